Background: an optimization exercise with open tools, aiming at small area, a short achievable clock period and few clock cycles. Do not read the settings as production practice.
Where RTL was checked, it was by simulation tests only, not by an equivalence proof against the original.
Order is by start time. A run may have started before the one above it ended, and the first run may already hold edits.
The series may have gaps, and a smaller design here may also do less where the tests do not look.
For runs 2, 3, 6 to 8, 10 to 14, 21 and 26, only the layout was checked, not whether the RTL still works.

--- flow/config.mk ---
export PLATFORM = sky130hd
export DESIGN_NAME = gap_fc_top
export DESIGN_NICKNAME = gap_fc_top
export VERILOG_FILES = /design/flow/design.v
export SDC_FILE = /design/flow/constraint.sdc
export NUM_CORES = 4
export LEC_CHECK = 0
export CAP_MARGIN = 20
export CORE_MARGIN = 2
export CORE_UTILIZATION = 40
export SLEW_MARGIN = 20
--- flow/constraint.sdc ---
create_clock -name core_clock -period 15.0 [get_ports {clk}]
set_input_delay 3.0000 -clock core_clock [delete_from_list [all_inputs] [get_ports {clk}]]
set_output_delay 3.0000 -clock core_clock [all_outputs]
set_load 0.01 [all_outputs]
--- flow/design.v ---
    localparam int DATA_W    = 8;
    localparam int ACC_W     = 32;
    localparam int ADDR_W    = 16;
    localparam int DIM_W     = 16;
    localparam int IN_CH     = 8;
    localparam int OUT_CH    = 4;
    localparam int CH_IDX_W  = 3;
    localparam int OUT_IDX_W = 2;
    localparam int PW_ADDR_W = 8;
    localparam int SEL_W     = 2;
    localparam logic [SEL_W-1:0] SEL_FC_W    = 2'd0;
    localparam logic [SEL_W-1:0] SEL_FC_RQ   = 2'd1;
    localparam logic [SEL_W-1:0] SEL_FC_BIAS = 2'd2;
    localparam logic [SEL_W-1:0] SEL_GAP_RQ  = 2'd3;
    localparam int POOL_ST_W = 2;
    localparam logic [POOL_ST_W-1:0] PS_IDLE  = 2'd0;
    localparam logic [POOL_ST_W-1:0] PS_READ  = 2'd1;
    localparam logic [POOL_ST_W-1:0] PS_DRAIN = 2'd2;
    localparam logic [POOL_ST_W-1:0] PS_WRITE = 2'd3;
    localparam int FC_ST_W = 3;
    localparam logic [FC_ST_W-1:0] FS_IDLE = 3'd0;
    localparam logic [FC_ST_W-1:0] FS_BIAS = 3'd1;
    localparam logic [FC_ST_W-1:0] FS_MAC  = 3'd2;
    localparam logic [FC_ST_W-1:0] FS_EMIT = 3'd3;
    localparam logic [FC_ST_W-1:0] FS_REL  = 3'd4;
    function automatic logic signed [7:0] requant(input logic signed [31:0] acc,
                                                  input logic [31:0] rq);
        logic signed [15:0] mult;
        logic [4:0]         shift;
        logic signed [47:0] prod;
        logic signed [47:0] shifted;
        mult    = rq[15:0];
        shift   = rq[20:16];
        prod    = acc * mult;
        shifted = prod >>> shift;                
        if (shifted > 48'sd127) begin
            requant = 8'sh7f;
        end else if (shifted < -48'sd128) begin
            requant = 8'sh80;
        end else begin
            requant = shifted[7:0];
        end
    endfunction
`timescale 1ns/1ps
module param_regs (
    input  logic               clk,
    input  logic               rst_n,
    input  logic               param_wr_en,
    input  logic [1:0]         param_wr_sel,
    input  logic [7:0]         param_wr_addr,
    input  logic [31:0]        param_wr_data,
    output logic [31:0]        gap_rq,
    input  logic [1:0]         w_out_idx,
    input  logic [2:0]         w_in_idx,
    output logic signed [7:0]  w_byte,
    output logic signed [31:0] fc_bias,
    output logic [31:0]        fc_rq
);
    localparam int DATA_W    = 8;
    localparam int ACC_W     = 32;
    localparam int ADDR_W    = 16;
    localparam int DIM_W     = 16;
    localparam int IN_CH     = 8;
    localparam int OUT_CH    = 4;
    localparam int CH_IDX_W  = 3;
    localparam int OUT_IDX_W = 2;
    localparam int PW_ADDR_W = 8;
    localparam int SEL_W     = 2;
    localparam logic [SEL_W-1:0] SEL_FC_W    = 2'd0;
    localparam logic [SEL_W-1:0] SEL_FC_RQ   = 2'd1;
    localparam logic [SEL_W-1:0] SEL_FC_BIAS = 2'd2;
    localparam logic [SEL_W-1:0] SEL_GAP_RQ  = 2'd3;
    localparam int POOL_ST_W = 2;
    localparam logic [POOL_ST_W-1:0] PS_IDLE  = 2'd0;
    localparam logic [POOL_ST_W-1:0] PS_READ  = 2'd1;
    localparam logic [POOL_ST_W-1:0] PS_DRAIN = 2'd2;
    localparam logic [POOL_ST_W-1:0] PS_WRITE = 2'd3;
    localparam int FC_ST_W = 3;
    localparam logic [FC_ST_W-1:0] FS_IDLE = 3'd0;
    localparam logic [FC_ST_W-1:0] FS_BIAS = 3'd1;
    localparam logic [FC_ST_W-1:0] FS_MAC  = 3'd2;
    localparam logic [FC_ST_W-1:0] FS_EMIT = 3'd3;
    localparam logic [FC_ST_W-1:0] FS_REL  = 3'd4;
    function automatic logic signed [7:0] requant(input logic signed [31:0] acc,
                                                  input logic [31:0] rq);
        logic signed [15:0] mult;
        logic [4:0]         shift;
        logic signed [47:0] prod;
        logic signed [47:0] shifted;
        mult    = rq[15:0];
        shift   = rq[20:16];
        prod    = acc * mult;
        shifted = prod >>> shift;                
        if (shifted > 48'sd127) begin
            requant = 8'sh7f;
        end else if (shifted < -48'sd128) begin
            requant = 8'sh80;
        end else begin
            requant = shifted[7:0];
        end
    endfunction
    logic signed [DATA_W-1:0] w_mem [0:OUT_CH*IN_CH-1];
    logic signed [ACC_W-1:0]  bias_mem [0:OUT_CH-1];
    logic [31:0]              rq_mem [0:OUT_CH-1];
    logic [OUT_IDX_W+CH_IDX_W-3:0] w_word;
    logic [OUT_IDX_W-1:0]          out_sel;
    logic                          w_addr_ok;
    logic                          o_addr_ok;
    assign w_word    = param_wr_addr[OUT_IDX_W+CH_IDX_W-3:0];
    assign out_sel   = param_wr_addr[OUT_IDX_W-1:0];
    assign w_addr_ok = param_wr_addr < PW_ADDR_W'(OUT_CH * IN_CH / 4);
    assign o_addr_ok = param_wr_addr < PW_ADDR_W'(OUT_CH);
    always_ff @(posedge clk or negedge rst_n) begin
        if (!rst_n) begin
            for (int i = 0; i < OUT_CH * IN_CH; i++) begin
                w_mem[i] <= '0;
            end
            for (int o = 0; o < OUT_CH; o++) begin
                bias_mem[o] <= '0;
                rq_mem[o]   <= '0;
            end
            gap_rq <= '0;
        end else if (param_wr_en) begin
            case (param_wr_sel)
                SEL_FC_W: begin
                    if (w_addr_ok) begin
                        for (int l = 0; l < 4; l++) begin
                            w_mem[{w_word, 2'(l)}] <= param_wr_data[8*l +: 8];  
                        end
                    end
                end
                SEL_FC_RQ: begin
                    if (o_addr_ok) begin
                        rq_mem[out_sel] <= param_wr_data;
                    end
                end
                SEL_FC_BIAS: begin
                    if (o_addr_ok) begin
                        bias_mem[out_sel] <= param_wr_data;
                    end
                end
                SEL_GAP_RQ: begin
                    gap_rq <= param_wr_data;
                end
            endcase
        end
    end
    assign w_byte  = w_mem[{w_out_idx, w_in_idx}];              
    assign fc_bias = bias_mem[w_out_idx];
    assign fc_rq   = rq_mem[w_out_idx];
endmodule
`timescale 1ns/1ps
module gap_pool (
    input  logic              clk,
    input  logic              rst_n,
    input  logic              start,
    input  logic [15:0]       pix_count,
    input  logic [15:0]       fm_base,
    input  logic [31:0]       gap_rq,
    output logic              busy,
    output logic              fm_rd_en,
    output logic [15:0]       fm_rd_addr,
    input  logic signed [7:0] fm_rd_data,
    output logic              cbuf_wr_en,
    output logic [2:0]        cbuf_wr_idx,
    output logic signed [7:0] cbuf_wr_data,
    output logic              cbuf_wr_last,     
    input  logic              cbuf_wr_ready
);
    localparam int DATA_W    = 8;
    localparam int ACC_W     = 32;
    localparam int ADDR_W    = 16;
    localparam int DIM_W     = 16;
    localparam int IN_CH     = 8;
    localparam int OUT_CH    = 4;
    localparam int CH_IDX_W  = 3;
    localparam int OUT_IDX_W = 2;
    localparam int PW_ADDR_W = 8;
    localparam int SEL_W     = 2;
    localparam logic [SEL_W-1:0] SEL_FC_W    = 2'd0;
    localparam logic [SEL_W-1:0] SEL_FC_RQ   = 2'd1;
    localparam logic [SEL_W-1:0] SEL_FC_BIAS = 2'd2;
    localparam logic [SEL_W-1:0] SEL_GAP_RQ  = 2'd3;
    localparam int POOL_ST_W = 2;
    localparam logic [POOL_ST_W-1:0] PS_IDLE  = 2'd0;
    localparam logic [POOL_ST_W-1:0] PS_READ  = 2'd1;
    localparam logic [POOL_ST_W-1:0] PS_DRAIN = 2'd2;
    localparam logic [POOL_ST_W-1:0] PS_WRITE = 2'd3;
    localparam int FC_ST_W = 3;
    localparam logic [FC_ST_W-1:0] FS_IDLE = 3'd0;
    localparam logic [FC_ST_W-1:0] FS_BIAS = 3'd1;
    localparam logic [FC_ST_W-1:0] FS_MAC  = 3'd2;
    localparam logic [FC_ST_W-1:0] FS_EMIT = 3'd3;
    localparam logic [FC_ST_W-1:0] FS_REL  = 3'd4;
    function automatic logic signed [7:0] requant(input logic signed [31:0] acc,
                                                  input logic [31:0] rq);
        logic signed [15:0] mult;
        logic [4:0]         shift;
        logic signed [47:0] prod;
        logic signed [47:0] shifted;
        mult    = rq[15:0];
        shift   = rq[20:16];
        prod    = acc * mult;
        shifted = prod >>> shift;                
        if (shifted > 48'sd127) begin
            requant = 8'sh7f;
        end else if (shifted < -48'sd128) begin
            requant = 8'sh80;
        end else begin
            requant = shifted[7:0];
        end
    endfunction
    logic [POOL_ST_W-1:0]    state;
    logic [DIM_W-1:0]        pix_q;
    logic [DIM_W-1:0]        pix_idx;
    logic [ADDR_W-1:0]       rd_addr;
    logic [CH_IDX_W-1:0]     ch_idx;
    logic                    data_vld;
    logic                    last_pix;
    logic                    last_ch;
    logic                    accept;
    logic signed [ACC_W-1:0] sum;
    assign last_pix = pix_idx == pix_q - DIM_W'(1);
    assign last_ch  = ch_idx == CH_IDX_W'(IN_CH - 1);
    assign busy     = (state != PS_IDLE) || !cbuf_wr_ready;     
    assign accept   = start && !busy;
    assign fm_rd_en   = state == PS_READ;
    assign fm_rd_addr = rd_addr;
    assign cbuf_wr_en   = state == PS_WRITE;
    assign cbuf_wr_idx  = ch_idx;
    assign cbuf_wr_data = requant(sum, gap_rq);
    assign cbuf_wr_last = (state == PS_WRITE) && last_ch;
    always_ff @(posedge clk) begin
        if (accept) begin
            pix_q   <= pix_count;
            rd_addr <= fm_base;
        end else if (fm_rd_en) begin
            rd_addr <= rd_addr + ADDR_W'(1);
        end
    end
    always_ff @(posedge clk or negedge rst_n) begin
        if (!rst_n) begin
            state    <= PS_IDLE;
            pix_idx  <= '0;
            ch_idx   <= '0;
            data_vld <= 1'b0;
            sum      <= '0;
        end else begin
            data_vld <= fm_rd_en;                               
            if (data_vld) begin
                sum <= sum + {{(ACC_W-DATA_W){fm_rd_data[DATA_W-1]}}, fm_rd_data};
            end
            case (state)
                PS_IDLE: begin
                    if (accept) begin
                        pix_idx <= '0;
                        ch_idx  <= '0;
                        state   <= PS_READ;
                    end
                end
                PS_READ: begin
                    pix_idx <= pix_idx + DIM_W'(1);
                    if (last_pix) begin
                        pix_idx <= '0;
                        state   <= PS_DRAIN;
                    end
                end
                PS_DRAIN: begin
                    state <= PS_WRITE;                          
                end
                default: begin
                    sum    <= '0;
                    ch_idx <= ch_idx + CH_IDX_W'(1);
                    state  <= last_ch ? PS_IDLE : PS_READ;
                end
            endcase
        end
    end
endmodule
`timescale 1ns/1ps
module chan_pingpong (
    input  logic              clk,
    input  logic              rst_n,
    input  logic              cbuf_wr_en,
    input  logic [2:0]        cbuf_wr_idx,
    input  logic signed [7:0] cbuf_wr_data,
    input  logic              cbuf_wr_last,
    output logic              cbuf_wr_ready,
    input  logic [2:0]        cbuf_rd_idx,
    output logic signed [7:0] cbuf_rd_data,
    output logic              cbuf_rd_valid,
    input  logic              cbuf_rd_release   
);
    localparam int DATA_W    = 8;
    localparam int ACC_W     = 32;
    localparam int ADDR_W    = 16;
    localparam int DIM_W     = 16;
    localparam int IN_CH     = 8;
    localparam int OUT_CH    = 4;
    localparam int CH_IDX_W  = 3;
    localparam int OUT_IDX_W = 2;
    localparam int PW_ADDR_W = 8;
    localparam int SEL_W     = 2;
    localparam logic [SEL_W-1:0] SEL_FC_W    = 2'd0;
    localparam logic [SEL_W-1:0] SEL_FC_RQ   = 2'd1;
    localparam logic [SEL_W-1:0] SEL_FC_BIAS = 2'd2;
    localparam logic [SEL_W-1:0] SEL_GAP_RQ  = 2'd3;
    localparam int POOL_ST_W = 2;
    localparam logic [POOL_ST_W-1:0] PS_IDLE  = 2'd0;
    localparam logic [POOL_ST_W-1:0] PS_READ  = 2'd1;
    localparam logic [POOL_ST_W-1:0] PS_DRAIN = 2'd2;
    localparam logic [POOL_ST_W-1:0] PS_WRITE = 2'd3;
    localparam int FC_ST_W = 3;
    localparam logic [FC_ST_W-1:0] FS_IDLE = 3'd0;
    localparam logic [FC_ST_W-1:0] FS_BIAS = 3'd1;
    localparam logic [FC_ST_W-1:0] FS_MAC  = 3'd2;
    localparam logic [FC_ST_W-1:0] FS_EMIT = 3'd3;
    localparam logic [FC_ST_W-1:0] FS_REL  = 3'd4;
    function automatic logic signed [7:0] requant(input logic signed [31:0] acc,
                                                  input logic [31:0] rq);
        logic signed [15:0] mult;
        logic [4:0]         shift;
        logic signed [47:0] prod;
        logic signed [47:0] shifted;
        mult    = rq[15:0];
        shift   = rq[20:16];
        prod    = acc * mult;
        shifted = prod >>> shift;                
        if (shifted > 48'sd127) begin
            requant = 8'sh7f;
        end else if (shifted < -48'sd128) begin
            requant = 8'sh80;
        end else begin
            requant = shifted[7:0];
        end
    endfunction
    logic signed [DATA_W-1:0] mem [0:2*IN_CH-1];    
    logic [1:0] full;
    logic       wr_ptr;
    logic       rd_ptr;
    always_ff @(posedge clk) begin
        if (cbuf_wr_en) begin
            mem[{wr_ptr, cbuf_wr_idx}] <= cbuf_wr_data;
        end
    end
    always_ff @(posedge clk or negedge rst_n) begin
        if (!rst_n) begin
            full   <= '0;
            wr_ptr <= 1'b0;
            rd_ptr <= 1'b0;
        end else begin
            if (cbuf_wr_en && cbuf_wr_last) begin
                full[wr_ptr] <= 1'b1;
                wr_ptr       <= !wr_ptr;
            end
            if (cbuf_rd_release) begin
                full[rd_ptr] <= 1'b0;
                rd_ptr       <= !rd_ptr;
            end
        end
    end
    assign cbuf_wr_ready = !full[wr_ptr];
    assign cbuf_rd_valid = full[rd_ptr];
    assign cbuf_rd_data  = mem[{rd_ptr, cbuf_rd_idx}];             
endmodule
`timescale 1ns/1ps
module fc_layer (
    input  logic               clk,
    input  logic               rst_n,
    output logic [2:0]         cbuf_rd_idx,
    output logic               cbuf_rd_release,
    input  logic signed [7:0]  cbuf_rd_data,
    input  logic               cbuf_rd_valid,
    output logic [1:0]         w_out_idx,
    output logic [2:0]         w_in_idx,
    input  logic signed [7:0]  w_byte,
    input  logic signed [31:0] fc_bias,
    input  logic [31:0]        fc_rq,
    output logic               res_valid,
    output logic [1:0]         res_idx,
    output logic signed [7:0]  res_data,
    output logic               done
);
    localparam int DATA_W    = 8;
    localparam int ACC_W     = 32;
    localparam int ADDR_W    = 16;
    localparam int DIM_W     = 16;
    localparam int IN_CH     = 8;
    localparam int OUT_CH    = 4;
    localparam int CH_IDX_W  = 3;
    localparam int OUT_IDX_W = 2;
    localparam int PW_ADDR_W = 8;
    localparam int SEL_W     = 2;
    localparam logic [SEL_W-1:0] SEL_FC_W    = 2'd0;
    localparam logic [SEL_W-1:0] SEL_FC_RQ   = 2'd1;
    localparam logic [SEL_W-1:0] SEL_FC_BIAS = 2'd2;
    localparam logic [SEL_W-1:0] SEL_GAP_RQ  = 2'd3;
    localparam int POOL_ST_W = 2;
    localparam logic [POOL_ST_W-1:0] PS_IDLE  = 2'd0;
    localparam logic [POOL_ST_W-1:0] PS_READ  = 2'd1;
    localparam logic [POOL_ST_W-1:0] PS_DRAIN = 2'd2;
    localparam logic [POOL_ST_W-1:0] PS_WRITE = 2'd3;
    localparam int FC_ST_W = 3;
    localparam logic [FC_ST_W-1:0] FS_IDLE = 3'd0;
    localparam logic [FC_ST_W-1:0] FS_BIAS = 3'd1;
    localparam logic [FC_ST_W-1:0] FS_MAC  = 3'd2;
    localparam logic [FC_ST_W-1:0] FS_EMIT = 3'd3;
    localparam logic [FC_ST_W-1:0] FS_REL  = 3'd4;
    function automatic logic signed [7:0] requant(input logic signed [31:0] acc,
                                                  input logic [31:0] rq);
        logic signed [15:0] mult;
        logic [4:0]         shift;
        logic signed [47:0] prod;
        logic signed [47:0] shifted;
        mult    = rq[15:0];
        shift   = rq[20:16];
        prod    = acc * mult;
        shifted = prod >>> shift;                
        if (shifted > 48'sd127) begin
            requant = 8'sh7f;
        end else if (shifted < -48'sd128) begin
            requant = 8'sh80;
        end else begin
            requant = shifted[7:0];
        end
    endfunction
    logic [FC_ST_W-1:0]      state;
    logic [OUT_IDX_W-1:0]    out_idx;
    logic [CH_IDX_W-1:0]     in_idx;
    logic                    last_in;
    logic                    last_out;
    logic signed [ACC_W-1:0] acc;
    logic signed [ACC_W-1:0] prod;
    assign last_in  = in_idx == CH_IDX_W'(IN_CH - 1);
    assign last_out = out_idx == OUT_IDX_W'(OUT_CH - 1);
    assign prod     = cbuf_rd_data * w_byte;
    assign w_out_idx   = out_idx;
    assign w_in_idx    = in_idx;
    assign cbuf_rd_idx = in_idx;                                
    assign res_valid = state == FS_EMIT;
    assign res_idx   = out_idx;
    assign res_data  = requant(acc, fc_rq);
    assign cbuf_rd_release = state == FS_REL;
    assign done            = state == FS_REL;
    always_ff @(posedge clk) begin
        if (state == FS_BIAS) begin
            acc <= fc_bias;
        end else if (state == FS_MAC) begin
            acc <= acc + prod;
        end
    end
    always_ff @(posedge clk or negedge rst_n) begin
        if (!rst_n) begin
            state   <= FS_IDLE;
            out_idx <= '0;
            in_idx  <= '0;
        end else begin
            case (state)
                FS_IDLE: begin
                    if (cbuf_rd_valid) begin
                        out_idx <= '0;
                        state   <= FS_BIAS;
                    end
                end
                FS_BIAS: begin
                    in_idx <= '0;
                    state  <= FS_MAC;
                end
                FS_MAC: begin
                    in_idx <= in_idx + CH_IDX_W'(1);
                    if (last_in) begin
                        state <= FS_EMIT;
                    end
                end
                FS_EMIT: begin
                    out_idx <= out_idx + OUT_IDX_W'(1);
                    state   <= last_out ? FS_REL : FS_BIAS;
                end
                default: begin
                    state <= FS_IDLE;                           
                end
            endcase
        end
    end
endmodule
`timescale 1ns/1ps
module gap_fc_top (
    input  logic              clk,
    input  logic              rst_n,
    input  logic              start,
    input  logic [15:0]       pix_count,
    input  logic [15:0]       fm_base,
    output logic              busy,
    output logic              done,
    output logic              fm_rd_en,
    output logic [15:0]       fm_rd_addr,
    input  logic signed [7:0] fm_rd_data,
    input  logic              param_wr_en,
    input  logic [1:0]        param_wr_sel,
    input  logic [7:0]        param_wr_addr,
    input  logic [31:0]       param_wr_data,
    output logic              res_valid,
    output logic [1:0]        res_idx,
    output logic signed [7:0] res_data
);
    logic [31:0]        gap_rq;
    logic [31:0]        fc_rq;
    logic signed [7:0]  w_byte;
    logic signed [31:0] fc_bias;
    logic [1:0]         w_out_idx;
    logic [2:0]         w_in_idx;
    logic               cbuf_wr_en;
    logic [2:0]         cbuf_wr_idx;
    logic signed [7:0]  cbuf_wr_data;
    logic               cbuf_wr_last;
    logic               cbuf_wr_ready;
    logic [2:0]         cbuf_rd_idx;
    logic signed [7:0]  cbuf_rd_data;
    logic               cbuf_rd_valid;
    logic               cbuf_rd_release;
    param_regs u_params (
        .clk(clk),
        .rst_n(rst_n),
        .param_wr_en(param_wr_en),
        .param_wr_sel(param_wr_sel),
        .param_wr_addr(param_wr_addr),
        .param_wr_data(param_wr_data),
        .gap_rq(gap_rq),
        .w_out_idx(w_out_idx),
        .w_in_idx(w_in_idx),
        .w_byte(w_byte),
        .fc_bias(fc_bias),
        .fc_rq(fc_rq)
    );
    gap_pool u_pool (
        .clk(clk),
        .rst_n(rst_n),
        .start(start),
        .pix_count(pix_count),
        .fm_base(fm_base),
        .gap_rq(gap_rq),
        .busy(busy),
        .fm_rd_en(fm_rd_en),
        .fm_rd_addr(fm_rd_addr),
        .fm_rd_data(fm_rd_data),
        .cbuf_wr_en(cbuf_wr_en),
        .cbuf_wr_idx(cbuf_wr_idx),
        .cbuf_wr_data(cbuf_wr_data),
        .cbuf_wr_last(cbuf_wr_last),
        .cbuf_wr_ready(cbuf_wr_ready)
    );
    chan_pingpong u_buf (
        .clk(clk),
        .rst_n(rst_n),
        .cbuf_wr_en(cbuf_wr_en),
        .cbuf_wr_idx(cbuf_wr_idx),
        .cbuf_wr_data(cbuf_wr_data),
        .cbuf_wr_last(cbuf_wr_last),
        .cbuf_wr_ready(cbuf_wr_ready),
        .cbuf_rd_idx(cbuf_rd_idx),
        .cbuf_rd_data(cbuf_rd_data),
        .cbuf_rd_valid(cbuf_rd_valid),
        .cbuf_rd_release(cbuf_rd_release)
    );
    fc_layer u_fc (
        .clk(clk),
        .rst_n(rst_n),
        .cbuf_rd_idx(cbuf_rd_idx),
        .cbuf_rd_release(cbuf_rd_release),
        .cbuf_rd_data(cbuf_rd_data),
        .cbuf_rd_valid(cbuf_rd_valid),
        .w_out_idx(w_out_idx),
        .w_in_idx(w_in_idx),
        .w_byte(w_byte),
        .fc_bias(fc_bias),
        .fc_rq(fc_rq),
        .res_valid(res_valid),
        .res_idx(res_idx),
        .res_data(res_data),
        .done(done)
    );
endmodule
--- flow/run.sh ---
#!/bin/bash
# synth_recipe.tcl (not shown) runs the flow's synth.tcl, then flattens the netlist and writes it again
# the make line also repeats each setting of config.mk as NAME=value (left out here)
make -C /OpenROAD-flow-scripts/flow DESIGN_CONFIG=/design/flow/config.mk WORK_HOME=/design/flow/orfs CLKGATE_MAP_FILE= SYNTH_SCRIPT=/design/flow/synth_recipe.tcl finish
==> metrics.md, run 1 <==
| Metric | Value |
|---|---|
| Core area | `0.207 mm^2` |
| Seq/Total Area, Yosys | `a little under a quarter` |
| Die height | `460 um` |
| WL per Instance | `22.0 um` |
| First drt pass iteration count | `9` |
| Worst-path clk slew | `around 0.07 ns` |
| Max-slew headroom | `19.3%` |
| Post-Synthesis Cells | `8,400` |
| Primary FF master, synth | `dfrtp_1` |
| Detailed Route WL | `roughly 240,000 um` |
| Distinct cells, synth | `118` |
| Vias | `between 60,000 and 70,000` |
| Top-count cell post-synth | `inv_1` |
| Worst Path Arrival | `11.52 ns` |
| Global-route wire length before repair | `384,000 um` |
| Pin count of the biggest net entering global routing | `170` |
| Final setup violation count | `0` |
| Crit path largest cell delay | `0.58 ns` |
| Max frequency | `0.0689 GHz` |
| Clock Sinks | `between 700 and 800` |
| Std cell rows | `roughly 170` |
| FFs w/ async S/R, synth | `74.3%` |
| Initial drt markers | `5,165` |
| Final min period | `14.52 ns` |
| Worst setup SP type | `flop` |
| Post-Syn Area per Cell | `9.90 um^2` |
| Largest family of logic cells by synthesized area | `adder cells` |
| Complex-gate fraction of the synthesized area | `a little under an eighth` |
| Boundary Pins | `116` |
| Setup tns final | `0 ns` |
| Largest buffer count on any clock path | `3` |
| Initial core utilization | `40.2%` |
| CP endpoint kind | `output pin` |
| Total track usage | `23.0%` |
| Clock root buffer | `clkbuf_16` |
| PortBufs | `115` |
| Portion of netlist area occupied by mux cells | `10.1%` |
| Cells after DPL | `10,852` |
| Gr ovfl total | `0` |
| Clock skew | `between 0.03 and 0.04 ns` |
| CP Class | `reg -> out` |
| Max Slew Vio Count | `0` |
| Number of enable flip-flop cells after synthesis | `192` |
| Post-layout util | `43.5%` |
| Die area | `0.212 mm^2` |
| Width of the die | `between 400 and 500 um` |
| Most common cell on crit path | `fa_1` |
| Post-synthesis cell area | `0.0832 mm^2` |
| Nets | `slightly below 10,000` |
| Residual DRC | `0` |
| Cts hold-fix bufs | `0` |
| Htree depth | `3` |
| Top cells by area, synth | `fa_1 (25%), dfrtp_1 (17%), mux2_2 (7.1%)` |
| Status | `complete, no violations` |
| Top cell type's share of synthesized area | `24.8%` |
| Share of cells above drive strength 1 | `approximately an eighth` |
| Critical Path Fanout Max | `31` |
| Vias per cell | `5.71` |
| Syn_nets | `9,855` |
| Tightest Hold Check Type | `reg -> reg` |
| Top cells by count, synth | `inv_1 (1,096), fa_1 (1,030), and2_1 (873), nand2_1 (575), dfrtp_1 (555)` |
| Simple-gate portion of the synthesized area | `between 10% and 20%` |
| Final Hold Vio Count | `0` |
| Clock latency (worst-skew pair) | `0.69 ns` |
| Measured slew at the worst slew-check pin | `1.21 ns` |
| Maxcap violations | `0` |
| Area delta synth->final | `8.22%` |
| Final period utilization | `a little over nine tenths` |
| Hold WS | `between 0.5 and 0.6 ns` |
| CTS Buf Count | `75` |
| Filler instances | `a little under 20,000` |
| Final HPWL DP | `181,000 um` |
| Post-route ant nets | `0` |
| Adder-Cell Fraction of Synth Area | `29.9%` |
| Initial antenna violation count | `9` |
| Post-Layout Cell Count | `11,002` |
| Number of global-route vias before repair | `65,626` |
| Most area-hungry cell type in the Yosys netlist | `fa_1` |
| Critical path's slowest cell | `clkdlybuf4s50_1` |
| CP required | `12.00 ns` |
| Xor/xnor share of the synthesized area | `under 10%` |
| CTS tree | `done` |
| Yosys warns | `7` |
| Final Wtd Congestion | `roughly 0.92` |
| Seq cells post-synth | `747` |
## path summary, 6_finish.rpt
kind | slack, ns | endpoint | from | depth (start not counted)
max | 0.48 | res_data[5] | u_fc.out_idx[1]$_DFFE_PN0P_ | 32
min | 0.51 | u_params.w_mem[9][6]$_DFFE_PN0P_ | u_params.w_mem[9][6]$_DFFE_PN0P_ | 1
max reg2reg | 3.29 | u_fc.acc[30]$_DFFE_PP_ | u_fc.in_idx[0]$_DFFE_PN0P_ | 36
min reg2reg | 0.51 | u_params.w_mem[9][6]$_DFFE_PN0P_ | u_params.w_mem[9][6]$_DFFE_PN0P_ | 1
max in group asynchronous | 10.11 | u_pool.sum[6]$_DFFE_PN0P_ | rst_n | 4
min in group asynchronous | 2.19 | u_params.bias_mem[3][15]$_DFFE_PN0P_ | rst_n | 1
## critical path, delay by kind of cell (launching register included)
kind                       cells  cell delay (ns)
adders and majority gates      8             3.84
AOI/OAI and AO/OA             11             2.78
and+or+nand+nor                6             1.83
buffers and inverters          6             1.66
muxes                          1             0.38
DFF                            1             0.33
## cell usage in the layout, fill, tap and decap left out, types with 29 or more instances in the layout
cell type,n
a211oi_1,60
a21o_1,64
a21oi_1,241
a21oi_2,31
a221oi_1,30
a222oi_1,61
a22o_1,31
a22oi_1,58
a31oi_1,38
and2_1,872
and3_1,58
buf_4,133
clkbuf_16,79
clkdlybuf4s50_1,111
dfrtp_1,543
edfxtp_1,192
fa_1,1029
ha_1,334
inv_1,1096
mux2_2,525
mux2i_1,113
mux4_2,58
nand2_1,575
nand2b_1,38
nand3_1,97
nand4_1,71
nor2_1,403
nor3_1,107
nor4_1,31
o211ai_1,85
o21a_1,54
o21ai_0,211
or2_2,29
or3_1,44
xnor2_1,136
xor2_1,59
## kinds of logic after synthesis
family / count (synthesis)
XOR/XNOR: 197
multiplexers: 703
AO/OA/AOI/OAI: 1354
AND/OR/NAND/NOR: 2432
adder cells (fa/ha/maj): 1369
buffers and inverters: 1598
flip-flops: 747
## state kept, by name, indices dropped and copies added, names as in the netlist, 2 cells and up
name,flops
u_params.w_mem,256
u_buf.mem,128
u_params.bias_mem,128
u_params.rq_mem,84
u_fc.acc,32
u_pool.sum,32
u_params.gap_rq,21
u_pool.pix_idx,16
u_pool.pix_q,16
u_pool.rd_addr,16
u_fc.in_idx,3
u_fc.state,3
u_pool.ch_idx,3
u_buf.full,2
u_fc.out_idx,2
u_pool.state,2
## per-stage QoR
| stage | cell area, um^2 | setup slack, ns |
|---|---|---|
| after floorplan | 83200 | 1.96 |
| after global placement | 87000 | 0.687 |
| after detailed placement | 86900 | 0.484 |
| after CTS | 89600 | 0.0000870 |
| after global routing | 90000 | -0.00101 |
| final | 90000 | 0.478 |
## what timing repair did
action,in CTS,in global routing
pin swaps,0,6
setup buffers,0,6
setup endpoints to repair,7,7
gates resized for setup,4,52
hold endpoints to repair,0,0
## layer usage
layer / track usage, % / routed length (um)
met4: 5.29 / 5560
met5: 0 / 9
met3: 2.80 / 12900
met2: 38.3 / 116000
met1: 31.8 / 108000
## area by class of cell
type,count,area (um^2),share of cell area [%]
timing repair buffer,252,2210,2.46
inverter,1101,4140,4.60
tap,2704,3380,3.76
clock buffer,105,2180,2.42
clock inverter,35,458,0.509
multi-input combinational,6055,57900,64.4
sequential,747,19700,21.9
antenna,3,7.51,0.00834
Testbench counts, summed over its fixed seeds: cycles 26,651.
Power of run 1 is not shown: default switching activity piles up to over one toggle a cycle in this logic, so the estimate is an artifact.
==> run 2: changes to the inputs <==
==> flow/design.v (replaced) <==
    function automatic logic [7:0] shift_clamp(input logic signed [47:0] p,
                                               input logic [4:0] s);
        logic signed [47:0] t;
        t = p >>> s;
        if (t > 48'sd127)       shift_clamp = 8'h7f;
        else if (t < -48'sd128) shift_clamp = 8'h80;
        else                    shift_clamp = t[7:0];
    endfunction
`timescale 1ns/1ps
module param_regs (
    input  logic               clk,
    input  logic               rst_n,
    input  logic               param_wr_en,
    input  logic [1:0]         param_wr_sel,
    input  logic [7:0]         param_wr_addr,
    input  logic [31:0]        param_wr_data,
    input  logic [1:0]         w_o,
    input  logic [2:0]         w_c,
    output logic signed [7:0]  w_byte,
    input  logic [1:0]         f_o,
    output logic [31:0]        f_bias,
    output logic [15:0]        f_m,
    output logic [4:0]         f_s,
    output logic               f_v,
    output logic [15:0]        g_m,
    output logic [4:0]         g_s,
    output logic               g_v
);
    logic [7:0]  w_mem [0:31];
    logic [31:0] b_mem [0:3];
    logic [15:0] m_mem [0:3];
    logic [4:0]  s_mem [0:3];
    logic [15:0] gm_q;
    logic [4:0]  gs_q;
    logic [7:0]  wv;
    logic [3:0]  bv;
    logic [3:0]  rv;
    logic        gv;
    logic w_ok, o_ok;
    assign w_ok = param_wr_addr < 8'd8;
    assign o_ok = param_wr_addr < 8'd4;
    always_ff @(posedge clk) begin
        if (param_wr_en) begin
            case (param_wr_sel)
                2'd0: if (w_ok) for (int l = 0; l < 4; l++) w_mem[{param_wr_addr[2:0], 2'(l)}] <= param_wr_data[8*l +: 8];
                2'd1: if (o_ok) begin
                    m_mem[param_wr_addr[1:0]] <= param_wr_data[15:0];
                    s_mem[param_wr_addr[1:0]] <= param_wr_data[20:16];
                end
                2'd2: if (o_ok) b_mem[param_wr_addr[1:0]] <= param_wr_data;
                default: begin
                    gm_q <= param_wr_data[15:0];
                    gs_q <= param_wr_data[20:16];
                end
            endcase
        end
    end
    always_ff @(posedge clk or negedge rst_n) begin
        if (!rst_n) begin
            wv <= '0;
            bv <= '0;
            rv <= '0;
            gv <= 1'b0;
        end else if (param_wr_en) begin
            case (param_wr_sel)
                2'd0: if (w_ok) wv[param_wr_addr[2:0]] <= 1'b1;
                2'd1: if (o_ok) rv[param_wr_addr[1:0]] <= 1'b1;
                2'd2: if (o_ok) bv[param_wr_addr[1:0]] <= 1'b1;
                default: gv <= 1'b1;
            endcase
        end
    end
    assign w_byte = wv[{w_o, w_c[2]}] ? w_mem[{w_o, w_c}] : 8'd0;
    assign f_bias = bv[f_o] ? b_mem[f_o] : 32'd0;
    assign f_m    = m_mem[f_o];
    assign f_s    = s_mem[f_o];
    assign f_v    = rv[f_o];
    assign g_m    = gm_q;
    assign g_s    = gs_q;
    assign g_v    = gv;
endmodule
`timescale 1ns/1ps
module gap_pool (
    input  logic              clk,
    input  logic              rst_n,
    input  logic              start,
    input  logic [15:0]       pix_count,
    input  logic [15:0]       fm_base,
    output logic              busy,
    output logic              fm_rd_en,
    output logic [15:0]       fm_rd_addr,
    input  logic signed [7:0] fm_rd_data,
    output logic              h_valid,
    output logic [23:0]       h_data,
    input  logic              h_take
);
    logic        rd_active;
    logic        rd_en;
    logic [15:0] addr;
    logic [15:0] pix_q;
    logic        pix1_q;
    logic [15:0] cnt;
    logic        last_q;
    logic        lastimg_q;
    logic        first_q;
    logic [2:0]  ch;
    logic [1:0]  occ;
    logic accept, issue_cont, ch_end, img_end, want_start, credit_ok, start_ok;
    logic [15:0] n_cnt;
    logic        n_last;
    logic [2:0]  n_ch;
    assign busy       = rd_active && !(rd_en && lastimg_q);
    assign accept     = start && !busy;
    assign issue_cont = rd_en && !last_q;
    assign ch_end     = rd_en && last_q;
    assign img_end    = rd_en && lastimg_q;
    assign want_start = (ch_end && !lastimg_q) || (img_end && accept) ||
                        (rd_active && !rd_en) || (!rd_active && accept);
    assign credit_ok  = (occ != 2'd2) || h_take;
    assign start_ok   = want_start && credit_ok;
    assign fm_rd_en   = rd_en;
    assign fm_rd_addr = addr;
    always_comb begin
        n_cnt  = cnt;
        n_last = last_q;
        n_ch   = ch;
        if (accept) begin
            n_cnt  = pix_count;
            n_last = pix_count == 16'd1;
            n_ch   = 3'd0;
        end else if (rd_en) begin
            if (last_q) begin
                n_cnt  = pix_q;
                n_last = pix1_q;
                n_ch   = ch + 3'd1;
            end else begin
                n_cnt  = cnt - 16'd1;
                n_last = cnt == 16'd2;
            end
        end
    end
    always_ff @(posedge clk) begin
        if (accept) begin
            pix_q  <= pix_count;
            pix1_q <= pix_count == 16'd1;
            addr   <= fm_base;
        end else if (rd_en) begin
            addr <= addr + 16'd1;
        end
        cnt       <= n_cnt;
        last_q    <= n_last;
        ch        <= n_ch;
        lastimg_q <= n_last && (n_ch == 3'd7);
    end
    always_ff @(posedge clk or negedge rst_n) begin
        if (!rst_n) begin
            rd_active <= 1'b0;
            rd_en     <= 1'b0;
            first_q   <= 1'b0;
            occ       <= 2'd0;
        end else begin
            rd_active <= rd_active ? !(img_end && !accept) : accept;
            rd_en     <= issue_cont || start_ok;
            first_q   <= start_ok;
            occ       <= occ + {1'b0, start_ok} - {1'b0, h_take};
        end
    end
    logic        p1_v, p1_f, p1_l;
    logic        p2_v, p2_f, p2_l;
    logic [7:0]  din;
    logic [23:0] sum;
    logic [23:0] add;
    logic        sfull;
    logic        fin, h_free;
    assign add    = (p2_f ? 24'd0 : sum) + {{16{din[7]}}, din};
    assign fin    = p2_v && p2_l;
    assign h_free = !h_valid || h_take;
    always_ff @(posedge clk) begin
        din <= fm_rd_data;
        p1_f <= first_q;
        p1_l <= last_q;
        p2_f <= p1_f;
        p2_l <= p1_l;
        if (p2_v) sum <= add;
        if (fin && h_free) h_data <= add;
        else if (sfull && h_free) h_data <= sum;
    end
    always_ff @(posedge clk or negedge rst_n) begin
        if (!rst_n) begin
            p1_v    <= 1'b0;
            p2_v    <= 1'b0;
            sfull   <= 1'b0;
            h_valid <= 1'b0;
        end else begin
            p1_v <= rd_en;
            p2_v <= p1_v;
            if ((fin || sfull) && h_free) begin
                h_valid <= 1'b1;
                sfull   <= 1'b0;
            end else begin
                if (h_take) h_valid <= 1'b0;
                if (fin) sfull <= 1'b1;
            end
        end
    end
endmodule
`timescale 1ns/1ps
module fc_layer (
    input  logic               clk,
    input  logic               rst_n,
    input  logic               h_valid,
    input  logic [23:0]        h_data,
    output logic               h_take,
    output logic [1:0]         w_o,
    output logic [2:0]         w_c,
    input  logic signed [7:0]  w_byte,
    output logic [1:0]         f_o,
    input  logic [31:0]        f_bias,
    input  logic [15:0]        f_m,
    input  logic [4:0]         f_s,
    input  logic               f_v,
    input  logic [15:0]        g_m,
    input  logic [4:0]         g_s,
    input  logic               g_v,
    output logic               res_valid,
    output logic [1:0]         res_idx,
    output logic signed [7:0]  res_data,
    output logic               done
);
    function automatic logic [7:0] shift_clamp(input logic signed [47:0] p,
                                               input logic [4:0] s);
        logic signed [47:0] t;
        t = p >>> s;
        if (t > 48'sd127)       shift_clamp = 8'h7f;
        else if (t < -48'sd128) shift_clamp = 8'h80;
        else                    shift_clamp = t[7:0];
    endfunction
    logic [3:0]  gcnt;         
    logic [1:0]  fcnt;         
    logic        e_busy;
    logic [1:0]  e_step;
    logic        can_load, ld_gap, ld_fc, load;
    logic        fc_ok;
    logic        m_busy;
    logic [1:0]  m_o;
    logic [2:0]  m_c;
    logic        m_done;       
    assign can_load = !e_busy || (e_step == 2'd3);
    assign ld_gap   = can_load && !gcnt[3] && h_valid;
    assign fc_ok    = m_done || (m_busy && (m_c == 3'd7) && (m_o != 2'd0));
    assign ld_fc    = can_load && gcnt[3] && fc_ok;
    assign load     = ld_gap || ld_fc;
    assign h_take   = ld_gap;
    assign f_o      = fcnt;
    always_ff @(posedge clk or negedge rst_n) begin
        if (!rst_n) begin
            gcnt   <= '0;
            fcnt   <= '0;
            e_busy <= 1'b0;
            e_step <= '0;
        end else begin
            if (load) begin
                e_busy <= 1'b1;
                e_step <= 2'd0;
            end else if (e_busy) begin
                e_step <= e_step + 2'd1;
                if (e_step == 2'd3) e_busy <= 1'b0;
            end
            if (ld_gap) gcnt <= gcnt + 4'd1;
            if (ld_fc) begin
                fcnt <= fcnt + 2'd1;
                if (fcnt == 2'd3) gcnt <= '0;
            end
        end
    end
    logic [31:0] x;
    logic [16:0] mr;
    logic [31:0] r;
    logic [15:0] l;
    logic [4:0]  e_s;
    logic        e_gap, e_v;
    logic [1:0]  e_o;
    logic signed [18:0] s_sel;
    logic signed [32:0] mag0, mag1;
    logic        neg0, neg1;
    logic signed [35:0] t;
    logic signed [35:0] rin;
    function automatic logic signed [32:0] bmag(input logic [31:0] xx, input logic [2:0] m);
        case (m)
            3'b001, 3'b010, 3'b101, 3'b110: bmag = {xx[31], xx};
            3'b011, 3'b100:                 bmag = {xx, 1'b0};
            default:                        bmag = '0;
        endcase
    endfunction
    assign mag0 = bmag(x, mr[2:0]);
    assign mag1 = bmag(x, mr[4:2]);
    assign neg0 = mr[2] && !(mr[1] && mr[0]);
    assign neg1 = mr[4] && !(mr[3] && mr[2]);
    assign rin  = (e_step == 2'd0) ? 36'sd0 : {{4{r[31]}}, r};
    assign t    = rin
                + (neg0 ? ~{{3{mag0[32]}}, mag0} : {{3{mag0[32]}}, mag0})
                + ((neg1 ? ~{{3{mag1[32]}}, mag1} : {{3{mag1[32]}}, mag1}) <<< 2)
                + {35'd0, neg0} + {33'd0, neg1, 2'b00};
    always_ff @(posedge clk) begin
        if (load) begin
            if (ld_gap) begin
                x   <= {{8{h_data[23]}}, h_data};
                mr  <= {g_m, 1'b0};
                e_s <= g_s;
                e_v <= g_v;
            end else begin
                x   <= f_bias + {{13{s_sel[18]}}, s_sel};
                mr  <= {f_m, 1'b0};
                e_s <= f_s;
                e_v <= f_v;
            end
            e_gap <= ld_gap;
            e_o   <= fcnt;
        end else begin
            mr <= {4'd0, mr[16:4]};
        end
        r <= t[35:4];
        l <= {t[3:0], l[15:4]};
    end
    logic        w_v;
    logic        w_gap, w_ok;
    logic [1:0]  w_oo;
    logic [4:0]  w_s;
    logic [7:0]  y;
    assign y = w_ok ? shift_clamp({r, l}, w_s) : 8'd0;
    always_ff @(posedge clk) begin
        if (e_busy && e_step == 2'd3) begin
            w_gap <= e_gap;
            w_ok  <= e_v;
            w_oo  <= e_o;
            w_s   <= e_s;
        end
    end
    always_ff @(posedge clk or negedge rst_n) begin
        if (!rst_n) w_v <= 1'b0;
        else        w_v <= e_busy && (e_step == 2'd3);
    end
    logic signed [7:0]  pooled;
    logic signed [15:0] prod;
    logic signed [18:0] acc [0:3];
    logic signed [18:0] acc_cur;
    assign w_o     = m_o;
    assign w_c     = m_c;
    assign prod    = pooled * w_byte;
    assign acc_cur = (m_c == 3'd0) ? 19'sd0 : acc[m_o];
    assign s_sel   = acc[fcnt];
    always_ff @(posedge clk) begin
        if (w_v && w_gap) pooled <= y;
        if (m_busy) acc[m_o] <= acc_cur + {{3{prod[15]}}, prod};
    end
    always_ff @(posedge clk or negedge rst_n) begin
        if (!rst_n) begin
            m_busy <= 1'b0;
            m_o    <= '0;
            m_c    <= '0;
            m_done <= 1'b0;
        end else begin
            if (m_busy) begin
                m_o <= m_o + 2'd1;
                if (m_o == 2'd3) begin
                    m_busy <= 1'b0;
                    m_c    <= m_c + 3'd1;
                    if (m_c == 3'd7) m_done <= 1'b1;
                end
            end
            if (w_v && w_gap) begin
                m_busy <= 1'b1;
                m_o    <= 2'd0;
            end
            if (ld_fc && fcnt == 2'd3) m_done <= 1'b0;
        end
    end
    always_ff @(posedge clk) begin
        if (w_v && !w_gap) begin
            res_idx  <= w_oo;
            res_data <= y;
        end
    end
    always_ff @(posedge clk or negedge rst_n) begin
        if (!rst_n) begin
            res_valid <= 1'b0;
            done      <= 1'b0;
        end else begin
            res_valid <= w_v && !w_gap;
            done      <= w_v && !w_gap && (w_oo == 2'd3);
        end
    end
endmodule
`timescale 1ns/1ps
module gap_fc_top (
    input  logic              clk,
    input  logic              rst_n,
    input  logic              start,
    input  logic [15:0]       pix_count,
    input  logic [15:0]       fm_base,
    output logic              busy,
    output logic              done,
    output logic              fm_rd_en,
    output logic [15:0]       fm_rd_addr,
    input  logic signed [7:0] fm_rd_data,
    input  logic              param_wr_en,
    input  logic [1:0]        param_wr_sel,
    input  logic [7:0]        param_wr_addr,
    input  logic [31:0]       param_wr_data,
    output logic              res_valid,
    output logic [1:0]        res_idx,
    output logic signed [7:0] res_data
);
    logic               h_valid;
    logic [23:0]        h_data;
    logic               h_take;
    logic [1:0]         w_o;
    logic [2:0]         w_c;
    logic signed [7:0]  w_byte;
    logic [1:0]         f_o;
    logic [31:0]        f_bias;
    logic [15:0]        f_m;
    logic [4:0]         f_s;
    logic               f_v;
    logic [15:0]        g_m;
    logic [4:0]         g_s;
    logic               g_v;
    param_regs u_params (
        .clk(clk), .rst_n(rst_n),
        .param_wr_en(param_wr_en), .param_wr_sel(param_wr_sel),
        .param_wr_addr(param_wr_addr), .param_wr_data(param_wr_data),
        .w_o(w_o), .w_c(w_c), .w_byte(w_byte),
        .f_o(f_o), .f_bias(f_bias), .f_m(f_m), .f_s(f_s), .f_v(f_v),
        .g_m(g_m), .g_s(g_s), .g_v(g_v)
    );
    gap_pool u_pool (
        .clk(clk), .rst_n(rst_n),
        .start(start), .pix_count(pix_count), .fm_base(fm_base), .busy(busy),
        .fm_rd_en(fm_rd_en), .fm_rd_addr(fm_rd_addr), .fm_rd_data(fm_rd_data),
        .h_valid(h_valid), .h_data(h_data), .h_take(h_take)
    );
    fc_layer u_fc (
        .clk(clk), .rst_n(rst_n),
        .h_valid(h_valid), .h_data(h_data), .h_take(h_take),
        .w_o(w_o), .w_c(w_c), .w_byte(w_byte),
        .f_o(f_o), .f_bias(f_bias), .f_m(f_m), .f_s(f_s), .f_v(f_v),
        .g_m(g_m), .g_s(g_s), .g_v(g_v),
        .res_valid(res_valid), .res_idx(res_idx), .res_data(res_data), .done(done)
    );
endmodule
==> metrics.md, run 2 <==
| Metric | Value |
|---|---|
| Pin count of the biggest net entering global routing | `72` |
| Post-CTS sizing | `0` |
| Worst Path Arrival | `9.90 ns` |
| Filler instances | `9,956` |
| Status | `complete, no violations` |
| Worst setup SP type | `flop` |
| R2r worst-path depth | `28` |
| CTS tree | `done` |
| Most area-hungry cell type in the Yosys netlist | `edfxtp_1` |
| Seq cells post-synth | `857` |
| Number of post-CTS setup repair buffers | `0` |
| Core area | `0.113 mm^2` |
| Gr ovfl total | `0` |
| Final HPWL DP | `74,600 um` |
| Worst r2r src | `u_fc.m_c[0]$_DFFE_PN0P_` |
| Critical Path Fanout Max | `36` |
| Top cells by count, synth | `edfxtp_1 (730), nand2_1 (244), mux4_2 (218), o21ai_0 (218), ha_1 (188)` |
| Detailed Route WL | `around 110,000 um` |
| Final period utilization | `63.0%` |
| Post-Layout Cell Count | `approximately 5,000` |
| Nets | `3,847` |
| Number of enable flip-flop cells after synthesis | `730` |
| Critical path origin | `u_fc.m_c[0]$_DFFE_PN0P_` |
| Final Hold Vio Count | `0` |
| Worst Setup EP | `u_fc.acc[1][18]$_DFFE_PP_` |
| Setup slack, reg-to-reg | `5.55 ns` |
| Width of the die | `342 um` |
| Cells after DPL | `4,884` |
| Max-slew headroom | `29.8%` |
| Max frequency | `0.106 GHz` |
| PortBufs | `115` |
| Measured slew at the worst slew-check pin | `1.05 ns` |
| Area delta synth->final | `13.3%` |
| Place WS | `5.62 ns` |
| Critical path's slowest cell | `dfrtp_4` |
| WL per Instance | `21.7 um` |
| Vias | `27,703` |
| Top cell type's share of synthesized area | `48.0%` |
| Leading cell type in the layout, fill and taps excluded | `edfxtp_1` |
| FFs w/ async S/R, synth | `5.25%` |
| Std cell rows | `123` |
| CTS Buf Count | `91` |
| Post-synthesis cell area | `0.0456 mm^2` |
| Die height | `342 um` |
| Initial antenna violation count | `8` |
| Maxcap violations | `0` |
| Max reg flops | `about 260` |
| Post-layout util | `45.8%` |
| Reg2reg end | `u_fc.acc[1][18]$_DFFE_PP_` |
| Boundary Pins | `116` |
| Clock skew | `0.0425 ns` |
| Seq/Total Area, Yosys | `54.1%` |
| Initial drt markers | `2,191` |
| Tightest Hold Check Type | `reg -> reg` |
| Worst-path clk slew | `~0.060 ns` |
| Number of global-route vias before repair | `28,035` |
| RSZ-0062 raised after global routing | `false` |
| Final setup violation count | `0` |
| Share of cells above drive strength 1 | `14.4%` |
| Setup tns final | `0 ns` |
| Initial core utilization | `roughly 40%` |
| Top-count cell post-synth | `edfxtp_1` |
| Final Wtd Congestion | `0.893` |
| CP endpoint kind | `flop` |
| Primary FF master, synth | `edfxtp_1` |
| Distinct cells, synth | `74` |
| Post-Syn Area per Cell | `13.5 um^2` |
| CP required | `around 15 ns` |
| Max Slew Vio Count | `0` |
| Final min period | `9.45 ns` |
| Yosys warns | `3` |
| Total track usage | `19.0%` |
| CP Class | `reg -> reg` |
| Clock root buffer | `clkbuf_16` |
| Vias per cell | `5.48` |
| Largest buffer count on any clock path | `3` |
| Global-route wire length before repair | `171,000 um` |
| Crit path largest cell delay | `approximately 0.9 ns` |
| Die area | `around 0.12 mm^2` |
| Clock Sinks | `857` |
| Cts hold-fix bufs | `0` |
| Post-Synthesis Cells | `3,372` |
| Syn_nets | `3,740` |
| Top cells by area, synth | `edfxtp_1 (48%), mux4_2 (11%), ha_1 (5.2%)` |
| Htree depth | `3` |
| First drt pass iteration count | `5` |
| Most frequent cells in the layout | `edfxtp_1 (730), nand2_1 (243), mux4_2 (218)` |
| Clock latency (worst-skew pair) | `0.68 ns` |
| Post-route ant nets | `0` |
| Residual DRC | `0` |
| Final WS setup | `5.55 ns` |
run 2: cell count changes after synthesis, moves of 87 or more:
| cell | delta |
|---|---|
| inv_1 | -949 |
| fa_1 | -936 |
| and2_1 | -795 |
| edfxtp_1 | +538 |
| dfrtp_1 | -510 |
| mux2_2 | -486 |
| nand2_1 | -331 |
| clkbuf_1 | -283 |
| nor2_1 | -240 |
| mux4_2 | +160 |
| ha_1 | -151 |
| a21oi_1 | -119 |
| nor2b_1 | +87 |
run 2: cell type report:
type	count	area [um^2]	area share (%)
Antenna cell	1	2.50	0.00484
Multi-Input combinational cell	2216	19900	38.5
Clock inverter	63	742	1.44
Inverter	150	563	1.09
Timing Repair Buffer	163	1540	2.98
Tap cell	1500	1880	3.63
Sequential cell	857	24700	47.8
Clock buffer	108	2370	4.59
run 2: worst max-delay path, delay by kind of cell, from the launching register on:
family / cells / cell delay, ns
XOR/XNOR: 2 / 0.52
multiplexers: 2 / 1.07
AND/OR/NAND/NOR: 5 / 0.76
buffers and inverters: 3 / 0.72
adder cells (fa/ha/maj): 6 / 2.63
flip-flops: 1 / 0.90
AO/OA/AOI/OAI: 10 / 2.55
run 2: worst min-delay path by stage:
stage	from	end	cells after the start
6_report	u_pool.p1_f$_DFF_P_	u_pool.p2_f$_DFF_P_	0
5_1_grt	u_pool.p1_f$_DFF_P_	u_pool.p2_f$_DFF_P_	0
4_1_cts	u_pool.p1_f$_DFF_P_	u_pool.p2_f$_DFF_P_	0
3_5_place_dp	u_pool.p1_f$_DFF_P_	u_pool.p2_f$_DFF_P_	0
3_3_place_gp	u_pool.p1_f$_DFF_P_	u_pool.p2_f$_DFF_P_	0
2_1_floorplan	u_pool.p1_f$_DFF_P_	u_pool.p2_f$_DFF_P_	0
run 2: cell families after synthesis:
logic type	after synthesis	share of synthesized area (%)
flip-flops	857	54.1
AND/OR/NAND/NOR	791	8.56
AO/OA/AOI/OAI	615	8.19
multiplexers	318	13.2
buffers and inverters	299	2.58
adder cells (fa/ha/maj)	282	9.28
XOR/XNOR	210	4.03
run 2: per-stage QoR:
stage	hold WS, ns	area [um^2]
2_1_floorplan	0.310	45600
3_3_place_gp	0.312	48500
3_5_place_dp	0.323	48500
4_1_cts	0.344	51600
5_1_grt	0.357	51700
6_report	0.342	51700
run 2: layer usage:
| layer | up-vias | track usage, % | part of all wire, % | wire length, um |
|---|---|---|---|---|
| met4 | 0 | 5.67 | 2.8 | 3120 |
| met1 | 13955 | 26.6 | 45 | 49100 |
| li1 | 12888 | - | - | - |
| met3 | 144 | 2.72 | 5.0 | 5510 |
| met2 | 716 | 30.9 | 47 | 52200 |
| met5 | - | 0 | 0 | 0 |
Power of run 2 is not shown: the default activity estimate is doubtful for this run.
==> run 3: changes to the inputs <==
--- a/flow/design.v
+++ b/flow/design.v
@@ -1,9 +1,22 @@
-    function automatic logic [7:0] shift_clamp(input logic signed [47:0] p,
-                                               input logic [4:0] s);
-        logic signed [47:0] t;
-        t = p >>> s;
-        if (t > 48'sd127)       shift_clamp = 8'h7f;
-        else if (t < -48'sd128) shift_clamp = 8'h80;
-        else                    shift_clamp = t[7:0];
+    function automatic logic [7:0] shift_clamp(input logic [47:0] p, input logic [4:0] s);
+        logic [38:0] a0;
+        logic [22:0] a1;
+        logic [14:0] a2;
+        logic [10:0] a3;
+        logic [8:0]  a4;
+        logic [7:0]  a5;
+        logic [39:0] d;
+        logic [39:0] mask;
+        logic        sat;
+        a0 = p[38:0];
+        a1 = s[4] ? a0[38:16] : a0[22:0];
+        a2 = s[3] ? a1[22:8]  : a1[14:0];
+        a3 = s[2] ? a2[14:4]  : a2[10:0];
+        a4 = s[1] ? a3[10:2]  : a3[8:0];
+        a5 = s[0] ? a4[8:1]   : a4[7:0];
+        d    = p[46:7] ^ {40{p[47]}};
+        mask = {40{1'b1}} << s;
+        sat  = |(d & mask);
+        shift_clamp = sat ? {p[47], {7{!p[47]}}} : a5;
     endfunction
 `timescale 1ns/1ps
@@ -97,4 +110,5 @@
     logic        rd_active;
     logic        rd_en;
+    logic        busy_q;
     logic [15:0] addr;
     logic [15:0] pix_q;
@@ -110,5 +124,6 @@
     logic        n_last;
     logic [2:0]  n_ch;
-    assign busy       = rd_active && !(rd_en && lastimg_q);
+    logic n_active, n_rd_en, n_lastimg;
+    assign busy       = busy_q;
     assign accept     = start && !busy;
     assign issue_cont = rd_en && !last_q;
@@ -151,15 +166,20 @@
         last_q    <= n_last;
         ch        <= n_ch;
-        lastimg_q <= n_last && (n_ch == 3'd7);
+        lastimg_q <= n_lastimg;
     end
+    assign n_lastimg = n_last && (n_ch == 3'd7);
+    assign n_active  = rd_active ? !(img_end && !accept) : accept;
+    assign n_rd_en   = issue_cont || start_ok;
     always_ff @(posedge clk or negedge rst_n) begin
         if (!rst_n) begin
             rd_active <= 1'b0;
             rd_en     <= 1'b0;
+            busy_q    <= 1'b0;
             first_q   <= 1'b0;
             occ       <= 2'd0;
         end else begin
-            rd_active <= rd_active ? !(img_end && !accept) : accept;
-            rd_en     <= issue_cont || start_ok;
+            rd_active <= n_active;
+            rd_en     <= n_rd_en;
+            busy_q    <= n_active && !(n_rd_en && n_lastimg);
             first_q   <= start_ok;
             occ       <= occ + {1'b0, start_ok} - {1'b0, h_take};
@@ -228,11 +248,24 @@
     output logic               done
 );
-    function automatic logic [7:0] shift_clamp(input logic signed [47:0] p,
-                                               input logic [4:0] s);
-        logic signed [47:0] t;
-        t = p >>> s;
-        if (t > 48'sd127)       shift_clamp = 8'h7f;
-        else if (t < -48'sd128) shift_clamp = 8'h80;
-        else                    shift_clamp = t[7:0];
+    function automatic logic [7:0] shift_clamp(input logic [47:0] p, input logic [4:0] s);
+        logic [38:0] a0;
+        logic [22:0] a1;
+        logic [14:0] a2;
+        logic [10:0] a3;
+        logic [8:0]  a4;
+        logic [7:0]  a5;
+        logic [39:0] d;
+        logic [39:0] mask;
+        logic        sat;
+        a0 = p[38:0];
+        a1 = s[4] ? a0[38:16] : a0[22:0];
+        a2 = s[3] ? a1[22:8]  : a1[14:0];
+        a3 = s[2] ? a2[14:4]  : a2[10:0];
+        a4 = s[1] ? a3[10:2]  : a3[8:0];
+        a5 = s[0] ? a4[8:1]   : a4[7:0];
+        d    = p[46:7] ^ {40{p[47]}};
+        mask = {40{1'b1}} << s;
+        sat  = |(d & mask);
+        shift_clamp = sat ? {p[47], {7{!p[47]}}} : a5;
     endfunction
     logic [3:0]  gcnt;         
@@ -345,11 +378,13 @@
     logic signed [18:0] acc [0:3];
     logic signed [18:0] acc_cur;
-    assign w_o     = m_o;
-    assign w_c     = m_c;
-    assign prod    = pooled * w_byte;
+    logic signed [7:0]  w_q;
+    assign w_o     = m_busy ? m_o + 2'd1 : 2'd0;
+    assign w_c     = (m_busy && m_o == 2'd3) ? m_c + 3'd1 : m_c;
+    assign prod    = pooled * w_q;
     assign acc_cur = (m_c == 3'd0) ? 19'sd0 : acc[m_o];
     assign s_sel   = acc[fcnt];
     always_ff @(posedge clk) begin
         if (w_v && w_gap) pooled <= y;
+        w_q <= w_byte;
         if (m_busy) acc[m_o] <= acc_cur + {{3{prod[15]}}, prod};
     end
==> metrics.md, run 3 <==
| Metric | Value |
|---|---|
| FFs w/ async S/R, synth | `5.31%` |
| Boundary Pins | `116` |
| Post-synthesis cell area | `0.0447 mm^2` |
| Most area-hungry cell type in the Yosys netlist | `edfxtp_1` |
| Global-route wire length before repair | `160,000 um` |
| Maxcap violations | `0` |
| Htree depth | `3` |
| Final HPWL DP | `69,400 um` |
| Seq/Total Area, Yosys | `55.7%` |
| Top-count cell post-synth | `edfxtp_1` |
| Final period utilization | `42.1%` |
| Max reg flops | `between 200 and 300` |
| Final Hold Vio Count | `0` |
| Max frequency | `roughly 0.16 GHz` |
| First drt pass iteration count | `6` |
| CP required | `15.42 ns` |
| Number of enable flip-flop cells after synthesis | `730` |
| Initial core utilization | `between 40% and 50%` |
| Post-Syn Area per Cell | `13.7 um^2` |
| RSZ-0062 raised after global routing | `false` |
| Largest buffer count on any clock path | `3` |
| Post-Synthesis Cells | `3,272` |
| Final setup violation count | `0` |
| Initial antenna violation count | `4` |
| Die height | `338 um` |
| WL per Instance | `between 20 and 25 um` |
| Setup tns final | `0 ns` |
| PortBufs | `115` |
| Post-Layout Cell Count | `4,966` |
| Tightest Hold Check Type | `reg -> reg` |
| Vias per cell | `5.35` |
| Clock root buffer | `clkbuf_16` |
| Die area | `0.114 mm^2` |
| CTS Buf Count | `94` |
| Detailed Route WL | `103,000 um` |
| Placement Cell Area | `0.0476 mm^2` |
| Worst Path Arrival | `between 6 and 7 ns` |
| Residual DRC | `0` |
| Leading cell type in the layout, fill and taps excluded | `edfxtp_1` |
| Vias | `26,577` |
| Total track usage | `17.9%` |
| Initial drt markers | `just under 2,000` |
| Worst-path clk slew | `0.05 ns` |
| Max Slew Vio Count | `0` |
| Pin count of the biggest net entering global routing | `a little under 80` |
| Core area | `between 0.1 and 0.15 mm^2` |
| Clock Sinks | `866` |
| Final Wtd Congestion | `0.845` |
| Clock skew | `0.0375 ns` |
| Final min period | `around 6.3 ns` |
| Status | `complete, no violations` |
| Hold WS | `0.324 ns` |
| CTS tree | `done` |
| Primary FF master, synth | `edfxtp_1` |
| Std cell rows | `roughly 120` |
| Clock latency (worst-skew pair) | `0.69 ns` |
| Post-route ant nets | `0` |
| # diodes | `0` |
| Top cells by count, synth | `edfxtp_1 (730), nand2_1 (229), ha_1 (191), mux4_2 (183), o21ai_0 (177)` |
| Cts hold-fix bufs | `0` |
| Yosys warns | `3` |
| Number of post-CTS setup repair buffers | `0` |
| Syn_nets | `3,642` |
| Top cell type's share of synthesized area | `roughly half` |
| Setup slack, reg-to-reg | `slightly below 9 ns` |
| Top cells by area, synth | `edfxtp_1 (49%), mux4_2 (9.2%), ha_1 (5.4%)` |
| Max-slew headroom | `between 20 and 30%` |
| Post-route cell area | `0.0509 mm^2` |
| Cells after DPL | `4,789` |
| Gr ovfl total | `0` |
| CP endpoint kind | `flop` |
| Area delta synth->final | `14.0%` |
| CP Class | `reg -> reg` |
| Post-CTS sizing | `0` |
| Number of global-route vias before repair | `27,122` |
| Critical Path Fanout Max | `8` |
| Measured slew at the worst slew-check pin | `between 1 and 1.5 ns` |
| Worst setup SP type | `flop` |
| Share of cells above drive strength 1 | `13.7%` |
| Seq cells post-synth | `between 800 and 900` |
| Nets | `3,770` |
| Most frequent cells in the layout | `edfxtp_1 (730), nand2_1 (227), ha_1 (191)` |
| Distinct cells, synth | `92` |
| Width of the die | `338 um` |
[run 3: cell types whose count changed after synthesis, sizes merged, moves of 13 or more]
cell | previous run | this run
mux4 | 223 | 183
mux2i | 56 | 19
o21ai | 221 | 191
clkbuf | 99 | 74
a21oi | 154 | 135
nor3 | 31 | 48
nand2 | 244 | 230
a31oi | 18 | 31
[run 3: final timing paths]
check / start / endpoint / cells past startpoint
setup / recovery: u_fc.pooled[5]$_DFFE_PP_ / u_fc.acc[3][18]$_DFFE_PP_ / 24
hold / removal: u_pool.p1_f$_DFF_P_ / u_pool.p2_f$_DFF_P_ / 0
setup reg to reg: u_fc.pooled[5]$_DFFE_PP_ / u_fc.acc[3][18]$_DFFE_PP_ / 24
hold reg to reg: u_pool.p1_f$_DFF_P_ / u_pool.p2_f$_DFF_P_ / 0
max in group asynchronous: rst_n / u_fc.fcnt[0]$_DFFE_PN0P_ / 2
min in group asynchronous: rst_n / u_params.wv[3]$_DFFE_PN0P_ / 2
[run 3: final cells by class]
| class | count | area (um^2) |
|---|---|---|
| Multi-Input combinational cell | 2122 | 18800 |
| Clock buffer | 118 | 2550 |
| Tap cell | 1488 | 1860 |
| Inverter | 157 | 589 |
| Fill cell | 9749 | 59700 |
| Sequential cell | 866 | 24900 |
| Timing Repair Buffer | 159 | 1510 |
| Clock inverter | 56 | 736 |
[run 3: critical path, cell delays in order (launching register included)]
cell,delay (ns)
edfxtp_1,0.50
and2_1,0.23
fa_1,0.53
inv_1,0.05
fa_1,0.54
inv_1,0.05
fa_1,0.50
inv_1,0.06
fa_1,0.48
inv_1,0.04
ha_1,0.29
a21oi_1,0.23
o21bai_1,0.10
a21oi_1,0.23
o21bai_1,0.09
a21oi_1,0.21
o21ai_0,0.11
a21oi_1,0.17
xnor2_1,0.14
ha_1,0.28
or3_1,0.31
o21ai_0,0.08
a21oi_1,0.11
or4_1,0.46
a41o_1,0.27
[run 3: through the flow]
step | utilization (%) | setup WS (ns)
after floorplan | - | 8.36
after detailed placement | 43.0 | 8.70
after CTS | 46.0 | 8.66
after global routing | 46.0 | 8.21
after global placement | 43.0 | 8.72
final | 46.0 | 8.68
[run 3: cells by family after synthesis]
family,after synthesis,synth area share (%)
muxes,232,10.4
adders and majority gates,284,9.52
buffers and inverters,284,2.47
xor gates and xnor gates,198,3.90
DFF,866,55.7
and+or+nand+nor,774,8.63
AOI/OAI and AO/OA,634,9.38
[run 3: metal layers]
layer	vias to the layer above	share of wire, %	GRT usage, %
met5	-	0.011	0
met4	2	1.6	4.20
met3	111	4.2	2.36
met2	521	48	30.0
met1	13372	46	24.7
li1	12571	-	-
Power of run 3 is not shown: the default activity estimate is doubtful for this run.
==> run 4: changes to the inputs <==
--- a/flow/design.v
+++ b/flow/design.v
@@ -34,4 +34,5 @@
     output logic [31:0]        f_bias,
     output logic [15:0]        f_m,
+    input  logic [1:0]         r_o,
     output logic [4:0]         f_s,
     output logic               f_v,
@@ -87,6 +88,6 @@
     assign f_bias = bv[f_o] ? b_mem[f_o] : 32'd0;
     assign f_m    = m_mem[f_o];
-    assign f_s    = s_mem[f_o];
-    assign f_v    = rv[f_o];
+    assign f_s    = s_mem[r_o];
+    assign f_v    = rv[r_o];
     assign g_m    = gm_q;
     assign g_s    = gs_q;
@@ -238,4 +239,5 @@
     input  logic [31:0]        f_bias,
     input  logic [15:0]        f_m,
+    output logic [1:0]         r_o,
     input  logic [4:0]         f_s,
     input  logic               f_v,
@@ -275,11 +277,10 @@
     logic        can_load, ld_gap, ld_fc, load;
     logic        fc_ok;
-    logic        m_busy;
-    logic [1:0]  m_o;
-    logic [2:0]  m_c;
     logic        m_done;       
+    logic        a_v, a_first, a_last;
+    logic [1:0]  a_o;
     assign can_load = !e_busy || (e_step == 2'd3);
     assign ld_gap   = can_load && !gcnt[3] && h_valid;
-    assign fc_ok    = m_done || (m_busy && (m_c == 3'd7) && (m_o != 2'd0));
+    assign fc_ok    = m_done || (a_v && a_last && (a_o != 2'd0));
     assign ld_fc    = can_load && gcnt[3] && fc_ok;
     assign load     = ld_gap || ld_fc;
@@ -307,49 +308,43 @@
         end
     end
+    function automatic logic [2:0] bdec(input logic [2:0] m);
+        case (m)
+            3'b001, 3'b010: bdec = 3'b001;
+            3'b011:         bdec = 3'b010;
+            3'b100:         bdec = 3'b110;
+            3'b101, 3'b110: bdec = 3'b101;
+            default:        bdec = 3'b000;
+        endcase
+    endfunction
     logic [31:0] x;
     logic [16:0] mr;
+    logic [5:0]  ctl;          
     logic [31:0] r;
     logic [15:0] l;
-    logic [4:0]  e_s;
-    logic        e_gap, e_v;
+    logic        e_gap;
     logic [1:0]  e_o;
+    logic [15:0] m_new;
     logic signed [18:0] s_sel;
-    logic signed [32:0] mag0, mag1;
-    logic        neg0, neg1;
-    logic signed [35:0] t;
-    logic signed [35:0] rin;
-    function automatic logic signed [32:0] bmag(input logic [31:0] xx, input logic [2:0] m);
-        case (m)
-            3'b001, 3'b010, 3'b101, 3'b110: bmag = {xx[31], xx};
-            3'b011, 3'b100:                 bmag = {xx, 1'b0};
-            default:                        bmag = '0;
-        endcase
-    endfunction
-    assign mag0 = bmag(x, mr[2:0]);
-    assign mag1 = bmag(x, mr[4:2]);
-    assign neg0 = mr[2] && !(mr[1] && mr[0]);
-    assign neg1 = mr[4] && !(mr[3] && mr[2]);
-    assign rin  = (e_step == 2'd0) ? 36'sd0 : {{4{r[31]}}, r};
-    assign t    = rin
-                + (neg0 ? ~{{3{mag0[32]}}, mag0} : {{3{mag0[32]}}, mag0})
-                + ((neg1 ? ~{{3{mag1[32]}}, mag1} : {{3{mag1[32]}}, mag1}) <<< 2)
-                + {35'd0, neg0} + {33'd0, neg1, 2'b00};
+    logic [32:0] mag0, mag1;
+    logic [35:0] pp0, pp1;
+    logic [35:0] t;
+    logic [35:0] rin;
+    assign m_new = ld_gap ? g_m : f_m;
+    assign mag0  = ctl[0] ? {x[31], x} : ctl[1] ? {x, 1'b0} : 33'd0;
+    assign mag1  = ctl[3] ? {x[31], x} : ctl[4] ? {x, 1'b0} : 33'd0;
+    assign pp0   = {{3{mag0[32]}}, mag0} ^ {36{ctl[2]}};
+    assign pp1   = {{1{mag1[32]}}, mag1, 2'b00} ^ {{34{ctl[5]}}, 2'b00};
+    assign rin   = (e_step == 2'd0) ? 36'd0 : {{4{r[31]}}, r};
+    assign t     = rin + pp0 + pp1 + {33'd0, ctl[5], 1'b0, ctl[2]};
     always_ff @(posedge clk) begin
         if (load) begin
-            if (ld_gap) begin
-                x   <= {{8{h_data[23]}}, h_data};
-                mr  <= {g_m, 1'b0};
-                e_s <= g_s;
-                e_v <= g_v;
-            end else begin
-                x   <= f_bias + {{13{s_sel[18]}}, s_sel};
-                mr  <= {f_m, 1'b0};
-                e_s <= f_s;
-                e_v <= f_v;
-            end
+            x     <= ld_gap ? {{8{h_data[23]}}, h_data} : f_bias + {{13{s_sel[18]}}, s_sel};
+            mr    <= {m_new, 1'b0};
+            ctl   <= {bdec(m_new[3:1]), bdec({m_new[1:0], 1'b0})};
             e_gap <= ld_gap;
             e_o   <= fcnt;
         end else begin
-            mr <= {4'd0, mr[16:4]};
+            mr  <= {4'd0, mr[16:4]};
+            ctl <= {bdec(mr[8:6]), bdec(mr[6:4])};
         end
         r <= t[35:4];
@@ -357,15 +352,17 @@
     end
     logic        w_v;
-    logic        w_gap, w_ok;
+    logic        w_gap;
     logic [1:0]  w_oo;
     logic [4:0]  w_s;
+    logic        w_ok;
     logic [7:0]  y;
-    assign y = w_ok ? shift_clamp({r, l}, w_s) : 8'd0;
+    assign r_o  = w_oo;
+    assign w_s  = w_gap ? g_s : f_s;
+    assign w_ok = w_gap ? g_v : f_v;
+    assign y    = w_ok ? shift_clamp({r, l}, w_s) : 8'd0;
     always_ff @(posedge clk) begin
         if (e_busy && e_step == 2'd3) begin
             w_gap <= e_gap;
-            w_ok  <= e_v;
             w_oo  <= e_o;
-            w_s   <= e_s;
         end
     end
@@ -375,37 +372,46 @@
     end
     logic signed [7:0]  pooled;
-    logic signed [15:0] prod;
-    logic signed [18:0] acc [0:3];
-    logic signed [18:0] acc_cur;
     logic signed [7:0]  w_q;
-    assign w_o     = m_busy ? m_o + 2'd1 : 2'd0;
-    assign w_c     = (m_busy && m_o == 2'd3) ? m_c + 3'd1 : m_c;
-    assign prod    = pooled * w_q;
-    assign acc_cur = (m_c == 3'd0) ? 19'sd0 : acc[m_o];
-    assign s_sel   = acc[fcnt];
+    logic signed [15:0] prod_q;
+    logic signed [18:0] acc [0:3];
+    logic [2:0]  m_c;
+    logic        f_busy;
+    logic [1:0]  f_oo;
+    logic        f_go;
+    logic [1:0]  f_cur;
+    logic        p_v, p_first, p_last;
+    logic [1:0]  p_o;
+    assign f_go  = (w_v && w_gap) || f_busy;
+    assign f_cur = f_busy ? f_oo : 2'd0;
+    assign w_o   = f_cur;
+    assign w_c   = m_c;
+    assign s_sel = acc[fcnt];
     always_ff @(posedge clk) begin
         if (w_v && w_gap) pooled <= y;
-        w_q <= w_byte;
-        if (m_busy) acc[m_o] <= acc_cur + {{3{prod[15]}}, prod};
+        w_q     <= w_byte;
+        p_o     <= f_cur;
+        p_first <= m_c == 3'd0;
+        p_last  <= m_c == 3'd7;
+        prod_q  <= pooled * w_q;
+        a_o     <= p_o;
+        a_first <= p_first;
+        a_last  <= p_last;
+        if (a_v) acc[a_o] <= (a_first ? 19'sd0 : acc[a_o]) + {{3{prod_q[15]}}, prod_q};
     end
     always_ff @(posedge clk or negedge rst_n) begin
         if (!rst_n) begin
-            m_busy <= 1'b0;
-            m_o    <= '0;
+            f_busy <= 1'b0;
+            f_oo   <= '0;
             m_c    <= '0;
+            p_v    <= 1'b0;
+            a_v    <= 1'b0;
             m_done <= 1'b0;
         end else begin
-            if (m_busy) begin
-                m_o <= m_o + 2'd1;
-                if (m_o == 2'd3) begin
-                    m_busy <= 1'b0;
-                    m_c    <= m_c + 3'd1;
-                    if (m_c == 3'd7) m_done <= 1'b1;
-                end
-            end
-            if (w_v && w_gap) begin
-                m_busy <= 1'b1;
-                m_o    <= 2'd0;
-            end
+            f_busy <= f_go && (f_cur != 2'd3);
+            f_oo   <= f_cur + 2'd1;
+            if (f_go && f_cur == 2'd3) m_c <= m_c + 3'd1;
+            p_v <= f_go;
+            a_v <= p_v;
+            if (a_v && a_last && a_o == 2'd3) m_done <= 1'b1;
             if (ld_fc && fcnt == 2'd3) m_done <= 1'b0;
         end
@@ -456,4 +462,5 @@
     logic [31:0]        f_bias;
     logic [15:0]        f_m;
+    logic [1:0]         r_o;
     logic [4:0]         f_s;
     logic               f_v;
@@ -466,5 +473,5 @@
         .param_wr_addr(param_wr_addr), .param_wr_data(param_wr_data),
         .w_o(w_o), .w_c(w_c), .w_byte(w_byte),
-        .f_o(f_o), .f_bias(f_bias), .f_m(f_m), .f_s(f_s), .f_v(f_v),
+        .f_o(f_o), .f_bias(f_bias), .f_m(f_m), .r_o(r_o), .f_s(f_s), .f_v(f_v),
         .g_m(g_m), .g_s(g_s), .g_v(g_v)
     );
@@ -479,5 +486,5 @@
         .h_valid(h_valid), .h_data(h_data), .h_take(h_take),
         .w_o(w_o), .w_c(w_c), .w_byte(w_byte),
-        .f_o(f_o), .f_bias(f_bias), .f_m(f_m), .f_s(f_s), .f_v(f_v),
+        .f_o(f_o), .f_bias(f_bias), .f_m(f_m), .r_o(r_o), .f_s(f_s), .f_v(f_v),
         .g_m(g_m), .g_s(g_s), .g_v(g_v),
         .res_valid(res_valid), .res_idx(res_idx), .res_data(res_data), .done(done)
--- a/flow/config.mk
+++ b/flow/config.mk
@@ -6,6 +6,6 @@
 export NUM_CORES = 4
 export LEC_CHECK = 0
-export CAP_MARGIN = 20
+export CAP_MARGIN = 50
 export CORE_MARGIN = 2
 export CORE_UTILIZATION = 40
-export SLEW_MARGIN = 20
+export SLEW_MARGIN = 70
==> metrics.md, run 4 <==
| Metric | Value |
|---|---|
| Seq cells post-synth | `884` |
| Distinct cells, synth | `83` |
| Post-route cell area | `0.0513 mm^2` |
| Htree depth | `3` |
| FFs w/ async S/R, synth | `5.43%` |
| Post-Syn Area per Cell | `13.7 um^2` |
| Post-synthesis cell area | `approximately 0.044 mm^2` |
| Final min period | `5.10 ns` |
| Top cells by area, synth | `edfxtp_1 (49%), mux4_2 (8.7%), ha_1 (5.5%)` |
| Met1 global-route usage | `25.5%` |
| Worst Path Arrival | `5.45 ns` |
| Top cells by count, synth | `edfxtp_1 (718), nand2_1 (273), ha_1 (196), inv_1 (172), mux4_2 (172)` |
| Number of enable flip-flop cells after synthesis | `718` |
| Initial antenna violation count | `5` |
| Syn_nets | `3,625` |
| Final Wtd Congestion | `roughly 0.8` |
| Final WS setup | `9.90 ns` |
| Final setup violation count | `0` |
| Number of global-route vias before repair | `26,151` |
| Global-route wire length before repair | `~160,000 um` |
| CTS Buf Count | `94` |
| Cts hold-fix bufs | `0` |
| Primary FF master, synth | `edfxtp_1` |
| PortBufs | `115` |
| Std cell rows | `122` |
| First drt pass iteration count | `5` |
| Most area-hungry cell type in the Yosys netlist | `edfxtp_1` |
| CP Class | `in -> reg` |
| Gr ovfl total | `0` |
| Width of the die | `approximately 340 um` |
| Most common cell on crit path | `buf_4` |
| GR Layer Usage met2 | `28.8%` |
| Seq/Total Area, Yosys | `56.6%` |
| Status | `complete, no violations` |
| Met3 usage in global routing | `2.50%` |
| WP buf/inv | `4` |
| CP required | `15.36 ns` |
| Post-route ant nets | `0` |
| Area of the multi-input gates | `roughly 0.018 mm^2` |
| Worst setup SP type | `input port` |
| Top cell type's share of synthesized area | `48.6%` |
| Max reg flops | `256` |
| Place WS | `9.20 ns` |
| Nets | `roughly 3,800` |
| Die area | `0.114 mm^2` |
| Top-count cell post-synth | `edfxtp_1` |
| Crit path largest cell delay | `about 0.41 ns` |
| Core area | `0.110 mm^2` |
| Boundary Pins | `~120` |
| Total track usage | `18.1%` |
| Initial core utilization | `40.2%` |
| Max-slew headroom | `70.5%` |
| Placement Cell Area | `roughly 0.048 mm^2` |
| CTS tree | `done` |
| Largest delay share family, worst path | `simple AND/OR/NAND/NOR gates` |
| Area delta synth->final | `15.6%` |
| Yosys warns | `3` |
| Share of cells above drive strength 1 | `15.5%` |
| Critical path's slowest cell | `clkdlybuf4s50_1` |
| CP Cell Sequence | `clkdlybuf4s50_1 -> nor4_1 -> nand3b_1 -> or3_1 -> inv_1 -> nand2_1 -> nor2_4 -> buf_4 -> buf_4` |
| Residual DRC | `0` |
| Gr busiest metal | `met2` |
| Clock Sinks | `884` |
| Most frequent cells in the layout | `edfxtp_1 (718), nand2_1 (271), ha_1 (196)` |
| Critical Path Fanout Max | `12` |
| Measured slew at the worst slew-check pin | `approximately 0.44 ns` |
| RSZ-0062 raised after global routing | `false` |
| Leading cell type in the layout, fill and taps excluded | `edfxtp_1` |
| Final period utilization | `between 30% and 40%` |
| Clock skew | `around 0.042 ns` |
| Pin count of the biggest net entering global routing | `78` |
| Filler instances | `approximately 10,000` |
| WL per Instance | `20.4 um` |
| Number of post-CTS setup repair buffers | `0` |
| Setup tns final | `0 ns` |
| Clock root buffer | `clkbuf_16` |
| Post-CTS sizing | `0` |
| CP endpoint kind | `flop` |
| Clock latency (worst-skew pair) | `0.68 ns` |
| Final Hold Vio Count | `0` |
| Post-Synthesis Cells | `3,250` |
| Die height | `337 um` |
| Initial drt markers | `1,957` |
| Tightest Hold Check Type | `reg -> reg` |
| Maxcap violations | `0` |
| Max Slew Vio Count | `0` |
| Vias | `26,111` |
| Storage cell area | `~0.025 mm^2` |
| Vias per cell | `5.23` |
| Detailed Route WL | `102,000 um` |
| Final HPWL DP | `71,300 um` |
| Largest buffer count on any clock path | `3` |
| Worst-path clk slew | `0.06 ns` |
| Max frequency | `0.196 GHz` |
run 4: cell types whose count changed after synthesis, sizes merged, moves of 18 or more:
cell   delta
mux2i    +23
o21a     -18
nor3     -20
nand2    +43
o21ai    -60
and2     -19
dfxtp    +28
xnor2    +71
a21oi    +29
xor2     -47
nor2     -28
run 4: kinds of logic after synthesis:
logic type	Yosys count	share of synthesized area, %
fa+ha+maj	290	9.74
flops	884	56.6
mux	233	10.2
xor+xnor	222	4.38
buf+inv	297	2.63
compound gates	555	7.91
simple gates	769	8.51
run 4: final timing paths:
kind	start	end	slack, ns	depth (start not counted)
max in group asynchronous	rst_n	u_pool.p2_v$_DFF_PN0_	12.18	4
max	param_wr_addr[6]	u_params.w_mem[24][0]$_DFFE_PP_	9.90	9
max reg2reg	u_fc.e_step[0]$_DFFE_PN0P_	u_fc.r[30]$_DFF_P_	10.14	20
min	u_fc.p_last$_DFF_P_	u_fc.a_last$_DFF_P_	0.33	0
min reg2reg	u_fc.p_last$_DFF_P_	u_fc.a_last$_DFF_P_	0.33	0
min in group asynchronous	rst_n	u_fc.e_step[0]$_DFFE_PN0P_	2.36	3
run 4: per-stage QoR:
stage / hold slack [ns] / utilization (%) / instances
floorplan: 0.310 / - / 3250
global placement: 0.313 / 42.8 / 4766
detailed placement: 0.312 / 43.6 / 4816
CTS: 0.327 / 46.3 / 4992
global route: 0.331 / 46.5 / 4996
finish: 0.326 / 46.5 / 4997
run 4: area by class of cell:
type / instances / area share (%)
inverters: 173 / 1.27
repair buffers: 206 / 4.25
clock inverters: 50 / 0.992
clock buffers: 126 / 4.96
well taps: 1488 / 3.63
flip-flops and latches: 884 / 49.0
multi-input cells: 2069 / 35.9
diodes: 1 / 0.00488
run 4: routing by layer:
metal,vias up,part of all wire [%]
met2,572,47
met3,140,4.6
li1,12433,-
met1,12962,46
met4,4,2.9
met5,-,0.022
Testbench counts for the RTL of run 4, summed over its fixed seeds: cycles 25,333.
Power of run 4 is not shown: the default activity estimate is doubtful for this run.
==> run 5: changes to the inputs <==
--- a/flow/config.mk
+++ b/flow/config.mk
@@ -6,6 +6,6 @@
 export NUM_CORES = 4
 export LEC_CHECK = 0
-export CAP_MARGIN = 50
+export CAP_MARGIN = 20
 export CORE_MARGIN = 2
 export CORE_UTILIZATION = 40
-export SLEW_MARGIN = 70
+export SLEW_MARGIN = 20
==> metrics.md, run 5 <==
| Metric | Value |
|---|---|
| Status | `complete, no violations` |
| Post-route ant nets | `0` |
| CP required | `15.60 ns` |
| Complex-gate fraction of the synthesized area | `between 7 and 8%` |
| CP Class | `reg -> reg` |
| Top cells by count, synth | `edfxtp_1 (718), nand2_1 (273), ha_1 (196), inv_1 (172), mux4_2 (172)` |
| Final min period | `5.92 ns` |
| Share of cells above drive strength 1 | `12.5%` |
| WL per Instance | `about 20 um` |
| First drt pass iteration count | `7` |
| Max reg flops | `about 260` |
| Maxcap violations | `0` |
| Setup tns final | `0 ns` |
| RSZ-0062 raised after global routing | `false` |
| Max frequency | `0.169 GHz` |
| Tightest Hold Check Type | `reg -> reg` |
| CP endpoint kind | `flop` |
| Yosys warns | `3` |
| CTS tree | `done` |
| Detailed Route WL | `100,000 um` |
| Std cell rows | `122` |
| Adder-Cell Fraction of Synth Area | `9.74%` |
| Final Wtd Congestion | `0.815` |
| Width of the die | `337 um` |
| Clock skew | `0.0272 ns` |
| Post-CTS sizing | `0` |
| Measured slew at the worst slew-check pin | `1.14 ns` |
| Final WS setup | `9.08 ns` |
| Most area-hungry cell type in the Yosys netlist | `edfxtp_1` |
| Clock Sinks | `roughly 880` |
| Final setup violation count | `0` |
| Worst-path clk slew | `0.06 ns` |
| R2r worst-path depth | `19` |
| Most frequent cells in the layout | `edfxtp_1 (718), nand2_1 (272), ha_1 (196)` |
| Critical path origin | `u_fc.ctl[0]$_DFF_P_` |
| Seq cells post-synth | `884` |
| Hold Path Stages | `0` |
| Initial core utilization | `40.2%` |
| Number of post-CTS setup repair buffers | `0` |
| Nets | `approximately 3,800` |
| Max Slew Vio Count | `0` |
| Syn_nets | `3,625` |
| Worst Path Arrival | `6.53 ns` |
| Final HPWL DP | `68,800 um` |
| Pin count of the biggest net entering global routing | `slightly below 80` |
| Initial antenna violation count | `4` |
| Clock latency (worst-skew pair) | `roughly 0.7 ns` |
| CTS Buf Count | `95` |
| Largest family of logic cells by synthesized area | `multiplexers` |
| Top cell type's share of synthesized area | `between 40% and 50%` |
| Place WS | `8.99 ns` |
| Gr ovfl total | `0` |
| Distinct cells, synth | `83` |
| Global-route wire length before repair | `156,000 um` |
| Number of enable flip-flop cells after synthesis | `718` |
| Final Hold Vio Count | `0` |
| Critical Path Fanout Max | `35` |
| Worst setup SP type | `flop` |
| Die height | `337 um` |
| Core area | `0.110 mm^2` |
| Total track usage | `17.9%` |
| Primary FF master, synth | `edfxtp_1` |
| Seq/Total Area, Yosys | `a little under three fifths` |
| Vias per cell | `5.21` |
| Largest buffer count on any clock path | `3` |
| FFs w/ async S/R, synth | `5.43%` |
| Post-Syn Area per Cell | `13.7 um^2` |
| Post-Synthesis Cells | `roughly 3,300` |
| Top-count cell post-synth | `edfxtp_1` |
| Worst r2r src | `u_fc.ctl[0]$_DFF_P_` |
| Area delta synth->final | `13.8%` |
| Leading cell type in the layout, fill and taps excluded | `edfxtp_1` |
| PortBufs | `roughly 120` |
| Post-synthesis cell area | `0.0444 mm^2` |
| Residual DRC | `0` |
| Boundary Pins | `roughly 120` |
| Hold Path Origin | `u_fc.p_o[1]$_DFF_P_` |
| Xor/xnor share of the synthesized area | `about 4.4%` |
| Max-slew headroom | `between 20% and 30%` |
| Final period utilization | `39.5%` |
| Initial drt markers | `1,947` |
| Cts hold-fix bufs | `0` |
| Number of global-route vias before repair | `26,090` |
| Htree depth | `3` |
| Simple-gate portion of the synthesized area | `8.51%` |
| Portion of netlist area occupied by mux cells | `approximately 10%` |
| Vias | `between 20,000 and 30,000` |
| Top cells by area, synth | `edfxtp_1 (49%), mux4_2 (8.7%), ha_1 (5.5%)` |
| Die area | `0.114 mm^2` |
| Clock root buffer | `clkbuf_16` |
-- run 5: cell counts after synthesis --
No cell type changed its count.
-- run 5: cell families (layout without fill, tap and decap cells) --
group,count (synthesis),count (layout)
flip-flops,884,884
buffers and inverters,297,501
adder cells (fa/ha/maj),290,290
XOR/XNOR,222,222
multiplexers,233,233
AND/OR/NAND/NOR,769,769
other,0,2
AO/OA/AOI/OAI,555,555
-- run 5: final timing paths --
| kind | to | slack [ns] |
|---|---|---|
| worst max register to register | u_fc.r[30]$_DFF_P_ | 9.08 |
| worst min-delay path | u_fc.a_o[1]$_DFF_P_ | 0.33 |
| min in group asynchronous | u_fc.done$_DFF_PN0_ | 2.51 |
| worst max-delay path | u_fc.r[30]$_DFF_P_ | 9.08 |
| worst min register to register | u_fc.a_o[1]$_DFF_P_ | 0.33 |
| max in group asynchronous | u_fc.fcnt[0]$_DFFE_PN0P_ | 11.84 |
-- run 5: area by class of cell --
type / count / area (um^2)
fillers: 9814 / 59800
flip-flops and latches: 884 / 25100
multi-input cells: 2069 / 18200
clock buffers: 128 / 2680
well taps: 1488 / 1860
repair buffers: 153 / 1430
inverters: 173 / 649
clock inverters: 47 / 559
diodes: 2 / 5.00
-- run 5: critical path, stage by stage (launching register included) --
cell and delay, ns:
dfxtp_1 0.65, nor2b_2 0.97, a22oi_1 0.19, xor2_1 0.22
fa_1 0.57, inv_1 0.05, fa_1 0.44, ha_1 0.22
inv_1 0.07, fa_1 0.19, nand2b_1 0.13, a21oi_1 0.10
nor4_1 0.32, o221ai_1 0.24, a221o_1 0.39, a31o_2 0.29
a21boi_1 0.17, o21ai_0 0.16, o41ai_1 0.32, xnor2_1 0.15
-- run 5: per-layer routing --
| metal | track usage (%) | wire (um) | part of all wire [%] | up-vias |
|---|---|---|---|---|
| met3 | 2.08 | 3750 | 3.7 | 126 |
| met2 | 28.9 | 47400 | 47 | 497 |
| met4 | 5.21 | 2280 | 2.3 | 0 |
| met1 | 25.6 | 47000 | 47 | 12828 |
| met5 | 0 | 0 | 0 | - |
| li1 | - | - | - | 12310 |
-- run 5: metrics by stage --
stage / area [um^2] / hold slack [ns] / util [%] / std cells
global placement: 47300 / 0.313 / 42.8 / 4766
finish: 50500 / 0.327 / 45.8 / 4944
CTS: 50500 / 0.330 / 45.8 / 4941
global route: 50500 / 0.340 / 45.8 / 4942
floorplan: 44400 / 0.310 / - / 3250
detailed placement: 47300 / 0.315 / 42.8 / 4766
Power of run 5 is not shown: the default activity estimate is doubtful for this run.
==> run 6: changes to the inputs <==
--- a/flow/design.v
+++ b/flow/design.v
@@ -51,19 +51,32 @@
     logic [3:0]  rv;
     logic        gv;
-    logic w_ok, o_ok;
-    assign w_ok = param_wr_addr < 8'd8;
-    assign o_ok = param_wr_addr < 8'd4;
+    logic        wr_q;
+    logic [1:0]  sel_q;
+    logic        w_ok, o_ok;
+    logic [2:0]  a_q;
+    logic [31:0] d_q;
+    always_ff @(posedge clk or negedge rst_n) begin
+        if (!rst_n) wr_q <= 1'b0;
+        else        wr_q <= param_wr_en;
+    end
     always_ff @(posedge clk) begin
-        if (param_wr_en) begin
-            case (param_wr_sel)
-                2'd0: if (w_ok) for (int l = 0; l < 4; l++) w_mem[{param_wr_addr[2:0], 2'(l)}] <= param_wr_data[8*l +: 8];
+        sel_q <= param_wr_sel;
+        w_ok  <= param_wr_addr < 8'd8;
+        o_ok  <= param_wr_addr < 8'd4;
+        a_q   <= param_wr_addr[2:0];
+        d_q   <= param_wr_data;
+    end
+    always_ff @(posedge clk) begin
+        if (wr_q) begin
+            case (sel_q)
+                2'd0: if (w_ok) for (int l = 0; l < 4; l++) w_mem[{a_q, 2'(l)}] <= d_q[8*l +: 8];
                 2'd1: if (o_ok) begin
-                    m_mem[param_wr_addr[1:0]] <= param_wr_data[15:0];
-                    s_mem[param_wr_addr[1:0]] <= param_wr_data[20:16];
+                    m_mem[a_q[1:0]] <= d_q[15:0];
+                    s_mem[a_q[1:0]] <= d_q[20:16];
                 end
-                2'd2: if (o_ok) b_mem[param_wr_addr[1:0]] <= param_wr_data;
+                2'd2: if (o_ok) b_mem[a_q[1:0]] <= d_q;
                 default: begin
-                    gm_q <= param_wr_data[15:0];
-                    gs_q <= param_wr_data[20:16];
+                    gm_q <= d_q[15:0];
+                    gs_q <= d_q[20:16];
                 end
             endcase
@@ -76,9 +89,9 @@
             rv <= '0;
             gv <= 1'b0;
-        end else if (param_wr_en) begin
-            case (param_wr_sel)
-                2'd0: if (w_ok) wv[param_wr_addr[2:0]] <= 1'b1;
-                2'd1: if (o_ok) rv[param_wr_addr[1:0]] <= 1'b1;
-                2'd2: if (o_ok) bv[param_wr_addr[1:0]] <= 1'b1;
+        end else if (wr_q) begin
+            case (sel_q)
+                2'd0: if (w_ok) wv[a_q] <= 1'b1;
+                2'd1: if (o_ok) rv[a_q[1:0]] <= 1'b1;
+                2'd2: if (o_ok) bv[a_q[1:0]] <= 1'b1;
                 default: gv <= 1'b1;
             endcase
@@ -282,5 +295,5 @@
     assign can_load = !e_busy || (e_step == 2'd3);
     assign ld_gap   = can_load && !gcnt[3] && h_valid;
-    assign fc_ok    = m_done || (a_v && a_last && (a_o != 2'd0));
+    assign fc_ok    = m_done || (a_v && a_last && a_o[1]);
     assign ld_fc    = can_load && gcnt[3] && fc_ok;
     assign load     = ld_gap || ld_fc;
@@ -330,14 +343,21 @@
     logic [35:0] t;
     logic [35:0] rin;
+    logic [35:0] cs_s, cs_c;
+    logic [36:0] t_ci;
+    logic        e_first;
+    logic [31:0] xsum_q;
     assign m_new = ld_gap ? g_m : f_m;
     assign mag0  = ctl[0] ? {x[31], x} : ctl[1] ? {x, 1'b0} : 33'd0;
     assign mag1  = ctl[3] ? {x[31], x} : ctl[4] ? {x, 1'b0} : 33'd0;
     assign pp0   = {{3{mag0[32]}}, mag0} ^ {36{ctl[2]}};
-    assign pp1   = {{1{mag1[32]}}, mag1, 2'b00} ^ {{34{ctl[5]}}, 2'b00};
-    assign rin   = (e_step == 2'd0) ? 36'd0 : {{4{r[31]}}, r};
-    assign t     = rin + pp0 + pp1 + {33'd0, ctl[5], 1'b0, ctl[2]};
+    assign pp1   = ({{1{mag1[32]}}, mag1, 2'b00} ^ {{34{ctl[5]}}, 2'b00}) | {34'd0, ctl[5], ctl[5]};
+    assign rin   = e_first ? 36'd0 : {{4{r[31]}}, r};
+    assign cs_s  = rin ^ pp0 ^ pp1;
+    assign cs_c  = {(rin[34:0] & pp0[34:0]) | (rin[34:0] & pp1[34:0]) | (pp0[34:0] & pp1[34:0]), ctl[5]};
+    assign t_ci  = {cs_s, 1'b1} + {cs_c, ctl[2]};
+    assign t     = t_ci[36:1];
     always_ff @(posedge clk) begin
         if (load) begin
-            x     <= ld_gap ? {{8{h_data[23]}}, h_data} : f_bias + {{13{s_sel[18]}}, s_sel};
+            x     <= ld_gap ? {{8{h_data[23]}}, h_data} : xsum_q;
             mr    <= {m_new, 1'b0};
             ctl   <= {bdec(m_new[3:1]), bdec({m_new[1:0], 1'b0})};
@@ -350,4 +370,9 @@
         r <= t[35:4];
         l <= {t[3:0], l[15:4]};
+        xsum_q <= f_bias + {{13{s_sel[18]}}, s_sel};
+    end
+    always_ff @(posedge clk or negedge rst_n) begin
+        if (!rst_n) e_first <= 1'b0;
+        else        e_first <= load;
     end
     logic        w_v;
@@ -373,5 +398,33 @@
     logic signed [7:0]  pooled;
     logic signed [7:0]  w_q;
-    logic signed [15:0] prod_q;
+    logic [18:0] ps_q, pc_q;
+    logic [18:0] bp [0:3];
+    logic [18:0] nb;
+    logic [18:0] c1s, c1c, c2s, c2c, c3s, c3c;
+    logic [18:0] a_s, a_x, a_y;
+    logic [18:0] acc_in;
+    always_comb begin
+        logic [2:0] d;
+        logic [8:0] m;
+        for (int k = 0; k < 4; k++) begin
+            d = (k == 0) ? {w_q[1:0], 1'b0} : w_q[2*k+1 -: 3];
+            case (d)
+                3'b001, 3'b010, 3'b101, 3'b110: m = {pooled[7], pooled};
+                3'b011, 3'b100:                 m = {pooled, 1'b0};
+                default:                        m = 9'd0;
+            endcase
+            if (d[2] && !(d[1] && d[0])) m = ~m;
+            bp[k] = 19'($signed(m)) << (2 * k);
+            nb[2*k]   = d[2] && !(d[1] && d[0]);
+            nb[2*k+1] = 1'b0;
+        end
+        nb[18:8] = '0;
+        c1s = bp[0] ^ bp[1] ^ bp[2];
+        c1c = {(bp[0][17:0] & bp[1][17:0]) | (bp[0][17:0] & bp[2][17:0]) | (bp[1][17:0] & bp[2][17:0]), 1'b0};
+        c2s = c1s ^ c1c ^ bp[3];
+        c2c = {(c1s[17:0] & c1c[17:0]) | (c1s[17:0] & bp[3][17:0]) | (c1c[17:0] & bp[3][17:0]), 1'b0};
+        c3s = c2s ^ c2c ^ nb;
+        c3c = {(c2s[17:0] & c2c[17:0]) | (c2s[17:0] & nb[17:0]) | (c2c[17:0] & nb[17:0]), 1'b0};
+    end
     logic signed [18:0] acc [0:3];
     logic [2:0]  m_c;
@@ -382,4 +435,8 @@
     logic        p_v, p_first, p_last;
     logic [1:0]  p_o;
+    assign a_s    = a_first ? 19'd0 : acc[a_o];
+    assign a_x    = a_s ^ ps_q ^ pc_q;
+    assign a_y    = {(a_s[17:0] & ps_q[17:0]) | (a_s[17:0] & pc_q[17:0]) | (ps_q[17:0] & pc_q[17:0]), 1'b0};
+    assign acc_in = a_x + a_y;
     assign f_go  = (w_v && w_gap) || f_busy;
     assign f_cur = f_busy ? f_oo : 2'd0;
@@ -393,9 +450,10 @@
         p_first <= m_c == 3'd0;
         p_last  <= m_c == 3'd7;
-        prod_q  <= pooled * w_q;
+        ps_q    <= c3s;
+        pc_q    <= c3c;
         a_o     <= p_o;
         a_first <= p_first;
         a_last  <= p_last;
-        if (a_v) acc[a_o] <= (a_first ? 19'sd0 : acc[a_o]) + {{3{prod_q[15]}}, prod_q};
+        if (a_v) acc[a_o] <= acc_in;
     end
     always_ff @(posedge clk or negedge rst_n) begin
--- a/flow/config.mk
+++ b/flow/config.mk
@@ -6,6 +6,6 @@
 export NUM_CORES = 4
 export LEC_CHECK = 0
-export CAP_MARGIN = 20
+export CAP_MARGIN = 50
 export CORE_MARGIN = 2
 export CORE_UTILIZATION = 40
-export SLEW_MARGIN = 20
+export SLEW_MARGIN = 70
==> metrics.md, run 6 <==
| Metric | Value |
|---|---|
| Leading cell type in the layout, fill and taps excluded | `edfxtp_1` |
| Worst Setup EP | `fm_rd_addr[2]` |
| WP buf/inv | `1` |
| Worst Path Arrival | `1.80 ns` |
| Final min period | `4.80 ns` |
| CP endpoint kind | `output pin` |
| Primary FF master, synth | `edfxtp_1` |
| Pin count of the biggest net entering global routing | `78` |
| Largest buffer count on any clock path | `3` |
| Global-route wire length before repair | `159,000 um` |
| Nets | `between 3,000 and 4,000` |
| Initial core utilization | `40.1%` |
| Distinct cells, synth | `79` |
| Hold Path Origin | `u_fc.p_first$_DFF_P_` |
| Post-Syn Area per Cell | `13.9 um^2` |
| Number of global-route vias before repair | `between 20,000 and 30,000` |
| Seq cells post-synth | `971` |
| Top cells by area, synth | `edfxtp_1 (47%), dfxtp_1 (8.9%), mux4_2 (8.9%)` |
| Initial antenna violation count | `1` |
| R2r worst-path depth | `20` |
| Clock skew | `between 0.04 and 0.05 ns` |
| Width of the die | `342 um` |
| Number of stages on the worst setup path | `1` |
| Die area | `roughly 0.12 mm^2` |
| Clock root buffer | `clkbuf_16` |
| Std cell rows | `124` |
| Max Slew Vio Count | `0` |
| Top cells by count, synth | `edfxtp_1 (718), nand2_1 (234), dfxtp_1 (203), inv_1 (180), mux4_2 (180)` |
| CTS tree | `done` |
| Largest delay share family, worst path | `buffers and inverters` |
| PortBufs | `115` |
| Gr ovfl total | `0` |
| CP Cell Sequence | `clkdlybuf4s50_1` |
| Share of cells above drive strength 1 | `17.6%` |
| Die height | `about 340 um` |
| CTS Buf Count | `approximately 100` |
| Max frequency | `0.208 GHz` |
| Post-CTS sizing | `0` |
| Critical path's slowest cell | `clkdlybuf4s50_1` |
| Worst-path clk slew | `0.06 ns` |
| Cts hold-fix bufs | `0` |
| Vias | `26,450` |
| Htree depth | `3` |
| Number of post-CTS setup repair buffers | `0` |
| Status | `complete, no violations` |
| Final Wtd Congestion | `0.843` |
| Post-synthesis cell area | `0.0457 mm^2` |
| Reg2reg end | `u_fc.xsum_q[29]$_DFF_P_` |
| First drt pass iteration count | `5` |
| Post-route ant nets | `0` |
| Most area-hungry cell type in the Yosys netlist | `edfxtp_1` |
| Seq/Total Area, Yosys | `58.8%` |
| CP Class | `reg -> out` |
| Maxcap violations | `0` |
| Final period utilization | `32.0%` |
| Critical path origin | `u_pool.addr[2]$_DFFE_PP_` |
| Final HPWL DP | `~73,000 um` |
| WL per Instance | `20.6 um` |
| Setup slack, reg-to-reg | `between 10 and 15 ns` |
| Crit path largest cell delay | `0.61 ns` |
| Initial drt markers | `slightly below 2,000` |
| CP required | `approximately 12 ns` |
| Metal2 WL | `51,100 um` |
| Vias per cell | `5.23` |
| Routed met3 length | `4290 um` |
| Top-count cell post-synth | `edfxtp_1` |
| Final setup violation count | `0` |
| Yosys warns | `4` |
| Max-slew headroom | `between 60% and 70%` |
| FFs w/ async S/R, synth | `5.15%` |
| Syn_nets | `3,595` |
| Worst setup SP type | `flop` |
| Top cell type's share of synthesized area | `47.2%` |
| Detailed Route WL | `104,000 um` |
| Most frequent cells in the layout | `edfxtp_1 (718), nand2_1 (231), mux4_2 (180)` |
| Final Hold Vio Count | `0` |
| Setup tns final | `0 ns` |
| Post-Synthesis Cells | `between 3,000 and 4,000` |
| Boundary Pins | `around 120` |
| Residual DRC | `0` |
| Area delta synth->final | `16.5%` |
| Number of enable flip-flop cells after synthesis | `718` |
| Total track usage | `17.7%` |
| Measured slew at the worst slew-check pin | `roughly 0.45 ns` |
| Max Used Layer | `met4` |
| Critical Path Fanout Max | `8` |
| Tightest Hold Check Type | `reg -> reg` |
| Clock Sinks | `roughly 970` |
| Max reg flops | `~260` |
| Metal-1 WL | `46,600 um` |
| Clock latency (worst-skew pair) | `0.69 ns` |
| Core area | `between 0.1 and 0.15 mm^2` |
| Worst r2r src | `u_fc.fcnt[0]$_DFFE_PN0P_` |
| RSZ-0062 raised after global routing | `false` |
-- run 6: cell families after synthesis --
family / after synthesis / share of synthesized area [%]
AOI/OAI and AO/OA: 551 / 7.76
buffers and inverters: 324 / 2.84
DFF: 971 / 58.8
adders and majority gates: 227 / 7.41
and+or+nand+nor: 698 / 7.53
xor gates and xnor gates: 249 / 4.77
muxes: 262 / 10.9
-- run 6: area by class of cell --
type | instances | area [um^2]
fill | 10013 | 60600
sequential | 971 | 27000
multi-input combinational | 1987 | 17900
clock buffer | 135 | 2830
timing repair buffer | 214 | 2320
tap | 1512 | 1890
inverter | 182 | 694
clock inverter | 58 | 638
antenna | 1 | 2.50
-- run 6: per-layer routing --
metal  global-route usage (%)  vias up
li1                         -    12521
met4                     4.98        0
met3                     2.45      109
met2                     29.8      527
met5                        0        -
met1                     24.0    13293
-- run 6: worst min-delay path by stage --
stage / slack [ns] / cells after the start / endpoint
2_1_floorplan: 0.31 / 0 / u_fc.a_first$_DFF_P_
3_3_place_gp: 0.31 / 0 / u_fc.a_first$_DFF_P_
3_5_place_dp: 0.31 / 0 / u_fc.a_first$_DFF_P_
4_1_cts: 0.33 / 0 / u_fc.a_first$_DFF_P_
5_1_grt: 0.33 / 0 / u_fc.a_o[1]$_DFF_P_
6_report: 0.32 / 0 / u_fc.a_first$_DFF_P_
-- run 6: metrics by stage --
step           hold slack (ns)  worst slack (ns)  area (um^2)  util (%)  cells
2_1_floorplan            0.310             10.42        45700         -   3282
3_3_place_gp             0.311              9.72        48600      42.6   4811
3_5_place_dp             0.312             10.18        49700      43.6   4865
4_1_cts                  0.325             10.14        53200      46.7   5058
5_1_grt                  0.331              9.98        53300      46.8   5059
6_report                 0.325             10.20        53300      46.8   5060
Power of run 6 is not shown: the default activity estimate is doubtful for this run.
==> run 7: changes to the inputs <==
==> flow/flow/run.sh (new file) <==
#!/bin/bash
# The standard layout (standard.sh: ORFS synthesis through finish), with two knobs
# changed: ports are buffered with buf_4 instead of the cell buffer_ports picks by default, and
# repair_timing aims for a setup slack of 10.6 ns at the design's 15 ns clock.
# Each run's full output goes to flow_make.log in the work folder.
set -euo pipefail
bash standard.sh SETUP_SLACK_MARGIN=10.6 "BUFFER_PORTS_ARGS=-buffer_cell sky130_fd_sc_hd__buf_4" finish > flow_make.log 2>&1
==> flow/standard.sh (new file) <==
#!/bin/bash
# synth_recipe.tcl (not shown) runs the flow's synth.tcl, then flattens the netlist and writes it again
# the make line also repeats each setting of config.mk as NAME=value (left out here)
make -C /OpenROAD-flow-scripts/flow DESIGN_CONFIG=/design/flow/config.mk WORK_HOME=/design/flow/orfs CLKGATE_MAP_FILE= SYNTH_SCRIPT=/design/flow/synth_recipe.tcl "${@:-finish}"
removed: flow/run.sh
==> metrics.md, run 7 <==
| Metric | Value |
|---|---|
| Status | `complete, no violations` |
| CP endpoint kind | `output pin` |
| Boundary Pins | `~120` |
| Tightest Hold Check Type | `reg -> reg` |
| Worst Path Arrival | `between 1 and 1.5 ns` |
| Max Slew Vio Count | `0` |
| Final Hold Vio Count | `0` |
| Share of cells above drive strength 1 | `roughly 21%` |
| Worst setup SP type | `flop` |
| Seq/Total Area, Yosys | `58.8%` |
| Pin count of the biggest net entering global routing | `78` |
| Total track usage | `between 10% and 20%` |
| Nets | `between 3,000 and 4,000` |
| Residual DRC | `0` |
| Area delta synth->final | `15.9%` |
| Setup slack, reg-to-reg | `10.77 ns` |
| Number of stages on the worst setup path | `1` |
| Crit path largest cell delay | `0.49 ns` |
| Filler instances | `10,075` |
| Initial drt markers | `2,137` |
| Clock latency (worst-skew pair) | `approximately 0.68 ns` |
| CTS tree | `done` |
| Initial antenna violation count | `3` |
| Top cells by area, synth | `edfxtp_1 (47%), dfxtp_1 (8.9%), mux4_2 (8.9%)` |
| Std cell rows | `124` |
| Htree depth | `3` |
| Top cell type's share of synthesized area | `47.2%` |
| WP buf/inv | `1` |
| Final Wtd Congestion | `approximately 0.86` |
| Global-route wire length before repair | `159,000 um` |
| Top cells by count, synth | `edfxtp_1 (718), nand2_1 (234), dfxtp_1 (203), inv_1 (180), mux4_2 (180)` |
| Distinct cells, synth | `79` |
| Yosys warns | `4` |
| Post-Syn Area per Cell | `13.9 um^2` |
| CP required | `12.00 ns` |
| Vias | `26,512` |
| First drt pass iteration count | `7` |
| Clock root buffer | `clkbuf_16` |
| Top-count cell post-synth | `edfxtp_1` |
| Max frequency | `between 0.2 and 0.25 GHz` |
| Max reg flops | `256` |
| Final HPWL DP | `around 72,000 um` |
| Post-route ant nets | `0` |
| Core area | `0.114 mm^2` |
| Most area-hungry cell type in the Yosys netlist | `edfxtp_1` |
| Detailed Route WL | `105,000 um` |
| Critical Path Fanout Max | `1` |
| Die height | `~340 um` |
| Setup tns final | `0 ns` |
| Largest delay share family, worst path | `flip-flops` |
| Critical path's slowest cell | `edfxtp_1` |
| Measured slew at the worst slew-check pin | `0.441 ns` |
| Final setup violation count | `0` |
| Post-synthesis cell area | `0.0457 mm^2` |
| Maxcap violations | `0` |
| CP Cell Sequence | `buf_6` |
| Syn_nets | `3,595` |
| Cells after DPL | `4,858` |
| Primary FF master, synth | `edfxtp_1` |
| Post-Synthesis Cells | `3,282` |
| Worst-path clk slew | `0.06 ns` |
| Post-Layout Cell Count | `between 5,000 and 6,000` |
| Leading cell type in the layout, fill and taps excluded | `edfxtp_1` |
| Most frequent cells in the layout | `edfxtp_1 (718), nand2_1 (231), mux4_2 (179)` |
| Seq cells post-synth | `971` |
| CP Class | `reg -> out` |
| Clock Sinks | `around 970` |
| Final min period | `4.35 ns` |
| Vias per cell | `about 5.2` |
| Largest buffer count on any clock path | `3` |
| Worst r2r src | `u_fc.a_o[0]$_DFF_P_` |
| Reg2reg end | `u_fc.acc[2][17]$_DFFE_PP_` |
| RSZ-0062 raised after global routing | `true` |
| Number of enable flip-flop cells after synthesis | `718` |
| PortBufs | `115` |
| Worst Setup EP | `res_idx[0]` |
| Critical path origin | `u_fc.res_idx[0]$_DFFE_PP_` |
| FFs w/ async S/R, synth | `5.15%` |
| Max-slew headroom | `70.3%` |
| CTS Buf Count | `99` |
| Width of the die | `342 um` |
| Gr ovfl total | `0` |
| Clock skew | `~0.034 ns` |
| Initial core utilization | `40.1%` |
| WL per Instance | `20.8 um` |
| Final period utilization | `29.0%` |
| R2r worst-path depth | `17` |
| Die area | `0.117 mm^2` |
| Number of global-route vias before repair | `26,107` |
-- run 7: how the worst min path moves through the flow --
stage | slack (ns) | startpoint | cells past startpoint | to
2_1_floorplan | 0.31 | u_fc.p_first$_DFF_P_ | 0 | u_fc.a_first$_DFF_P_
3_3_place_gp | 0.31 | u_fc.p_o[0]$_DFF_P_ | 0 | u_fc.a_o[0]$_DFF_P_
3_5_place_dp | 0.31 | u_fc.p_o[0]$_DFF_P_ | 0 | u_fc.a_o[0]$_DFF_P_
4_1_cts | 0.33 | u_fc.p_o[0]$_DFF_P_ | 0 | u_fc.a_o[0]$_DFF_P_
5_1_grt | 0.33 | u_fc.p_o[0]$_DFF_P_ | 0 | u_fc.a_o[0]$_DFF_P_
6_report | 0.33 | u_fc.p_o[0]$_DFF_P_ | 0 | u_fc.a_o[0]$_DFF_P_
-- run 7: timing repair --
item / 4_1_cts / 5_1_grt
gates resized for setup: 15 / 23
hold buffers: 0 / 0
gates cloned: 0 / 1
pin swaps: 0 / 5
setup buffers: 1 / 3
endpoints found under the setup margin: 20 / 24
-- run 7: layer usage --
| metal | vias to the layer above | GRT usage [%] | wire length, um |
|---|---|---|---|
| met4 | 0 | 4.62 | 2340 |
| li1 | 12531 | - | - |
| met2 | 583 | 28.7 | 49500 |
| met3 | 142 | 2.65 | 4860 |
| met1 | 13256 | 25.1 | 48300 |
| met5 | - | 0 | 0 |
-- run 7: metrics by stage --
stage	utilization, %	hold slack (ns)	area [um^2]	worst slack, ns
finish	46.5	0.326	53000	10.65
global route	46.5	0.329	53000	10.58
detailed placement	43.3	0.312	49300	10.34
CTS	46.3	0.326	52700	10.58
floorplan	-	0.310	45700	10.61
global placement	42.4	0.312	48300	9.80
-- run 7: final cells by class --
| class | count | area, um^2 | area share, % |
|---|---|---|---|
| clock buffers | 139 | 2750 | 5.19 |
| multi-input cells | 1987 | 18000 | 34.0 |
| diodes | 3 | 7.51 | 0.0142 |
| flip-flops and latches | 971 | 27000 | 51.0 |
| inverters | 182 | 691 | 1.30 |
| repair buffers | 214 | 2070 | 3.91 |
| clock inverters | 49 | 546 | 1.03 |
| well taps | 1512 | 1890 | 3.57 |
-- run 7: logic make-up (layout without fill, tap and decap cells) --
logic type	count (synthesis)	in the layout	synth area share, %
muxes	262	262	10.9
and+or+nand+nor	698	698	7.53
buffers and inverters	324	584	2.84
xor gates and xnor gates	249	249	4.77
AOI/OAI and AO/OA	551	551	7.76
adders and majority gates	227	227	7.41
DFF	971	971	58.8
other	0	3	0
Power of run 7 is not shown: the default activity estimate is doubtful for this run.
==> run 8: changes to the inputs <==
==> flow/flow/run.sh (replaced) <==
#!/bin/bash
# The standard layout (standard.sh: ORFS synthesis through finish), with two knobs
# changed: ports are buffered with buf_4 instead of the cell buffer_ports picks by default, and
# repair_timing aims for a setup slack of 10.9 ns at the design's 15 ns clock.
# Each run's full output goes to flow_make.log in the work folder.
set -euo pipefail
bash standard.sh SETUP_SLACK_MARGIN=10.9 "BUFFER_PORTS_ARGS=-buffer_cell sky130_fd_sc_hd__buf_4" finish > flow_make.log 2>&1
==> metrics.md, run 8 <==
| Metric | Value |
|---|---|
| Status | `complete, no violations` |
| Area delta synth->final | `19.1%` |
| Measured slew at the worst slew-check pin | `0.453 ns` |
| Max reg flops | `256` |
| Storage cell area | `roughly 0.027 mm^2` |
| Nets | `3,853` |
| Initial drt markers | `2,171` |
| Portion of netlist area occupied by mux cells | `10.9%` |
| Syn_nets | `3,595` |
| Critical path origin | `u_fc.res_idx[1]$_DFFE_PP_` |
| Number of enable flip-flop cells after synthesis | `a little over 700` |
| CP Class | `reg -> out` |
| Vias per cell | `~5.3` |
| Post-Synthesis Cells | `3,282` |
| CP endpoint kind | `output pin` |
| Std cell rows | `124` |
| Residual DRC | `0` |
| CTS Buf Count | `102` |
| Max-slew headroom | `between 60% and 70%` |
| Crit path largest cell delay | `approximately 0.45 ns` |
| Placement Cell Area | `0.0493 mm^2` |
| Setup tns final | `0 ns` |
| Post-route ant nets | `0` |
| Reg2reg end | `u_fc.r[29]$_DFF_P_` |
| Clock latency (worst-skew pair) | `0.69 ns` |
| Clock skew | `0.0353 ns` |
| Initial core utilization | `approximately 40%` |
| Max Slew Vio Count | `0` |
| Final Wtd Congestion | `0.858` |
| R2r worst-path depth | `18` |
| Seq cells post-synth | `around 970` |
| Final HPWL DP | `between 70,000 and 80,000 um` |
| Core area | `0.114 mm^2` |
| Largest buffer count on any clock path | `3` |
| First drt pass iteration count | `5` |
| Final Hold Vio Count | `0` |
| Adder-Cell Fraction of Synth Area | `between 7 and 8%` |
| Final min period | `4.28 ns` |
| Critical path's slowest cell | `edfxtp_1` |
| Seq/Total Area, Yosys | `58.8%` |
| Final setup violation count | `0` |
| Width of the die | `342 um` |
| Filler instances | `9,913` |
| Largest family of logic cells by synthesized area | `multiplexers` |
| Boundary Pins | `~120` |
| CP Cell Sequence | `buf_6` |
| CP required | `12.00 ns` |
| Worst r2r src | `u_fc.ctl[0]$_DFF_P_` |
| Post-Syn Area per Cell | `13.9 um^2` |
| Simple-gate portion of the synthesized area | `7.53%` |
| Global-route wire length before repair | `162,000 um` |
| WP buf/inv | `1` |
| Primary FF master, synth | `edfxtp_1` |
| WL per Instance | `20.9 um` |
| Htree depth | `3` |
| Top-count cell post-synth | `edfxtp_1` |
| Largest delay share family, worst path | `flip-flops` |
| Vias | `27,154` |
| Top cells by count, synth | `edfxtp_1 (718), nand2_1 (234), dfxtp_1 (203), inv_1 (180), mux4_2 (180)` |
| Top cell type's share of synthesized area | `47.2%` |
| Share of cells above drive strength 1 | `24.2%` |
| Post-synthesis cell area | `0.0457 mm^2` |
| Final period utilization | `28.5%` |
| Tightest Hold Check Type | `reg -> reg` |
| Hold worst-path end | `u_fc.a_first$_DFF_P_` |
| Initial antenna violation count | `5` |
| RSZ-0062 raised after global routing | `true` |
| Yosys warns | `4` |
| Max frequency | `between 0.2 and 0.25 GHz` |
| Pin count of the biggest net entering global routing | `63` |
| Clock Sinks | `slightly below 1,000` |
| Most frequent cells in the layout | `edfxtp_1 (718), nand2_1 (229), buf_4 (194)` |
| Die area | `between 0.1 and 0.15 mm^2` |
| Worst Path Arrival | `between 1 and 1.5 ns` |
| Distinct cells, synth | `79` |
| PortBufs | `115` |
| Xor/xnor share of the synthesized area | `~4.8%` |
| Post-route cell area | `0.0544 mm^2` |
| Gr ovfl total | `0` |
| Top cells by area, synth | `edfxtp_1 (47%), dfxtp_1 (8.9%), mux4_2 (8.9%)` |
| Clock root buffer | `clkbuf_16` |
| Leading cell type in the layout, fill and taps excluded | `edfxtp_1` |
| Hold Path Stages | `0` |
| Detailed Route WL | `108,000 um` |
| Worst-path clk slew | `0.06 ns` |
| Die height | `342 um` |
| Maxcap violations | `0` |
| Worst setup SP type | `flop` |
| Total track usage | `18.1%` |
| Most area-hungry cell type in the Yosys netlist | `edfxtp_1` |
| FFs w/ async S/R, synth | `around 5%` |
| Hold Path Origin | `u_fc.p_first$_DFF_P_` |
| Area of the multi-input gates | `approximately 0.018 mm^2` |
| CTS tree | `done` |
| Number of global-route vias before repair | `26,596` |
| Hold WS | `0.325 ns` |
| Setup slack, reg-to-reg | `11.01 ns` |
| Complex-gate fraction of the synthesized area | `under 10%` |
| Critical Path Fanout Max | `1` |
run 8: kinds of logic (layout without fill, tap and decap cells):
logic type,count (synthesis),after routing
mux,262,262
fa+ha+maj,227,227
xor+xnor,249,249
buf+inv,324,670
other cells,0,4
flops,971,971
compound gates,551,551
simple gates,698,698
run 8: layout make-up:
class	instances	share of cell area, %
flip-flops and latches	971	49.7
multi-input cells	1987	33.7
repair buffers	296	5.56
clock buffers	140	5.28
well taps	1512	3.48
inverters	182	1.26
clock inverters	52	1.06
diodes	4	0.0184
run 8: worst max-delay path by stage:
stage,to,slack [ns],cells after the start
after global routing,res_idx[0],10.67,1
after detailed placement,u_fc.xsum_q[28]$_DFF_P_,10.39,16
final,res_idx[1],10.72,1
after floorplan,u_fc.xsum_q[28]$_DFF_P_,10.87,16
after CTS,res_idx[0],10.67,1
after global placement,u_fc.xsum_q[31]$_DFF_P_,9.89,12
run 8: through the flow:
step	setup slack (ns)	utilization (%)	std cells
floorplan	10.87	-	3282
global placement	9.89	42.4	4810
detailed placement	10.39	43.3	4858
CTS	10.67	46.9	5073
global route	10.67	47.8	5140
finish	10.72	47.8	5144
run 8: per-layer routing:
layer	global-route usage [%]	routed length (um)	part of all wire, %	vias up
met5	0	0	0	-
met4	5.53	2870	2.7	0
met3	2.65	5150	4.8	165
met2	29.8	52200	48	655
met1	24.9	47500	44	13632
li1	-	-	-	12702
run 8: timing repair:
item	4_1_cts	5_1_grt
cloned	3	5
hold buffers	0	0
setup buffers	20	59
gates resized for setup	76	67
pin swaps	7	44
endpoints found under the setup margin	72	62
Power of run 8 is not shown: the default activity estimate is doubtful for this run.
==> run 9: changes to the inputs <==
--- a/flow/design.v
+++ b/flow/design.v
@@ -415,5 +415,5 @@
             endcase
             if (d[2] && !(d[1] && d[0])) m = ~m;
-            bp[k] = 19'($signed(m)) << (2 * k);
+            bp[k] = {{10{m[8]}}, m} << (2 * k);
             nb[2*k]   = d[2] && !(d[1] && d[0]);
             nb[2*k+1] = 1'b0;
==> flow/flow/run.sh (replaced) <==
#!/bin/bash
# The standard layout (standard.sh: ORFS synthesis through finish), with two knobs
# changed: ports are buffered with buf_4 instead of the cell buffer_ports picks by default, and
# repair_timing aims for a setup slack of 10.6 ns at the design's 15 ns clock.
# Each run's full output goes to flow_make.log in the work folder.
set -euo pipefail
bash standard.sh SETUP_SLACK_MARGIN=10.6 "BUFFER_PORTS_ARGS=-buffer_cell sky130_fd_sc_hd__buf_4" finish > flow_make.log 2>&1
==> metrics.md, run 9 <==
| Metric | Value |
|---|---|
| First drt pass iteration count | `7` |
| Distinct cells, synth | `79` |
| Critical path's slowest cell | `edfxtp_1` |
| Measured slew at the worst slew-check pin | `0.441 ns` |
| Nets | `3,768` |
| Vias per cell | `around 5.2` |
| Initial antenna violation count | `3` |
| Tightest Hold Check Type | `reg -> reg` |
| Max Slew Vio Count | `0` |
| Final period utilization | `29.0%` |
| Maxcap violations | `0` |
| Area delta synth->final | `15.9%` |
| Gr ovfl total | `0` |
| Share of cells above drive strength 1 | `20.7%` |
| CP Class | `reg -> out` |
| Setup tns final | `0 ns` |
| RSZ-0062 raised after global routing | `true` |
| Post-synthesis cell area | `0.0457 mm^2` |
| Most frequent cells in the layout | `edfxtp_1 (718), nand2_1 (231), mux4_2 (179)` |
| Clock latency (worst-skew pair) | `0.68 ns` |
| Worst setup SP type | `flop` |
| WP buf/inv | `1` |
| Top cell type's share of synthesized area | `47.2%` |
| PortBufs | `115` |
| Final HPWL DP | `roughly 72,000 um` |
| Htree depth | `3` |
| Final Wtd Congestion | `0.861` |
| Top cells by area, synth | `edfxtp_1 (47%), dfxtp_1 (8.9%), mux4_2 (8.9%)` |
| Max frequency | `approximately 0.23 GHz` |
| Largest delay share family, worst path | `flip-flops` |
| Syn_nets | `3,595` |
| Top cells by count, synth | `edfxtp_1 (718), nand2_1 (234), dfxtp_1 (203), inv_1 (180), mux4_2 (180)` |
| WL per Instance | `20.8 um` |
| Clock root buffer | `clkbuf_16` |
| Detailed Route WL | `105,000 um` |
| Number of global-route vias before repair | `26,107` |
| Vias | `roughly 27,000` |
| Boundary Pins | `~120` |
| Die area | `0.117 mm^2` |
| Post-route ant nets | `0` |
| CP Cell Sequence | `buf_6` |
| Final setup violation count | `0` |
| Max reg flops | `256` |
| Status | `complete, no violations` |
| Clock Sinks | `971` |
| Cts hold-fix bufs | `0` |
| Worst-path clk slew | `0.06 ns` |
| Crit path largest cell delay | `a little under 0.5 ns` |
| Largest buffer count on any clock path | `3` |
| Yosys warns | `4` |
| Place WS | `10.34 ns` |
| Width of the die | `about 340 um` |
| CTS tree | `done` |
| CP endpoint kind | `output pin` |
| Clock skew | `0.0344 ns` |
| CP required | `12.00 ns` |
| Residual DRC | `0` |
| Critical Path Fanout Max | `1` |
| Top-count cell post-synth | `edfxtp_1` |
| Primary FF master, synth | `edfxtp_1` |
| Seq/Total Area, Yosys | `about three fifths` |
| Die height | `342 um` |
| Global-route wire length before repair | `between 150,000 and 200,000 um` |
| Final Hold Vio Count | `0` |
| FFs w/ async S/R, synth | `5.15%` |
| Final min period | `~4.3 ns` |
| Leading cell type in the layout, fill and taps excluded | `edfxtp_1` |
| Worst Path Arrival | `1.35 ns` |
| Total track usage | `17.8%` |
| Post-Synthesis Cells | `3,282` |
| Core area | `between 0.1 and 0.15 mm^2` |
| Final WS setup | `10.65 ns` |
| Most area-hungry cell type in the Yosys netlist | `edfxtp_1` |
| Pin count of the biggest net entering global routing | `78` |
| Post-Syn Area per Cell | `13.9 um^2` |
| Number of enable flip-flop cells after synthesis | `718` |
| Initial drt markers | `2,137` |
| Max-slew headroom | `70.3%` |
| CTS Buf Count | `just under 100` |
| Std cell rows | `124` |
| Initial core utilization | `between 40% and 50%` |
| Seq cells post-synth | `971` |
==> run 9: cell counts after synthesis <==
Identical to the previous run, type by type.
==> run 9: area by class of cell <==
type	instances	area, um^2
flip-flops and latches	971	27000
clock buffers	139	2750
diodes	3	7.51
well taps	1512	1890
fillers	10075	60900
clock inverters	49	546
inverters	182	691
multi-input cells	1987	18000
repair buffers	214	2070
==> run 9: final timing paths <==
path,start,to,slack (ns),cells past startpoint
setup / recovery,u_fc.res_idx[0]$_DFFE_PP_,res_idx[0],10.65,1
hold / removal,u_fc.p_o[0]$_DFF_P_,u_fc.a_o[0]$_DFF_P_,0.33,0
setup reg to reg,u_fc.a_o[0]$_DFF_P_,u_fc.acc[2][17]$_DFFE_PP_,10.77,17
hold reg to reg,u_fc.p_o[0]$_DFF_P_,u_fc.a_o[0]$_DFF_P_,0.33,0
max in group asynchronous,rst_n,u_fc.m_c[1]$_DFFE_PN0P_,12.33,2
min in group asynchronous,rst_n,u_pool.h_valid$_DFFE_PN0P_,2.17,1
==> run 9: cell families (layout without fill, tap and decap cells) <==
logic type / Yosys count / in the layout / synth area share (%)
and+or+nand+nor: 698 / 698 / 7.53
muxes: 262 / 262 / 10.9
AOI/OAI and AO/OA: 551 / 551 / 7.76
buffers and inverters: 324 / 584 / 2.84
other: 0 / 3 / 0
DFF: 971 / 971 / 58.8
xor gates and xnor gates: 249 / 249 / 4.77
adders and majority gates: 227 / 227 / 7.41
==> run 9: metal layers <==
layer  wire length, um  vias up  track usage, %
met5                 0        -               0
li1                  -    12531               -
met3              4860      142            2.65
met1             48300    13256            25.1
met2             49500      583            28.7
met4              2340        0            4.62
==> run 9: timing repair <==
item                                    in CTS  in global routing
pin swaps                                    0                  5
gates cloned                                 0                  1
setup buffers                                1                  3
gates resized for setup                     15                 23
endpoints found under the setup margin      20                 24
==> run 9: per-stage QoR <==
stage / cells / util (%) / hold WS (ns) / area, um^2
6_report: 5057 / 46.5 / 0.326 / 53000
5_1_grt: 5054 / 46.5 / 0.329 / 53000
4_1_cts: 5047 / 46.3 / 0.326 / 52700
3_5_place_dp: 4858 / 43.3 / 0.312 / 49300
3_3_place_gp: 4808 / 42.4 / 0.312 / 48300
2_1_floorplan: 3282 / - / 0.310 / 45700
Testbench counts for the RTL of run 9, summed over its fixed seeds: cycles 25,392.
Power of run 9 is not shown: the default activity estimate is doubtful for this run.
==> run 10: changes to the inputs <==
--- a/flow/design.v
+++ b/flow/design.v
@@ -290,10 +290,9 @@
     logic        can_load, ld_gap, ld_fc, load;
     logic        fc_ok;
-    logic        m_done;       
+    logic        xsum_ok;      
     logic        a_v, a_first, a_last;
-    logic [1:0]  a_o;
     assign can_load = !e_busy || (e_step == 2'd3);
     assign ld_gap   = can_load && !gcnt[3] && h_valid;
-    assign fc_ok    = m_done || (a_v && a_last && a_o[1]);
+    assign fc_ok    = xsum_ok;
     assign ld_fc    = can_load && gcnt[3] && fc_ok;
     assign load     = ld_gap || ld_fc;
@@ -427,57 +426,64 @@
         c3c = {(c2s[17:0] & c2c[17:0]) | (c2s[17:0] & nb[17:0]) | (c2c[17:0] & nb[17:0]), 1'b0};
     end
-    logic signed [18:0] acc [0:3];
+    logic [18:0] q [0:3];
+    logic [1:0]  ph;
+    logic [1:0]  sidx;         
+    logic [3:0]  fin;          
     logic [2:0]  m_c;
     logic        f_busy;
-    logic [1:0]  f_oo;
+    logic [1:0]  f_n;
     logic        f_go;
-    logic [1:0]  f_cur;
     logic        p_v, p_first, p_last;
-    logic [1:0]  p_o;
-    assign a_s    = a_first ? 19'd0 : acc[a_o];
+    assign a_s    = (a_v && a_first) ? 19'd0 : q[0];
     assign a_x    = a_s ^ ps_q ^ pc_q;
     assign a_y    = {(a_s[17:0] & ps_q[17:0]) | (a_s[17:0] & pc_q[17:0]) | (ps_q[17:0] & pc_q[17:0]), 1'b0};
     assign acc_in = a_x + a_y;
-    assign f_go  = (w_v && w_gap) || f_busy;
-    assign f_cur = f_busy ? f_oo : 2'd0;
-    assign w_o   = f_cur;
-    assign w_c   = m_c;
-    assign s_sel = acc[fcnt];
+    logic [1:0]  f_cnt;
+    assign f_go   = (w_v && w_gap) || f_busy;
+    assign f_cnt  = f_busy ? f_n : 2'd0;
+    assign w_o    = ph + 2'd2;
+    assign w_c    = m_c;
+    assign s_sel  = q[sidx];
     always_ff @(posedge clk) begin
         if (w_v && w_gap) pooled <= y;
         w_q     <= w_byte;
-        p_o     <= f_cur;
         p_first <= m_c == 3'd0;
         p_last  <= m_c == 3'd7;
-        ps_q    <= c3s;
-        pc_q    <= c3c;
-        a_o     <= p_o;
+        ps_q    <= p_v ? c3s : 19'd0;
+        pc_q    <= p_v ? c3c : 19'd0;
         a_first <= p_first;
         a_last  <= p_last;
-        if (a_v) acc[a_o] <= acc_in;
+        q[0]    <= q[1];
+        q[1]    <= q[2];
+        q[2]    <= q[3];
+        q[3]    <= acc_in;
     end
     always_ff @(posedge clk or negedge rst_n) begin
         if (!rst_n) begin
-            f_busy <= 1'b0;
-            f_oo   <= '0;
-            m_c    <= '0;
-            p_v    <= 1'b0;
-            a_v    <= 1'b0;
-            m_done <= 1'b0;
+            ph      <= '0;
+            sidx    <= '0;
+            fin     <= '0;
+            xsum_ok <= 1'b0;
+            f_busy  <= 1'b0;
+            f_n     <= '0;
+            m_c     <= '0;
+            p_v     <= 1'b0;
+            a_v     <= 1'b0;
         end else begin
-            f_busy <= f_go && (f_cur != 2'd3);
-            f_oo   <= f_cur + 2'd1;
-            if (f_go && f_cur == 2'd3) m_c <= m_c + 3'd1;
+            ph      <= ph + 2'd1;
+            sidx    <= sidx - 2'd1 + {1'b0, ld_fc};
+            xsum_ok <= fin[fcnt] && !ld_fc;
+            if (a_v && a_last) fin[ph] <= 1'b1;
+            if (ld_fc && fcnt == 2'd3) fin <= '0;
+            f_busy  <= f_go && (f_cnt != 2'd3);
+            f_n     <= f_cnt + 2'd1;
+            if (f_go && f_cnt == 2'd3) m_c <= m_c + 3'd1;
             p_v <= f_go;
             a_v <= p_v;
-            if (a_v && a_last && a_o == 2'd3) m_done <= 1'b1;
-            if (ld_fc && fcnt == 2'd3) m_done <= 1'b0;
         end
     end
     always_ff @(posedge clk) begin
-        if (w_v && !w_gap) begin
-            res_idx  <= w_oo;
-            res_data <= y;
-        end
+        res_idx  <= w_oo;
+        res_data <= y;
     end
     always_ff @(posedge clk or negedge rst_n) begin
==> metrics.md, run 10 <==
| Metric | Value |
|---|---|
| Status | `complete, no violations` |
| Worst setup SP type | `flop` |
| PortBufs | `115` |
| Top-count cell post-synth | `edfxtp_1` |
| Final Wtd Congestion | `between 0.8 and 0.9` |
| Cts hold-fix bufs | `0` |
| Detailed Route WL | `107,000 um` |
| Crit path largest cell delay | `0.45 ns` |
| Max reg flops | `256` |
| Leading cell type in the layout, fill and taps excluded | `edfxtp_1` |
| CP Class | `reg -> out` |
| Post-route cell area | `approximately 0.053 mm^2` |
| Area of the multi-input gates | `between 0.015 and 0.02 mm^2` |
| Final HPWL DP | `around 74,000 um` |
| Nets | `3,923` |
| Largest delay share family, worst path | `flip-flops` |
| Yosys warns | `5` |
| Clock root buffer | `clkbuf_16` |
| WL per Instance | `20.6 um` |
| Initial antenna violation count | `1` |
| Worst-path clk slew | `0.06 ns` |
| RSZ-0062 raised after global routing | `true` |
| Gr ovfl total | `0` |
| Clock Sinks | `975` |
| Vias per cell | `5.31` |
| # diodes | `0` |
| Die area | `0.115 mm^2` |
| Syn_nets | `3,729` |
| Top cells by count, synth | `edfxtp_1 (632), nand2_1 (309), dfxtp_1 (285), inv_1 (170), ha_1 (159)` |
| Max-slew headroom | `approximately 72%` |
| Core area | `0.112 mm^2` |
| Vias | `27,594` |
| Max Slew Vio Count | `0` |
| First drt pass iteration count | `6` |
| Adder-Cell Fraction of Synth Area | `under 10%` |
| Clock skew | `0.0538 ns` |
| Clock latency (worst-skew pair) | `0.71 ns` |
| Pin count of the biggest net entering global routing | `77` |
| Die height | `339 um` |
| Total track usage | `between 10% and 20%` |
| Maxcap violations | `0` |
| WP buf/inv | `1` |
| Setup tns final | `0 ns` |
| Place WS | `10.30 ns` |
| Top cell type's share of synthesized area | `42.2%` |
| Final Hold Vio Count | `0` |
| Critical Path Fanout Max | `4` |
| Std cell rows | `123` |
| Area delta synth->final | `18.0%` |
| Number of enable flip-flop cells after synthesis | `632` |
| CP endpoint kind | `output pin` |
| Post-Syn Area per Cell | `between 10 and 15 um^2` |
| Post-synthesis cell area | `between 0.04 and 0.05 mm^2` |
| CTS Buf Count | `104` |
| Final period utilization | `28.8%` |
| Measured slew at the worst slew-check pin | `slightly above 0.4 ns` |
| Complex-gate fraction of the synthesized area | `8.53%` |
| Xor/xnor share of the synthesized area | `between 4 and 5%` |
| Portion of netlist area occupied by mux cells | `a little under a tenth` |
| Residual DRC | `0` |
| Most frequent cells in the layout | `edfxtp_1 (632), nand2_1 (308), dfxtp_1 (239)` |
| Most area-hungry cell type in the Yosys netlist | `edfxtp_1` |
| CTS tree | `done` |
| Htree depth | `3` |
| Cells after DPL | `4,976` |
| Seq/Total Area, Yosys | `58.1%` |
| Global-route wire length before repair | `164,000 um` |
| Seq cells post-synth | `975` |
| Initial core utilization | `40.1%` |
| FFs w/ async S/R, synth | `5.95%` |
| Share of cells above drive strength 1 | `20.1%` |
| Post-Synthesis Cells | `around 3,400` |
| Filler instances | `9,909` |
| Worst Path Arrival | `around 1.3 ns` |
| Max frequency | `approximately 0.23 GHz` |
| Largest family of logic cells by synthesized area | `multiplexers` |
| Placement Cell Area | `0.0488 mm^2` |
| Initial drt markers | `2,346` |
| Final WS setup | `10.68 ns` |
| Largest buffer count on any clock path | `3` |
| Distinct cells, synth | `79` |
| Width of the die | `339 um` |
| CP required | `~12 ns` |
| Final min period | `4.32 ns` |
| Number of global-route vias before repair | `27,505` |
| Storage cell area | `0.0263 mm^2` |
| Final setup violation count | `0` |
| Primary FF master, synth | `edfxtp_1` |
| Post-Layout Cell Count | `5,197` |
| Boundary Pins | `116` |
| CP Cell Sequence | `buf_4` |
| Post-route ant nets | `0` |
| Tightest Hold Check Type | `reg -> reg` |
| Critical path's slowest cell | `edfxtp_1` |
| Top cells by area, synth | `edfxtp_1 (42%), dfxtp_1 (13%), mux4_2 (7.6%)` |
| Simple-gate portion of the synthesized area | `under 10%` |
run 10: changes by cell type in the layout (fill, tap and decap cells not counted), moves of 18 or more:
cell | previous run | this run
edfxtp_1 | 718 | 632
dfxtp_1 | 159 | 239
nand2_1 | 231 | 308
and2_1 | 10 | 50
mux4_2 | 179 | 151
a21o_1 | 69 | 44
buf_4 | 146 | 164
nor3_1 | 30 | 48
run 10: routing by layer:
metal	GRT usage, %	vias up	wire length (um)
met2	30.1	654	50900
li1	-	12912	-
met1	25.2	13850	48000
met3	2.48	178	4430
met4	6.83	0	3900
met5	0	-	0
run 10: cells by family after synthesis:
logic type,Yosys count
flops,975
simple gates,838
compound gates,584
buf+inv,316
xor+xnor,238
fa+ha+maj,234
mux,226
run 10: what timing repair did:
item,4_1_cts,5_1_grt
setup buffers,6,10
pin swaps,1,5
resized for setup,16,34
cloned,1,3
endpoints found under the setup margin,19,21
endpoints found under the hold margin,0,0
run 10: layout make-up:
class	instances	area share, %
clock buffers	145	5.69
clock inverters	53	1.31
flip-flops and latches	975	49.5
multi-input cells	2120	34.2
repair buffers	230	4.54
well taps	1500	3.54
inverters	174	1.24
run 10: metrics by stage:
stage          hold slack, ns  utilization [%]
2_1_floorplan           0.310                -
3_3_place_gp            0.310             42.4
3_5_place_dp            0.312             43.5
4_1_cts                 0.310             47.0
5_1_grt                 0.330             47.4
6_report                0.318             47.4
run 10: path summary, 6_finish.rpt:
| check | from | to | slack, ns | depth (start not counted) |
|---|---|---|---|---|
| max | u_pool.addr[1]$_DFFE_PP_ | fm_rd_addr[1] | 10.68 | 1 |
| min | u_fc.q[3][12]$_DFF_P_ | u_fc.q[2][12]$_DFF_P_ | 0.32 | 0 |
| max reg2reg | u_fc.ctl[3]$_DFF_P_ | u_fc.r[31]$_DFF_P_ | 10.75 | 17 |
| min reg2reg | u_fc.q[3][12]$_DFF_P_ | u_fc.q[2][12]$_DFF_P_ | 0.32 | 0 |
| max in group asynchronous | rst_n | u_fc.m_c[1]$_DFFE_PN0P_ | 12.26 | 3 |
| min in group asynchronous | rst_n | u_fc.done$_DFF_PN0_ | 2.08 | 1 |
Power of run 10 is not shown: the default activity estimate is doubtful for this run.
==> run 11: changes to the inputs <==
--- a/flow/design.v
+++ b/flow/design.v
@@ -347,6 +347,6 @@
     logic [31:0] xsum_q;
     assign m_new = ld_gap ? g_m : f_m;
-    assign mag0  = ctl[0] ? {x[31], x} : ctl[1] ? {x, 1'b0} : 33'd0;
-    assign mag1  = ctl[3] ? {x[31], x} : ctl[4] ? {x, 1'b0} : 33'd0;
+    assign mag0  = ({33{ctl[0]}} & {x[31], x}) | ({33{ctl[1]}} & {x, 1'b0});
+    assign mag1  = ({33{ctl[3]}} & {x[31], x}) | ({33{ctl[4]}} & {x, 1'b0});
     assign pp0   = {{3{mag0[32]}}, mag0} ^ {36{ctl[2]}};
     assign pp1   = ({{1{mag1[32]}}, mag1, 2'b00} ^ {{34{ctl[5]}}, 2'b00}) | {34'd0, ctl[5], ctl[5]};
==> metrics.md, run 11 <==
| Metric | Value |
|---|---|
| Max reg flops | `about 260` |
| RSZ-0062 raised after global routing | `false` |
| CTS Buf Count | `104` |
| Maxcap violations | `0` |
| Distinct cells, synth | `90` |
| Post-route ant nets | `0` |
| Final setup violation count | `0` |
| Worst-path clk slew | `0.06 ns` |
| Complex-gate fraction of the synthesized area | `8.76%` |
| Die area | `between 0.1 and 0.15 mm^2` |
| FFs w/ async S/R, synth | `5.95%` |
| Pin count of the biggest net entering global routing | `78` |
| Largest delay share family, worst path | `flip-flops` |
| Seq/Total Area, Yosys | `between 50% and 60%` |
| Initial drt markers | `2,041` |
| Leading cell type in the layout, fill and taps excluded | `edfxtp_1` |
| Critical Path Fanout Max | `5` |
| Xor/xnor share of the synthesized area | `4.61%` |
| Clock latency (worst-skew pair) | `0.68 ns` |
| Adder-Cell Fraction of Synth Area | `7.64%` |
| Yosys warns | `5` |
| WL per Instance | `just over 20 um` |
| Detailed Route WL | `between 100,000 and 150,000 um` |
| CP required | `12.00 ns` |
| Post-Syn Area per Cell | `13.3 um^2` |
| PortBufs | `115` |
| Number of global-route vias before repair | `approximately 27,000` |
| Post-synthesis cell area | `approximately 0.045 mm^2` |
| Measured slew at the worst slew-check pin | `0.435 ns` |
| Status | `complete, no violations` |
| Tightest Hold Check Type | `reg -> reg` |
| Gr ovfl total | `0` |
| Worst setup SP type | `flop` |
| Seq cells post-synth | `approximately 980` |
| Most area-hungry cell type in the Yosys netlist | `edfxtp_1` |
| Post-Synthesis Cells | `between 3,000 and 4,000` |
| Top cells by count, synth | `edfxtp_1 (632), dfxtp_1 (285), nand2_1 (273), a21oi_1 (159), ha_1 (159)` |
| Syn_nets | `3,718` |
| Most frequent cells in the layout | `edfxtp_1 (632), nand2_1 (272), dfxtp_1 (235)` |
| Top-count cell post-synth | `edfxtp_1` |
| Share of cells above drive strength 1 | `19.6%` |
| Initial core utilization | `between 40% and 50%` |
| Final period utilization | `28.9%` |
| Max frequency | `0.231 GHz` |
| Setup tns final | `0 ns` |
| Top cell type's share of synthesized area | `42.0%` |
| Global-route wire length before repair | `162,000 um` |
| First drt pass iteration count | `5` |
| Final min period | `4.33 ns` |
| Met3 usage in global routing | `2.74%` |
| Total track usage | `between 10% and 20%` |
| Htree depth | `3` |
| Portion of netlist area occupied by mux cells | `9.62%` |
| Met1 global-route usage | `24.4%` |
| Std cell rows | `123` |
| CTS tree | `done` |
| Cts hold-fix bufs | `0` |
| Crit path largest cell delay | `0.47 ns` |
| Simple-gate portion of the synthesized area | `between 8 and 9%` |
| Core area | `about 0.11 mm^2` |
| Final HPWL DP | `73,000 um` |
| CP Class | `reg -> out` |
| Boundary Pins | `116` |
| Primary FF master, synth | `edfxtp_1` |
| Width of the die | `between 300 and 400 um` |
| Die height | `340 um` |
| WP buf/inv | `1` |
| Max-slew headroom | `70.8%` |
| GR Layer Usage met2 | `about 30%` |
| Clock Sinks | `975` |
| Nets | `3,879` |
| Critical path's slowest cell | `edfxtp_1` |
| Residual DRC | `0` |
| Worst Path Arrival | `1.33 ns` |
| Number of enable flip-flop cells after synthesis | `approximately 630` |
| Largest buffer count on any clock path | `3` |
| Gr busiest metal | `met2` |
| CP Cell Sequence | `buf_4` |
| Max Slew Vio Count | `0` |
| Vias | `27,151` |
| Final Wtd Congestion | `between 0.8 and 0.9` |
| Top cells by area, synth | `edfxtp_1 (42%), dfxtp_1 (13%), mux4_2 (7.6%)` |
| Vias per cell | `5.26` |
| Initial antenna violation count | `4` |
| Clock skew | `0.0470 ns` |
| Largest family of logic cells by synthesized area | `multiplexers` |
| Area delta synth->final | `16.4%` |
| Final Hold Vio Count | `0` |
| CP endpoint kind | `output pin` |
| Clock root buffer | `clkbuf_16` |
## run 11: cell count changes in the layout (fill, tap and decap cells not counted), sizes merged, moves of 9 or more
| cell | change |
|---|---|
| inv | -11 |
| clkbuf | -13 |
| nand2 | -36 |
| buf | -37 |
| a21oi | +12 |
| nand4 | +9 |
| or3 | +10 |
| clkinv | +9 |
| mux2i | +9 |
## run 11: area by class of cell
| class | instances | area (um^2) |
|---|---|---|
| inverter | 162 | 621 |
| clock inverter | 69 | 831 |
| tap | 1500 | 1880 |
| timing repair buffer | 198 | 1920 |
| fill | 10005 | 59800 |
| sequential | 975 | 26300 |
| clock buffer | 129 | 2820 |
| antenna | 5 | 12.5 |
| multi-input combinational | 2120 | 18200 |
## run 11: kinds of logic after synthesis
logic type / Yosys count
fa+ha+maj: 232
compound gates: 600
xor+xnor: 238
simple gates: 811
buf+inv: 305
mux: 239
flops: 975
## run 11: per-layer routing
layer	wire length (um)	up-vias
met5	0	-
met4	2720	0
met3	5310	131
met2	50300	594
met1	45800	13549
li1	-	12877
## run 11: repair_timing
action / in CTS / in global routing
setup buffers: 2 / 0
cloned: 0 / 1
hold endpoints to repair: 0 / 0
endpoints found under the setup margin: 10 / 6
pin swaps: 0 / 0
gates resized for setup: 3 / 7
## run 11: through the flow
step | cells | hold slack (ns) | instance area (um^2) | utilization, % | setup slack (ns)
after global routing | 5153 | 0.334 | 52600 | 46.8 | 10.61
after detailed placement | 4949 | 0.314 | 48700 | 43.4 | 10.20
after floorplan | 3400 | 0.310 | 45200 | - | 10.61
final | 5158 | 0.326 | 52600 | 46.8 | 10.67
after global placement | 4911 | 0.311 | 47700 | 42.5 | 10.01
after CTS | 5149 | 0.330 | 52400 | 46.6 | 10.57
## run 11: final timing paths
| kind | endpoint | start | cells past startpoint | slack [ns] |
|---|---|---|---|---|
| max | fm_rd_addr[11] | u_pool.addr[11]$_DFFE_PP_ | 1 | 10.67 |
| min | u_fc.a_first$_DFF_P_ | u_fc.p_first$_DFF_P_ | 0 | 0.33 |
| max reg2reg | u_fc.r[31]$_DFF_P_ | u_fc.ctl[0]$_DFF_P_ | 14 | 10.79 |
| min reg2reg | u_fc.a_first$_DFF_P_ | u_fc.p_first$_DFF_P_ | 0 | 0.33 |
| max in group asynchronous | u_fc.p_v$_DFF_PN0_ | rst_n | 3 | 12.25 |
| min in group asynchronous | u_pool.h_valid$_DFFE_PN0P_ | rst_n | 1 | 2.10 |
Power of run 11 is not shown: the default activity estimate is doubtful for this run.
==> run 12: changes to the inputs <==
--- a/flow/design.v
+++ b/flow/design.v
@@ -51,32 +51,19 @@
     logic [3:0]  rv;
     logic        gv;
-    logic        wr_q;
-    logic [1:0]  sel_q;
-    logic        w_ok, o_ok;
-    logic [2:0]  a_q;
-    logic [31:0] d_q;
-    always_ff @(posedge clk or negedge rst_n) begin
-        if (!rst_n) wr_q <= 1'b0;
-        else        wr_q <= param_wr_en;
-    end
-    always_ff @(posedge clk) begin
-        sel_q <= param_wr_sel;
-        w_ok  <= param_wr_addr < 8'd8;
-        o_ok  <= param_wr_addr < 8'd4;
-        a_q   <= param_wr_addr[2:0];
-        d_q   <= param_wr_data;
-    end
+    logic w_ok, o_ok;
+    assign w_ok = param_wr_addr < 8'd8;
+    assign o_ok = param_wr_addr < 8'd4;
     always_ff @(posedge clk) begin
-        if (wr_q) begin
-            case (sel_q)
-                2'd0: if (w_ok) for (int l = 0; l < 4; l++) w_mem[{a_q, 2'(l)}] <= d_q[8*l +: 8];
+        if (param_wr_en) begin
+            case (param_wr_sel)
+                2'd0: if (w_ok) for (int l = 0; l < 4; l++) w_mem[{param_wr_addr[2:0], 2'(l)}] <= param_wr_data[8*l +: 8];
                 2'd1: if (o_ok) begin
-                    m_mem[a_q[1:0]] <= d_q[15:0];
-                    s_mem[a_q[1:0]] <= d_q[20:16];
+                    m_mem[param_wr_addr[1:0]] <= param_wr_data[15:0];
+                    s_mem[param_wr_addr[1:0]] <= param_wr_data[20:16];
                 end
-                2'd2: if (o_ok) b_mem[a_q[1:0]] <= d_q;
+                2'd2: if (o_ok) b_mem[param_wr_addr[1:0]] <= param_wr_data;
                 default: begin
-                    gm_q <= d_q[15:0];
-                    gs_q <= d_q[20:16];
+                    gm_q <= param_wr_data[15:0];
+                    gs_q <= param_wr_data[20:16];
                 end
             endcase
@@ -89,9 +76,9 @@
             rv <= '0;
             gv <= 1'b0;
-        end else if (wr_q) begin
-            case (sel_q)
-                2'd0: if (w_ok) wv[a_q] <= 1'b1;
-                2'd1: if (o_ok) rv[a_q[1:0]] <= 1'b1;
-                2'd2: if (o_ok) bv[a_q[1:0]] <= 1'b1;
+        end else if (param_wr_en) begin
+            case (param_wr_sel)
+                2'd0: if (w_ok) wv[param_wr_addr[2:0]] <= 1'b1;
+                2'd1: if (o_ok) rv[param_wr_addr[1:0]] <= 1'b1;
+                2'd2: if (o_ok) bv[param_wr_addr[1:0]] <= 1'b1;
                 default: gv <= 1'b1;
             endcase
==> metrics.md, run 12 <==
| Metric | Value |
|---|---|
| Status | `complete, no violations` |
| Top cells by count, synth | `edfxtp_1 (632), nand2_1 (282), dfxtp_1 (246), inv_1 (174), mux4_2 (160)` |
| Number of global-route vias before repair | `26,736` |
| CTS Buf Count | `99` |
| Clock latency (worst-skew pair) | `slightly below 0.7 ns` |
| Most area-hungry cell type in the Yosys netlist | `edfxtp_1` |
| Boundary Pins | `116` |
| Hold Path Origin | `u_fc.p_last$_DFF_P_` |
| Clock Sinks | `935` |
| Top cells by area, synth | `edfxtp_1 (43%), dfxtp_1 (11%), mux4_2 (8.1%)` |
| Initial drt markers | `2,244` |
| Syn_nets | `3,686` |
| Largest buffer count on any clock path | `3` |
| Pin count of the biggest net entering global routing | `78` |
| Hold Path Stages | `0` |
| Setup tns final | `0 ns` |
| Yosys warns | `5` |
| Top-count cell post-synth | `edfxtp_1` |
| Worst setup SP type | `input port` |
| First drt pass iteration count | `5` |
| Total track usage | `18.8%` |
| R2r worst-path depth | `14` |
| Max frequency | `0.231 GHz` |
| Measured slew at the worst slew-check pin | `0.453 ns` |
| RSZ-0062 raised after global routing | `true` |
| CP Class | `in -> reg` |
| Critical Path Fanout Max | `7` |
| CP endpoint kind | `flop` |
| Cells after DPL | `4,915` |
| Hold WS | `0.329 ns` |
| Most frequent cells in the layout | `edfxtp_1 (632), nand2_1 (280), dfxtp_1 (234)` |
| Worst r2r src | `u_fc.fcnt[1]$_DFFE_PN0P_` |
| FFs w/ async S/R, synth | `under 10%` |
| Final Wtd Congestion | `0.887` |
| Primary FF master, synth | `edfxtp_1` |
| Initial core utilization | `roughly two fifths` |
| Residual DRC | `0` |
| Hold worst-path end | `u_fc.a_last$_DFF_P_` |
| Seq cells post-synth | `935` |
| Detailed Route WL | `107,000 um` |
| Worst-path clk slew | `0.06 ns` |
| Final min period | `around 4.3 ns` |
| CP required | `between 15 and 20 ns` |
| Critical path's slowest cell | `or3_4` |
| Setup slack, reg-to-reg | `~11 ns` |
| Post-route ant nets | `0` |
| Final Hold Vio Count | `0` |
| Top cell type's share of synthesized area | `a little over two fifths` |
| Final setup violation count | `0` |
| Vias | `between 20,000 and 30,000` |
| Max-slew headroom | `69.8%` |
| Max reg flops | `256` |
| Std cell rows | `122` |
| Post-synthesis cell area | `0.0446 mm^2` |
| Final period utilization | `28.9%` |
| PortBufs | `115` |
| Gr ovfl total | `0` |
| Nets | `3,864` |
| Post-Syn Area per Cell | `13.2 um^2` |
| Die area | `0.114 mm^2` |
| Final HPWL DP | `74,700 um` |
| Core area | `0.111 mm^2` |
| Clock skew | `roughly 0.039 ns` |
| Post-Synthesis Cells | `~3,400` |
| Initial antenna violation count | `3` |
| Area delta synth->final | `15.7%` |
| Area of the multi-input gates | `0.0184 mm^2` |
| Cts hold-fix bufs | `0` |
| Distinct cells, synth | `98` |
| Crit path largest cell delay | `0.39 ns` |
| Worst Path Arrival | `4.71 ns` |
| Tightest Hold Check Type | `reg -> reg` |
| CTS tree | `done` |
| Vias per cell | `5.32` |
| Filler instances | `between 9,000 and 10,000` |
| Number of enable flip-flop cells after synthesis | `632` |
| Largest delay share family, worst path | `simple AND/OR/NAND/NOR gates` |
| Global-route wire length before repair | `164,000 um` |
| Most common cell on crit path | `buf_4` |
| CP Cell Sequence | `buf_4 -> nor4_4 -> nand3b_1 -> or3_4 -> buf_4 -> nor3_4 -> buf_4 -> buf_2` |
| # diodes | `0` |
| Htree depth | `3` |
| Post-Layout Cell Count | `5,116` |
| Reg2reg end | `u_fc.xsum_q[24]$_DFF_P_` |
| Leading cell type in the layout, fill and taps excluded | `edfxtp_1` |
| Storage cell area | `approximately 0.025 mm^2` |
| Share of cells above drive strength 1 | `19.0%` |
| Max Slew Vio Count | `0` |
| Clock root buffer | `clkbuf_16` |
| Post-layout util | `46.6%` |
| WL per Instance | `20.9 um` |
| Maxcap violations | `0` |
| Seq/Total Area, Yosys | `between 50% and 60%` |
| Die height | `338 um` |
| Width of the die | `approximately 340 um` |
| WP buf/inv | `4` |
==> run 12: stage by stage <==
step,worst slack [ns],cell area (um^2)
2_1_floorplan,9.66,44700
3_3_place_gp,9.34,47100
3_5_place_dp,9.59,48000
4_1_cts,10.60,51300
5_1_grt,10.59,51600
6_report,10.66,51600
==> run 12: area by class of cell <==
class / instances / share of cell area [%]
Clock buffer: 130 / 5.28
Clock inverter: 53 / 1.08
Inverter: 181 / 1.34
Multi-Input combinational cell: 2109 / 35.7
Sequential cell: 935 / 49.2
Tap cell: 1488 / 3.61
Timing Repair Buffer: 220 / 3.79
==> run 12: repair_timing <==
item                                    4_1_cts  5_1_grt
setup buffers                                 3       13
endpoints found under the setup margin      121      129
pin swaps                                     1        4
resized for setup                             5        4
==> run 12: worst max path at each step <==
stage | startpoint | to | depth (start not counted)
after global placement | param_wr_addr[6] | u_params.w_mem[2][0]$_DFFE_PP_ | 6
final | param_wr_addr[6] | u_params.w_mem[10][6]$_DFFE_PP_ | 8
after floorplan | param_wr_addr[6] | u_params.w_mem[0][0]$_DFFE_PP_ | 5
after CTS | param_wr_addr[6] | u_params.w_mem[8][3]$_DFFE_PP_ | 8
after detailed placement | param_wr_addr[6] | u_params.w_mem[3][6]$_DFFE_PP_ | 8
after global routing | param_wr_addr[6] | u_params.b_mem[1][1]$_DFFE_PP_ | 7
==> run 12: cells by family after synthesis <==
family / synth area share, %
simple gates: 8.86
mux: 10.2
buf+inv: 2.91
fa+ha+maj: 7.74
compound gates: 8.92
flops: 56.8
xor+xnor: 4.60
==> run 12: routing by layer <==
metal  part of all wire [%]  global-route usage [%]  wire length, um  vias up
li1                       -                       -                -    12789
met1                     45                    26.6            48400    13592
met2                     48                    30.8            51300      668
met3                    4.4                    2.34             4730      158
met4                    2.5                    5.06             2670        0
met5                      0                       0                0        -
Power of run 12 is not shown: the default activity estimate is doubtful for this run.
==> run 13: changes to the inputs <==
--- a/flow/design.v
+++ b/flow/design.v
@@ -51,19 +51,32 @@
     logic [3:0]  rv;
     logic        gv;
-    logic w_ok, o_ok;
-    assign w_ok = param_wr_addr < 8'd8;
-    assign o_ok = param_wr_addr < 8'd4;
+    logic        wr_q;
+    logic [1:0]  sel_q;
+    logic        w_ok, o_ok;
+    logic [2:0]  a_q;
+    logic [31:0] d_q;
+    always_ff @(posedge clk or negedge rst_n) begin
+        if (!rst_n) wr_q <= 1'b0;
+        else        wr_q <= param_wr_en;
+    end
+    always_ff @(posedge clk) begin
+        sel_q <= param_wr_sel;
+        w_ok  <= param_wr_addr < 8'd8;
+        o_ok  <= param_wr_addr < 8'd4;
+        a_q   <= param_wr_addr[2:0];
+        d_q   <= param_wr_data;
+    end
     always_ff @(posedge clk) begin
-        if (param_wr_en) begin
-            case (param_wr_sel)
-                2'd0: if (w_ok) for (int l = 0; l < 4; l++) w_mem[{param_wr_addr[2:0], 2'(l)}] <= param_wr_data[8*l +: 8];
+        if (wr_q) begin
+            case (sel_q)
+                2'd0: if (w_ok) for (int l = 0; l < 4; l++) w_mem[{a_q, 2'(l)}] <= d_q[8*l +: 8];
                 2'd1: if (o_ok) begin
-                    m_mem[param_wr_addr[1:0]] <= param_wr_data[15:0];
-                    s_mem[param_wr_addr[1:0]] <= param_wr_data[20:16];
+                    m_mem[a_q[1:0]] <= d_q[15:0];
+                    s_mem[a_q[1:0]] <= d_q[20:16];
                 end
-                2'd2: if (o_ok) b_mem[param_wr_addr[1:0]] <= param_wr_data;
+                2'd2: if (o_ok) b_mem[a_q[1:0]] <= d_q;
                 default: begin
-                    gm_q <= param_wr_data[15:0];
-                    gs_q <= param_wr_data[20:16];
+                    gm_q <= d_q[15:0];
+                    gs_q <= d_q[20:16];
                 end
             endcase
@@ -76,9 +89,9 @@
             rv <= '0;
             gv <= 1'b0;
-        end else if (param_wr_en) begin
-            case (param_wr_sel)
-                2'd0: if (w_ok) wv[param_wr_addr[2:0]] <= 1'b1;
-                2'd1: if (o_ok) rv[param_wr_addr[1:0]] <= 1'b1;
-                2'd2: if (o_ok) bv[param_wr_addr[1:0]] <= 1'b1;
+        end else if (wr_q) begin
+            case (sel_q)
+                2'd0: if (w_ok) wv[a_q] <= 1'b1;
+                2'd1: if (o_ok) rv[a_q[1:0]] <= 1'b1;
+                2'd2: if (o_ok) bv[a_q[1:0]] <= 1'b1;
                 default: gv <= 1'b1;
             endcase
--- a/flow/config.mk
+++ b/flow/config.mk
@@ -8,4 +8,5 @@
 export CAP_MARGIN = 50
 export CORE_MARGIN = 2
-export CORE_UTILIZATION = 40
+export CORE_UTILIZATION = 60
+export PLACE_DENSITY = 0.72
 export SLEW_MARGIN = 70
==> metrics.md, run 13 <==
| Metric | Value |
|---|---|
| Critical path's slowest cell | `edfxtp_1` |
| Max reg flops | `256` |
| CP required | `12.00 ns` |
| WP buf/inv | `1` |
| Post-Syn Area per Cell | `about 13 um^2` |
| Final HPWL DP | `70,800 um` |
| PortBufs | `115` |
| Initial antenna violation count | `7` |
| Most frequent cells in the layout | `edfxtp_1 (632), nand2_1 (271), dfxtp_1 (232)` |
| Metal-1 WL | `41,900 um` |
| CP Class | `reg -> out` |
| Gr ovfl total | `0` |
| Post-synthesis cell area | `about 0.045 mm^2` |
| Primary FF master, synth | `edfxtp_1` |
| Initial drt markers | `2,297` |
| CP endpoint kind | `output pin` |
| Final setup violation count | `0` |
| Nets | `3,873` |
| Core area | `0.0744 mm^2` |
| Share of cells above drive strength 1 | `19.2%` |
| Xor/xnor share of the synthesized area | `around 4.6%` |
| Clock skew | `0.0486 ns` |
| Die area | `0.0775 mm^2` |
| Boundary Pins | `roughly 120` |
| Post-route ant nets | `0` |
| Portion of netlist area occupied by mux cells | `9.62%` |
| Largest family of logic cells by synthesized area | `multiplexers` |
| Final min period | `4.33 ns` |
| Vias per cell | `6.03` |
| Adder-Cell Fraction of Synth Area | `7.64%` |
| Worst Path Arrival | `1.33 ns` |
| CP Cell Sequence | `buf_4` |
| Max Slew Vio Count | `0` |
| Largest buffer count on any clock path | `3` |
| Residual DRC | `0` |
| Syn_nets | `3,718` |
| Number of enable flip-flop cells after synthesis | `632` |
| Tightest Hold Check Type | `reg -> reg` |
| Routed met3 length | `6300 um` |
| Top cells by count, synth | `edfxtp_1 (632), dfxtp_1 (285), nand2_1 (273), a21oi_1 (159), ha_1 (159)` |
| Clock root buffer | `clkbuf_16` |
| Total track usage | `26.7%` |
| Crit path largest cell delay | `0.47 ns` |
| Pin count of the biggest net entering global routing | `between 70 and 80` |
| Leading cell type in the layout, fill and taps excluded | `edfxtp_1` |
| Max frequency | `0.231 GHz` |
| WL per Instance | `22.5 um` |
| Final Hold Vio Count | `0` |
| Worst-path clk slew | `0.06 ns` |
| Setup tns final | `0 ns` |
| Top cell type's share of synthesized area | `between 40% and 50%` |
| Max Used Layer | `met5` |
| Status | `complete, no violations` |
| Number of global-route vias before repair | `28,126` |
| Seq/Total Area, Yosys | `57.8%` |
| Final period utilization | `28.9%` |
| Seq cells post-synth | `975` |
| Final Wtd Congestion | `0.889` |
| Top cells by area, synth | `edfxtp_1 (42%), dfxtp_1 (13%), mux4_2 (7.6%)` |
| Std cell rows | `100` |
| Simple-gate portion of the synthesized area | `8.84%` |
| Most area-hungry cell type in the Yosys netlist | `edfxtp_1` |
| Top-count cell post-synth | `edfxtp_1` |
| Vias | `about 28,000` |
| Worst setup SP type | `flop` |
| Detailed Route WL | `104,000 um` |
| Distinct cells, synth | `90` |
| Complex-gate fraction of the synthesized area | `8.76%` |
| CTS Buf Count | `99` |
| CTS tree | `done` |
| Measured slew at the worst slew-check pin | `approximately 0.46 ns` |
| Post-Synthesis Cells | `3,400` |
| Clock latency (worst-skew pair) | `0.68 ns` |
| First drt pass iteration count | `6` |
| Maxcap violations | `0` |
| Largest delay share family, worst path | `flip-flops` |
| Initial core utilization | `60.7%` |
| Max-slew headroom | `69.4%` |
| Die height | `278 um` |
| Critical Path Fanout Max | `4` |
| RSZ-0062 raised after global routing | `false` |
| Htree depth | `3` |
| FFs w/ async S/R, synth | `under 10%` |
| Global-route wire length before repair | `159,000 um` |
| Filler instances | `between 4,000 and 5,000` |
| Clock Sinks | `between 900 and 1,000` |
| Width of the die | `278 um` |
| Metal2 WL | `51,300 um` |
| Yosys warns | `5` |
| Area delta synth->final | `14.3%` |
## run 13: cell count changes in the layout (fill, tap and decap cells not counted), sizes merged, moves of 9 or more
| cell | change |
|---|---|
| dfxtp | +39 |
| o22ai | +9 |
| mux4 | -10 |
| buf | -23 |
| clkinv | -15 |
| clkbuf | +9 |
| nand2 | -10 |
| inv | -15 |
## run 13: through the flow
step / cell area [um^2] / setup WS [ns] / util (%) / cells / hold WS (ns)
3_3_place_gp: 47000 / 10.09 / 63.1 / 4375 / 0.315
6_report: 51700 / 10.67 / 69.4 / 4615 / 0.333
5_1_grt: 51600 / 10.60 / 69.4 / 4610 / 0.342
2_1_floorplan: 45200 / 10.61 / - / 3400 / 0.310
3_5_place_dp: 47900 / 10.49 / 64.4 / 4410 / 0.329
4_1_cts: 51400 / 10.63 / 69.0 / 4597 / 0.333
## run 13: final timing paths
kind                                           start                      end  slack [ns]  cells past startpoint
setup / recovery           u_pool.addr[12]$_DFFE_PP_           fm_rd_addr[12]       10.67                      1
hold / removal                 u_fc.q[3][13]$_DFF_P_    u_fc.q[2][13]$_DFF_P_        0.33                      0
setup reg to reg            u_fc.fcnt[0]$_DFFE_PN0P_  u_fc.xsum_q[30]$_DFF_P_       10.85                     16
hold reg to reg                u_fc.q[3][13]$_DFF_P_    u_fc.q[2][13]$_DFF_P_        0.33                      0
max in group asynchronous                      rst_n  u_params.gv$_DFFE_PN0P_       12.27                      2
min in group asynchronous                      rst_n  u_params.wr_q$_DFF_PN0_        2.18                      1
## run 13: metal layers
layer,GRT usage (%),up-vias
li1,-,12852
met1,34.6,13871
met2,44.8,915
met3,4.87,193
met4,10.8,2
met5,0,-
## run 13: worst reg2reg max path: stages, from the launching register on
cell      delay, ns
dfrtp_4        0.56
buf_8          0.18
buf_16         0.15
o21ai_2        0.19
buf_8          0.24
nor2b_1        0.09
ha_1           0.24
fa_1           0.48
a211oi_1       0.23
nor2_1         0.11
o311a_1        0.36
a21o_1         0.25
a211oi_2       0.25
nor3_1         0.13
nor3_2         0.23
o31ai_1        0.13
xor2_1         0.16
## run 13: layout make-up
cell class / count / area (um^2) / area share, %
antenna: 5 / 12.5 / 0.0242
clock buffer: 137 / 2830 / 5.47
clock inverter: 50 / 607 / 1.17
inverter: 162 / 621 / 1.20
multi-input combinational: 2120 / 18200 / 35.3
sequential: 975 / 26300 / 50.9
tap: 969 / 1210 / 2.35
timing repair buffer: 197 / 1870 / 3.62
## run 13: kinds of logic (layout without fill, tap and decap cells)
family                   count (synthesis)  after routing
XOR/XNOR                               238            238
AO/OA/AOI/OAI                          600            600
flip-flops                             975            975
multiplexers                           239            239
buffers and inverters                  305            546
adder cells (fa/ha/maj)                232            232
AND/OR/NAND/NOR                        811            811
other                                    0              5
## run 13: repair_timing
action,in CTS,in global routing
hold buffers,0,0
endpoints found under the setup margin,2,8
pin swaps,0,0
gates resized for setup,3,6
hold endpoints to repair,0,0
setup buffers,0,6
Power of run 13 is not shown: the default activity estimate is doubtful for this run.
==> run 14: changes to the inputs <==
--- a/flow/design.v
+++ b/flow/design.v
@@ -51,32 +51,19 @@
     logic [3:0]  rv;
     logic        gv;
-    logic        wr_q;
-    logic [1:0]  sel_q;
-    logic        w_ok, o_ok;
-    logic [2:0]  a_q;
-    logic [31:0] d_q;
-    always_ff @(posedge clk or negedge rst_n) begin
-        if (!rst_n) wr_q <= 1'b0;
-        else        wr_q <= param_wr_en;
-    end
-    always_ff @(posedge clk) begin
-        sel_q <= param_wr_sel;
-        w_ok  <= param_wr_addr < 8'd8;
-        o_ok  <= param_wr_addr < 8'd4;
-        a_q   <= param_wr_addr[2:0];
-        d_q   <= param_wr_data;
-    end
+    logic w_ok, o_ok;
+    assign w_ok = param_wr_addr < 8'd8;
+    assign o_ok = param_wr_addr < 8'd4;
     always_ff @(posedge clk) begin
-        if (wr_q) begin
-            case (sel_q)
-                2'd0: if (w_ok) for (int l = 0; l < 4; l++) w_mem[{a_q, 2'(l)}] <= d_q[8*l +: 8];
+        if (param_wr_en) begin
+            case (param_wr_sel)
+                2'd0: if (w_ok) for (int l = 0; l < 4; l++) w_mem[{param_wr_addr[2:0], 2'(l)}] <= param_wr_data[8*l +: 8];
                 2'd1: if (o_ok) begin
-                    m_mem[a_q[1:0]] <= d_q[15:0];
-                    s_mem[a_q[1:0]] <= d_q[20:16];
+                    m_mem[param_wr_addr[1:0]] <= param_wr_data[15:0];
+                    s_mem[param_wr_addr[1:0]] <= param_wr_data[20:16];
                 end
-                2'd2: if (o_ok) b_mem[a_q[1:0]] <= d_q;
+                2'd2: if (o_ok) b_mem[param_wr_addr[1:0]] <= param_wr_data;
                 default: begin
-                    gm_q <= d_q[15:0];
-                    gs_q <= d_q[20:16];
+                    gm_q <= param_wr_data[15:0];
+                    gs_q <= param_wr_data[20:16];
                 end
             endcase
@@ -89,9 +76,9 @@
             rv <= '0;
             gv <= 1'b0;
-        end else if (wr_q) begin
-            case (sel_q)
-                2'd0: if (w_ok) wv[a_q] <= 1'b1;
-                2'd1: if (o_ok) rv[a_q[1:0]] <= 1'b1;
-                2'd2: if (o_ok) bv[a_q[1:0]] <= 1'b1;
+        end else if (param_wr_en) begin
+            case (param_wr_sel)
+                2'd0: if (w_ok) wv[param_wr_addr[2:0]] <= 1'b1;
+                2'd1: if (o_ok) rv[param_wr_addr[1:0]] <= 1'b1;
+                2'd2: if (o_ok) bv[param_wr_addr[1:0]] <= 1'b1;
                 default: gv <= 1'b1;
             endcase
--- a/flow/config.mk
+++ b/flow/config.mk
@@ -6,7 +6,6 @@
 export NUM_CORES = 4
 export LEC_CHECK = 0
-export CAP_MARGIN = 50
+export CAP_MARGIN = 20
 export CORE_MARGIN = 2
-export CORE_UTILIZATION = 60
-export PLACE_DENSITY = 0.72
-export SLEW_MARGIN = 70
+export CORE_UTILIZATION = 40
+export SLEW_MARGIN = 20
==> metrics.md, run 14 <==
| Metric | Value |
|---|---|
| Total track usage | `18.8%` |
| Initial drt markers | `2,354` |
| Final HPWL DP | `72,200 um` |
| Final period utilization | `around 30%` |
| Clock skew | `0.0440 ns` |
| WL per Instance | `21.2 um` |
| Clock latency (worst-skew pair) | `between 0.6 and 0.7 ns` |
| Max-slew headroom | `31.7%` |
| Measured slew at the worst slew-check pin | `1.00 ns` |
| Htree depth | `3` |
| # diodes | `0` |
| Largest family of logic cells by synthesized area | `multiplexers` |
| Syn_nets | `3,686` |
| CP required | `between 15 and 20 ns` |
| Top-count cell post-synth | `edfxtp_1` |
| Worst r2r src | `u_fc.fcnt[1]$_DFFE_PN0P_` |
| Initial core utilization | `40.3%` |
| Nets | `between 3,000 and 4,000` |
| Setup slack, reg-to-reg | `10.81 ns` |
| Most frequent cells in the layout | `edfxtp_1 (632), nand2_1 (280), dfxtp_1 (242)` |
| Worst setup SP type | `input port` |
| Die area | `0.114 mm^2` |
| Critical Path Fanout Max | `16` |
| Number of stages on the worst setup path | `5` |
| Max reg flops | `~260` |
| Final Wtd Congestion | `0.887` |
| Xor/xnor share of the synthesized area | `4.60%` |
| Largest buffer count on any clock path | `3` |
| Top cell type's share of synthesized area | `42.6%` |
| Initial antenna violation count | `3` |
| Final Hold Vio Count | `0` |
| Top cells by count, synth | `edfxtp_1 (632), nand2_1 (282), dfxtp_1 (246), inv_1 (174), mux4_2 (160)` |
| Max frequency | `0.224 GHz` |
| Post-route ant nets | `0` |
| Complex-gate fraction of the synthesized area | `under 10%` |
| Max Slew Vio Count | `0` |
| Yosys warns | `5` |
| Pin count of the biggest net entering global routing | `78` |
| Number of enable flip-flop cells after synthesis | `~630` |
| Worst-path clk slew | `roughly 0.06 ns` |
| FFs w/ async S/R, synth | `under 10%` |
| Final min period | `4.47 ns` |
| WP buf/inv | `1` |
| Detailed Route WL | `108,000 um` |
| Post-Syn Area per Cell | `approximately 13 um^2` |
| Most area-hungry cell type in the Yosys netlist | `edfxtp_1` |
| Vias | `27,267` |
| Final WS setup | `10.53 ns` |
| Width of the die | `338 um` |
| CP Class | `in -> reg` |
| Filler instances | `9,844` |
| Final setup violation count | `0` |
| RSZ-0062 raised after global routing | `true` |
| Status | `complete, no violations` |
| Placement Cell Area | `0.0471 mm^2` |
| Core area | `approximately 0.11 mm^2` |
| Portion of netlist area occupied by mux cells | `10.2%` |
| Maxcap violations | `0` |
| Post-synthesis cell area | `0.0446 mm^2` |
| CP endpoint kind | `flop` |
| Worst Path Arrival | `roughly 4.8 ns` |
| Reg2reg end | `u_fc.xsum_q[24]$_DFF_P_` |
| R2r worst-path depth | `14` |
| Crit path largest cell delay | `0.64 ns` |
| Std cell rows | `122` |
| Largest delay share family, worst path | `simple AND/OR/NAND/NOR gates` |
| Share of cells above drive strength 1 | `between 15 and 20%` |
| Seq cells post-synth | `about 940` |
| Global-route wire length before repair | `163,000 um` |
| Seq/Total Area, Yosys | `a little under three fifths` |
| Post-Synthesis Cells | `~3,400` |
| Tightest Hold Check Type | `reg -> reg` |
| Critical path's slowest cell | `nor4b_4` |
| Boundary Pins | `roughly 120` |
| Clock Sinks | `935` |
| CTS Buf Count | `98` |
| Distinct cells, synth | `98` |
| Area delta synth->final | `14.2%` |
| Residual DRC | `0` |
| Simple-gate portion of the synthesized area | `8.86%` |
| Vias per cell | `5.36` |
| Number of global-route vias before repair | `26,433` |
| Post-route cell area | `0.0509 mm^2` |
| Setup tns final | `0 ns` |
| CP Cell Sequence | `buf_6 -> nor4_4 -> nand3b_1 -> nor4b_4 -> and2_2` |
| Die height | `338 um` |
| Gr ovfl total | `0` |
| CTS tree | `done` |
| Worst Setup EP | `u_params.b_mem[0][8]$_DFFE_PP_` |
| Critical path origin | `param_wr_addr[3]` |
| Leading cell type in the layout, fill and taps excluded | `edfxtp_1` |
| Adder-Cell Fraction of Synth Area | `approximately 7.7%` |
| PortBufs | `115` |
| Top cells by area, synth | `edfxtp_1 (43%), dfxtp_1 (11%), mux4_2 (8.1%)` |
| Primary FF master, synth | `edfxtp_1` |
| Place WS | `around 9.3 ns` |
| Clock root buffer | `clkbuf_16` |
| First drt pass iteration count | `6` |
[run 14: kinds of logic (layout without fill, tap and decap cells)]
family / after synthesis / in the layout
AOI/OAI and AO/OA: 593 / 594
adders and majority gates: 232 / 232
muxes: 242 / 242
DFF: 935 / 935
buffers and inverters: 324 / 546
xor gates and xnor gates: 234 / 234
and+or+nand+nor: 808 / 814
[run 14: metal layers]
layer  part of all wire [%]  global-route usage, %  routed length (um)  up-vias
met4                    2.5                   4.98                2670        0
met3                    4.7                   2.50                5060      159
met1                     45                   26.4               48600    13668
met2                     48                   30.7               51700      695
li1                       -                      -                   -    12745
met5                      0                      0                   0        -
[run 14: metrics by stage]
step	hold WS (ns)	std cells	utilization (%)
after global placement	0.316	4861	42.6
after CTS	0.330	5059	45.7
after detailed placement	0.318	4862	42.6
final	0.327	5085	46.0
after floorplan	0.310	3368	-
after global routing	0.325	5085	46.0
[run 14: worst min-delay path by stage]
stage | slack (ns) | depth (start not counted) | end | start
2_1_floorplan | 0.31 | 0 | u_fc.a_first$_DFF_P_ | u_fc.p_first$_DFF_P_
3_3_place_gp | 0.32 | 0 | u_fc.a_last$_DFF_P_ | u_fc.p_last$_DFF_P_
3_5_place_dp | 0.32 | 0 | u_fc.a_last$_DFF_P_ | u_fc.p_last$_DFF_P_
4_1_cts | 0.33 | 0 | u_fc.a_last$_DFF_P_ | u_fc.p_last$_DFF_P_
5_1_grt | 0.32 | 0 | u_fc.a_last$_DFF_P_ | u_fc.p_last$_DFF_P_
6_report | 0.33 | 0 | u_fc.a_last$_DFF_P_ | u_fc.p_last$_DFF_P_
[run 14: layout make-up]
cell class | count | area, um^2 | share of cell area, %
clock inverter | 46 | 443 | 0.870
timing repair buffer | 179 | 1540 | 3.03
multi-input combinational | 2116 | 18200 | 35.8
inverter | 181 | 686 | 1.35
clock buffer | 140 | 2820 | 5.53
tap | 1488 | 1860 | 3.66
sequential | 935 | 25300 | 49.8
[run 14: worst reg2reg max path, cell delays in order (launching register included)]
cell and delay, ns:
dfrtp_2 0.47, buf_16 0.23, mux4_2 0.35, nor2b_1 0.16, ha_1 0.23, fa_1 0.50
a211oi_2 0.25, o21ai_1 0.17, a2111oi_2 0.39, o21ai_1 0.14, a311o_1 0.43, a2111oi_4 0.37
o31ai_1 0.12, a21oi_1 0.19, xnor2_1 0.13
[run 14: timing repair]
action	CTS	global route
pin swaps	5	8
cloned	3	8
setup buffers	8	18
gates resized for setup	14	20
endpoints found under the setup margin	346	277
hold buffers	0	0
Power of run 14 is not shown: the default activity estimate is doubtful for this run.
==> run 15: changes to the inputs <==
--- a/flow/design.v
+++ b/flow/design.v
@@ -276,4 +276,6 @@
     logic [1:0]  e_step;
     logic        can_load, ld_gap, ld_fc, load;
+    logic        ld_pre, ld_g;
+    logic        pre;          
     logic        fc_ok;
     logic        xsum_ok;      
@@ -283,6 +285,8 @@
     assign fc_ok    = xsum_ok;
     assign ld_fc    = can_load && gcnt[3] && fc_ok;
-    assign load     = ld_gap || ld_fc;
-    assign h_take   = ld_gap;
+    assign ld_pre   = can_load && gcnt[3] && !fc_ok && !pre && h_valid;
+    assign ld_g     = ld_gap || ld_pre;
+    assign load     = ld_g || ld_fc;
+    assign h_take   = ld_g;
     assign f_o      = fcnt;
     always_ff @(posedge clk or negedge rst_n) begin
@@ -290,4 +294,5 @@
             gcnt   <= '0;
             fcnt   <= '0;
+            pre    <= 1'b0;
             e_busy <= 1'b0;
             e_step <= '0;
@@ -301,7 +306,11 @@
             end
             if (ld_gap) gcnt <= gcnt + 4'd1;
+            if (ld_pre) pre <= 1'b1;
             if (ld_fc) begin
                 fcnt <= fcnt + 2'd1;
-                if (fcnt == 2'd3) gcnt <= '0;
+                if (fcnt == 2'd3) begin
+                    gcnt <= {3'd0, pre};
+                    pre  <= 1'b0;
+                end
             end
         end
@@ -322,4 +331,5 @@
     logic [15:0] l;
     logic        e_gap;
+    logic        e_pre;
     logic [1:0]  e_o;
     logic [15:0] m_new;
@@ -333,5 +343,5 @@
     logic        e_first;
     logic [31:0] xsum_q;
-    assign m_new = ld_gap ? g_m : f_m;
+    assign m_new = ld_g ? g_m : f_m;
     assign mag0  = ({33{ctl[0]}} & {x[31], x}) | ({33{ctl[1]}} & {x, 1'b0});
     assign mag1  = ({33{ctl[3]}} & {x[31], x}) | ({33{ctl[4]}} & {x, 1'b0});
@@ -345,8 +355,9 @@
     always_ff @(posedge clk) begin
         if (load) begin
-            x     <= ld_gap ? {{8{h_data[23]}}, h_data} : xsum_q;
+            x     <= ld_g ? {{8{h_data[23]}}, h_data} : xsum_q;
             mr    <= {m_new, 1'b0};
             ctl   <= {bdec(m_new[3:1]), bdec({m_new[1:0], 1'b0})};
-            e_gap <= ld_gap;
+            e_gap <= ld_g;
+            e_pre <= ld_pre;
             e_o   <= fcnt;
         end else begin
@@ -364,4 +375,6 @@
     logic        w_v;
     logic        w_gap;
+    logic        w_pre;
+    logic        pv_hold;      
     logic [1:0]  w_oo;
     logic [4:0]  w_s;
@@ -375,4 +388,5 @@
         if (e_busy && e_step == 2'd3) begin
             w_gap <= e_gap;
+            w_pre <= e_pre;
             w_oo  <= e_o;
         end
@@ -427,5 +441,7 @@
     assign acc_in = a_x + a_y;
     logic [1:0]  f_cnt;
-    assign f_go   = (w_v && w_gap) || f_busy;
+    logic        f_start;
+    assign f_start = (w_v && w_gap && !(w_pre && pre)) || (pv_hold && !pre);
+    assign f_go    = f_start || f_busy;
     assign f_cnt  = f_busy ? f_n : 2'd0;
     assign w_o    = ph + 2'd2;
@@ -453,4 +469,5 @@
             xsum_ok <= 1'b0;
             f_busy  <= 1'b0;
+            pv_hold <= 1'b0;
             f_n     <= '0;
             m_c     <= '0;
@@ -464,4 +481,6 @@
             if (ld_fc && fcnt == 2'd3) fin <= '0;
             f_busy  <= f_go && (f_cnt != 2'd3);
+            if (w_v && w_gap && w_pre && pre) pv_hold <= 1'b1;
+            else if (!pre)                    pv_hold <= 1'b0;
             f_n     <= f_cnt + 2'd1;
             if (f_go && f_cnt == 2'd3) m_c <= m_c + 3'd1;
--- a/flow/config.mk
+++ b/flow/config.mk
@@ -6,6 +6,6 @@
 export NUM_CORES = 4
 export LEC_CHECK = 0
-export CAP_MARGIN = 20
+export CAP_MARGIN = 70
 export CORE_MARGIN = 2
 export CORE_UTILIZATION = 40
-export SLEW_MARGIN = 20
+export SLEW_MARGIN = 85
==> metrics.md, run 15 <==
| Metric | Value |
|---|---|
| CP Class | `reg -> reg` |
| Tightest Hold Check Type | `reg -> reg` |
| Boundary Pins | `116` |
| Final period utilization | `37.6%` |
| Post-Syn Area per Cell | `13.2 um^2` |
| Maxcap violations | `0` |
| Max Slew Vio Count | `0` |
| Nets | `4,605` |
| WP buf/inv | `29` |
| Total track usage | `20.4%` |
| Seq/Total Area, Yosys | `roughly 58%` |
| Critical Path Fanout Max | `5` |
| Most frequent cells in the layout | `edfxtp_1 (634), nand2_1 (303), buf_4 (271)` |
| Setup tns final | `0 ns` |
| Area of the multi-input gates | `0.0218 mm^2` |
| Gr ovfl total | `0` |
| CP required | `approximately 16 ns` |
| Filler instances | `roughly 8,500` |
| CTS tree | `done` |
| Yosys warns | `5` |
| Residual DRC | `0` |
| Pin count of the biggest net entering global routing | `35` |
| Initial antenna violation count | `11` |
| Global-route wire length before repair | `177,000 um` |
| Crit path largest cell delay | `around 0.53 ns` |
| Final setup violation count | `0` |
| Core area | `0.109 mm^2` |
| Post-route ant nets | `0` |
| Largest buffer count on any clock path | `3` |
| Seq cells post-synth | `939` |
| Largest delay share family, worst path | `buffers and inverters` |
| Clock latency (worst-skew pair) | `slightly above 0.7 ns` |
| CP endpoint kind | `flop` |
| FFs w/ async S/R, synth | `6.28%` |
| Top-count cell post-synth | `edfxtp_1` |
| RSZ-0062 raised after global routing | `true` |
| Number of global-route vias before repair | `30,448` |
| Critical path's slowest cell | `fa_2` |
| Primary FF master, synth | `edfxtp_1` |
| Top cell type's share of synthesized area | `43.1%` |
| Vias per cell | `5.24` |
| CTS Buf Count | `97` |
| Distinct cells, synth | `83` |
| Std cell rows | `about 120` |
| Area delta synth->final | `41.7%` |
| WL per Instance | `20.8 um` |
| Clock skew | `0.0572 ns` |
| Most common cell on crit path | `clkbuf_2` |
| Width of the die | `336 um` |
| Clock root buffer | `clkbuf_16` |
| Measured slew at the worst slew-check pin | `approximately 0.35 ns` |
| PortBufs | `115` |
| Initial core utilization | `40.4%` |
| Max frequency | `~0.18 GHz` |
| First drt pass iteration count | `6` |
| Die height | `336 um` |
| Final Hold Vio Count | `0` |
| Storage cell area | `between 0.02 and 0.03 mm^2` |
| Worst Path Arrival | `between 6 and 7 ns` |
| Final HPWL DP | `78,600 um` |
| Initial drt markers | `2,150` |
| Post-Synthesis Cells | `3,360` |
| Clock Sinks | `roughly 940` |
| Max reg flops | `between 200 and 300` |
| Final Wtd Congestion | `0.833` |
| Detailed Route WL | `122,000 um` |
| Worst setup SP type | `flop` |
| Most area-hungry cell type in the Yosys netlist | `edfxtp_1` |
| Top cells by count, synth | `edfxtp_1 (634), nand2_1 (326), dfxtp_1 (246), inv_1 (166), mux4_2 (164)` |
| Post-synthesis cell area | `about 0.044 mm^2` |
| Status | `complete, no violations` |
| Worst-path clk slew | `approximately 0.060 ns` |
| Htree depth | `3` |
| Share of cells above drive strength 1 | `42.1%` |
| Final min period | `5.64 ns` |
| Die area | `0.113 mm^2` |
| Cts hold-fix bufs | `0` |
| Max-slew headroom | `between 70% and 80%` |
| Leading cell type in the layout, fill and taps excluded | `edfxtp_1` |
| Vias | `between 30,000 and 40,000` |
| Top cells by area, synth | `edfxtp_1 (43%), dfxtp_1 (11%), mux4_2 (8.4%)` |
| Number of enable flip-flop cells after synthesis | `634` |
| Syn_nets | `3,678` |
-- run 15: routing by layer --
layer | vias up | wire, um | GRT usage (%)
li1 | 14182 | - | -
met1 | 15470 | 50400 | 26.9
met2 | 796 | 61400 | 34.5
met3 | 204 | 6020 | 3.05
met4 | 4 | 3990 | 6.85
met5 | - | 28 | 0
-- run 15: cell type report --
| type | instances | area share [%] |
|---|---|---|
| inverters | 171 | 1.11 |
| diodes | 2 | 0.00799 |
| flip-flops and latches | 939 | 40.8 |
| well taps | 1476 | 2.95 |
| multi-input cells | 2109 | 34.8 |
| repair buffers | 969 | 15.2 |
| clock buffers | 140 | 4.33 |
| clock inverters | 42 | 0.775 |
-- run 15: cells by family (layout without fill, tap and decap cells) --
| family | count (synthesis) | after routing | synth area share [%] |
|---|---|---|---|
| compound gates | 578 | 578 | 8.43 |
| fa+ha+maj | 234 | 234 | 7.85 |
| flops | 939 | 939 | 57.5 |
| simple gates | 851 | 851 | 9.28 |
| xor+xnor | 226 | 226 | 4.48 |
| mux | 220 | 220 | 9.71 |
| other cells | 0 | 2 | 0 |
| buf+inv | 312 | 1322 | 2.70 |
-- run 15: final timing paths --
check	start	end	slack, ns	depth (start not counted)
max in group asynchronous	rst_n	u_fc.m_c[0]$_DFFE_PN0P_	12.08	4
max	u_fc.a_v$_DFF_PN0_	u_fc.q[3][18]$_DFF_P_	9.36	43
max reg2reg	u_fc.a_v$_DFF_PN0_	u_fc.q[3][18]$_DFF_P_	9.36	43
min	u_fc.p_first$_DFF_P_	u_fc.a_first$_DFF_P_	0.33	0
min reg2reg	u_fc.p_first$_DFF_P_	u_fc.a_first$_DFF_P_	0.33	0
min in group asynchronous	rst_n	u_pool.occ[0]$_DFF_PN0_	2.13	1
-- run 15: metrics by stage --
step           hold WS (ns)  setup slack (ns)  instances  util (%)  cell area [um^2]
2_1_floorplan         0.310              9.82       3360         -             44400
3_3_place_gp          0.312              9.39       4834      42.7             46700
3_5_place_dp          0.313              2.30       5252      48.5             53000
4_1_cts               0.331              9.92       5634      54.2             59200
5_1_grt               0.337              9.12       5846      57.3             62600
6_report              0.330              9.36       5848      57.3             62600
-- run 15: what timing repair did --
| action | CTS | global route |
|---|---|---|
| endpoints found under the setup margin | 452 | 534 |
| resized for setup | 585 | 327 |
| pin swaps | 120 | 128 |
| gates cloned | 19 | 1 |
| setup buffers | 181 | 135 |
Testbench counts for the RTL of run 15, summed over its fixed seeds: cycles 25,268.
Power of run 15 is not shown: the default activity estimate is doubtful for this run.
==> run 16: changes to the inputs <==
--- a/flow/config.mk
+++ b/flow/config.mk
@@ -6,6 +6,6 @@
 export NUM_CORES = 4
 export LEC_CHECK = 0
-export CAP_MARGIN = 70
+export CAP_MARGIN = 50
 export CORE_MARGIN = 2
 export CORE_UTILIZATION = 40
-export SLEW_MARGIN = 85
+export SLEW_MARGIN = 70
==> metrics.md, run 16 <==
| Metric | Value |
|---|---|
| Share of cells above drive strength 1 | `about a fifth` |
| FFs w/ async S/R, synth | `6.28%` |
| Most frequent cells in the layout | `edfxtp_1 (634), nand2_1 (322), dfxtp_1 (234)` |
| Seq/Total Area, Yosys | `between 50 and 60%` |
| Final min period | `4.36 ns` |
| Worst setup SP type | `input port` |
| Pin count of the biggest net entering global routing | `81` |
| Distinct cells, synth | `83` |
| Post-Syn Area per Cell | `13.2 um^2` |
| Nets | `3,880` |
| Final HPWL DP | `around 70,000 um` |
| Clock skew | `~0.053 ns` |
| CP required | `about 15 ns` |
| Die height | `336 um` |
| Top cells by area, synth | `edfxtp_1 (43%), dfxtp_1 (11%), mux4_2 (8.4%)` |
| Std cell rows | `121` |
| First drt pass iteration count | `6` |
| WL per Instance | `20.2 um` |
| Clock root buffer | `clkbuf_16` |
| PortBufs | `115` |
| Worst Path Arrival | `4.75 ns` |
| Largest buffer count on any clock path | `3` |
| Die area | `0.113 mm^2` |
| Top-count cell post-synth | `edfxtp_1` |
| Area delta synth->final | `16.8%` |
| Max frequency | `0.229 GHz` |
| Worst-path clk slew | `0.06 ns` |
| Maxcap violations | `0` |
| Final Wtd Congestion | `0.833` |
| Clock Sinks | `939` |
| Residual DRC | `0` |
| Tightest Hold Check Type | `reg -> reg` |
| Final Hold Vio Count | `0` |
| Syn_nets | `3,678` |
| CP endpoint kind | `flop` |
| Measured slew at the worst slew-check pin | `0.428 ns` |
| Boundary Pins | `116` |
| Top cell type's share of synthesized area | `43.1%` |
| Max Slew Vio Count | `0` |
| Post-route ant nets | `0` |
| Core area | `0.109 mm^2` |
| Gr ovfl total | `0` |
| Critical Path Fanout Max | `10` |
| Seq cells post-synth | `939` |
| Most area-hungry cell type in the Yosys netlist | `edfxtp_1` |
| Cts hold-fix bufs | `0` |
| CP Class | `in -> reg` |
| Initial core utilization | `40.4%` |
| Width of the die | `336 um` |
| Status | `complete, no violations` |
| Setup tns final | `0 ns` |
| Htree depth | `3` |
| CTS Buf Count | `just under 100` |
| Detailed Route WL | `103,000 um` |
| Top cells by count, synth | `edfxtp_1 (634), nand2_1 (326), dfxtp_1 (246), inv_1 (166), mux4_2 (164)` |
| Number of global-route vias before repair | `26,531` |
| Initial drt markers | `2,123` |
| Clock latency (worst-skew pair) | `0.69 ns` |
| Post-Layout Cell Count | `5,124` |
| CTS tree | `done` |
| Total track usage | `18.4%` |
| Number of enable flip-flop cells after synthesis | `634` |
| Vias per cell | `between 5 and 6` |
| Initial antenna violation count | `7` |
| Leading cell type in the layout, fill and taps excluded | `edfxtp_1` |
| Final setup violation count | `0` |
| Post-Synthesis Cells | `3,360` |
| Global-route wire length before repair | `roughly 160,000 um` |
| RSZ-0062 raised after global routing | `true` |
| Max reg flops | `256` |
| Post-synthesis cell area | `around 0.044 mm^2` |
| Primary FF master, synth | `edfxtp_1` |
| Final period utilization | `29.1%` |
| Vias | `26,907` |
| Yosys warns | `5` |
| Cells after DPL | `4,891` |
| Max-slew headroom | `71.4%` |
==> run 16: cell type report <==
cell class                      instances  area, um^2
Fill cell                            9737       57700
Sequential cell                       939       25500
Multi-Input combinational cell       2109       18100
Clock buffer                          134        2670
Timing Repair Buffer                  242        2270
Tap cell                             1476        1850
Inverter                              171         673
Clock inverter                         51         520
Antenna cell                            2        5.00
==> run 16: routing by layer <==
| metal | track usage [%] | part of all wire, % | vias up |
|---|---|---|---|
| met4 | 5.27 | 2.8 | 0 |
| met5 | 0 | 0 | - |
| met2 | 30.2 | 47 | 611 |
| li1 | - | - | 12736 |
| met1 | 25.3 | 45 | 13405 |
| met3 | 2.79 | 5.1 | 155 |
==> run 16: stage by stage <==
step | hold slack (ns) | utilization, % | setup WS [ns] | area (um^2)
5_1_grt | 0.305 | 47.2 | 10.57 | 51600
2_1_floorplan | 0.310 | - | 9.82 | 44400
6_report | 0.306 | 47.2 | 10.64 | 51600
3_5_place_dp | 0.313 | 43.7 | 9.58 | 47800
3_3_place_gp | 0.312 | 42.7 | 9.39 | 46700
4_1_cts | 0.307 | 46.8 | 10.52 | 51100
==> run 16: final timing paths <==
path,from,end,slack [ns],cells past startpoint
setup / recovery,param_wr_addr[6],u_params.w_mem[28][5]$_DFFE_PP_,10.64,9
hold / removal,u_fc.q[1][13]$_DFF_P_,u_fc.q[0][13]$_DFF_P_,0.31,0
setup reg to reg,u_fc.ctl[0]$_DFF_P_,u_fc.r[28]$_DFF_P_,10.85,15
hold reg to reg,u_fc.q[1][13]$_DFF_P_,u_fc.q[0][13]$_DFF_P_,0.31,0
max in group asynchronous,rst_n,u_fc.p_v$_DFF_PN0_,12.03,4
min in group asynchronous,rst_n,u_pool.p2_v$_DFF_PN0_,2.19,1
==> run 16: worst max-delay path: stages <==
cell and delay (ns):
buf_4 0.12, nor4_4 0.25, nand3b_1 0.19, or3_4 0.45
inv_6 0.10, nand2_4 0.10, nor2_4 0.19, buf_4 0.15
buf_4 0.19
==> run 16: logic make-up after synthesis <==
kind of cell | after synthesis | synth area share (%)
AOI/OAI and AO/OA | 578 | 8.43
buffers and inverters | 312 | 2.70
adders and majority gates | 234 | 7.85
and+or+nand+nor | 851 | 9.28
xor gates and xnor gates | 226 | 4.48
DFF | 939 | 57.5
muxes | 220 | 9.71
==> run 16: repair_timing <==
item / 4_1_cts / 5_1_grt
pin swaps: 5 / 14
cloned: 0 / 1
setup buffers: 10 / 33
hold endpoints to repair: 0 / 0
resized for setup: 23 / 30
setup endpoints to repair: 116 / 209
Power of run 16 is not shown: the default activity estimate is doubtful for this run.
==> run 17: changes to the inputs <==
--- a/flow/config.mk
+++ b/flow/config.mk
@@ -9,3 +9,5 @@
 export CORE_MARGIN = 2
 export CORE_UTILIZATION = 40
+export CTS_CLUSTER_DIAMETER = 150
+export CTS_CLUSTER_SIZE = 30
 export SLEW_MARGIN = 70
==> metrics.md, run 17 <==
| Metric | Value |
|---|---|
| Detailed Route WL | `102,000 um` |
| Clock Sinks | `939` |
| Number of global-route vias before repair | `25,901` |
| CP required | `15.37 ns` |
| Residual DRC | `0` |
| Top cells by area, synth | `edfxtp_1 (43%), dfxtp_1 (11%), mux4_2 (8.4%)` |
| Final period utilization | `29.3%` |
| Most frequent cells in the layout | `edfxtp_1 (634), nand2_1 (322), dfxtp_1 (234)` |
| Gr ovfl total | `0` |
| R2r worst-path depth | `15` |
| Met1 global-route usage | `between 20% and 30%` |
| CTS tree | `done` |
| Number of enable flip-flop cells after synthesis | `634` |
| Total track usage | `18.1%` |
| Htree depth | `2` |
| Met3 usage in global routing | `2.37%` |
| Worst r2r src | `u_fc.fcnt[1]$_DFFE_PN0P_` |
| Share of cells above drive strength 1 | `17.0%` |
| Most area-hungry cell type in the Yosys netlist | `edfxtp_1` |
| Leading cell type in the layout, fill and taps excluded | `edfxtp_1` |
| Seq cells post-synth | `939` |
| Gr busiest metal | `met2` |
| CP Class | `in -> reg` |
| Vias per cell | `5.30` |
| Maxcap violations | `0` |
| Yosys warns | `5` |
| Max frequency | `between 0.2 and 0.25 GHz` |
| Pin count of the biggest net entering global routing | `81` |
| Final setup violation count | `0` |
| Final min period | `4.39 ns` |
| Reg2reg end | `u_fc.xsum_q[31]$_DFF_P_` |
| Measured slew at the worst slew-check pin | `0.461 ns` |
| WL per Instance | `20.4 um` |
| Final HPWL DP | `71,400 um` |
| Critical Path Fanout Max | `20` |
| Boundary Pins | `roughly 120` |
| Top cells by count, synth | `edfxtp_1 (634), nand2_1 (326), dfxtp_1 (246), inv_1 (166), mux4_2 (164)` |
| Tightest Hold Check Type | `reg -> reg` |
| Hold worst-path end | `u_fc.q[1][16]$_DFF_P_` |
| Post-route ant nets | `0` |
| Initial core utilization | `slightly above 40%` |
| Status | `complete, no violations` |
| Die height | `~340 um` |
| Filler instances | `9,925` |
| Core area | `0.109 mm^2` |
| GR Layer Usage met2 | `30.0%` |
| Final Wtd Congestion | `around 0.83` |
| Nets | `3,809` |
| Area delta synth->final | `12.1%` |
| Global-route wire length before repair | `156,000 um` |
| Clock root buffer | `clkbuf_16` |
| PortBufs | `between 100 and 150` |
| Seq/Total Area, Yosys | `57.5%` |
| Die area | `0.113 mm^2` |
| Setup slack, reg-to-reg | `between 10 and 15 ns` |
| Hold Path Stages | `0` |
| Worst setup SP type | `input port` |
| Initial antenna violation count | `7` |
| Clock skew | `0.0576 ns` |
| Primary FF master, synth | `edfxtp_1` |
| RSZ-0062 raised after global routing | `true` |
| Max reg flops | `roughly 260` |
| Clock latency (worst-skew pair) | `0.68 ns` |
| Final Hold Vio Count | `0` |
| Worst Path Arrival | `4.76 ns` |
| First drt pass iteration count | `5` |
| Std cell rows | `~120` |
| Max Slew Vio Count | `0` |
| Top cell type's share of synthesized area | `43.1%` |
| Initial drt markers | `~2,300` |
| FFs w/ async S/R, synth | `6.28%` |
| Hold Path Origin | `u_fc.q[2][16]$_DFF_P_` |
| Max-slew headroom | `69.2%` |
| Distinct cells, synth | `83` |
| Vias | `26,496` |
| Post-synthesis cell area | `0.0442 mm^2` |
| Worst-path clk slew | `about 0.11 ns` |
| CP endpoint kind | `flop` |
| Setup tns final | `0 ns` |
| Post-Syn Area per Cell | `13.2 um^2` |
| Largest buffer count on any clock path | `3` |
| Top-count cell post-synth | `edfxtp_1` |
| CTS Buf Count | `38` |
| Post-Synthesis Cells | `3,360` |
| Syn_nets | `3,678` |
| Width of the die | `between 300 and 400 um` |
[run 17: cell counts after synthesis]
No cell type changed its count.
[run 17: worst max-delay path, cell delays in order]
cell	delay [ns]
buf_4	0.12
nor4_4	0.25
nand3b_1	0.19
or3_4	0.45
inv_6	0.10
nand2_4	0.10
nor3_4	0.22
buf_4	0.32
[run 17: metrics by stage]
stage          cell area (um^2)  setup slack, ns  utilization (%)  hold slack [ns]  instances
2_1_floorplan             44400             9.82                -            0.310       3360
3_3_place_gp              46700             9.39             42.7            0.312       4834
3_5_place_dp              47800             9.58             43.7            0.313       4891
4_1_cts                   49100            10.52             45.0            0.321       4975
5_1_grt                   49500            10.55             45.3            0.346       4997
6_report                  49500            10.61             45.3            0.321       4999
[run 17: worst max-delay path by stage]
stage	startpoint	depth (start not counted)	slack (ns)	end
after global routing	param_wr_addr[6]	8	10.55	u_params.w_mem[4][3]$_DFFE_PP_
after global placement	param_wr_addr[6]	8	9.39	u_params.w_mem[4][4]$_DFFE_PP_
after detailed placement	param_wr_addr[6]	10	9.58	u_params.w_mem[20][5]$_DFFE_PP_
after CTS	param_wr_addr[6]	9	10.52	u_params.b_mem[2][8]$_DFFE_PP_
after floorplan	param_wr_addr[6]	6	9.82	u_params.w_mem[0][0]$_DFFE_PP_
final	param_wr_addr[6]	8	10.61	u_params.w_mem[5][4]$_DFFE_PP_
[run 17: logic make-up after synthesis]
group           Yosys count  share of synthesized area [%]
mux                     220                           9.71
xor+xnor                226                           4.48
flops                   939                           57.5
buf+inv                 312                           2.70
compound gates          578                           8.43
simple gates            851                           9.28
fa+ha+maj               234                           7.85
[run 17: layer usage]
metal / part of all wire (%) / routed length, um
met5: 0 / 0
met4: 2.4 / 2490
met3: 5.3 / 5380
met2: 48 / 48700
met1: 44 / 45300
[run 17: repair_timing]
item	4_1_cts	5_1_grt
hold buffers	0	0
setup endpoints to repair	117	210
gates cloned	0	1
setup buffers	14	18
pin swaps	7	10
resized for setup	24	26
[run 17: area by class of cell]
type | instances | area [um^2] | share of cell area [%]
Multi-Input combinational cell | 2109 | 18100 | 36.6
Tap cell | 1476 | 1850 | 3.73
Timing Repair Buffer | 232 | 2210 | 4.46
Antenna cell | 2 | 5.00 | 0.0101
Clock inverter | 6 | 139 | 0.280
Inverter | 171 | 673 | 1.36
Clock buffer | 64 | 1050 | 2.12
Sequential cell | 939 | 25500 | 51.5
Power of run 17 is not shown: the default activity estimate is doubtful for this run.
==> run 18: changes to the inputs <==
==> flow/flow/run.sh (replaced) <==
#!/bin/bash
# The standard layout (standard.sh: ORFS synthesis through finish), with two knobs
# changed: ports are buffered with buf_4 instead of the cell buffer_ports picks by default, and
# repair_timing aims for a setup slack of 10.75 ns at the design's 15 ns clock.
# Each run's full output goes to flow_make.log in the work folder.
set -euo pipefail
bash standard.sh SETUP_SLACK_MARGIN=10.75 "BUFFER_PORTS_ARGS=-buffer_cell sky130_fd_sc_hd__buf_4" finish > flow_make.log 2>&1
--- a/flow/config.mk
+++ b/flow/config.mk
@@ -9,5 +9,3 @@
 export CORE_MARGIN = 2
 export CORE_UTILIZATION = 40
-export CTS_CLUSTER_DIAMETER = 150
-export CTS_CLUSTER_SIZE = 30
 export SLEW_MARGIN = 70
==> metrics.md, run 18 <==
| Metric | Value |
|---|---|
| Top cells by area, synth | `edfxtp_1 (43%), dfxtp_1 (11%), mux4_2 (8.4%)` |
| # diodes | `0` |
| Residual DRC | `0` |
| Share of cells above drive strength 1 | `approximately a fifth` |
| Hold Path Stages | `0` |
| Reg2reg end | `u_fc.xsum_q[31]$_DFF_P_` |
| R2r worst-path depth | `15` |
| Die area | `0.113 mm^2` |
| Final min period | `~4.3 ns` |
| Std cell rows | `121` |
| Hold Path Origin | `u_fc.p_last$_DFF_P_` |
| CP required | `12.00 ns` |
| Post-route ant nets | `0` |
| WL per Instance | `20.4 um` |
| Post-synthesis cell area | `roughly 0.044 mm^2` |
| Critical Path Fanout Max | `2` |
| CP Class | `reg -> out` |
| Clock latency (worst-skew pair) | `0.70 ns` |
| Clock root buffer | `clkbuf_16` |
| Nets | `3,916` |
| Htree depth | `3` |
| WP buf/inv | `1` |
| Met1 global-route usage | `25.8%` |
| CP Cell Sequence | `buf_6` |
| Top cell type's share of synthesized area | `between 40% and 50%` |
| Global-route wire length before repair | `roughly 160,000 um` |
| Initial drt markers | `2,217` |
| Largest buffer count on any clock path | `3` |
| Worst Path Arrival | `between 1 and 1.5 ns` |
| Final setup violation count | `0` |
| Final Hold Vio Count | `0` |
| Critical path's slowest cell | `edfxtp_1` |
| Final period utilization | `28.9%` |
| Gr ovfl total | `0` |
| Total track usage | `18.4%` |
| Initial antenna violation count | `4` |
| Leading cell type in the layout, fill and taps excluded | `edfxtp_1` |
| GR Layer Usage met2 | `30.2%` |
| Core area | `roughly 0.11 mm^2` |
| Area delta synth->final | `18.4%` |
| Seq/Total Area, Yosys | `57.5%` |
| Most frequent cells in the layout | `edfxtp_1 (634), nand2_1 (322), dfxtp_1 (235)` |
| RSZ-0062 raised after global routing | `true` |
| Post-Synthesis Cells | `3,360` |
| FFs w/ async S/R, synth | `6.28%` |
| Max-slew headroom | `67.2%` |
| Tightest Hold Check Type | `reg -> reg` |
| Top-count cell post-synth | `edfxtp_1` |
| Cells after DPL | `4,888` |
| Width of the die | `336 um` |
| Setup tns final | `0 ns` |
| Number of stages on the worst setup path | `1` |
| Worst r2r src | `u_fc.fcnt[0]$_DFFE_PN0P_` |
| Boundary Pins | `between 100 and 150` |
| Largest delay share family, worst path | `flip-flops` |
| Max frequency | `0.231 GHz` |
| Primary FF master, synth | `edfxtp_1` |
| Final Wtd Congestion | `0.829` |
| Seq cells post-synth | `939` |
| Clock skew | `just over 0.06 ns` |
| Maxcap violations | `0` |
| Max Slew Vio Count | `0` |
| Placement Cell Area | `0.0478 mm^2` |
| Met3 usage in global routing | `2.68%` |
| Vias | `27,154` |
| Measured slew at the worst slew-check pin | `between 0.4 and 0.5 ns` |
| Worst-path clk slew | `0.06 ns` |
| Worst setup SP type | `flop` |
| Final HPWL DP | `70,600 um` |
| Crit path largest cell delay | `between 0.4 and 0.5 ns` |
| Hold worst-path end | `u_fc.a_last$_DFF_P_` |
| First drt pass iteration count | `5` |
| Hold WS | `0.327 ns` |
| Setup slack, reg-to-reg | `10.89 ns` |
| Detailed Route WL | `105,000 um` |
| CP endpoint kind | `output pin` |
| CTS Buf Count | `98` |
| CTS tree | `done` |
| Max reg flops | `256` |
| Syn_nets | `3,678` |
| Post-Layout Cell Count | `5,155` |
| Distinct cells, synth | `83` |
| Yosys warns | `5` |
| Top cells by count, synth | `edfxtp_1 (634), nand2_1 (326), dfxtp_1 (246), inv_1 (166), mux4_2 (164)` |
| Clock Sinks | `939` |
| Number of enable flip-flop cells after synthesis | `634` |
| Post-route cell area | `between 0.05 and 0.06 mm^2` |
| Number of global-route vias before repair | `26,898` |
| PortBufs | `115` |
| Post-Syn Area per Cell | `13.2 um^2` |
| Most area-hungry cell type in the Yosys netlist | `edfxtp_1` |
| Gr busiest metal | `met2` |
| Vias per cell | `5.27` |
| Die height | `336 um` |
| Status | `complete, no violations` |
| Pin count of the biggest net entering global routing | `81` |
| Initial core utilization | `~40%` |
[run 18: cell types whose count changed in the layout (fill, tap and decap cells not counted), sizes merged]
cell | before | now
bufinv | 0 | 5
clkinv | 7 | 47
clkinvlp | 0 | 2
diode | 2 | 0
clkdlybuf4s25 | 0 | 1
and2 | 61 | 65
clkbuf | 69 | 130
buf | 227 | 271
inv | 170 | 171
[run 18: final cells by class]
cell class,instances,area (um^2)
clock inverters,54,524
repair buffers,275,2950
clock buffers,127,2650
well taps,1476,1850
inverters,171,668
fillers,9639,57000
flip-flops and latches,939,25500
multi-input cells,2113,18200
[run 18: worst max path at each step]
| stage | start | end | slack (ns) |
|---|---|---|---|
| 3_5_place_dp | param_wr_addr[6] | u_params.w_mem[29][4]$_DFFE_PP_ | 9.57 |
| 6_report | u_pool.addr[0]$_DFFE_PP_ | fm_rd_addr[0] | 10.67 |
| 3_3_place_gp | start | u_pool.occ[1]$_DFF_PN0_ | 9.45 |
| 4_1_cts | u_pool.addr[0]$_DFFE_PP_ | fm_rd_addr[0] | 10.63 |
| 5_1_grt | u_pool.addr[0]$_DFFE_PP_ | fm_rd_addr[0] | 10.62 |
| 2_1_floorplan | param_wr_addr[6] | u_params.w_mem[0][0]$_DFFE_PP_ | 9.82 |
[run 18: what timing repair did]
| action | in CTS | in global routing |
|---|---|---|
| setup endpoints to repair | 267 | 309 |
| pin swaps | 10 | 19 |
| resized for setup | 72 | 27 |
| setup buffers | 46 | 25 |
| cloned | 4 | 8 |
| hold buffers | 0 | 0 |
| hold endpoints to repair | 0 | 0 |
[run 18: cell families (layout without fill, tap and decap cells)]
family	count (synthesis)	after routing	synth area share, %
flops	939	939	57.5
xor+xnor	226	226	4.48
compound gates	578	578	8.43
simple gates	851	855	9.28
fa+ha+maj	234	234	7.85
buf+inv	312	627	2.70
mux	220	220	9.71
[run 18: per-stage QoR]
stage               utilization (%)  worst slack (ns)
finish                         47.9             10.67
global route                   47.9             10.62
CTS                            47.3             10.63
detailed placement             43.7              9.57
global placement               42.8              9.45
floorplan                         -              9.82
[run 18: per-layer routing]
metal  vias up  part of all wire [%]  wire length [um]
met5         -                     0                 0
met4         0                   2.1              2240
met3       135                   5.3              5570
met2       657                    48             49900
met1     13546                    45             47400
li1      12816                     -                 -
Power of run 18 is not shown: the default activity estimate is doubtful for this run.
==> run 19: changes to the inputs <==
==> flow/flow/run.sh (replaced) <==
#!/bin/bash
# The standard layout (standard.sh: ORFS synthesis through finish), with two knobs
# changed: ports are buffered with buf_4 instead of the cell buffer_ports picks by default, and
# repair_timing aims for a setup slack of 10.6 ns at the design's 15 ns clock.
# Each run's full output goes to flow_make.log in the work folder.
set -euo pipefail
bash standard.sh SETUP_SLACK_MARGIN=10.6 "BUFFER_PORTS_ARGS=-buffer_cell sky130_fd_sc_hd__buf_4" finish > flow_make.log 2>&1
--- a/flow/config.mk
+++ b/flow/config.mk
@@ -9,3 +9,5 @@
 export CORE_MARGIN = 2
 export CORE_UTILIZATION = 40
+export CTS_CLUSTER_DIAMETER = 120
+export CTS_CLUSTER_SIZE = 22
 export SLEW_MARGIN = 70
==> metrics.md, run 19 <==
| Metric | Value |
|---|---|
| Status | `complete, no violations` |
| Leading cell type in the layout, fill and taps excluded | `edfxtp_1` |
| First drt pass iteration count | `8` |
| Largest delay share family, worst path | `flip-flops` |
| Residual DRC | `0` |
| Initial drt markers | `2,121` |
| Worst setup SP type | `flop` |
| Global-route wire length before repair | `157,000 um` |
| Final setup violation count | `0` |
| Tightest Hold Check Type | `reg -> reg` |
| Worst Path Arrival | `~1.4 ns` |
| Seq cells post-synth | `approximately 940` |
| Post-Syn Area per Cell | `13.2 um^2` |
| Post-synthesis cell area | `0.0442 mm^2` |
| Final period utilization | `29.2%` |
| Max frequency | `between 0.2 and 0.25 GHz` |
| Std cell rows | `121` |
| Setup tns final | `0 ns` |
| Most area-hungry cell type in the Yosys netlist | `edfxtp_1` |
| Clock skew | `0.0670 ns` |
| WP buf/inv | `1` |
| Nets | `3,830` |
| Number of enable flip-flop cells after synthesis | `634` |
| Most frequent cells in the layout | `edfxtp_1 (634), nand2_1 (322), dfxtp_1 (234)` |
| Final Wtd Congestion | `0.833` |
| CP Cell Sequence | `buf_6` |
| CP endpoint kind | `output pin` |
| Number of global-route vias before repair | `26,008` |
| CTS Buf Count | `50` |
| Die height | `336 um` |
| Area delta synth->final | `13.0%` |
| Vias per cell | `5.29` |
| CP required | `approximately 12 ns` |
| Distinct cells, synth | `between 80 and 90` |
| Post-route ant nets | `0` |
| Clock latency (worst-skew pair) | `between 0.7 and 0.8 ns` |
| Final Hold Vio Count | `0` |
| Largest buffer count on any clock path | `3` |
| Post-Synthesis Cells | `3,360` |
| Complex-gate fraction of the synthesized area | `8.43%` |
| Maxcap violations | `0` |
| Max-slew headroom | `71.3%` |
| Final WS setup | `10.61 ns` |
| Final HPWL DP | `between 70,000 and 80,000 um` |
| CTS tree | `done` |
| Vias | `26,606` |
| Primary FF master, synth | `edfxtp_1` |
| Largest family of logic cells by synthesized area | `multiplexers` |
| Critical Path Fanout Max | `2` |
| RSZ-0062 raised after global routing | `true` |
| Crit path largest cell delay | `0.51 ns` |
| Yosys warns | `5` |
| Top cells by count, synth | `edfxtp_1 (634), nand2_1 (326), dfxtp_1 (246), inv_1 (166), mux4_2 (164)` |
| Initial antenna violation count | `9` |
| Max Slew Vio Count | `0` |
| Core area | `~0.11 mm^2` |
| Simple-gate portion of the synthesized area | `about 9.3%` |
| Cells after DPL | `4,891` |
| FFs w/ async S/R, synth | `6.28%` |
| Final min period | `4.39 ns` |
| Pin count of the biggest net entering global routing | `between 80 and 90` |
| Clock Sinks | `~940` |
| Post-Layout Cell Count | `5,032` |
| Filler instances | `9,872` |
| Htree depth | `2` |
| Clock root buffer | `clkbuf_16` |
| Share of cells above drive strength 1 | `17.4%` |
| Top cells by area, synth | `edfxtp_1 (43%), dfxtp_1 (11%), mux4_2 (8.4%)` |
| Portion of netlist area occupied by mux cells | `9.71%` |
| WL per Instance | `20.3 um` |
| Top cell type's share of synthesized area | `about 43%` |
| Total track usage | `a little under a fifth` |
| Width of the die | `336 um` |
| Critical path's slowest cell | `edfxtp_1` |
| Detailed Route WL | `102,000 um` |
| Seq/Total Area, Yosys | `57.5%` |
| Boundary Pins | `116` |
| Initial core utilization | `40.4%` |
| Gr ovfl total | `0` |
| CP Class | `reg -> out` |
| Syn_nets | `about 3,700` |
| Top-count cell post-synth | `edfxtp_1` |
| Place WS | `9.58 ns` |
| Worst-path clk slew | `0.09 ns` |
| Xor/xnor share of the synthesized area | `about 4.5%` |
| Measured slew at the worst slew-check pin | `0.427 ns` |
| Die area | `between 0.1 and 0.15 mm^2` |
| Max reg flops | `256` |
| Adder-Cell Fraction of Synth Area | `7.85%` |
| PortBufs | `roughly 120` |
## run 19: cell count changes in the layout (fill, tap and decap cells not counted), sizes merged, moves of 3 or more
cell / before / now
bufinv: 5 / 0
buf: 271 / 236
diode: 0 / 3
and2: 65 / 61
clkbuf: 130 / 90
clkinv: 47 / 7
## run 19: cells by family after synthesis
| kind of cell | count (synthesis) |
|---|---|
| mux | 220 |
| compound gates | 578 |
| fa+ha+maj | 234 |
| simple gates | 851 |
| buf+inv | 312 |
| xor+xnor | 226 |
| flops | 939 |
## run 19: layout make-up
class | count | area (um^2) | area share (%)
flip-flops and latches | 939 | 25500 | 51.1
multi-input cells | 2109 | 18100 | 36.3
repair buffers | 241 | 2270 | 4.54
well taps | 1476 | 1850 | 3.70
clock buffers | 85 | 1380 | 2.77
inverters | 171 | 673 | 1.35
clock inverters | 8 | 144 | 0.288
diodes | 3 | 7.51 | 0.0150
## run 19: timing repair
action                                  4_1_cts  5_1_grt
hold buffers                                  0        0
endpoints found under the setup margin      114      184
pin swaps                                     6       10
resized for setup                            23       26
setup buffers                                15       27
cloned                                        0        1
## run 19: layer usage
metal	up-vias	GRT usage (%)	wire (um)
met1	13334	25.3	45800
met3	112	2.57	5490
li1	12583	-	-
met5	-	0	0
met2	577	30.1	48800
met4	0	4.04	2300
## run 19: per-stage QoR
stage	area (um^2)	util (%)	hold slack [ns]
after global placement	46700	42.7	0.312
final	49900	45.7	0.304
after detailed placement	47800	43.7	0.313
after CTS	49500	45.3	0.307
after global routing	49900	45.7	0.322
after floorplan	44400	-	0.310
## run 19: path summary, 6_finish.rpt
check                           slack [ns]                 endpoint                     start  cells past startpoint
worst max-delay path                 10.61            fm_rd_addr[0]  u_pool.addr[0]$_DFFE_PP_                      1
worst min-delay path                  0.30    u_fc.q[1][16]$_DFF_P_     u_fc.q[2][16]$_DFF_P_                      0
worst max register to register       10.73  u_fc.xsum_q[31]$_DFF_P_  u_fc.fcnt[0]$_DFFE_PN0P_                     15
worst min register to register        0.30    u_fc.q[1][16]$_DFF_P_     u_fc.q[2][16]$_DFF_P_                      0
max in group asynchronous            12.02       u_fc.p_v$_DFF_PN0_                     rst_n                      4
min in group asynchronous             2.16  u_pool.busy_q$_DFF_PN0_                     rst_n                      1
Power of run 19 is not shown: the default activity estimate is doubtful for this run.
==> run 20: changes to the inputs <==
--- a/flow/config.mk
+++ b/flow/config.mk
@@ -8,6 +8,7 @@
 export CAP_MARGIN = 50
 export CORE_MARGIN = 2
-export CORE_UTILIZATION = 40
-export CTS_CLUSTER_DIAMETER = 120
-export CTS_CLUSTER_SIZE = 22
+export CORE_UTILIZATION = 60
+export CTS_CLUSTER_DIAMETER = 100
+export CTS_CLUSTER_SIZE = 30
+export PLACE_DENSITY = 0.72
 export SLEW_MARGIN = 70
==> metrics.md, run 20 <==
| Metric | Value |
|---|---|
| Status | `complete, no violations` |
| Total track usage | `26.9%` |
| Seq/Total Area, Yosys | `between 50% and 60%` |
| Final min period | `4.38 ns` |
| Pin count of the biggest net entering global routing | `81` |
| Number of enable flip-flop cells after synthesis | `634` |
| CTS Buf Count | `39` |
| FFs w/ async S/R, synth | `between 6 and 7%` |
| Syn_nets | `approximately 3,700` |
| Cts hold-fix bufs | `0` |
| Reg2reg end | `u_fc.r[28]$_DFF_P_` |
| Initial core utilization | `roughly three fifths` |
| Final HPWL DP | `71,500 um` |
| Initial antenna violation count | `3` |
| Top cells by area, synth | `edfxtp_1 (43%), dfxtp_1 (11%), mux4_2 (8.4%)` |
| Tightest Hold Check Type | `reg -> reg` |
| Placement Cell Area | `0.0471 mm^2` |
| Boundary Pins | `around 120` |
| Final Hold Vio Count | `0` |
| Worst r2r src | `u_fc.ctl[0]$_DFF_P_` |
| Critical Path Fanout Max | `17` |
| Max reg flops | `256` |
| Distinct cells, synth | `slightly above 80` |
| Worst setup SP type | `input port` |
| R2r worst-path depth | `15` |
| Final setup violation count | `0` |
| CP required | `15.33 ns` |
| Die height | `around 280 um` |
| Nets | `roughly 3,800` |
| Global-route wire length before repair | `approximately 160,000 um` |
| Post-Synthesis Cells | `3,360` |
| Most area-hungry cell type in the Yosys netlist | `edfxtp_1` |
| Area delta synth->final | `10.1%` |
| Maxcap violations | `0` |
| Post-route ant nets | `0` |
| Vias | `about 27,000` |
| Area of the multi-input gates | `roughly 0.018 mm^2` |
| Max Slew Vio Count | `0` |
| Htree depth | `2` |
| Top cells by count, synth | `edfxtp_1 (634), nand2_1 (326), dfxtp_1 (246), inv_1 (166), mux4_2 (164)` |
| Width of the die | `275 um` |
| Final Wtd Congestion | `0.905` |
| Filler instances | `5,100` |
| Vias per cell | `6.07` |
| Initial drt markers | `2,212` |
| Max-slew headroom | `71.2%` |
| First drt pass iteration count | `5` |
| WL per Instance | `22.7 um` |
| Post-synthesis cell area | `0.0442 mm^2` |
| Top cell type's share of synthesized area | `43.1%` |
| Setup tns final | `0 ns` |
| Clock Sinks | `939` |
| Setup slack, reg-to-reg | `10.83 ns` |
| Worst Path Arrival | `4.70 ns` |
| RSZ-0062 raised after global routing | `true` |
| Seq cells post-synth | `939` |
| CP Class | `in -> reg` |
| Gr ovfl total | `0` |
| Detailed Route WL | `101,000 um` |
| PortBufs | `115` |
| Post-route cell area | `0.0487 mm^2` |
| Clock latency (worst-skew pair) | `0.63 ns` |
| Die area | `0.0759 mm^2` |
| Max frequency | `0.228 GHz` |
| Hold Path Stages | `0` |
| Storage cell area | `0.0255 mm^2` |
| Leading cell type in the layout, fill and taps excluded | `edfxtp_1` |
| Hold worst-path end | `u_pool.p2_f$_DFF_P_` |
| Yosys warns | `5` |
| Std cell rows | `99` |
| Hold Path Origin | `u_pool.p1_f$_DFF_P_` |
| Most frequent cells in the layout | `edfxtp_1 (634), nand2_1 (321), dfxtp_1 (235)` |
| Share of cells above drive strength 1 | `16.5%` |
| Worst-path clk slew | `0.12 ns` |
| Residual DRC | `0` |
| Measured slew at the worst slew-check pin | `0.433 ns` |
| Top-count cell post-synth | `edfxtp_1` |
| Number of global-route vias before repair | `26,730` |
| CTS tree | `done` |
| Final period utilization | `29.2%` |
| Clock root buffer | `clkbuf_16` |
| Largest buffer count on any clock path | `3` |
| Core area | `0.0730 mm^2` |
| Post-Syn Area per Cell | `13.2 um^2` |
| CP endpoint kind | `flop` |
| Primary FF master, synth | `edfxtp_1` |
| Clock skew | `0.0302 ns` |
## run 20: metal layers
metal / routed length, um / global-route usage, % / vias to the layer above
met4: 2460 / 6.91 / 2
met5: 13 / 0 / -
li1: - / - / 12492
met2: 50600 / 45.5 / 856
met3: 5150 / 2.93 / 133
met1: 43200 / 37.7 / 13588
## run 20: stage by stage
step	setup WS (ns)	utilization, %	std cells	hold slack, ns
6_report	10.62	66.7	4460	0.332
5_1_grt	10.58	66.7	4459	0.325
4_1_cts	10.53	66.4	4445	0.325
3_5_place_dp	9.74	64.6	4367	0.315
3_3_place_gp	9.59	63.1	4313	0.312
2_1_floorplan	9.82	-	3360	0.310
## run 20: final cells by class
cell class | count | area share (%)
Antenna cell | 1 | 0.00514
Clock buffer | 61 | 2.22
Clock inverter | 11 | 0.293
Inverter | 171 | 1.37
Multi-Input combinational cell | 2109 | 37.2
Sequential cell | 939 | 52.4
Tap cell | 959 | 2.46
Timing Repair Buffer | 209 | 4.09
## run 20: how the worst max path moves through the flow
stage                                 from                               to  slack (ns)
after floorplan           param_wr_addr[6]   u_params.w_mem[0][0]$_DFFE_PP_        9.82
after global placement               start          u_pool.occ[1]$_DFF_PN0_        9.59
after detailed placement  param_wr_addr[6]  u_params.w_mem[30][5]$_DFFE_PP_        9.74
after CTS                 param_wr_addr[6]  u_params.b_mem[2][10]$_DFFE_PP_       10.53
after global routing      param_wr_addr[6]  u_params.b_mem[0][16]$_DFFE_PP_       10.58
final                     param_wr_addr[6]   u_params.b_mem[1][2]$_DFFE_PP_       10.62
## run 20: worst max-delay path, stage by stage
cell	delay [ns]
buf_4	0.12
nor4_4	0.25
nand3b_1	0.14
buf_4	0.16
nor4b_2	0.27
buf_2	0.22
and2_4	0.19
buf_16	0.17
buf_16	0.17
## run 20: logic make-up (layout without fill, tap and decap cells)
family                     count (synthesis)  count (layout)  synth area share [%]
buffers and inverters                    312             452                  2.70
other                                      0               1                     0
muxes                                    220             220                  9.71
and+or+nand+nor                          851             851                  9.28
adders and majority gates                234             234                  7.85
AOI/OAI and AO/OA                        578             578                  8.43
DFF                                      939             939                  57.5
xor gates and xnor gates                 226             226                  4.48
## run 20: timing repair
action	in CTS	in global routing
hold endpoints to repair	0	0
setup buffers	6	9
pin swaps	4	3
setup endpoints to repair	118	114
gates resized for setup	3	13
Power of run 20 is not shown: the default activity estimate is doubtful for this run.
==> run 21: changes to the inputs <==
--- a/flow/design.v
+++ b/flow/design.v
@@ -280,5 +280,4 @@
     logic        fc_ok;
     logic        xsum_ok;      
-    logic        a_v, a_first, a_last;
     assign can_load = !e_busy || (e_step == 2'd3);
     assign ld_gap   = can_load && !gcnt[3] && h_valid;
@@ -398,5 +397,4 @@
     logic signed [7:0]  pooled;
     logic signed [7:0]  w_q;
-    logic [18:0] ps_q, pc_q;
     logic [18:0] bp [0:3];
     logic [18:0] nb;
@@ -436,7 +434,10 @@
     logic        f_go;
     logic        p_v, p_first, p_last;
-    assign a_s    = (a_v && a_first) ? 19'd0 : q[0];
-    assign a_x    = a_s ^ ps_q ^ pc_q;
-    assign a_y    = {(a_s[17:0] & ps_q[17:0]) | (a_s[17:0] & pc_q[17:0]) | (ps_q[17:0] & pc_q[17:0]), 1'b0};
+    logic [18:0] g3s, g3c;
+    assign a_s    = (p_v && p_first) ? 19'd0 : q[0];
+    assign g3s    = p_v ? c3s : 19'd0;
+    assign g3c    = p_v ? c3c : 19'd0;
+    assign a_x    = a_s ^ g3s ^ g3c;
+    assign a_y    = {(a_s[17:0] & g3s[17:0]) | (a_s[17:0] & g3c[17:0]) | (g3s[17:0] & g3c[17:0]), 1'b0};
     assign acc_in = a_x + a_y;
     logic [1:0]  f_cnt;
@@ -445,5 +446,5 @@
     assign f_go    = f_start || f_busy;
     assign f_cnt  = f_busy ? f_n : 2'd0;
-    assign w_o    = ph + 2'd2;
+    assign w_o    = ph + 2'd1;
     assign w_c    = m_c;
     assign s_sel  = q[sidx];
@@ -453,8 +454,4 @@
         p_first <= m_c == 3'd0;
         p_last  <= m_c == 3'd7;
-        ps_q    <= p_v ? c3s : 19'd0;
-        pc_q    <= p_v ? c3c : 19'd0;
-        a_first <= p_first;
-        a_last  <= p_last;
         q[0]    <= q[1];
         q[1]    <= q[2];
@@ -473,10 +470,9 @@
             m_c     <= '0;
             p_v     <= 1'b0;
-            a_v     <= 1'b0;
         end else begin
             ph      <= ph + 2'd1;
             sidx    <= sidx - 2'd1 + {1'b0, ld_fc};
             xsum_ok <= fin[fcnt] && !ld_fc;
-            if (a_v && a_last) fin[ph] <= 1'b1;
+            if (p_v && p_last) fin[ph] <= 1'b1;
             if (ld_fc && fcnt == 2'd3) fin <= '0;
             f_busy  <= f_go && (f_cnt != 2'd3);
@@ -486,5 +482,4 @@
             if (f_go && f_cnt == 2'd3) m_c <= m_c + 3'd1;
             p_v <= f_go;
-            a_v <= p_v;
         end
     end
--- a/flow/config.mk
+++ b/flow/config.mk
@@ -8,7 +8,6 @@
 export CAP_MARGIN = 50
 export CORE_MARGIN = 2
-export CORE_UTILIZATION = 60
-export CTS_CLUSTER_DIAMETER = 100
-export CTS_CLUSTER_SIZE = 30
-export PLACE_DENSITY = 0.72
+export CORE_UTILIZATION = 40
+export CTS_CLUSTER_DIAMETER = 120
+export CTS_CLUSTER_SIZE = 22
 export SLEW_MARGIN = 70
==> metrics.md, run 21 <==
| Metric | Value |
|---|---|
| Cts hold-fix bufs | `0` |
| Status | `complete, no violations` |
| Syn_nets | `3,642` |
| CP required | `between 15 and 20 ns` |
| Total track usage | `around 18%` |
| Clock latency (worst-skew pair) | `0.68 ns` |
| Width of the die | `334 um` |
| Initial drt markers | `2,221` |
| Reg2reg end | `u_fc.q[3][18]$_DFF_P_` |
| Post-Layout Cell Count | `4,931` |
| Hold Path Stages | `0` |
| Top cell type's share of synthesized area | `43.6%` |
| Post-synthesis cell area | `0.0437 mm^2` |
| Placement Cell Area | `0.0470 mm^2` |
| # diodes | `0` |
| Largest buffer count on any clock path | `3` |
| Gr ovfl total | `0` |
| CP Class | `reg -> reg` |
| Cells after DPL | `4,776` |
| Final min period | `4.73 ns` |
| Setup slack, reg-to-reg | `around 10 ns` |
| Global-route wire length before repair | `about 160,000 um` |
| Most frequent cells in the layout | `edfxtp_1 (634), nand2_1 (312), dfxtp_1 (200)` |
| Residual DRC | `0` |
| CTS Buf Count | `between 40 and 50` |
| Clock root buffer | `clkbuf_16` |
| Die area | `about 0.11 mm^2` |
| Max-slew headroom | `67.3%` |
| Clock Sinks | `906` |
| Std cell rows | `121` |
| Seq cells post-synth | `906` |
| Nets | `3,795` |
| Htree depth | `2` |
| Clock skew | `0.0377 ns` |
| Tightest Hold Check Type | `reg -> reg` |
| Maxcap violations | `0` |
| Final Wtd Congestion | `between 0.8 and 0.9` |
| Leading cell type in the layout, fill and taps excluded | `edfxtp_1` |
| Most area-hungry cell type in the Yosys netlist | `edfxtp_1` |
| WL per Instance | `around 21 um` |
| Vias per cell | `about 5.4` |
| Max frequency | `between 0.2 and 0.25 GHz` |
| Post-Syn Area per Cell | `approximately 13 um^2` |
| Top cells by count, synth | `edfxtp_1 (634), nand2_1 (315), dfxtp_1 (214), nor2_1 (200), xnor2_1 (180)` |
| Worst-path clk slew | `0.10 ns` |
| Area delta synth->final | `13.4%` |
| Vias | `26,725` |
| Top cells by area, synth | `edfxtp_1 (44%), dfxtp_1 (9.8%), mux4_2 (8.2%)` |
| Number of global-route vias before repair | `25,873` |
| Worst r2r src | `u_fc.w_q[3]$_SDFF_PN0_` |
| Hold Path Origin | `u_fc.q[2][16]$_DFF_P_` |
| Hold worst-path end | `u_fc.q[1][16]$_DFF_P_` |
| Initial antenna violation count | `4` |
| CTS tree | `done` |
| Die height | `334 um` |
| Share of cells above drive strength 1 | `18.6%` |
| Boundary Pins | `116` |
| Max Slew Vio Count | `0` |
| First drt pass iteration count | `5` |
| R2r worst-path depth | `19` |
| Number of enable flip-flop cells after synthesis | `~630` |
| Seq/Total Area, Yosys | `56.7%` |
| Post-Synthesis Cells | `3,324` |
| Final Hold Vio Count | `0` |
| Filler instances | `approximately 9,600` |
| Detailed Route WL | `between 100,000 and 150,000 um` |
| Measured slew at the worst slew-check pin | `just under 0.5 ns` |
| Post-route ant nets | `0` |
| Max reg flops | `256` |
| Final HPWL DP | `roughly 71,000 um` |
| Worst Path Arrival | `5.31 ns` |
| RSZ-0062 raised after global routing | `true` |
| Critical Path Fanout Max | `9` |
| Storage cell area | `0.0248 mm^2` |
| Final setup violation count | `0` |
| Initial core utilization | `around 40%` |
| Yosys warns | `5` |
| Final period utilization | `a little under a third` |
| FFs w/ async S/R, synth | `6.40%` |
| Setup tns final | `0 ns` |
| Area of the multi-input gates | `0.0185 mm^2` |
| Post-route cell area | `0.0495 mm^2` |
| Top-count cell post-synth | `edfxtp_1` |
| Pin count of the biggest net entering global routing | `between 50 and 60` |
| Worst setup SP type | `flop` |
| Distinct cells, synth | `85` |
| Primary FF master, synth | `edfxtp_1` |
| CP endpoint kind | `flop` |
| Core area | `around 0.11 mm^2` |
| PortBufs | `115` |
-- run 21: cell types whose count changed in the layout (fill, tap and decap cells not counted), moves of 23 or more --
cell | previous run | this run
nor2_1 | 137 | 184
buf_4 | 161 | 184
xnor2_1 | 114 | 177
and2_1 | 51 | 25
xor2_1 | 107 | 49
dfxtp_1 | 235 | 200
inv_1 | 163 | 116
-- run 21: critical path, cell delays in order, from the launching register on --
cell and delay (ns):
dfxtp_4 0.42, or3b_4 0.45, nor2_4 0.10, a211oi_2 0.05
fa_1 0.46, fa_1 0.49, inv_1 0.05, fa_1 0.50
nand2_1 0.06, fa_1 0.50, inv_2 0.05, ha_4 0.28
nand2_1 0.05, nand2_1 0.08, a31oi_2 0.06, o211ai_1 0.27
nand2_1 0.16, o311ai_2 0.34, a21oi_1 0.13, xnor2_1 0.13
-- run 21: cells by family after synthesis --
| logic type | after synthesis | share of synthesized area (%) |
|---|---|---|
| fa+ha+maj | 232 | 7.90 |
| buf+inv | 271 | 2.44 |
| xor+xnor | 230 | 4.61 |
| simple gates | 871 | 9.45 |
| flops | 906 | 56.7 |
| mux | 248 | 10.4 |
| compound gates | 566 | 8.42 |
-- run 21: timing repair --
action	CTS	global route
pin swaps	20	13
cloned	2	6
gates resized for setup	61	26
setup endpoints to repair	211	298
setup buffers	36	21
-- run 21: how the worst max path moves through the flow --
stage	start	to	cells after the start	slack, ns
after floorplan	param_wr_addr[6]	u_params.w_mem[0][0]$_DFFE_PP_	5	9.66
after global placement	param_wr_addr[6]	u_params.w_mem[1][6]$_DFFE_PP_	6	9.28
after detailed placement	param_wr_addr[6]	u_params.w_mem[2][6]$_DFFE_PP_	9	9.08
after CTS	u_fc.w_q[3]$_SDFF_PN0_	u_fc.q[3][18]$_DFF_P_	19	10.36
after global routing	u_fc.w_q[3]$_SDFF_PN0_	u_fc.q[3][18]$_DFF_P_	18	10.04
final	u_fc.w_q[3]$_SDFF_PN0_	u_fc.q[3][18]$_DFF_P_	19	10.27
-- run 21: through the flow --
stage	worst slack (ns)	hold slack [ns]	util (%)
after floorplan	9.66	0.310	-
after global placement	9.28	0.311	42.6
after detailed placement	9.08	0.318	43.3
after CTS	10.36	0.335	45.2
after global routing	10.04	0.344	45.6
final	10.27	0.333	45.6
-- run 21: cell type report --
class	instances	share of cell area (%)
flip-flops and latches	906	50.1
multi-input cells	2147	37.3
repair buffers	249	4.98
well taps	1414	3.57
clock buffers	84	2.79
inverters	125	0.960
clock inverters	6	0.260
-- run 21: layer usage --
metal / GRT usage, % / routed length [um]
met3: 1.95 / 4200
met1: 26.2 / 47600
met2: 30.3 / 49800
met5: 0 / 13
met4: 4.00 / 1950
Power of run 21 is not shown: the default activity estimate is doubtful for this run.
==> run 22: changes to the inputs <==
--- a/flow/design.v
+++ b/flow/design.v
@@ -280,4 +280,5 @@
     logic        fc_ok;
     logic        xsum_ok;      
+    logic        a_v, a_first, a_last;
     assign can_load = !e_busy || (e_step == 2'd3);
     assign ld_gap   = can_load && !gcnt[3] && h_valid;
@@ -397,4 +398,5 @@
     logic signed [7:0]  pooled;
     logic signed [7:0]  w_q;
+    logic [18:0] ps_q, pc_q;
     logic [18:0] bp [0:3];
     logic [18:0] nb;
@@ -434,10 +436,7 @@
     logic        f_go;
     logic        p_v, p_first, p_last;
-    logic [18:0] g3s, g3c;
-    assign a_s    = (p_v && p_first) ? 19'd0 : q[0];
-    assign g3s    = p_v ? c3s : 19'd0;
-    assign g3c    = p_v ? c3c : 19'd0;
-    assign a_x    = a_s ^ g3s ^ g3c;
-    assign a_y    = {(a_s[17:0] & g3s[17:0]) | (a_s[17:0] & g3c[17:0]) | (g3s[17:0] & g3c[17:0]), 1'b0};
+    assign a_s    = (a_v && a_first) ? 19'd0 : q[0];
+    assign a_x    = a_s ^ ps_q ^ pc_q;
+    assign a_y    = {(a_s[17:0] & ps_q[17:0]) | (a_s[17:0] & pc_q[17:0]) | (ps_q[17:0] & pc_q[17:0]), 1'b0};
     assign acc_in = a_x + a_y;
     logic [1:0]  f_cnt;
@@ -446,5 +445,5 @@
     assign f_go    = f_start || f_busy;
     assign f_cnt  = f_busy ? f_n : 2'd0;
-    assign w_o    = ph + 2'd1;
+    assign w_o    = ph + 2'd2;
     assign w_c    = m_c;
     assign s_sel  = q[sidx];
@@ -454,4 +453,8 @@
         p_first <= m_c == 3'd0;
         p_last  <= m_c == 3'd7;
+        ps_q    <= p_v ? c3s : 19'd0;
+        pc_q    <= p_v ? c3c : 19'd0;
+        a_first <= p_first;
+        a_last  <= p_last;
         q[0]    <= q[1];
         q[1]    <= q[2];
@@ -470,9 +473,10 @@
             m_c     <= '0;
             p_v     <= 1'b0;
+            a_v     <= 1'b0;
         end else begin
             ph      <= ph + 2'd1;
             sidx    <= sidx - 2'd1 + {1'b0, ld_fc};
             xsum_ok <= fin[fcnt] && !ld_fc;
-            if (p_v && p_last) fin[ph] <= 1'b1;
+            if (a_v && a_last) fin[ph] <= 1'b1;
             if (ld_fc && fcnt == 2'd3) fin <= '0;
             f_busy  <= f_go && (f_cnt != 2'd3);
@@ -482,4 +486,5 @@
             if (f_go && f_cnt == 2'd3) m_c <= m_c + 3'd1;
             p_v <= f_go;
+            a_v <= p_v;
         end
     end
--- a/flow/config.mk
+++ b/flow/config.mk
@@ -9,5 +9,5 @@
 export CORE_MARGIN = 2
 export CORE_UTILIZATION = 40
-export CTS_CLUSTER_DIAMETER = 120
-export CTS_CLUSTER_SIZE = 22
+export CTS_CLUSTER_DIAMETER = 100
+export CTS_CLUSTER_SIZE = 26
 export SLEW_MARGIN = 70
==> metrics.md, run 22 <==
| Metric | Value |
|---|---|
| Largest delay share family, worst path | `simple AND/OR/NAND/NOR gates` |
| Seq cells post-synth | `939` |
| Final Wtd Congestion | `0.833` |
| Distinct cells, synth | `83` |
| Gr ovfl total | `0` |
| Hold worst-path end | `u_fc.q[1][16]$_DFF_P_` |
| Max Slew Vio Count | `0` |
| CP required | `15.43 ns` |
| Hold Path Origin | `u_fc.q[2][16]$_DFF_P_` |
| CP Cell Sequence | `buf_4 -> nor4_4 -> nand3b_1 -> or3_4 -> inv_6 -> nand2_4 -> nor3_4 -> buf_6 -> buf_4` |
| WP buf/inv | `4` |
| Worst Path Arrival | `4.81 ns` |
| Top cells by area, synth | `edfxtp_1 (43%), dfxtp_1 (11%), mux4_2 (8.4%)` |
| Die area | `0.113 mm^2` |
| R2r worst-path depth | `15` |
| PortBufs | `115` |
| Worst r2r src | `u_fc.fcnt[1]$_DFFE_PN0P_` |
| Top cell type's share of synthesized area | `43.1%` |
| WL per Instance | `about 20 um` |
| Clock Sinks | `939` |
| Most common cell on crit path | `buf_4` |
| Reg2reg end | `u_fc.xsum_q[31]$_DFF_P_` |
| Leading cell type in the layout, fill and taps excluded | `edfxtp_1` |
| Status | `complete, no violations` |
| Most area-hungry cell type in the Yosys netlist | `edfxtp_1` |
| Post-Synthesis Cells | `3,360` |
| First drt pass iteration count | `5` |
| Crit path largest cell delay | `0.45 ns` |
| Cts hold-fix bufs | `0` |
| FFs w/ async S/R, synth | `6.28%` |
| Clock skew | `between 0.07 and 0.08 ns` |
| Post-route ant nets | `0` |
| Maxcap violations | `0` |
| Post-route cell area | `0.0499 mm^2` |
| Final min period | `around 4.4 ns` |
| Placement Cell Area | `around 0.048 mm^2` |
| Width of the die | `~340 um` |
| Top-count cell post-synth | `edfxtp_1` |
| Max reg flops | `256` |
| Residual DRC | `0` |
| CP Class | `in -> reg` |
| Boundary Pins | `between 100 and 150` |
| Final Hold Vio Count | `0` |
| Std cell rows | `121` |
| Worst setup SP type | `input port` |
| Final HPWL DP | `71,400 um` |
| Htree depth | `2` |
| Hold Path Stages | `0` |
| Clock root buffer | `clkbuf_16` |
| Initial drt markers | `2,224` |
| Primary FF master, synth | `edfxtp_1` |
| Global-route wire length before repair | `157,000 um` |
| CTS Buf Count | `46` |
| Initial core utilization | `40.4%` |
| Clock latency (worst-skew pair) | `0.70 ns` |
| Setup slack, reg-to-reg | `about 11 ns` |
| Nets | `about 3,800` |
| Area delta synth->final | `12.9%` |
| Tightest Hold Check Type | `reg -> reg` |
| Vias | `26,626` |
| Most frequent cells in the layout | `edfxtp_1 (634), nand2_1 (322), dfxtp_1 (234)` |
| Share of cells above drive strength 1 | `between 10% and 20%` |
| Filler instances | `9,894` |
| Yosys warns | `5` |
| Total track usage | `18.1%` |
| Vias per cell | `~5.3` |
| CTS tree | `done` |
| Final period utilization | `29.2%` |
| Top cells by count, synth | `edfxtp_1 (634), nand2_1 (326), dfxtp_1 (246), inv_1 (166), mux4_2 (164)` |
| Final setup violation count | `0` |
| Number of global-route vias before repair | `~26,000` |
| Critical path's slowest cell | `or3_4` |
| Seq/Total Area, Yosys | `~58%` |
| Setup tns final | `0 ns` |
| CP endpoint kind | `flop` |
| Detailed Route WL | `approximately 100,000 um` |
| Max frequency | `0.228 GHz` |
| RSZ-0062 raised after global routing | `true` |
| Largest buffer count on any clock path | `3` |
| Pin count of the biggest net entering global routing | `81` |
| Initial antenna violation count | `8` |
| Post-Syn Area per Cell | `13.2 um^2` |
| Syn_nets | `3,678` |
| Worst-path clk slew | `0.10 ns` |
| Max-slew headroom | `71.7%` |
| Die height | `336 um` |
| Critical Path Fanout Max | `7` |
| Core area | `0.109 mm^2` |
| Post-synthesis cell area | `0.0442 mm^2` |
| Measured slew at the worst slew-check pin | `0.413 ns` |
| Number of enable flip-flop cells after synthesis | `634` |
run 22: final cells by class:
cell class              instances  area (um^2)  share of cell area [%]
repair buffers                243         2250                    4.51
clock buffers                  71         1290                    2.58
well taps                    1476         1850                    3.70
flip-flops and latches        939        25500                    51.1
multi-input cells            2109        18100                    36.3
inverters                     171          673                    1.35
diodes                          4         10.0                  0.0201
clock inverters                14          235                   0.471
run 22: what timing repair did:
| item | 4_1_cts | 5_1_grt |
|---|---|---|
| gates resized for setup | 17 | 25 |
| setup buffers | 9 | 35 |
| cloned | 0 | 1 |
| setup endpoints to repair | 112 | 144 |
| pin swaps | 3 | 12 |
run 22: how the worst max path moves through the flow:
| stage | startpoint | end | slack (ns) | cells after the start |
|---|---|---|---|---|
| 2_1_floorplan | param_wr_addr[6] | u_params.w_mem[0][0]$_DFFE_PP_ | 9.82 | 6 |
| 3_3_place_gp | param_wr_addr[6] | u_params.w_mem[4][4]$_DFFE_PP_ | 9.39 | 8 |
| 3_5_place_dp | param_wr_addr[6] | u_params.w_mem[20][5]$_DFFE_PP_ | 9.58 | 10 |
| 4_1_cts | u_fc.fcnt[0]$_DFFE_PN0P_ | u_fc.xsum_q[31]$_DFF_P_ | 10.53 | 15 |
| 5_1_grt | u_fc.fcnt[1]$_DFFE_PN0P_ | u_fc.xsum_q[31]$_DFF_P_ | 10.46 | 15 |
| 6_report | param_wr_addr[6] | u_params.w_mem[6][0]$_DFFE_PP_ | 10.62 | 9 |
run 22: cells by family after synthesis:
kind of cell | Yosys count | synth area share [%]
flip-flops | 939 | 57.5
buffers and inverters | 312 | 2.70
adder cells (fa/ha/maj) | 234 | 7.85
XOR/XNOR | 226 | 4.48
AO/OA/AOI/OAI | 578 | 8.43
AND/OR/NAND/NOR | 851 | 9.28
multiplexers | 220 | 9.71
run 22: worst register-to-register path: cells and delay by family, from the launching register on:
kind	cells	cell delay (ns)
buffers and inverters	1	0.23
AOI/OAI and AO/OA	11	2.51
muxes	1	0.39
and+or+nand+nor	1	0.08
DFF	1	0.54
adders and majority gates	1	0.39
run 22: metal layers:
metal	wire, um	GRT usage, %	share of wire, %
met1	45700	25.0	45
met2	48800	30.2	48
met3	5210	2.80	5.1
met4	2490	4.14	2.4
met5	0	0	0
run 22: stage by stage:
stage	setup slack (ns)	instances	util, %	hold WS, ns
floorplan	9.82	3360	-	0.310
global placement	9.39	4834	42.7	0.312
detailed placement	9.58	4891	43.7	0.313
CTS	10.53	4985	45.2	0.306
global route	10.46	5023	45.7	0.321
finish	10.62	5027	45.7	0.308
Testbench counts for the RTL of run 22, summed over its fixed seeds: cycles 25,268.
Power of run 22 is not shown: the default activity estimate is doubtful for this run.
==> run 23: changes to the inputs <==
--- a/flow/design.v
+++ b/flow/design.v
@@ -279,9 +279,9 @@
     logic        pre;          
     logic        fc_ok;
-    logic        xsum_ok;      
     logic        a_v, a_first, a_last;
     assign can_load = !e_busy || (e_step == 2'd3);
     assign ld_gap   = can_load && !gcnt[3] && h_valid;
-    assign fc_ok    = xsum_ok;
+    logic [3:0]  fin;          
+    assign fc_ok    = fin[fcnt];
     assign ld_fc    = can_load && gcnt[3] && fc_ok;
     assign ld_pre   = can_load && gcnt[3] && !fc_ok && !pre && h_valid;
@@ -342,5 +342,4 @@
     logic [36:0] t_ci;
     logic        e_first;
-    logic [31:0] xsum_q;
     assign m_new = ld_g ? g_m : f_m;
     assign mag0  = ({33{ctl[0]}} & {x[31], x}) | ({33{ctl[1]}} & {x, 1'b0});
@@ -355,5 +354,5 @@
     always_ff @(posedge clk) begin
         if (load) begin
-            x     <= ld_g ? {{8{h_data[23]}}, h_data} : xsum_q;
+            x     <= ld_g ? {{8{h_data[23]}}, h_data} : f_bias + {{13{s_sel[18]}}, s_sel};
             mr    <= {m_new, 1'b0};
             ctl   <= {bdec(m_new[3:1]), bdec({m_new[1:0], 1'b0})};
@@ -367,5 +366,4 @@
         r <= t[35:4];
         l <= {t[3:0], l[15:4]};
-        xsum_q <= f_bias + {{13{s_sel[18]}}, s_sel};
     end
     always_ff @(posedge clk or negedge rst_n) begin
@@ -430,5 +428,4 @@
     logic [1:0]  ph;
     logic [1:0]  sidx;         
-    logic [3:0]  fin;          
     logic [2:0]  m_c;
     logic        f_busy;
@@ -467,5 +464,4 @@
             sidx    <= '0;
             fin     <= '0;
-            xsum_ok <= 1'b0;
             f_busy  <= 1'b0;
             pv_hold <= 1'b0;
@@ -477,5 +473,4 @@
             ph      <= ph + 2'd1;
             sidx    <= sidx - 2'd1 + {1'b0, ld_fc};
-            xsum_ok <= fin[fcnt] && !ld_fc;
             if (a_v && a_last) fin[ph] <= 1'b1;
             if (ld_fc && fcnt == 2'd3) fin <= '0;
--- a/flow/config.mk
+++ b/flow/config.mk
@@ -9,5 +9,5 @@
 export CORE_MARGIN = 2
 export CORE_UTILIZATION = 40
-export CTS_CLUSTER_DIAMETER = 100
-export CTS_CLUSTER_SIZE = 26
+export CTS_CLUSTER_DIAMETER = 120
+export CTS_CLUSTER_SIZE = 22
 export SLEW_MARGIN = 70
==> metrics.md, run 23 <==
| Metric | Value |
|---|---|
| Status | `complete, no violations` |
| Final period utilization | `29.2%` |
| Area delta synth->final | `12.9%` |
| Post-synthesis cell area | `0.0434 mm^2` |
| Top cells by area, synth | `edfxtp_1 (44%), dfxtp_1 (9.9%), mux4_2 (8.0%)` |
| Width of the die | `333 um` |
| FFs w/ async S/R, synth | `6.40%` |
| Max Slew Vio Count | `0` |
| CTS tree | `done` |
| Pin count of the biggest net entering global routing | `78` |
| Largest buffer count on any clock path | `3` |
| Residual DRC | `0` |
| Clock latency (worst-skew pair) | `0.65 ns` |
| Clock Sinks | `906` |
| CTS Buf Count | `47` |
| Post-Syn Area per Cell | `13.1 um^2` |
| Critical Path Fanout Max | `11` |
| Die height | `around 330 um` |
| Number of global-route vias before repair | `25,677` |
| Final Wtd Congestion | `0.866` |
| Die area | `0.111 mm^2` |
| Max-slew headroom | `69.2%` |
| Top cell type's share of synthesized area | `43.9%` |
| Top-count cell post-synth | `edfxtp_1` |
| Worst-path clk slew | `0.09 ns` |
| Post-route ant nets | `0` |
| Post-Synthesis Cells | `approximately 3,300` |
| Primary FF master, synth | `edfxtp_1` |
| Final min period | `4.37 ns` |
| Std cell rows | `120` |
| Filler instances | `9,542` |
| Vias per cell | `between 5 and 6` |
| Yosys warns | `5` |
| Syn_nets | `~3,600` |
| Htree depth | `2` |
| Gr ovfl total | `0` |
| CP Class | `in -> reg` |
| Tightest Hold Check Type | `reg -> reg` |
| Final HPWL DP | `approximately 71,000 um` |
| RSZ-0062 raised after global routing | `true` |
| Seq/Total Area, Yosys | `57.1%` |
| Initial drt markers | `2,034` |
| Global-route wire length before repair | `around 160,000 um` |
| Total track usage | `18.1%` |
| Core area | `0.107 mm^2` |
| Final Hold Vio Count | `0` |
| Seq cells post-synth | `approximately 900` |
| Vias | `26,245` |
| Worst setup SP type | `input port` |
| Most area-hungry cell type in the Yosys netlist | `edfxtp_1` |
| Number of enable flip-flop cells after synthesis | `634` |
| Leading cell type in the layout, fill and taps excluded | `edfxtp_1` |
| PortBufs | `115` |
| Nets | `3,772` |
| Clock skew | `0.0524 ns` |
| Measured slew at the worst slew-check pin | `0.463 ns` |
| Initial core utilization | `40.4%` |
| Clock root buffer | `clkbuf_16` |
| Most frequent cells in the layout | `edfxtp_1 (634), nand2_1 (327), dfxtp_1 (200)` |
| Final setup violation count | `0` |
| Max reg flops | `around 260` |
| Boundary Pins | `116` |
| Maxcap violations | `0` |
| Share of cells above drive strength 1 | `about 17%` |
| Initial antenna violation count | `2` |
| Distinct cells, synth | `85` |
| WL per Instance | `20.9 um` |
| CP required | `15.37 ns` |
| Detailed Route WL | `102,000 um` |
| Worst Path Arrival | `4.75 ns` |
| First drt pass iteration count | `8` |
| Max frequency | `0.229 GHz` |
| Cts hold-fix bufs | `0` |
| Top cells by count, synth | `edfxtp_1 (634), nand2_1 (330), dfxtp_1 (214), inv_1 (162), ha_1 (159)` |
| Setup tns final | `0 ns` |
| CP endpoint kind | `flop` |
run 23: cell count changes after synthesis, sizes merged, moves of 8 or more:
cell | previous run | this run
dfxtp | 246 | 214
xor2 | 108 | 119
xnor2 | 118 | 128
nor2 | 148 | 134
o21ai | 123 | 131
a22oi | 70 | 78
mux4 | 164 | 155
run 23: final cells by class:
type	instances	area [um^2]	share of cell area, %
antenna	1	2.50	0.00511
sequential	906	24800	50.7
clock inverter	8	118	0.240
tap	1403	1760	3.58
timing repair buffer	229	2270	4.63
inverter	166	641	1.31
clock buffer	80	1300	2.65
multi-input combinational	2104	18100	36.9
run 23: layer usage:
metal	part of all wire, %	GRT usage, %
met1	46	25.5
met2	49	30.4
met3	3.6	1.70
met4	2.3	4.07
met5	0	0
run 23: path summary, 6_finish.rpt:
kind | start | endpoint | slack (ns) | cells after the start
hold reg to reg | u_fc.p_first$_DFF_P_ | u_fc.a_first$_DFF_P_ | 0.33 | 0
min in group asynchronous | rst_n | u_pool.rd_active$_DFF_PN0_ | 2.21 | 1
max in group asynchronous | rst_n | u_fc.p_v$_DFF_PN0_ | 12.06 | 3
setup / recovery | param_wr_addr[6] | u_params.w_mem[13][0]$_DFFE_PP_ | 10.63 | 11
hold / removal | u_fc.p_first$_DFF_P_ | u_fc.a_first$_DFF_P_ | 0.33 | 0
setup reg to reg | u_fc.ctl[2]$_DFF_P_ | u_fc.r[28]$_DFF_P_ | 10.74 | 16
run 23: cell families (layout without fill, tap and decap cells):
kind of cell    after synthesis  count (layout)  share of synthesized area, %
other cells                   0               1                             0
mux                         202             202                          9.19
compound gates              591             591                          8.79
fa+ha+maj                   234             234                          8.00
buf+inv                     308             483                          2.73
simple gates                830             830                          9.22
xor+xnor                    247             247                          4.99
flops                       906             906                          57.1
run 23: what timing repair did:
action                                  CTS  global route
pin swaps                                 8            10
gates cloned                              0             2
setup buffers                            18            15
resized for setup                        37            44
endpoints found under the setup margin  258           109
run 23: worst max-delay path, cell delays in order:
cell      delay [ns]
buf_4           0.12
nor4_4          0.24
nand3b_1        0.09
buf_4           0.16
or3_4           0.37
inv_6           0.10
nand2_4         0.10
nor2_4          0.16
buf_8           0.13
buf_12          0.13
buf_12          0.13
run 23: stage by stage:
stage	utilization (%)	instances	hold WS, ns	area, um^2	setup slack (ns)
after floorplan	-	3318	0.310	43500	9.82
after global placement	42.7	4722	0.312	45800	9.55
after detailed placement	43.5	4770	0.313	46700	9.50
after CTS	45.2	4876	0.334	48500	10.60
after global routing	45.6	4896	0.337	49000	10.58
final	45.6	4897	0.333	49000	10.63
Testbench counts for the RTL of run 23, summed over its fixed seeds: cycles 25,244.
Power of run 23 is not shown: the default activity estimate is doubtful for this run.
==> run 24: changes to the inputs <==
==> flow/flow/run.sh (replaced) <==
#!/bin/bash
# The standard layout (standard.sh: ORFS synthesis through finish), with two knobs
# changed: ports are buffered with buf_4 instead of the cell buffer_ports picks by default, and
# repair_timing aims for a setup slack of 10.45 ns at the design's 15 ns clock.
# Each run's full output goes to flow_make.log in the work folder.
set -euo pipefail
bash standard.sh SETUP_SLACK_MARGIN=10.45 "BUFFER_PORTS_ARGS=-buffer_cell sky130_fd_sc_hd__buf_4" finish > flow_make.log 2>&1
==> metrics.md, run 24 <==
| Metric | Value |
|---|---|
| Status | `complete, no violations` |
| Initial drt markers | `1,908` |
| Syn_nets | `3,636` |
| Reg2reg end | `u_fc.r[28]$_DFF_P_` |
| Die height | `333 um` |
| Measured slew at the worst slew-check pin | `0.478 ns` |
| Final Wtd Congestion | `between 0.8 and 0.9` |
| Boundary Pins | `116` |
| Cts hold-fix bufs | `0` |
| Top cell type's share of synthesized area | `43.9%` |
| Clock skew | `0.0257 ns` |
| WP buf/inv | `5` |
| Maxcap violations | `0` |
| Critical path origin | `param_wr_addr[6]` |
| Critical path's slowest cell | `nor4_4` |
| Metal2 WL | `50,800 um` |
| Vias | `26,185` |
| Top cells by count, synth | `edfxtp_1 (634), nand2_1 (330), dfxtp_1 (214), inv_1 (162), ha_1 (159)` |
| Initial core utilization | `40.4%` |
| First drt pass iteration count | `7` |
| Largest buffer count on any clock path | `3` |
| Nets | `approximately 3,800` |
| Die area | `between 0.1 and 0.15 mm^2` |
| Most common cell on crit path | `buf_12` |
| WL per Instance | `21.0 um` |
| Largest delay share family, worst path | `simple AND/OR/NAND/NOR gates` |
| Clock root buffer | `clkbuf_16` |
| Setup slack, reg-to-reg | `10.65 ns` |
| Tightest Hold Check Type | `reg -> reg` |
| Yosys warns | `5` |
| Worst setup SP type | `input port` |
| Gr ovfl total | `0` |
| CTS tree | `done` |
| Core area | `0.107 mm^2` |
| Routed met3 length | `a little under 4000 um` |
| Residual DRC | `0` |
| Clock latency (worst-skew pair) | `0.64 ns` |
| Hold Path Origin | `u_pool.p1_f$_DFF_P_` |
| Leading cell type in the layout, fill and taps excluded | `edfxtp_1` |
| Worst Path Arrival | `4.85 ns` |
| FFs w/ async S/R, synth | `6.40%` |
| CTS Buf Count | `48` |
| Max reg flops | `256` |
| CP endpoint kind | `flop` |
| Storage cell area | `0.0248 mm^2` |
| Hold worst-path end | `u_pool.p2_f$_DFF_P_` |
| Filler instances | `around 9,500` |
| Critical Path Fanout Max | `11` |
| Area delta synth->final | `12.6%` |
| Vias per cell | `5.35` |
| Top cells by area, synth | `edfxtp_1 (44%), dfxtp_1 (9.9%), mux4_2 (8.0%)` |
| Final period utilization | `approximately 30%` |
| Post-route ant nets | `0` |
| Clock Sinks | `between 900 and 1,000` |
| Max frequency | `0.222 GHz` |
| Distinct cells, synth | `85` |
| CP Cell Sequence | `buf_4 -> nor4_4 -> nand3b_1 -> or3_4 -> inv_6 -> nand2_4 -> nor2_4 -> buf_12 -> buf_12 -> buf_8` |
| Final Hold Vio Count | `0` |
| Width of the die | `~330 um` |
| Total track usage | `18.2%` |
| Final min period | `around 4.5 ns` |
| PortBufs | `115` |
| Area of the multi-input gates | `0.0179 mm^2` |
| Most area-hungry cell type in the Yosys netlist | `edfxtp_1` |
| Max-slew headroom | `67.8%` |
| Post-Synthesis Cells | `3,318` |
| Htree depth | `2` |
| Setup tns final | `0 ns` |
| Worst r2r src | `u_fc.x[9]$_DFFE_PN_` |
| Detailed Route WL | `103,000 um` |
| Number of global-route vias before repair | `25,762` |
| Seq cells post-synth | `roughly 910` |
| Post-Syn Area per Cell | `13.1 um^2` |
| Pin count of the biggest net entering global routing | `63` |
| Seq/Total Area, Yosys | `57.1%` |
| Std cell rows | `120` |
| CP Class | `in -> reg` |
| Max Slew Vio Count | `0` |
| Worst-path clk slew | `approximately 0.080 ns` |
| Share of cells above drive strength 1 | `17.0%` |
| Number of enable flip-flop cells after synthesis | `around 630` |
| Final setup violation count | `0` |
| Metal-1 WL | `45,700 um` |
| Hold Path Stages | `0` |
| CP required | `15.34 ns` |
| Primary FF master, synth | `edfxtp_1` |
| Initial antenna violation count | `1` |
| R2r worst-path depth | `15` |
| Crit path largest cell delay | `0.42 ns` |
| Global-route wire length before repair | `about 160,000 um` |
| Max Used Layer | `met4` |
| RSZ-0062 raised after global routing | `true` |
| Top-count cell post-synth | `edfxtp_1` |
| Post-synthesis cell area | `0.0434 mm^2` |
| Most frequent cells in the layout | `edfxtp_1 (634), nand2_1 (328), dfxtp_1 (201)` |
| Final HPWL DP | `just over 70,000 um` |
==> run 24: cell counts after synthesis <==
No cell type changed its count.
==> run 24: what timing repair did <==
item	4_1_cts	5_1_grt
resized for setup	11	37
setup buffers	1	35
pin swaps	2	8
hold endpoints to repair	0	0
endpoints found under the setup margin	96	162
==> run 24: cell families after synthesis <==
kind of cell               synth area share [%]
DFF                                        57.1
muxes                                      9.19
buffers and inverters                      2.73
xor gates and xnor gates                   4.99
AOI/OAI and AO/OA                          8.79
and+or+nand+nor                            9.22
adders and majority gates                  8.00
==> run 24: area by class of cell <==
| class | count | area share (%) |
|---|---|---|
| Multi-Input combinational cell | 2104 | 36.7 |
| Clock buffer | 73 | 2.67 |
| Antenna cell | 3 | 0.0154 |
| Sequential cell | 906 | 50.9 |
| Timing Repair Buffer | 236 | 4.70 |
| Tap cell | 1403 | 3.59 |
| Inverter | 166 | 1.29 |
| Clock inverter | 7 | 0.195 |
==> run 24: per-stage QoR <==
step                worst slack, ns  area [um^2]  hold WS, ns  instances  util [%]
floorplan                      9.82        43500        0.310       3318         -
global placement               9.67        45900        0.310       4726      42.7
detailed placement             9.56        46800        0.314       4777      43.6
CTS                           10.45        48300        0.335       4858      45.0
global route                  10.38        48800        0.341       4895      45.5
finish                        10.49        48800        0.332       4898      45.5
==> run 24: how the worst max path moves through the flow <==
stage	endpoint	slack (ns)	cells past startpoint
CTS	u_fc.r[28]$_DFF_P_	10.45	15
finish	u_params.w_mem[22][7]$_DFFE_PP_	10.49	10
global placement	u_params.w_mem[20][7]$_DFFE_PP_	9.67	7
global route	u_fc.x[30]$_DFFE_PN_	10.38	20
detailed placement	u_params.w_mem[23][7]$_DFFE_PP_	9.56	10
floorplan	u_params.w_mem[0][0]$_DFFE_PP_	9.82	6
==> run 24: worst register-to-register path: cells and delay by family (launching register included) <==
kind                     cells  cell delay, ns
buffers and inverters        1            0.05
flip-flops                   1            0.46
XOR/XNOR                     2            0.24
AO/OA/AOI/OAI                7            1.45
AND/OR/NAND/NOR              3            1.10
adder cells (fa/ha/maj)      2            0.94
==> run 24: metal layers <==
metal	global-route usage [%]	up-vias
li1	-	12444
met2	31.0	538
met3	1.65	111
met4	4.29	0
met5	0	-
met1	25.2	13092
Power of run 24 is not shown: the default activity estimate is doubtful for this run.
==> run 25: changes to the inputs <==
==> flow/flow/run.sh (replaced) <==
#!/bin/bash
# The standard layout (standard.sh: ORFS synthesis through finish), with two knobs
# changed: ports are buffered with buf_4 instead of the cell buffer_ports picks by default, and
# repair_timing aims for a setup slack of 10.6 ns at the design's 15 ns clock.
# Each run's full output goes to flow_make.log in the work folder.
set -euo pipefail
bash standard.sh SETUP_SLACK_MARGIN=10.6 "BUFFER_PORTS_ARGS=-buffer_cell sky130_fd_sc_hd__buf_4" finish > flow_make.log 2>&1
--- a/flow/config.mk
+++ b/flow/config.mk
@@ -8,6 +8,7 @@
 export CAP_MARGIN = 50
 export CORE_MARGIN = 2
-export CORE_UTILIZATION = 40
+export CORE_UTILIZATION = 60
 export CTS_CLUSTER_DIAMETER = 120
 export CTS_CLUSTER_SIZE = 22
+export PLACE_DENSITY = 0.72
 export SLEW_MARGIN = 70
==> metrics.md, run 25 <==
| Metric | Value |
|---|---|
| Post-route ant nets | `0` |
| Core area | `0.0715 mm^2` |
| Largest buffer count on any clock path | `3` |
| Area delta synth->final | `11.2%` |
| Final Hold Vio Count | `0` |
| Share of cells above drive strength 1 | `17.1%` |
| Post-Synthesis Cells | `3,318` |
| Initial core utilization | `~61%` |
| Max Slew Vio Count | `0` |
| Top cells by area, synth | `edfxtp_1 (44%), dfxtp_1 (9.9%), mux4_2 (8.0%)` |
| CTS Buf Count | `47` |
| First drt pass iteration count | `6` |
| Final Wtd Congestion | `0.906` |
| Max frequency | `0.228 GHz` |
| Post-synthesis cell area | `0.0434 mm^2` |
| Gr ovfl total | `0` |
| Total track usage | `27.8%` |
| CP required | `15.34 ns` |
| Vias | `27,096` |
| Largest family of logic cells by synthesized area | `simple AND/OR/NAND/NOR gates` |
| Residual DRC | `0` |
| Post-Syn Area per Cell | `13.1 um^2` |
| Clock skew | `0.0294 ns` |
| Boundary Pins | `116` |
| Max-slew headroom | `68.0%` |
| Seq/Total Area, Yosys | `57.1%` |
| Tightest Hold Check Type | `reg -> reg` |
| Complex-gate fraction of the synthesized area | `8.79%` |
| Initial antenna violation count | `6` |
| Adder-Cell Fraction of Synth Area | `8.00%` |
| Met3 usage in global routing | `3.96%` |
| RSZ-0062 raised after global routing | `true` |
| Seq cells post-synth | `906` |
| Worst Path Arrival | `4.72 ns` |
| Final min period | `~4.4 ns` |
| PortBufs | `about 120` |
| Clock root buffer | `clkbuf_16` |
| Worst setup SP type | `input port` |
| Nets | `approximately 3,800` |
| Critical Path Fanout Max | `18` |
| Detailed Route WL | `103,000 um` |
| Die height | `273 um` |
| FFs w/ async S/R, synth | `6.40%` |
| Setup tns final | `0 ns` |
| Most area-hungry cell type in the Yosys netlist | `edfxtp_1` |
| Clock Sinks | `906` |
| Maxcap violations | `0` |
| Place WS | `about 9.7 ns` |
| WL per Instance | `23.2 um` |
| Worst-path clk slew | `0.09 ns` |
| Number of global-route vias before repair | `27,208` |
| Primary FF master, synth | `edfxtp_1` |
| Top-count cell post-synth | `edfxtp_1` |
| Final WS setup | `10.62 ns` |
| Final HPWL DP | `around 71,000 um` |
| Die area | `0.0745 mm^2` |
| Htree depth | `2` |
| Top cells by count, synth | `edfxtp_1 (634), nand2_1 (330), dfxtp_1 (214), inv_1 (162), ha_1 (159)` |
| Gr busiest metal | `met2` |
| Clock latency (worst-skew pair) | `0.65 ns` |
| CTS tree | `done` |
| Yosys warns | `5` |
| Top cell type's share of synthesized area | `43.9%` |
| GR Layer Usage met2 | `45.9%` |
| Number of enable flip-flop cells after synthesis | `634` |
| Status | `complete, no violations` |
| Std cell rows | `98` |
| Measured slew at the worst slew-check pin | `0.480 ns` |
| Width of the die | `~270 um` |
| Met1 global-route usage | `38.7%` |
| Final period utilization | `29.2%` |
| CP endpoint kind | `flop` |
| Syn_nets | `around 3,600` |
| Portion of netlist area occupied by mux cells | `9.19%` |
| Global-route wire length before repair | `159,000 um` |
| Final setup violation count | `0` |
| Most frequent cells in the layout | `edfxtp_1 (634), nand2_1 (326), dfxtp_1 (201)` |
| Distinct cells, synth | `85` |
| Pin count of the biggest net entering global routing | `78` |
| Leading cell type in the layout, fill and taps excluded | `edfxtp_1` |
| Simple-gate portion of the synthesized area | `9.22%` |
| Max reg flops | `between 200 and 300` |
| Xor/xnor share of the synthesized area | `4.99%` |
| Initial drt markers | `2,976` |
| Vias per cell | `a little over 6` |
| CP Class | `in -> reg` |
run 25: final cells by class:
class / instances / area [um^2]
inverter: 166 / 646
tap: 950 / 1190
sequential: 906 / 24800
fill: 5025 / 23200
multi-input combinational: 2104 / 18200
clock buffer: 81 / 1300
timing repair buffer: 216 / 2030
clock inverter: 5 / 95.1
antenna: 2 / 5.00
run 25: cells by family after synthesis:
logic type	Yosys count
adder cells (fa/ha/maj)	234
buffers and inverters	308
flip-flops	906
AND/OR/NAND/NOR	830
AO/OA/AOI/OAI	591
XOR/XNOR	247
multiplexers	202
run 25: through the flow:
step | hold slack, ns | std cells | util, % | instance area [um^2]
after global routing | 0.337 | 4428 | 67.5 | 48300
after CTS | 0.333 | 4404 | 66.7 | 47700
after detailed placement | 0.315 | 4301 | 64.4 | 46100
final | 0.330 | 4430 | 67.5 | 48300
after floorplan | 0.310 | 3318 | - | 43500
after global placement | 0.311 | 4261 | 63.3 | 45200
run 25: metal layers:
layer	wire [um]	vias up
li1	-	12395
met1	43000	13629
met2	49800	903
met3	6440	165
met4	3310	4
met5	26	-
run 25: path summary, 6_finish.rpt:
| path | start | slack, ns | end | cells after the start |
|---|---|---|---|---|
| setup / recovery | param_wr_addr[6] | 10.62 | u_params.b_mem[2][19]$_DFFE_PP_ | 7 |
| hold / removal | u_pool.p1_f$_DFF_P_ | 0.33 | u_pool.p2_f$_DFF_P_ | 0 |
| setup reg to reg | u_fc.x[9]$_DFFE_PN_ | 10.69 | u_fc.r[30]$_DFF_P_ | 16 |
| hold reg to reg | u_pool.p1_f$_DFF_P_ | 0.33 | u_pool.p2_f$_DFF_P_ | 0 |
| max in group asynchronous | rst_n | 12.28 | u_fc.m_c[0]$_DFFE_PN0P_ | 2 |
| min in group asynchronous | rst_n | 2.21 | u_pool.rd_en$_DFF_PN0_ | 1 |
run 25: worst max-delay path, stage by stage:
cell and delay [ns]:
buf_4 0.12, nor4_4 0.24, nand3b_1 0.20, buf_4 0.20, nor4b_4 0.33, and2_4 0.40
buf_16 0.21
run 25: repair_timing:
item                       CTS  global route
pin swaps                    9            23
gates resized for setup     22            44
setup buffers               17            17
hold buffers                 0             0
setup endpoints to repair  179           134
Power of run 25 is not shown: the default activity estimate is doubtful for this run.
==> run 26: changes to the inputs <==
--- a/flow/design.v
+++ b/flow/design.v
@@ -396,4 +396,5 @@
     logic signed [7:0]  pooled;
     logic signed [7:0]  w_q;
+    logic [2:0]  p_c;          
     logic [18:0] ps_q, pc_q;
     logic [18:0] bp [0:3];
@@ -432,5 +433,5 @@
     logic [1:0]  f_n;
     logic        f_go;
-    logic        p_v, p_first, p_last;
+    logic        p_v;
     assign a_s    = (a_v && a_first) ? 19'd0 : q[0];
     assign a_x    = a_s ^ ps_q ^ pc_q;
@@ -442,16 +443,15 @@
     assign f_go    = f_start || f_busy;
     assign f_cnt  = f_busy ? f_n : 2'd0;
-    assign w_o    = ph + 2'd2;
-    assign w_c    = m_c;
+    assign w_o    = ph + 2'd1;
+    assign w_c    = p_c;
+    assign w_q    = w_byte;
     assign s_sel  = q[sidx];
     always_ff @(posedge clk) begin
         if (w_v && w_gap) pooled <= y;
-        w_q     <= w_byte;
-        p_first <= m_c == 3'd0;
-        p_last  <= m_c == 3'd7;
+        p_c     <= m_c;
         ps_q    <= p_v ? c3s : 19'd0;
         pc_q    <= p_v ? c3c : 19'd0;
-        a_first <= p_first;
-        a_last  <= p_last;
+        a_first <= p_c == 3'd0;
+        a_last  <= p_c == 3'd7;
         q[0]    <= q[1];
         q[1]    <= q[2];
--- a/flow/config.mk
+++ b/flow/config.mk
@@ -8,7 +8,6 @@
 export CAP_MARGIN = 50
 export CORE_MARGIN = 2
-export CORE_UTILIZATION = 60
+export CORE_UTILIZATION = 40
 export CTS_CLUSTER_DIAMETER = 120
 export CTS_CLUSTER_SIZE = 22
-export PLACE_DENSITY = 0.72
 export SLEW_MARGIN = 70
==> metrics.md, run 26 <==
| Metric | Value |
|---|---|
| Status | `complete, no violations` |
| Syn_nets | `between 3,000 and 4,000` |
| PortBufs | `115` |
| Leading cell type in the layout, fill and taps excluded | `edfxtp_1` |
| Top cells by area, synth | `edfxtp_1 (44%), dfxtp_1 (9.6%), mux4_2 (6.1%)` |
| Final WS setup | `10.65 ns` |
| Max Slew Vio Count | `0` |
| Xor/xnor share of the synthesized area | `4.88%` |
| Gr ovfl total | `0` |
| Cts hold-fix bufs | `0` |
| Initial antenna violation count | `3` |
| Hold WS | `0.332 ns` |
| Yosys warns | `5` |
| Post-Syn Area per Cell | `13.2 um^2` |
| Detailed Route WL | `about 110,000 um` |
| Adder-Cell Fraction of Synth Area | `under 10%` |
| Boundary Pins | `~120` |
| FFs w/ async S/R, synth | `between 6 and 7%` |
| Clock root buffer | `clkbuf_16` |
| Primary FF master, synth | `edfxtp_1` |
| Number of global-route vias before repair | `26,162` |
| Post-synthesis cell area | `between 0.04 and 0.05 mm^2` |
| Critical path origin | `param_wr_addr[6]` |
| CTS tree | `done` |
| Initial drt markers | `around 2,300` |
| Seq/Total Area, Yosys | `57.0%` |
| Initial core utilization | `40.3%` |
| Max reg flops | `roughly 260` |
| Residual DRC | `0` |
| Largest buffer count on any clock path | `3` |
| Top cell type's share of synthesized area | `44.0%` |
| Final setup violation count | `0` |
| Most frequent cells in the layout | `edfxtp_1 (634), nand2_1 (236), buf_4 (235)` |
| Worst Path Arrival | `~4.7 ns` |
| Critical Path Fanout Max | `8` |
| Measured slew at the worst slew-check pin | `~0.46 ns` |
| CP Class | `in -> reg` |
| CP endpoint kind | `flop` |
| First drt pass iteration count | `8` |
| Share of cells above drive strength 1 | `19.6%` |
| Number of enable flip-flop cells after synthesis | `634` |
| Global-route wire length before repair | `160,000 um` |
| Die height | `333 um` |
| Final Wtd Congestion | `between 0.8 and 0.9` |
| Total track usage | `18.6%` |
| Setup tns final | `0 ns` |
| Final Hold Vio Count | `0` |
| Tightest Hold Check Type | `reg -> reg` |
| Largest family of logic cells by synthesized area | `compound AO/OA/AOI/OAI gates` |
| Width of the die | `333 um` |
| Seq cells post-synth | `around 900` |
| Post-Synthesis Cells | `3,264` |
| R2r worst-path depth | `17` |
| Die area | `around 0.11 mm^2` |
| Nets | `3,817` |
| Distinct cells, synth | `90` |
| Place WS | `roughly 9.4 ns` |
| WL per Instance | `between 20 and 25 um` |
| Top-count cell post-synth | `edfxtp_1` |
| Most area-hungry cell type in the Yosys netlist | `edfxtp_1` |
| Htree depth | `2` |
| Vias | `between 20,000 and 30,000` |
| Final min period | `around 4.4 ns` |
| Clock Sinks | `899` |
| Max-slew headroom | `69.5%` |
| Top cells by count, synth | `edfxtp_1 (634), nand2_1 (240), dfxtp_1 (207), xnor2_1 (166), nor2_1 (162)` |
| CTS Buf Count | `47` |
| Post-route ant nets | `0` |
| Clock latency (worst-skew pair) | `0.67 ns` |
| Maxcap violations | `0` |
| # diodes | `0` |
| Area delta synth->final | `15.8%` |
| Worst r2r src | `u_fc.p_c[0]$_DFF_P_` |
| Hold Path Stages | `0` |
| Std cell rows | `between 100 and 150` |
| Post-layout util | `46.7%` |
| Clock skew | `0.0322 ns` |
| CP required | `15.38 ns` |
| Simple-gate portion of the synthesized area | `just under 9%` |
| Worst setup SP type | `input port` |
| Vias per cell | `5.43` |
| Pin count of the biggest net entering global routing | `78` |
| Hold Path Origin | `u_pool.p1_l$_DFF_P_` |
| Core area | `around 0.11 mm^2` |
| RSZ-0062 raised after global routing | `true` |
| Final HPWL DP | `73,700 um` |
| Max frequency | `0.230 GHz` |
| Worst-path clk slew | `0.09 ns` |
| Complex-gate fraction of the synthesized area | `10.1%` |
| Portion of netlist area occupied by mux cells | `9.06%` |
| Final period utilization | `29.0%` |
## run 26: cell types whose count changed after synthesis, sizes merged, moves of 24 or more
cell / delta
mux4: -38
nor2: +29
a21oi: -36
nand2: -90
xor2: -44
xnor2: +38
inv: -86
a221oi: +24
mux2i: +77
## run 26: worst max-delay path, cell delays in order
cell and delay [ns]:
buf_4 0.12, nor4_4 0.25, nand3b_1 0.16, or3_4 0.40, inv_2 0.10, nand2_4 0.10
nor2_4 0.15, buf_6 0.17, buf_6 0.15, buf_6 0.14
## run 26: worst paths after layout
path | end | slack, ns
min reg2reg | u_pool.p2_l$_DFF_P_ | 0.33
min in group asynchronous | u_params.wv[1]$_DFFE_PN0P_ | 2.15
max in group asynchronous | u_pool.p2_v$_DFF_PN0_ | 12.35
max reg2reg | u_fc.ps_q[14]$_SDFF_PN0_ | 10.71
max | u_params.w_mem[14][6]$_DFFE_PP_ | 10.65
min | u_pool.p2_l$_DFF_P_ | 0.33
## run 26: per-layer routing
| layer | vias up | global-route usage (%) | part of all wire [%] |
|---|---|---|---|
| li1 | 12636 | - | - |
| met1 | 13515 | 26.1 | 46 |
| met2 | 575 | 30.9 | 48 |
| met3 | 123 | 1.88 | 4.1 |
| met4 | 0 | 5.13 | 2.4 |
| met5 | - | 0 | 0 |
## run 26: area by class of cell
cell class / instances / area, um^2
Fill cell: 9614 / 57100
Sequential cell: 899 / 24700
Multi-Input combinational cell: 2131 / 18400
Timing Repair Buffer: 339 / 3490
Tap cell: 1403 / 1760
Clock buffer: 83 / 1350
Inverter: 81 / 319
Clock inverter: 5 / 75.1
## run 26: timing repair
item,4_1_cts,5_1_grt
pin swaps,8,29
setup buffers,30,79
resized for setup,46,87
setup endpoints to repair,144,151
cloned,3,3
endpoints found under the hold margin,0,0
## run 26: kinds of logic (layout without fill, tap and decap cells)
family,Yosys count,count (layout)
flip-flops,899,899
AND/OR/NAND/NOR,778,778
AO/OA/AOI/OAI,641,641
XOR/XNOR,241,241
multiplexers,239,239
buffers and inverters,234,508
adder cells (fa/ha/maj),232,232
## run 26: per-stage QoR
step	cell area, um^2	instances
3_5_place_dp	46900	4734
3_3_place_gp	45600	4660
5_1_grt	50100	4941
2_1_floorplan	43400	3264
4_1_cts	48900	4855
6_report	50100	4941
Power of run 26 is not shown: the default activity estimate is doubtful for this run.
==> run 27: changes to the inputs <==
--- a/flow/design.v
+++ b/flow/design.v
@@ -396,5 +396,4 @@
     logic signed [7:0]  pooled;
     logic signed [7:0]  w_q;
-    logic [2:0]  p_c;          
     logic [18:0] ps_q, pc_q;
     logic [18:0] bp [0:3];
@@ -433,5 +432,5 @@
     logic [1:0]  f_n;
     logic        f_go;
-    logic        p_v;
+    logic        p_v, p_first, p_last;
     assign a_s    = (a_v && a_first) ? 19'd0 : q[0];
     assign a_x    = a_s ^ ps_q ^ pc_q;
@@ -443,15 +442,16 @@
     assign f_go    = f_start || f_busy;
     assign f_cnt  = f_busy ? f_n : 2'd0;
-    assign w_o    = ph + 2'd1;
-    assign w_c    = p_c;
-    assign w_q    = w_byte;
+    assign w_o    = ph + 2'd2;
+    assign w_c    = m_c;
     assign s_sel  = q[sidx];
     always_ff @(posedge clk) begin
         if (w_v && w_gap) pooled <= y;
-        p_c     <= m_c;
+        w_q     <= w_byte;
+        p_first <= m_c == 3'd0;
+        p_last  <= m_c == 3'd7;
         ps_q    <= p_v ? c3s : 19'd0;
         pc_q    <= p_v ? c3c : 19'd0;
-        a_first <= p_c == 3'd0;
-        a_last  <= p_c == 3'd7;
+        a_first <= p_first;
+        a_last  <= p_last;
         q[0]    <= q[1];
         q[1]    <= q[2];
--- a/flow/config.mk
+++ b/flow/config.mk
@@ -6,8 +6,8 @@
 export NUM_CORES = 4
 export LEC_CHECK = 0
-export CAP_MARGIN = 50
+export CAP_MARGIN = 40
 export CORE_MARGIN = 2
 export CORE_UTILIZATION = 40
 export CTS_CLUSTER_DIAMETER = 120
 export CTS_CLUSTER_SIZE = 22
-export SLEW_MARGIN = 70
+export SLEW_MARGIN = 60
==> metrics.md, run 27 <==
| Metric | Value |
|---|---|
| WL per Instance | `21.2 um` |
| Most frequent cells in the layout | `edfxtp_1 (634), nand2_1 (327), dfxtp_1 (202)` |
| CP endpoint kind | `flop` |
| Final Hold Vio Count | `0` |
| Seq cells post-synth | `between 900 and 1,000` |
| Post-route ant nets | `0` |
| Crit path largest cell delay | `0.37 ns` |
| Top cells by area, synth | `edfxtp_1 (44%), dfxtp_1 (9.9%), mux4_2 (8.0%)` |
| Maxcap violations | `0` |
| PortBufs | `115` |
| Max frequency | `0.229 GHz` |
| Largest buffer count on any clock path | `3` |
| Total track usage | `between 10% and 20%` |
| Yosys warns | `5` |
| Boundary Pins | `116` |
| Critical path's slowest cell | `or3_4` |
| Most area-hungry cell type in the Yosys netlist | `edfxtp_1` |
| Worst-path clk slew | `0.09 ns` |
| Critical Path Fanout Max | `14` |
| Placement Cell Area | `around 0.046 mm^2` |
| Global-route wire length before repair | `156,000 um` |
| Number of global-route vias before repair | `25,498` |
| Filler instances | `9,547` |
| Post-Syn Area per Cell | `~13 um^2` |
| Top cells by count, synth | `edfxtp_1 (634), nand2_1 (330), dfxtp_1 (214), inv_1 (162), ha_1 (159)` |
| Number of enable flip-flop cells after synthesis | `634` |
| Primary FF master, synth | `edfxtp_1` |
| Top-count cell post-synth | `edfxtp_1` |
| Distinct cells, synth | `85` |
| Status | `complete, no violations` |
| Htree depth | `2` |
| Seq/Total Area, Yosys | `a little under three fifths` |
| Detailed Route WL | `103,000 um` |
| Leading cell type in the layout, fill and taps excluded | `edfxtp_1` |
| Initial core utilization | `around two fifths` |
| # diodes | `0` |
| Area delta synth->final | `11.7%` |
| Nets | `3,749` |
| Clock latency (worst-skew pair) | `0.65 ns` |
| Post-synthesis cell area | `0.0434 mm^2` |
| Final Wtd Congestion | `0.866` |
| Die area | `0.111 mm^2` |
| Core area | `0.107 mm^2` |
| Top cell type's share of synthesized area | `43.9%` |
| Pin count of the biggest net entering global routing | `78` |
| CP required | `roughly 15 ns` |
| Syn_nets | `about 3,600` |
| Final min period | `4.36 ns` |
| Die height | `333 um` |
| Vias per cell | `5.36` |
| RSZ-0062 raised after global routing | `true` |
| FFs w/ async S/R, synth | `6.40%` |
| Share of cells above drive strength 1 | `16.3%` |
| Vias | `approximately 26,000` |
| Worst Path Arrival | `approximately 4.7 ns` |
| CTS tree | `done` |
| Residual DRC | `0` |
| Clock Sinks | `approximately 910` |
| Width of the die | `around 330 um` |
| Gr ovfl total | `0` |
| Initial antenna violation count | `1` |
| Tightest Hold Check Type | `reg -> reg` |
| Initial drt markers | `2,073` |
| Measured slew at the worst slew-check pin | `0.569 ns` |
| Clock skew | `0.0409 ns` |
| First drt pass iteration count | `6` |
| Post-Synthesis Cells | `about 3,300` |
| Max Slew Vio Count | `0` |
| Setup tns final | `0 ns` |
| Clock root buffer | `clkbuf_16` |
| CP Cell Sequence | `buf_4 -> nor4_4 -> nand3b_1 -> buf_4 -> or3_4 -> inv_6 -> nand2_8 -> nor2_4 -> buf_8 -> buf_8` |
| Max reg flops | `256` |
| Final period utilization | `29.1%` |
| Std cell rows | `120` |
| Final setup violation count | `0` |
| Post-route cell area | `0.0484 mm^2` |
| Worst setup SP type | `input port` |
| Max-slew headroom | `61.6%` |
| CP Class | `in -> reg` |
| CTS Buf Count | `47` |
| Final HPWL DP | `69,900 um` |
| Cts hold-fix bufs | `0` |
-- run 27: cell type report --
type	count	area (um^2)	share of cell area, %
Tap cell	1403	1760	3.62
Inverter	166	637	1.31
Sequential cell	906	24800	51.2
Timing Repair Buffer	199	1730	3.57
Clock buffer	80	1320	2.73
Multi-Input combinational cell	2111	18100	37.3
Clock inverter	7	98.8	0.204
-- run 27: per-stage QoR --
step / util, % / cells / worst slack (ns) / hold WS [ns]
floorplan: - / 3318 / 9.82 / 0.310
global placement: 42.7 / 4722 / 9.55 / 0.312
detailed placement: 43.0 / 4740 / 9.59 / 0.313
CTS: 44.5 / 4846 / 10.58 / 0.335
global route: 45.1 / 4872 / 10.56 / 0.339
finish: 45.1 / 4872 / 10.64 / 0.328
-- run 27: repair_timing --
| action | CTS | global route |
|---|---|---|
| pin swaps | 8 | 29 |
| setup buffers | 17 | 21 |
| setup endpoints to repair | 384 | 233 |
| gates resized for setup | 13 | 77 |
| gates cloned | 2 | 5 |
-- run 27: per-layer routing --
layer / GRT usage [%] / share of wire (%) / up-vias
met5: 0 / 0 / -
met4: 3.63 / 1.9 / 0
met3: 1.80 / 4.2 / 95
met2: 30.4 / 49 / 603
met1: 25.7 / 45 / 13050
li1: - / - / 12386
-- run 27: logic make-up after synthesis --
| logic type | after synthesis | share of synthesized area [%] |
|---|---|---|
| DFF | 906 | 57.1 |
| and+or+nand+nor | 830 | 9.22 |
| AOI/OAI and AO/OA | 591 | 8.79 |
| buffers and inverters | 308 | 2.73 |
| xor gates and xnor gates | 247 | 4.99 |
| adders and majority gates | 234 | 8.00 |
| muxes | 202 | 9.19 |
-- run 27: worst max-delay path: cells and delay by family --
family        cells  cell delay (ns)
simple gates      5             0.97
buf+inv           5             0.74
-- run 27: final timing paths --
path                                           start                               to  cells past startpoint  slack [ns]
worst max-delay path                param_wr_addr[6]  u_params.w_mem[11][6]$_DFFE_PP_                     10       10.64
worst min-delay path             u_fc.p_last$_DFF_P_              u_fc.a_last$_DFF_P_                      0        0.33
worst max register to register  u_fc.x[10]$_DFFE_PN_               u_fc.r[28]$_DFF_P_                     16       10.70
worst min register to register   u_fc.p_last$_DFF_P_              u_fc.a_last$_DFF_P_                      0        0.33
max in group asynchronous                      rst_n          u_fc.m_c[0]$_DFFE_PN0P_                      2       12.06
min in group asynchronous                      rst_n          u_pool.occ[0]$_DFF_PN0_                      1        2.21
Testbench counts for the RTL of run 27, summed over its fixed seeds: cycles 25,244.
Power of run 27 is not shown: the default activity estimate is doubtful for this run.
==> run 28: changes to the inputs <==
--- a/flow/config.mk
+++ b/flow/config.mk
@@ -6,8 +6,8 @@
 export NUM_CORES = 4
 export LEC_CHECK = 0
-export CAP_MARGIN = 40
+export CAP_MARGIN = 30
 export CORE_MARGIN = 2
 export CORE_UTILIZATION = 40
 export CTS_CLUSTER_DIAMETER = 120
 export CTS_CLUSTER_SIZE = 22
-export SLEW_MARGIN = 60
+export SLEW_MARGIN = 40
==> metrics.md, run 28 <==
| Metric | Value |
|---|---|
| Leading cell type in the layout, fill and taps excluded | `edfxtp_1` |
| Pin count of the biggest net entering global routing | `78` |
| Measured slew at the worst slew-check pin | `0.861 ns` |
| Final Wtd Congestion | `0.866` |
| Initial antenna violation count | `5` |
| Top cells by count, synth | `edfxtp_1 (634), nand2_1 (330), dfxtp_1 (214), inv_1 (162), ha_1 (159)` |
| Primary FF master, synth | `edfxtp_1` |
| Clock root buffer | `clkbuf_16` |
| Initial core utilization | `about two fifths` |
| Status | `complete, no violations` |
| Core area | `0.107 mm^2` |
| CTS Buf Count | `47` |
| Max-slew headroom | `42.5%` |
| Hold Path Origin | `u_fc.p_first$_DFF_P_` |
| Final HPWL DP | `~69,000 um` |
| CP Class | `in -> reg` |
| Boundary Pins | `116` |
| Final period utilization | `between 20% and 30%` |
| Critical Path Fanout Max | `8` |
| Clock latency (worst-skew pair) | `0.64 ns` |
| Yosys warns | `5` |
| Maxcap violations | `0` |
| Seq cells post-synth | `around 910` |
| Post-route ant nets | `0` |
| Vias per cell | `5.42` |
| RSZ-0062 raised after global routing | `true` |
| Die height | `333 um` |
| Max Slew Vio Count | `0` |
| Post-synthesis cell area | `0.0434 mm^2` |
| Post-Syn Area per Cell | `13.1 um^2` |
| R2r worst-path depth | `15` |
| Largest buffer count on any clock path | `3` |
| Number of enable flip-flop cells after synthesis | `634` |
| Nets | `3,754` |
| Cts hold-fix bufs | `0` |
| Global-route wire length before repair | `157,000 um` |
| Post-Synthesis Cells | `3,318` |
| Share of cells above drive strength 1 | `15.9%` |
| Place WS | `9.50 ns` |
| Detailed Route WL | `104,000 um` |
| Post-route cell area | `0.0486 mm^2` |
| CP endpoint kind | `flop` |
| FFs w/ async S/R, synth | `6.40%` |
| Initial drt markers | `2,226` |
| Top-count cell post-synth | `edfxtp_1` |
| Distinct cells, synth | `85` |
| Residual DRC | `0` |
| Top cell type's share of synthesized area | `43.9%` |
| Placement Cell Area | `0.0459 mm^2` |
| Max reg flops | `256` |
| Final Hold Vio Count | `0` |
| Worst-path clk slew | `0.08 ns` |
| Seq/Total Area, Yosys | `57.1%` |
| Vias | `26,424` |
| Htree depth | `2` |
| Tightest Hold Check Type | `reg -> reg` |
| Worst Path Arrival | `roughly 4.8 ns` |
| Width of the die | `about 330 um` |
| Final setup violation count | `0` |
| Max frequency | `about 0.23 GHz` |
| Filler instances | `9,605` |
| Worst r2r src | `u_fc.x[14]$_DFFE_PN_` |
| Most frequent cells in the layout | `edfxtp_1 (634), nand2_1 (327), dfxtp_1 (207)` |
| Clock Sinks | `906` |
| Hold worst-path end | `u_fc.a_first$_DFF_P_` |
| Total track usage | `18.3%` |
| PortBufs | `115` |
| WL per Instance | `21.4 um` |
| First drt pass iteration count | `5` |
| Syn_nets | `3,636` |
| Setup tns final | `0 ns` |
| Post-layout util | `a little under half` |
| Worst setup SP type | `input port` |
| Std cell rows | `120` |
| Clock skew | `~0.05 ns` |
| CP required | `15.37 ns` |
| Gr ovfl total | `0` |
| CTS tree | `done` |
| Final min period | `4.41 ns` |
| Most area-hungry cell type in the Yosys netlist | `edfxtp_1` |
| Reg2reg end | `u_fc.r[28]$_DFF_P_` |
| Number of global-route vias before repair | `25,469` |
| Final WS setup | `10.59 ns` |
| Hold Path Stages | `0` |
| Area delta synth->final | `11.9%` |
| Setup slack, reg-to-reg | `10.69 ns` |
| Die area | `0.111 mm^2` |
| Top cells by area, synth | `edfxtp_1 (44%), dfxtp_1 (9.9%), mux4_2 (8.0%)` |
==> run 28: cell types whose count changed in the layout (fill, tap and decap cells not counted), sizes merged <==
cell	delta
inv	+2
clkbuf	+1
and2	-3
clkinvlp	-1
nor2	+6
diode	+1
clkinv	-1
==> run 28: worst max-delay path: stages <==
cell,delay [ns]
buf_6,0.09
nor4_4,0.25
nand3b_1,0.11
buf_6,0.15
or3_4,0.38
inv_8,0.10
nand2_8,0.06
buf_12,0.13
buf_12,0.12
nor2_4,0.18
clkbuf_16,0.20
==> run 28: worst max path at each step <==
| stage | to | from | cells after the start |
|---|---|---|---|
| 2_1_floorplan | u_params.w_mem[0][0]$_DFFE_PP_ | param_wr_addr[6] | 6 |
| 3_3_place_gp | u_params.w_mem[12][2]$_DFFE_PP_ | param_wr_addr[6] | 7 |
| 3_5_place_dp | u_params.w_mem[12][0]$_DFFE_PP_ | param_wr_addr[6] | 7 |
| 4_1_cts | u_params.w_mem[6][5]$_DFFE_PP_ | param_wr_addr[6] | 9 |
| 5_1_grt | u_fc.r[31]$_DFF_P_ | u_fc.x[1]$_DFFE_PN_ | 15 |
| 6_report | u_params.w_mem[12][7]$_DFFE_PP_ | param_wr_addr[6] | 11 |
==> run 28: repair_timing <==
item	in CTS	in global routing
setup endpoints to repair	502	297
pin swaps	12	20
cloned	9	6
setup buffers	26	25
gates resized for setup	29	60
==> run 28: cell families after synthesis <==
family / count (synthesis) / share of synthesized area (%)
multiplexers: 202 / 9.19
buffers and inverters: 308 / 2.73
adder cells (fa/ha/maj): 234 / 8.00
XOR/XNOR: 247 / 4.99
AND/OR/NAND/NOR: 830 / 9.22
flip-flops: 906 / 57.1
AO/OA/AOI/OAI: 591 / 8.79
==> run 28: metal layers <==
metal  GRT usage, %  wire [um]  up-vias  share of wire (%)
li1               -          -    12383                  -
met5              0          0        -                  0
met1           26.0      46600    13224                 45
met2           30.5      50600      707                 48
met3           1.62       4680      110                4.5
met4           4.53       2570        0                2.5
==> run 28: layout make-up <==
type,count,area [um^2],area share [%]
Sequential cell,906,24800,51.1
Multi-Input combinational cell,2114,18000,37.0
Timing Repair Buffer,201,1960,4.03
Tap cell,1403,1760,3.62
Clock buffer,79,1300,2.67
Inverter,166,634,1.31
Clock inverter,7,115,0.237
Antenna cell,1,2.50,0.00515
==> run 28: per-stage QoR <==
stage	std cells	hold WS (ns)
after floorplan	3318	0.310
after global placement	4722	0.312
after detailed placement	4723	0.313
after CTS	4844	0.334
after global routing	4876	0.338
final	4877	0.334
Power of run 28 is not shown: the default activity estimate is doubtful for this run.
==> run 29: changes to the inputs <==
--- a/flow/config.mk
+++ b/flow/config.mk
@@ -6,8 +6,8 @@
 export NUM_CORES = 4
 export LEC_CHECK = 0
-export CAP_MARGIN = 30
+export CAP_MARGIN = 25
 export CORE_MARGIN = 2
 export CORE_UTILIZATION = 40
 export CTS_CLUSTER_DIAMETER = 120
 export CTS_CLUSTER_SIZE = 22
-export SLEW_MARGIN = 40
+export SLEW_MARGIN = 30
==> metrics.md, run 29 <==
| Metric | Value |
|---|---|
| Status | `complete, no violations` |
| Area delta synth->final | `11.1%` |
| Final min period | `between 4 and 5 ns` |
| CTS tree | `done` |
| CP endpoint kind | `flop` |
| Max frequency | `0.225 GHz` |
| PortBufs | `115` |
| Post-Syn Area per Cell | `13.1 um^2` |
| Worst setup SP type | `input port` |
| Std cell rows | `120` |
| Worst r2r src | `u_fc.x[13]$_DFFE_PN_` |
| Max reg flops | `256` |
| Distinct cells, synth | `85` |
| Measured slew at the worst slew-check pin | `0.926 ns` |
| Seq cells post-synth | `906` |
| Share of cells above drive strength 1 | `approximately 15%` |
| Final Wtd Congestion | `slightly below 0.9` |
| Boundary Pins | `116` |
| Critical path's slowest cell | `or3_4` |
| Crit path largest cell delay | `0.37 ns` |
| Gr ovfl total | `0` |
| Hold Path Origin | `u_pool.first_q$_DFF_PN0_` |
| Number of global-route vias before repair | `~26,000` |
| Clock skew | `approximately 0.048 ns` |
| Setup tns final | `0 ns` |
| Core area | `0.107 mm^2` |
| Initial drt markers | `1,913` |
| Die area | `0.111 mm^2` |
| Pin count of the biggest net entering global routing | `78` |
| Top cells by count, synth | `edfxtp_1 (634), nand2_1 (330), dfxtp_1 (214), inv_1 (162), ha_1 (159)` |
| Total track usage | `18.2%` |
| Largest buffer count on any clock path | `3` |
| Residual DRC | `0` |
| Global-route wire length before repair | `between 150,000 and 200,000 um` |
| RSZ-0062 raised after global routing | `true` |
| Nets | `3,736` |
| CP Cell Sequence | `buf_4 -> nor4_4 -> nand3b_1 -> buf_4 -> or3_4 -> inv_6 -> nand2_4 -> nor3_4 -> buf_12 -> buf_12` |
| Largest delay share family, worst path | `simple AND/OR/NAND/NOR gates` |
| Initial antenna violation count | `4` |
| CTS Buf Count | `47` |
| Top-count cell post-synth | `edfxtp_1` |
| Maxcap violations | `0` |
| Final HPWL DP | `69,200 um` |
| FFs w/ async S/R, synth | `6.40%` |
| Vias | `26,027` |
| CP required | `between 15 and 20 ns` |
| Max-slew headroom | `38.2%` |
| Seq/Total Area, Yosys | `roughly 57%` |
| Post-route ant nets | `0` |
| Max Slew Vio Count | `0` |
| Critical Path Fanout Max | `16` |
| Final setup violation count | `0` |
| Placement Cell Area | `0.0459 mm^2` |
| Hold worst-path end | `u_pool.p1_f$_DFF_P_` |
| Primary FF master, synth | `edfxtp_1` |
| First drt pass iteration count | `7` |
| Final Hold Vio Count | `0` |
| Post-synthesis cell area | `0.0434 mm^2` |
| Top cell type's share of synthesized area | `43.9%` |
| Most frequent cells in the layout | `edfxtp_1 (634), nand2_1 (327), dfxtp_1 (208)` |
| Most area-hungry cell type in the Yosys netlist | `edfxtp_1` |
| Post-Synthesis Cells | `3,318` |
| Clock latency (worst-skew pair) | `between 0.6 and 0.7 ns` |
| Syn_nets | `3,636` |
| Clock Sinks | `906` |
| Hold Path Stages | `0` |
| Cts hold-fix bufs | `0` |
| Post-route cell area | `0.0482 mm^2` |
| Initial core utilization | `40.4%` |
| Htree depth | `2` |
| Vias per cell | `5.35` |
| CP Class | `in -> reg` |
| Leading cell type in the layout, fill and taps excluded | `edfxtp_1` |
| Die height | `333 um` |
| Clock root buffer | `clkbuf_16` |
| Width of the die | `333 um` |
| Tightest Hold Check Type | `reg -> reg` |
| Number of enable flip-flop cells after synthesis | `634` |
| WP buf/inv | `5` |
| Worst-path clk slew | `approximately 0.09 ns` |
| Setup slack, reg-to-reg | `10.67 ns` |
| Detailed Route WL | `103,000 um` |
| Top cells by area, synth | `edfxtp_1 (44%), dfxtp_1 (9.9%), mux4_2 (8.0%)` |
| R2r worst-path depth | `15` |
| Yosys warns | `5` |
| Worst Path Arrival | `4.80 ns` |
| Final period utilization | `29.6%` |
| WL per Instance | `between 20 and 25 um` |
| Reg2reg end | `u_fc.r[28]$_DFF_P_` |
==> run 29: cell counts after synthesis <==
Identical to the previous run, type by type.
==> run 29: layout make-up <==
type | count | area, um^2
Fill cell | 9580 | 59100
Inverter | 166 | 632
Antenna cell | 2 | 5.00
Timing Repair Buffer | 185 | 1770
Clock inverter | 7 | 88.8
Clock buffer | 80 | 1310
Sequential cell | 906 | 24800
Multi-Input combinational cell | 2112 | 17800
Tap cell | 1403 | 1760
==> run 29: worst max-delay path by stage <==
stage | start | end | cells past startpoint
detailed placement | param_wr_addr[6] | u_params.w_mem[20][7]$_DFFE_PP_ | 7
floorplan | param_wr_addr[6] | u_params.w_mem[0][0]$_DFFE_PP_ | 6
global placement | param_wr_addr[6] | u_params.w_mem[12][2]$_DFFE_PP_ | 7
finish | param_wr_addr[6] | u_params.w_mem[4][2]$_DFFE_PP_ | 10
global route | param_wr_addr[6] | u_params.w_mem[4][2]$_DFFE_PP_ | 10
CTS | param_wr_addr[6] | u_params.w_mem[4][2]$_DFFE_PP_ | 9
==> run 29: repair_timing <==
item | CTS | global route
setup buffers | 22 | 15
pin swaps | 12 | 15
endpoints found under the setup margin | 525 | 239
resized for setup | 29 | 35
cloned | 8 | 4
==> run 29: stage by stage <==
stage               util (%)  hold WS (ns)  std cells  setup WS, ns
global placement        42.7         0.312       4722          9.55
CTS                     44.5         0.325       4840         10.59
global route            44.9         0.327       4859         10.52
detailed placement      42.7         0.313       4723          9.49
floorplan                  -         0.310       3318          9.82
finish                  44.9         0.316       4861         10.56
==> run 29: cell families after synthesis <==
group / share of synthesized area, %
AO/OA/AOI/OAI: 8.79
AND/OR/NAND/NOR: 9.22
adder cells (fa/ha/maj): 8.00
buffers and inverters: 2.73
flip-flops: 57.1
multiplexers: 9.19
XOR/XNOR: 4.99
==> run 29: worst register-to-register path, stage by stage, from the launching register on <==
cell and delay (ns):
edfxtp_1 0.48, a22oi_2 0.23, xor2_1 0.11, fa_1 0.56, inv_1 0.05, ha_2 0.38
nand3_1 0.14, or4_1 0.54, a311o_1 0.33, a21oi_1 0.13, a2111oi_0 0.10, or3_1 0.44
a311o_1 0.37, o21bai_1 0.13, a21oi_1 0.09, xnor2_1 0.12
==> run 29: metal layers <==
layer,routed length [um],global-route usage (%)
met1,46500,25.6
met2,49600,30.5
met3,4140,1.80
met4,2560,4.51
met5,0,0
Power of run 29 is not shown: the default activity estimate is doubtful for this run.
==> run 30: changes to the inputs <==
--- a/flow/config.mk
+++ b/flow/config.mk
@@ -6,8 +6,8 @@
 export NUM_CORES = 4
 export LEC_CHECK = 0
-export CAP_MARGIN = 25
+export CAP_MARGIN = 35
 export CORE_MARGIN = 2
 export CORE_UTILIZATION = 40
 export CTS_CLUSTER_DIAMETER = 120
 export CTS_CLUSTER_SIZE = 22
-export SLEW_MARGIN = 30
+export SLEW_MARGIN = 50
==> metrics.md, run 30 <==
| Metric | Value |
|---|---|
| Htree depth | `2` |
| Initial antenna violation count | `1` |
| Xor/xnor share of the synthesized area | `between 4 and 5%` |
| Vias per cell | `5.37` |
| Area delta synth->final | `10.9%` |
| CP endpoint kind | `flop` |
| Width of the die | `333 um` |
| Core area | `0.107 mm^2` |
| Post-synthesis cell area | `0.0434 mm^2` |
| Reg2reg end | `u_fc.r[28]$_DFF_P_` |
| Max reg flops | `about 260` |
| Clock latency (worst-skew pair) | `0.65 ns` |
| Largest family of logic cells by synthesized area | `simple AND/OR/NAND/NOR gates` |
| R2r worst-path depth | `16` |
| Critical Path Fanout Max | `33` |
| Worst Path Arrival | `about 4.7 ns` |
| Total track usage | `18.2%` |
| Residual DRC | `0` |
| Number of global-route vias before repair | `roughly 26,000` |
| Distinct cells, synth | `85` |
| Number of enable flip-flop cells after synthesis | `634` |
| Initial core utilization | `40.4%` |
| Worst r2r src | `u_fc.ctl[3]$_DFF_P_` |
| RSZ-0062 raised after global routing | `true` |
| Max frequency | `between 0.2 and 0.25 GHz` |
| Most area-hungry cell type in the Yosys netlist | `edfxtp_1` |
| Nets | `about 3,700` |
| Leading cell type in the layout, fill and taps excluded | `edfxtp_1` |
| Final period utilization | `29.0%` |
| Final min period | `roughly 4.4 ns` |
| Seq cells post-synth | `906` |
| Hold Path Stages | `0` |
| Final HPWL DP | `69,700 um` |
| Std cell rows | `120` |
| Hold WS | `0.334 ns` |
| Pin count of the biggest net entering global routing | `78` |
| Portion of netlist area occupied by mux cells | `between 9 and 10%` |
| Worst setup SP type | `input port` |
| Vias | `26,106` |
| Simple-gate portion of the synthesized area | `9.22%` |
| Global-route wire length before repair | `157,000 um` |
| Final setup violation count | `0` |
| FFs w/ async S/R, synth | `6.40%` |
| Top cells by count, synth | `edfxtp_1 (634), nand2_1 (330), dfxtp_1 (214), inv_1 (162), ha_1 (159)` |
| CTS Buf Count | `47` |
| First drt pass iteration count | `5` |
| Tightest Hold Check Type | `reg -> reg` |
| Clock skew | `0.0476 ns` |
| Final Wtd Congestion | `0.866` |
| Post-Synthesis Cells | `3,318` |
| Status | `complete, no violations` |
| Die area | `0.111 mm^2` |
| Post-route ant nets | `0` |
| Complex-gate fraction of the synthesized area | `8.79%` |
| Clock Sinks | `906` |
| Filler instances | `roughly 9,600` |
| Gr ovfl total | `0` |
| Max Slew Vio Count | `0` |
| Die height | `333 um` |
| Hold worst-path end | `u_fc.a_first$_DFF_P_` |
| Post-Syn Area per Cell | `13.1 um^2` |
| Setup slack, reg-to-reg | `10.72 ns` |
| Hold Path Origin | `u_fc.p_first$_DFF_P_` |
| Share of cells above drive strength 1 | `approximately 15%` |
| Top cell type's share of synthesized area | `43.9%` |
| Seq/Total Area, Yosys | `57.1%` |
| CP required | `15.33 ns` |
| Most frequent cells in the layout | `edfxtp_1 (634), nand2_1 (327), dfxtp_1 (204)` |
| Cells after DPL | `4,734` |
| Post-Layout Cell Count | `4,861` |
| Measured slew at the worst slew-check pin | `around 0.67 ns` |
| CP Class | `in -> reg` |
| Final Hold Vio Count | `0` |
| CTS tree | `done` |
| Adder-Cell Fraction of Synth Area | `8.00%` |
| Top cells by area, synth | `edfxtp_1 (44%), dfxtp_1 (9.9%), mux4_2 (8.0%)` |
| Top-count cell post-synth | `edfxtp_1` |
| Setup tns final | `0 ns` |
| Maxcap violations | `0` |
| PortBufs | `approximately 120` |
| Largest buffer count on any clock path | `3` |
| Detailed Route WL | `between 100,000 and 150,000 um` |
| Initial drt markers | `1,871` |
| WL per Instance | `21.1 um` |
| Boundary Pins | `116` |
| Syn_nets | `3,636` |
| Clock root buffer | `clkbuf_16` |
| Worst-path clk slew | `approximately 0.080 ns` |
| Primary FF master, synth | `edfxtp_1` |
| Yosys warns | `5` |
| Max-slew headroom | `between 50% and 60%` |
==> run 30: area by class of cell <==
class	count	area, um^2	share of cell area (%)
Sequential cell	906	24800	51.6
Antenna cell	1	2.50	0.00520
Clock buffer	82	1330	2.76
Multi-Input combinational cell	2106	17800	37.0
Timing Repair Buffer	191	1720	3.56
Inverter	166	634	1.32
Clock inverter	6	83.8	0.174
Tap cell	1403	1760	3.65
==> run 30: how the worst max path moves through the flow <==
stage	cells past startpoint	start	end	slack [ns]
2_1_floorplan	6	param_wr_addr[6]	u_params.w_mem[0][0]$_DFFE_PP_	9.82
3_3_place_gp	7	param_wr_addr[6]	u_params.w_mem[12][2]$_DFFE_PP_	9.55
3_5_place_dp	9	param_wr_addr[6]	u_params.w_mem[31][1]$_DFFE_PP_	9.62
4_1_cts	10	param_wr_addr[6]	u_params.w_mem[23][0]$_DFFE_PP_	10.60
5_1_grt	15	u_fc.x[8]$_DFFE_PN_	u_fc.r[30]$_DFF_P_	10.56
6_report	9	param_wr_addr[6]	u_params.w_mem[0][0]$_DFFE_PP_	10.64
==> run 30: stage by stage <==
stage / setup slack [ns] / util [%] / instance area (um^2)
2_1_floorplan: 9.82 / - / 43500
3_3_place_gp: 9.55 / 42.7 / 45800
3_5_place_dp: 9.62 / 42.9 / 46100
4_1_cts: 10.60 / 44.5 / 47800
5_1_grt: 10.56 / 44.8 / 48100
6_report: 10.64 / 44.8 / 48100
==> run 30: kinds of logic after synthesis <==
| family | after synthesis |
|---|---|
| compound gates | 591 |
| xor+xnor | 247 |
| fa+ha+maj | 234 |
| flops | 906 |
| buf+inv | 308 |
| simple gates | 830 |
| mux | 202 |
==> run 30: timing repair <==
action	CTS	global route
resized for setup	19	35
cloned	2	2
setup buffers	25	9
endpoints found under the setup margin	455	150
hold buffers	0	0
pin swaps	9	3
==> run 30: layer usage <==
metal / global-route usage [%] / share of wire, %
met5: 0 / 0
met4: 4.15 / 2.2
met3: 1.63 / 3.6
met2: 30.8 / 49
met1: 25.6 / 45
==> run 30: worst max-delay path, cell delays in order <==
cell	delay, ns
buf_4	0.12
nor4_4	0.24
nand3b_1	0.09
buf_4	0.17
or3_4	0.37
inv_6	0.10
nand2_8	0.08
nor3_4	0.20
buf_8	0.27
Power of run 30 is not shown: the default activity estimate is doubtful for this run.

-- static timing again, ports no longer ideal --
The results above use ideal ports. As a check the final layouts listed here were re-extracted and re-timed, cells and wires unchanged. Step 1 assumes that a clkbuf_16 drives the clock port and a buf_2 every other input. Step 2 times the ports against the registers' clock, not the clock port: input delays grow and output delays shrink by t, the midpoint of the rising clock arrivals with the driver on. Three values: ideal, step 1, step 2; two values: the first two.
run | t, ns | slack for setup (ns) | hold slack, ns | clock arrival spread, ns
run 1 | 0.746 | 0.478 / 0.401 / 1.146 | 0.505 / 0.505 / 0.505 | 0.045 / 0.045
run 2 | 0.726 | 5.552 / 5.552 / 5.552 | 0.342 / 0.342 / 0.342 | 0.049 / 0.049
run 3 | 0.738 | 8.678 / 8.678 / 8.678 | 0.324 / 0.324 / 0.324 | 0.044 / 0.044
run 4 | 0.732 | 9.903 / 9.948 / 9.216 | 0.326 / 0.326 / 0.326 | 0.043 / 0.043
run 5 | 0.737 | 9.078 / 9.078 / 9.067 | 0.327 / 0.327 / 0.327 | 0.028 / 0.028
run 6 | 0.732 | 10.203 / 10.135 / 10.132 | 0.325 / 0.325 / 0.325 | 0.047 / 0.048
run 7 | 0.732 | 10.653 / 10.587 / 10.542 | 0.326 / 0.326 / 0.326 | 0.039 / 0.039
run 8 | 0.741 | 10.720 / 10.653 / 10.502 | 0.325 / 0.325 / 0.325 | 0.037 / 0.038
run 9 | 0.732 | 10.653 / 10.587 / 10.542 | 0.326 / 0.326 / 0.326 | 0.039 / 0.039
run 10 | 0.751 | 10.677 / 10.610 / 10.603 | 0.318 / 0.318 / 0.318 | 0.054 / 0.054
run 11 | 0.721 | 10.671 / 10.605 / 10.477 | 0.326 / 0.326 / 0.326 | 0.052 / 0.052
run 12 | 0.740 | 10.663 / 10.599 / 9.968 | 0.329 / 0.329 / 0.329 | 0.043 / 0.043
run 13 | 0.722 | 10.669 / 10.603 / 10.549 | 0.333 / 0.333 / 0.333 | 0.052 / 0.053
run 14 | 0.732 | 10.535 / 10.570 / 9.838 | 0.327 / 0.327 / 0.327 | 0.045 / 0.045
run 15 | 0.750 | 9.361 / 9.361 / 9.203 | 0.330 / 0.330 / 0.330 | 0.059 / 0.059
run 16 | 0.744 | 10.640 / 10.577 / 9.939 | 0.306 / 0.306 / 0.306 | 0.071 / 0.071
run 17 | 0.720 | 10.609 / 10.597 / 9.932 | 0.321 / 0.321 / 0.321 | 0.062 / 0.063
run 18 | 0.736 | 10.667 / 10.600 / 9.971 | 0.327 / 0.327 / 0.327 | 0.062 / 0.063
run 19 | 0.744 | 10.614 / 10.547 / 9.959 | 0.304 / 0.304 / 0.304 | 0.073 / 0.073
run 20 | 0.678 | 10.623 / 10.577 / 9.987 | 0.332 / 0.332 / 0.332 | 0.038 / 0.037
run 21 | 0.730 | 10.271 / 10.271 / 9.914 | 0.333 / 0.333 / 0.333 | 0.045 / 0.045
run 22 | 0.738 | 10.616 / 10.569 / 9.920 | 0.308 / 0.308 / 0.308 | 0.079 / 0.079
run 23 | 0.692 | 10.625 / 10.627 / 9.978 | 0.333 / 0.333 / 0.333 | 0.058 / 0.058
run 24 | 0.691 | 10.485 / 10.522 / 9.831 | 0.332 / 0.332 / 0.332 | 0.031 / 0.031
run 25 | 0.700 | 10.621 / 10.597 / 9.965 | 0.330 / 0.330 / 0.330 | 0.033 / 0.033
run 26 | 0.708 | 10.649 / 10.619 / 9.981 | 0.332 / 0.332 / 0.332 | 0.037 / 0.037
run 27 | 0.699 | 10.636 / 10.628 / 9.983 | 0.328 / 0.328 / 0.328 | 0.045 / 0.045
run 28 | 0.682 | 10.587 / 10.616 / 9.934 | 0.334 / 0.334 / 0.334 | 0.061 / 0.061
run 29 | 0.690 | 10.565 / 10.612 / 9.922 | 0.316 / 0.316 / 0.316 | 0.053 / 0.053
run 30 | 0.690 | 10.643 / 10.616 / 9.998 | 0.334 / 0.334 / 0.334 | 0.053 / 0.054
After both steps setup and hold are still met in every run listed. The setup slack of run 16, which loses most, moves by -0.063 ns with the drivers and by -0.701 ns with both steps.
